This is an optimization exercise on Yosys and OpenROAD, whose aim is small area, a short achievable clock period and few clock cycles per item, not a production implementation.
RTL that was checked went through simulation tests only; none was proved equivalent to the original.
Order is by start time. A run may have started before the one above it ended, and the first run may already hold edits.
The series may have gaps, and a smaller design here may also do less where the tests do not look.
Only the layout flow was run in runs 2 to 4, 6 to 14 and 17 to 22; the RTL was not checked for function there.
Power is estimated from default activity; no workload was simulated.

`flow/design.v`:
```
package muldiv_pkg;
  typedef enum logic [2:0] {
    OpMul    = 3'b000,
    OpMulh   = 3'b001,
    OpMulhsu = 3'b010,
    OpMulhu  = 3'b011,
    OpDiv    = 3'b100,
    OpDivu   = 3'b101,
    OpRem    = 3'b110,
    OpRemu   = 3'b111
  } op_e;
  typedef enum logic [1:0] {
    StIdle,
    StMul,
    StDiv,
    StDone
  } state_e;
  localparam int unsigned DIV_ITERS = 32;
  localparam int unsigned MUL_LAT   = 2;
endpackage
module muldiv_div_iter
(
  input  logic        clk,
  input  logic        rst,
  input  logic        start_i,
  input  logic        abort_i,
  input  logic [31:0] dividend_i,
  input  logic [31:0] divisor_i,
  input  logic        signed_i,
  input  logic        rem_i,
  output logic        done_o,
  output logic [31:0] result_o
);
  logic [31:0] rem_q, quo_q, dvs_q, res_q;
  logic [5:0]  cnt_q;
  logic        busy_q, done_q, neg_quo_q, neg_rem_q, rem_sel_q;
  logic [32:0] rem_shift;
  logic        fits;
  logic [31:0] rem_next, quo_next, abs_a, abs_b, fixed;
  always_comb begin
    abs_a     = (signed_i && dividend_i[31]) ? -dividend_i : dividend_i;
    abs_b     = (signed_i && divisor_i[31]) ? -divisor_i : divisor_i;
    rem_shift = {rem_q, quo_q[31]};
    fits      = rem_shift >= {1'b0, dvs_q};
    rem_next  = fits ? (rem_shift[31:0] - dvs_q) : rem_shift[31:0];
    quo_next  = {quo_q[30:0], fits};
    if (rem_sel_q) begin
      fixed = neg_rem_q ? -rem_q : rem_q;
    end else begin
      fixed = neg_quo_q ? -quo_q : quo_q;
    end
  end
  always_ff @(posedge clk or negedge rst) begin
    if (!rst) begin
      rem_q     <= '0;
      quo_q     <= '0;
      dvs_q     <= '0;
      res_q     <= '0;
      cnt_q     <= '0;
      busy_q    <= 1'b0;
      done_q    <= 1'b0;
      neg_quo_q <= 1'b0;
      neg_rem_q <= 1'b0;
      rem_sel_q <= 1'b0;
    end else begin
      done_q <= 1'b0;
      if (abort_i) begin
        busy_q <= 1'b0;
        cnt_q  <= '0;
      end else if (start_i) begin
        rem_q     <= '0;
        quo_q     <= abs_a;
        dvs_q     <= abs_b;
        cnt_q     <= 6'(muldiv_pkg::DIV_ITERS);
        busy_q    <= 1'b1;
        neg_quo_q <= signed_i && (dividend_i[31] ^ divisor_i[31]);
        neg_rem_q <= signed_i && dividend_i[31];
        rem_sel_q <= rem_i;
      end else if (busy_q) begin
        if (cnt_q != '0) begin
          rem_q <= rem_next;
          quo_q <= quo_next;
          cnt_q <= cnt_q - 6'd1;
        end else begin
          res_q  <= fixed;
          done_q <= 1'b1;
          busy_q <= 1'b0;
        end
      end
    end
  end
  assign done_o   = done_q;
  assign result_o = res_q;
endmodule
module muldiv_unit
#(
  parameter int unsigned XLEN = 32
) (
  input  logic            clk,
  input  logic            rst,
  input  logic            in_valid,
  output logic            in_ready,
  input  logic [2:0]      op,
  input  logic [XLEN-1:0] rs1_data,
  input  logic [XLEN-1:0] rs2_data,
  input  logic [4:0]      rd_in,
  input  logic            flush,
  output logic            out_valid,
  input  logic            out_ready,
  output logic [XLEN-1:0] result,
  output logic [4:0]      rd_out,
  output logic            err
);
  muldiv_pkg::state_e          state_q, state_d;
  muldiv_pkg::op_e             op_q;
  logic [XLEN-1:0] a_q, b_q, result_q;
  logic [4:0]      rd_q;
  logic [1:0]      cnt_q;
  logic [63:0]     product_q;
  logic            err_q;
  logic            accept, in_div, in_special, mul_last, a_sgn, b_sgn, mul_err, div_done;
  logic [63:0]     a_ext, b_ext, product;
  logic [XLEN-1:0] mul_res, div_res;
  assign accept   = in_valid && (state_q == muldiv_pkg::StIdle) && !flush;
  assign in_div   = op[2];
  assign mul_last = (cnt_q == 2'(muldiv_pkg::MUL_LAT - 1));
  assign in_special = (rs2_data == '0) ||
                      (!op[0] && rs1_data == {1'b1, {(XLEN-1){1'b0}}} &&
                       rs2_data == '1);
  assign a_sgn   = (op_q == muldiv_pkg::OpMulh || op_q == muldiv_pkg::OpMulhsu) && a_q[XLEN-1];
  assign b_sgn   = (op_q == muldiv_pkg::OpMulh) && b_q[XLEN-1];
  assign a_ext   = {{(64-XLEN){a_sgn}}, a_q};
  assign b_ext   = {{(64-XLEN){b_sgn}}, b_q};
  assign product = a_ext * b_ext;
  always_comb begin
    mul_res = '0;
    mul_err = 1'b0;
    unique case (op_q)
      muldiv_pkg::OpMul:                     mul_res = product_q[XLEN-1:0];
      muldiv_pkg::OpMulh, muldiv_pkg::OpMulhsu, muldiv_pkg::OpMulhu: mul_res = product_q[2*XLEN-1:XLEN];
      default: begin
        if (b_q == '0) begin
          mul_res = op_q[1] ? a_q : '1;
        end else begin
          mul_res = op_q[1] ? '0 : {1'b1, {(XLEN-1){1'b0}}};
        end
      end
    endcase
  end
  logic div_start;
  assign div_start = accept && in_div && !in_special;
  muldiv_div_iter u_div (
    .clk        (clk),
    .rst        (rst),
    .start_i    (div_start),
    .abort_i    (flush),
    .dividend_i (rs1_data),
    .divisor_i  (rs2_data),
    .signed_i   (!op[0]),
    .rem_i      (op[1]),
    .done_o     (div_done),
    .result_o   (div_res)
  );
  always_comb begin
    state_d = state_q;
    unique case (state_q)
      muldiv_pkg::StIdle: if (accept) state_d = (in_div && !in_special) ? muldiv_pkg::StDiv : muldiv_pkg::StMul;
      muldiv_pkg::StMul:  if (mul_last) state_d = muldiv_pkg::StDone;
      muldiv_pkg::StDiv:  if (div_done) state_d = muldiv_pkg::StDone;
      muldiv_pkg::StDone: if (out_ready) state_d = muldiv_pkg::StIdle;
      default: state_d = muldiv_pkg::StIdle;
    endcase
    if (flush) state_d = muldiv_pkg::StIdle;
  end
  always_ff @(posedge clk or negedge rst) begin
    if (!rst) state_q <= muldiv_pkg::StIdle;
    else      state_q <= state_d;
  end
  always_ff @(posedge clk or negedge rst) begin
    if (!rst) begin
      op_q      <= muldiv_pkg::OpMul;
      a_q       <= '0;
      b_q       <= '0;
      rd_q      <= '0;
      cnt_q     <= '0;
      product_q <= '0;
      result_q  <= '0;
      err_q     <= 1'b0;
    end else if (accept) begin
      op_q  <= muldiv_pkg::op_e'(op);
      a_q   <= rs1_data;
      b_q   <= rs2_data;
      rd_q  <= rd_in;
      cnt_q <= '0;
    end else if (!flush) begin
      if (state_q == muldiv_pkg::StMul) begin
        product_q <= product;
        cnt_q     <= cnt_q + 2'd1;
        if (mul_last) begin
          result_q <= mul_res;
          err_q    <= mul_err;
        end
      end
      if (state_q == muldiv_pkg::StDiv && div_done) begin
        result_q <= div_res;
        err_q    <= 1'b0;
      end
    end
  end
  assign in_ready      = (state_q == muldiv_pkg::StIdle);
  assign out_valid     = (state_q == muldiv_pkg::StDone);
  assign result        = result_q;
  assign rd_out        = rd_q;
  assign err           = err_q;
endmodule
```
`flow/config.mk`:
```
export PLATFORM = sky130hd
export DESIGN_NAME = muldiv_unit
export DESIGN_NICKNAME = muldiv_unit
export VERILOG_FILES = /design/flow/design.v
export SDC_FILE = /design/flow/constraint.sdc
export NUM_CORES = 4
export LEC_CHECK = 0
export CAP_MARGIN = 20
export CORE_MARGIN = 2
export CORE_UTILIZATION = 40
export SLEW_MARGIN = 20
```
`flow/run.sh`:
```
#!/bin/bash
# synth_recipe.tcl (not shown) runs the flow's synth.tcl, then flattens the netlist and writes it again
# the make line also repeats each setting of config.mk as NAME=value (left out here)
make -C /OpenROAD-flow-scripts/flow DESIGN_CONFIG=/design/flow/config.mk WORK_HOME=/design/flow/orfs CLKGATE_MAP_FILE= SYNTH_SCRIPT=/design/flow/synth_recipe.tcl finish
```
`flow/constraint.sdc`:
```
create_clock -name core_clock -period 11.0 [get_ports {clk}]
set_input_delay 2.2000 -clock core_clock [delete_from_list [all_inputs] [get_ports {clk}]]
set_output_delay 2.2000 -clock core_clock [all_outputs]
set_load 0.01 [all_outputs]
```
==> flow_summary.json, run 1 <==
{
  "end_kind": "register",
  "period_minus_slack_ps": 9995,
  "relSlewSlack_pct": 22.76,
  "cp_common_cell": "fa_1",
  "root_buffer": "clkbuf_16",
  "gr-total-overflow": 0,
  "port_buffers": 115,
  "syn_area_um2": 55780,
  "numClockSinks": 311,
  "worstRegToRegCells": 31,
  "tightest_slew_ps": 1159,
  "numCtsBuffers": 36,
  "drt_iter0_drc": 3246,
  "status": "timing/DRC/antenna clean",
  "track_usage_pct": 24.15,
  "async_reset_ff_share_pct": 100.0,
  "fin_util_pct": 43.07,
  "num_vias": 42579,
  "htreeDepth": 2,
  "ys.flop_type": "dfrtp_1",
  "fp.coreArea_um2": 139000,
  "syn2layout_area_growth_pct": 7.346,
  "grtUsageMet1_pct": 33.00,
  "die_y_um": 377.4,
  "dieArea_um2": 142400,
  "cap_violations": 0,
  "rsz0062_at_grt": "no",
  "grt_pass1_vias": 44912,
  "hpwl_mm": 133.6,
  "final_nets": 7708,
  "ioPinCount": 117,
  "tns_ps": 0,
  "ys_seq_area_share_pct": 13.95,
  "wl_per_cell_um": 20.51,
  "hold_path_depth": 2,
  "firstDrtPassIters": 6,
  "cts_resized": 0,
  "setup_viol": 0,
  "cp_max_fo": 32,
  "top_usage_layer": "met2",
  "insertedDiodeCount": 0,
  "critical-path-slowest-cell": "fa_1",
  "finalMaxSlewViolations": 0,
  "yosysWarnings": 2,
  "antenna_left": 0,
  "start_kind": "register",
  "grtUsageMet3_pct": 2.809,
  "dpl_worst_slack_ps": 1097,
  "synth_fp_nets": 7829,
  "initial_core_util_pct": 40.12,
  "routed_via_density": 5.223,
  "cts_setup_buffers": 0,
  "synth-edff-count": 0,
  "wl_mm": 167.2,
  "syn_avg_cell_area_um2": 8.756,
  "met2_usage_pct": 40.55,
  "placed_cells": 8087,
  "grt_max_degree": 133,
  "antenna_found_initial": 4,
  "final_layout_size_suffix_gt1_share_pct": 3.474,
  "fin_crit_sh_pct": 90.86,
  "yosysUniqueCellTypes": 72,
  "setup_slack_ps": 1005,
  "max_stage_delay_ps": 850,
  "clkLatencyLatePin_ps": 560,
  "criticalPathCategory": "reg2reg",
  "holdCritPathClass": "reg2reg",
  "final_cells": 8152,
  "fp.dieW_um": 377.4,
  "ys_ff_latch": 311,
  "clk_path_buf_depth": 3,
  "path_clk_slew_ps": 60,
  "route.detailed.drc": 0,
  "cts_tree": "done",
  "clock_skew_ps": 32.42,
  "ctsHoldBuffers": 0,
  "cp.required_ps": 11420,
  "syn_inst": 6370,
  "grt_pass1_wl_mm": 265.5,
  "gp_routability_congestion": 0.9401,
  "arrival_ps": 10420,
  "fillCellCount": 13786,
  "max_freq_ghz": 0.1000,
  "hold_violations": 0,
  "rows": 137
}
## metal layers
layer	wire length, um	vias to the layer above	part of all wire, %
li1	-	18966	-
met1	71850	22102	43
met2	80640	1254	48
met3	9298	253	5.6
met4	5377	4	3.2
met5	20	-	0.012
## area by class of cell
| type | instances | area (um^2) | area share [%] |
|---|---|---|---|
| sequential | 311 | 7784 | 13.00 |
| clock buffer | 51 | 1039 | 1.734 |
| clock inverter | 14 | 173.9 | 0.2905 |
| inverter | 1233 | 4628 | 7.730 |
| tap | 1876 | 2347 | 3.920 |
| multi-input combinational | 4446 | 41920 | 70.01 |
| timing repair buffer | 221 | 1984 | 3.314 |
## worst max-delay path, delay by kind of cell (launching register included)
kind	cells	cell delay [ps]
AOI/OAI and AO/OA	6	1210
adders and majority gates	9	4790
and+or+nand+nor	6	1270
buffers and inverters	8	1770
DFF	1	430
xor gates and xnor gates	2	360
## synth_stat cells (all sizes together), types with 85 or more instances
cell | instances | area (um^2)
xnor2 | 140 | 1226
a21oi | 158 | 790.8
xor2 | 85 | 744.5
clkbuf | 361 | 1356
and2 | 353 | 2208
nand2 | 1269 | 4766
dfrtp | 311 | 7782
inv | 1233 | 4628
nor2 | 175 | 659.4
fa | 1126 | 22540
ha | 256 | 3203
o21ai | 321 | 1670
## kinds of logic after synthesis
family	share of synthesized area [%]
multiplexers	0.6259
AO/OA/AOI/OAI	8.307
flip-flops	13.95
XOR/XNOR	3.533
AND/OR/NAND/NOR	16.46
adder cells (fa/ha/maj)	46.16
other	0.006723
buffers and inverters	10.96
## per-stage QoR
stage | hold slack [ps] | cell area (um^2)
floorplan | 445.9 | 55780
global placement | 456.4 | 58640
detailed placement | 462.8 | 58660
CTS | 477.3 | 59870
global route | 497.3 | 59870
finish | 478.7 | 59870
## final timing paths
path | to | start | slack (ps)
max | product_q[63]$_DFFE_PN0P_ | op_q[0]$_DFFE_PN0P_ | 1000
max in group asynchronous | a_q[17]$_DFFE_PN0P_ | rst | 7580
min reg2reg | u_div.res_q[22]$_DFFE_PN0P_ | u_div.res_q[22]$_DFFE_PN0P_ | 480
max reg2reg | product_q[63]$_DFFE_PN0P_ | op_q[0]$_DFFE_PN0P_ | 1000
min | u_div.res_q[22]$_DFFE_PN0P_ | u_div.res_q[22]$_DFFE_PN0P_ | 480
min in group asynchronous | u_div.cnt_q[5]$_DFFE_PN0P_ | rst | 1670
## layout by cell type, fill, tap and decap left out, drive strengths merged, types with 7 or more instances in the layout
| cell | n |
|---|---|
| inv | 1235 |
| fa | 1126 |
| clkdlybuf4s50 | 114 |
| or4 | 15 |
| xor2 | 85 |
| o41ai | 19 |
| o31ai | 26 |
| a221oi | 36 |
| clkinv | 8 |
| xnor2 | 140 |
| o21ai | 321 |
| a21oi | 158 |
| nand2b | 21 |
| a21o | 53 |
| or2 | 12 |
| clkbuf | 51 |
| nor2b | 41 |
| and3 | 14 |
| nor2 | 175 |
| o21bai | 13 |
| o211ai | 9 |
| mux2 | 7 |
| a31oi | 39 |
| nor3 | 40 |
| nand3 | 32 |
| nand4 | 31 |
| a211oi | 30 |
| nor4 | 21 |
| ha | 256 |
| and2 | 353 |
| o21a | 12 |
| buf | 107 |
| dfrtp | 311 |
| nand2 | 1269 |
| or3 | 14 |
| mux2i | 27 |
## flip-flops by register name, indices dropped and copies added (netlist names), 2 cells and up
name	cells
a_q	32
cnt_q	2
op_q	3
u_div.dvs_q	32
u_div.rem_q	32
b_q	32
rd_q	5
state_q	2
result_q	32
u_div.res_q	32
u_div.cnt_q	6
product_q	64
u_div.quo_q	32
Testbench counts, summed over its fixed seeds: cycles 51,968, items 3,200.
Power of run 1 is not shown: default switching activity piles up to over one toggle a cycle in this logic, so the estimate is an artifact.
==> inputs of run 2 (changes only) <==
==> flow/design.v (replaced) <==
package muldiv_pkg;
  typedef enum logic [2:0] {
    OpMul    = 3'b000,
    OpMulh   = 3'b001,
    OpMulhsu = 3'b010,
    OpMulhu  = 3'b011,
    OpDiv    = 3'b100,
    OpDivu   = 3'b101,
    OpRem    = 3'b110,
    OpRemu   = 3'b111
  } op_e;
  localparam int SMul  = 0;   
  localparam int SMulX = 1;   
  localparam int SDset = 2;   
  localparam int SSpec = 3;   
  localparam int SDiv  = 4;   
  localparam int SFix  = 5;   
  localparam int NSt   = 6;
endpackage
module muldiv_div_iter
(
  input  logic [31:0] x_i,
  output logic        nz_o,
  output logic [4:0]  pos_o
);
  logic [15:0] v1;  logic [15:0]     p1;
  logic [7:0]  v2;  logic [7:0][1:0] p2;
  logic [3:0]  v3;  logic [3:0][2:0] p3;
  logic [1:0]  v4;  logic [1:0][3:0] p4;
  always_comb begin
    for (int i = 0; i < 16; i++) begin
      v1[i] = x_i[2*i+1] | x_i[2*i];
      p1[i] = x_i[2*i+1];
    end
    for (int i = 0; i < 8; i++) begin
      v2[i] = v1[2*i+1] | v1[2*i];
      p2[i] = v1[2*i+1] ? {1'b1, p1[2*i+1]} : {1'b0, p1[2*i]};
    end
    for (int i = 0; i < 4; i++) begin
      v3[i] = v2[2*i+1] | v2[2*i];
      p3[i] = v2[2*i+1] ? {1'b1, p2[2*i+1]} : {1'b0, p2[2*i]};
    end
    for (int i = 0; i < 2; i++) begin
      v4[i] = v3[2*i+1] | v3[2*i];
      p4[i] = v3[2*i+1] ? {1'b1, p3[2*i+1]} : {1'b0, p3[2*i]};
    end
    nz_o  = v4[1] | v4[0];
    pos_o = v4[1] ? {1'b1, p4[1]} : {1'b0, p4[0]};
  end
endmodule
module muldiv_unit
#(
  parameter int unsigned XLEN = 32
) (
  input  logic            clk,
  input  logic            rst,
  input  logic            in_valid,
  output logic            in_ready,
  input  logic [2:0]      op,
  input  logic [XLEN-1:0] rs1_data,
  input  logic [XLEN-1:0] rs2_data,
  input  logic [4:0]      rd_in,
  input  logic            flush,
  output logic            out_valid,
  input  logic            out_ready,
  output logic [XLEN-1:0] result,
  output logic [4:0]      rd_out,
  output logic            err
);
  localparam int SMul  = muldiv_pkg::SMul;
  localparam int SMulX = muldiv_pkg::SMulX;
  localparam int SDset = muldiv_pkg::SDset;
  localparam int SSpec = muldiv_pkg::SSpec;
  localparam int SDiv  = muldiv_pkg::SDiv;
  localparam int SFix  = muldiv_pkg::SFix;
  localparam int NSt   = muldiv_pkg::NSt;
  logic [NSt-1:0] st_q, st_d;     
  logic        fin_q, fin_d;      
  logic        ov_q, ov_d;        
  logic [4:0]  cnt_q, cnt_d;
  logic [2:0]  jop_q;
  logic [4:0]  jrd_q;
  logic [32:0] md_q, md_d;     
  logic [32:0] acc_q, acc_d;   
  logic [31:0] lo_q, lo_d;     
  logic        bp_q, bp_d;     
  logic        neg_q, neg_d;   
  logic [31:0] res_q;
  logic [4:0]  rrd_q;
  logic j_rem, j_signed, j_lo, j_ux;
  assign j_rem    = jop_q[1];                
  assign j_signed = ~jop_q[0];               
  assign j_lo     = (jop_q[1:0] == 2'b00);   
  assign j_ux     = jop_q[1];                
  logic one0, two0, neg0, one1, two1, neg1, inv_acc;
  logic b_h0, b_m0, b_l0, b_h1, b_m1, b_l1;
  assign b_l0 = bp_q;     assign b_m0 = lo_q[0]; assign b_h0 = lo_q[1];
  assign b_l1 = lo_q[1];  assign b_m1 = lo_q[2]; assign b_h1 = lo_q[3];
  always_comb begin
    one1 = 1'b0; two1 = 1'b0; neg1 = 1'b0; inv_acc = 1'b0;
    one0 = 1'b1; two0 = 1'b0; neg0 = 1'b0;
    if (st_q[SMul]) begin
      one0 = b_m0 ^ b_l0;
      two0 = (b_h0 & ~b_m0 & ~b_l0) | (~b_h0 & b_m0 & b_l0);
      neg0 = b_h0 & ~(b_m0 & b_l0);
      one1 = b_m1 ^ b_l1;
      two1 = (b_h1 & ~b_m1 & ~b_l1) | (~b_h1 & b_m1 & b_l1);
      neg1 = b_h1 & ~(b_m1 & b_l1);
    end else if (st_q[SDset]) begin
      neg0 = md_q[32];           
    end else if (st_q[SDiv]) begin
      neg0 = ~md_q[32];          
    end else if (st_q[SFix]) begin
      one0 = 1'b0;               
      inv_acc = 1'b1;
    end
  end
  logic [33:0] x0, x1, pp0, pp1;
  logic [36:0] t;
  assign x0  = one0 ? {md_q[32], md_q} : (two0 ? {md_q, 1'b0} : 34'd0);
  assign x1  = one1 ? {md_q[32], md_q} : (two1 ? {md_q, 1'b0} : 34'd0);
  assign pp0 = neg0 ? ~x0 : x0;
  assign pp1 = neg1 ? ~x1 : x1;
  assign t = {{4{acc_q[32] ^ inv_acc}}, acc_q ^ {33{inv_acc}}}
           + {{3{pp0[33]}}, pp0}
           + {{1{pp1[33]}}, pp1, 2'b00}
           + {34'd0, neg1, 1'b0, neg0 | inv_acc};
  logic        neg_a, neg_b, bz, special;
  logic [31:0] xa, xb;
  logic        nz_a, nz_b;
  logic [4:0]  pos_a, pos_b;
  logic [6:0]  nd;
  logic [4:0]  nsh;
  logic [32:0] dsh;
  assign neg_a = md_q[32];
  assign neg_b = j_signed & lo_q[31];
  assign xa    = md_q[31:0] ^ {32{neg_a}};
  assign xb    = lo_q ^ {32{neg_b}};
  muldiv_div_iter u_len_a (.x_i(xa), .nz_o(nz_a), .pos_o(pos_a));
  muldiv_div_iter u_len_b (.x_i(xb), .nz_o(nz_b), .pos_o(pos_b));
  assign nd      = (nz_a ? {2'b0, pos_a} + 7'd1 : 7'd0) + {6'd0, neg_a}
                 - (nz_b ? {2'b0, pos_b} + 7'd1 : 7'd0);
  assign bz      = (lo_q == '0);
  assign special = bz | nd[6];
  assign nsh     = nd[5] ? 5'd31 : nd[4:0];
  assign dsh     = {neg_b, lo_q} << nsh;
  logic        q;
  logic [32:0] rem_next;
  logic [31:0] quo_next;
  assign q        = ~t[32];
  assign rem_next = q ? t[32:0] : acc_q;
  assign quo_next = {lo_q[30:0], q};
  logic idle, wr, hold, load, accept, a_signed;
  assign idle     = ~|st_q;
  assign wr       = fin_q & ~ov_q;
  assign hold     = fin_q & ov_q;     
  assign load     = idle | wr;        
  assign in_ready = load;
  assign accept   = in_valid & load & ~flush;
  assign a_signed = rs1_data[31] & ((op == 3'd1) | (op == 3'd2) | (op == 3'd4) | (op == 3'd6));
  logic [31:0] res_d;
  always_comb begin
    if (st_q[SMul])       res_d = j_lo ? {t[3:0], lo_q[31:4]} : t[35:4];
    else if (st_q[SSpec]) res_d = j_rem ? md_q[31:0] : {32{neg_q}};
    else if (st_q[SDiv])  res_d = j_rem ? rem_next[31:0] : quo_next;
    else                  res_d = t[31:0];
  end
  always_comb begin
    st_d  = st_q;
    fin_d = 1'b0;
    cnt_d = cnt_q;
    md_d  = md_q;
    acc_d = acc_q;
    lo_d  = lo_q;
    bp_d  = bp_q;
    neg_d = neg_q;
    if (st_q[SMul]) begin
      acc_d = t[36:4];
      lo_d  = {t[3:0], lo_q[31:4]};
      bp_d  = lo_q[3];
      cnt_d = cnt_q - 5'd1;
      if (cnt_q == 5'd1) fin_d = ~(j_ux & lo_q[7]);
      if (cnt_q == 5'd0) begin
        st_d = '0;
        st_d[SMulX] = 1'b1;
        fin_d = 1'b1;
      end
    end
    if (st_q[SMulX]) begin
      acc_d = t[32:0];
    end
    if (st_q[SDset]) begin
      acc_d = t[32:0];
      lo_d  = '0;
      cnt_d = nsh;
      st_d  = '0;
      if (special) begin
        st_d[SSpec] = 1'b1;
        neg_d = bz;
        fin_d = 1'b1;
      end else begin
        st_d[SDiv] = 1'b1;
        md_d  = dsh;
        neg_d = j_rem ? neg_a : (neg_a ^ neg_b);
        fin_d = (nsh == 5'd0) & ~(j_rem ? neg_a : (neg_a ^ neg_b));
      end
    end
    if (st_q[SDiv]) begin
      acc_d = rem_next;
      lo_d  = quo_next;
      md_d  = {md_q[32], md_q[32:1]};
      cnt_d = cnt_q - 5'd1;
      if (cnt_q == 5'd1) fin_d = ~neg_q;
      if (cnt_q == 5'd0) begin
        st_d = '0;
        st_d[SFix] = 1'b1;
        fin_d = 1'b1;
        if (!j_rem) acc_d = {1'b0, quo_next};
      end
    end
    if (wr) st_d = '0;
    if (hold) begin
      st_d  = st_q;
      fin_d = fin_q;
      cnt_d = cnt_q;
      md_d  = md_q;
      acc_d = acc_q;
      lo_d  = lo_q;
      bp_d  = bp_q;
      neg_d = neg_q;
    end
    if (load) begin
      cnt_d = 5'd7;
      md_d  = {a_signed, rs1_data};
      lo_d  = rs2_data;
      acc_d = '0;
      bp_d  = 1'b0;
      fin_d = 1'b0;
      st_d  = '0;
      if (in_valid) begin
        if (op[2]) st_d[SDset] = 1'b1;
        else       st_d[SMul]  = 1'b1;
      end
    end
    if (flush) begin
      st_d  = '0;
      fin_d = 1'b0;
    end
  end
  always_comb begin
    ov_d = ov_q;
    if (ov_q & out_ready) ov_d = 1'b0;
    if (wr) ov_d = 1'b1;
    if (flush) ov_d = 1'b0;
  end
  always_ff @(posedge clk or negedge rst) begin
    if (!rst) begin
      st_q  <= '0;
      fin_q <= 1'b0;
      ov_q  <= 1'b0;
    end else begin
      st_q  <= st_d;
      fin_q <= fin_d;
      ov_q  <= ov_d;
    end
  end
  always_ff @(posedge clk) begin
    cnt_q <= cnt_d;
    md_q  <= md_d;
    acc_q <= acc_d;
    lo_q  <= lo_d;
    bp_q  <= bp_d;
    neg_q <= neg_d;
    if (load) begin
      jop_q <= op;
      jrd_q <= rd_in;
    end
    if (wr) begin
      res_q <= res_d;
      rrd_q <= jrd_q;
    end
  end
  assign out_valid = ov_q;
  assign result    = res_q;
  assign rd_out    = rrd_q;
  assign err       = 1'b0;
endmodule
==> run 2 against run 1 <==
Effect of this change:
- global-route usage increased by 9.9 points
- routed wire length decreased by 50%
- non-clock buffer count decreased by 69
- via count decreased by 53%
- critical endpoint is now res_q[0]$_DFFE_PP_
- first-iteration DRC count decreased by 13%
- sequential share of layout area increased by 7.8 points
==> flow_summary.json, run 2 <==
{
  "grtUsageMet1_pct": 46.86,
  "antenna_left": 0,
  "status": "timing/DRC/antenna clean",
  "track_usage_pct": 34.04,
  "ctsHoldBuffers": 0,
  "placed_cells": 2967,
  "wl_mm": 83.44,
  "root_buffer": "clkbuf_16",
  "clock_skew_ps": 15.10,
  "fin_crit_sh_pct": 73.48,
  "grt_pass1_vias": 19008,
  "cts_tree": "done",
  "route.detailed.drc": 0,
  "largest_registers": "acc_q x33, md_q x33",
  "numClockSinks": 157,
  "syn2layout_area_growth_pct": 10.03,
  "worstRegToRegCells": 19,
  "cp_max_fo": 54,
  "drt_iter0_drc": 2830,
  "ys.flop_type": "edfxtp_1",
  "startpoint": "st_q[0]$_DFFE_PN0P_",
  "final_cells": 3001,
  "grt_max_degree": 71,
  "fp.dieW_um": 220.4,
  "cp.required_ps": 11290,
  "setup_viol": 0,
  "grtUsageMet3_pct": 6.969,
  "cap_violations": 0,
  "final_nets": 2583,
  "tns_ps": 0,
  "htreeDepth": 4,
  "hpwl_mm": 59.91,
  "tightest_slew_ps": 1134,
  "finalMaxSlewViolations": 0,
  "critical_path.cell_chain": "buf_4 > inv_1 > and3_2 > a21oi_4 > a22oi_1 > xnor2_1 > fa_1 > ha_1 > ha_1 > o211ai_1 > o21ai_1 > nand3_1 > a21oi_1 > nor2_4 > xnor2_4 > buf_4 > o21ai_2 > a22o_1 > a221oi_1",
  "setup_slack_ps": 2917,
  "endpoint": "res_q[0]$_DFFE_PP_",
  "syn_avg_cell_area_um2": 7.632,
  "insertedDiodeCount": 0,
  "firstDrtPassIters": 6,
  "end_kind": "register",
  "synth_top_cell_by_area": "edfxtp_1",
  "fillCellCount": 4638,
  "clkLatencyLatePin_ps": 470,
  "yosys.cell_count.top_type": "nand2_1",
  "worst_r2r_endpoint": "res_q[0]$_DFFE_PP_",
  "criticalPathCategory": "reg2reg",
  "final_common_cell": "nand2_1",
  "final_layout_size_suffix_gt1_share_pct": 6.558,
  "period_minus_slack_ps": 8083,
  "rows": 79,
  "wl_per_cell_um": 27.80,
  "max_stage_delay_ps": 920,
  "dpl_worst_slack_ps": 3060,
  "syn_inst": 2454,
  "initial_core_util_pct": 40.40,
  "dieArea_um2": 48570,
  "rr_startpoint": "st_q[0]$_DFFE_PN0P_",
  "holdCritPathClass": "reg2reg",
  "synth-edff-count": 110,
  "port_buffers": 115,
  "final_cell_mix": "nand2_1 (257), nor2_1 (232), a21oi_1 (191)",
  "gp_routability_congestion": 0.9556,
  "yosysUniqueCellTypes": 100,
  "syn_area_um2": 18730,
  "hold_violations": 0,
  "grt_pass1_wl_mm": 123.1,
  "start_kind": "register",
  "synthTopCellsByCount": "nand2_1 (257), nor2_1 (236), a21oi_1 (193), clkbuf_1 (186), o21ai_0 (142)",
  "routed_via_density": 6.738,
  "ioPinCount": 117,
  "clk_path_buf_depth": 2,
  "cts_setup_buffers": 0,
  "multi_input_area_um2": 13230,
  "die_y_um": 220.4,
  "final-seq-area_um2": 4289,
  "max_freq_ghz": 0.1237,
  "synth.area.top_cells": "edfxtp_1 (18%), ha_1 (5.9%), a21oi_1 (5.2%)",
  "relSlewSlack_pct": 24.37,
  "yosys.area.top_type_share_pct": 17.64,
  "fp.coreArea_um2": 46360,
  "cts_resized": 0,
  "yosysWarnings": 2,
  "numCtsBuffers": 17,
  "num_vias": 20222,
  "met2_usage_pct": 49.18,
  "rsz0062_at_grt": "no",
  "gr-total-overflow": 0,
  "arrival_ps": 8380,
  "r2r_slack_ps": 2920,
  "critical-path-slowest-cell": "a21oi_4",
  "path_clk_slew_ps": 80,
  "ys_ff_latch": 157,
  "antenna_found_initial": 1,
  "top_usage_layer": "met2",
  "whs_ps": 425.0,
  "ys_seq_area_share_pct": 22.88,
  "synth_fp_nets": 2656,
  "async_reset_ff_share_pct": 5.096
}
## run 2: cell count changes after synthesis, sizes merged, moves of 168 or more
cell / delta
and2: -342
clkbuf: -174
dfrtp: -303
fa: -1089
ha: -168
inv: -1155
nand2: -1011
## run 2: final cells by class
cell class | count | share of cell area (%)
clock buffers | 19 | 2.101
clock inverters | 13 | 0.6861
inverters | 80 | 1.463
multi-input cells | 1973 | 64.20
flip-flops and latches | 157 | 20.81
well taps | 607 | 3.685
repair buffers | 152 | 7.049
## run 2: kinds of logic (layout without fill, tap and decap cells)
kind of cell             Yosys count  count (layout)  share of synthesized area, %
AND/OR/NAND/NOR                  785             785                         19.27
adder cells (fa/ha/maj)          125             125                         9.834
multiplexers                      71              71                         3.962
other                              1               1                       0.02002
flip-flops                       157             157                         22.88
buffers and inverters            324             264                         6.955
XOR/XNOR                         144             144                         6.935
AO/OA/AOI/OAI                    847             847                         30.15
## run 2: metrics by stage
stage	util (%)	area (um^2)
2_1_floorplan	-	18730
3_3_place_gp	43.13	19990
3_5_place_dp	43.13	19990
4_1_cts	44.37	20570
5_1_grt	44.45	20610
6_report	44.45	20610
## run 2: worst min-delay path by stage
stage | startpoint | end | slack [ps] | depth (start not counted)
floorplan | jrd_q[0]$_DFFE_PP_ | rrd_q[0]$_DFFE_PP_ | 400 | 0
global placement | jrd_q[3]$_DFFE_PP_ | rrd_q[3]$_DFFE_PP_ | 410 | 0
detailed placement | jrd_q[3]$_DFFE_PP_ | rrd_q[3]$_DFFE_PP_ | 410 | 0
CTS | jrd_q[3]$_DFFE_PP_ | rrd_q[3]$_DFFE_PP_ | 430 | 0
global route | jrd_q[3]$_DFFE_PP_ | rrd_q[3]$_DFFE_PP_ | 430 | 0
finish | jrd_q[0]$_DFFE_PP_ | rrd_q[0]$_DFFE_PP_ | 430 | 0
## run 2: worst max-delay path, delay by kind of cell (launching register included)
kind            cells  cell delay (ps)
flops               1              340
compound gates      8             2940
xor+xnor            2              930
fa+ha+maj           3             1150
buf+inv             3             1430
simple gates        3             1010
## run 2: layer usage
layer	routed length (um)	part of all wire, %
met2	34810	42
met5	13	0.016
met3	9637	12
met4	5109	6.1
met1	33870	41
Power of run 2 is left out for the same reason.
==> inputs of run 3 (changes only) <==
--- a/flow/config.mk
+++ b/flow/config.mk
@@ -5,7 +5,10 @@
 export SDC_FILE = /design/flow/constraint.sdc
 export NUM_CORES = 4
 export LEC_CHECK = 0
+export ABC_CLOCK_PERIOD_IN_PS = 2500
 export CAP_MARGIN = 20
 export CORE_MARGIN = 2
 export CORE_UTILIZATION = 40
+export SETUP_SLACK_MARGIN = 5
 export SLEW_MARGIN = 20
+export TNS_END_PERCENT = 100
==> run 3 against run 2 <==
Effect of this change:
- worst hold slack got worse by 6.0 ps
- sequential cell count unchanged
- global-route usage increased by 1.5 points
- non-clock buffer count increased by 153
- setup slack improved by 2100 ps
- routed wire length increased by 7.1%
- sequential share of layout area decreased by 2.1 points
- largest cell class unchanged
- highest routed layer is now met4
==> flow_summary.json, run 3 <==
{
  "status": "timing/DRC/antenna clean",
  "criticalPathCategory": "reg2reg",
  "grt_pass1_wl_mm": 128.5,
  "htreeDepth": 4,
  "drt_iter0_drc": 3319,
  "setup_viol": 0,
  "rr_startpoint": "jop_q[0]$_DFFE_PP_",
  "syn_inst": 2454,
  "wl_mm": 89.35,
  "final_cell_mix": "nand2_1 (253), nor2_1 (225), a21oi_1 (182)",
  "ys_seq_area_share_pct": 22.88,
  "path_buf_inv": 4,
  "critical-path-slowest-cell": "fa_2",
  "firstDrtPassIters": 10,
  "syn2layout_area_growth_pct": 22.62,
  "initial_core_util_pct": 40.40,
  "die_y_um": 220.4,
  "clock_skew_ps": 18.17,
  "max_freq_ghz": 0.1672,
  "antenna_found_initial": 0,
  "ys_ff_latch": 157,
  "cts_tree": "done",
  "clk_path_buf_depth": 2,
  "wl_per_cell_um": 28.28,
  "synth_fp_nets": 2656,
  "synth.area.top_cells": "edfxtp_1 (18%), ha_1 (5.9%), a21oi_1 (5.2%)",
  "final_nets": 2740,
  "fillCellCount": 4474,
  "hold_path_depth": 0,
  "syn_avg_cell_area_um2": 7.632,
  "yosysWarnings": 2,
  "cap_violations": 0,
  "min_from": "jrd_q[3]$_DFFE_PP_",
  "path_clk_slew_ps": 70,
  "final_layout_size_suffix_gt1_share_pct": 16.82,
  "rsz0062_at_grt": "yes",
  "yosys.area.top_type_share_pct": 17.64,
  "syn_area_um2": 18730,
  "grtUsageMet1_pct": 47.44,
  "synth-edff-count": 110,
  "yosys.cell_count.top_type": "nand2_1",
  "hpwl_mm": 58.89,
  "num_vias": 21550,
  "fp.dieW_um": 220.4,
  "port_buffers": 115,
  "root_buffer": "clkbuf_16",
  "worstRegToRegCells": 22,
  "route.detailed.drc": 0,
  "track_usage_pct": 35.52,
  "gr-total-overflow": 0,
  "numCtsBuffers": 17,
  "rows": 79,
  "path_depth": 22,
  "hold_violations": 0,
  "ys.flop_type": "edfxtp_1",
  "tightest_slew_ps": 1184,
  "holdCritPathClass": "reg2reg",
  "grtUsageMet3_pct": 6.818,
  "cp_max_fo": 8,
  "start_kind": "register",
  "final_common_cell": "nand2_1",
  "gp_routability_congestion": 0.9879,
  "largest_registers": "acc_q x33, md_q x33",
  "met2_usage_pct": 52.53,
  "grt_max_degree": 82,
  "arrival_ps": 6250,
  "ioPinCount": 117,
  "tns_ps": 0,
  "synthTopCellsByCount": "nand2_1 (257), nor2_1 (236), a21oi_1 (193), clkbuf_1 (186), o21ai_0 (142)",
  "numClockSinks": 157,
  "routed_via_density": 6.822,
  "finalMaxSlewViolations": 0,
  "fp.coreArea_um2": 46360,
  "antenna_left": 0,
  "async_reset_ff_share_pct": 5.096,
  "cp.required_ps": 11270,
  "fin_crit_sh_pct": 54.37,
  "dieArea_um2": 48570,
  "startpoint": "jop_q[0]$_DFFE_PP_",
  "yosysUniqueCellTypes": 100,
  "end_kind": "register",
  "critical_path.cell_chain": "nor2b_2 > buf_6 > a41oi_2 > or2_2 > or2_4 > o32a_1 > ha_2 > nand2b_1 > ha_1 > inv_1 > fa_2 > or4b_4 > nand3_4 > nor3_4 > buf_4 > clkbuf_16 > mux2i_1 > mux2_2 > mux2i_4 > or2_1 > a32oi_1 > o32ai_1",
  "grt_pass1_vias": 19790,
  "period_minus_slack_ps": 5980,
  "clkLatencyLatePin_ps": 480,
  "cp_top_family": "simple AND/OR/NAND/NOR gates",
  "max_stage_delay_ps": 600,
  "synth_top_cell_by_area": "edfxtp_1",
  "top_usage_layer": "met2",
  "relSlewSlack_pct": 20.79
}
==> run 3: cell counts after synthesis <==
Identical to the previous run, type by type.
==> run 3: through the flow <==
step	cell area, um^2	instances	utilization [%]	hold WS [ps]	worst slack [ps]
3_5_place_dp	20020	2970	43.18	406.6	3444
4_1_cts	21700	3074	46.82	422.2	4912
3_3_place_gp	20020	2970	43.18	408.7	3633
2_1_floorplan	18730	2454	-	400.3	5313
6_report	22960	3159	49.54	419.1	5020
5_1_grt	22960	3158	49.53	422.2	4785
==> run 3: routing by layer <==
metal / up-vias / routed length (um)
met5: - / 0
met4: 0 / 6514
met3: 343 / 10850
met2: 1610 / 37580
met1: 10322 / 34400
li1: 9275 / -
==> run 3: worst paths after layout <==
kind,slack (ps),to
worst max-delay path,5020,md_q[28]$_DFFE_PP_
worst min-delay path,420,rrd_q[3]$_DFFE_PP_
worst max register to register,5020,md_q[28]$_DFFE_PP_
worst min register to register,420,rrd_q[3]$_DFFE_PP_
max in group asynchronous,8600,st_q[4]$_DFFE_PN0P_
min in group asynchronous,2050,st_q[4]$_DFFE_PN0P_
==> run 3: layout make-up <==
| class | count | area (um^2) | share of cell area [%] |
|---|---|---|---|
| inverters | 80 | 309.0 | 1.346 |
| clock inverters | 15 | 163.9 | 0.7137 |
| flip-flops and latches | 157 | 4290 | 18.68 |
| multi-input cells | 1977 | 14050 | 61.19 |
| diodes | 1 | 2.502 | 0.01090 |
| well taps | 607 | 759.5 | 3.307 |
| clock buffers | 17 | 425.4 | 1.852 |
| repair buffers | 305 | 2962 | 12.90 |
==> run 3: kinds of logic after synthesis <==
logic type,share of synthesized area [%]
XOR/XNOR,6.935
other,0.02002
AND/OR/NAND/NOR,19.27
multiplexers,3.962
flip-flops,22.88
buffers and inverters,6.955
adder cells (fa/ha/maj),9.834
AO/OA/AOI/OAI,30.15
==> run 3: repair_timing <==
action	CTS	global route
resized for setup	88	117
cloned	7	5
pin swaps	18	30
setup buffers	65	79
hold buffers	0	0
endpoints found under the setup margin	134	130
Power of run 3 is left out for the same reason.
==> inputs of run 4 (changes only) <==
--- a/flow/design.v
+++ b/flow/design.v
@@ -11,11 +11,12 @@
   } op_e;
   localparam int SMul  = 0;   
   localparam int SMulX = 1;   
-  localparam int SDset = 2;   
-  localparam int SSpec = 3;   
-  localparam int SDiv  = 4;   
-  localparam int SFix  = 5;   
-  localparam int NSt   = 6;
+  localparam int SDs1  = 2;   
+  localparam int SDs2  = 3;   
+  localparam int SSpec = 4;   
+  localparam int SDiv  = 5;   
+  localparam int SFix  = 6;   
+  localparam int NSt   = 7;
 endpackage
 module muldiv_div_iter
 (
@@ -69,7 +70,8 @@
 );
   localparam int SMul  = muldiv_pkg::SMul;
   localparam int SMulX = muldiv_pkg::SMulX;
-  localparam int SDset = muldiv_pkg::SDset;
+  localparam int SDs1  = muldiv_pkg::SDs1;
+  localparam int SDs2  = muldiv_pkg::SDs2;
   localparam int SSpec = muldiv_pkg::SSpec;
   localparam int SDiv  = muldiv_pkg::SDiv;
   localparam int SFix  = muldiv_pkg::SFix;
@@ -83,8 +85,9 @@
   logic [32:0] md_q, md_d;     
   logic [32:0] acc_q, acc_d;   
   logic [31:0] lo_q, lo_d;     
-  logic        bp_q, bp_d;     
   logic        neg_q, neg_d;   
+  logic        one0_q, two0_q, neg0_q, one1_q, two1_q, neg1_q, inv_q;
+  logic        one0_d, two0_d, neg0_d, one1_d, two1_d, neg1_d, inv_d;
   logic [31:0] res_q;
   logic [4:0]  rrd_q;
   logic j_rem, j_signed, j_lo, j_ux;
@@ -92,39 +95,21 @@
   assign j_signed = ~jop_q[0];               
   assign j_lo     = (jop_q[1:0] == 2'b00);   
   assign j_ux     = jop_q[1];                
-  logic one0, two0, neg0, one1, two1, neg1, inv_acc;
-  logic b_h0, b_m0, b_l0, b_h1, b_m1, b_l1;
-  assign b_l0 = bp_q;     assign b_m0 = lo_q[0]; assign b_h0 = lo_q[1];
-  assign b_l1 = lo_q[1];  assign b_m1 = lo_q[2]; assign b_h1 = lo_q[3];
-  always_comb begin
-    one1 = 1'b0; two1 = 1'b0; neg1 = 1'b0; inv_acc = 1'b0;
-    one0 = 1'b1; two0 = 1'b0; neg0 = 1'b0;
-    if (st_q[SMul]) begin
-      one0 = b_m0 ^ b_l0;
-      two0 = (b_h0 & ~b_m0 & ~b_l0) | (~b_h0 & b_m0 & b_l0);
-      neg0 = b_h0 & ~(b_m0 & b_l0);
-      one1 = b_m1 ^ b_l1;
-      two1 = (b_h1 & ~b_m1 & ~b_l1) | (~b_h1 & b_m1 & b_l1);
-      neg1 = b_h1 & ~(b_m1 & b_l1);
-    end else if (st_q[SDset]) begin
-      neg0 = md_q[32];           
-    end else if (st_q[SDiv]) begin
-      neg0 = ~md_q[32];          
-    end else if (st_q[SFix]) begin
-      one0 = 1'b0;               
-      inv_acc = 1'b1;
-    end
-  end
   logic [33:0] x0, x1, pp0, pp1;
-  logic [36:0] t;
-  assign x0  = one0 ? {md_q[32], md_q} : (two0 ? {md_q, 1'b0} : 34'd0);
-  assign x1  = one1 ? {md_q[32], md_q} : (two1 ? {md_q, 1'b0} : 34'd0);
-  assign pp0 = neg0 ? ~x0 : x0;
-  assign pp1 = neg1 ? ~x1 : x1;
-  assign t = {{4{acc_q[32] ^ inv_acc}}, acc_q ^ {33{inv_acc}}}
-           + {{3{pp0[33]}}, pp0}
-           + {{1{pp1[33]}}, pp1, 2'b00}
-           + {34'd0, neg1, 1'b0, neg0 | inv_acc};
+  logic [36:0] ra, rb, rc, cs_s, cs_c, t;
+  assign x0  = one0_q ? {md_q[32], md_q} : (two0_q ? {md_q, 1'b0} : 34'd0);
+  assign x1  = one1_q ? {md_q[32], md_q} : (two1_q ? {md_q, 1'b0} : 34'd0);
+  assign pp0 = x0 ^ {34{neg0_q}};
+  assign pp1 = x1 ^ {34{neg1_q}};
+  assign ra  = {{4{acc_q[32]}}, acc_q} ^ {37{inv_q}};
+  assign rb  = {{3{pp0[33]}}, pp0};
+  assign rc  = {pp1[33], pp1, neg1_q, neg0_q};
+  assign cs_s = ra ^ rb ^ rc;
+  assign cs_c = (ra & rb) | (ra & rc) | (rb & rc);
+  assign t    = cs_s + {cs_c[35:0], neg1_q} + {36'd0, neg1_q | inv_q};
+  function automatic logic [2:0] booth(input logic h, input logic m, input logic l);
+    booth = {m ^ l, (h & ~m & ~l) | (~h & m & l), h & ~(m & l)};
+  endfunction
   logic        neg_a, neg_b, bz, special;
   logic [31:0] xa, xb;
   logic        nz_a, nz_b;
@@ -143,27 +128,24 @@
   assign bz      = (lo_q == '0);
   assign special = bz | nd[6];
   assign nsh     = nd[5] ? 5'd31 : nd[4:0];
-  assign dsh     = {neg_b, lo_q} << nsh;
+  assign dsh     = {neg_b, lo_q} << cnt_q;
   logic        q;
-  logic [32:0] rem_next;
   logic [31:0] quo_next;
   assign q        = ~t[32];
-  assign rem_next = q ? t[32:0] : acc_q;
   assign quo_next = {lo_q[30:0], q};
-  logic idle, wr, hold, load, accept, a_signed;
+  logic idle, wr, hold, load, a_signed;
   assign idle     = ~|st_q;
   assign wr       = fin_q & ~ov_q;
   assign hold     = fin_q & ov_q;     
   assign load     = idle | wr;        
   assign in_ready = load;
-  assign accept   = in_valid & load & ~flush;
   assign a_signed = rs1_data[31] & ((op == 3'd1) | (op == 3'd2) | (op == 3'd4) | (op == 3'd6));
   logic [31:0] res_d;
   always_comb begin
-    if (st_q[SMul])       res_d = j_lo ? {t[3:0], lo_q[31:4]} : t[35:4];
-    else if (st_q[SSpec]) res_d = j_rem ? md_q[31:0] : {32{neg_q}};
-    else if (st_q[SDiv])  res_d = j_rem ? rem_next[31:0] : quo_next;
-    else                  res_d = t[31:0];
+    res_d = t[31:0];
+    if (st_q[SMul])  res_d = j_lo ? {t[3:0], lo_q[31:4]} : t[35:4];
+    if (st_q[SSpec]) res_d = j_rem ? md_q[31:0] : {32{neg_q}};
+    if (st_q[SDiv])  res_d = quo_next;
   end
   always_comb begin
     st_d  = st_q;
@@ -172,26 +154,30 @@
     md_d  = md_q;
     acc_d = acc_q;
     lo_d  = lo_q;
-    bp_d  = bp_q;
     neg_d = neg_q;
+    {one0_d, two0_d, neg0_d} = 3'b100;
+    {one1_d, two1_d, neg1_d} = 3'b000;
+    inv_d = 1'b0;
     if (st_q[SMul]) begin
       acc_d = t[36:4];
       lo_d  = {t[3:0], lo_q[31:4]};
-      bp_d  = lo_q[3];
       cnt_d = cnt_q - 5'd1;
+      {one0_d, two0_d, neg0_d} = booth(lo_q[5], lo_q[4], lo_q[3]);
+      {one1_d, two1_d, neg1_d} = booth(lo_q[7], lo_q[6], lo_q[5]);
       if (cnt_q == 5'd1) fin_d = ~(j_ux & lo_q[7]);
       if (cnt_q == 5'd0) begin
         st_d = '0;
         st_d[SMulX] = 1'b1;
         fin_d = 1'b1;
+        {one0_d, two0_d, neg0_d} = 3'b100;
+        {one1_d, two1_d, neg1_d} = 3'b000;
       end
     end
     if (st_q[SMulX]) begin
       acc_d = t[32:0];
     end
-    if (st_q[SDset]) begin
+    if (st_q[SDs1]) begin
       acc_d = t[32:0];
-      lo_d  = '0;
       cnt_d = nsh;
       st_d  = '0;
       if (special) begin
@@ -199,23 +185,40 @@
         neg_d = bz;
         fin_d = 1'b1;
       end else begin
-        st_d[SDiv] = 1'b1;
-        md_d  = dsh;
+        st_d[SDs2] = 1'b1;
         neg_d = j_rem ? neg_a : (neg_a ^ neg_b);
-        fin_d = (nsh == 5'd0) & ~(j_rem ? neg_a : (neg_a ^ neg_b));
-      end
+      end
+    end
+    if (st_q[SDs2]) begin
+      md_d  = dsh;
+      lo_d  = '0;
+      st_d  = '0;
+      st_d[SDiv] = 1'b1;
+      fin_d = (cnt_q == 5'd0) & ~j_rem & ~neg_q;
+      neg0_d = ~neg_b;               
     end
     if (st_q[SDiv]) begin
-      acc_d = rem_next;
+      acc_d = t[32:0];
       lo_d  = quo_next;
       md_d  = {md_q[32], md_q[32:1]};
       cnt_d = cnt_q - 5'd1;
-      if (cnt_q == 5'd1) fin_d = ~neg_q;
+      neg0_d = ~(t[32] ^ md_q[32]);  
+      if (cnt_q == 5'd1) fin_d = ~j_rem & ~neg_q;
       if (cnt_q == 5'd0) begin
+        md_d = md_q;
         st_d = '0;
         st_d[SFix] = 1'b1;
         fin_d = 1'b1;
-        if (!j_rem) acc_d = {1'b0, quo_next};
+        if (j_rem) begin
+          one0_d = t[32];
+          neg0_d = t[32] & (md_q[32] ^ neg_q);
+          inv_d  = neg_q;
+        end else begin
+          acc_d  = {1'b0, quo_next};
+          one0_d = 1'b0;
+          neg0_d = 1'b0;
+          inv_d  = 1'b1;
+        end
       end
     end
     if (wr) st_d = '0;
@@ -226,20 +229,28 @@
       md_d  = md_q;
       acc_d = acc_q;
       lo_d  = lo_q;
-      bp_d  = bp_q;
       neg_d = neg_q;
+      {one0_d, two0_d, neg0_d, one1_d, two1_d, neg1_d, inv_d} =
+        {one0_q, two0_q, neg0_q, one1_q, two1_q, neg1_q, inv_q};
     end
     if (load) begin
       cnt_d = 5'd7;
       md_d  = {a_signed, rs1_data};
       lo_d  = rs2_data;
       acc_d = '0;
-      bp_d  = 1'b0;
       fin_d = 1'b0;
       st_d  = '0;
+      inv_d = 1'b0;
+      if (op[2]) begin
+        {one0_d, two0_d, neg0_d} = {1'b1, 1'b0, a_signed};   
+        {one1_d, two1_d, neg1_d} = 3'b000;
+      end else begin
+        {one0_d, two0_d, neg0_d} = booth(rs2_data[1], rs2_data[0], 1'b0);
+        {one1_d, two1_d, neg1_d} = booth(rs2_data[3], rs2_data[2], rs2_data[1]);
+      end
       if (in_valid) begin
-        if (op[2]) st_d[SDset] = 1'b1;
-        else       st_d[SMul]  = 1'b1;
+        if (op[2]) st_d[SDs1] = 1'b1;
+        else       st_d[SMul] = 1'b1;
       end
     end
     if (flush) begin
@@ -269,8 +280,9 @@
     md_q  <= md_d;
     acc_q <= acc_d;
     lo_q  <= lo_d;
-    bp_q  <= bp_d;
     neg_q <= neg_d;
+    {one0_q, two0_q, neg0_q, one1_q, two1_q, neg1_q, inv_q} <=
+      {one0_d, two0_d, neg0_d, one1_d, two1_d, neg1_d, inv_d};
     if (load) begin
       jop_q <= op;
       jrd_q <= rd_in;
==> run 4 against run 3 <==
Effect of this change:
- maximum frequency is 1.7% higher
- final cell count shrank 12%
- setup slack better by 98 ps
- sequential share of layout area is 4.7 points higher
- register-to-register slack improved by 360 ps
- worst hold slack better by 4.1 ps
- non-clock buffer count shrank 163
- sequential cell count grew 7
- critical path depth is 17 lower
- utilization shrank 4.8 points
- still clean
==> flow_summary.json, run 4 <==
{
  "synthTopCellsByCount": "nand2_1 (284), o21ai_0 (194), a21oi_1 (184), nor2_1 (176), clkbuf_1 (163)",
  "final_layout_size_suffix_gt1_share_pct": 6.113,
  "yosysUniqueCellTypes": 94,
  "clkLatencyLatePin_ps": 460,
  "rows": 76,
  "insertedDiodeCount": 0,
  "routed_via_density": 6.502,
  "status": "timing/DRC/antenna clean",
  "rsz0062_at_grt": "no",
  "num_vias": 18057,
  "placed_cell_area_um2": 18590,
  "gr-total-overflow": 0,
  "setup_viol": 0,
  "fp.dieW_um": 212.3,
  "wl_mm": 72.54,
  "fp.coreArea_um2": 42980,
  "ctsHoldBuffers": 0,
  "yosysWarnings": 2,
  "wl_per_cell_um": 26.12,
  "antenna_left": 0,
  "grt_max_degree": 97,
  "largest_registers": "acc_q x33, md_q x33",
  "p_total_uw": 4996,
  "route.detailed.drc": 0,
  "synth.area.top_cells": "edfxtp_1 (20%), nand2_1 (6.1%), o21ai_0 (5.6%)",
  "final_area_um2": 19220,
  "dieArea_um2": 45060,
  "syn_area_um2": 17350,
  "root_buffer": "clkbuf_16",
  "tightest_slew_ps": 1053,
  "die_y_um": 212.3,
  "ioPinCount": 117,
  "grt_pass1_vias": 16949,
  "leakage_uw": 0.007550,
  "period_minus_slack_ps": 5883,
  "ys_ff_latch": 164,
  "cp.required_ps": 8800,
  "cap_violations": 0,
  "yosys.cell_count.top_type": "nand2_1",
  "holdCritPathClass": "reg2reg",
  "synth_fp_nets": 2402,
  "drt_iter0_drc": 2605,
  "relSlewSlack_pct": 27.96,
  "antenna_found_initial": 0,
  "syn2layout_area_growth_pct": 10.74,
  "firstDrtPassIters": 7,
  "ir_worst_vdd_mv": 0.1079,
  "tns_ps": 0,
  "htreeDepth": 4,
  "clk_path_buf_depth": 2,
  "track_usage_pct": 31.98,
  "hold_violations": 0,
  "initial_core_util_pct": 40.37,
  "synth-edff-count": 116,
  "start_kind": "register",
  "max_freq_ghz": 0.1700,
  "cellPowerDensity_nw_per_um2": 260.0,
  "final_common_cell": "nand2_1",
  "clock_skew_ps": 17.65,
  "cts_tree": "done",
  "finalMaxSlewViolations": 0,
  "syn_inst": 2232,
  "ys.flop_type": "edfxtp_1",
  "path_clk_slew_ps": 80,
  "final_nets": 2349,
  "final_cell_mix": "nand2_1 (284), o21ai_0 (194), a21oi_1 (184)",
  "fin_crit_sh_pct": 53.48,
  "gp_routability_congestion": 1.038,
  "arrival_ps": 3680,
  "port_buffers": 115,
  "hpwl_mm": 52.41,
  "async_reset_ff_share_pct": 5.488,
  "ys_seq_area_share_pct": 25.87,
  "synth_top_cell_by_area": "edfxtp_1",
  "numCtsBuffers": 17,
  "yosys.area.top_type_share_pct": 20.07,
  "end_kind": "primary output",
  "syn_avg_cell_area_um2": 7.774,
  "criticalPathCategory": "reg2out",
  "cp_max_fo": 78,
  "numClockSinks": 164,
  "grt_pass1_wl_mm": 107.4
}
## run 4: worst paths after layout
path	start	end	slack, ps	depth (start not counted)
max	st_q[5]$_DFFE_PN0P_	in_ready	5120	5
min	jrd_q[3]$_DFFE_PP_	rrd_q[3]$_DFFE_PP_	420	0
max reg2reg	one0_q$_DFFE_PP_	res_q[10]$_DFFE_PP_	5380	16
min reg2reg	jrd_q[3]$_DFFE_PP_	rrd_q[3]$_DFFE_PP_	420	0
max in group asynchronous	rst	st_q[5]$_DFFE_PN0P_	8520	1
min in group asynchronous	rst	ov_q$_DFFE_PN0P_	2080	1
## run 4: layout make-up
type / instances / area (um^2)
multi-input cells: 1724 / 11520
well taps: 585 / 732.0
inverters: 130 / 500.5
clock buffers: 17 / 425.4
fillers: 4319 / 23770
flip-flops and latches: 164 / 4497
repair buffers: 142 / 1386
clock inverters: 15 / 157.7
## run 4: through the flow
stage	cells	setup WS [ps]	hold WS, ps	util, %
final	2777	5117	423.2	44.71
after global routing	2777	5062	443.9	44.71
after CTS	2775	5039	429.2	44.63
after detailed placement	2743	5340	404.5	43.25
after global placement	2742	5357	400.1	43.21
after floorplan	2232	6634	400.3	-
## run 4: cell families after synthesis
kind of cell,after synthesis,synth area share (%)
AO/OA/AOI/OAI,728,27.10
XOR/XNOR,147,7.550
adder cells (fa/ha/maj),93,8.350
buffers and inverters,344,7.867
flip-flops,164,25.87
multiplexers,72,5.675
other,1,0.02161
AND/OR/NAND/NOR,683,17.57
## run 4: per-layer routing
| metal | routed length [um] | vias up | GRT usage, % |
|---|---|---|---|
| met2 | 30470 | 1241 | 47.19 |
| met1 | 29150 | 8629 | 43.86 |
| met5 | 0 | - | 0 |
| met3 | 8478 | 253 | 6.366 |
| li1 | - | 7934 | - |
| met4 | 4446 | 0 | 17.48 |
## run 4: power by group
part	total (uW)	leakage, uW	internal [uW]	switching [uW]
Combinational	3240	0.00567	1150	2080
Clock	609	0.000282	303	305
Sequential	1150	0.00160	820	332
Total	5000	0.00755	2280	2720
## run 4: what timing repair did
action                                  in CTS  in global routing
resized for setup                            2                  0
setup buffers                                0                  1
endpoints found under the setup margin       1                  1
## run 4: critical path: stages (launching register included)
cell,delay [ps]
dfrtp_4,710
or3_1,640
or4_4,510
and2_4,370
inv_12,350
clkdlybuf4s50_1,610
==> inputs of run 5 (changes only) <==
--- a/flow/design.v
+++ b/flow/design.v
@@ -79,6 +79,7 @@
   logic [NSt-1:0] st_q, st_d;     
   logic        fin_q, fin_d;      
   logic        ov_q, ov_d;        
+  logic        rdy_q, rdy_d;      
   logic [4:0]  cnt_q, cnt_d;
   logic [2:0]  jop_q;
   logic [4:0]  jrd_q;
@@ -133,12 +134,11 @@
   logic [31:0] quo_next;
   assign q        = ~t[32];
   assign quo_next = {lo_q[30:0], q};
-  logic idle, wr, hold, load, a_signed;
-  assign idle     = ~|st_q;
+  logic wr, hold, load, a_signed;
   assign wr       = fin_q & ~ov_q;
   assign hold     = fin_q & ov_q;     
-  assign load     = idle | wr;        
-  assign in_ready = load;
+  assign load     = rdy_q;            
+  assign in_ready = rdy_q;
   assign a_signed = rs1_data[31] & ((op == 3'd1) | (op == 3'd2) | (op == 3'd4) | (op == 3'd6));
   logic [31:0] res_d;
   always_comb begin
@@ -263,16 +263,19 @@
     if (ov_q & out_ready) ov_d = 1'b0;
     if (wr) ov_d = 1'b1;
     if (flush) ov_d = 1'b0;
+    rdy_d = ~|st_d | (fin_d & ~ov_d);
   end
   always_ff @(posedge clk or negedge rst) begin
     if (!rst) begin
       st_q  <= '0;
       fin_q <= 1'b0;
       ov_q  <= 1'b0;
+      rdy_q <= 1'b1;
     end else begin
       st_q  <= st_d;
       fin_q <= fin_d;
       ov_q  <= ov_d;
+      rdy_q <= rdy_d;
     end
   end
   always_ff @(posedge clk) begin
==> run 5 against run 4 <==
Effect of this change:
- critical path depth rose by 15
- setup slack gained 25 ps
- clock skew decreased by 1.2 ps
- clock-buffer cell count up 1
- via count is 2.3% lower
- total power down 8.6%
- synthesized cell count shrank 0.99%
- global-route usage is 0.54 points lower
- utilization increased by 0.31 points
- non-clock buffer count grew 9
- die area increased by 0.21%
==> flow_summary.json, run 5 <==
{
  "fp.dieW_um": 212.5,
  "async_reset_ff_share_pct": 6.061,
  "wl_per_cell_um": 25.72,
  "worstRegToRegCells": 20,
  "firstDrtPassIters": 9,
  "synthAdderAreaFrac_pct": 8.333,
  "htreeDepth": 4,
  "cts_tree": "done",
  "yosys.cell_count.top_type": "nand2_1",
  "worst_r2r_endpoint": "rdy_q$_DFF_PN1_",
  "cap_violations": 0,
  "syn_avg_cell_area_um2": 7.868,
  "insertedDiodeCount": 0,
  "power_frac_comb_pct": 64.2,
  "synth_compound_area_share_pct": 27.61,
  "hold_path_depth": 0,
  "drt_iter0_drc": 2449,
  "numClockSinks": 165,
  "yosysWarnings": 2,
  "finalMaxSlewViolations": 0,
  "clk_path_buf_depth": 2,
  "synth-edff-count": 116,
  "final_layout_size_suffix_gt1_share_pct": 6.694,
  "period_minus_slack_ps": 5857,
  "min_to": "rrd_q[1]$_DFFE_PP_",
  "start_kind": "register",
  "yosys.area.top_type_share_pct": 20.03,
  "tns_ps": 0,
  "hold_violations": 0,
  "syn_inst": 2210,
  "tightest_slew_ps": 1104,
  "gr-total-overflow": 0,
  "synth.area.mux_share_pct": 5.526,
  "final_nets": 2338,
  "route.detailed.drc": 0,
  "min_from": "jrd_q[1]$_DFFE_PP_",
  "criticalPathCategory": "reg2reg",
  "ioPinCount": 117,
  "fp.coreArea_um2": 42980,
  "synth_top_cell_by_area": "edfxtp_1",
  "rr_startpoint": "md_q[32]$_DFFE_PP_",
  "grt_max_degree": 98,
  "wl_mm": 71.13,
  "sequentialPowerShare_pct": 22.8,
  "ys_ff_latch": 165,
  "ys_seq_area_share_pct": 25.97,
  "clock_skew_ps": 16.45,
  "grt_pass1_vias": 16544,
  "synth_comb_area_leader": "compound AO/OA/AOI/OAI gates",
  "arrival_ps": 6270,
  "die_y_um": 212.5,
  "synthTopCellsByCount": "nand2_1 (292), clkbuf_1 (186), o21ai_0 (163), a21oi_1 (155), nor2_1 (135)",
  "cp_max_fo": 42,
  "synth_fp_nets": 2380,
  "synth-simple-area-share_pct": 17.80,
  "p_int_uw": 2136,
  "ys.flop_type": "edfxtp_1",
  "antenna_found_initial": 1,
  "routed_via_density": 6.379,
  "placed_cells": 2732,
  "synth_xor_area_share_pct": 7.311,
  "grt_pass1_wl_mm": 105.6,
  "relSlewSlack_pct": 25.93,
  "rows": 76,
  "placed_cell_area_um2": 18760,
  "clkPwrFrac_pct": 12.9,
  "gp_routability_congestion": 1.022,
  "yosysUniqueCellTypes": 92,
  "cellPowerDensity_nw_per_um2": 236.1,
  "cp.required_ps": 11420,
  "r2r_slack_ps": 5140,
  "fin_crit_sh_pct": 53.25,
  "dieArea_um2": 45150,
  "num_vias": 17645,
  "initial_core_util_pct": 40.45,
  "final_common_cell": "nand2_1",
  "syn_area_um2": 17390,
  "rsz0062_at_grt": "yes",
  "hpwl_mm": 52.05,
  "status": "timing/DRC/antenna clean",
  "leakage_uw": 0.007571,
  "syn2layout_area_growth_pct": 11.27,
  "path_clk_slew_ps": 80,
  "holdCritPathClass": "reg2reg",
  "numCtsBuffers": 17,
  "largest_registers": "acc_q x33, md_q x33",
  "clkLatencyLatePin_ps": 470,
  "final_cells": 2766,
  "startpoint": "md_q[32]$_DFFE_PP_",
  "setup_viol": 0,
  "track_usage_pct": 31.44,
  "p_switching_uw": 2432,
  "synth.area.top_cells": "edfxtp_1 (20%), nand2_1 (6.3%), o21ai_0 (4.7%)",
  "root_buffer": "clkbuf_16",
  "antenna_left": 0,
  "max_freq_ghz": 0.1707,
  "end_kind": "register",
  "final_cell_mix": "nand2_1 (292), o21ai_0 (161), a21oi_1 (155)",
  "final_area_um2": 19350,
  "port_buffers": 115,
  "ir_worst_vdd_mv": 0.1244,
  "switching_share_pct": 53.24
}
[run 5: changes by cell type after synthesis, moves of 14 or more]
| cell | before | now |
|---|---|---|
| o221ai_1 | 15 | 33 |
| buf_2 | 22 | 7 |
| nor2b_1 | 17 | 32 |
| a221oi_1 | 28 | 14 |
| nor2_1 | 176 | 135 |
| clkbuf_1 | 163 | 186 |
| o21ai_0 | 194 | 163 |
| a21oi_1 | 184 | 155 |
[run 5: power groups by stage]
stage / clock (uW) / combinational (uW) / sequential (uW)
after global placement: 0 / 2790 / 1040
after global routing: 611 / 3160 / 1040
after CTS: 591 / 2830 / 1030
final: 591 / 2930 / 1040
after detailed placement: 0 / 2800 / 1040
after floorplan: 0 / 2020 / 848
[run 5: routing by layer]
metal | up-vias | GRT usage (%) | wire length, um
met1 | 8354 | 42.35 | 28790
met3 | 208 | 6.160 | 7287
li1 | 7910 | - | -
met5 | - | 0 | 0
met2 | 1173 | 48.17 | 31370
met4 | 0 | 15.41 | 3682
[run 5: worst max path at each step]
stage | end | slack [ps] | cells after the start
floorplan | md_q[0]$_DFFE_PP_ | 6140 | 8
global placement | rdy_q$_DFF_PN1_ | 5060 | 20
detailed placement | rdy_q$_DFF_PN1_ | 4830 | 20
CTS | rdy_q$_DFF_PN1_ | 5040 | 20
global route | rdy_q$_DFF_PN1_ | 4870 | 22
finish | rdy_q$_DFF_PN1_ | 5140 | 20
[run 5: repair_timing]
item,in CTS,in global routing
resized for setup,1,6
setup endpoints to repair,2,10
setup buffers,0,2
hold buffers,0,0
[run 5: through the flow]
stage          hold slack (ps)  total power, uW  util [%]  worst slack, ps
4_1_cts                  422.5             4448     44.93             5042
6_report                 419.9             4568     45.01             5143
3_5_place_dp             406.2             3844     43.64             4826
2_1_floorplan            400.3             2868         -             6140
3_3_place_gp             402.1             3826     43.64             5058
5_1_grt                  428.2             4811     45.01             4871
[run 5: kinds of logic (layout without fill, tap and decap cells)]
| family | Yosys count | in the layout |
|---|---|---|
| AOI/OAI and AO/OA | 717 | 717 |
| xor gates and xnor gates | 143 | 143 |
| adders and majority gates | 93 | 93 |
| buffers and inverters | 340 | 311 |
| DFF | 165 | 165 |
| muxes | 75 | 75 |
| other | 1 | 1 |
| and+or+nand+nor | 676 | 676 |
[run 5: critical path: stages (launching register included)]
cell and delay [ps]:
edfxtp_1 410, buf_6 330, nand2_1 140, o41ai_2 390, o21ai_0 320, or3_1 430, o32ai_1 460, ha_1 290
xnor2_1 90, nor2_1 250, ha_1 290, ha_1 320, nor2b_1 150, o21ai_0 230, a21oi_1 130, o21ai_1 350
nor3b_2 320, nor3_1 100, a32o_1 320, nor4_1 290, a22o_1 170
[run 5: final cells by class]
cell class | instances | area, um^2
clock buffers | 18 | 429.2
clock inverters | 14 | 118.9
fillers | 4368 | 23630
inverters | 128 | 480.5
multi-input cells | 1705 | 11640
flip-flops and latches | 165 | 4524
well taps | 585 | 732.0
repair buffers | 151 | 1425
Testbench counts for the RTL of run 5, summed over its fixed seeds: cycles 25,295, items 3,200.
==> inputs of run 6 (changes only) <==
--- a/flow/design.v
+++ b/flow/design.v
@@ -89,6 +89,8 @@
   logic        neg_q, neg_d;   
   logic        one0_q, two0_q, neg0_q, one1_q, two1_q, neg1_q, inv_q;
   logic        one0_d, two0_d, neg0_d, one1_d, two1_d, neg1_d, inv_d;
+  logic        one2_q, two2_q, neg2_q, one3_q, two3_q, neg3_q;
+  logic        one2_d, two2_d, neg2_d, one3_d, two3_d, neg3_d;
   logic [31:0] res_q;
   logic [4:0]  rrd_q;
   logic j_rem, j_signed, j_lo, j_ux;
@@ -96,18 +98,31 @@
   assign j_signed = ~jop_q[0];               
   assign j_lo     = (jop_q[1:0] == 2'b00);   
   assign j_ux     = jop_q[1];                
-  logic [33:0] x0, x1, pp0, pp1;
-  logic [36:0] ra, rb, rc, cs_s, cs_c, t;
+  logic [33:0] x0, x1, x2, x3, pp0, pp1, pp2, pp3;
+  logic [40:0] ra, rb, rc, rd, re, rn, s1, c1, w1, k1, s2, c2, s3, c3, t;
   assign x0  = one0_q ? {md_q[32], md_q} : (two0_q ? {md_q, 1'b0} : 34'd0);
   assign x1  = one1_q ? {md_q[32], md_q} : (two1_q ? {md_q, 1'b0} : 34'd0);
+  assign x2  = one2_q ? {md_q[32], md_q} : (two2_q ? {md_q, 1'b0} : 34'd0);
+  assign x3  = one3_q ? {md_q[32], md_q} : (two3_q ? {md_q, 1'b0} : 34'd0);
   assign pp0 = x0 ^ {34{neg0_q}};
   assign pp1 = x1 ^ {34{neg1_q}};
-  assign ra  = {{4{acc_q[32]}}, acc_q} ^ {37{inv_q}};
-  assign rb  = {{3{pp0[33]}}, pp0};
-  assign rc  = {pp1[33], pp1, neg1_q, neg0_q};
-  assign cs_s = ra ^ rb ^ rc;
-  assign cs_c = (ra & rb) | (ra & rc) | (rb & rc);
-  assign t    = cs_s + {cs_c[35:0], neg1_q} + {36'd0, neg1_q | inv_q};
+  assign pp2 = x2 ^ {34{neg2_q}};
+  assign pp3 = x3 ^ {34{neg3_q}};
+  assign ra  = {{8{acc_q[32]}}, acc_q} ^ {41{inv_q}};
+  assign rb  = {{7{pp0[33]}}, pp0};
+  assign rc  = {{5{pp1[33]}}, pp1, 2'b00};
+  assign rd  = {{3{pp2[33]}}, pp2, 4'b0000};
+  assign re  = {{1{pp3[33]}}, pp3, 6'b000000};
+  assign rn  = {34'd0, neg3_q, 1'b0, neg2_q, 1'b0, neg1_q, 1'b0, neg0_q};
+  assign s1  = ra ^ rb ^ rc;
+  assign c1  = ((ra & rb) | (ra & rc) | (rb & rc)) << 1;
+  assign w1  = rd ^ re ^ rn;
+  assign k1  = ((rd & re) | (rd & rn) | (re & rn)) << 1;
+  assign s2  = s1 ^ c1 ^ w1;
+  assign c2  = ((s1 & c1) | (s1 & w1) | (c1 & w1)) << 1;
+  assign s3  = s2 ^ c2 ^ k1;
+  assign c3  = ((s2 & c2) | (s2 & k1) | (c2 & k1)) << 1;
+  assign t   = s3 + c3 + {40'd0, inv_q};
   function automatic logic [2:0] booth(input logic h, input logic m, input logic l);
     booth = {m ^ l, (h & ~m & ~l) | (~h & m & l), h & ~(m & l)};
   endfunction
@@ -143,7 +158,7 @@
   logic [31:0] res_d;
   always_comb begin
     res_d = t[31:0];
-    if (st_q[SMul])  res_d = j_lo ? {t[3:0], lo_q[31:4]} : t[35:4];
+    if (st_q[SMul])  res_d = j_lo ? {t[7:0], lo_q[31:8]} : t[39:8];
     if (st_q[SSpec]) res_d = j_rem ? md_q[31:0] : {32{neg_q}};
     if (st_q[SDiv])  res_d = quo_next;
   end
@@ -157,20 +172,26 @@
     neg_d = neg_q;
     {one0_d, two0_d, neg0_d} = 3'b100;
     {one1_d, two1_d, neg1_d} = 3'b000;
+    {one2_d, two2_d, neg2_d} = 3'b000;
+    {one3_d, two3_d, neg3_d} = 3'b000;
     inv_d = 1'b0;
     if (st_q[SMul]) begin
-      acc_d = t[36:4];
-      lo_d  = {t[3:0], lo_q[31:4]};
+      acc_d = t[40:8];
+      lo_d  = {t[7:0], lo_q[31:8]};
       cnt_d = cnt_q - 5'd1;
-      {one0_d, two0_d, neg0_d} = booth(lo_q[5], lo_q[4], lo_q[3]);
-      {one1_d, two1_d, neg1_d} = booth(lo_q[7], lo_q[6], lo_q[5]);
-      if (cnt_q == 5'd1) fin_d = ~(j_ux & lo_q[7]);
+      {one0_d, two0_d, neg0_d} = booth(lo_q[9], lo_q[8], lo_q[7]);
+      {one1_d, two1_d, neg1_d} = booth(lo_q[11], lo_q[10], lo_q[9]);
+      {one2_d, two2_d, neg2_d} = booth(lo_q[13], lo_q[12], lo_q[11]);
+      {one3_d, two3_d, neg3_d} = booth(lo_q[15], lo_q[14], lo_q[13]);
+      if (cnt_q == 5'd1) fin_d = ~(j_ux & lo_q[15]);
       if (cnt_q == 5'd0) begin
         st_d = '0;
         st_d[SMulX] = 1'b1;
         fin_d = 1'b1;
         {one0_d, two0_d, neg0_d} = 3'b100;
         {one1_d, two1_d, neg1_d} = 3'b000;
+        {one2_d, two2_d, neg2_d} = 3'b000;
+        {one3_d, two3_d, neg3_d} = 3'b000;
       end
     end
     if (st_q[SMulX]) begin
@@ -232,9 +253,11 @@
       neg_d = neg_q;
       {one0_d, two0_d, neg0_d, one1_d, two1_d, neg1_d, inv_d} =
         {one0_q, two0_q, neg0_q, one1_q, two1_q, neg1_q, inv_q};
+      {one2_d, two2_d, neg2_d, one3_d, two3_d, neg3_d} =
+        {one2_q, two2_q, neg2_q, one3_q, two3_q, neg3_q};
     end
     if (load) begin
-      cnt_d = 5'd7;
+      cnt_d = 5'd3;
       md_d  = {a_signed, rs1_data};
       lo_d  = rs2_data;
       acc_d = '0;
@@ -247,6 +270,8 @@
       end else begin
         {one0_d, two0_d, neg0_d} = booth(rs2_data[1], rs2_data[0], 1'b0);
         {one1_d, two1_d, neg1_d} = booth(rs2_data[3], rs2_data[2], rs2_data[1]);
+        {one2_d, two2_d, neg2_d} = booth(rs2_data[5], rs2_data[4], rs2_data[3]);
+        {one3_d, two3_d, neg3_d} = booth(rs2_data[7], rs2_data[6], rs2_data[5]);
       end
       if (in_valid) begin
         if (op[2]) st_d[SDs1] = 1'b1;
@@ -286,6 +311,8 @@
     neg_q <= neg_d;
     {one0_q, two0_q, neg0_q, one1_q, two1_q, neg1_q, inv_q} <=
       {one0_d, two0_d, neg0_d, one1_d, two1_d, neg1_d, inv_d};
+    {one2_q, two2_q, neg2_q, one3_q, two3_q, neg3_q} <=
+      {one2_d, two2_d, neg2_d, one3_d, two3_d, neg3_d};
     if (load) begin
       jop_q <= op;
       jrd_q <= rd_in;
==> run 6 against run 5 <==
Effect of this change:
- area after synthesis increased by 28%
- setup slack improved by 44 ps
- critical path depth shrank 3
- final cell count up 28%
- routed wire length up 35%
- register-to-register slack improved by 40 ps
- global-route usage grew 1.6 points
- first-iteration DRC count is 15% higher
- sequential cell count increased by 6
- non-clock buffer count is 66 higher
- critical endpoint is now res_q[20]$_DFFE_PP_
- largest cell class unchanged
==> flow_summary.json, run 6 <==
{
  "largest_registers": "acc_q x33, md_q x33",
  "yosysWarnings": 2,
  "clk_path_buf_depth": 2,
  "ys.flop_type": "edfxtp_1",
  "yosys.cell_count.top_type": "nand2_1",
  "antenna_left": 0,
  "synthAdderAreaFrac_pct": 15.61,
  "rows": 86,
  "final_layout_size_suffix_gt1_share_pct": 9.414,
  "syn_avg_cell_area_um2": 7.990,
  "yosys.area.top_type_share_pct": 15.65,
  "finalMaxSlewViolations": 0,
  "gp_routability_congestion": 1.024,
  "path_clk_slew_ps": 90,
  "async_reset_ff_share_pct": 5.848,
  "num_vias": 22568,
  "r2r_slack_ps": 5190,
  "root_buffer": "clkbuf_16",
  "relSlewSlack_pct": 14.81,
  "synth_compound_area_share_pct": 25.24,
  "synth.area.mux_share_pct": 4.830,
  "grt_max_degree": 88,
  "cts_tree": "done",
  "route.detailed.drc": 0,
  "initial_core_util_pct": 40.39,
  "holdCritPathClass": "reg2reg",
  "syn_area_um2": 22250,
  "gr-total-overflow": 0,
  "numCtsBuffers": 17,
  "final_cell_mix": "nand2_1 (329), inv_1 (237), o21ai_0 (163)",
  "cp_max_fo": 29,
  "clkLatencyLatePin_ps": 470,
  "start_kind": "register",
  "hold_violations": 0,
  "dieArea_um2": 57530,
  "htreeDepth": 4,
  "grt_pass1_wl_mm": 141.8,
  "synth-edff-count": 116,
  "end_kind": "register",
  "setup_viol": 0,
  "final_common_cell": "nand2_1",
  "rsz0062_at_grt": "yes",
  "yosysUniqueCellTypes": 91,
  "fp.coreArea_um2": 55090,
  "period_minus_slack_ps": 5813,
  "wl_mm": 95.74,
  "synthTopCellsByCount": "nand2_1 (330), inv_1 (237), clkbuf_1 (215), o21ai_0 (165), a21oi_1 (161)",
  "syn_inst": 2785,
  "insertedDiodeCount": 0,
  "routed_via_density": 6.391,
  "status": "timing/DRC/antenna clean",
  "ioPinCount": 117,
  "arrival_ps": 6090,
  "final_nets": 3061,
  "synth_comb_area_leader": "compound AO/OA/AOI/OAI gates",
  "hpwl_mm": 70.24,
  "track_usage_pct": 33.02,
  "synth_top_cell_by_area": "edfxtp_1",
  "cp.required_ps": 11280,
  "tightest_slew_ps": 1269,
  "drt_iter0_drc": 2810,
  "synth.area.top_cells": "edfxtp_1 (16%), fa_1 (9.5%), ha_1 (6.1%)",
  "clock_skew_ps": 11.16,
  "numClockSinks": 171,
  "ys_seq_area_share_pct": 20.83,
  "max_freq_ghz": 0.1720,
  "antenna_found_initial": 0,
  "synth-simple-area-share_pct": 16.76,
  "criticalPathCategory": "reg2reg",
  "rr_startpoint": "inv_q$_SDFFE_PP0N_",
  "fp.dieW_um": 239.9,
  "tns_ps": 0,
  "grt_pass1_vias": 21780,
  "endpoint": "res_q[20]$_DFFE_PP_",
  "cap_violations": 0,
  "wl_per_cell_um": 27.11,
  "synth_fp_nets": 3076,
  "ys_ff_latch": 171,
  "synth_xor_area_share_pct": 8.305,
  "startpoint": "inv_q$_SDFFE_PP0N_",
  "firstDrtPassIters": 6,
  "syn2layout_area_growth_pct": 13.01,
  "port_buffers": 115,
  "fin_crit_sh_pct": 52.85,
  "die_y_um": 239.9,
  "worst_r2r_endpoint": "res_q[20]$_DFFE_PP_",
  "worstRegToRegCells": 17
}
[run 6: worst min-delay path by stage]
| stage | endpoint | cells past startpoint | slack, ps | start |
|---|---|---|---|---|
| 2_1_floorplan | rrd_q[0]$_DFFE_PP_ | 0 | 400 | jrd_q[0]$_DFFE_PP_ |
| 3_3_place_gp | rrd_q[3]$_DFFE_PP_ | 0 | 400 | jrd_q[3]$_DFFE_PP_ |
| 3_5_place_dp | rrd_q[1]$_DFFE_PP_ | 0 | 400 | jrd_q[1]$_DFFE_PP_ |
| 4_1_cts | rrd_q[1]$_DFFE_PP_ | 0 | 420 | jrd_q[1]$_DFFE_PP_ |
| 5_1_grt | rrd_q[1]$_DFFE_PP_ | 0 | 430 | jrd_q[1]$_DFFE_PP_ |
| 6_report | rrd_q[1]$_DFFE_PP_ | 0 | 420 | jrd_q[1]$_DFFE_PP_ |
[run 6: logic make-up (layout without fill, tap and decap cells)]
| family | after synthesis | count (layout) |
|---|---|---|
| AOI/OAI and AO/OA | 829 | 829 |
| other | 1 | 1 |
| buffers and inverters | 492 | 489 |
| and+or+nand+nor | 794 | 795 |
| adders and majority gates | 214 | 214 |
| DFF | 171 | 171 |
| xor gates and xnor gates | 211 | 211 |
| muxes | 73 | 73 |
[run 6: per-layer routing]
layer	routed length [um]	global-route usage, %	vias up
met1	38960	43.66	11069
met3	9145	6.085	260
met4	5346	17.11	0
li1	-	-	9906
met2	42280	51.49	1333
met5	0	0	-
[run 6: timing repair]
item	CTS	global route
setup buffers	9	36
endpoints found under the setup margin	38	61
resized for setup	11	50
pin swaps	2	6
gates cloned	1	1
hold buffers	0	0
[run 6: per-stage QoR]
step	hold WS (ps)	instance area, um^2	util [%]	setup WS [ps]	instances
global route	433.1	25150	45.64	4966	3531
CTS	424.2	24630	44.71	4989	3494
finish	424.3	25150	45.64	5187	3531
global placement	401.4	23820	43.23	4316	3451
detailed placement	404.5	23850	43.29	4553	3452
floorplan	400.3	22250	-	5390	2785
[run 6: critical path, cell delays in order (launching register included)]
cell and delay, ps:
dfxtp_2 520, buf_4 520, xor2_1 420, fa_1 500
inv_1 80, fa_1 420, fa_1 490, inv_1 50
ha_1 400, o21a_1 240, o21ba_2 200, a221oi_2 220
buf_4 170, nor2_1 60, or3_1 410, xor2_1 460
mux2i_1 140, o2111ai_1 270
[run 6: layout make-up]
| cell class | instances | area, um^2 |
|---|---|---|
| Fill cell | 5566 | 29950 |
| Multi-Input combinational cell | 2123 | 16060 |
| Clock buffer | 17 | 425.4 |
| Timing Repair Buffer | 217 | 1977 |
| Tap cell | 748 | 935.9 |
| Inverter | 240 | 902.1 |
| Clock inverter | 15 | 192.7 |
| Sequential cell | 171 | 4651 |
Power of run 6 is not shown: default switching activity piles up to over one toggle a cycle in this logic, so the estimate is an artifact.
==> inputs of run 7 (changes only) <==
--- a/flow/design.v
+++ b/flow/design.v
@@ -83,8 +83,8 @@
   logic [4:0]  cnt_q, cnt_d;
   logic [2:0]  jop_q;
   logic [4:0]  jrd_q;
-  logic [32:0] md_q, md_d;     
-  logic [32:0] acc_q, acc_d;   
+  logic [33:0] md_q, md_d;     
+  logic [33:0] acc_q, acc_d;   
   logic [31:0] lo_q, lo_d;     
   logic        neg_q, neg_d;   
   logic        one0_q, two0_q, neg0_q, one1_q, two1_q, neg1_q, inv_q;
@@ -98,22 +98,22 @@
   assign j_signed = ~jop_q[0];               
   assign j_lo     = (jop_q[1:0] == 2'b00);   
   assign j_ux     = jop_q[1];                
-  logic [33:0] x0, x1, x2, x3, pp0, pp1, pp2, pp3;
-  logic [40:0] ra, rb, rc, rd, re, rn, s1, c1, w1, k1, s2, c2, s3, c3, t;
-  assign x0  = one0_q ? {md_q[32], md_q} : (two0_q ? {md_q, 1'b0} : 34'd0);
-  assign x1  = one1_q ? {md_q[32], md_q} : (two1_q ? {md_q, 1'b0} : 34'd0);
-  assign x2  = one2_q ? {md_q[32], md_q} : (two2_q ? {md_q, 1'b0} : 34'd0);
-  assign x3  = one3_q ? {md_q[32], md_q} : (two3_q ? {md_q, 1'b0} : 34'd0);
-  assign pp0 = x0 ^ {34{neg0_q}};
-  assign pp1 = x1 ^ {34{neg1_q}};
-  assign pp2 = x2 ^ {34{neg2_q}};
-  assign pp3 = x3 ^ {34{neg3_q}};
-  assign ra  = {{8{acc_q[32]}}, acc_q} ^ {41{inv_q}};
-  assign rb  = {{7{pp0[33]}}, pp0};
-  assign rc  = {{5{pp1[33]}}, pp1, 2'b00};
-  assign rd  = {{3{pp2[33]}}, pp2, 4'b0000};
-  assign re  = {{1{pp3[33]}}, pp3, 6'b000000};
-  assign rn  = {34'd0, neg3_q, 1'b0, neg2_q, 1'b0, neg1_q, 1'b0, neg0_q};
+  logic [34:0] x0, x1, x2, x3, pp0, pp1, pp2, pp3;
+  logic [41:0] ra, rb, rc, rd, re, rn, s1, c1, w1, k1, s2, c2, s3, c3, t;
+  assign x0  = one0_q ? {md_q[33], md_q} : (two0_q ? {md_q, 1'b0} : 35'd0);
+  assign x1  = one1_q ? {md_q[33], md_q} : (two1_q ? {md_q, 1'b0} : 35'd0);
+  assign x2  = one2_q ? {md_q[33], md_q} : (two2_q ? {md_q, 1'b0} : 35'd0);
+  assign x3  = one3_q ? {md_q[33], md_q} : (two3_q ? {md_q, 1'b0} : 35'd0);
+  assign pp0 = x0 ^ {35{neg0_q}};
+  assign pp1 = x1 ^ {35{neg1_q}};
+  assign pp2 = x2 ^ {35{neg2_q}};
+  assign pp3 = x3 ^ {35{neg3_q}};
+  assign ra  = {{8{acc_q[33]}}, acc_q} ^ {42{inv_q}};
+  assign rb  = {{7{pp0[34]}}, pp0};
+  assign rc  = {{5{pp1[34]}}, pp1, 2'b00};
+  assign rd  = {{3{pp2[34]}}, pp2, 4'b0000};
+  assign re  = {{1{pp3[34]}}, pp3, 6'b000000};
+  assign rn  = {35'd0, neg3_q, 1'b0, neg2_q, 1'b0, neg1_q, 1'b0, neg0_q};
   assign s1  = ra ^ rb ^ rc;
   assign c1  = ((ra & rb) | (ra & rc) | (rb & rc)) << 1;
   assign w1  = rd ^ re ^ rn;
@@ -122,7 +122,7 @@
   assign c2  = ((s1 & c1) | (s1 & w1) | (c1 & w1)) << 1;
   assign s3  = s2 ^ c2 ^ k1;
   assign c3  = ((s2 & c2) | (s2 & k1) | (c2 & k1)) << 1;
-  assign t   = s3 + c3 + {40'd0, inv_q};
+  assign t   = s3 + c3 + {41'd0, inv_q};
   function automatic logic [2:0] booth(input logic h, input logic m, input logic l);
     booth = {m ^ l, (h & ~m & ~l) | (~h & m & l), h & ~(m & l)};
   endfunction
@@ -132,8 +132,8 @@
   logic [4:0]  pos_a, pos_b;
   logic [6:0]  nd;
   logic [4:0]  nsh;
-  logic [32:0] dsh;
-  assign neg_a = md_q[32];
+  logic [33:0] dsh;
+  assign neg_a = md_q[33];
   assign neg_b = j_signed & lo_q[31];
   assign xa    = md_q[31:0] ^ {32{neg_a}};
   assign xb    = lo_q ^ {32{neg_b}};
@@ -143,12 +143,17 @@
                  - (nz_b ? {2'b0, pos_b} + 7'd1 : 7'd0);
   assign bz      = (lo_q == '0);
   assign special = bz | nd[6];
-  assign nsh     = nd[5] ? 5'd31 : nd[4:0];
-  assign dsh     = {neg_b, lo_q} << cnt_q;
-  logic        q;
+  assign nsh     = nd[5] ? 5'd31 : (nd[4:0] | 5'd1);
+  assign dsh     = {neg_b, neg_b, lo_q} << cnt_q;
+  logic        sub1, sub2;
+  logic [33:0] d2, u1, u2;
   logic [31:0] quo_next;
-  assign q        = ~t[32];
-  assign quo_next = {lo_q[30:0], q};
+  assign sub1 = ~(acc_q[33] ^ md_q[33]);
+  assign u1   = acc_q + (md_q ^ {34{sub1}}) + {33'd0, sub1};
+  assign d2   = {md_q[33], md_q[33:1]};
+  assign sub2 = ~(u1[33] ^ md_q[33]);
+  assign u2   = u1 + (d2 ^ {34{sub2}}) + {33'd0, sub2};
+  assign quo_next = {lo_q[29:0], ~u1[33], ~u2[33]};
   logic wr, hold, load, a_signed;
   assign wr       = fin_q & ~ov_q;
   assign hold     = fin_q & ov_q;     
@@ -176,7 +181,7 @@
     {one3_d, two3_d, neg3_d} = 3'b000;
     inv_d = 1'b0;
     if (st_q[SMul]) begin
-      acc_d = t[40:8];
+      acc_d = t[41:8];
       lo_d  = {t[7:0], lo_q[31:8]};
       cnt_d = cnt_q - 5'd1;
       {one0_d, two0_d, neg0_d} = booth(lo_q[9], lo_q[8], lo_q[7]);
@@ -195,10 +200,10 @@
       end
     end
     if (st_q[SMulX]) begin
-      acc_d = t[32:0];
+      acc_d = t[33:0];
     end
     if (st_q[SDs1]) begin
-      acc_d = t[32:0];
+      acc_d = t[33:0];
       cnt_d = nsh;
       st_d  = '0;
       if (special) begin
@@ -213,29 +218,28 @@
     if (st_q[SDs2]) begin
       md_d  = dsh;
       lo_d  = '0;
+      cnt_d = {1'b0, cnt_q[4:1]};    
       st_d  = '0;
       st_d[SDiv] = 1'b1;
-      fin_d = (cnt_q == 5'd0) & ~j_rem & ~neg_q;
-      neg0_d = ~neg_b;               
+      fin_d = (cnt_q[4:1] == 4'd0) & ~j_rem & ~neg_q;
     end
     if (st_q[SDiv]) begin
-      acc_d = t[32:0];
+      acc_d = u2;
       lo_d  = quo_next;
-      md_d  = {md_q[32], md_q[32:1]};
+      md_d  = {{2{md_q[33]}}, md_q[33:2]};
       cnt_d = cnt_q - 5'd1;
-      neg0_d = ~(t[32] ^ md_q[32]);  
       if (cnt_q == 5'd1) fin_d = ~j_rem & ~neg_q;
       if (cnt_q == 5'd0) begin
-        md_d = md_q;
+        md_d = d2;
         st_d = '0;
         st_d[SFix] = 1'b1;
         fin_d = 1'b1;
         if (j_rem) begin
-          one0_d = t[32];
-          neg0_d = t[32] & (md_q[32] ^ neg_q);
+          one0_d = u2[33];
+          neg0_d = u2[33] & (md_q[33] ^ neg_q);
           inv_d  = neg_q;
         end else begin
-          acc_d  = {1'b0, quo_next};
+          acc_d  = {2'b0, quo_next};
           one0_d = 1'b0;
           neg0_d = 1'b0;
           inv_d  = 1'b1;
@@ -258,7 +262,7 @@
     end
     if (load) begin
       cnt_d = 5'd3;
-      md_d  = {a_signed, rs1_data};
+      md_d  = {a_signed, a_signed, rs1_data};
       lo_d  = rs2_data;
       acc_d = '0;
       fin_d = 1'b0;
==> run 7 against run 6 <==
Effect of this change:
- synthesized cell count up 24%
- final cell count up 24%
- setup slack worse by 210 ps
- global-route usage down 0.40 points
- final area up 24%
- area after synthesis up 19%
- critical path type unchanged
- critical endpoint is now res_q[15]$_DFFE_PP_
- highest routed layer is now met5
==> flow_summary.json, run 7 <==
{
  "arrival_ps": 6320,
  "final_layout_size_suffix_gt1_share_pct": 13.84,
  "start_kind": "register",
  "largest_registers": "acc_q x34, md_q x34",
  "synth_top_cell_by_area": "edfxtp_1",
  "antenna_found_initial": 4,
  "async_reset_ff_share_pct": 5.780,
  "fin_crit_sh_pct": 54.75,
  "dieArea_um2": 68400,
  "syn2layout_area_growth_pct": 17.59,
  "firstDrtPassIters": 8,
  "grtUsageMet3_pct": 5.933,
  "root_buffer": "clkbuf_16",
  "final_nets": 3866,
  "port_buffers": 115,
  "criticalPathCategory": "reg2reg",
  "routed_via_density": 6.324,
  "ys_ff_latch": 173,
  "die_y_um": 261.5,
  "cap_violations": 0,
  "syn_area_um2": 26530,
  "antenna_left": 0,
  "gr-total-overflow": 0,
  "grt_pass1_wl_mm": 167.1,
  "wl_mm": 113.9,
  "yosys.cell_count.top_type": "nand2_1",
  "path_clk_slew_ps": 80,
  "final_cell_mix": "nand2_1 (371), inv_1 (277), o21ai_0 (262)",
  "rows": 94,
  "synth_fp_nets": 3807,
  "grt_pass1_vias": 26019,
  "yosys.area.top_type_share_pct": 13.24,
  "insertedDiodeCount": 0,
  "worstRegToRegCells": 24,
  "whs_ps": 424.5,
  "end_kind": "register",
  "htreeDepth": 4,
  "max_stage_delay_ps": 530,
  "clkLatencyLatePin_ps": 490,
  "max_freq_ghz": 0.1661,
  "rsz0062_at_grt": "yes",
  "finalMaxSlewViolations": 0,
  "cp_max_fo": 16,
  "relSlewSlack_pct": 28.49,
  "met2_usage_pct": 50.49,
  "track_usage_pct": 32.62,
  "critical-path-slowest-cell": "fa_1",
  "synth.area.top_cells": "edfxtp_1 (13%), fa_1 (8.4%), ha_1 (8.2%)",
  "tns_ps": 0,
  "synth-edff-count": 117,
  "num_vias": 27713,
  "route.detailed.drc": 0,
  "syn_inst": 3446,
  "cts_tree": "done",
  "grtUsageMet1_pct": 42.68,
  "syn_avg_cell_area_um2": 7.698,
  "ys_seq_area_share_pct": 17.66,
  "hpwl_mm": 81.36,
  "drt_iter0_drc": 3588,
  "hold_violations": 0,
  "cp.required_ps": 11290,
  "gp_routability_congestion": 1.023,
  "numClockSinks": 173,
  "yosysWarnings": 2,
  "critical_path.cell_chain": "buf_8 > nor2b_4 > buf_12 > a22oi_1 > xor2_1 > fa_1 > inv_1 > fa_1 > inv_1 > fa_1 > inv_1 > ha_2 > o21ai_0 > o2bb2ai_2 > or4_4 > a211oi_4 > buf_4 > nor2_2 > o21ai_1 > xor2_1 > buf_4 > nand2_1 > a311o_1 > o211ai_1",
  "fp.dieW_um": 261.5,
  "top_usage_layer": "met2",
  "grt_max_degree": 73,
  "wl_per_cell_um": 25.99,
  "synthTopCellsByCount": "nand2_1 (378), o21ai_0 (280), inv_1 (277), clkbuf_1 (243), a21oi_1 (236)",
  "final_common_cell": "nand2_1",
  "ys.flop_type": "edfxtp_1",
  "initial_core_util_pct": 40.35,
  "setup_viol": 0,
  "period_minus_slack_ps": 6022,
  "holdCritPathClass": "reg2reg",
  "numCtsBuffers": 17,
  "yosysUniqueCellTypes": 99,
  "hold_path_depth": 0,
  "tightest_slew_ps": 1069,
  "fp.coreArea_um2": 65750,
  "clk_path_buf_depth": 2,
  "clock_skew_ps": 21.43,
  "status": "timing/DRC/antenna clean",
  "ioPinCount": 117
}
[run 7: changes by cell type after synthesis, sizes merged, moves of 29 or more]
cell | before | now
a21oi | 163 | 236
xnor2 | 153 | 228
nor2 | 151 | 207
inv | 237 | 277
nand2 | 330 | 378
clkbuf | 215 | 244
xor2 | 58 | 116
o21ai | 182 | 291
ha | 108 | 173
[run 7: area by class of cell]
cell class              count  area [um^2]
fillers                  6471        34550
multi-input cells        2699        20640
flip-flops and latches    173         4706
repair buffers            336         3097
well taps                 864         1081
inverters                 278         1044
clock buffers              17        425.4
clock inverters            15        202.7
[run 7: per-stage QoR]
stage | std cells | cell area, um^2 | setup slack (ps) | utilization [%]
after floorplan | 3446 | 26530 | 5092 | -
after global placement | 4221 | 28400 | 3759 | 43.20
after detailed placement | 4221 | 28400 | 3583 | 43.20
after CTS | 4297 | 29810 | 4981 | 45.35
after global routing | 4382 | 31190 | 4873 | 47.45
final | 4382 | 31190 | 4978 | 47.45
[run 7: worst max-delay path, delay by kind of cell, from the launching register on]
family / cells / cell delay, ps
buf+inv: 7 / 890
compound gates: 7 / 1400
flops: 1 / 360
xor+xnor: 2 / 350
simple gates: 4 / 940
fa+ha+maj: 4 / 1830
[run 7: worst paths after layout]
kind / slack (ps) / start / end
setup / recovery: 4980 / two0_q$_DFFE_PP_ / res_q[15]$_DFFE_PP_
setup reg to reg: 4980 / two0_q$_DFFE_PP_ / res_q[15]$_DFFE_PP_
hold / removal: 420 / jrd_q[4]$_DFFE_PP_ / rrd_q[4]$_DFFE_PP_
min in group asynchronous: 2020 / rst / ov_q$_DFF_PN0_
hold reg to reg: 420 / jrd_q[4]$_DFFE_PP_ / rrd_q[4]$_DFFE_PP_
max in group asynchronous: 8640 / rst / st_q[5]$_DFF_PN0_
[run 7: kinds of logic after synthesis]
| group | Yosys count | share of synthesized area (%) |
|---|---|---|
| AND/OR/NAND/NOR | 927 | 16.09 |
| flip-flops | 173 | 17.66 |
| adder cells (fa/ha/maj) | 284 | 16.54 |
| buffers and inverters | 575 | 8.240 |
| AO/OA/AOI/OAI | 1063 | 26.08 |
| XOR/XNOR | 344 | 11.39 |
| other | 1 | 0.01414 |
| multiplexers | 79 | 3.995 |
[run 7: layer usage]
layer  wire length (um)  vias to the layer above  part of all wire, %
met3              11680                      397                   10
li1                   -                    12343                    -
met2              49920                     1653                   44
met4               7696                        2                  6.8
met1              44590                    13318                   39
met5                 14                        -                0.012
[run 7: repair_timing]
item	in CTS	in global routing
endpoints found under the setup margin	65	58
setup buffers	41	80
gates cloned	3	3
gates resized for setup	81	140
hold buffers	0	0
pin swaps	22	79
Power of run 7 is left out for the same reason.
==> inputs of run 8 (changes only) <==
--- a/flow/design.v
+++ b/flow/design.v
@@ -113,16 +113,21 @@
   assign rc  = {{5{pp1[34]}}, pp1, 2'b00};
   assign rd  = {{3{pp2[34]}}, pp2, 4'b0000};
   assign re  = {{1{pp3[34]}}, pp3, 6'b000000};
-  assign rn  = {35'd0, neg3_q, 1'b0, neg2_q, 1'b0, neg1_q, 1'b0, neg0_q};
+  assign rn  = {35'd0, neg3_q, 1'b0, neg2_q, 1'b0, neg1_q, 2'b00};
+  logic        dv, sub1, sub2;
+  logic [33:0] u1;
+  logic [41:0] rf;
+  assign dv  = st_q[SDiv];
+  assign rf  = {42{dv}} & ({{8{md_q[33]}}, md_q} ^ {42{sub2}});
   assign s1  = ra ^ rb ^ rc;
-  assign c1  = ((ra & rb) | (ra & rc) | (rb & rc)) << 1;
+  assign c1  = (((ra & rb) | (ra & rc) | (rb & rc)) << 1) | {41'd0, neg0_q};
   assign w1  = rd ^ re ^ rn;
-  assign k1  = ((rd & re) | (rd & rn) | (re & rn)) << 1;
+  assign k1  = (((rd & re) | (rd & rn) | (re & rn)) << 1) | rf;
   assign s2  = s1 ^ c1 ^ w1;
   assign c2  = ((s1 & c1) | (s1 & w1) | (c1 & w1)) << 1;
   assign s3  = s2 ^ c2 ^ k1;
   assign c3  = ((s2 & c2) | (s2 & k1) | (c2 & k1)) << 1;
-  assign t   = s3 + c3 + {41'd0, inv_q};
+  assign t   = s3 + c3 + {41'd0, inv_q | (dv & sub2)};
   function automatic logic [2:0] booth(input logic h, input logic m, input logic l);
     booth = {m ^ l, (h & ~m & ~l) | (~h & m & l), h & ~(m & l)};
   endfunction
@@ -144,16 +149,12 @@
   assign bz      = (lo_q == '0);
   assign special = bz | nd[6];
   assign nsh     = nd[5] ? 5'd31 : (nd[4:0] | 5'd1);
-  assign dsh     = {neg_b, neg_b, lo_q} << cnt_q;
-  logic        sub1, sub2;
-  logic [33:0] d2, u1, u2;
+  assign dsh     = {neg_b, neg_b, lo_q} << {cnt_q[4:1], 1'b0};
   logic [31:0] quo_next;
   assign sub1 = ~(acc_q[33] ^ md_q[33]);
-  assign u1   = acc_q + (md_q ^ {34{sub1}}) + {33'd0, sub1};
-  assign d2   = {md_q[33], md_q[33:1]};
+  assign u1   = acc_q + ({md_q[32:0], 1'b0} ^ {34{sub1}}) + {33'd0, sub1};
   assign sub2 = ~(u1[33] ^ md_q[33]);
-  assign u2   = u1 + (d2 ^ {34{sub2}}) + {33'd0, sub2};
-  assign quo_next = {lo_q[29:0], ~u1[33], ~u2[33]};
+  assign quo_next = {lo_q[29:0], ~u1[33], ~t[33]};
   logic wr, hold, load, a_signed;
   assign wr       = fin_q & ~ov_q;
   assign hold     = fin_q & ov_q;     
@@ -222,21 +223,24 @@
       st_d  = '0;
       st_d[SDiv] = 1'b1;
       fin_d = (cnt_q[4:1] == 4'd0) & ~j_rem & ~neg_q;
+      {one0_d, two0_d, neg0_d} = {1'b0, 1'b1, ~neg_b};   
     end
     if (st_q[SDiv]) begin
-      acc_d = u2;
+      acc_d = t[33:0];
       lo_d  = quo_next;
       md_d  = {{2{md_q[33]}}, md_q[33:2]};
       cnt_d = cnt_q - 5'd1;
+      {one0_d, two0_d, neg0_d} = {1'b0, 1'b1, ~(t[33] ^ md_q[33])};
       if (cnt_q == 5'd1) fin_d = ~j_rem & ~neg_q;
       if (cnt_q == 5'd0) begin
-        md_d = d2;
+        md_d = md_q;
         st_d = '0;
         st_d[SFix] = 1'b1;
         fin_d = 1'b1;
+        two0_d = 1'b0;
         if (j_rem) begin
-          one0_d = u2[33];
-          neg0_d = u2[33] & (md_q[33] ^ neg_q);
+          one0_d = t[33];
+          neg0_d = t[33] & (md_q[33] ^ neg_q);
           inv_d  = neg_q;
         end else begin
           acc_d  = {2'b0, quo_next};
==> run 8 against run 7 <==
Effect of this change:
- synthesized cell count decreased by 13%
- clock-buffer cell count increased by 1
- maximum frequency decreased by 9.3%
- largest cell class unchanged
- still clean
- worst hold slack got worse by 3.9 ps
- die area decreased by 12%
- critical path type unchanged
- critical path depth increased by 7
- sequential share of layout area increased by 1.6 points
- setup slack got worse by 620 ps
- final cell count decreased by 13%
- non-clock buffer count decreased by 54
- sequential cell count unchanged
- via count decreased by 12%
==> flow_summary.json, run 8 <==
{
  "finalMaxSlewViolations": 0,
  "fin_crit_sh_pct": 60.39,
  "clk_path_buf_depth": 2,
  "rsz0062_at_grt": "yes",
  "syn_inst": 2991,
  "setup_viol": 0,
  "grt_pass1_wl_mm": 153.3,
  "synth-edff-count": 117,
  "path_clk_slew_ps": 90,
  "ys.flop_type": "edfxtp_1",
  "gr-total-overflow": 0,
  "holdCritPathClass": "reg2reg",
  "synth_fp_nets": 3320,
  "firstDrtPassIters": 8,
  "placed_cell_area_um2": 25240,
  "final_cell_mix": "nand2_1 (346), inv_1 (230), xnor2_1 (183)",
  "initial_core_util_pct": 40.48,
  "cp_max_fo": 8,
  "antenna_found_initial": 2,
  "wl_per_cell_um": 27.63,
  "whs_ps": 420.6,
  "tightest_slew_ps": 1215,
  "worstRegToRegCells": 31,
  "dieArea_um2": 60440,
  "synth.area.top_cells": "edfxtp_1 (15%), fa_1 (9.8%), xnor2_1 (7.8%)",
  "syn_area_um2": 23400,
  "final_cells": 3798,
  "gp_routability_congestion": 0.9797,
  "wl_mm": 105.0,
  "numCtsBuffers": 17,
  "clock_skew_ps": 17.46,
  "min_to": "rrd_q[0]$_DFFE_PP_",
  "async_reset_ff_share_pct": 5.780,
  "track_usage_pct": 33.98,
  "ys_seq_area_share_pct": 20.03,
  "cap_violations": 0,
  "drt_iter0_drc": 3365,
  "antenna_left": 0,
  "root_buffer": "clkbuf_16",
  "syn2layout_area_growth_pct": 20.58,
  "largest_registers": "acc_q x34, md_q x34",
  "num_vias": 24259,
  "min_from": "jrd_q[0]$_DFFE_PP_",
  "criticalPathCategory": "reg2reg",
  "tns_ps": 0,
  "max_freq_ghz": 0.1505,
  "ys_ff_latch": 173,
  "cts_tree": "done",
  "max_stage_delay_ps": 520,
  "synth_top_cell_by_area": "edfxtp_1",
  "yosys.area.top_type_share_pct": 15.02,
  "htreeDepth": 4,
  "route.detailed.drc": 0,
  "yosysWarnings": 2,
  "clkLatencyLatePin_ps": 480,
  "hold_path_depth": 0,
  "status": "timing/DRC/antenna clean",
  "yosysUniqueCellTypes": 86,
  "end_kind": "register",
  "routed_via_density": 6.387,
  "fp.coreArea_um2": 57810,
  "start_kind": "register",
  "hold_violations": 0,
  "worst_r2r_endpoint": "res_q[29]$_DFFE_PP_",
  "placed_cells": 3672,
  "hpwl_mm": 72.97,
  "syn_avg_cell_area_um2": 7.823,
  "final_area_um2": 28210,
  "rows": 88,
  "final_layout_size_suffix_gt1_share_pct": 14.25,
  "ioPinCount": 117,
  "arrival_ps": 6830,
  "die_y_um": 245.9,
  "yosys.cell_count.top_type": "nand2_1",
  "cp.required_ps": 11190,
  "critical-path-slowest-cell": "fa_1",
  "period_minus_slack_ps": 6643,
  "port_buffers": 115,
  "fp.dieW_um": 245.9,
  "rr_startpoint": "md_q[33]$_DFFE_PP_",
  "r2r_slack_ps": 4360,
  "numClockSinks": 173,
  "synthTopCellsByCount": "nand2_1 (353), clkbuf_1 (234), inv_1 (232), xnor2_1 (209), a21oi_1 (206)",
  "final_nets": 3348,
  "grt_max_degree": 136,
  "grt_pass1_vias": 23245,
  "final_common_cell": "nand2_1",
  "relSlewSlack_pct": 18.70
}
[run 8: changes by cell type after synthesis, sizes merged, moves of 16 or more]
cell and change:
mux4 -17, a21oi -30, a221oi -16, xnor2 -19, ha -36, o21ai -83
nand2 -25, nor2 -34, xor2 -28, nor3 -27, inv -43
[run 8: final cells by class]
type | instances | area (um^2)
diodes | 1 | 2.502
well taps | 765 | 957.2
flip-flops and latches | 173 | 4700
clock buffers | 18 | 429.2
fillers | 5624 | 29590
repair buffers | 282 | 2734
clock inverters | 14 | 133.9
multi-input cells | 2311 | 18380
inverters | 234 | 878.3
[run 8: timing repair]
| item | CTS | global route |
|---|---|---|
| setup buffers | 43 | 42 |
| hold buffers | 0 | 0 |
| gates resized for setup | 124 | 175 |
| gates cloned | 3 | 3 |
| setup endpoints to repair | 76 | 72 |
| pin swaps | 35 | 129 |
[run 8: cells by family after synthesis]
kind of cell	synth area share, %
xor+xnor	11.21
compound gates	25.07
mux	2.348
simple gates	15.92
other cells	0.01603
flops	20.03
buf+inv	8.235
fa+ha+maj	17.17
[run 8: worst max path at each step]
stage | from | end | cells past startpoint
floorplan | md_q[33]$_DFFE_PP_ | res_q[8]$_DFFE_PP_ | 26
global placement | acc_q[33]$_SDFFE_PP0P_ | res_q[22]$_DFFE_PP_ | 25
detailed placement | acc_q[33]$_SDFFE_PP0P_ | res_q[22]$_DFFE_PP_ | 25
CTS | md_q[33]$_DFFE_PP_ | res_q[29]$_DFFE_PP_ | 29
global route | md_q[33]$_DFFE_PP_ | res_q[29]$_DFFE_PP_ | 31
finish | md_q[33]$_DFFE_PP_ | res_q[29]$_DFFE_PP_ | 31
[run 8: through the flow]
stage          setup WS [ps]  util, %
5_1_grt                 4242    48.80
3_5_place_dp            3039    43.66
2_1_floorplan           4968        -
4_1_cts                 4449    46.57
6_report                4357    48.81
3_3_place_gp            3229    43.61
[run 8: per-layer routing]
metal,track usage [%],vias to the layer above,part of all wire (%)
met2,50.92,1577,43
met5,0.6536,-,0.058
met3,7.126,302,11
met1,46.40,11844,41
li1,-,10530,-
met4,16.17,6,5.6
[run 8: worst max-delay path, delay by kind of cell, from the launching register on]
kind,cells,cell delay (ps)
flip-flops,1,470
adder cells (fa/ha/maj),3,1120
AO/OA/AOI/OAI,9,1680
AND/OR/NAND/NOR,3,560
buffers and inverters,10,1490
XOR/XNOR,5,780
multiplexers,1,230
Power of run 8 is left out for the same reason.
==> inputs of run 9 (changes only) <==
--- a/flow/design.v
+++ b/flow/design.v
@@ -12,11 +12,10 @@
   localparam int SMul  = 0;   
   localparam int SMulX = 1;   
   localparam int SDs1  = 2;   
-  localparam int SDs2  = 3;   
-  localparam int SSpec = 4;   
-  localparam int SDiv  = 5;   
-  localparam int SFix  = 6;   
-  localparam int NSt   = 7;
+  localparam int SSpec = 3;   
+  localparam int SDiv  = 4;   
+  localparam int SFix  = 5;   
+  localparam int NSt   = 6;
 endpackage
 module muldiv_div_iter
 (
@@ -71,7 +70,6 @@
   localparam int SMul  = muldiv_pkg::SMul;
   localparam int SMulX = muldiv_pkg::SMulX;
   localparam int SDs1  = muldiv_pkg::SDs1;
-  localparam int SDs2  = muldiv_pkg::SDs2;
   localparam int SSpec = muldiv_pkg::SSpec;
   localparam int SDiv  = muldiv_pkg::SDiv;
   localparam int SFix  = muldiv_pkg::SFix;
@@ -149,7 +147,7 @@
   assign bz      = (lo_q == '0);
   assign special = bz | nd[6];
   assign nsh     = nd[5] ? 5'd31 : (nd[4:0] | 5'd1);
-  assign dsh     = {neg_b, neg_b, lo_q} << {cnt_q[4:1], 1'b0};
+  assign dsh     = {neg_b, neg_b, lo_q} << {nsh[4:1], 1'b0};
   logic [31:0] quo_next;
   assign sub1 = ~(acc_q[33] ^ md_q[33]);
   assign u1   = acc_q + ({md_q[32:0], 1'b0} ^ {34{sub1}}) + {33'd0, sub1};
@@ -165,7 +163,7 @@
   always_comb begin
     res_d = t[31:0];
     if (st_q[SMul])  res_d = j_lo ? {t[7:0], lo_q[31:8]} : t[39:8];
-    if (st_q[SSpec]) res_d = j_rem ? md_q[31:0] : {32{neg_q}};
+    if (st_q[SSpec]) res_d = lo_q;
     if (st_q[SDiv])  res_d = quo_next;
   end
   always_comb begin
@@ -205,24 +203,18 @@
     end
     if (st_q[SDs1]) begin
       acc_d = t[33:0];
-      cnt_d = nsh;
+      md_d  = dsh;
+      cnt_d = {1'b0, nsh[4:1]};      
+      neg_d = j_rem ? neg_a : (neg_a ^ neg_b);
       st_d  = '0;
+      lo_d  = ({32{special & j_rem}} & md_q[31:0]) | {32{special & ~j_rem & bz}};
       if (special) begin
         st_d[SSpec] = 1'b1;
-        neg_d = bz;
         fin_d = 1'b1;
       end else begin
-        st_d[SDs2] = 1'b1;
-        neg_d = j_rem ? neg_a : (neg_a ^ neg_b);
+        st_d[SDiv] = 1'b1;
+        fin_d = (nsh[4:1] == 4'd0) & ~j_rem & ~(j_rem ? neg_a : (neg_a ^ neg_b));
       end
-    end
-    if (st_q[SDs2]) begin
-      md_d  = dsh;
-      lo_d  = '0;
-      cnt_d = {1'b0, cnt_q[4:1]};    
-      st_d  = '0;
-      st_d[SDiv] = 1'b1;
-      fin_d = (cnt_q[4:1] == 4'd0) & ~j_rem & ~neg_q;
       {one0_d, two0_d, neg0_d} = {1'b0, 1'b1, ~neg_b};   
     end
     if (st_q[SDiv]) begin
==> run 9 against run 8 <==
Effect of this change:
- clock skew up 1.3 ps
- register-to-register slack worse by 470 ps
- final area up 5.8%
- non-clock buffer count up 68
- utilization up 1.8 points
- routed wire length up 16%
- sequential cell count down 1
- die area up 2.2%
- setup slack worse by 470 ps
- maximum frequency down 6.7%
- worst hold slack better by 2.9 ps
- critical endpoint is now res_q[31]$_DFFE_PP_
==> flow_summary.json, run 9 <==
{
  "wl_mm": 121.6,
  "initial_core_util_pct": 40.52,
  "fin_crit_sh_pct": 64.70,
  "end_kind": "register",
  "clock_skew_ps": 18.73,
  "holdCritPathClass": "reg2reg",
  "worstRegToRegCells": 33,
  "async_reset_ff_share_pct": 5.233,
  "firstDrtPassIters": 8,
  "drt_iter0_drc": 3870,
  "synth.area.mux_share_pct": 2.370,
  "grtUsageMet3_pct": 8.981,
  "syn_avg_cell_area_um2": 7.807,
  "cap_violations": 0,
  "yosys.cell_count.top_type": "nand2_1",
  "routed_via_density": 6.633,
  "grt_pass1_vias": 24848,
  "synthTopCellsByCount": "nand2_1 (389), clkbuf_1 (243), inv_1 (215), xnor2_1 (195), a21oi_1 (192)",
  "rows": 89,
  "path_clk_slew_ps": 80,
  "ys_seq_area_share_pct": 19.49,
  "syn2layout_area_growth_pct": 24.78,
  "placed_cell_area_um2": 25990,
  "critical-path-slowest-cell": "fa_1",
  "tns_ps": 0,
  "synth_xor_area_share_pct": 10.79,
  "route.detailed.drc": 0,
  "finalMaxSlewViolations": 0,
  "max_stage_delay_ps": 520,
  "met2_usage_pct": 55.24,
  "min_from": "jrd_q[2]$_DFFE_PP_",
  "ioPinCount": 117,
  "final_common_cell": "nand2_1",
  "path_buf_inv": 8,
  "yosys.area.top_type_share_pct": 14.69,
  "fp.dieW_um": 248.5,
  "tightest_slew_ps": 1118,
  "max_freq_ghz": 0.1405,
  "status": "timing/DRC/antenna clean",
  "final_area_um2": 29840,
  "track_usage_pct": 38.07,
  "clkLatencyLatePin_ps": 510,
  "synth_fp_nets": 3392,
  "die_y_um": 248.5,
  "hpwl_mm": 83.95,
  "antenna_left": 0,
  "hold_path_depth": 0,
  "period_minus_slack_ps": 7117,
  "synth-simple-area-share_pct": 16.34,
  "setup_viol": 0,
  "final_layout_size_suffix_gt1_share_pct": 18.80,
  "synth-edff-count": 117,
  "antenna_found_initial": 4,
  "port_buffers": 115,
  "rr_startpoint": "md_q[33]$_DFFE_PP_",
  "dieArea_um2": 61750,
  "r2r_slack_ps": 3880,
  "wl_per_cell_um": 30.87,
  "syn_inst": 3063,
  "synth.area.top_cells": "edfxtp_1 (15%), fa_1 (9.6%), ha_1 (7.2%)",
  "yosysWarnings": 2,
  "numCtsBuffers": 17,
  "gp_routability_congestion": 1.036,
  "ys_ff_latch": 172,
  "final_nets": 3475,
  "synth_compound_area_share_pct": 26.00,
  "final_cell_mix": "nand2_1 (374), inv_1 (207), xnor2_1 (173)",
  "ctsHoldBuffers": 0,
  "relSlewSlack_pct": 25.17,
  "htreeDepth": 4,
  "gr-total-overflow": 0,
  "min_to": "rrd_q[2]$_DFFE_PP_",
  "grt_max_degree": 131,
  "worst_r2r_endpoint": "res_q[31]$_DFFE_PP_",
  "cts_tree": "done",
  "cp_top_family": "compound AO/OA/AOI/OAI gates",
  "top_usage_layer": "met2",
  "synthAdderAreaFrac_pct": 16.80,
  "hold_violations": 0,
  "grtUsageMet1_pct": 51.31,
  "synth_top_cell_by_area": "edfxtp_1",
  "criticalPathCategory": "reg2reg",
  "ys.flop_type": "edfxtp_1",
  "synth_comb_area_leader": "compound AO/OA/AOI/OAI gates",
  "yosysUniqueCellTypes": 97,
  "clk_path_buf_depth": 2,
  "largest_registers": "acc_q x34, md_q x34",
  "cp_common_cell": "a21o_1",
  "arrival_ps": 7350,
  "rsz0062_at_grt": "yes",
  "grt_pass1_wl_mm": 174.1,
  "syn_area_um2": 23910,
  "fp.coreArea_um2": 59020,
  "num_vias": 26126,
  "numClockSinks": 172,
  "cp.required_ps": 11230,
  "root_buffer": "clkbuf_16",
  "cp_max_fo": 10,
  "start_kind": "register"
}
-- run 9: per-stage QoR --
step / hold slack, ps / worst slack, ps / util, % / instances
final: 423.5 / 3883 / 50.56 / 3939
after detailed placement: 408.3 / 2512 / 44.03 / 3745
after floorplan: 400.3 / 4439 / - / 3063
after CTS: 426.1 / 4041 / 49.48 / 3906
after global placement: 403.4 / 2535 / 44.02 / 3745
after global routing: 431.9 / 3706 / 50.54 / 3934
-- run 9: kinds of logic (layout without fill, tap and decap cells) --
group           count (synthesis)  after routing
compound gates                919            921
simple gates                  864            865
buf+inv                       507            599
xor+xnor                      293            294
fa+ha+maj                     252            252
flops                         172            172
mux                            55             55
other cells                     1              8
-- run 9: final cells by class --
type                            count  area [um^2]
Fill cell                        5516        29180
Multi-Input combinational cell   2388        19440
Sequential cell                   172         4674
Timing Repair Buffer              350         3322
Tap cell                          773        967.2
Inverter                          217        818.3
Clock buffer                       17        425.4
Clock inverter                     15        175.2
Antenna cell                        7        17.52
-- run 9: worst reg2reg max path, delay by kind of cell, from the launching register on --
family | cells | cell delay, ps
multiplexers | 1 | 180
AND/OR/NAND/NOR | 1 | 90
flip-flops | 1 | 410
AO/OA/AOI/OAI | 15 | 2750
adder cells (fa/ha/maj) | 3 | 1280
XOR/XNOR | 5 | 830
buffers and inverters | 8 | 1300
-- run 9: worst max-delay path by stage --
stage,start,depth (start not counted),end
finish,md_q[33]$_DFFE_PP_,33,res_q[31]$_DFFE_PP_
global route,md_q[33]$_DFFE_PP_,33,res_q[29]$_DFFE_PP_
CTS,md_q[33]$_DFFE_PP_,32,res_q[27]$_DFFE_PP_
detailed placement,acc_q[33]$_SDFFE_PP0P_,30,res_q[12]$_DFFE_PP_
global placement,acc_q[33]$_SDFFE_PP0P_,30,res_q[12]$_DFFE_PP_
floorplan,md_q[33]$_DFFE_PP_,31,res_q[29]$_DFFE_PP_
-- run 9: timing repair --
| action | 4_1_cts | 5_1_grt |
|---|---|---|
| setup endpoints to repair | 142 | 141 |
| setup buffers | 122 | 26 |
| cloned | 7 | 0 |
| pin swaps | 137 | 86 |
| gates resized for setup | 292 | 88 |
-- run 9: routing by layer --
| layer | vias to the layer above | part of all wire [%] |
|---|---|---|
| li1 | 10996 | - |
| met3 | 417 | 12 |
| met2 | 1873 | 42 |
| met1 | 12838 | 40 |
| met5 | - | 0.0082 |
| met4 | 2 | 6.7 |
Power of run 9 is left out for the same reason.
==> inputs of run 10 (changes only) <==
--- a/flow/design.v
+++ b/flow/design.v
@@ -81,10 +81,12 @@
   logic [4:0]  cnt_q, cnt_d;
   logic [2:0]  jop_q;
   logic [4:0]  jrd_q;
-  logic [33:0] md_q, md_d;     
-  logic [33:0] acc_q, acc_d;   
+  logic [32:0] md_q, md_d;     
+  logic [32:0] acc_q, acc_d;   
   logic [31:0] lo_q, lo_d;     
   logic        neg_q, neg_d;   
+  logic        negb_q, bz_q, nza_q, nzb_q;
+  logic [4:0]  posa_q, posb_q;
   logic        one0_q, two0_q, neg0_q, one1_q, two1_q, neg1_q, inv_q;
   logic        one0_d, two0_d, neg0_d, one1_d, two1_d, neg1_d, inv_d;
   logic        one2_q, two2_q, neg2_q, one3_q, two3_q, neg3_q;
@@ -96,63 +98,56 @@
   assign j_signed = ~jop_q[0];               
   assign j_lo     = (jop_q[1:0] == 2'b00);   
   assign j_ux     = jop_q[1];                
-  logic [34:0] x0, x1, x2, x3, pp0, pp1, pp2, pp3;
-  logic [41:0] ra, rb, rc, rd, re, rn, s1, c1, w1, k1, s2, c2, s3, c3, t;
-  assign x0  = one0_q ? {md_q[33], md_q} : (two0_q ? {md_q, 1'b0} : 35'd0);
-  assign x1  = one1_q ? {md_q[33], md_q} : (two1_q ? {md_q, 1'b0} : 35'd0);
-  assign x2  = one2_q ? {md_q[33], md_q} : (two2_q ? {md_q, 1'b0} : 35'd0);
-  assign x3  = one3_q ? {md_q[33], md_q} : (two3_q ? {md_q, 1'b0} : 35'd0);
-  assign pp0 = x0 ^ {35{neg0_q}};
-  assign pp1 = x1 ^ {35{neg1_q}};
-  assign pp2 = x2 ^ {35{neg2_q}};
-  assign pp3 = x3 ^ {35{neg3_q}};
-  assign ra  = {{8{acc_q[33]}}, acc_q} ^ {42{inv_q}};
-  assign rb  = {{7{pp0[34]}}, pp0};
-  assign rc  = {{5{pp1[34]}}, pp1, 2'b00};
-  assign rd  = {{3{pp2[34]}}, pp2, 4'b0000};
-  assign re  = {{1{pp3[34]}}, pp3, 6'b000000};
-  assign rn  = {35'd0, neg3_q, 1'b0, neg2_q, 1'b0, neg1_q, 2'b00};
-  logic        dv, sub1, sub2;
-  logic [33:0] u1;
-  logic [41:0] rf;
-  assign dv  = st_q[SDiv];
-  assign rf  = {42{dv}} & ({{8{md_q[33]}}, md_q} ^ {42{sub2}});
+  logic [33:0] x0, x1, x2, x3, pp0, pp1, pp2, pp3;
+  logic [40:0] ra, rb, rc, rd, re, s1, c1, s2, c2, s3, c3, t;
+  assign x0  = one0_q ? {md_q[32], md_q} : (two0_q ? {md_q, 1'b0} : 34'd0);
+  assign x1  = one1_q ? {md_q[32], md_q} : (two1_q ? {md_q, 1'b0} : 34'd0);
+  assign x2  = one2_q ? {md_q[32], md_q} : (two2_q ? {md_q, 1'b0} : 34'd0);
+  assign x3  = one3_q ? {md_q[32], md_q} : (two3_q ? {md_q, 1'b0} : 34'd0);
+  assign pp0 = x0 ^ {34{neg0_q}};
+  assign pp1 = x1 ^ {34{neg1_q}};
+  assign pp2 = x2 ^ {34{neg2_q}};
+  assign pp3 = x3 ^ {34{neg3_q}};
+  assign ra  = {{8{acc_q[32]}}, acc_q} ^ {41{inv_q}};
+  assign rb  = {{7{pp0[33]}}, pp0};
+  assign rc  = {{5{pp1[33]}}, pp1, neg3_q, neg0_q};
+  assign rd  = {{3{pp2[33]}}, pp2, neg3_q, neg1_q, neg3_q, neg3_q};
+  assign re  = {{1{pp3[33]}}, pp3, neg3_q, neg2_q, {4{neg3_q}}};
   assign s1  = ra ^ rb ^ rc;
-  assign c1  = (((ra & rb) | (ra & rc) | (rb & rc)) << 1) | {41'd0, neg0_q};
-  assign w1  = rd ^ re ^ rn;
-  assign k1  = (((rd & re) | (rd & rn) | (re & rn)) << 1) | rf;
-  assign s2  = s1 ^ c1 ^ w1;
-  assign c2  = ((s1 & c1) | (s1 & w1) | (c1 & w1)) << 1;
-  assign s3  = s2 ^ c2 ^ k1;
-  assign c3  = ((s2 & c2) | (s2 & k1) | (c2 & k1)) << 1;
-  assign t   = s3 + c3 + {41'd0, inv_q | (dv & sub2)};
+  assign c1  = {((ra[39:0] & rb[39:0]) | (ra[39:0] & rc[39:0]) | (rb[39:0] & rc[39:0])), neg3_q};
+  assign s2  = s1 ^ c1 ^ rd;
+  assign c2  = {((s1[39:0] & c1[39:0]) | (s1[39:0] & rd[39:0]) | (c1[39:0] & rd[39:0])), neg3_q};
+  assign s3  = s2 ^ c2 ^ re;
+  assign c3  = {((s2[39:0] & c2[39:0]) | (s2[39:0] & re[39:0]) | (c2[39:0] & re[39:0])), neg3_q};
+  assign t   = s3 + c3 + {40'd0, inv_q | neg3_q};
   function automatic logic [2:0] booth(input logic h, input logic m, input logic l);
     booth = {m ^ l, (h & ~m & ~l) | (~h & m & l), h & ~(m & l)};
   endfunction
   logic        neg_a, neg_b, bz, special;
+  logic        b_signed;
   logic [31:0] xa, xb;
   logic        nz_a, nz_b;
   logic [4:0]  pos_a, pos_b;
   logic [6:0]  nd;
   logic [4:0]  nsh;
-  logic [33:0] dsh;
-  assign neg_a = md_q[33];
-  assign neg_b = j_signed & lo_q[31];
-  assign xa    = md_q[31:0] ^ {32{neg_a}};
-  assign xb    = lo_q ^ {32{neg_b}};
+  logic [32:0] dsh;
+  assign b_signed = rs2_data[31] & op[2] & ~op[0];
+  assign xa    = rs1_data ^ {32{a_signed}};
+  assign xb    = rs2_data ^ {32{b_signed}};
   muldiv_div_iter u_len_a (.x_i(xa), .nz_o(nz_a), .pos_o(pos_a));
   muldiv_div_iter u_len_b (.x_i(xb), .nz_o(nz_b), .pos_o(pos_b));
-  assign nd      = (nz_a ? {2'b0, pos_a} + 7'd1 : 7'd0) + {6'd0, neg_a}
-                 - (nz_b ? {2'b0, pos_b} + 7'd1 : 7'd0);
-  assign bz      = (lo_q == '0);
+  assign neg_a = md_q[32];
+  assign neg_b = negb_q;
+  assign nd      = (nza_q ? {2'b0, posa_q} + 7'd1 : 7'd0) + {6'd0, neg_a}
+                 - (nzb_q ? {2'b0, posb_q} + 7'd1 : 7'd0);
+  assign bz      = bz_q;
   assign special = bz | nd[6];
-  assign nsh     = nd[5] ? 5'd31 : (nd[4:0] | 5'd1);
-  assign dsh     = {neg_b, neg_b, lo_q} << {nsh[4:1], 1'b0};
+  assign nsh     = nd[5] ? 5'd31 : nd[4:0];
+  assign dsh     = {neg_b, lo_q} << nsh;
+  logic        q;
   logic [31:0] quo_next;
-  assign sub1 = ~(acc_q[33] ^ md_q[33]);
-  assign u1   = acc_q + ({md_q[32:0], 1'b0} ^ {34{sub1}}) + {33'd0, sub1};
-  assign sub2 = ~(u1[33] ^ md_q[33]);
-  assign quo_next = {lo_q[29:0], ~u1[33], ~t[33]};
+  assign q        = ~t[32];
+  assign quo_next = {lo_q[30:0], q};
   logic wr, hold, load, a_signed;
   assign wr       = fin_q & ~ov_q;
   assign hold     = fin_q & ov_q;     
@@ -180,7 +175,7 @@
     {one3_d, two3_d, neg3_d} = 3'b000;
     inv_d = 1'b0;
     if (st_q[SMul]) begin
-      acc_d = t[41:8];
+      acc_d = t[40:8];
       lo_d  = {t[7:0], lo_q[31:8]};
       cnt_d = cnt_q - 5'd1;
       {one0_d, two0_d, neg0_d} = booth(lo_q[9], lo_q[8], lo_q[7]);
@@ -199,12 +194,12 @@
       end
     end
     if (st_q[SMulX]) begin
-      acc_d = t[33:0];
+      acc_d = t[32:0];
     end
     if (st_q[SDs1]) begin
-      acc_d = t[33:0];
+      acc_d = t[32:0];
       md_d  = dsh;
-      cnt_d = {1'b0, nsh[4:1]};      
+      cnt_d = nsh;
       neg_d = j_rem ? neg_a : (neg_a ^ neg_b);
       st_d  = '0;
       lo_d  = ({32{special & j_rem}} & md_q[31:0]) | {32{special & ~j_rem & bz}};
@@ -213,29 +208,28 @@
         fin_d = 1'b1;
       end else begin
         st_d[SDiv] = 1'b1;
-        fin_d = (nsh[4:1] == 4'd0) & ~j_rem & ~(j_rem ? neg_a : (neg_a ^ neg_b));
+        fin_d = (nsh == 5'd0) & ~j_rem & ~(j_rem ? neg_a : (neg_a ^ neg_b));
       end
-      {one0_d, two0_d, neg0_d} = {1'b0, 1'b1, ~neg_b};   
+      neg0_d = ~neg_b;               
     end
     if (st_q[SDiv]) begin
-      acc_d = t[33:0];
+      acc_d = t[32:0];
       lo_d  = quo_next;
-      md_d  = {{2{md_q[33]}}, md_q[33:2]};
+      md_d  = {md_q[32], md_q[32:1]};
       cnt_d = cnt_q - 5'd1;
-      {one0_d, two0_d, neg0_d} = {1'b0, 1'b1, ~(t[33] ^ md_q[33])};
+      neg0_d = ~(t[32] ^ md_q[32]);  
       if (cnt_q == 5'd1) fin_d = ~j_rem & ~neg_q;
       if (cnt_q == 5'd0) begin
         md_d = md_q;
         st_d = '0;
         st_d[SFix] = 1'b1;
         fin_d = 1'b1;
-        two0_d = 1'b0;
         if (j_rem) begin
-          one0_d = t[33];
-          neg0_d = t[33] & (md_q[33] ^ neg_q);
+          one0_d = t[32];
+          neg0_d = t[32] & (md_q[32] ^ neg_q);
           inv_d  = neg_q;
         end else begin
-          acc_d  = {2'b0, quo_next};
+          acc_d  = {1'b0, quo_next};
           one0_d = 1'b0;
           neg0_d = 1'b0;
           inv_d  = 1'b1;
@@ -258,7 +252,7 @@
     end
     if (load) begin
       cnt_d = 5'd3;
-      md_d  = {a_signed, a_signed, rs1_data};
+      md_d  = {a_signed, rs1_data};
       lo_d  = rs2_data;
       acc_d = '0;
       fin_d = 1'b0;
@@ -313,9 +307,15 @@
       {one0_d, two0_d, neg0_d, one1_d, two1_d, neg1_d, inv_d};
     {one2_q, two2_q, neg2_q, one3_q, two3_q, neg3_q} <=
       {one2_d, two2_d, neg2_d, one3_d, two3_d, neg3_d};
+    negb_q <= b_signed;
+    bz_q   <= (rs2_data == '0);
+    nza_q  <= nz_a;
+    nzb_q  <= nz_b;
+    posa_q <= pos_a;
+    posb_q <= pos_b;
     if (load) begin
-      jop_q <= op;
-      jrd_q <= rd_in;
+      jop_q  <= op;
+      jrd_q  <= rd_in;
     end
     if (wr) begin
       res_q <= res_d;
==> run 10 against run 9 <==
Effect of this change:
- still clean
- sequential share of layout area rose by 4.3 points
- routed wire length down 22%
- register-to-register slack improved by 1100 ps
- via count fell by 14%
- critical path depth down 14
- first-iteration DRC count fell by 16%
- non-clock buffer count is 153 lower
- final area is 18% lower
- final cell count fell by 13%
- clock-buffer cell count did not move
- clock skew is 3.7 ps lower
- highest routed layer unchanged
==> flow_summary.json, run 10 <==
{
  "syn_area_um2": 21900,
  "end_kind": "register",
  "r2r_slack_ps": 5020,
  "holdCritPathClass": "reg2reg",
  "final_nets": 2989,
  "synth-edff-count": 116,
  "syn_inst": 2762,
  "clkLatencyLatePin_ps": 470,
  "final_layout_size_suffix_gt1_share_pct": 7.348,
  "final_cells": 3446,
  "fin_crit_sh_pct": 54.35,
  "cts_tree": "done",
  "multi_input_area_um2": 15650,
  "die_y_um": 238,
  "wl_mm": 94.36,
  "ioPinCount": 117,
  "gr-total-overflow": 0,
  "syn_avg_cell_area_um2": 7.930,
  "synthTopCellsByCount": "nand2_1 (356), a21oi_1 (208), o21ai_0 (188), clkbuf_1 (186), inv_1 (179)",
  "tightest_slew_ps": 1138,
  "hold_violations": 0,
  "synth.area.top_cells": "edfxtp_1 (16%), fa_1 (10%), nand2_1 (6.1%)",
  "setup_viol": 0,
  "antenna_left": 0,
  "synth_fp_nets": 3015,
  "routed_via_density": 6.513,
  "rows": 85,
  "hold_path_depth": 0,
  "clk_path_buf_depth": 2,
  "ys.flop_type": "edfxtp_1",
  "criticalPathCategory": "reg2reg",
  "status": "timing/DRC/antenna clean",
  "htreeDepth": 4,
  "gp_routability_congestion": 1.001,
  "route.detailed.drc": 0,
  "fp.dieW_um": 238,
  "initial_core_util_pct": 40.54,
  "yosysWarnings": 2,
  "min_from": "jrd_q[3]$_DFFE_PP_",
  "ys_ff_latch": 184,
  "whs_ps": 425.0,
  "fillCellCount": 5454,
  "numCtsBuffers": 17,
  "numClockSinks": 184,
  "num_vias": 22443,
  "cp_max_fo": 40,
  "clock_skew_ps": 15.02,
  "grt_pass1_wl_mm": 138.3,
  "yosys.cell_count.top_type": "nand2_1",
  "final_common_cell": "nand2_1",
  "grt_max_degree": 88,
  "tns_ps": 0,
  "firstDrtPassIters": 6,
  "placed_cells": 3379,
  "worst_r2r_endpoint": "acc_q[31]$_SDFFE_PP0P_",
  "path_clk_slew_ps": 80,
  "arrival_ps": 6300,
  "final-seq-area_um2": 4902,
  "ys_seq_area_share_pct": 22.33,
  "fp.coreArea_um2": 54030,
  "wl_per_cell_um": 27.38,
  "period_minus_slack_ps": 5979,
  "start_kind": "register",
  "dieArea_um2": 56640,
  "synth_top_cell_by_area": "edfxtp_1",
  "yosys.area.top_type_share_pct": 15.90,
  "relSlewSlack_pct": 23.87,
  "min_to": "rrd_q[3]$_DFFE_PP_",
  "root_buffer": "clkbuf_16",
  "largest_registers": "acc_q x33, md_q x33",
  "syn2layout_area_growth_pct": 11.87,
  "yosysUniqueCellTypes": 83,
  "cp.required_ps": 11320,
  "rsz0062_at_grt": "yes",
  "finalMaxSlewViolations": 0,
  "rr_startpoint": "one1_q$_DFFE_PP_",
  "cap_violations": 0,
  "track_usage_pct": 32.59,
  "port_buffers": 115,
  "hpwl_mm": 69.38,
  "worstRegToRegCells": 19,
  "drt_iter0_drc": 3237,
  "grt_pass1_vias": 20982,
  "max_freq_ghz": 0.1673,
  "antenna_found_initial": 2,
  "final_cell_mix": "nand2_1 (355), a21oi_1 (203), o21ai_0 (182)",
  "async_reset_ff_share_pct": 4.891
}
run 10: cell types whose count changed after synthesis, moves of 33 or more:
cell,previous run,this run
a21o_1,84,29
clkbuf_1,243,186
ha_1,137,67
inv_1,215,179
mux2i_1,45,101
nand2_1,389,356
xnor2_1,195,137
run 10: worst max path at each step:
| stage | startpoint | end | slack, ps | cells after the start |
|---|---|---|---|---|
| floorplan | two1_q$_DFFE_PP_ | res_q[23]$_DFFE_PP_ | 5570 | 21 |
| global placement | one0_q$_DFFE_PP_ | res_q[23]$_DFFE_PP_ | 4390 | 20 |
| detailed placement | one0_q$_DFFE_PP_ | res_q[23]$_DFFE_PP_ | 4280 | 20 |
| CTS | one1_q$_DFFE_PP_ | res_q[12]$_DFFE_PP_ | 5010 | 20 |
| global route | one1_q$_DFFE_PP_ | res_q[23]$_DFFE_PP_ | 4950 | 22 |
| finish | one1_q$_DFFE_PP_ | acc_q[31]$_SDFFE_PP0P_ | 5020 | 19 |
run 10: area by class of cell:
class                           instances  area share [%]
Inverter                              181           2.788
Clock buffer                           17           1.736
Tap cell                              696           3.554
Sequential cell                       184           20.01
Multi-Input combinational cell       2155           63.87
Timing Repair Buffer                  197           7.491
Clock inverter                         15          0.5413
Antenna cell                            1         0.01021
run 10: per-stage QoR:
step	area (um^2)	utilization (%)	setup WS (ps)
CTS	24120	44.65	5010
global placement	23350	43.23	4391
detailed placement	23360	43.23	4277
global route	24500	45.35	4952
finish	24500	45.35	5021
floorplan	21900	-	5567
run 10: timing repair:
action | 4_1_cts | 5_1_grt
setup buffers | 10 | 22
gates resized for setup | 23 | 32
pin swaps | 4 | 7
endpoints found under the setup margin | 67 | 50
gates cloned | 0 | 1
hold buffers | 0 | 0
run 10: per-layer routing:
metal / routed length, um / vias to the layer above / global-route usage, %
met2: 39560 / 1450 / 47.86
met3: 10300 / 275 / 7.381
li1: - / 9826 / -
met5: 13 / - / 0
met1: 37410 / 10890 / 43.02
met4: 7083 / 2 / 21.27
run 10: worst max-delay path, stage by stage (launching register included):
cell and delay, ps:
edfxtp_1 380, buf_6 220, nor2b_2 220, clkbuf_4 280
a22oi_1 110, xnor2_1 660, fa_1 520, inv_1 80
fa_1 430, fa_1 490, inv_1 40, ha_1 430
nand2_1 130, nor2_1 40, a211oi_1 580, o21a_1 230
o21ai_0 270, mux2i_1 200, o311ai_0 380, a31oi_1 130
run 10: cell families after synthesis:
group | synth area share [%]
buffers and inverters | 7.569
multiplexers | 5.541
other | 0.01712
flip-flops | 22.33
XOR/XNOR | 8.877
adder cells (fa/ha/maj) | 13.79
AO/OA/AOI/OAI | 25.96
AND/OR/NAND/NOR | 15.92
Power of run 10 is left out for the same reason.
==> inputs of run 11 (changes only) <==
--- a/flow/design.v
+++ b/flow/design.v
@@ -85,7 +85,7 @@
   logic [32:0] acc_q, acc_d;   
   logic [31:0] lo_q, lo_d;     
   logic        neg_q, neg_d;   
-  logic        negb_q, bz_q, nza_q, nzb_q;
+  logic        negb_q, bz_q, nza_q, nzb_q, pa_q;
   logic [4:0]  posa_q, posb_q;
   logic        one0_q, two0_q, neg0_q, one1_q, two1_q, neg1_q, inv_q;
   logic        one0_d, two0_d, neg0_d, one1_d, two1_d, neg1_d, inv_d;
@@ -138,7 +138,12 @@
   muldiv_div_iter u_len_b (.x_i(xb), .nz_o(nz_b), .pos_o(pos_b));
   assign neg_a = md_q[32];
   assign neg_b = negb_q;
-  assign nd      = (nza_q ? {2'b0, posa_q} + 7'd1 : 7'd0) + {6'd0, neg_a}
+  logic        pa;
+  always_comb begin
+    pa = a_signed;
+    for (int i = 0; i < 31; i++) pa = pa & (~xa[i+1] | xa[i]);
+  end
+  assign nd      = (nza_q ? {2'b0, posa_q} + 7'd1 : 7'd0) + {6'd0, pa_q}
                  - (nzb_q ? {2'b0, posb_q} + 7'd1 : 7'd0);
   assign bz      = bz_q;
   assign special = bz | nd[6];
@@ -313,6 +318,7 @@
     nzb_q  <= nz_b;
     posa_q <= pos_a;
     posb_q <= pos_b;
+    pa_q   <= pa;
     if (load) begin
       jop_q  <= op;
       jrd_q  <= rd_in;
==> run 11 against run 10 <==
Effect of this change:
- critical path depth is 2 lower
- via count is 1.5% higher
- largest cell class unchanged
- synthesized cell count is 2.8% higher
- critical path type unchanged
- register-to-register slack better by 110 ps
- die area is 2.4% higher
- first-iteration DRC count is 1.6% higher
- clock skew is 4.4 ps higher
==> flow_summary.json, run 11 <==
{
  "numCtsBuffers": 17,
  "hold_path_depth": 0,
  "ioPinCount": 117,
  "final_common_cell": "nand2_1",
  "wl_mm": 93.87,
  "hold_violations": 0,
  "tns_ps": 0,
  "setup_viol": 0,
  "root_buffer": "clkbuf_16",
  "syn_area_um2": 22450,
  "arrival_ps": 5990,
  "cp.required_ps": 11130,
  "numClockSinks": 185,
  "antenna_found_initial": 6,
  "rows": 86,
  "critical_path.cell_chain": "a22oi_1 > xnor2_1 > fa_1 > inv_1 > fa_1 > inv_1 > fa_1 > ha_1 > a211oi_1 > o21bai_1 > o31ai_2 > nand2_1 > xnor2_1 > o211a_1 > nor3_1 > a21oi_1 > o21ai_0",
  "grt_pass1_wl_mm": 139.8,
  "largest_registers": "acc_q x33, md_q x33",
  "wl_per_cell_um": 26.45,
  "r2r_slack_ps": 5130,
  "tightest_slew_ps": 1080,
  "final_cell_mix": "nand2_1 (345), a21oi_1 (185), inv_1 (179)",
  "top_usage_layer": "met2",
  "grt_max_degree": 81,
  "grtUsageMet3_pct": 6.943,
  "endpoint": "res_q[6]$_DFFE_PP_",
  "clkLatencyLatePin_ps": 470,
  "critical-path-slowest-cell": "edfxtp_1",
  "status": "timing/DRC/antenna clean",
  "period_minus_slack_ps": 5865,
  "routed_via_density": 6.419,
  "synth.area.top_cells": "edfxtp_1 (16%), fa_1 (9.7%), nand2_1 (5.8%)",
  "start_kind": "register",
  "rr_startpoint": "md_q[9]$_DFFE_PP_",
  "fp.dieW_um": 240.9,
  "cap_violations": 0,
  "ctsHoldBuffers": 0,
  "cp_common_cell": "fa_1",
  "ys_ff_latch": 185,
  "syn2layout_area_growth_pct": 11.39,
  "fillCellCount": 5544,
  "ys.flop_type": "edfxtp_1",
  "yosysUniqueCellTypes": 98,
  "fin_crit_sh_pct": 53.32,
  "synth_fp_nets": 3091,
  "criticalPathCategory": "reg2reg",
  "gr-total-overflow": 0,
  "port_buffers": 115,
  "clock_skew_ps": 19.37,
  "rsz0062_at_grt": "yes",
  "startpoint": "md_q[9]$_DFFE_PP_",
  "yosys.area.top_type_share_pct": 15.52,
  "met2_usage_pct": 49.25,
  "whs_ps": 423.2,
  "die_y_um": 240.9,
  "path_clk_slew_ps": 80,
  "synth_top_cell_by_area": "edfxtp_1",
  "num_vias": 22780,
  "antenna_left": 0,
  "end_kind": "register",
  "drt_iter0_drc": 3289,
  "dieArea_um2": 58030,
  "track_usage_pct": 32.06,
  "htreeDepth": 4,
  "synth-edff-count": 116,
  "async_reset_ff_share_pct": 4.865,
  "grtUsageMet1_pct": 41.85,
  "final-seq-area_um2": 4922,
  "max_freq_ghz": 0.1705,
  "syn_inst": 2838,
  "grt_pass1_vias": 21805,
  "clk_path_buf_depth": 2,
  "holdCritPathClass": "reg2reg",
  "finalMaxSlewViolations": 0,
  "final_nets": 3039,
  "initial_core_util_pct": 40.59,
  "hpwl_mm": 68.39,
  "multi_input_area_um2": 16070,
  "yosys.cell_count.top_type": "nand2_1",
  "route.detailed.drc": 0,
  "fp.coreArea_um2": 55310,
  "relSlewSlack_pct": 28.00,
  "worstRegToRegCells": 17,
  "max_stage_delay_ps": 860,
  "yosysWarnings": 2,
  "worst_r2r_endpoint": "res_q[6]$_DFFE_PP_",
  "gp_routability_congestion": 1.014,
  "ys_seq_area_share_pct": 21.88,
  "final_layout_size_suffix_gt1_share_pct": 7.181,
  "cp_max_fo": 10,
  "firstDrtPassIters": 6,
  "synthTopCellsByCount": "nand2_1 (345), clkbuf_1 (210), a21oi_1 (190), inv_1 (180), nor2_1 (168)",
  "cts_tree": "done",
  "syn_avg_cell_area_um2": 7.910
}
-- run 11: changes by cell type after synthesis, moves of 9 or more --
cell	before	now
clkbuf_1	186	210
o21ai_1	1	23
o21ai_0	188	167
a21oi_1	208	190
mux2i_1	101	85
nand4_1	14	30
and3_1	20	35
nand2_1	356	345
a22oi_1	129	138
-- run 11: cells by family after synthesis --
group,share of synthesized area [%]
compound gates,26.09
xor+xnor,8.734
fa+ha+maj,13.46
buf+inv,7.881
flops,21.88
mux,4.509
other cells,0.01671
simple gates,17.43
-- run 11: stage by stage --
| step | util, % | cells | area [um^2] | setup WS [ps] |
|---|---|---|---|---|
| final | 45.21 | 3549 | 25000 | 5135 |
| after global routing | 45.20 | 3547 | 25000 | 4899 |
| after CTS | 44.60 | 3534 | 24670 | 5005 |
| after detailed placement | 43.15 | 3484 | 23860 | 4695 |
| after global placement | 43.14 | 3484 | 23860 | 4692 |
| after floorplan | - | 2838 | 22450 | 5637 |
-- run 11: worst min-delay path by stage --
stage | from | endpoint | slack [ps]
6_report | jrd_q[4]$_DFFE_PP_ | rrd_q[4]$_DFFE_PP_ | 420
5_1_grt | jrd_q[1]$_DFFE_PP_ | rrd_q[1]$_DFFE_PP_ | 440
4_1_cts | jrd_q[4]$_DFFE_PP_ | rrd_q[4]$_DFFE_PP_ | 420
3_5_place_dp | jrd_q[4]$_DFFE_PP_ | rrd_q[4]$_DFFE_PP_ | 410
3_3_place_gp | jrd_q[4]$_DFFE_PP_ | rrd_q[4]$_DFFE_PP_ | 400
2_1_floorplan | jrd_q[0]$_DFFE_PP_ | rrd_q[0]$_DFFE_PP_ | 400
-- run 11: repair_timing --
item | CTS | global route
gates resized for setup | 10 | 45
endpoints found under the setup margin | 18 | 48
setup buffers | 18 | 12
pin swaps | 1 | 10
-- run 11: final cells by class --
type	count	share of cell area [%]
multi-input cells	2208	64.26
inverters	180	2.717
flip-flops and latches	185	19.69
well taps	748	3.743
diodes	2	0.02002
clock inverters	14	0.5204
repair buffers	194	7.301
clock buffers	18	1.756
-- run 11: worst max-delay path, delay by kind of cell, from the launching register on --
family,cells,cell delay (ps)
fa+ha+maj,4,1870
simple gates,2,190
flops,1,860
compound gates,7,1590
xor+xnor,2,900
buf+inv,2,100
-- run 11: per-layer routing --
layer	routed length, um	part of all wire, %
met5	47	0.050
met4	5557	5.9
met3	9387	10
met2	41740	44
met1	37140	40
Power of run 11 is left out for the same reason.
==> inputs of run 12 (changes only) <==
--- a/flow/config.mk
+++ b/flow/config.mk
@@ -5,7 +5,7 @@
 export SDC_FILE = /design/flow/constraint.sdc
 export NUM_CORES = 4
 export LEC_CHECK = 0
-export ABC_CLOCK_PERIOD_IN_PS = 2500
+export ABC_CLOCK_PERIOD_IN_PS = 5000
 export CAP_MARGIN = 20
 export CORE_MARGIN = 2
 export CORE_UTILIZATION = 40
==> run 12 against run 11 <==
Effect of this change:
- routed wire length unchanged
- register-to-register slack about the same
- sequential share of layout area unchanged
- final cell count unchanged
- clock skew unchanged
- synthesized cell count unchanged
- area after synthesis unchanged
- setup slack unchanged
- critical path type unchanged
- critical endpoint unchanged
- largest cell class unchanged
- highest routed layer unchanged
==> flow_summary.json, run 12 <==
{
  "firstDrtPassIters": 6,
  "gr-total-overflow": 0,
  "ys.flop_type": "edfxtp_1",
  "yosys.area.top_type_share_pct": 15.52,
  "hpwl_mm": 68.39,
  "wl_per_cell_um": 26.45,
  "clk_path_buf_depth": 2,
  "largest_registers": "acc_q x33, md_q x33",
  "yosys.cell_count.top_type": "nand2_1",
  "setup_viol": 0,
  "placed_cells": 3484,
  "endpoint": "res_q[6]$_DFFE_PP_",
  "synth_top_cell_by_area": "edfxtp_1",
  "clkLatencyLatePin_ps": 470,
  "wl_mm": 93.87,
  "cts_tree": "done",
  "fp.dieW_um": 240.9,
  "synth-edff-count": 116,
  "start_kind": "register",
  "finalMaxSlewViolations": 0,
  "drt_iter0_drc": 3289,
  "grt_pass1_vias": 21805,
  "syn_area_um2": 22450,
  "antenna_found_initial": 6,
  "syn_avg_cell_area_um2": 7.910,
  "syn2layout_area_growth_pct": 11.39,
  "synth_comb_area_leader": "compound AO/OA/AOI/OAI gates",
  "cp_max_fo": 10,
  "synth_compound_area_share_pct": 26.09,
  "synthTopCellsByCount": "nand2_1 (345), clkbuf_1 (210), a21oi_1 (190), inv_1 (180), nor2_1 (168)",
  "ys_ff_latch": 185,
  "track_usage_pct": 32.06,
  "synth.area.mux_share_pct": 4.509,
  "final_nets": 3039,
  "fp.coreArea_um2": 55310,
  "max_freq_ghz": 0.1705,
  "antenna_left": 0,
  "final_cell_mix": "nand2_1 (345), a21oi_1 (185), inv_1 (179)",
  "numCtsBuffers": 17,
  "synth.area.top_cells": "edfxtp_1 (16%), fa_1 (9.7%), nand2_1 (5.8%)",
  "rows": 86,
  "syn_inst": 2838,
  "yosysUniqueCellTypes": 98,
  "gp_routability_congestion": 1.014,
  "period_minus_slack_ps": 5865,
  "dieArea_um2": 58030,
  "port_buffers": 115,
  "synth_fp_nets": 3091,
  "ys_seq_area_share_pct": 21.88,
  "ioPinCount": 117,
  "r2r_slack_ps": 5130,
  "synth-simple-area-share_pct": 17.43,
  "grtUsageMet1_pct": 41.85,
  "end_kind": "register",
  "initial_core_util_pct": 40.59,
  "final_layout_size_suffix_gt1_share_pct": 7.181,
  "hold_violations": 0,
  "cp.required_ps": 11130,
  "numClockSinks": 185,
  "worst_r2r_endpoint": "res_q[6]$_DFFE_PP_",
  "tns_ps": 0,
  "worstRegToRegCells": 17,
  "fillCellCount": 5544,
  "synthAdderAreaFrac_pct": 13.46,
  "status": "timing/DRC/antenna clean",
  "path_clk_slew_ps": 80,
  "grtUsageMet3_pct": 6.943,
  "final_cells": 3549,
  "startpoint": "md_q[9]$_DFFE_PP_",
  "relSlewSlack_pct": 28.00,
  "cap_violations": 0,
  "fin_crit_sh_pct": 53.32,
  "tightest_slew_ps": 1080,
  "num_vias": 22780,
  "async_reset_ff_share_pct": 4.865,
  "rr_startpoint": "md_q[9]$_DFFE_PP_",
  "grt_pass1_wl_mm": 139.8,
  "clock_skew_ps": 19.37,
  "top_usage_layer": "met2",
  "route.detailed.drc": 0,
  "criticalPathCategory": "reg2reg",
  "holdCritPathClass": "reg2reg",
  "root_buffer": "clkbuf_16",
  "grt_max_degree": 81,
  "synth_xor_area_share_pct": 8.734,
  "arrival_ps": 5990,
  "htreeDepth": 4,
  "rsz0062_at_grt": "yes",
  "die_y_um": 240.9,
  "met2_usage_pct": 49.25,
  "final_common_cell": "nand2_1",
  "yosysWarnings": 2,
  "routed_via_density": 6.419,
  "hold_path_depth": 0
}
==> run 12: cell counts after synthesis <==
Identical to the previous run, type by type.
==> run 12: timing repair <==
action                                  in CTS  in global routing
gates resized for setup                     10                 45
hold buffers                                 0                  0
setup buffers                               18                 12
endpoints found under the setup margin      18                 48
pin swaps                                    1                 10
==> run 12: worst max-delay path, cell delays in order, from the launching register on <==
cell	delay, ps
edfxtp_1	860
a22oi_1	220
xnor2_1	200
fa_1	540
inv_1	50
fa_1	470
inv_1	50
fa_1	430
ha_1	430
a211oi_1	260
o21bai_1	180
o31ai_2	360
nand2_1	140
xnor2_1	700
o211a_1	230
nor3_1	50
a21oi_1	130
o21ai_0	210
==> run 12: how the worst min path moves through the flow <==
stage / startpoint / to / slack [ps]
floorplan: jrd_q[0]$_DFFE_PP_ / rrd_q[0]$_DFFE_PP_ / 400
global placement: jrd_q[4]$_DFFE_PP_ / rrd_q[4]$_DFFE_PP_ / 400
detailed placement: jrd_q[4]$_DFFE_PP_ / rrd_q[4]$_DFFE_PP_ / 410
CTS: jrd_q[4]$_DFFE_PP_ / rrd_q[4]$_DFFE_PP_ / 420
global route: jrd_q[1]$_DFFE_PP_ / rrd_q[1]$_DFFE_PP_ / 440
finish: jrd_q[4]$_DFFE_PP_ / rrd_q[4]$_DFFE_PP_ / 420
==> run 12: layer usage <==
layer  part of all wire (%)  vias up
met1                     40    11109
met5                  0.050        -
met4                    5.9        6
met3                     10      271
met2                     44     1304
li1                       -    10090
==> run 12: through the flow <==
stage | utilization [%] | hold slack [ps] | setup WS, ps | area, um^2
5_1_grt | 45.20 | 436.8 | 4899 | 25000
3_5_place_dp | 43.15 | 405.7 | 4695 | 23860
3_3_place_gp | 43.14 | 400.6 | 4692 | 23860
4_1_cts | 44.60 | 424.4 | 5005 | 24670
6_report | 45.21 | 423.2 | 5135 | 25000
2_1_floorplan | - | 400.3 | 5637 | 22450
==> run 12: cells by family (layout without fill, tap and decap cells) <==
family	Yosys count	count (layout)
adders and majority gates	176	176
DFF	185	185
and+or+nand+nor	840	840
xor gates and xnor gates	223	223
buffers and inverters	445	406
AOI/OAI and AO/OA	870	870
other	1	3
muxes	98	98
==> run 12: layout make-up <==
| type | count | area (um^2) | area share, % |
|---|---|---|---|
| Timing Repair Buffer | 194 | 1826 | 7.301 |
| Clock buffer | 18 | 439.2 | 1.756 |
| Tap cell | 748 | 935.9 | 3.743 |
| Clock inverter | 14 | 130.1 | 0.5204 |
| Multi-Input combinational cell | 2208 | 16070 | 64.26 |
| Sequential cell | 185 | 4922 | 19.69 |
| Inverter | 180 | 679.4 | 2.717 |
| Antenna cell | 2 | 5.005 | 0.02002 |
Power of run 12 is left out for the same reason.
==> inputs of run 13 (changes only) <==
--- a/flow/config.mk
+++ b/flow/config.mk
@@ -5,7 +5,7 @@
 export SDC_FILE = /design/flow/constraint.sdc
 export NUM_CORES = 4
 export LEC_CHECK = 0
-export ABC_CLOCK_PERIOD_IN_PS = 5000
+export ABC_AREA = 1
 export CAP_MARGIN = 20
 export CORE_MARGIN = 2
 export CORE_UTILIZATION = 40
==> run 13 against run 12 <==
Effect of this change:
- via count increased by 12%
- die area increased by 4.3%
- critical path depth increased by 5
- final cell count increased by 23%
- utilization decreased by 0.59 points
- routed wire length increased by 14%
- first-iteration DRC count increased by 7.7%
- maximum frequency increased by 0.93%
- sequential share of layout area decreased by 0.61 points
- clock-buffer cell count unchanged
- critical path type unchanged
- highest routed layer is now met4
==> flow_summary.json, run 13 <==
{
  "final_common_cell": "nand2_1",
  "initial_core_util_pct": 40.55,
  "r2r_slack_ps": 5190,
  "yosysUniqueCellTypes": 62,
  "holdCritPathClass": "reg2reg",
  "path_clk_slew_ps": 80,
  "root_buffer": "clkbuf_16",
  "antenna_left": 0,
  "firstDrtPassIters": 7,
  "max_freq_ghz": 0.1721,
  "fp.dieW_um": 246.1,
  "largest_registers": "acc_q x33, md_q x33",
  "fin_crit_sh_pct": 52.83,
  "syn_area_um2": 23440,
  "routed_via_density": 5.860,
  "tns_ps": 0,
  "route.detailed.drc": 0,
  "hpwl_mm": 83.35,
  "async_reset_ff_share_pct": 4.865,
  "end_kind": "register",
  "hold_path_depth": 0,
  "hold_violations": 0,
  "ys_ff_latch": 185,
  "max_stage_delay_ps": 530,
  "clock_skew_ps": 19.05,
  "final_nets": 3826,
  "dieArea_um2": 60550,
  "cp.required_ps": 11200,
  "drt_iter0_drc": 3542,
  "cap_violations": 0,
  "numCtsBuffers": 17,
  "clkLatencyLatePin_ps": 490,
  "rows": 88,
  "dpl_worst_slack_ps": 5020,
  "startpoint": "md_q[4]$_DFFE_PP_",
  "final-seq-area_um2": 4920,
  "grt_pass1_vias": 23103,
  "setup_viol": 0,
  "final_cell_mix": "nand2_1 (729), o21ai_0 (552), inv_1 (492)",
  "syn2layout_area_growth_pct": 10.05,
  "worst_r2r_endpoint": "res_q[1]$_DFFE_PP_",
  "syn_inst": 3573,
  "finalMaxSlewViolations": 0,
  "final_layout_size_suffix_gt1_share_pct": 4.071,
  "min_from": "jrd_q[2]$_DFFE_PP_",
  "criticalPathCategory": "reg2reg",
  "relSlewSlack_pct": 17.80,
  "synth_top_cell_by_area": "edfxtp_1",
  "fp.coreArea_um2": 57810,
  "gp_routability_congestion": 1.037,
  "fillCellCount": 6168,
  "grt_pass1_wl_mm": 153.8,
  "wl_mm": 106.9,
  "synthTopCellsByCount": "nand2_1 (729), o21ai_0 (552), inv_1 (496), nand3_1 (353), a21oi_1 (224)",
  "rr_startpoint": "md_q[4]$_DFFE_PP_",
  "port_buffers": 115,
  "rsz0062_at_grt": "no",
  "antenna_found_initial": 2,
  "multi_input_area_um2": 15840,
  "start_kind": "register",
  "track_usage_pct": 34.68,
  "yosys.area.top_type_share_pct": 14.86,
  "synth.area.top_cells": "edfxtp_1 (15%), o21ai_0 (12%), nand2_1 (12%)",
  "ioPinCount": 117,
  "syn_avg_cell_area_um2": 6.560,
  "num_vias": 25510,
  "ys.flop_type": "edfxtp_1",
  "critical-path-slowest-cell": "edfxtp_1",
  "period_minus_slack_ps": 5811,
  "cts_tree": "done",
  "clk_path_buf_depth": 2,
  "status": "timing/DRC/antenna clean",
  "synth_fp_nets": 3826,
  "ys_seq_area_share_pct": 20.95,
  "arrival_ps": 6010,
  "critical_path.cell_chain": "clkinvlp_4 > o21ai_0 > o21ai_0 > xor2_1 > inv_1 > fa_1 > inv_1 > fa_1 > inv_1 > fa_1 > ha_1 > nand2_1 > nor2_1 > nand4_1 > a21oi_1 > nor2_1 > xor2_2 > inv_1 > o21ai_0 > o211ai_1 > nand2_1 > nand2_1",
  "worstRegToRegCells": 22,
  "cp_common_cell": "inv_1",
  "setup_slack_ps": 5189,
  "grt_max_degree": 68,
  "numClockSinks": 185,
  "yosysWarnings": 2,
  "tightest_slew_ps": 1229,
  "yosys.cell_count.top_type": "nand2_1",
  "wl_per_cell_um": 24.57,
  "synth-edff-count": 116,
  "htreeDepth": 4,
  "fin_util_pct": 44.62,
  "gr-total-overflow": 0,
  "cp_max_fo": 6,
  "die_y_um": 246.1,
  "min_to": "rrd_q[2]$_DFFE_PP_"
}
run 13: critical path, delay by kind of cell, from the launching register on:
kind                     cells  cell delay [ps]
AO/OA/AOI/OAI                5              880
XOR/XNOR                     2              440
adder cells (fa/ha/maj)      4             1920
buffers and inverters        5              730
flip-flops                   1              530
AND/OR/NAND/NOR              6             1020
run 13: kinds of logic (layout without fill, tap and decap cells):
kind of cell	after synthesis	count (layout)	share of synthesized area (%)
AOI/OAI and AO/OA	907	907	20.70
xor gates and xnor gates	221	221	8.483
adders and majority gates	176	176	12.89
buffers and inverters	693	706	11.62
DFF	185	185	20.95
muxes	1	1	0.04271
other	1	3	0.01600
and+or+nand+nor	1389	1389	25.30
run 13: worst max path at each step:
stage | endpoint | slack (ps) | cells past startpoint
2_1_floorplan | res_q[17]$_DFFE_PP_ | 6330 | 23
3_3_place_gp | res_q[1]$_DFFE_PP_ | 4960 | 20
3_5_place_dp | res_q[1]$_DFFE_PP_ | 5020 | 20
4_1_cts | res_q[1]$_DFFE_PP_ | 5010 | 20
5_1_grt | res_q[1]$_DFFE_PP_ | 4990 | 22
6_report | res_q[1]$_DFFE_PP_ | 5190 | 22
run 13: stage by stage:
| stage | area (um^2) | hold WS (ps) | instances |
|---|---|---|---|
| after CTS | 25650 | 426.8 | 4339 |
| after global placement | 25050 | 404.2 | 4307 |
| after floorplan | 23440 | 400.3 | 3573 |
| final | 25790 | 425.7 | 4353 |
| after detailed placement | 25050 | 406.6 | 4307 |
| after global routing | 25790 | 441.3 | 4351 |
run 13: layer usage:
metal,up-vias,global-route usage [%],share of wire (%)
met5,-,0,0
met3,316,5.850,9.7
met1,11839,46.05,40
li1,11742,-,-
met2,1613,52.34,43
met4,0,21.55,6.9
run 13: final cells by class:
class                      instances  share of cell area (%)
antenna                            2                 0.01940
clock buffer                      18                   1.664
clock inverter                    14                  0.6743
inverter                         513                   7.524
multi-input combinational       2695                   61.43
sequential                       185                   19.07
tap                              765                   3.711
timing repair buffer             160                   5.879
timing repair inverter             1                 0.02911
run 13: timing repair:
item                                    in CTS  in global routing
setup buffers                                0                 10
endpoints found under the hold margin        0                  0
resized for setup                            0                  8
endpoints found under the setup margin       0                 37
hold buffers                                 0                  0
Power of run 13 is left out for the same reason.
==> inputs of run 14 (changes only) <==
--- a/flow/config.mk
+++ b/flow/config.mk
@@ -5,10 +5,9 @@
 export SDC_FILE = /design/flow/constraint.sdc
 export NUM_CORES = 4
 export LEC_CHECK = 0
-export ABC_AREA = 1
 export CAP_MARGIN = 20
 export CORE_MARGIN = 2
-export CORE_UTILIZATION = 40
+export CORE_UTILIZATION = 60
 export SETUP_SLACK_MARGIN = 5
 export SLEW_MARGIN = 20
 export TNS_END_PERCENT = 100
==> run 14 against run 13 <==
Effect of this change:
- still clean
- maximum frequency decreased by 1.7%
- via count decreased by 9.0%
- final cell count decreased by 25%
- critical path type unchanged
- largest cell class unchanged
- highest routed layer is now met5
==> flow_summary.json, run 14 <==
{
  "max_stage_delay_ps": 880,
  "rows": 70,
  "ioPinCount": 117,
  "r2r_slack_ps": 5090,
  "multi_input_area_um2": 15960,
  "finalMaxSlewViolations": 0,
  "largest_registers": "acc_q x33, md_q x33",
  "clk_path_buf_depth": 2,
  "path_buf_inv": 2,
  "cp_common_cell": "fa_1",
  "numClockSinks": 185,
  "async_reset_ff_share_pct": 4.865,
  "syn_inst": 2838,
  "yosys.area.top_type_share_pct": 15.52,
  "hpwl_mm": 63.26,
  "criticalPathCategory": "reg2reg",
  "path_clk_slew_ps": 70,
  "synth_fp_nets": 3091,
  "dieArea_um2": 38980,
  "critical_path.cell_chain": "a22oi_1 > xnor2_1 > fa_1 > inv_1 > fa_1 > inv_1 > fa_1 > ha_1 > and3_1 > a21boi_0 > o22ai_1 > o21ai_1 > a211oi_4 > xnor2_4 > nor3_1 > a211oi_1 > a211oi_1",
  "antenna_left": 0,
  "ys.flop_type": "edfxtp_1",
  "arrival_ps": 6070,
  "grt_pass1_vias": 21556,
  "gp_routability_congestion": 1.051,
  "wl_per_cell_um": 27.11,
  "firstDrtPassIters": 9,
  "cp_max_fo": 10,
  "routed_via_density": 7.118,
  "synth_top_cell_by_area": "edfxtp_1",
  "start_kind": "register",
  "wl_mm": 88.42,
  "hold_violations": 0,
  "top_usage_layer": "met2",
  "status": "timing/DRC/antenna clean",
  "fin_crit_sh_pct": 53.76,
  "yosysUniqueCellTypes": 98,
  "tightest_slew_ps": 1074,
  "rsz0062_at_grt": "yes",
  "cp_top_family": "adder cells",
  "final_cell_mix": "nand2_1 (345), a21oi_1 (188), inv_1 (179)",
  "end_kind": "register",
  "route.detailed.drc": 0,
  "numCtsBuffers": 17,
  "final-seq-area_um2": 4922,
  "gr-total-overflow": 0,
  "fp.dieW_um": 197.4,
  "grt_pass1_wl_mm": 131.9,
  "grt_max_degree": 94,
  "setup_viol": 0,
  "min_to": "rrd_q[2]$_DFFE_PP_",
  "final_common_cell": "nand2_1",
  "ctsHoldBuffers": 0,
  "clock_skew_ps": 13.21,
  "fin_util_pct": 66.93,
  "cp.required_ps": 11150,
  "met2_usage_pct": 65.44,
  "grtUsageMet1_pct": 57.46,
  "fillCellCount": 3151,
  "fp.coreArea_um2": 36700,
  "worstRegToRegCells": 17,
  "hold_path_depth": 0,
  "die_y_um": 197.4,
  "drt_iter0_drc": 3298,
  "syn_avg_cell_area_um2": 7.910,
  "ys_seq_area_share_pct": 21.88,
  "initial_core_util_pct": 61.17,
  "holdCritPathClass": "reg2reg",
  "period_minus_slack_ps": 5914,
  "cts_tree": "done",
  "num_vias": 23220,
  "relSlewSlack_pct": 27.91,
  "placed_cells": 3203,
  "final_layout_size_suffix_gt1_share_pct": 6.447,
  "port_buffers": 115,
  "track_usage_pct": 44.90,
  "synth-edff-count": 116,
  "antenna_found_initial": 1,
  "max_freq_ghz": 0.1691,
  "ys_ff_latch": 185,
  "root_buffer": "clkbuf_16",
  "min_from": "jrd_q[2]$_DFFE_PP_",
  "syn_area_um2": 22450,
  "syn2layout_area_growth_pct": 9.414,
  "tns_ps": 0,
  "final_nets": 3032,
  "synth.area.top_cells": "edfxtp_1 (16%), fa_1 (9.7%), nand2_1 (5.8%)",
  "critical-path-slowest-cell": "edfxtp_1",
  "grtUsageMet3_pct": 12.09,
  "yosys.cell_count.top_type": "nand2_1",
  "htreeDepth": 4,
  "synthTopCellsByCount": "nand2_1 (345), clkbuf_1 (210), a21oi_1 (190), inv_1 (180), nor2_1 (168)",
  "worst_r2r_endpoint": "neg0_q$_DFFE_PP_",
  "final_cells": 3262,
  "rr_startpoint": "md_q[23]$_DFFE_PP_",
  "cap_violations": 0,
  "yosysWarnings": 2,
  "clkLatencyLatePin_ps": 460
}
## run 14: cell types whose count changed after synthesis, moves of 34 or more
cell / before / now
a21oi_1: 224 / 190
a22oi_1: 6 / 138
and3_1: 1 / 35
clkbuf_1: 129 / 210
inv_1: 496 / 180
mux2i_1: 1 / 85
nand2_1: 729 / 345
nand3_1: 353 / 60
nor2_1: 218 / 168
nor3_1: 17 / 60
o21ai_0: 552 / 167
o221ai_1: 7 / 43
xnor2_1: 17 / 134
xor2_1: 197 / 88
## run 14: routing by layer
| layer | up-vias | wire [um] |
|---|---|---|
| met5 | - | 12 |
| met2 | 1829 | 37170 |
| li1 | 10090 | - |
| met4 | 2 | 7464 |
| met3 | 430 | 11960 |
| met1 | 10869 | 31810 |
## run 14: final cells by class
type	instances	area share, %
Sequential cell	185	20.04
Multi-Input combinational cell	2208	64.98
Inverter	180	2.766
Clock inverter	13	0.8405
Antenna cell	2	0.02038
Clock buffer	19	1.763
Timing Repair Buffer	187	7.203
Tap cell	468	2.384
## run 14: worst max path at each step
stage	startpoint	to	slack, ps	cells past startpoint
2_1_floorplan	one1_q$_DFFE_PP_	res_q[31]$_DFFE_PP_	5640	20
3_3_place_gp	one1_q$_DFFE_PP_	neg0_q$_DFFE_PP_	4110	19
3_5_place_dp	one1_q$_DFFE_PP_	neg0_q$_DFFE_PP_	4420	19
4_1_cts	md_q[22]$_DFFE_PP_	neg0_q$_DFFE_PP_	5030	17
5_1_grt	md_q[18]$_DFFE_PP_	res_q[31]$_DFFE_PP_	4970	17
6_report	md_q[23]$_DFFE_PP_	neg0_q$_DFFE_PP_	5090	17
## run 14: cell families after synthesis
family	after synthesis	share of synthesized area, %
and+or+nand+nor	840	17.43
DFF	185	21.88
AOI/OAI and AO/OA	870	26.09
muxes	98	4.509
adders and majority gates	176	13.46
xor gates and xnor gates	223	8.734
other	1	0.01671
buffers and inverters	445	7.881
## run 14: metrics by stage
step | hold slack [ps] | cell area [um^2] | setup WS, ps
5_1_grt | 429.9 | 24560 | 4973
3_5_place_dp | 411.6 | 23520 | 4419
2_1_floorplan | 400.3 | 22450 | 5637
4_1_cts | 428.4 | 24210 | 5026
6_report | 428.1 | 24560 | 5086
3_3_place_gp | 401.1 | 23490 | 4108
## run 14: timing repair
item	in CTS	in global routing
setup buffers	3	21
resized for setup	4	23
setup endpoints to repair	39	38
gates cloned	0	0
pin swaps	0	1
## run 14: worst reg2reg max path: stages (launching register included)
cell      delay (ps)
edfxtp_1         880
a22oi_1          230
xnor2_1          200
fa_1             540
inv_1             50
fa_1             480
inv_1             50
fa_1             430
ha_1             460
and3_1           360
a21boi_0         430
o22ai_1          200
o21ai_1          320
a211oi_4         120
xnor2_4          420
nor3_1           110
a211oi_1         250
a211oi_1          80
Power of run 14 is left out for the same reason.
==> inputs of run 15 (changes only) <==
--- a/flow/design.v
+++ b/flow/design.v
@@ -93,11 +93,12 @@
   logic        one2_d, two2_d, neg2_d, one3_d, two3_d, neg3_d;
   logic [31:0] res_q;
   logic [4:0]  rrd_q;
+  logic        short_q, lux_q;   
   logic j_rem, j_signed, j_lo, j_ux;
   assign j_rem    = jop_q[1];                
   assign j_signed = ~jop_q[0];               
   assign j_lo     = (jop_q[1:0] == 2'b00);   
-  assign j_ux     = jop_q[1];                
+  assign j_ux     = lux_q;                   
   logic [33:0] x0, x1, x2, x3, pp0, pp1, pp2, pp3;
   logic [40:0] ra, rb, rc, rd, re, s1, c1, s2, c2, s3, c3, t;
   assign x0  = one0_q ? {md_q[32], md_q} : (two0_q ? {md_q, 1'b0} : 34'd0);
@@ -124,16 +125,20 @@
     booth = {m ^ l, (h & ~m & ~l) | (~h & m & l), h & ~(m & l)};
   endfunction
   logic        neg_a, neg_b, bz, special;
-  logic        b_signed;
+  logic        b_signed, a_short, b_short, swap, short_d;
   logic [31:0] xa, xb;
   logic        nz_a, nz_b;
   logic [4:0]  pos_a, pos_b;
   logic [6:0]  nd;
   logic [4:0]  nsh;
   logic [32:0] dsh;
-  assign b_signed = rs2_data[31] & op[2] & ~op[0];
+  assign b_signed = rs2_data[31] & ((op == 3'd0) | (op == 3'd1) | (op == 3'd4) | (op == 3'd6));
   assign xa    = rs1_data ^ {32{a_signed}};
   assign xb    = rs2_data ^ {32{b_signed}};
+  assign a_short = (xa[31:15] == '0);
+  assign b_short = (xb[31:15] == '0);
+  assign swap    = ~op[2] & ~b_short & a_short;
+  assign short_d = ~op[2] & (a_short | b_short);
   muldiv_div_iter u_len_a (.x_i(xa), .nz_o(nz_a), .pos_o(pos_a));
   muldiv_div_iter u_len_b (.x_i(xb), .nz_o(nz_b), .pos_o(pos_b));
   assign neg_a = md_q[32];
@@ -158,11 +163,13 @@
   assign hold     = fin_q & ov_q;     
   assign load     = rdy_q;            
   assign in_ready = rdy_q;
-  assign a_signed = rs1_data[31] & ((op == 3'd1) | (op == 3'd2) | (op == 3'd4) | (op == 3'd6));
+  assign a_signed = rs1_data[31] & ((op == 3'd0) | (op == 3'd1) | (op == 3'd2) | (op == 3'd4) |
+                                    (op == 3'd6));
   logic [31:0] res_d;
   always_comb begin
     res_d = t[31:0];
-    if (st_q[SMul])  res_d = j_lo ? {t[7:0], lo_q[31:8]} : t[39:8];
+    if (st_q[SMul])  res_d = short_q ? (j_lo ? {t[23:0], lo_q[31:24]} : {{15{t[40]}}, t[40:24]})
+                                     : (j_lo ? {t[7:0], lo_q[31:8]} : t[39:8]);
     if (st_q[SSpec]) res_d = lo_q;
     if (st_q[SDiv])  res_d = quo_next;
   end
@@ -256,9 +263,9 @@
         {one2_q, two2_q, neg2_q, one3_q, two3_q, neg3_q};
     end
     if (load) begin
-      cnt_d = 5'd3;
-      md_d  = {a_signed, rs1_data};
-      lo_d  = rs2_data;
+      cnt_d = short_d ? 5'd1 : 5'd3;
+      md_d  = swap ? {b_signed, rs2_data} : {a_signed, rs1_data};
+      lo_d  = swap ? rs1_data : rs2_data;
       acc_d = '0;
       fin_d = 1'b0;
       st_d  = '0;
@@ -267,10 +274,10 @@
         {one0_d, two0_d, neg0_d} = {1'b1, 1'b0, a_signed};   
         {one1_d, two1_d, neg1_d} = 3'b000;
       end else begin
-        {one0_d, two0_d, neg0_d} = booth(rs2_data[1], rs2_data[0], 1'b0);
-        {one1_d, two1_d, neg1_d} = booth(rs2_data[3], rs2_data[2], rs2_data[1]);
-        {one2_d, two2_d, neg2_d} = booth(rs2_data[5], rs2_data[4], rs2_data[3]);
-        {one3_d, two3_d, neg3_d} = booth(rs2_data[7], rs2_data[6], rs2_data[5]);
+        {one0_d, two0_d, neg0_d} = booth(lo_d[1], lo_d[0], 1'b0);
+        {one1_d, two1_d, neg1_d} = booth(lo_d[3], lo_d[2], lo_d[1]);
+        {one2_d, two2_d, neg2_d} = booth(lo_d[5], lo_d[4], lo_d[3]);
+        {one3_d, two3_d, neg3_d} = booth(lo_d[7], lo_d[6], lo_d[5]);
       end
       if (in_valid) begin
         if (op[2]) st_d[SDs1] = 1'b1;
@@ -320,8 +327,10 @@
     posb_q <= pos_b;
     pa_q   <= pa;
     if (load) begin
-      jop_q  <= op;
-      jrd_q  <= rd_in;
+      jop_q   <= op;
+      jrd_q   <= rd_in;
+      short_q <= short_d;
+      lux_q   <= (op == 3'd3) | ((op == 3'd2) & ~swap);
     end
     if (wr) begin
       res_q <= res_d;
--- a/flow/config.mk
+++ b/flow/config.mk
@@ -7,7 +7,7 @@
 export LEC_CHECK = 0
 export CAP_MARGIN = 20
 export CORE_MARGIN = 2
-export CORE_UTILIZATION = 60
-export SETUP_SLACK_MARGIN = 5
+export CORE_UTILIZATION = 40
+export SETUP_SLACK_MARGIN = 4.5
 export SLEW_MARGIN = 20
 export TNS_END_PERCENT = 100
==> run 15 against run 14 <==
Effect of this change:
- worst hold slack worse by 3.0 ps
- non-clock buffer count is 3 lower
- highest routed layer unchanged
- die area is 57% higher
- still clean
- routed wire length is 28% higher
- clock skew hardly changed
- sequential cell count is 2 higher
- critical path depth is 3 higher
- setup slack worse by 640 ps
- utilization is 22 points lower
- maximum frequency is 9.7% lower
- global-route usage is 8.5 points lower
- register-to-register slack worse by 640 ps
==> flow_summary.json, run 15 <==
{
  "grt_max_degree": 81,
  "min_from": "jrd_q[1]$_DFFE_PP_",
  "route.detailed.drc": 0,
  "ys_ff_latch": 187,
  "end_kind": "register",
  "antenna_left": 0,
  "cp.required_ps": 11260,
  "port_buffers": 115,
  "final_common_cell": "nand2_1",
  "setup_viol": 0,
  "max_freq_ghz": 0.1526,
  "multi_input_area_um2": 17100,
  "ctsHoldBuffers": 0,
  "r2r_slack_ps": 4450,
  "root_buffer": "clkbuf_16",
  "clock_skew_ps": 13.05,
  "syn_avg_cell_area_um2": 7.768,
  "wl_per_cell_um": 30.28,
  "yosysWarnings": 2,
  "dieArea_um2": 61230,
  "rr_startpoint": "one0_q$_DFFE_PP_",
  "drt_iter0_drc": 3165,
  "fillCellCount": 5901,
  "track_usage_pct": 36.44,
  "relSlewSlack_pct": 15.16,
  "cap_violations": 0,
  "syn2layout_area_growth_pct": 10.40,
  "syn_inst": 3052,
  "final_nets": 3219,
  "gp_routability_congestion": 1.012,
  "cp_max_fo": 35,
  "arrival_ps": 6810,
  "async_reset_ff_share_pct": 4.813,
  "hold_violations": 0,
  "clk_path_buf_depth": 2,
  "largest_registers": "acc_q x33, md_q x33",
  "rows": 89,
  "ys_seq_area_share_pct": 21.18,
  "routed_via_density": 6.699,
  "synth_fp_nets": 3305,
  "final-seq-area_um2": 5032,
  "finalMaxSlewViolations": 0,
  "tns_ps": 0,
  "fin_util_pct": 44.52,
  "start_kind": "register",
  "syn_area_um2": 23710,
  "synth-edff-count": 123,
  "tightest_slew_ps": 1268,
  "critical_path.cell_chain": "buf_4 > nor2b_2 > buf_8 > a22oi_1 > xnor2_1 > fa_1 > inv_1 > fa_1 > inv_1 > fa_1 > ha_1 > a21oi_1 > o21ai_0 > a22oi_2 > nand4_1 > a21boi_4 > xnor2_1 > mux4_2 > and3_1 > a311o_1",
  "cp_common_cell": "fa_1",
  "initial_core_util_pct": 40.32,
  "insertedDiodeCount": 0,
  "gr-total-overflow": 0,
  "synthTopCellsByCount": "nand2_1 (371), clkbuf_1 (246), nor2_1 (245), a21oi_1 (206), inv_1 (195)",
  "fin_crit_sh_pct": 59.57,
  "ioPinCount": 117,
  "max_stage_delay_ps": 580,
  "period_minus_slack_ps": 6552,
  "final_layout_size_suffix_gt1_share_pct": 7.419,
  "min_to": "rrd_q[1]$_DFFE_PP_",
  "holdCritPathClass": "reg2reg",
  "fp.coreArea_um2": 58800,
  "path_clk_slew_ps": 90,
  "synth.area.top_cells": "edfxtp_1 (16%), fa_1 (9.2%), nand2_1 (5.9%)",
  "yosys.area.top_type_share_pct": 15.58,
  "synth_top_cell_by_area": "edfxtp_1",
  "htreeDepth": 4,
  "cts_tree": "done",
  "grt_pass1_vias": 23883,
  "ys.flop_type": "edfxtp_1",
  "fp.dieW_um": 247.5,
  "numClockSinks": 187,
  "yosysUniqueCellTypes": 89,
  "hpwl_mm": 83.62,
  "wl_mm": 113.6,
  "hold_path_depth": 0,
  "final_cell_mix": "nand2_1 (369), nor2_1 (241), a21oi_1 (203)",
  "firstDrtPassIters": 7,
  "status": "timing/DRC/antenna clean",
  "clkLatencyLatePin_ps": 520,
  "worst_r2r_endpoint": "res_q[5]$_DFFE_PP_",
  "die_y_um": 247.5,
  "criticalPathCategory": "reg2reg",
  "grt_pass1_wl_mm": 163.0,
  "yosys.cell_count.top_type": "nand2_1",
  "numCtsBuffers": 17,
  "critical-path-slowest-cell": "mux4_2",
  "rsz0062_at_grt": "yes",
  "num_vias": 25134,
  "antenna_found_initial": 2,
  "worstRegToRegCells": 20
}
-- run 15: per-layer routing --
metal	up-vias	global-route usage [%]	routed length, um
met5	-	0	12
met1	12187	45.76	43210
met4	2	24.67	8939
met3	420	8.964	12120
met2	1716	55.27	49310
li1	10809	-	-
-- run 15: how the worst max path moves through the flow --
stage	start	end	slack, ps	depth (start not counted)
6_report	one0_q$_DFFE_PP_	res_q[5]$_DFFE_PP_	4450	20
3_3_place_gp	one0_q$_DFFE_PP_	res_q[24]$_DFFE_PP_	3430	19
2_1_floorplan	two1_q$_DFFE_PP_	res_q[5]$_DFFE_PP_	5280	21
3_5_place_dp	op[2]	md_q[24]$_DFFE_PP_	3490	12
5_1_grt	one0_q$_DFFE_PP_	res_q[5]$_DFFE_PP_	4260	20
4_1_cts	one0_q$_DFFE_PP_	res_q[12]$_DFFE_PP_	4470	20
-- run 15: stage by stage --
stage          instances  hold WS, ps  setup slack (ps)  instance area [um^2]
5_1_grt             3752        433.1              4264                 26170
3_3_place_gp        3709        400.7              3432                 25190
4_1_cts             3744        426.7              4472                 25980
2_1_floorplan       3052        400.3              5282                 23710
6_report            3752        425.1              4448                 26170
3_5_place_dp        3709        407.4              3489                 25210
-- run 15: cell type report --
class	instances	share of cell area, %
timing repair buffer	184	6.434
tap	773	3.695
clock buffer	17	1.625
sequential	187	19.23
clock inverter	15	0.8031
inverter	200	2.883
multi-input combinational	2376	65.33
-- run 15: timing repair --
action	CTS	global route
resized for setup	25	23
pin swaps	4	6
endpoints found under the setup margin	67	54
setup buffers	3	8
-- run 15: cells by family after synthesis --
logic type               Yosys count  synth area share, %
flip-flops                       187                21.18
XOR/XNOR                         223                8.238
buffers and inverters            489                7.985
adder cells (fa/ha/maj)          176                12.74
other                              1              0.01582
multiplexers                     111                5.262
AND/OR/NAND/NOR                  917                17.33
AO/OA/AOI/OAI                    948                27.25
-- run 15: worst max-delay path, delay by kind of cell (launching register included) --
kind / cells / cell delay (ps)
AO/OA/AOI/OAI: 6 / 1550
XOR/XNOR: 2 / 400
adder cells (fa/ha/maj): 4 / 1880
buffers and inverters: 4 / 690
flip-flops: 1 / 440
multiplexers: 1 / 580
AND/OR/NAND/NOR: 3 / 720
Testbench counts for the RTL of run 15, summed over its fixed seeds: cycles 14,427, items 3,200.
Power of run 15 is left out for the same reason.
==> inputs of run 16 (changes only) <==
--- a/flow/config.mk
+++ b/flow/config.mk
@@ -5,9 +5,10 @@
 export SDC_FILE = /design/flow/constraint.sdc
 export NUM_CORES = 4
 export LEC_CHECK = 0
+export ABC_CLOCK_PERIOD_IN_PS = 2500
 export CAP_MARGIN = 20
 export CORE_MARGIN = 2
 export CORE_UTILIZATION = 40
-export SETUP_SLACK_MARGIN = 4.5
+export SETUP_SLACK_MARGIN = 5
 export SLEW_MARGIN = 20
 export TNS_END_PERCENT = 100
==> run 16 against run 15 <==
Effect of this change:
- synthesized cell count did not move
- maximum frequency rose by 10%
- routed wire length rose by 0.69%
- clock-buffer cell count did not move
- utilization rose by 1.2 points
- setup slack improved by 600 ps
- sequential cell count did not move
- critical path type unchanged
- largest cell class unchanged
- highest routed layer is now met4
==> flow_summary.json, run 16 <==
{
  "synth-edff-count": 123,
  "wl_mm": 114.4,
  "fillCellCount": 5853,
  "path_clk_slew_ps": 90,
  "syn_avg_cell_area_um2": 7.768,
  "hpwl_mm": 83.62,
  "firstDrtPassIters": 6,
  "grt_pass1_vias": 24035,
  "route.detailed.drc": 0,
  "wl_per_cell_um": 30.31,
  "synth_fp_nets": 3305,
  "holdCritPathClass": "reg2reg",
  "syn_inst": 3052,
  "worstRegToRegCells": 19,
  "async_reset_ff_share_pct": 4.813,
  "tightest_slew_ps": 1213,
  "yosys.area.top_type_share_pct": 15.58,
  "die_y_um": 247.5,
  "synth_top_cell_by_area": "edfxtp_1",
  "yosysUniqueCellTypes": 89,
  "period_minus_slack_ps": 5949,
  "clkLatencyLatePin_ps": 520,
  "cp_max_fo": 15,
  "syn_area_um2": 23710,
  "path_buf_inv": 3,
  "fin_util_pct": 45.67,
  "initial_core_util_pct": 40.32,
  "yosysWarnings": 2,
  "placed_cells": 3709,
  "num_vias": 25296,
  "ioPinCount": 117,
  "final_nets": 3241,
  "numClockSinks": 187,
  "cap_violations": 0,
  "syn2layout_area_growth_pct": 13.26,
  "tns_ps": 0,
  "path_depth": 19,
  "drt_iter0_drc": 3515,
  "max_freq_ghz": 0.1681,
  "ys.flop_type": "edfxtp_1",
  "port_buffers": 115,
  "track_usage_pct": 36.61,
  "relSlewSlack_pct": 18.54,
  "final_cells": 3774,
  "grt_max_degree": 81,
  "cp.required_ps": 11260,
  "ys_ff_latch": 187,
  "max_stage_delay_ps": 560,
  "final_cell_mix": "nand2_1 (366), nor2_1 (237), inv_1 (194)",
  "arrival_ps": 6210,
  "cts_tree": "done",
  "numCtsBuffers": 17,
  "critical-path-slowest-cell": "mux4_2",
  "criticalPathCategory": "reg2reg",
  "antenna_left": 0,
  "gr-total-overflow": 0,
  "cp_common_cell": "fa_1",
  "antenna_found_initial": 0,
  "critical_path.cell_chain": "buf_12 > nor2b_4 > buf_12 > a22oi_1 > xor2_1 > fa_1 > inv_1 > fa_1 > fa_1 > ha_1 > o211a_1 > o21a_1 > o2111ai_2 > nand4_1 > a21boi_4 > xnor2_2 > mux4_2 > and3_1 > a311o_1",
  "fp.dieW_um": 247.5,
  "synthTopCellsByCount": "nand2_1 (371), clkbuf_1 (246), nor2_1 (245), a21oi_1 (206), inv_1 (195)",
  "ys_seq_area_share_pct": 21.18,
  "end_kind": "register",
  "yosys.cell_count.top_type": "nand2_1",
  "ctsHoldBuffers": 0,
  "synth.area.top_cells": "edfxtp_1 (16%), fa_1 (9.2%), nand2_1 (5.9%)",
  "routed_via_density": 6.703,
  "final_common_cell": "nand2_1",
  "htreeDepth": 4,
  "status": "timing/DRC/antenna clean",
  "fp.coreArea_um2": 58800,
  "rsz0062_at_grt": "yes",
  "rows": 89,
  "insertedDiodeCount": 0,
  "root_buffer": "clkbuf_16",
  "grt_pass1_wl_mm": 164.0,
  "hold_violations": 0,
  "gp_routability_congestion": 1.012,
  "cp_top_family": "adder cells",
  "clock_skew_ps": 13.02,
  "placed_cell_area_um2": 25210,
  "largest_registers": "acc_q x33, md_q x33",
  "final_area_um2": 26850,
  "fin_crit_sh_pct": 54.08,
  "hold_path_depth": 0,
  "clk_path_buf_depth": 2,
  "start_kind": "register",
  "final_layout_size_suffix_gt1_share_pct": 10.33,
  "dieArea_um2": 61230,
  "setup_viol": 0,
  "finalMaxSlewViolations": 0
}
## run 16: cell counts after synthesis
Identical to the previous run, type by type.
## run 16: per-stage QoR
stage	worst slack [ps]	hold slack, ps
finish	5051	425.1
global route	4963	433.1
CTS	4971	426.7
detailed placement	3489	407.4
global placement	3432	400.7
floorplan	5282	400.3
## run 16: kinds of logic (layout without fill, tap and decap cells)
kind of cell | Yosys count | after routing | synth area share, %
compound gates | 948 | 948 | 27.25
other cells | 1 | 1 | 0.01582
mux | 111 | 111 | 5.262
fa+ha+maj | 176 | 176 | 12.74
simple gates | 917 | 917 | 17.33
xor+xnor | 223 | 223 | 8.238
flops | 187 | 187 | 21.18
buf+inv | 489 | 438 | 7.985
## run 16: routing by layer
metal,track usage (%),vias up,wire [um]
li1,-,10846,-
met1,46.09,12230,42960
met2,55.72,1796,49950
met3,8.499,424,12500
met4,24.89,0,8959
met5,0,-,0
## run 16: worst paths after layout
path                                      end                from  slack (ps)
max                        res_q[5]$_DFFE_PP_    one0_q$_DFFE_PP_        5050
min                        rrd_q[1]$_DFFE_PP_  jrd_q[1]$_DFFE_PP_         430
max reg2reg                res_q[5]$_DFFE_PP_    one0_q$_DFFE_PP_        5050
min reg2reg                rrd_q[1]$_DFFE_PP_  jrd_q[1]$_DFFE_PP_         430
max in group asynchronous   st_q[4]$_DFF_PN0_                 rst        8700
min in group asynchronous      ov_q$_DFF_PN0_                 rst        1980
## run 16: layout make-up
type                       instances  area, um^2  area share, %
tap                              773       967.2          3.602
multi-input combinational       2376       17490          65.14
clock inverter                    15       210.2         0.7829
inverter                         200       754.5          2.810
sequential                       187        5032          18.74
timing repair buffer             206        1971          7.339
clock buffer                      17       425.4          1.584
## run 16: what timing repair did
item	CTS	global route
setup buffers	16	14
cloned	1	2
endpoints found under the setup margin	133	58
pin swaps	12	20
resized for setup	96	69
Power of run 16 is left out for the same reason.
==> inputs of run 17 (changes only) <==
--- a/flow/design.v
+++ b/flow/design.v
@@ -137,7 +137,10 @@
   assign xb    = rs2_data ^ {32{b_signed}};
   assign a_short = (xa[31:15] == '0);
   assign b_short = (xb[31:15] == '0);
-  assign swap    = ~op[2] & ~b_short & a_short;
+  logic bx, ax;
+  assign bx      = rs2_data[31] & ((op == 3'd2) | (op == 3'd3));
+  assign ax      = rs1_data[31] & (op == 3'd3);
+  assign swap    = ~op[2] & ~b_short & (a_short | (bx & ~ax));
   assign short_d = ~op[2] & (a_short | b_short);
   muldiv_div_iter u_len_a (.x_i(xa), .nz_o(nz_a), .pos_o(pos_a));
   muldiv_div_iter u_len_b (.x_i(xb), .nz_o(nz_b), .pos_o(pos_b));
--- a/flow/config.mk
+++ b/flow/config.mk
@@ -5,10 +5,9 @@
 export SDC_FILE = /design/flow/constraint.sdc
 export NUM_CORES = 4
 export LEC_CHECK = 0
-export ABC_CLOCK_PERIOD_IN_PS = 2500
 export CAP_MARGIN = 20
 export CORE_MARGIN = 2
 export CORE_UTILIZATION = 40
 export SETUP_SLACK_MARGIN = 5
 export SLEW_MARGIN = 20
-export TNS_END_PERCENT = 100
+export TNS_END_PERCENT = 0
==> run 17 against run 16 <==
Effect of this change:
- still clean on timing, DRC and antenna
- synthesized cell count is 2.1% higher
- die area increased by 3.0%
- maximum frequency decreased by 1.7%
- final area up 2.2%
- sequential cell count stayed put
- first-iteration DRC count up 7.8%
- routed wire length grew 0.79%
- non-clock buffer count decreased by 2
==> flow_summary.json, run 17 <==
{
  "cp_top_family": "adder cells",
  "max_stage_delay_ps": 540,
  "grt_pass1_vias": 24194,
  "rr_startpoint": "one0_q$_DFFE_PP_",
  "path_clk_slew_ps": 90,
  "worstRegToRegCells": 20,
  "yosysWarnings": 2,
  "grt_max_degree": 80,
  "min_from": "jrd_q[4]$_DFFE_PP_",
  "fillCellCount": 6020,
  "ys.flop_type": "edfxtp_1",
  "wl_mm": 115.3,
  "route.detailed.drc": 0,
  "syn_area_um2": 24430,
  "r2r_slack_ps": 4950,
  "setup_viol": 0,
  "multi_input_area_um2": 18030,
  "cts_tree": "done",
  "antenna_found_initial": 3,
  "rsz0062_at_grt": "yes",
  "critical_path.cell_chain": "buf_12 > nor2b_4 > buf_12 > clkbuf_16 > a22oi_1 > xnor2_1 > fa_1 > inv_1 > fa_1 > inv_1 > fa_1 > ha_1 > a21oi_2 > o21ai_1 > a21boi_1 > a211oi_2 > o31a_1 > nor2_4 > nor2_1 > o311ai_0",
  "criticalPathCategory": "reg2reg",
  "htreeDepth": 4,
  "syn_inst": 3117,
  "final_area_um2": 27450,
  "gr-total-overflow": 0,
  "synth-simple-area-share_pct": 17.05,
  "track_usage_pct": 35.32,
  "clock_skew_ps": 17.18,
  "cp_max_fo": 19,
  "async_reset_ff_share_pct": 4.813,
  "arrival_ps": 6240,
  "fp.coreArea_um2": 60360,
  "dieArea_um2": 63070,
  "ys_ff_latch": 187,
  "placed_cell_area_um2": 25840,
  "antenna_left": 0,
  "grt_pass1_wl_mm": 165.5,
  "critical-path-slowest-cell": "edfxtp_1",
  "synth_xor_area_share_pct": 7.708,
  "hpwl_mm": 86.18,
  "relSlewSlack_pct": 16.06,
  "period_minus_slack_ps": 6050,
  "status": "timing/DRC/antenna clean",
  "numClockSinks": 187,
  "tightest_slew_ps": 1250,
  "numCtsBuffers": 17,
  "ys_seq_area_share_pct": 20.55,
  "synthTopCellsByCount": "nand2_1 (336), clkbuf_1 (254), a21oi_1 (240), inv_1 (201), nor2_1 (190)",
  "max_freq_ghz": 0.1653,
  "routed_via_density": 6.735,
  "yosys.area.top_type_share_pct": 15.12,
  "largest_registers": "acc_q x33, md_q x33",
  "yosys.cell_count.top_type": "nand2_1",
  "initial_core_util_pct": 40.48,
  "final_cell_mix": "nand2_1 (333), a21oi_1 (227), inv_1 (200)",
  "port_buffers": 115,
  "tns_ps": 0,
  "num_vias": 25829,
  "start_kind": "register",
  "hold_violations": 0,
  "gp_routability_congestion": 1.018,
  "synthAdderAreaFrac_pct": 12.36,
  "wl_per_cell_um": 30.06,
  "fin_crit_sh_pct": 55.00,
  "holdCritPathClass": "reg2reg",
  "cp.required_ps": 11190,
  "synth_comb_area_leader": "compound AO/OA/AOI/OAI gates",
  "worst_r2r_endpoint": "res_q[28]$_DFFE_PP_",
  "finalMaxSlewViolations": 0,
  "synth_top_cell_by_area": "edfxtp_1",
  "final_layout_size_suffix_gt1_share_pct": 9.603,
  "final-seq-area_um2": 5032,
  "synth_compound_area_share_pct": 28.02,
  "path_buf_inv": 5,
  "fp.dieW_um": 251.1,
  "end_kind": "register",
  "synth-edff-count": 123,
  "rows": 90,
  "hold_path_depth": 0,
  "firstDrtPassIters": 6,
  "synth_fp_nets": 3370,
  "synth.area.top_cells": "edfxtp_1 (15%), fa_1 (8.9%), nand2_1 (5.2%)",
  "clk_path_buf_depth": 2,
  "min_to": "rrd_q[4]$_DFFE_PP_",
  "synth.area.mux_share_pct": 6.187,
  "die_y_um": 251.1,
  "final_common_cell": "nand2_1",
  "syn_avg_cell_area_um2": 7.838,
  "ctsHoldBuffers": 0,
  "drt_iter0_drc": 3790,
  "root_buffer": "clkbuf_16",
  "syn2layout_area_growth_pct": 12.36,
  "final_nets": 3291,
  "cap_violations": 0,
  "clkLatencyLatePin_ps": 480,
  "yosysUniqueCellTypes": 100,
  "cp_common_cell": "fa_1",
  "ioPinCount": 117
}
==> run 17: worst max-delay path by stage <==
stage                          start                   to  slack, ps  depth (start not counted)
finish              one0_q$_DFFE_PP_  res_q[28]$_DFFE_PP_       4950                         20
global route        one0_q$_DFFE_PP_   res_q[6]$_DFFE_PP_       4850                         20
CTS                 one0_q$_DFFE_PP_   res_q[7]$_DFFE_PP_       4770                         19
detailed placement             op[2]     one1_q$_DFFE_PP_       3600                         12
global placement               op[2]     one1_q$_DFFE_PP_       3720                         12
floorplan           two1_q$_DFFE_PP_  res_q[29]$_DFFE_PP_       5360                         20
==> run 17: what timing repair did <==
item | 4_1_cts | 5_1_grt
hold endpoints to repair | 0 | 0
setup buffers | 12 | 19
pin swaps | 6 | 15
resized for setup | 46 | 86
setup endpoints to repair | 139 | 138
cloned | 0 | 3
==> run 17: cells by family (layout without fill, tap and decap cells) <==
group           Yosys count  after routing
mux                     143            143
other cells               1              3
compound gates         1001           1001
fa+ha+maj               176            176
xor+xnor                215            215
flops                   187            187
buf+inv                 505            439
simple gates            889            889
==> run 17: cell type report <==
cell class	count	share of cell area [%]
diodes	2	0.01823
clock buffers	17	1.550
clock inverters	15	0.7521
inverters	203	2.780
multi-input cells	2425	65.68
flip-flops and latches	187	18.33
well taps	782	3.564
repair buffers	204	7.320
==> run 17: stage by stage <==
stage / util [%] / hold WS [ps] / worst slack (ps) / std cells
3_5_place_dp: 42.82 / 408.0 / 3601 / 3766
5_1_grt: 45.47 / 432.2 / 4846 / 3833
6_report: 45.48 / 428.7 / 4950 / 3835
2_1_floorplan: - / 400.3 / 5355 / 3117
4_1_cts: 44.41 / 431.6 / 4767 / 3810
3_3_place_gp: 42.79 / 402.4 / 3716 / 3766
==> run 17: per-layer routing <==
metal	track usage [%]	wire, um
met1	46.12	45270
met3	7.983	12530
met4	18.18	7056
met2	54.67	50420
met5	0	0
Power of run 17 is left out for the same reason.
==> inputs of run 18 (changes only) <==
--- a/flow/config.mk
+++ b/flow/config.mk
@@ -5,9 +5,10 @@
 export SDC_FILE = /design/flow/constraint.sdc
 export NUM_CORES = 4
 export LEC_CHECK = 0
+export ABC_CLOCK_PERIOD_IN_PS = 2500
 export CAP_MARGIN = 20
 export CORE_MARGIN = 2
 export CORE_UTILIZATION = 40
 export SETUP_SLACK_MARGIN = 5
 export SLEW_MARGIN = 20
-export TNS_END_PERCENT = 0
+export TNS_END_PERCENT = 100
==> run 18 against run 17 <==
Effect of this change:
- sequential cell count unchanged
- routed wire length up 0.82%
- first-iteration DRC count down 3.3%
- die area unchanged
- register-to-register slack better by 150 ps
- setup slack better by 150 ps
- critical path type unchanged
==> flow_summary.json, run 18 <==
{
  "route.detailed.drc": 0,
  "final_area_um2": 27970,
  "clock_skew_ps": 17.88,
  "rows": 90,
  "synth_xor_area_share_pct": 7.708,
  "syn_area_um2": 24430,
  "routed_via_density": 6.742,
  "min_from": "jrd_q[4]$_DFFE_PP_",
  "path_clk_slew_ps": 90,
  "grt_max_degree": 76,
  "wl_mm": 116.2,
  "yosys.cell_count.top_type": "nand2_1",
  "synthAdderAreaFrac_pct": 12.36,
  "multi_input_area_um2": 18260,
  "r2r_slack_ps": 5100,
  "final-seq-area_um2": 5032,
  "start_kind": "register",
  "yosysWarnings": 2,
  "period_minus_slack_ps": 5901,
  "synth-simple-area-share_pct": 17.05,
  "drt_iter0_drc": 3666,
  "ioPinCount": 117,
  "final_nets": 3319,
  "grt_pass1_vias": 24414,
  "fp.dieW_um": 251.1,
  "fillCellCount": 5970,
  "status": "timing/DRC/antenna clean",
  "num_vias": 26038,
  "cts_tree": "done",
  "clk_path_buf_depth": 2,
  "setup_viol": 0,
  "fp.coreArea_um2": 60360,
  "placed_cells": 3766,
  "tns_ps": 0,
  "htreeDepth": 4,
  "finalMaxSlewViolations": 0,
  "synth_compound_area_share_pct": 28.02,
  "cap_violations": 0,
  "syn2layout_area_growth_pct": 14.47,
  "syn_inst": 3117,
  "track_usage_pct": 35.49,
  "yosysUniqueCellTypes": 100,
  "end_kind": "register",
  "dieArea_um2": 63070,
  "relSlewSlack_pct": 22.15,
  "synthTopCellsByCount": "nand2_1 (336), clkbuf_1 (254), a21oi_1 (240), inv_1 (201), nor2_1 (190)",
  "rsz0062_at_grt": "yes",
  "synth_top_cell_by_area": "edfxtp_1",
  "final_cell_mix": "nand2_1 (332), a21oi_1 (219), inv_1 (199)",
  "hpwl_mm": 86.18,
  "wl_per_cell_um": 30.09,
  "synth_comb_area_leader": "compound AO/OA/AOI/OAI gates",
  "yosys.area.top_type_share_pct": 15.12,
  "cp.required_ps": 11220,
  "final_cells": 3862,
  "async_reset_ff_share_pct": 4.813,
  "min_to": "rrd_q[4]$_DFFE_PP_",
  "criticalPathCategory": "reg2reg",
  "gr-total-overflow": 0,
  "final_common_cell": "nand2_1",
  "die_y_um": 251.1,
  "port_buffers": 115,
  "syn_avg_cell_area_um2": 7.838,
  "synth.area.mux_share_pct": 6.187,
  "synth-edff-count": 123,
  "cp_max_fo": 11,
  "grt_pass1_wl_mm": 166.7,
  "synth.area.top_cells": "edfxtp_1 (15%), fa_1 (8.9%), nand2_1 (5.2%)",
  "clkLatencyLatePin_ps": 480,
  "antenna_left": 0,
  "holdCritPathClass": "reg2reg",
  "ys_seq_area_share_pct": 20.55,
  "ys_ff_latch": 187,
  "tightest_slew_ps": 1138,
  "final_layout_size_suffix_gt1_share_pct": 11.46,
  "ctsHoldBuffers": 0,
  "root_buffer": "clkbuf_16",
  "firstDrtPassIters": 6,
  "numClockSinks": 187,
  "fin_util_pct": 46.33,
  "largest_registers": "acc_q x33, md_q x33",
  "startpoint": "one1_q$_DFFE_PP_",
  "worst_r2r_endpoint": "res_q[5]$_DFFE_PP_",
  "fin_crit_sh_pct": 53.64,
  "gp_routability_congestion": 1.018,
  "antenna_found_initial": 3,
  "numCtsBuffers": 17,
  "hold_path_depth": 0,
  "arrival_ps": 6120,
  "hold_violations": 0,
  "placed_cell_area_um2": 25840,
  "initial_core_util_pct": 40.48,
  "synth_fp_nets": 3370,
  "rr_startpoint": "one1_q$_DFFE_PP_",
  "worstRegToRegCells": 21,
  "max_freq_ghz": 0.1695,
  "ys.flop_type": "edfxtp_1"
}
## run 18: cell types whose count changed in the layout (fill, tap and decap cells not counted), moves of 3 or more
cell	before	now
a211oi_1	31	28
a21oi_1	227	219
o21ai_1	9	12
buf_4	73	99
a21oi_2	11	18
ha_2	11	6
ha_4	6	12
o21ai_0	161	156
## run 18: per-layer routing
layer	vias up	global-route usage [%]	wire length, um
met5	-	0	61
met4	2	19.13	7355
met3	369	8.521	12990
met2	1731	54.76	50850
met1	12696	45.87	44960
li1	11240	-	-
## run 18: layout make-up
cell class	instances	area share, %
clock buffer	17	1.521
tap	782	3.499
timing repair buffer	232	8.188
multi-input combinational	2425	65.30
inverter	203	2.747
sequential	187	17.99
antenna	1	0.008948
clock inverter	15	0.7382
## run 18: worst max-delay path by stage
stage               cells after the start  slack, ps                  end
floorplan                              20       5360  res_q[29]$_DFFE_PP_
detailed placement                     12       3600     one1_q$_DFFE_PP_
global route                           21       4920  res_q[13]$_DFFE_PP_
finish                                 21       5100   res_q[5]$_DFFE_PP_
CTS                                    20       5010  res_q[13]$_DFFE_PP_
global placement                       12       3720     one1_q$_DFFE_PP_
## run 18: kinds of logic (layout without fill, tap and decap cells)
family                     after synthesis  count (layout)
AOI/OAI and AO/OA                     1001            1001
and+or+nand+nor                        889             889
buffers and inverters                  505             467
xor gates and xnor gates               215             215
DFF                                    187             187
adders and majority gates              176             176
muxes                                  143             143
other                                    1               2
## run 18: timing repair
action / 4_1_cts / 5_1_grt
cloned: 1 / 5
resized for setup: 92 / 91
setup buffers: 24 / 32
endpoints found under the setup margin: 139 / 94
pin swaps: 13 / 23
## run 18: per-stage QoR
| stage | worst slack, ps | hold slack [ps] |
|---|---|---|
| floorplan | 5355 | 400.3 |
| global placement | 3716 | 402.4 |
| detailed placement | 3601 | 408.0 |
| CTS | 5006 | 431.6 |
| global route | 4921 | 432.2 |
| finish | 5099 | 428.6 |
## run 18: worst max-delay path: stages, from the launching register on
cell and delay (ps):
edfxtp_1 450, buf_12 170, nor2b_4 140, buf_4 170, clkbuf_16 180, a22oi_1 90
xnor2_1 190, fa_1 570, inv_1 60, fa_1 480, inv_1 50, fa_1 440
ha_1 450, o211ai_1 130, o21ai_1 280, o21ai_0 270, o21ai_0 350, xnor2_2 180
buf_12 160, inv_1 110, mux4_2 510, a2bb2oi_2 200
Power of run 18 is left out for the same reason.
==> inputs of run 19 (changes only) <==
--- a/flow/design.v
+++ b/flow/design.v
@@ -81,8 +81,8 @@
   logic [4:0]  cnt_q, cnt_d;
   logic [2:0]  jop_q;
   logic [4:0]  jrd_q;
-  logic [32:0] md_q, md_d;     
-  logic [32:0] acc_q, acc_d;   
+  logic [33:0] md_q, md_d;     
+  logic [33:0] acc_q, acc_d;   
   logic [31:0] lo_q, lo_d;     
   logic        neg_q, neg_d;   
   logic        negb_q, bz_q, nza_q, nzb_q, pa_q;
@@ -99,28 +99,28 @@
   assign j_signed = ~jop_q[0];               
   assign j_lo     = (jop_q[1:0] == 2'b00);   
   assign j_ux     = lux_q;                   
-  logic [33:0] x0, x1, x2, x3, pp0, pp1, pp2, pp3;
-  logic [40:0] ra, rb, rc, rd, re, s1, c1, s2, c2, s3, c3, t;
-  assign x0  = one0_q ? {md_q[32], md_q} : (two0_q ? {md_q, 1'b0} : 34'd0);
-  assign x1  = one1_q ? {md_q[32], md_q} : (two1_q ? {md_q, 1'b0} : 34'd0);
-  assign x2  = one2_q ? {md_q[32], md_q} : (two2_q ? {md_q, 1'b0} : 34'd0);
-  assign x3  = one3_q ? {md_q[32], md_q} : (two3_q ? {md_q, 1'b0} : 34'd0);
-  assign pp0 = x0 ^ {34{neg0_q}};
-  assign pp1 = x1 ^ {34{neg1_q}};
-  assign pp2 = x2 ^ {34{neg2_q}};
-  assign pp3 = x3 ^ {34{neg3_q}};
-  assign ra  = {{8{acc_q[32]}}, acc_q} ^ {41{inv_q}};
-  assign rb  = {{7{pp0[33]}}, pp0};
-  assign rc  = {{5{pp1[33]}}, pp1, neg3_q, neg0_q};
-  assign rd  = {{3{pp2[33]}}, pp2, neg3_q, neg1_q, neg3_q, neg3_q};
-  assign re  = {{1{pp3[33]}}, pp3, neg3_q, neg2_q, {4{neg3_q}}};
+  logic [34:0] x0, x1, x2, x3, pp0, pp1, pp2, pp3;
+  logic [41:0] ra, rb, rc, rd, re, s1, c1, s2, c2, s3, c3, t;
+  assign x0  = one0_q ? {md_q[33], md_q} : (two0_q ? {md_q, 1'b0} : 35'd0);
+  assign x1  = one1_q ? {md_q[33], md_q} : (two1_q ? {md_q, 1'b0} : 35'd0);
+  assign x2  = one2_q ? {md_q[33], md_q} : (two2_q ? {md_q, 1'b0} : 35'd0);
+  assign x3  = one3_q ? {md_q[33], md_q} : (two3_q ? {md_q, 1'b0} : 35'd0);
+  assign pp0 = x0 ^ {35{neg0_q}};
+  assign pp1 = x1 ^ {35{neg1_q}};
+  assign pp2 = x2 ^ {35{neg2_q}};
+  assign pp3 = x3 ^ {35{neg3_q}};
+  assign ra  = {{8{acc_q[33]}}, acc_q} ^ {42{inv_q}};
+  assign rb  = {{7{pp0[34]}}, pp0};
+  assign rc  = {{5{pp1[34]}}, pp1, neg3_q, neg0_q};
+  assign rd  = {{3{pp2[34]}}, pp2, neg3_q, neg1_q, neg3_q, neg3_q};
+  assign re  = {{1{pp3[34]}}, pp3, neg3_q, neg2_q, {4{neg3_q}}};
   assign s1  = ra ^ rb ^ rc;
-  assign c1  = {((ra[39:0] & rb[39:0]) | (ra[39:0] & rc[39:0]) | (rb[39:0] & rc[39:0])), neg3_q};
+  assign c1  = {((ra[40:0] & rb[40:0]) | (ra[40:0] & rc[40:0]) | (rb[40:0] & rc[40:0])), neg3_q};
   assign s2  = s1 ^ c1 ^ rd;
-  assign c2  = {((s1[39:0] & c1[39:0]) | (s1[39:0] & rd[39:0]) | (c1[39:0] & rd[39:0])), neg3_q};
+  assign c2  = {((s1[40:0] & c1[40:0]) | (s1[40:0] & rd[40:0]) | (c1[40:0] & rd[40:0])), neg3_q};
   assign s3  = s2 ^ c2 ^ re;
-  assign c3  = {((s2[39:0] & c2[39:0]) | (s2[39:0] & re[39:0]) | (c2[39:0] & re[39:0])), neg3_q};
-  assign t   = s3 + c3 + {40'd0, inv_q | neg3_q};
+  assign c3  = {((s2[40:0] & c2[40:0]) | (s2[40:0] & re[40:0]) | (c2[40:0] & re[40:0])), neg3_q};
+  assign t   = s3 + c3 + {41'd0, inv_q | neg3_q};
   function automatic logic [2:0] booth(input logic h, input logic m, input logic l);
     booth = {m ^ l, (h & ~m & ~l) | (~h & m & l), h & ~(m & l)};
   endfunction
@@ -131,7 +131,7 @@
   logic [4:0]  pos_a, pos_b;
   logic [6:0]  nd;
   logic [4:0]  nsh;
-  logic [32:0] dsh;
+  logic [33:0] dsh;
   assign b_signed = rs2_data[31] & ((op == 3'd0) | (op == 3'd1) | (op == 3'd4) | (op == 3'd6));
   assign xa    = rs1_data ^ {32{a_signed}};
   assign xb    = rs2_data ^ {32{b_signed}};
@@ -144,7 +144,7 @@
   assign short_d = ~op[2] & (a_short | b_short);
   muldiv_div_iter u_len_a (.x_i(xa), .nz_o(nz_a), .pos_o(pos_a));
   muldiv_div_iter u_len_b (.x_i(xb), .nz_o(nz_b), .pos_o(pos_b));
-  assign neg_a = md_q[32];
+  assign neg_a = md_q[33];
   assign neg_b = negb_q;
   logic        pa;
   always_comb begin
@@ -155,12 +155,17 @@
                  - (nzb_q ? {2'b0, posb_q} + 7'd1 : 7'd0);
   assign bz      = bz_q;
   assign special = bz | nd[6];
-  assign nsh     = nd[5] ? 5'd31 : nd[4:0];
-  assign dsh     = {neg_b, lo_q} << nsh;
-  logic        q;
+  assign nsh     = nd[5] ? 5'd31 : (nd[4:0] | 5'd1);
+  assign dsh     = {neg_b, neg_b, lo_q} << nsh;
+  logic        sub1, sub2;
+  logic [33:0] d2, u1, u2;
   logic [31:0] quo_next;
-  assign q        = ~t[32];
-  assign quo_next = {lo_q[30:0], q};
+  assign sub1 = ~(acc_q[33] ^ md_q[33]);
+  assign u1   = acc_q + (md_q ^ {34{sub1}}) + {33'd0, sub1};
+  assign d2   = {md_q[33], md_q[33:1]};
+  assign sub2 = ~(u1[33] ^ md_q[33]);
+  assign u2   = u1 + (d2 ^ {34{sub2}}) + {33'd0, sub2};
+  assign quo_next = {lo_q[29:0], ~u1[33], ~u2[33]};
   logic wr, hold, load, a_signed;
   assign wr       = fin_q & ~ov_q;
   assign hold     = fin_q & ov_q;     
@@ -171,7 +176,7 @@
   logic [31:0] res_d;
   always_comb begin
     res_d = t[31:0];
-    if (st_q[SMul])  res_d = short_q ? (j_lo ? {t[23:0], lo_q[31:24]} : {{15{t[40]}}, t[40:24]})
+    if (st_q[SMul])  res_d = short_q ? (j_lo ? {t[23:0], lo_q[31:24]} : {{14{t[41]}}, t[41:24]})
                                      : (j_lo ? {t[7:0], lo_q[31:8]} : t[39:8]);
     if (st_q[SSpec]) res_d = lo_q;
     if (st_q[SDiv])  res_d = quo_next;
@@ -190,7 +195,7 @@
     {one3_d, two3_d, neg3_d} = 3'b000;
     inv_d = 1'b0;
     if (st_q[SMul]) begin
-      acc_d = t[40:8];
+      acc_d = t[41:8];
       lo_d  = {t[7:0], lo_q[31:8]};
       cnt_d = cnt_q - 5'd1;
       {one0_d, two0_d, neg0_d} = booth(lo_q[9], lo_q[8], lo_q[7]);
@@ -209,12 +214,12 @@
       end
     end
     if (st_q[SMulX]) begin
-      acc_d = t[32:0];
+      acc_d = t[33:0];
     end
     if (st_q[SDs1]) begin
-      acc_d = t[32:0];
+      acc_d = t[33:0];
       md_d  = dsh;
-      cnt_d = nsh;
+      cnt_d = {1'b0, nsh[4:1]};      
       neg_d = j_rem ? neg_a : (neg_a ^ neg_b);
       st_d  = '0;
       lo_d  = ({32{special & j_rem}} & md_q[31:0]) | {32{special & ~j_rem & bz}};
@@ -223,28 +228,26 @@
         fin_d = 1'b1;
       end else begin
         st_d[SDiv] = 1'b1;
-        fin_d = (nsh == 5'd0) & ~j_rem & ~(j_rem ? neg_a : (neg_a ^ neg_b));
+        fin_d = (nsh[4:1] == 4'd0) & ~j_rem & ~(j_rem ? neg_a : (neg_a ^ neg_b));
       end
-      neg0_d = ~neg_b;               
     end
     if (st_q[SDiv]) begin
-      acc_d = t[32:0];
+      acc_d = u2;
       lo_d  = quo_next;
-      md_d  = {md_q[32], md_q[32:1]};
+      md_d  = {{2{md_q[33]}}, md_q[33:2]};
       cnt_d = cnt_q - 5'd1;
-      neg0_d = ~(t[32] ^ md_q[32]);  
       if (cnt_q == 5'd1) fin_d = ~j_rem & ~neg_q;
       if (cnt_q == 5'd0) begin
-        md_d = md_q;
+        md_d = d2;
         st_d = '0;
         st_d[SFix] = 1'b1;
         fin_d = 1'b1;
         if (j_rem) begin
-          one0_d = t[32];
-          neg0_d = t[32] & (md_q[32] ^ neg_q);
+          one0_d = u2[33];
+          neg0_d = u2[33] & (md_q[33] ^ neg_q);
           inv_d  = neg_q;
         end else begin
-          acc_d  = {1'b0, quo_next};
+          acc_d  = {2'b0, quo_next};
           one0_d = 1'b0;
           neg0_d = 1'b0;
           inv_d  = 1'b1;
@@ -267,7 +270,7 @@
     end
     if (load) begin
       cnt_d = short_d ? 5'd1 : 5'd3;
-      md_d  = swap ? {b_signed, rs2_data} : {a_signed, rs1_data};
+      md_d  = swap ? {{2{b_signed}}, rs2_data} : {{2{a_signed}}, rs1_data};
       lo_d  = swap ? rs1_data : rs2_data;
       acc_d = '0;
       fin_d = 1'b0;
==> run 19 against run 18 <==
Effect of this change:
- final area up 19%
- area after synthesis increased by 13%
- routed wire length rose by 12%
- synthesized cell count grew 14%
- clock skew increased by 3.5 ps
- non-clock buffer count increased by 105
- clock-buffer cell count unchanged
- sequential share of layout area shrank 2.7 points
- utilization up 2.2 points
- global-route usage decreased by 0.64 points
- die area is 13% higher
- critical path type unchanged
==> flow_summary.json, run 19 <==
{
  "status": "timing/DRC/antenna clean",
  "cp.required_ps": 11220,
  "antenna_found_initial": 6,
  "hold_path_depth": 0,
  "worstRegToRegCells": 24,
  "cp_top_family": "adder cells",
  "period_minus_slack_ps": 6203,
  "yosys.area.top_type_share_pct": 13.49,
  "syn2layout_area_growth_pct": 20.29,
  "ioPinCount": 117,
  "wl_per_cell_um": 28.77,
  "max_stage_delay_ps": 550,
  "arrival_ps": 6430,
  "fillCellCount": 6609,
  "yosysUniqueCellTypes": 94,
  "synth.area.top_cells": "edfxtp_1 (13%), fa_1 (8.3%), xnor2_1 (6.4%)",
  "num_vias": 29856,
  "track_usage_pct": 34.85,
  "syn_area_um2": 27600,
  "die_y_um": 266.7,
  "ctsHoldBuffers": 0,
  "numClockSinks": 189,
  "criticalPathCategory": "reg2reg",
  "grt_max_degree": 81,
  "syn_inst": 3543,
  "syn_avg_cell_area_um2": 7.789,
  "port_buffers": 115,
  "hold_violations": 0,
  "cts_tree": "done",
  "ys.flop_type": "edfxtp_1",
  "antenna_left": 0,
  "largest_registers": "acc_q x34, md_q x34",
  "synth_top_cell_by_area": "edfxtp_1",
  "finalMaxSlewViolations": 0,
  "async_reset_ff_share_pct": 4.762,
  "fin_crit_sh_pct": 56.39,
  "final_nets": 3933,
  "wl_mm": 129.6,
  "root_buffer": "clkbuf_16",
  "fp.dieW_um": 266.7,
  "path_buf_inv": 8,
  "ys_ff_latch": 189,
  "r2r_slack_ps": 4800,
  "critical-path-slowest-cell": "edfxtp_1",
  "gp_routability_congestion": 1.021,
  "synth-edff-count": 124,
  "end_kind": "register",
  "tightest_slew_ps": 1200,
  "hpwl_mm": 90.64,
  "final_cell_mix": "nand2_1 (328), a21oi_1 (290), nor2_1 (238)",
  "final_common_cell": "nand2_1",
  "firstDrtPassIters": 6,
  "path_clk_slew_ps": 90,
  "dieArea_um2": 71110,
  "holdCritPathClass": "reg2reg",
  "yosysWarnings": 2,
  "path_depth": 24,
  "tns_ps": 0,
  "rsz0062_at_grt": "yes",
  "grt_pass1_wl_mm": 182.9,
  "clk_path_buf_depth": 2,
  "relSlewSlack_pct": 19.73,
  "synth_fp_nets": 3865,
  "gr-total-overflow": 0,
  "clkLatencyLatePin_ps": 520,
  "cap_violations": 0,
  "fp.coreArea_um2": 68470,
  "synthTopCellsByCount": "nand2_1 (333), a21oi_1 (321), nor2_1 (248), clkbuf_1 (221), inv_1 (215)",
  "insertedDiodeCount": 0,
  "ys_seq_area_share_pct": 18.38,
  "route.detailed.drc": 0,
  "drt_iter0_drc": 3812,
  "yosys.cell_count.top_type": "nand2_1",
  "critical_path.cell_chain": "nor2b_4 > buf_12 > buf_12 > buf_6 > buf_16 > buf_12 > a22oi_2 > xnor2_1 > fa_1 > inv_2 > fa_1 > inv_2 > fa_1 > ha_4 > nand4_1 > nor3_2 > nand2_1 > a21oi_4 > buf_6 > nor2_4 > xnor2_4 > mux4_2 > a222oi_1 > nand2_1",
  "grt_pass1_vias": 27251,
  "clock_skew_ps": 21.41,
  "numCtsBuffers": 17,
  "start_kind": "register",
  "final_layout_size_suffix_gt1_share_pct": 15.89,
  "rows": 96,
  "cp_max_fo": 7,
  "max_freq_ghz": 0.1612,
  "htreeDepth": 4,
  "initial_core_util_pct": 40.31,
  "setup_viol": 0,
  "routed_via_density": 6.626
}
==> run 19: changes by cell type after synthesis, sizes merged, moves of 19 or more <==
cell,delta
o21ai,+37
clkbuf,-32
a211oi,+22
buf,+19
xor2,+54
xnor2,+75
a32oi,-22
nor2,+58
a21oi,+80
ha,+64
a21o,+41
==> run 19: cell families after synthesis <==
logic type | Yosys count | synth area share [%]
compound gates | 1153 | 27.53
xor+xnor | 344 | 10.94
fa+ha+maj | 245 | 14.21
buf+inv | 508 | 7.132
flops | 189 | 18.38
mux | 147 | 5.781
other cells | 1 | 0.01359
simple gates | 956 | 16.01
==> run 19: cell type report <==
type	instances	area [um^2]	area share (%)
Timing Repair Buffer	337	3308	9.966
Clock inverter	15	186.4	0.5616
Multi-Input combinational cell	2847	22260	67.05
Clock buffer	17	425.4	1.282
Inverter	219	828.3	2.495
Sequential cell	189	5085	15.32
Tap cell	882	1104	3.324
==> run 19: path summary, 6_finish.rpt <==
check                              startpoint                  to
hold / removal             jrd_q[4]$_DFFE_PP_  rrd_q[4]$_DFFE_PP_
setup reg to reg             two1_q$_DFFE_PP_  res_q[3]$_DFFE_PP_
max in group asynchronous                 rst     rdy_q$_DFF_PN1_
min in group asynchronous                 rst      ov_q$_DFF_PN0_
setup / recovery             two1_q$_DFFE_PP_  res_q[3]$_DFFE_PP_
hold reg to reg            jrd_q[4]$_DFFE_PP_  rrd_q[4]$_DFFE_PP_
==> run 19: metrics by stage <==
step                cell area, um^2  utilization [%]  hold WS, ps  setup WS (ps)  std cells
floorplan                     27600                -        400.3           5024       3543
global placement              29380            42.92        402.4           3559       4326
detailed placement            29390            42.92        404.5           3495       4326
CTS                           31280            45.69        424.1           4868       4424
global route                  33200            48.49        443.1           4693       4506
finish                        33200            48.49        423.1           4797       4506
==> run 19: timing repair <==
action | in CTS | in global routing
setup buffers | 62 | 77
pin swaps | 38 | 111
cloned | 4 | 3
endpoints found under the hold margin | 0 | 0
endpoints found under the setup margin | 130 | 76
gates resized for setup | 107 | 250
==> run 19: routing by layer <==
layer  share of wire [%]  vias up  GRT usage, %
li1                    -    12950             -
met1                  38    14244         44.76
met2                  43     2150         52.60
met3                  12      508         8.746
met4                 7.5        4         21.04
met5               0.016        -             0
Power of run 19 is left out for the same reason.
==> inputs of run 20 (changes only) <==
--- a/flow/design.v
+++ b/flow/design.v
@@ -15,7 +15,8 @@
   localparam int SSpec = 3;   
   localparam int SDiv  = 4;   
   localparam int SFix  = 5;   
-  localparam int NSt   = 6;
+  localparam int SWait = 6;   
+  localparam int NSt   = 7;
 endpackage
 module muldiv_div_iter
 (
@@ -73,6 +74,7 @@
   localparam int SSpec = muldiv_pkg::SSpec;
   localparam int SDiv  = muldiv_pkg::SDiv;
   localparam int SFix  = muldiv_pkg::SFix;
+  localparam int SWait = muldiv_pkg::SWait;
   localparam int NSt   = muldiv_pkg::NSt;
   logic [NSt-1:0] st_q, st_d;     
   logic        fin_q, fin_d;      
@@ -81,8 +83,8 @@
   logic [4:0]  cnt_q, cnt_d;
   logic [2:0]  jop_q;
   logic [4:0]  jrd_q;
-  logic [33:0] md_q, md_d;     
-  logic [33:0] acc_q, acc_d;   
+  logic [32:0] md_q, md_d;     
+  logic [32:0] acc_q, acc_d;   
   logic [31:0] lo_q, lo_d;     
   logic        neg_q, neg_d;   
   logic        negb_q, bz_q, nza_q, nzb_q, pa_q;
@@ -99,28 +101,28 @@
   assign j_signed = ~jop_q[0];               
   assign j_lo     = (jop_q[1:0] == 2'b00);   
   assign j_ux     = lux_q;                   
-  logic [34:0] x0, x1, x2, x3, pp0, pp1, pp2, pp3;
-  logic [41:0] ra, rb, rc, rd, re, s1, c1, s2, c2, s3, c3, t;
-  assign x0  = one0_q ? {md_q[33], md_q} : (two0_q ? {md_q, 1'b0} : 35'd0);
-  assign x1  = one1_q ? {md_q[33], md_q} : (two1_q ? {md_q, 1'b0} : 35'd0);
-  assign x2  = one2_q ? {md_q[33], md_q} : (two2_q ? {md_q, 1'b0} : 35'd0);
-  assign x3  = one3_q ? {md_q[33], md_q} : (two3_q ? {md_q, 1'b0} : 35'd0);
-  assign pp0 = x0 ^ {35{neg0_q}};
-  assign pp1 = x1 ^ {35{neg1_q}};
-  assign pp2 = x2 ^ {35{neg2_q}};
-  assign pp3 = x3 ^ {35{neg3_q}};
-  assign ra  = {{8{acc_q[33]}}, acc_q} ^ {42{inv_q}};
-  assign rb  = {{7{pp0[34]}}, pp0};
-  assign rc  = {{5{pp1[34]}}, pp1, neg3_q, neg0_q};
-  assign rd  = {{3{pp2[34]}}, pp2, neg3_q, neg1_q, neg3_q, neg3_q};
-  assign re  = {{1{pp3[34]}}, pp3, neg3_q, neg2_q, {4{neg3_q}}};
+  logic [33:0] x0, x1, x2, x3, pp0, pp1, pp2, pp3;
+  logic [40:0] ra, rb, rc, rd, re, s1, c1, s2, c2, s3, c3, t;
+  assign x0  = one0_q ? {md_q[32], md_q} : (two0_q ? {md_q, 1'b0} : 34'd0);
+  assign x1  = one1_q ? {md_q[32], md_q} : (two1_q ? {md_q, 1'b0} : 34'd0);
+  assign x2  = one2_q ? {md_q[32], md_q} : (two2_q ? {md_q, 1'b0} : 34'd0);
+  assign x3  = one3_q ? {md_q[32], md_q} : (two3_q ? {md_q, 1'b0} : 34'd0);
+  assign pp0 = x0 ^ {34{neg0_q}};
+  assign pp1 = x1 ^ {34{neg1_q}};
+  assign pp2 = x2 ^ {34{neg2_q}};
+  assign pp3 = x3 ^ {34{neg3_q}};
+  assign ra  = {{8{acc_q[32]}}, acc_q} ^ {41{inv_q}};
+  assign rb  = {{7{pp0[33]}}, pp0};
+  assign rc  = {{5{pp1[33]}}, pp1, neg3_q, neg0_q};
+  assign rd  = {{3{pp2[33]}}, pp2, neg3_q, neg1_q, neg3_q, neg3_q};
+  assign re  = {{1{pp3[33]}}, pp3, neg3_q, neg2_q, {4{neg3_q}}};
   assign s1  = ra ^ rb ^ rc;
-  assign c1  = {((ra[40:0] & rb[40:0]) | (ra[40:0] & rc[40:0]) | (rb[40:0] & rc[40:0])), neg3_q};
+  assign c1  = {((ra[39:0] & rb[39:0]) | (ra[39:0] & rc[39:0]) | (rb[39:0] & rc[39:0])), neg3_q};
   assign s2  = s1 ^ c1 ^ rd;
-  assign c2  = {((s1[40:0] & c1[40:0]) | (s1[40:0] & rd[40:0]) | (c1[40:0] & rd[40:0])), neg3_q};
+  assign c2  = {((s1[39:0] & c1[39:0]) | (s1[39:0] & rd[39:0]) | (c1[39:0] & rd[39:0])), neg3_q};
   assign s3  = s2 ^ c2 ^ re;
-  assign c3  = {((s2[40:0] & c2[40:0]) | (s2[40:0] & re[40:0]) | (c2[40:0] & re[40:0])), neg3_q};
-  assign t   = s3 + c3 + {41'd0, inv_q | neg3_q};
+  assign c3  = {((s2[39:0] & c2[39:0]) | (s2[39:0] & re[39:0]) | (c2[39:0] & re[39:0])), neg3_q};
+  assign t   = s3 + c3 + {40'd0, inv_q | neg3_q};
   function automatic logic [2:0] booth(input logic h, input logic m, input logic l);
     booth = {m ^ l, (h & ~m & ~l) | (~h & m & l), h & ~(m & l)};
   endfunction
@@ -131,7 +133,7 @@
   logic [4:0]  pos_a, pos_b;
   logic [6:0]  nd;
   logic [4:0]  nsh;
-  logic [33:0] dsh;
+  logic [32:0] dsh;
   assign b_signed = rs2_data[31] & ((op == 3'd0) | (op == 3'd1) | (op == 3'd4) | (op == 3'd6));
   assign xa    = rs1_data ^ {32{a_signed}};
   assign xb    = rs2_data ^ {32{b_signed}};
@@ -144,7 +146,7 @@
   assign short_d = ~op[2] & (a_short | b_short);
   muldiv_div_iter u_len_a (.x_i(xa), .nz_o(nz_a), .pos_o(pos_a));
   muldiv_div_iter u_len_b (.x_i(xb), .nz_o(nz_b), .pos_o(pos_b));
-  assign neg_a = md_q[33];
+  assign neg_a = md_q[32];
   assign neg_b = negb_q;
   logic        pa;
   always_comb begin
@@ -155,17 +157,12 @@
                  - (nzb_q ? {2'b0, posb_q} + 7'd1 : 7'd0);
   assign bz      = bz_q;
   assign special = bz | nd[6];
-  assign nsh     = nd[5] ? 5'd31 : (nd[4:0] | 5'd1);
-  assign dsh     = {neg_b, neg_b, lo_q} << nsh;
-  logic        sub1, sub2;
-  logic [33:0] d2, u1, u2;
+  assign nsh     = nd[5] ? 5'd31 : nd[4:0];
+  assign dsh     = {neg_b, lo_q} << nsh;
+  logic        q;
   logic [31:0] quo_next;
-  assign sub1 = ~(acc_q[33] ^ md_q[33]);
-  assign u1   = acc_q + (md_q ^ {34{sub1}}) + {33'd0, sub1};
-  assign d2   = {md_q[33], md_q[33:1]};
-  assign sub2 = ~(u1[33] ^ md_q[33]);
-  assign u2   = u1 + (d2 ^ {34{sub2}}) + {33'd0, sub2};
-  assign quo_next = {lo_q[29:0], ~u1[33], ~u2[33]};
+  assign q        = ~t[32];
+  assign quo_next = {lo_q[30:0], q};
   logic wr, hold, load, a_signed;
   assign wr       = fin_q & ~ov_q;
   assign hold     = fin_q & ov_q;     
@@ -176,18 +173,19 @@
   logic [31:0] res_d;
   always_comb begin
     res_d = t[31:0];
-    if (st_q[SMul])  res_d = short_q ? (j_lo ? {t[23:0], lo_q[31:24]} : {{14{t[41]}}, t[41:24]})
+    if (st_q[SMul])  res_d = short_q ? (j_lo ? {t[23:0], lo_q[31:24]} : {{15{t[40]}}, t[40:24]})
                                      : (j_lo ? {t[7:0], lo_q[31:8]} : t[39:8]);
     if (st_q[SSpec]) res_d = lo_q;
     if (st_q[SDiv])  res_d = quo_next;
+    if (st_q[SWait]) res_d = md_q[31:0];
   end
   always_comb begin
     st_d  = st_q;
     fin_d = 1'b0;
-    cnt_d = cnt_q;
+    cnt_d = cnt_q - 5'd1;
     md_d  = md_q;
-    acc_d = acc_q;
-    lo_d  = lo_q;
+    acc_d = t[32:0];
+    lo_d  = {t[7:0], lo_q[31:8]};
     neg_d = neg_q;
     {one0_d, two0_d, neg0_d} = 3'b100;
     {one1_d, two1_d, neg1_d} = 3'b000;
@@ -195,7 +193,7 @@
     {one3_d, two3_d, neg3_d} = 3'b000;
     inv_d = 1'b0;
     if (st_q[SMul]) begin
-      acc_d = t[41:8];
+      acc_d = t[40:8];
       lo_d  = {t[7:0], lo_q[31:8]};
       cnt_d = cnt_q - 5'd1;
       {one0_d, two0_d, neg0_d} = booth(lo_q[9], lo_q[8], lo_q[7]);
@@ -214,12 +212,12 @@
       end
     end
     if (st_q[SMulX]) begin
-      acc_d = t[33:0];
+      acc_d = t[32:0];
     end
     if (st_q[SDs1]) begin
-      acc_d = t[33:0];
+      acc_d = t[32:0];
       md_d  = dsh;
-      cnt_d = {1'b0, nsh[4:1]};      
+      cnt_d = nsh;
       neg_d = j_rem ? neg_a : (neg_a ^ neg_b);
       st_d  = '0;
       lo_d  = ({32{special & j_rem}} & md_q[31:0]) | {32{special & ~j_rem & bz}};
@@ -228,26 +226,28 @@
         fin_d = 1'b1;
       end else begin
         st_d[SDiv] = 1'b1;
-        fin_d = (nsh[4:1] == 4'd0) & ~j_rem & ~(j_rem ? neg_a : (neg_a ^ neg_b));
+        fin_d = (nsh == 5'd0) & ~j_rem & ~(j_rem ? neg_a : (neg_a ^ neg_b));
       end
+      neg0_d = ~neg_b;               
     end
     if (st_q[SDiv]) begin
-      acc_d = u2;
+      acc_d = t[32:0];
       lo_d  = quo_next;
-      md_d  = {{2{md_q[33]}}, md_q[33:2]};
+      md_d  = {md_q[32], md_q[32:1]};
       cnt_d = cnt_q - 5'd1;
+      neg0_d = ~(t[32] ^ md_q[32]);  
       if (cnt_q == 5'd1) fin_d = ~j_rem & ~neg_q;
       if (cnt_q == 5'd0) begin
-        md_d = d2;
+        md_d = md_q;
         st_d = '0;
         st_d[SFix] = 1'b1;
         fin_d = 1'b1;
         if (j_rem) begin
-          one0_d = u2[33];
-          neg0_d = u2[33] & (md_q[33] ^ neg_q);
+          one0_d = t[32];
+          neg0_d = t[32] & (md_q[32] ^ neg_q);
           inv_d  = neg_q;
         end else begin
-          acc_d  = {2'b0, quo_next};
+          acc_d  = {1'b0, quo_next};
           one0_d = 1'b0;
           neg0_d = 1'b0;
           inv_d  = 1'b1;
@@ -256,21 +256,14 @@
     end
     if (wr) st_d = '0;
     if (hold) begin
-      st_d  = st_q;
-      fin_d = fin_q;
-      cnt_d = cnt_q;
-      md_d  = md_q;
-      acc_d = acc_q;
-      lo_d  = lo_q;
-      neg_d = neg_q;
-      {one0_d, two0_d, neg0_d, one1_d, two1_d, neg1_d, inv_d} =
-        {one0_q, two0_q, neg0_q, one1_q, two1_q, neg1_q, inv_q};
-      {one2_d, two2_d, neg2_d, one3_d, two3_d, neg3_d} =
-        {one2_q, two2_q, neg2_q, one3_q, two3_q, neg3_q};
+      st_d  = '0;
+      st_d[SWait] = 1'b1;
+      fin_d = 1'b1;
+      md_d  = {1'b0, res_d};
     end
     if (load) begin
       cnt_d = short_d ? 5'd1 : 5'd3;
-      md_d  = swap ? {{2{b_signed}}, rs2_data} : {{2{a_signed}}, rs1_data};
+      md_d  = swap ? {b_signed, rs2_data} : {a_signed, rs1_data};
       lo_d  = swap ? rs1_data : rs2_data;
       acc_d = '0;
       fin_d = 1'b0;
==> run 20 against run 19 <==
Effect of this change:
- critical path depth fell by 2
- die area down 13%
- utilization is 1.3 points lower
- non-clock buffer count is 68 lower
- register-to-register slack gained 230 ps
==> flow_summary.json, run 20 <==
{
  "ys_seq_area_share_pct": 19.21,
  "initial_core_util_pct": 40.56,
  "dieArea_um2": 62050,
  "final_nets": 3413,
  "final_common_cell": "nand2_1",
  "firstDrtPassIters": 7,
  "antenna_found_initial": 3,
  "port_buffers": 115,
  "period_minus_slack_ps": 5970,
  "tightest_slew_ps": 1145,
  "syn_area_um2": 24030,
  "met1_length_mm": 44.77,
  "critical_path.cell_chain": "nor2b_4 > buf_6 > clkbuf_16 > buf_4 > a22oi_1 > xnor2_1 > fa_1 > inv_1 > fa_1 > inv_1 > fa_1 > ha_4 > and4_2 > nor3b_4 > nand2b_1 > a2bb2oi_4 > buf_4 > or4_1 > nand4_1 > o211ai_1 > a21oi_1 > o211a_1",
  "synthTopCellsByCount": "nand2_1 (381), clkbuf_1 (248), nor2_1 (241), a21oi_1 (220), inv_1 (188)",
  "final_layout_size_suffix_gt1_share_pct": 12.07,
  "fp.coreArea_um2": 59240,
  "ctsHoldBuffers": 0,
  "route.detailed.drc": 0,
  "clkLatencyLatePin_ps": 520,
  "cp_common_cell": "fa_1",
  "hpwl_mm": 85.41,
  "clk_path_buf_depth": 2,
  "rr_startpoint": "two0_q$_DFF_P_",
  "rsz0062_at_grt": "yes",
  "synth_top_cell_by_area": "edfxtp_1",
  "max_freq_ghz": 0.1675,
  "yosysWarnings": 2,
  "wl_per_cell_um": 29.96,
  "routed_via_density": 6.668,
  "hold_violations": 0,
  "min_from": "jrd_q[3]$_DFFE_PP_",
  "cts_tree": "done",
  "gp_routability_congestion": 1.017,
  "final_cell_mix": "nand2_1 (379), nor2_1 (237), a21oi_1 (208)",
  "rows": 89,
  "numClockSinks": 188,
  "start_kind": "register",
  "synth_fp_nets": 3426,
  "yosys.area.top_type_share_pct": 9.997,
  "r2r_slack_ps": 5030,
  "root_buffer": "clkbuf_16",
  "routed-wl-met2_mm": 52.21,
  "numCtsBuffers": 17,
  "grt_pass1_vias": 24861,
  "tns_ps": 0,
  "syn_avg_cell_area_um2": 7.573,
  "top_layer": "met5",
  "min_to": "rrd_q[3]$_DFFE_PP_",
  "track_usage_pct": 36.36,
  "synth-edff-count": 80,
  "num_vias": 26327,
  "worstRegToRegCells": 22,
  "path_clk_slew_ps": 90,
  "syn2layout_area_growth_pct": 16.34,
  "arrival_ps": 6350,
  "gr-total-overflow": 0,
  "largest_registers": "acc_q x33, md_q x33",
  "syn_inst": 3173,
  "async_reset_ff_share_pct": 5.319,
  "fin_crit_sh_pct": 54.28,
  "antenna_left": 0,
  "yosys.cell_count.top_type": "nand2_1",
  "grt_max_degree": 95,
  "cp_max_fo": 8,
  "hold_path_depth": 0,
  "status": "timing/DRC/antenna clean",
  "synth.area.top_cells": "edfxtp_1 (10%), fa_1 (9.1%), dfxtp_1 (8.2%)",
  "yosysUniqueCellTypes": 106,
  "ys.flop_type": "dfxtp_1",
  "htreeDepth": 4,
  "drt_iter0_drc": 3784,
  "criticalPathCategory": "reg2reg",
  "relSlewSlack_pct": 23.02,
  "finalMaxSlewViolations": 0,
  "cp.required_ps": 11380,
  "wl_mm": 118.3,
  "ioPinCount": 117,
  "grt_pass1_wl_mm": 169.1,
  "die_y_um": 249.1,
  "clock_skew_ps": 25.75,
  "holdCritPathClass": "reg2reg",
  "routed-wl-met3_mm": 11.74,
  "setup_viol": 0,
  "fp.dieW_um": 249.1,
  "end_kind": "register",
  "worst_r2r_endpoint": "md_q[1]$_DFFE_PP_",
  "cap_violations": 0,
  "critical-path-slowest-cell": "fa_1",
  "max_stage_delay_ps": 520,
  "ys_ff_latch": 188
}
-- run 20: cell count changes in the layout (fill, tap and decap cells not counted), sizes merged, moves of 22 or more --
| cell | before | now |
|---|---|---|
| a211oi | 59 | 85 |
| inv | 224 | 195 |
| a21o | 57 | 35 |
| buf | 219 | 151 |
| a31oi | 36 | 63 |
| dfxtp | 56 | 98 |
| xnor2 | 202 | 132 |
| ha | 131 | 67 |
| a21oi | 321 | 223 |
| edfxtp | 124 | 80 |
| nand2 | 333 | 382 |
| xor2 | 142 | 95 |
-- run 20: kinds of logic after synthesis --
logic type	share of synthesized area, %
other	0.01561
AOI/OAI and AO/OA	29.54
xor gates and xnor gates	8.305
muxes	4.936
DFF	19.21
adders and majority gates	12.57
and+or+nand+nor	17.40
buffers and inverters	8.029
-- run 20: repair_timing --
| action | in CTS | in global routing |
|---|---|---|
| cloned | 1 | 6 |
| gates resized for setup | 105 | 105 |
| pin swaps | 10 | 46 |
| setup endpoints to repair | 116 | 64 |
| setup buffers | 26 | 49 |
-- run 20: through the flow --
| step | cell area (um^2) | std cells | setup slack [ps] | utilization [%] | hold slack, ps |
|---|---|---|---|---|---|
| after floorplan | 24030 | 3173 | 5233 | - | 400.3 |
| after global placement | 25560 | 3832 | 3531 | 43.15 | 400.9 |
| after detailed placement | 25560 | 3832 | 3615 | 43.15 | 404.5 |
| after CTS | 26900 | 3891 | 5006 | 45.41 | 426.0 |
| after global routing | 27950 | 3946 | 4871 | 47.18 | 434.7 |
| final | 27960 | 3948 | 5030 | 47.19 | 424.5 |
-- run 20: area by class of cell --
type	count	area, um^2
Timing Repair Buffer	269	2517
Fill cell	5863	31280
Timing Repair inverter	1	5.005
Inverter	191	725.7
Antenna cell	2	5.005
Clock buffer	17	425.4
Tap cell	773	967.2
Sequential cell	188	4647
Clock inverter	15	210.2
Multi-Input combinational cell	2492	18460
-- run 20: worst max-delay path, delay by kind of cell (launching register included) --
family	cells	cell delay (ps)
simple gates	6	1580
compound gates	5	1050
buf+inv	6	690
fa+ha+maj	4	1850
xor+xnor	1	200
flops	1	460
-- run 20: worst max-delay path by stage --
stage,from,to,slack (ps),depth (start not counted)
detailed placement,op[2],neg2_q$_DFF_P_,3620,13
global route,one0_q$_DFF_P_,md_q[4]$_DFFE_PP_,4870,23
CTS,two1_q$_DFF_P_,md_q[25]$_DFFE_PP_,5010,21
floorplan,two1_q$_DFF_P_,md_q[5]$_DFFE_PP_,5230,22
finish,two0_q$_DFF_P_,md_q[1]$_DFFE_PP_,5030,22
global placement,neg3_q$_DFF_P_,md_q[18]$_DFFE_PP_,3530,16
-- run 20: layer usage --
metal	vias up	track usage (%)
met1	12818	45.54
met3	437	7.649
li1	11390	-
met5	-	0
met2	1678	56.33
met4	4	24.58
Power of run 20 is left out for the same reason.
==> inputs of run 21 (changes only) <==
--- a/flow/design.v
+++ b/flow/design.v
@@ -15,8 +15,7 @@
   localparam int SSpec = 3;   
   localparam int SDiv  = 4;   
   localparam int SFix  = 5;   
-  localparam int SWait = 6;   
-  localparam int NSt   = 7;
+  localparam int NSt   = 6;
 endpackage
 module muldiv_div_iter
 (
@@ -49,6 +48,45 @@
     pos_o = v4[1] ? {1'b1, p4[1]} : {1'b0, p4[0]};
   end
 endmodule
+module muldiv_add #(parameter int W = 34) (
+  input  logic [W-1:0] a,
+  input  logic [W-1:0] b,
+  input  logic         ci,
+  output logic [W-1:0] s
+);
+  localparam int L = $clog2(W + 1);
+  logic [W:0] g [0:2*L-1];
+  logic [W:0] p [0:2*L-1];
+  always_comb begin
+    g[0][0] = ci;
+    p[0][0] = 1'b0;
+    for (int i = 0; i < W; i++) begin
+      g[0][i+1] = a[i] & b[i];
+      p[0][i+1] = a[i] ^ b[i];
+    end
+    for (int l = 0; l < L; l++) begin
+      g[l+1] = g[l];
+      p[l+1] = p[l];
+      for (int i = 0; i <= W; i++) begin
+        if ((i % (2 << l)) == ((2 << l) - 1)) begin
+          g[l+1][i] = g[l][i] | (p[l][i] & g[l][i - (1 << l)]);
+          p[l+1][i] = p[l][i] & p[l][i - (1 << l)];
+        end
+      end
+    end
+    for (int k = 1; k < L; k++) begin
+      g[L+k] = g[L+k-1];
+      p[L+k] = p[L+k-1];
+      for (int i = 0; i <= W; i++) begin
+        if ((i % (1 << (L - k))) == ((1 << (L - k - 1)) - 1) && i >= (1 << (L - k))) begin
+          g[L+k][i] = g[L+k-1][i] | (p[L+k-1][i] & g[L+k-1][i - (1 << (L - k - 1))]);
+          p[L+k][i] = p[L+k-1][i] & p[L+k-1][i - (1 << (L - k - 1))];
+        end
+      end
+    end
+    for (int i = 0; i < W; i++) s[i] = p[0][i+1] ^ g[2*L-1][i];
+  end
+endmodule
 module muldiv_unit
 #(
   parameter int unsigned XLEN = 32
@@ -74,7 +112,6 @@
   localparam int SSpec = muldiv_pkg::SSpec;
   localparam int SDiv  = muldiv_pkg::SDiv;
   localparam int SFix  = muldiv_pkg::SFix;
-  localparam int SWait = muldiv_pkg::SWait;
   localparam int NSt   = muldiv_pkg::NSt;
   logic [NSt-1:0] st_q, st_d;     
   logic        fin_q, fin_d;      
@@ -83,8 +120,8 @@
   logic [4:0]  cnt_q, cnt_d;
   logic [2:0]  jop_q;
   logic [4:0]  jrd_q;
-  logic [32:0] md_q, md_d;     
-  logic [32:0] acc_q, acc_d;   
+  logic [33:0] md_q, md_d;     
+  logic [33:0] acc_q, acc_d;   
   logic [31:0] lo_q, lo_d;     
   logic        neg_q, neg_d;   
   logic        negb_q, bz_q, nza_q, nzb_q, pa_q;
@@ -101,28 +138,28 @@
   assign j_signed = ~jop_q[0];               
   assign j_lo     = (jop_q[1:0] == 2'b00);   
   assign j_ux     = lux_q;                   
-  logic [33:0] x0, x1, x2, x3, pp0, pp1, pp2, pp3;
-  logic [40:0] ra, rb, rc, rd, re, s1, c1, s2, c2, s3, c3, t;
-  assign x0  = one0_q ? {md_q[32], md_q} : (two0_q ? {md_q, 1'b0} : 34'd0);
-  assign x1  = one1_q ? {md_q[32], md_q} : (two1_q ? {md_q, 1'b0} : 34'd0);
-  assign x2  = one2_q ? {md_q[32], md_q} : (two2_q ? {md_q, 1'b0} : 34'd0);
-  assign x3  = one3_q ? {md_q[32], md_q} : (two3_q ? {md_q, 1'b0} : 34'd0);
-  assign pp0 = x0 ^ {34{neg0_q}};
-  assign pp1 = x1 ^ {34{neg1_q}};
-  assign pp2 = x2 ^ {34{neg2_q}};
-  assign pp3 = x3 ^ {34{neg3_q}};
-  assign ra  = {{8{acc_q[32]}}, acc_q} ^ {41{inv_q}};
-  assign rb  = {{7{pp0[33]}}, pp0};
-  assign rc  = {{5{pp1[33]}}, pp1, neg3_q, neg0_q};
-  assign rd  = {{3{pp2[33]}}, pp2, neg3_q, neg1_q, neg3_q, neg3_q};
-  assign re  = {{1{pp3[33]}}, pp3, neg3_q, neg2_q, {4{neg3_q}}};
+  logic [34:0] x0, x1, x2, x3, pp0, pp1, pp2, pp3;
+  logic [41:0] ra, rb, rc, rd, re, s1, c1, s2, c2, s3, c3, t;
+  assign x0  = one0_q ? {md_q[33], md_q} : (two0_q ? {md_q, 1'b0} : 35'd0);
+  assign x1  = one1_q ? {md_q[33], md_q} : (two1_q ? {md_q, 1'b0} : 35'd0);
+  assign x2  = one2_q ? {md_q[33], md_q} : (two2_q ? {md_q, 1'b0} : 35'd0);
+  assign x3  = one3_q ? {md_q[33], md_q} : (two3_q ? {md_q, 1'b0} : 35'd0);
+  assign pp0 = x0 ^ {35{neg0_q}};
+  assign pp1 = x1 ^ {35{neg1_q}};
+  assign pp2 = x2 ^ {35{neg2_q}};
+  assign pp3 = x3 ^ {35{neg3_q}};
+  assign ra  = {{8{acc_q[33]}}, acc_q} ^ {42{inv_q}};
+  assign rb  = {{7{pp0[34]}}, pp0};
+  assign rc  = {{5{pp1[34]}}, pp1, neg3_q, neg0_q};
+  assign rd  = {{3{pp2[34]}}, pp2, neg3_q, neg1_q, neg3_q, neg3_q};
+  assign re  = {{1{pp3[34]}}, pp3, neg3_q, neg2_q, {4{neg3_q}}};
   assign s1  = ra ^ rb ^ rc;
-  assign c1  = {((ra[39:0] & rb[39:0]) | (ra[39:0] & rc[39:0]) | (rb[39:0] & rc[39:0])), neg3_q};
+  assign c1  = {((ra[40:0] & rb[40:0]) | (ra[40:0] & rc[40:0]) | (rb[40:0] & rc[40:0])), neg3_q};
   assign s2  = s1 ^ c1 ^ rd;
-  assign c2  = {((s1[39:0] & c1[39:0]) | (s1[39:0] & rd[39:0]) | (c1[39:0] & rd[39:0])), neg3_q};
+  assign c2  = {((s1[40:0] & c1[40:0]) | (s1[40:0] & rd[40:0]) | (c1[40:0] & rd[40:0])), neg3_q};
   assign s3  = s2 ^ c2 ^ re;
-  assign c3  = {((s2[39:0] & c2[39:0]) | (s2[39:0] & re[39:0]) | (c2[39:0] & re[39:0])), neg3_q};
-  assign t   = s3 + c3 + {40'd0, inv_q | neg3_q};
+  assign c3  = {((s2[40:0] & c2[40:0]) | (s2[40:0] & re[40:0]) | (c2[40:0] & re[40:0])), neg3_q};
+  assign t   = s3 + c3 + {41'd0, inv_q | neg3_q};
   function automatic logic [2:0] booth(input logic h, input logic m, input logic l);
     booth = {m ^ l, (h & ~m & ~l) | (~h & m & l), h & ~(m & l)};
   endfunction
@@ -133,7 +170,7 @@
   logic [4:0]  pos_a, pos_b;
   logic [6:0]  nd;
   logic [4:0]  nsh;
-  logic [32:0] dsh;
+  logic [33:0] dsh;
   assign b_signed = rs2_data[31] & ((op == 3'd0) | (op == 3'd1) | (op == 3'd4) | (op == 3'd6));
   assign xa    = rs1_data ^ {32{a_signed}};
   assign xb    = rs2_data ^ {32{b_signed}};
@@ -146,7 +183,7 @@
   assign short_d = ~op[2] & (a_short | b_short);
   muldiv_div_iter u_len_a (.x_i(xa), .nz_o(nz_a), .pos_o(pos_a));
   muldiv_div_iter u_len_b (.x_i(xb), .nz_o(nz_b), .pos_o(pos_b));
-  assign neg_a = md_q[32];
+  assign neg_a = md_q[33];
   assign neg_b = negb_q;
   logic        pa;
   always_comb begin
@@ -157,12 +194,17 @@
                  - (nzb_q ? {2'b0, posb_q} + 7'd1 : 7'd0);
   assign bz      = bz_q;
   assign special = bz | nd[6];
-  assign nsh     = nd[5] ? 5'd31 : nd[4:0];
-  assign dsh     = {neg_b, lo_q} << nsh;
-  logic        q;
+  assign nsh     = nd[5] ? 5'd31 : (nd[4:0] | 5'd1);
+  assign dsh     = {neg_b, neg_b, lo_q} << nsh;
+  logic        sub1, sub2;
+  logic [33:0] d2, u1, u2;
   logic [31:0] quo_next;
-  assign q        = ~t[32];
-  assign quo_next = {lo_q[30:0], q};
+  assign sub1 = ~(acc_q[33] ^ md_q[33]);
+  assign d2   = {md_q[33], md_q[33:1]};
+  assign sub2 = ~(u1[33] ^ md_q[33]);
+  muldiv_add #(.W(34)) u_add1 (.a(acc_q), .b(md_q ^ {34{sub1}}), .ci(sub1), .s(u1));
+  muldiv_add #(.W(34)) u_add2 (.a(u1), .b(d2 ^ {34{sub2}}), .ci(sub2), .s(u2));
+  assign quo_next = {lo_q[29:0], ~u1[33], ~u2[33]};
   logic wr, hold, load, a_signed;
   assign wr       = fin_q & ~ov_q;
   assign hold     = fin_q & ov_q;     
@@ -173,19 +215,18 @@
   logic [31:0] res_d;
   always_comb begin
     res_d = t[31:0];
-    if (st_q[SMul])  res_d = short_q ? (j_lo ? {t[23:0], lo_q[31:24]} : {{15{t[40]}}, t[40:24]})
+    if (st_q[SMul])  res_d = short_q ? (j_lo ? {t[23:0], lo_q[31:24]} : {{14{t[41]}}, t[41:24]})
                                      : (j_lo ? {t[7:0], lo_q[31:8]} : t[39:8]);
     if (st_q[SSpec]) res_d = lo_q;
     if (st_q[SDiv])  res_d = quo_next;
-    if (st_q[SWait]) res_d = md_q[31:0];
   end
   always_comb begin
     st_d  = st_q;
     fin_d = 1'b0;
-    cnt_d = cnt_q - 5'd1;
+    cnt_d = cnt_q;
     md_d  = md_q;
-    acc_d = t[32:0];
-    lo_d  = {t[7:0], lo_q[31:8]};
+    acc_d = acc_q;
+    lo_d  = lo_q;
     neg_d = neg_q;
     {one0_d, two0_d, neg0_d} = 3'b100;
     {one1_d, two1_d, neg1_d} = 3'b000;
@@ -193,7 +234,7 @@
     {one3_d, two3_d, neg3_d} = 3'b000;
     inv_d = 1'b0;
     if (st_q[SMul]) begin
-      acc_d = t[40:8];
+      acc_d = t[41:8];
       lo_d  = {t[7:0], lo_q[31:8]};
       cnt_d = cnt_q - 5'd1;
       {one0_d, two0_d, neg0_d} = booth(lo_q[9], lo_q[8], lo_q[7]);
@@ -212,12 +253,12 @@
       end
     end
     if (st_q[SMulX]) begin
-      acc_d = t[32:0];
+      acc_d = t[33:0];
     end
     if (st_q[SDs1]) begin
-      acc_d = t[32:0];
+      acc_d = t[33:0];
       md_d  = dsh;
-      cnt_d = nsh;
+      cnt_d = {1'b0, nsh[4:1]};      
       neg_d = j_rem ? neg_a : (neg_a ^ neg_b);
       st_d  = '0;
       lo_d  = ({32{special & j_rem}} & md_q[31:0]) | {32{special & ~j_rem & bz}};
@@ -226,28 +267,26 @@
         fin_d = 1'b1;
       end else begin
         st_d[SDiv] = 1'b1;
-        fin_d = (nsh == 5'd0) & ~j_rem & ~(j_rem ? neg_a : (neg_a ^ neg_b));
+        fin_d = (nsh[4:1] == 4'd0) & ~j_rem & ~(j_rem ? neg_a : (neg_a ^ neg_b));
       end
-      neg0_d = ~neg_b;               
     end
     if (st_q[SDiv]) begin
-      acc_d = t[32:0];
+      acc_d = u2;
       lo_d  = quo_next;
-      md_d  = {md_q[32], md_q[32:1]};
+      md_d  = {{2{md_q[33]}}, md_q[33:2]};
       cnt_d = cnt_q - 5'd1;
-      neg0_d = ~(t[32] ^ md_q[32]);  
       if (cnt_q == 5'd1) fin_d = ~j_rem & ~neg_q;
       if (cnt_q == 5'd0) begin
-        md_d = md_q;
+        md_d = d2;
         st_d = '0;
         st_d[SFix] = 1'b1;
         fin_d = 1'b1;
         if (j_rem) begin
-          one0_d = t[32];
-          neg0_d = t[32] & (md_q[32] ^ neg_q);
+          one0_d = u2[33];
+          neg0_d = u2[33] & (md_q[33] ^ neg_q);
           inv_d  = neg_q;
         end else begin
-          acc_d  = {1'b0, quo_next};
+          acc_d  = {2'b0, quo_next};
           one0_d = 1'b0;
           neg0_d = 1'b0;
           inv_d  = 1'b1;
@@ -256,14 +295,21 @@
     end
     if (wr) st_d = '0;
     if (hold) begin
-      st_d  = '0;
-      st_d[SWait] = 1'b1;
-      fin_d = 1'b1;
-      md_d  = {1'b0, res_d};
+      st_d  = st_q;
+      fin_d = fin_q;
+      cnt_d = cnt_q;
+      md_d  = md_q;
+      acc_d = acc_q;
+      lo_d  = lo_q;
+      neg_d = neg_q;
+      {one0_d, two0_d, neg0_d, one1_d, two1_d, neg1_d, inv_d} =
+        {one0_q, two0_q, neg0_q, one1_q, two1_q, neg1_q, inv_q};
+      {one2_d, two2_d, neg2_d, one3_d, two3_d, neg3_d} =
+        {one2_q, two2_q, neg2_q, one3_q, two3_q, neg3_q};
     end
     if (load) begin
       cnt_d = short_d ? 5'd1 : 5'd3;
-      md_d  = swap ? {b_signed, rs2_data} : {a_signed, rs1_data};
+      md_d  = swap ? {{2{b_signed}}, rs2_data} : {{2{a_signed}}, rs1_data};
       lo_d  = swap ? rs1_data : rs2_data;
       acc_d = '0;
       fin_d = 1'b0;
==> run 21 against run 20 <==
Effect of this change:
- still clean
- first-iteration DRC count is 3.0% lower
- die area rose by 13%
- utilization grew 1.3 points
- final area is 17% higher
- synthesized cell count up 7.4%
- routed wire length is 1.6% lower
- critical path depth rose by 7
- critical path type unchanged
==> flow_summary.json, run 21 <==
{
  "status": "timing/DRC/antenna clean",
  "largest_registers": "acc_q x34, md_q x34",
  "ys_ff_latch": 189,
  "clkLatencyLatePin_ps": 520,
  "port_buffers": 115,
  "finalMaxSlewViolations": 0,
  "ys_seq_area_share_pct": 18.61,
  "syn_inst": 3409,
  "final_cell_mix": "nand2_1 (338), a21oi_1 (262), nor2_1 (228)",
  "synthTopCellsByCount": "nand2_1 (343), a21oi_1 (273), nor2_1 (235), clkbuf_1 (221), inv_1 (215)",
  "synth-edff-count": 124,
  "path_buf_inv": 3,
  "fin_crit_sh_pct": 59.80,
  "syn_avg_cell_area_um2": 7.991,
  "wl_mm": 116.4,
  "numClockSinks": 189,
  "route.detailed.drc": 0,
  "arrival_ps": 7010,
  "firstDrtPassIters": 6,
  "synth_top_cell_by_area": "edfxtp_1",
  "tightest_slew_ps": 1214,
  "wl_per_cell_um": 26.62,
  "dieArea_um2": 70210,
  "fp.coreArea_um2": 67280,
  "yosys.area.top_type_share_pct": 13.67,
  "final_common_cell": "nand2_1",
  "synth-simple-area-share_pct": 15.61,
  "num_vias": 27948,
  "critical-path-slowest-cell": "edfxtp_1",
  "numCtsBuffers": 17,
  "relSlewSlack_pct": 18.46,
  "syn_area_um2": 27240,
  "routed_via_density": 6.390,
  "max_freq_ghz": 0.1520,
  "yosysWarnings": 5,
  "clk_path_buf_depth": 2,
  "rows": 95,
  "cap_violations": 0,
  "root_buffer": "clkbuf_16",
  "cts_tree": "done",
  "tns_ps": 0,
  "cp_max_fo": 6,
  "synth.area.mux_share_pct": 5.213,
  "initial_core_util_pct": 40.49,
  "final-seq-area_um2": 5084,
  "die_y_um": 265.0,
  "holdCritPathClass": "reg2reg",
  "antenna_found_initial": 0,
  "period_minus_slack_ps": 6578,
  "synthAdderAreaFrac_pct": 16.60,
  "synth_compound_area_share_pct": 26.17,
  "ctsHoldBuffers": 0,
  "path_clk_slew_ps": 90,
  "synth_xor_area_share_pct": 10.83,
  "hold_violations": 0,
  "track_usage_pct": 32.06,
  "ioPinCount": 117,
  "yosysUniqueCellTypes": 97,
  "async_reset_ff_share_pct": 4.762,
  "rsz0062_at_grt": "yes",
  "final_nets": 3838,
  "synth_comb_area_leader": "compound AO/OA/AOI/OAI gates",
  "max_stage_delay_ps": 480,
  "start_kind": "register",
  "htreeDepth": 4,
  "syn2layout_area_growth_pct": 19.86,
  "grt_pass1_wl_mm": 170.0,
  "grt_max_degree": 81,
  "yosys.cell_count.top_type": "nand2_1",
  "fillCellCount": 6523,
  "cp_top_family": "compound AO/OA/AOI/OAI gates",
  "setup_viol": 0,
  "gr-total-overflow": 0,
  "grt_pass1_vias": 25996,
  "drt_iter0_drc": 3671,
  "fp.dieW_um": 265.0,
  "hpwl_mm": 82.81,
  "gp_routability_congestion": 0.9757,
  "final_layout_size_suffix_gt1_share_pct": 14.89,
  "end_kind": "register",
  "multi_input_area_um2": 21700,
  "synth.area.top_cells": "edfxtp_1 (14%), fa_1 (11%), ha_1 (6.0%)",
  "clock_skew_ps": 22.14,
  "synth_fp_nets": 3761,
  "cp.required_ps": 11430,
  "antenna_left": 0,
  "criticalPathCategory": "reg2reg",
  "ys.flop_type": "edfxtp_1"
}
## run 21: path summary, 6_finish.rpt
path                       cells past startpoint                endpoint  slack, ps          startpoint
min in group asynchronous                      1          ov_q$_DFF_PN0_       1980                 rst
max                                           29  acc_q[32]$_SDFFE_PP0P_       4420  md_q[33]$_DFFE_PP_
min                                            0      rrd_q[3]$_DFFE_PP_        430  jrd_q[3]$_DFFE_PP_
max in group asynchronous                      1       st_q[4]$_DFF_PN0_       8690                 rst
min reg2reg                                    0      rrd_q[3]$_DFFE_PP_        430  jrd_q[3]$_DFFE_PP_
max reg2reg                                   29  acc_q[32]$_SDFFE_PP0P_       4420  md_q[33]$_DFFE_PP_
## run 21: cells by family (layout without fill, tap and decap cells)
group,after synthesis,in the layout
AND/OR/NAND/NOR,912,912
adder cells (fa/ha/maj),275,275
other,1,3
AO/OA/AOI/OAI,1065,1066
buffers and inverters,499,588
XOR/XNOR,336,336
flip-flops,189,189
multiplexers,132,132
## run 21: cell type report
cell class | count | area share, %
multi-input combinational | 2722 | 66.47
sequential | 189 | 15.57
clock buffer | 17 | 1.303
inverter | 219 | 2.541
tap | 873 | 3.345
antenna | 2 | 0.01533
timing repair buffer | 337 | 10.19
clock inverter | 15 | 0.5748
## run 21: stage by stage
| step | hold WS (ps) | area [um^2] | worst slack [ps] | utilization, % | std cells |
|---|---|---|---|---|---|
| after floorplan | 400.3 | 27430 | 4840 | - | 3409 |
| after global placement | 400.3 | 29220 | 3359 | 43.44 | 4191 |
| after detailed placement | 407.2 | 29230 | 3228 | 43.45 | 4191 |
| after CTS | 427.6 | 31550 | 4568 | 46.90 | 4320 |
| after global routing | 432.6 | 32650 | 4218 | 48.53 | 4372 |
| final | 427.9 | 32650 | 4422 | 48.53 | 4374 |
## run 21: what timing repair did
action	4_1_cts	5_1_grt
resized for setup	136	120
pin swaps	69	67
setup endpoints to repair	132	71
cloned	7	3
setup buffers	90	48
## run 21: per-layer routing
metal	part of all wire, %	GRT usage [%]
met1	39	42.42
met2	44	49.00
met3	11	7.952
met4	5.9	15.16
met5	0	0
Power of run 21 is left out for the same reason.
==> inputs of run 22 (changes only) <==
--- a/flow/design.v
+++ b/flow/design.v
@@ -48,15 +48,15 @@
     pos_o = v4[1] ? {1'b1, p4[1]} : {1'b0, p4[0]};
   end
 endmodule
-module muldiv_add #(parameter int W = 34) (
+module muldiv_addsk #(parameter int W = 41) (
   input  logic [W-1:0] a,
   input  logic [W-1:0] b,
   input  logic         ci,
   output logic [W-1:0] s
 );
   localparam int L = $clog2(W + 1);
-  logic [W:0] g [0:2*L-1];
-  logic [W:0] p [0:2*L-1];
+  logic [W:0] g [0:L];
+  logic [W:0] p [0:L];
   always_comb begin
     g[0][0] = ci;
     p[0][0] = 1'b0;
@@ -68,23 +68,13 @@
       g[l+1] = g[l];
       p[l+1] = p[l];
       for (int i = 0; i <= W; i++) begin
-        if ((i % (2 << l)) == ((2 << l) - 1)) begin
-          g[l+1][i] = g[l][i] | (p[l][i] & g[l][i - (1 << l)]);
-          p[l+1][i] = p[l][i] & p[l][i - (1 << l)];
+        if ((i >> l) & 1) begin
+          g[l+1][i] = g[l][i] | (p[l][i] & g[l][((i >> l) << l) - 1]);
+          p[l+1][i] = p[l][i] & p[l][((i >> l) << l) - 1];
         end
       end
     end
-    for (int k = 1; k < L; k++) begin
-      g[L+k] = g[L+k-1];
-      p[L+k] = p[L+k-1];
-      for (int i = 0; i <= W; i++) begin
-        if ((i % (1 << (L - k))) == ((1 << (L - k - 1)) - 1) && i >= (1 << (L - k))) begin
-          g[L+k][i] = g[L+k-1][i] | (p[L+k-1][i] & g[L+k-1][i - (1 << (L - k - 1))]);
-          p[L+k][i] = p[L+k-1][i] & p[L+k-1][i - (1 << (L - k - 1))];
-        end
-      end
-    end
-    for (int i = 0; i < W; i++) s[i] = p[0][i+1] ^ g[2*L-1][i];
+    for (int i = 0; i < W; i++) s[i] = p[0][i+1] ^ g[L][i];
   end
 endmodule
 module muldiv_unit
@@ -120,8 +110,8 @@
   logic [4:0]  cnt_q, cnt_d;
   logic [2:0]  jop_q;
   logic [4:0]  jrd_q;
-  logic [33:0] md_q, md_d;     
-  logic [33:0] acc_q, acc_d;   
+  logic [32:0] md_q, md_d;     
+  logic [32:0] acc_q, acc_d;   
   logic [31:0] lo_q, lo_d;     
   logic        neg_q, neg_d;   
   logic        negb_q, bz_q, nza_q, nzb_q, pa_q;
@@ -138,28 +128,28 @@
   assign j_signed = ~jop_q[0];               
   assign j_lo     = (jop_q[1:0] == 2'b00);   
   assign j_ux     = lux_q;                   
-  logic [34:0] x0, x1, x2, x3, pp0, pp1, pp2, pp3;
-  logic [41:0] ra, rb, rc, rd, re, s1, c1, s2, c2, s3, c3, t;
-  assign x0  = one0_q ? {md_q[33], md_q} : (two0_q ? {md_q, 1'b0} : 35'd0);
-  assign x1  = one1_q ? {md_q[33], md_q} : (two1_q ? {md_q, 1'b0} : 35'd0);
-  assign x2  = one2_q ? {md_q[33], md_q} : (two2_q ? {md_q, 1'b0} : 35'd0);
-  assign x3  = one3_q ? {md_q[33], md_q} : (two3_q ? {md_q, 1'b0} : 35'd0);
-  assign pp0 = x0 ^ {35{neg0_q}};
-  assign pp1 = x1 ^ {35{neg1_q}};
-  assign pp2 = x2 ^ {35{neg2_q}};
-  assign pp3 = x3 ^ {35{neg3_q}};
-  assign ra  = {{8{acc_q[33]}}, acc_q} ^ {42{inv_q}};
-  assign rb  = {{7{pp0[34]}}, pp0};
-  assign rc  = {{5{pp1[34]}}, pp1, neg3_q, neg0_q};
-  assign rd  = {{3{pp2[34]}}, pp2, neg3_q, neg1_q, neg3_q, neg3_q};
-  assign re  = {{1{pp3[34]}}, pp3, neg3_q, neg2_q, {4{neg3_q}}};
+  logic [33:0] x0, x1, x2, x3, pp0, pp1, pp2, pp3;
+  logic [40:0] ra, rb, rc, rd, re, s1, c1, s2, c2, s3, c3, t;
+  assign x0  = one0_q ? {md_q[32], md_q} : (two0_q ? {md_q, 1'b0} : 34'd0);
+  assign x1  = one1_q ? {md_q[32], md_q} : (two1_q ? {md_q, 1'b0} : 34'd0);
+  assign x2  = one2_q ? {md_q[32], md_q} : (two2_q ? {md_q, 1'b0} : 34'd0);
+  assign x3  = one3_q ? {md_q[32], md_q} : (two3_q ? {md_q, 1'b0} : 34'd0);
+  assign pp0 = x0 ^ {34{neg0_q}};
+  assign pp1 = x1 ^ {34{neg1_q}};
+  assign pp2 = x2 ^ {34{neg2_q}};
+  assign pp3 = x3 ^ {34{neg3_q}};
+  assign ra  = {{8{acc_q[32]}}, acc_q} ^ {41{inv_q}};
+  assign rb  = {{7{pp0[33]}}, pp0};
+  assign rc  = {{5{pp1[33]}}, pp1, neg3_q, neg0_q};
+  assign rd  = {{3{pp2[33]}}, pp2, neg3_q, neg1_q, neg3_q, neg3_q};
+  assign re  = {{1{pp3[33]}}, pp3, neg3_q, neg2_q, {4{neg3_q}}};
   assign s1  = ra ^ rb ^ rc;
-  assign c1  = {((ra[40:0] & rb[40:0]) | (ra[40:0] & rc[40:0]) | (rb[40:0] & rc[40:0])), neg3_q};
+  assign c1  = {((ra[39:0] & rb[39:0]) | (ra[39:0] & rc[39:0]) | (rb[39:0] & rc[39:0])), neg3_q};
   assign s2  = s1 ^ c1 ^ rd;
-  assign c2  = {((s1[40:0] & c1[40:0]) | (s1[40:0] & rd[40:0]) | (c1[40:0] & rd[40:0])), neg3_q};
+  assign c2  = {((s1[39:0] & c1[39:0]) | (s1[39:0] & rd[39:0]) | (c1[39:0] & rd[39:0])), neg3_q};
   assign s3  = s2 ^ c2 ^ re;
-  assign c3  = {((s2[40:0] & c2[40:0]) | (s2[40:0] & re[40:0]) | (c2[40:0] & re[40:0])), neg3_q};
-  assign t   = s3 + c3 + {41'd0, inv_q | neg3_q};
+  assign c3  = {((s2[39:0] & c2[39:0]) | (s2[39:0] & re[39:0]) | (c2[39:0] & re[39:0])), neg3_q};
+  muldiv_addsk #(.W(41)) u_cpa (.a(s3), .b(c3), .ci(inv_q | neg3_q), .s(t));
   function automatic logic [2:0] booth(input logic h, input logic m, input logic l);
     booth = {m ^ l, (h & ~m & ~l) | (~h & m & l), h & ~(m & l)};
   endfunction
@@ -170,20 +160,17 @@
   logic [4:0]  pos_a, pos_b;
   logic [6:0]  nd;
   logic [4:0]  nsh;
-  logic [33:0] dsh;
+  logic [32:0] dsh;
   assign b_signed = rs2_data[31] & ((op == 3'd0) | (op == 3'd1) | (op == 3'd4) | (op == 3'd6));
   assign xa    = rs1_data ^ {32{a_signed}};
   assign xb    = rs2_data ^ {32{b_signed}};
   assign a_short = (xa[31:15] == '0);
   assign b_short = (xb[31:15] == '0);
-  logic bx, ax;
-  assign bx      = rs2_data[31] & ((op == 3'd2) | (op == 3'd3));
-  assign ax      = rs1_data[31] & (op == 3'd3);
-  assign swap    = ~op[2] & ~b_short & (a_short | (bx & ~ax));
+  assign swap    = ~op[2] & ~b_short & a_short;
   assign short_d = ~op[2] & (a_short | b_short);
   muldiv_div_iter u_len_a (.x_i(xa), .nz_o(nz_a), .pos_o(pos_a));
   muldiv_div_iter u_len_b (.x_i(xb), .nz_o(nz_b), .pos_o(pos_b));
-  assign neg_a = md_q[33];
+  assign neg_a = md_q[32];
   assign neg_b = negb_q;
   logic        pa;
   always_comb begin
@@ -194,17 +181,12 @@
                  - (nzb_q ? {2'b0, posb_q} + 7'd1 : 7'd0);
   assign bz      = bz_q;
   assign special = bz | nd[6];
-  assign nsh     = nd[5] ? 5'd31 : (nd[4:0] | 5'd1);
-  assign dsh     = {neg_b, neg_b, lo_q} << nsh;
-  logic        sub1, sub2;
-  logic [33:0] d2, u1, u2;
+  assign nsh     = nd[5] ? 5'd31 : nd[4:0];
+  assign dsh     = {neg_b, lo_q} << nsh;
+  logic        q;
   logic [31:0] quo_next;
-  assign sub1 = ~(acc_q[33] ^ md_q[33]);
-  assign d2   = {md_q[33], md_q[33:1]};
-  assign sub2 = ~(u1[33] ^ md_q[33]);
-  muldiv_add #(.W(34)) u_add1 (.a(acc_q), .b(md_q ^ {34{sub1}}), .ci(sub1), .s(u1));
-  muldiv_add #(.W(34)) u_add2 (.a(u1), .b(d2 ^ {34{sub2}}), .ci(sub2), .s(u2));
-  assign quo_next = {lo_q[29:0], ~u1[33], ~u2[33]};
+  assign q        = ~t[32];
+  assign quo_next = {lo_q[30:0], q};
   logic wr, hold, load, a_signed;
   assign wr       = fin_q & ~ov_q;
   assign hold     = fin_q & ov_q;     
@@ -215,7 +197,7 @@
   logic [31:0] res_d;
   always_comb begin
     res_d = t[31:0];
-    if (st_q[SMul])  res_d = short_q ? (j_lo ? {t[23:0], lo_q[31:24]} : {{14{t[41]}}, t[41:24]})
+    if (st_q[SMul])  res_d = short_q ? (j_lo ? {t[23:0], lo_q[31:24]} : {{15{t[40]}}, t[40:24]})
                                      : (j_lo ? {t[7:0], lo_q[31:8]} : t[39:8]);
     if (st_q[SSpec]) res_d = lo_q;
     if (st_q[SDiv])  res_d = quo_next;
@@ -234,7 +216,7 @@
     {one3_d, two3_d, neg3_d} = 3'b000;
     inv_d = 1'b0;
     if (st_q[SMul]) begin
-      acc_d = t[41:8];
+      acc_d = t[40:8];
       lo_d  = {t[7:0], lo_q[31:8]};
       cnt_d = cnt_q - 5'd1;
       {one0_d, two0_d, neg0_d} = booth(lo_q[9], lo_q[8], lo_q[7]);
@@ -253,12 +235,12 @@
       end
     end
     if (st_q[SMulX]) begin
-      acc_d = t[33:0];
+      acc_d = t[32:0];
     end
     if (st_q[SDs1]) begin
-      acc_d = t[33:0];
+      acc_d = t[32:0];
       md_d  = dsh;
-      cnt_d = {1'b0, nsh[4:1]};      
+      cnt_d = nsh;
       neg_d = j_rem ? neg_a : (neg_a ^ neg_b);
       st_d  = '0;
       lo_d  = ({32{special & j_rem}} & md_q[31:0]) | {32{special & ~j_rem & bz}};
@@ -267,26 +249,28 @@
         fin_d = 1'b1;
       end else begin
         st_d[SDiv] = 1'b1;
-        fin_d = (nsh[4:1] == 4'd0) & ~j_rem & ~(j_rem ? neg_a : (neg_a ^ neg_b));
+        fin_d = (nsh == 5'd0) & ~j_rem & ~(j_rem ? neg_a : (neg_a ^ neg_b));
       end
+      neg0_d = ~neg_b;               
     end
     if (st_q[SDiv]) begin
-      acc_d = u2;
+      acc_d = t[32:0];
       lo_d  = quo_next;
-      md_d  = {{2{md_q[33]}}, md_q[33:2]};
+      md_d  = {md_q[32], md_q[32:1]};
       cnt_d = cnt_q - 5'd1;
+      neg0_d = ~(t[32] ^ md_q[32]);  
       if (cnt_q == 5'd1) fin_d = ~j_rem & ~neg_q;
       if (cnt_q == 5'd0) begin
-        md_d = d2;
+        md_d = md_q;
         st_d = '0;
         st_d[SFix] = 1'b1;
         fin_d = 1'b1;
         if (j_rem) begin
-          one0_d = u2[33];
-          neg0_d = u2[33] & (md_q[33] ^ neg_q);
+          one0_d = t[32];
+          neg0_d = t[32] & (md_q[32] ^ neg_q);
           inv_d  = neg_q;
         end else begin
-          acc_d  = {2'b0, quo_next};
+          acc_d  = {1'b0, quo_next};
           one0_d = 1'b0;
           neg0_d = 1'b0;
           inv_d  = 1'b1;
@@ -309,7 +293,7 @@
     end
     if (load) begin
       cnt_d = short_d ? 5'd1 : 5'd3;
-      md_d  = swap ? {{2{b_signed}}, rs2_data} : {{2{a_signed}}, rs1_data};
+      md_d  = swap ? {b_signed, rs2_data} : {a_signed, rs1_data};
       lo_d  = swap ? rs1_data : rs2_data;
       acc_d = '0;
       fin_d = 1'b0;
==> run 22 against run 21 <==
Effect of this change:
- largest cell class unchanged
- critical path type unchanged
- via count fell by 13%
- die area fell by 16%
- sequential share of layout area rose by 2.9 points
- register-to-register slack improved by 400 ps
- global-route usage rose by 3.3 points
- setup slack improved by 400 ps
- maximum frequency rose by 6.5%
- non-clock buffer count fell by 50
- still clean
- highest routed layer unchanged
- sequential cell count fell by 2
- final area fell by 17%
==> flow_summary.json, run 22 <==
{
  "path_clk_slew_ps": 80,
  "initial_core_util_pct": 40.49,
  "holdCritPathClass": "reg2reg",
  "critical-path-slowest-cell": "fa_1",
  "end_kind": "register",
  "clock_skew_ps": 16.03,
  "die_y_um": 243.2,
  "synth.area.top_cells": "edfxtp_1 (16%), fa_1 (9.9%), xnor2_1 (5.9%)",
  "arrival_ps": 6390,
  "final_nets": 3171,
  "final_common_cell": "nand2_1",
  "num_vias": 24261,
  "antenna_found_initial": 0,
  "max_freq_ghz": 0.1619,
  "yosysUniqueCellTypes": 92,
  "fp.dieW_um": 243.2,
  "ioPinCount": 117,
  "syn_inst": 2871,
  "relSlewSlack_pct": 23.87,
  "clkLatencyLatePin_ps": 510,
  "synth_top_cell_by_area": "edfxtp_1",
  "ctsHoldBuffers": 0,
  "hpwl_mm": 77.50,
  "tightest_slew_ps": 1138,
  "synthTopCellsByCount": "nand2_1 (282), a21oi_1 (225), clkbuf_1 (214), inv_1 (200), nor2_1 (194)",
  "gp_routability_congestion": 0.9926,
  "rsz0062_at_grt": "yes",
  "drt_iter0_drc": 3152,
  "hold_violations": 0,
  "wl_per_cell_um": 29.32,
  "largest_registers": "acc_q x33, md_q x33",
  "cp_top_family": "adder cells",
  "numCtsBuffers": 17,
  "cap_violations": 0,
  "max_stage_delay_ps": 520,
  "yosys.area.top_type_share_pct": 16.15,
  "grt_pass1_vias": 22852,
  "syn_area_um2": 22880,
  "path_buf_inv": 6,
  "fin_crit_sh_pct": 56.15,
  "criticalPathCategory": "reg2reg",
  "track_usage_pct": 35.39,
  "cp.required_ps": 11210,
  "ys_seq_area_share_pct": 21.95,
  "antenna_left": 0,
  "htreeDepth": 4,
  "gr-total-overflow": 0,
  "grt_pass1_wl_mm": 155.4,
  "yosysWarnings": 5,
  "fp.coreArea_um2": 56500,
  "status": "timing/DRC/antenna clean",
  "numClockSinks": 187,
  "yosys.cell_count.top_type": "nand2_1",
  "tns_ps": 0,
  "root_buffer": "clkbuf_16",
  "period_minus_slack_ps": 6176,
  "route.detailed.drc": 0,
  "syn2layout_area_growth_pct": 19.03,
  "finalMaxSlewViolations": 0,
  "cp_max_fo": 6,
  "final_cell_mix": "nand2_1 (277), a21oi_1 (212), inv_1 (193)",
  "async_reset_ff_share_pct": 4.813,
  "clk_path_buf_depth": 2,
  "routed_via_density": 6.586,
  "setup_viol": 0,
  "synth_fp_nets": 3128,
  "dieArea_um2": 59120,
  "synth-edff-count": 123,
  "firstDrtPassIters": 7,
  "syn_avg_cell_area_um2": 7.968,
  "start_kind": "register",
  "cts_tree": "done",
  "grt_max_degree": 101,
  "ys.flop_type": "edfxtp_1",
  "final_layout_size_suffix_gt1_share_pct": 14.08,
  "ys_ff_latch": 187,
  "rows": 87,
  "wl_mm": 108.0,
  "port_buffers": 115
}
[run 22: repair_timing]
| item | in CTS | in global routing |
|---|---|---|
| gates resized for setup | 123 | 103 |
| gates cloned | 6 | 1 |
| setup endpoints to repair | 108 | 62 |
| setup buffers | 60 | 45 |
| pin swaps | 62 | 61 |
[run 22: worst paths after layout]
check,cells after the start,start,slack (ps),end
max in group asynchronous,1,rst,8660,st_q[4]$_DFF_PN0_
worst max-delay path,26,one0_q$_DFFE_PP_,4820,res_q[7]$_DFFE_PP_
worst min-delay path,0,jrd_q[4]$_DFFE_PP_,420,rrd_q[4]$_DFFE_PP_
worst min register to register,0,jrd_q[4]$_DFFE_PP_,420,rrd_q[4]$_DFFE_PP_
min in group asynchronous,1,rst,2000,st_q[1]$_DFF_PN0_
worst max register to register,26,one0_q$_DFFE_PP_,4820,res_q[7]$_DFFE_PP_
[run 22: final cells by class]
class | count | area (um^2)
flip-flops and latches | 187 | 5031
well taps | 756 | 945.9
diodes | 1 | 2.502
fillers | 5459 | 29270
multi-input cells | 2217 | 17180
clock buffers | 20 | 456.7
inverters | 204 | 765.7
repair buffers | 287 | 2719
clock inverters | 12 | 127.6
[run 22: stage by stage]
| step | utilization [%] | setup slack [ps] | hold WS [ps] | instances | instance area, um^2 |
|---|---|---|---|---|---|
| after floorplan | - | 5029 | 400.3 | 2871 | 22910 |
| after global placement | 43.36 | 4007 | 401.7 | 3537 | 24500 |
| after detailed placement | 43.39 | 3924 | 405.4 | 3537 | 24510 |
| after CTS | 46.61 | 4850 | 422.2 | 3635 | 26330 |
| after global routing | 48.19 | 4574 | 427.4 | 3683 | 27230 |
| final | 48.20 | 4824 | 421.8 | 3684 | 27230 |
[run 22: layer usage]
layer  global-route usage [%]  up-vias  wire length (um)
met4                    22.59        0              7809
li1                         -    10443                 -
met5                        0        -                 0
met3                    7.364      407             10940
met1                    45.05    11861             41460
met2                    54.56     1550             47820
[run 22: cell families (layout without fill, tap and decap cells)]
kind of cell | after synthesis | after routing | synth area share (%)
xor gates and xnor gates | 217 | 217 | 8.308
AOI/OAI and AO/OA | 896 | 896 | 25.81
DFF | 187 | 187 | 21.95
buffers and inverters | 469 | 523 | 7.837
other | 1 | 2 | 0.01639
muxes | 149 | 149 | 6.995
adders and majority gates | 180 | 180 | 13.55
and+or+nand+nor | 772 | 774 | 15.53
Power of run 22 is left out for the same reason.
==> inputs of run 23 (changes only) <==
--- a/flow/design.v
+++ b/flow/design.v
@@ -48,35 +48,6 @@
     pos_o = v4[1] ? {1'b1, p4[1]} : {1'b0, p4[0]};
   end
 endmodule
-module muldiv_addsk #(parameter int W = 41) (
-  input  logic [W-1:0] a,
-  input  logic [W-1:0] b,
-  input  logic         ci,
-  output logic [W-1:0] s
-);
-  localparam int L = $clog2(W + 1);
-  logic [W:0] g [0:L];
-  logic [W:0] p [0:L];
-  always_comb begin
-    g[0][0] = ci;
-    p[0][0] = 1'b0;
-    for (int i = 0; i < W; i++) begin
-      g[0][i+1] = a[i] & b[i];
-      p[0][i+1] = a[i] ^ b[i];
-    end
-    for (int l = 0; l < L; l++) begin
-      g[l+1] = g[l];
-      p[l+1] = p[l];
-      for (int i = 0; i <= W; i++) begin
-        if ((i >> l) & 1) begin
-          g[l+1][i] = g[l][i] | (p[l][i] & g[l][((i >> l) << l) - 1]);
-          p[l+1][i] = p[l][i] & p[l][((i >> l) << l) - 1];
-        end
-      end
-    end
-    for (int i = 0; i < W; i++) s[i] = p[0][i+1] ^ g[L][i];
-  end
-endmodule
 module muldiv_unit
 #(
   parameter int unsigned XLEN = 32
@@ -149,7 +120,7 @@
   assign c2  = {((s1[39:0] & c1[39:0]) | (s1[39:0] & rd[39:0]) | (c1[39:0] & rd[39:0])), neg3_q};
   assign s3  = s2 ^ c2 ^ re;
   assign c3  = {((s2[39:0] & c2[39:0]) | (s2[39:0] & re[39:0]) | (c2[39:0] & re[39:0])), neg3_q};
-  muldiv_addsk #(.W(41)) u_cpa (.a(s3), .b(c3), .ci(inv_q | neg3_q), .s(t));
+  assign t   = s3 + c3 + {40'd0, inv_q | neg3_q};
   function automatic logic [2:0] booth(input logic h, input logic m, input logic l);
     booth = {m ^ l, (h & ~m & ~l) | (~h & m & l), h & ~(m & l)};
   endfunction
--- a/flow/config.mk
+++ b/flow/config.mk
@@ -5,10 +5,10 @@
 export SDC_FILE = /design/flow/constraint.sdc
 export NUM_CORES = 4
 export LEC_CHECK = 0
-export ABC_CLOCK_PERIOD_IN_PS = 2500
 export CAP_MARGIN = 20
 export CORE_MARGIN = 2
 export CORE_UTILIZATION = 40
+export GPL_TIMING_DRIVEN = 0
 export SETUP_SLACK_MARGIN = 5
 export SLEW_MARGIN = 20
 export TNS_END_PERCENT = 100
==> run 23 against run 22 <==
Effect of this change:
- clock-buffer cell count fell by 1
- non-clock buffer count up 134
- global-route usage is 5.5 points higher
- critical path depth down 14
- sequential cell count unchanged
- utilization fell by 1.0 points
- worst hold slack better by 1.1 ps
- via count increased by 9.0%
==> flow_summary.json, run 23 <==
{
  "htreeDepth": 4,
  "async_reset_ff_share_pct": 4.813,
  "gr-total-overflow": 0,
  "yosysUniqueCellTypes": 89,
  "holdCritPathClass": "reg2reg",
  "met2_usage_pct": 63.53,
  "rows": 89,
  "setup_viol": 0,
  "num_vias": 26455,
  "top_usage_layer": "met2",
  "syn_inst": 3052,
  "firstDrtPassIters": 8,
  "root_buffer": "clkbuf_16",
  "cap_violations": 0,
  "placed_cells": 3922,
  "tightest_slew_ps": 1317,
  "fp.dieW_um": 247.5,
  "ctsHoldBuffers": 0,
  "cp.required_ps": 11160,
  "r2r_slack_ps": 5040,
  "startpoint": "op[2]",
  "yosys.cell_count.top_type": "nand2_1",
  "end_kind": "register",
  "fp.coreArea_um2": 58800,
  "endpoint": "md_q[32]$_DFFE_PP_",
  "relSlewSlack_pct": 11.57,
  "ioPinCount": 117,
  "grtUsageMet3_pct": 9.516,
  "antenna_left": 0,
  "grt_pass1_vias": 24781,
  "period_minus_slack_ps": 6027,
  "clk_path_buf_depth": 2,
  "final_cell_mix": "nand2_1 (368), nor2_1 (239), a21oi_1 (198)",
  "final_layout_size_suffix_gt1_share_pct": 10.95,
  "routed_via_density": 6.620,
  "setup_slack_ps": 4973,
  "tns_ps": 0,
  "worst_r2r_endpoint": "res_q[1]$_DFFE_PP_",
  "wl_per_cell_um": 31.90,
  "ys_seq_area_share_pct": 21.18,
  "cp_max_fo": 10,
  "status": "timing/DRC/antenna clean",
  "rsz0062_at_grt": "yes",
  "syn_avg_cell_area_um2": 7.768,
  "die_y_um": 247.5,
  "synth.area.top_cells": "edfxtp_1 (16%), fa_1 (9.2%), nand2_1 (5.9%)",
  "synth-edff-count": 123,
  "dpl_worst_slack_ps": 3031,
  "synth_fp_nets": 3305,
  "fin_crit_sh_pct": 54.79,
  "grt_pass1_wl_mm": 178.9,
  "path_depth": 12,
  "hpwl_mm": 100.5,
  "cp_common_cell": "buf_4",
  "rr_startpoint": "one1_q$_DFFE_PP_",
  "finalMaxSlewViolations": 0,
  "yosys.area.top_type_share_pct": 15.58,
  "clkLatencyLatePin_ps": 500,
  "final_cells": 3996,
  "path_clk_slew_ps": 70,
  "max_freq_ghz": 0.1659,
  "start_kind": "input port",
  "path_buf_inv": 4,
  "critical-path-slowest-cell": "or4_4",
  "cts_tree": "done",
  "numClockSinks": 187,
  "antenna_found_initial": 6,
  "grtUsageMet1_pct": 50.73,
  "worstRegToRegCells": 22,
  "clock_skew_ps": 12.36,
  "yosysWarnings": 2,
  "drt_iter0_drc": 3530,
  "route.detailed.drc": 0,
  "grt_max_degree": 33,
  "syn2layout_area_growth_pct": 17.01,
  "dieArea_um2": 61230,
  "initial_core_util_pct": 40.32,
  "gp_routability_congestion": 1.029,
  "synthTopCellsByCount": "nand2_1 (371), clkbuf_1 (246), nor2_1 (245), a21oi_1 (206), inv_1 (195)",
  "wl_mm": 127.5,
  "final_nets": 3456,
  "synth_top_cell_by_area": "edfxtp_1",
  "criticalPathCategory": "in2reg",
  "critical_path.cell_chain": "clkdlybuf4s50_1 > buf_4 > o21a_1 > nor4b_2 > o22ai_1 > or4_4 > a311oi_4 > buf_4 > buf_2 > o21ai_0 > a22oi_1 > o211ai_1",
  "final_common_cell": "nand2_1",
  "ys.flop_type": "edfxtp_1",
  "largest_registers": "acc_q x33, md_q x33",
  "track_usage_pct": 40.90,
  "port_buffers": 94,
  "max_stage_delay_ps": 580,
  "arrival_ps": 6190,
  "hold_violations": 0,
  "cp_top_family": "compound AO/OA/AOI/OAI gates",
  "numCtsBuffers": 17,
  "ys_ff_latch": 187,
  "syn_area_um2": 23710
}
-- run 23: routing by layer --
metal	routed length, um	up-vias	part of all wire [%]
met5	24	-	0.019
met4	10010	4	7.8
met3	13290	422	10
met2	56060	1801	44
met1	48090	12947	38
li1	-	11281	-
-- run 23: how the worst min path moves through the flow --
| stage | startpoint | end | slack [ps] | cells after the start |
|---|---|---|---|---|
| after floorplan | jrd_q[0]$_DFFE_PP_ | rrd_q[0]$_DFFE_PP_ | 400 | 0 |
| after global placement | jrd_q[1]$_DFFE_PP_ | rrd_q[1]$_DFFE_PP_ | 400 | 0 |
| after detailed placement | jrd_q[1]$_DFFE_PP_ | rrd_q[1]$_DFFE_PP_ | 410 | 0 |
| after CTS | jrd_q[1]$_DFFE_PP_ | rrd_q[1]$_DFFE_PP_ | 420 | 0 |
| after global routing | jrd_q[4]$_DFFE_PP_ | rrd_q[4]$_DFFE_PP_ | 440 | 0 |
| final | jrd_q[4]$_DFFE_PP_ | rrd_q[4]$_DFFE_PP_ | 420 | 0 |
-- run 23: layout make-up --
class                   instances  area [um^2]
well taps                     773        967.2
clock inverters                13        165.2
clock buffers                  19        432.9
diodes                          7        17.52
inverters                     200        750.7
plain buffers                 289         1355
fillers                      5926        31050
repair buffers                132         1311
multi-input cells            2376        17720
flip-flops and latches        187         5022
-- run 23: stage by stage --
step	util [%]	hold slack, ps	instance area, um^2
floorplan	-	400.3	23710
global placement	43.57	400.8	25620
detailed placement	43.83	408.3	25770
CTS	46.14	425.0	27130
global route	47.15	437.1	27720
finish	47.18	422.9	27740
-- run 23: timing repair --
action / 4_1_cts / 5_1_grt
hold endpoints to repair: 0 / 0
setup buffers: 17 / 18
setup endpoints to repair: 82 / 78
pin swaps: 15 / 37
resized for setup: 170 / 165
-- run 23: cell families (layout without fill, tap and decap cells) --
| group | Yosys count | after routing | share of synthesized area, % |
|---|---|---|---|
| mux | 111 | 111 | 5.262 |
| simple gates | 917 | 917 | 17.33 |
| fa+ha+maj | 176 | 176 | 12.74 |
| buf+inv | 489 | 653 | 7.985 |
| compound gates | 948 | 948 | 27.25 |
| other cells | 1 | 8 | 0.01582 |
| flops | 187 | 187 | 21.18 |
| xor+xnor | 223 | 223 | 8.238 |
-- run 23: worst register-to-register path: stages, from the launching register on --
cell and delay (ps):
edfxtp_1 520, nor2b_4 180, buf_8 160, buf_8 160, a22oi_1 90, xnor2_1 200
fa_1 550, inv_1 50, fa_1 480, inv_1 50, fa_1 440, ha_2 470
nand4_1 250, nor3_4 320, a22oi_2 130, buf_4 160, buf_4 130, o211ai_1 180
buf_4 200, nor2_1 140, mux4_2 500, nor2_1 250, nor3_1 100
Testbench counts for the RTL of run 23, summed over its fixed seeds: cycles 14,427, items 3,200.
Power of run 23 is left out for the same reason.
==> inputs of run 24 (changes only) <==
--- a/flow/config.mk
+++ b/flow/config.mk
@@ -8,7 +8,7 @@
 export CAP_MARGIN = 20
 export CORE_MARGIN = 2
 export CORE_UTILIZATION = 40
-export GPL_TIMING_DRIVEN = 0
+export GPL_ROUTABILITY_DRIVEN = 0
 export SETUP_SLACK_MARGIN = 5
 export SLEW_MARGIN = 20
 export TNS_END_PERCENT = 100
==> run 24 against run 23 <==
Effect of this change:
- final area is 3.9% lower
- non-clock buffer count is 224 lower
- routed wire length is 14% lower
- die area stayed put
- sequential share of layout area is 0.77 points higher
- setup slack better by 59 ps
- worst hold slack hardly changed
- first-iteration DRC count is 21% higher
- synthesized cell count stayed put
- final cell count is 5.8% lower
- clock-buffer cell count is 2 lower
- critical path depth is 8 higher
- largest cell class unchanged
==> flow_summary.json, run 24 <==
{
  "tns_ps": 0,
  "ctsHoldBuffers": 0,
  "syn2layout_area_growth_pct": 12.46,
  "rows": 89,
  "syn_avg_cell_area_um2": 7.768,
  "startpoint": "one1_q$_DFFE_PP_",
  "hpwl_mm": 78.42,
  "final_common_cell": "nand2_1",
  "yosysUniqueCellTypes": 89,
  "worstRegToRegCells": 20,
  "clkLatencyLatePin_ps": 510,
  "ys.flop_type": "edfxtp_1",
  "period_minus_slack_ps": 5968,
  "relSlewSlack_pct": 19.43,
  "numCtsBuffers": 17,
  "ioPinCount": 117,
  "dieArea_um2": 61230,
  "clock_skew_ps": 15.21,
  "grt_pass1_vias": 24347,
  "hold_violations": 0,
  "grt_max_degree": 91,
  "criticalPathCategory": "reg2reg",
  "track_usage_pct": 34.80,
  "drt_iter0_drc": 4261,
  "synth.area.top_cells": "edfxtp_1 (16%), fa_1 (9.2%), nand2_1 (5.9%)",
  "ys_seq_area_share_pct": 21.18,
  "route.detailed.drc": 0,
  "yosys.area.top_type_share_pct": 15.58,
  "r2r_slack_ps": 5030,
  "wl_per_cell_um": 29.26,
  "cap_violations": 0,
  "firstDrtPassIters": 7,
  "wl_mm": 110.2,
  "synth_fp_nets": 3305,
  "final_cell_mix": "nand2_1 (366), nor2_1 (239), inv_1 (194)",
  "initial_core_util_pct": 40.32,
  "start_kind": "register",
  "antenna_found_initial": 2,
  "arrival_ps": 6260,
  "path_clk_slew_ps": 90,
  "final_layout_size_suffix_gt1_share_pct": 9.893,
  "yosysWarnings": 2,
  "synth-edff-count": 123,
  "final_nets": 3232,
  "fillCellCount": 5851,
  "port_buffers": 115,
  "cp.required_ps": 11290,
  "ys_ff_latch": 187,
  "routed_via_density": 6.834,
  "clk_path_buf_depth": 2,
  "die_y_um": 247.5,
  "status": "timing/DRC/antenna clean",
  "endpoint": "res_q[23]$_DFFE_PP_",
  "holdCritPathClass": "reg2reg",
  "numClockSinks": 187,
  "worst_r2r_endpoint": "res_q[23]$_DFFE_PP_",
  "fp.dieW_um": 247.5,
  "setup_viol": 0,
  "insertedDiodeCount": 0,
  "synth_top_cell_by_area": "edfxtp_1",
  "gr-total-overflow": 0,
  "yosys.cell_count.top_type": "nand2_1",
  "rr_startpoint": "one1_q$_DFFE_PP_",
  "htreeDepth": 4,
  "fp.coreArea_um2": 58800,
  "synthTopCellsByCount": "nand2_1 (371), clkbuf_1 (246), nor2_1 (245), a21oi_1 (206), inv_1 (195)",
  "largest_registers": "acc_q x33, md_q x33",
  "antenna_left": 0,
  "fin_crit_sh_pct": 54.25,
  "root_buffer": "clkbuf_16",
  "async_reset_ff_share_pct": 4.813,
  "finalMaxSlewViolations": 0,
  "cts_tree": "done",
  "tightest_slew_ps": 1200,
  "num_vias": 25731,
  "syn_area_um2": 23710,
  "end_kind": "register",
  "rsz0062_at_grt": "yes",
  "grt_pass1_wl_mm": 158.2,
  "max_freq_ghz": 0.1676,
  "cp_max_fo": 38,
  "syn_inst": 3052
}
## run 24: cell counts after synthesis
Identical to the previous run, type by type.
## run 24: cells by family (layout without fill, tap and decap cells)
| kind of cell | after synthesis | after routing | share of synthesized area (%) |
|---|---|---|---|
| flops | 187 | 187 | 21.18 |
| simple gates | 917 | 917 | 17.33 |
| other cells | 1 | 1 | 0.01582 |
| mux | 111 | 111 | 5.262 |
| buf+inv | 489 | 429 | 7.985 |
| xor+xnor | 223 | 223 | 8.238 |
| fa+ha+maj | 176 | 176 | 12.74 |
| compound gates | 948 | 948 | 27.25 |
## run 24: worst min-delay path by stage
stage / from / end / cells past startpoint
final: jrd_q[4]$_DFFE_PP_ / rrd_q[4]$_DFFE_PP_ / 0
after global routing: jrd_q[1]$_DFFE_PP_ / rrd_q[1]$_DFFE_PP_ / 0
after CTS: jrd_q[4]$_DFFE_PP_ / rrd_q[4]$_DFFE_PP_ / 0
after detailed placement: jrd_q[4]$_DFFE_PP_ / rrd_q[4]$_DFFE_PP_ / 0
after global placement: jrd_q[1]$_DFFE_PP_ / rrd_q[1]$_DFFE_PP_ / 0
after floorplan: jrd_q[0]$_DFFE_PP_ / rrd_q[0]$_DFFE_PP_ / 0
## run 24: metrics by stage
stage	setup slack (ps)	utilization, %	instances	hold WS (ps)	cell area, um^2
2_1_floorplan	5282	-	3052	400.3	23710
3_3_place_gp	3753	42.64	3695	401.7	25070
3_5_place_dp	3621	42.66	3696	406.6	25080
4_1_cts	5023	44.16	3738	425.0	25970
5_1_grt	4908	45.34	3765	442.3	26660
6_report	5032	45.34	3765	422.8	26660
## run 24: repair_timing
item / CTS / global route
setup endpoints to repair: 116 / 54
gates cloned: 0 / 3
pin swaps: 5 / 22
resized for setup: 62 / 99
setup buffers: 10 / 24
endpoints found under the hold margin: 0 / 0
## run 24: cell type report
class / instances / area (um^2) / share of cell area, %
clock buffer: 17 / 425.4 / 1.596
timing repair buffer: 197 / 1903 / 7.138
inverter: 200 / 754.5 / 2.830
multi-input combinational: 2376 / 17430 / 65.37
tap: 773 / 967.2 / 3.628
clock inverter: 15 / 148.9 / 0.5585
sequential: 187 / 5032 / 18.88
## run 24: critical path, cell delays in order, from the launching register on
cell,delay (ps)
edfxtp_1,420
buf_12,210
nor2b_4,230
buf_12,190
a22oi_1,90
xnor2_1,200
fa_1,560
inv_1,50
fa_1,470
inv_1,60
fa_1,450
ha_1,460
and4_1,240
nor3b_1,260
o211ai_1,210
nand4_1,280
a31oi_4,170
xnor2_2,340
mux2i_1,190
a2111oi_2,390
o2bb2ai_1,240
## run 24: metal layers
layer | vias up | track usage (%) | share of wire, %
met3 | 533 | 9.386 | 13
met4 | 0 | 27.16 | 9.2
li1 | 10823 | - | -
met2 | 2138 | 51.98 | 42
met5 | - | 0 | 0
met1 | 12237 | 42.43 | 36
Power of run 24 is left out for the same reason.
==> inputs of run 25 (changes only) <==
==> flow/flow/run.sh (new file) <==
#!/bin/bash
# The standard ORFS layout (standard.sh, unchanged synthesis, floorplan, power
# grid and tap cells), with one change: the buffers that the flow puts on every input and
# output port are sky130_fd_sc_hd__buf_2 rather than the resizer's default choice.
# standard.sh writes each tool's log under orfs/logs; its own output goes to standard.log.
cp standard.sh standard_sh.txt
export BUFFER_PORTS_ARGS="-buffer_cell sky130_fd_sc_hd__buf_2"
bash standard.sh > standard.log 2>&1
==> flow/standard.sh (new file) <==
#!/bin/bash
# synth_recipe.tcl (not shown) runs the flow's synth.tcl, then flattens the netlist and writes it again
# the make line also repeats each setting of config.mk as NAME=value (left out here)
make -C /OpenROAD-flow-scripts/flow DESIGN_CONFIG=/design/flow/config.mk WORK_HOME=/design/flow/orfs CLKGATE_MAP_FILE= SYNTH_SCRIPT=/design/flow/synth_recipe.tcl "${@:-finish}"
--- a/flow/config.mk
+++ b/flow/config.mk
@@ -5,10 +5,10 @@
 export SDC_FILE = /design/flow/constraint.sdc
 export NUM_CORES = 4
 export LEC_CHECK = 0
+export ABC_CLOCK_PERIOD_IN_PS = 2500
 export CAP_MARGIN = 20
 export CORE_MARGIN = 2
 export CORE_UTILIZATION = 40
-export GPL_ROUTABILITY_DRIVEN = 0
 export SETUP_SLACK_MARGIN = 5
 export SLEW_MARGIN = 20
 export TNS_END_PERCENT = 100
removed: flow/run.sh
==> run 25 against run 24 <==
Effect of this change:
- register-to-register slack better by 40 ps
- worst hold slack improved by 1.3 ps
- routed wire length grew 5.7%
- first-iteration DRC count decreased by 28%
- die area is the same
- critical endpoint is now res_q[16]$_DFFE_PP_
- highest routed layer is now met5
==> flow_summary.json, run 25 <==
{
  "status": "timing/DRC/antenna clean",
  "antenna_left": 0,
  "path_clk_slew_ps": 80,
  "holdCritPathClass": "reg2reg",
  "antenna_found_initial": 1,
  "numCtsBuffers": 17,
  "syn_area_um2": 23710,
  "path_buf_inv": 2,
  "fin_crit_sh_pct": 53.89,
  "insertedDiodeCount": 0,
  "root_buffer": "clkbuf_16",
  "final_cell_mix": "nand2_1 (367), nor2_1 (240), inv_1 (194)",
  "syn_inst": 3052,
  "yosys.area.top_type_share_pct": 15.58,
  "synth-edff-count": 123,
  "cp_max_fo": 15,
  "ys.flop_type": "edfxtp_1",
  "wl_mm": 116.4,
  "hpwl_mm": 85.31,
  "max_stage_delay_ps": 580,
  "period_minus_slack_ps": 5928,
  "criticalPathCategory": "reg2reg",
  "critical-path-slowest-cell": "fa_1",
  "end_kind": "register",
  "gr-total-overflow": 0,
  "final_nets": 3235,
  "async_reset_ff_share_pct": 4.813,
  "grt_pass1_wl_mm": 166.9,
  "port_buffers": 115,
  "cp_common_cell": "fa_1",
  "largest_registers": "acc_q x33, md_q x33",
  "final_common_cell": "nand2_1",
  "ioPinCount": 117,
  "htreeDepth": 4,
  "cp.required_ps": 11300,
  "arrival_ps": 6230,
  "synth.area.top_cells": "edfxtp_1 (16%), fa_1 (9.2%), nand2_1 (5.9%)",
  "grt_pass1_vias": 24214,
  "ctsHoldBuffers": 0,
  "ys_seq_area_share_pct": 21.18,
  "syn2layout_area_growth_pct": 10.00,
  "synthTopCellsByCount": "nand2_1 (371), clkbuf_1 (246), nor2_1 (245), a21oi_1 (206), inv_1 (195)",
  "numClockSinks": 187,
  "clock_skew_ps": 19.49,
  "rsz0062_at_grt": "yes",
  "initial_core_util_pct": 40.32,
  "tightest_slew_ps": 1057,
  "num_vias": 25208,
  "cap_violations": 0,
  "synth_top_cell_by_area": "edfxtp_1",
  "fp.coreArea_um2": 58800,
  "yosysWarnings": 2,
  "firstDrtPassIters": 6,
  "grt_max_degree": 79,
  "track_usage_pct": 37.22,
  "clk_path_buf_depth": 2,
  "critical_path.cell_chain": "nor2b_4 > buf_12 > a22oi_1 > xnor2_1 > fa_1 > fa_1 > fa_1 > ha_1 > a21oi_1 > a2bb2oi_2 > a21boi_4 > o211a_4 > o21ai_2 > a311oi_2 > buf_4 > mux2i_1 > a221o_1 > o221ai_2",
  "relSlewSlack_pct": 29.39,
  "final_layout_size_suffix_gt1_share_pct": 13.72,
  "rows": 89,
  "r2r_slack_ps": 5070,
  "fp.dieW_um": 247.5,
  "clkLatencyLatePin_ps": 500,
  "synth_fp_nets": 3305,
  "max_freq_ghz": 0.1687,
  "dieArea_um2": 61230,
  "route.detailed.drc": 0,
  "drt_iter0_drc": 3089,
  "gp_routability_congestion": 1.017,
  "wl_per_cell_um": 30.89,
  "routed_via_density": 6.690,
  "tns_ps": 0,
  "syn_avg_cell_area_um2": 7.768,
  "finalMaxSlewViolations": 0,
  "cp_top_family": "compound AO/OA/AOI/OAI gates",
  "cts_tree": "done",
  "yosysUniqueCellTypes": 89,
  "setup_viol": 0,
  "start_kind": "register",
  "die_y_um": 247.5,
  "yosys.cell_count.top_type": "nand2_1",
  "ys_ff_latch": 187,
  "hold_violations": 0
}
## run 25: routing by layer
metal	global-route usage, %	part of all wire [%]
met3	6.791	9.3
met1	46.21	38
met4	25.63	7.8
met2	58.68	45
met5	0	0.053
## run 25: cell families after synthesis
kind of cell             Yosys count  synth area share (%)
AND/OR/NAND/NOR                  917                 17.33
flip-flops                       187                 21.18
other                              1               0.01582
AO/OA/AOI/OAI                    948                 27.25
buffers and inverters            489                 7.985
multiplexers                     111                 5.262
adder cells (fa/ha/maj)          176                 12.74
XOR/XNOR                         223                 8.238
## run 25: area by class of cell
class                      count  area (um^2)
clock inverter                15        192.7
sequential                   187         5032
clock buffer                  17        425.4
multi-input combinational   2377        17440
timing repair buffer         199         1266
tap                          773        967.2
fill                        5995        32720
inverter                     200        754.5
## run 25: through the flow
step | std cells | area, um^2 | setup slack, ps | util [%] | hold WS [ps]
2_1_floorplan | 3052 | 23710 | 5282 | - | 400.3
3_3_place_gp | 3714 | 24660 | 3561 | 41.93 | 401.2
3_5_place_dp | 3715 | 24680 | 3455 | 41.97 | 406.3
4_1_cts | 3757 | 25640 | 5007 | 43.61 | 424.9
5_1_grt | 3768 | 26080 | 4893 | 44.35 | 426.5
6_report | 3768 | 26080 | 5072 | 44.35 | 424.1
## run 25: worst reg2reg max path: cells and delay by family, from the launching register on
family                     cells  cell delay [ps]
xor gates and xnor gates       1              180
adders and majority gates      4             1900
muxes                          1              120
and+or+nand+nor                1              340
DFF                            1              570
buffers and inverters          2              440
AOI/OAI and AO/OA              9             2210
## run 25: worst paths after layout
path	endpoint	from	cells past startpoint
worst min-delay path	rrd_q[4]$_DFFE_PP_	jrd_q[4]$_DFFE_PP_	0
worst min register to register	rrd_q[4]$_DFFE_PP_	jrd_q[4]$_DFFE_PP_	0
worst max-delay path	res_q[16]$_DFFE_PP_	two1_q$_DFFE_PP_	18
worst max register to register	res_q[16]$_DFFE_PP_	two1_q$_DFFE_PP_	18
min in group asynchronous	ov_q$_DFF_PN0_	rst	1
max in group asynchronous	rdy_q$_DFF_PN1_	rst	1
## run 25: timing repair
item                       in CTS  in global routing
pin swaps                       6                 15
cloned                          0                  2
hold endpoints to repair        0                  0
gates resized for setup        61                 82
setup endpoints to repair      93                 44
setup buffers                  10                  9
Power of run 25 is left out for the same reason.

==> what the ideal ports hide <==
The flow's constraints put no driver on any port. The routed layouts listed below were extracted and timed again, unchanged, in two steps. Step 1 (the two cells are an assumption about what drives the block):
set clk [get_ports {clk}]
set_driving_cell -lib_cell sky130_fd_sc_hd__clkbuf_16 $clk
set_driving_cell -lib_cell sky130_fd_sc_hd__buf_2 [delete_from_list [all_inputs] $clk]
Step 2 moves the port delays by t, midway between the first and last clock arrival at a register: inputs arrive t later, outputs are due t later. That takes back most of the time a late clock gives input paths. a / b / c = no drivers / after step 1 / after step 2; a / b = the first two.
run | t, ns | setup slack, ns | worst hold slack (ns) | clock arrival spread, ns | worst data-port slew with drivers (ns)
run 1 | 0.596 | 1.005 / 1.005 / 1.005 | 0.479 / 0.479 / 0.479 | 0.032 / 0.032 | 0.06
run 2 | 0.526 | 2.917 / 2.917 / 2.917 | 0.425 / 0.425 / 0.425 | 0.015 / 0.015 | 0.07
run 3 | 0.519 | 5.020 / 5.020 / 5.020 | 0.419 / 0.419 / 0.419 | 0.019 / 0.018 | 0.06
run 4 | 0.506 | 5.117 / 5.062 / 5.380 | 0.423 / 0.423 / 0.423 | 0.018 / 0.018 | 0.07
run 5 | 0.512 | 5.143 / 5.143 / 5.143 | 0.420 / 0.420 / 0.420 | 0.016 / 0.017 | 0.06
run 6 | 0.517 | 5.187 / 5.187 / 5.187 | 0.424 / 0.424 / 0.424 | 0.011 / 0.012 | 0.06
run 7 | 0.542 | 4.978 / 4.978 / 4.978 | 0.424 / 0.424 / 0.424 | 0.022 / 0.021 | 0.05
run 8 | 0.524 | 4.357 / 4.357 / 4.357 | 0.421 / 0.421 / 0.421 | 0.018 / 0.018 | 0.05
run 9 | 0.553 | 3.883 / 3.883 / 3.883 | 0.423 / 0.423 / 0.423 | 0.018 / 0.019 | 0.09
run 10 | 0.510 | 5.021 / 5.021 / 5.021 | 0.425 / 0.425 / 0.425 | 0.015 / 0.015 | 0.06
run 11 | 0.521 | 5.135 / 5.135 / 4.928 | 0.423 / 0.423 / 0.423 | 0.020 / 0.020 | 0.04
run 12 | 0.521 | 5.135 / 5.135 / 4.928 | 0.423 / 0.423 / 0.423 | 0.020 / 0.020 | 0.04
run 13 | 0.542 | 5.189 / 5.189 / 5.189 | 0.426 / 0.426 / 0.426 | 0.019 / 0.019 | 0.05
run 14 | 0.512 | 5.086 / 5.086 / 5.086 | 0.428 / 0.428 / 0.428 | 0.013 / 0.013 | 0.04
run 15 | 0.574 | 4.448 / 4.448 / 4.215 | 0.425 / 0.425 / 0.425 | 0.013 / 0.014 | 0.04
run 16 | 0.575 | 5.051 / 5.051 / 4.623 | 0.425 / 0.425 / 0.425 | 0.013 / 0.013 | 0.04
run 17 | 0.523 | 4.950 / 4.950 / 4.644 | 0.429 / 0.429 / 0.429 | 0.018 / 0.018 | 0.06
run 18 | 0.524 | 5.099 / 5.099 / 4.614 | 0.429 / 0.429 / 0.429 | 0.018 / 0.018 | 0.06
run 19 | 0.570 | 4.797 / 4.797 / 4.480 | 0.423 / 0.423 / 0.423 | 0.022 / 0.021 | 0.04
run 20 | 0.577 | 5.030 / 5.030 / 4.632 | 0.425 / 0.425 / 0.425 | 0.026 / 0.025 | 0.06
run 21 | 0.562 | 4.422 / 4.422 / 4.422 | 0.428 / 0.428 / 0.428 | 0.022 / 0.023 | 0.04
run 22 | 0.567 | 4.824 / 4.824 / 4.650 | 0.422 / 0.422 / 0.422 | 0.016 / 0.016 | 0.05
run 23 | 0.558 | 4.973 / 5.013 / 4.455 | 0.423 / 0.423 / 0.423 | 0.013 / 0.013 | 0.05
run 24 | 0.559 | 5.032 / 5.032 / 4.591 | 0.423 / 0.423 / 0.423 | 0.015 / 0.016 | 0.05
run 25 | 0.546 | 5.072 / 5.072 / 4.716 | 0.424 / 0.424 / 0.424 | 0.020 / 0.019 | 0.05
After both steps setup and hold are still met in every run listed. The setup slack of run 23, which loses most, moves by +0.040 ns with the drivers and by -0.518 ns with both steps.
